Source: an optimization exercise on an open RTL-to-GDS flow (aim: small area). Production flows keep margins and buffers that such runs may drop. RTL that was checked went through simulation tests only; none was proved equivalent to the original. Runs are listed by start time; runs that overlapped did not see each other's results, and the first one shown may already differ from the original design. The series may have gaps, and a smaller design here may also do less where the tests do not look. For runs 1 to 4, 11 to 17 and 21, only the layout was checked, not whether the RTL still works. The clock port is modelled as an ideal driver; clocking choices that lean on that would not hold on a real chip. Power is estimated from default activity; no workload was simulated.

[flow/config.mk]
export PLATFORM = sky130hd
export DESIGN_NAME = color_tracker
export DESIGN_NICKNAME = color_tracker
export VERILOG_FILES = /design/flow/design.v
export SDC_FILE = /design/flow/constraint.sdc
export NUM_CORES = 4
export LEC_CHECK = 0
export CAP_MARGIN = 20
export CORE_MARGIN = 2
export CORE_UTILIZATION = 40
export PLACE_DENSITY = 0.6
export SLEW_MARGIN = 20
[flow/design.v]
module color_convert (
  input  logic [15:0] pixel,
  input  logic        sel_cb,   
  output logic [7:0]  luma,
  output logic [7:0]  chroma
);
  logic [4:0] r5;
  logic [5:0] g6;
  logic [4:0] b5;
  logic [4:0] u5;
  logic [4:0] w5;
  logic [5:0] x6;
  assign r5 = pixel[15:11];
  assign g6 = pixel[10:5];
  assign b5 = pixel[4:0];
  assign u5 = sel_cb ? b5 : r5;
  assign w5 = sel_cb ? r5 : b5;
  assign x6 = sel_cb ? {r5, 1'b0} : g6;
  logic luma_s0, luma_c0;
  assign luma_s0 = b5[0] ^ g6[0] ^ r5[0];
  assign luma_c0 = (b5[0] & g6[0]) | (r5[0] & (b5[0] ^ g6[0]));
  logic luma_s1, luma_c1;
  assign luma_s1 = b5[1] ^ g6[0] ^ g6[1];
  assign luma_c1 = (b5[1] & g6[0]) | (g6[1] & (b5[1] ^ g6[0]));
  logic luma_s2, luma_c2;
  assign luma_s2 = r5[1] ^ luma_c0 ^ luma_s1;
  assign luma_c2 = (r5[1] & luma_c0) | (luma_s1 & (r5[1] ^ luma_c0));
  logic luma_s3, luma_c3;
  assign luma_s3 = b5[0] ^ b5[2] ^ g6[1];
  assign luma_c3 = (b5[0] & b5[2]) | (g6[1] & (b5[0] ^ b5[2]));
  logic luma_s4, luma_c4;
  assign luma_s4 = g6[2] ^ r5[0] ^ r5[2];
  assign luma_c4 = (g6[2] & r5[0]) | (r5[2] & (g6[2] ^ r5[0]));
  logic luma_s5, luma_c5;
  assign luma_s5 = luma_c1 ^ luma_s3 ^ luma_s4;
  assign luma_c5 = (luma_c1 & luma_s3) | (luma_s4 & (luma_c1 ^ luma_s3));
  logic luma_s6, luma_c6;
  assign luma_s6 = luma_c2 ^ luma_s5;
  assign luma_c6 = luma_c2 & luma_s5;
  logic luma_s7, luma_c7;
  assign luma_s7 = b5[0] ^ b5[1] ^ b5[3];
  assign luma_c7 = (b5[0] & b5[1]) | (b5[3] & (b5[0] ^ b5[1]));
  logic luma_s8, luma_c8;
  assign luma_s8 = g6[0] ^ g6[2] ^ g6[3];
  assign luma_c8 = (g6[0] & g6[2]) | (g6[3] & (g6[0] ^ g6[2]));
  logic luma_s9, luma_c9;
  assign luma_s9 = r5[0] ^ r5[1] ^ r5[3];
  assign luma_c9 = (r5[0] & r5[1]) | (r5[3] & (r5[0] ^ r5[1]));
  logic luma_s10, luma_c10;
  assign luma_s10 = luma_c3 ^ luma_c4 ^ luma_s7;
  assign luma_c10 = (luma_c3 & luma_c4) | (luma_s7 & (luma_c3 ^ luma_c4));
  logic luma_s11, luma_c11;
  assign luma_s11 = luma_s8 ^ luma_s9 ^ luma_c5;
  assign luma_c11 = (luma_s8 & luma_s9) | (luma_c5 & (luma_s8 ^ luma_s9));
  logic luma_s12, luma_c12;
  assign luma_s12 = luma_s10 ^ luma_c6 ^ luma_s11;
  assign luma_c12 = (luma_s10 & luma_c6) | (luma_s11 & (luma_s10 ^ luma_c6));
  logic luma_s13, luma_c13;
  assign luma_s13 = b5[0] ^ b5[1] ^ b5[2];
  assign luma_c13 = (b5[0] & b5[1]) | (b5[2] & (b5[0] ^ b5[1]));
  logic luma_s14, luma_c14;
  assign luma_s14 = b5[4] ^ g6[1] ^ g6[3];
  assign luma_c14 = (b5[4] & g6[1]) | (g6[3] & (b5[4] ^ g6[1]));
  logic luma_s15, luma_c15;
  assign luma_s15 = g6[4] ^ r5[1] ^ r5[2];
  assign luma_c15 = (g6[4] & r5[1]) | (r5[2] & (g6[4] ^ r5[1]));
  logic luma_s16, luma_c16;
  assign luma_s16 = r5[4] ^ luma_c7 ^ luma_c8;
  assign luma_c16 = (r5[4] & luma_c7) | (luma_c8 & (r5[4] ^ luma_c7));
  logic luma_s17, luma_c17;
  assign luma_s17 = luma_c9 ^ luma_s13 ^ luma_s14;
  assign luma_c17 = (luma_c9 & luma_s13) | (luma_s14 & (luma_c9 ^ luma_s13));
  logic luma_s18, luma_c18;
  assign luma_s18 = luma_s15 ^ luma_c10 ^ luma_s16;
  assign luma_c18 = (luma_s15 & luma_c10) | (luma_s16 & (luma_s15 ^ luma_c10));
  logic luma_s19, luma_c19;
  assign luma_s19 = luma_s17 ^ luma_c11 ^ luma_s18;
  assign luma_c19 = (luma_s17 & luma_c11) | (luma_s18 & (luma_s17 ^ luma_c11));
  logic luma_s20, luma_c20;
  assign luma_s20 = luma_c12 ^ luma_s19;
  assign luma_c20 = luma_c12 & luma_s19;
  logic luma_s21, luma_c21;
  assign luma_s21 = b5[1] ^ b5[2] ^ b5[3];
  assign luma_c21 = (b5[1] & b5[2]) | (b5[3] & (b5[1] ^ b5[2]));
  logic luma_s22, luma_c22;
  assign luma_s22 = g6[2] ^ g6[4] ^ g6[5];
  assign luma_c22 = (g6[2] & g6[4]) | (g6[5] & (g6[2] ^ g6[4]));
  logic luma_s23, luma_c23;
  assign luma_s23 = r5[2] ^ r5[3] ^ luma_c13;
  assign luma_c23 = (r5[2] & r5[3]) | (luma_c13 & (r5[2] ^ r5[3]));
  logic luma_s24, luma_c24;
  assign luma_s24 = luma_c14 ^ luma_c15 ^ luma_s21;
  assign luma_c24 = (luma_c14 & luma_c15) | (luma_s21 & (luma_c14 ^ luma_c15));
  logic luma_s25, luma_c25;
  assign luma_s25 = luma_s22 ^ luma_c16 ^ luma_c17;
  assign luma_c25 = (luma_s22 & luma_c16) | (luma_c17 & (luma_s22 ^ luma_c16));
  logic luma_s26, luma_c26;
  assign luma_s26 = luma_s23 ^ luma_s24 ^ luma_c18;
  assign luma_c26 = (luma_s23 & luma_s24) | (luma_c18 & (luma_s23 ^ luma_s24));
  logic luma_s27, luma_c27;
  assign luma_s27 = luma_s25 ^ luma_s26 ^ luma_c19;
  assign luma_c27 = (luma_s25 & luma_s26) | (luma_c19 & (luma_s25 ^ luma_s26));
  logic luma_s28, luma_c28;
  assign luma_s28 = luma_c20 ^ luma_s27;
  assign luma_c28 = luma_c20 & luma_s27;
  logic luma_s29, luma_c29;
  assign luma_s29 = b5[2] ^ b5[3] ^ b5[4];
  assign luma_c29 = (b5[2] & b5[3]) | (b5[4] & (b5[2] ^ b5[3]));
  logic luma_s30, luma_c30;
  assign luma_s30 = g6[0] ^ g6[3] ^ g6[5];
  assign luma_c30 = (g6[0] & g6[3]) | (g6[5] & (g6[0] ^ g6[3]));
  logic luma_s31, luma_c31;
  assign luma_s31 = r5[0] ^ r5[3] ^ r5[4];
  assign luma_c31 = (r5[0] & r5[3]) | (r5[4] & (r5[0] ^ r5[3]));
  logic luma_s32, luma_c32;
  assign luma_s32 = luma_c21 ^ luma_c22 ^ luma_s29;
  assign luma_c32 = (luma_c21 & luma_c22) | (luma_s29 & (luma_c21 ^ luma_c22));
  logic luma_s33, luma_c33;
  assign luma_s33 = luma_s30 ^ luma_s31 ^ luma_c23;
  assign luma_c33 = (luma_s30 & luma_s31) | (luma_c23 & (luma_s30 ^ luma_s31));
  logic luma_s34, luma_c34;
  assign luma_s34 = luma_c24 ^ luma_s32 ^ luma_c25;
  assign luma_c34 = (luma_c24 & luma_s32) | (luma_c25 & (luma_c24 ^ luma_s32));
  logic luma_s35, luma_c35;
  assign luma_s35 = luma_s33 ^ luma_c26 ^ luma_s34;
  assign luma_c35 = (luma_s33 & luma_c26) | (luma_s34 & (luma_s33 ^ luma_c26));
  logic luma_s36, luma_c36;
  assign luma_s36 = luma_c27 ^ luma_s35 ^ luma_c28;
  assign luma_c36 = (luma_c27 & luma_s35) | (luma_c28 & (luma_c27 ^ luma_s35));
  logic luma_s37, luma_c37;
  assign luma_s37 = b5[3] ^ b5[4] ^ g6[1];
  assign luma_c37 = (b5[3] & b5[4]) | (g6[1] & (b5[3] ^ b5[4]));
  logic luma_s38, luma_c38;
  assign luma_s38 = g6[4] ^ r5[1] ^ r5[4];
  assign luma_c38 = (g6[4] & r5[1]) | (r5[4] & (g6[4] ^ r5[1]));
  logic luma_s39, luma_c39;
  assign luma_s39 = luma_c29 ^ luma_c30 ^ luma_c31;
  assign luma_c39 = (luma_c29 & luma_c30) | (luma_c31 & (luma_c29 ^ luma_c30));
  logic luma_s40, luma_c40;
  assign luma_s40 = luma_s37 ^ luma_s38 ^ luma_c32;
  assign luma_c40 = (luma_s37 & luma_s38) | (luma_c32 & (luma_s37 ^ luma_s38));
  logic luma_s41, luma_c41;
  assign luma_s41 = luma_s39 ^ luma_c33 ^ luma_s40;
  assign luma_c41 = (luma_s39 & luma_c33) | (luma_s40 & (luma_s39 ^ luma_c33));
  logic luma_s42, luma_c42;
  assign luma_s42 = luma_c34 ^ luma_s41 ^ luma_c35;
  assign luma_c42 = (luma_c34 & luma_s41) | (luma_c35 & (luma_c34 ^ luma_s41));
  logic luma_s43, luma_c43;
  assign luma_s43 = luma_s42 ^ luma_c36;
  assign luma_c43 = luma_s42 & luma_c36;
  logic luma_s44, luma_c44;
  assign luma_s44 = b5[4] ^ g6[2] ^ g6[5];
  assign luma_c44 = (b5[4] & g6[2]) | (g6[5] & (b5[4] ^ g6[2]));
  logic luma_s45, luma_c45;
  assign luma_s45 = r5[2] ^ luma_c37 ^ luma_c38;
  assign luma_c45 = (r5[2] & luma_c37) | (luma_c38 & (r5[2] ^ luma_c37));
  logic luma_s46, luma_c46;
  assign luma_s46 = luma_s44 ^ luma_c39 ^ luma_s45;
  assign luma_c46 = (luma_s44 & luma_c39) | (luma_s45 & (luma_s44 ^ luma_c39));
  logic luma_s47, luma_c47;
  assign luma_s47 = luma_c40 ^ luma_s46 ^ luma_c41;
  assign luma_c47 = (luma_c40 & luma_s46) | (luma_c41 & (luma_c40 ^ luma_s46));
  logic luma_s48, luma_c48;
  assign luma_s48 = luma_s47 ^ luma_c42 ^ luma_c43;
  assign luma_c48 = (luma_s47 & luma_c42) | (luma_c43 & (luma_s47 ^ luma_c42));
  logic luma_s49, luma_c49;
  assign luma_s49 = g6[3] ^ r5[3] ^ luma_c44;
  assign luma_c49 = (g6[3] & r5[3]) | (luma_c44 & (g6[3] ^ r5[3]));
  logic luma_s50, luma_c50;
  assign luma_s50 = luma_c45 ^ luma_s49 ^ luma_c46;
  assign luma_c50 = (luma_c45 & luma_s49) | (luma_c46 & (luma_c45 ^ luma_s49));
  logic luma_s51, luma_c51;
  assign luma_s51 = luma_s50 ^ luma_c47 ^ luma_c48;
  assign luma_c51 = (luma_s50 & luma_c47) | (luma_c48 & (luma_s50 ^ luma_c47));
  logic luma_s52, luma_c52;
  assign luma_s52 = g6[4] ^ r5[4] ^ luma_c49;
  assign luma_c52 = (g6[4] & r5[4]) | (luma_c49 & (g6[4] ^ r5[4]));
  logic luma_s53, luma_c53;
  assign luma_s53 = luma_s52 ^ luma_c50 ^ luma_c51;
  assign luma_c53 = (luma_s52 & luma_c50) | (luma_c51 & (luma_s52 ^ luma_c50));
  logic luma_s54, luma_c54;
  assign luma_s54 = g6[5] ^ luma_c52 ^ luma_c53;
  assign luma_c54 = (g6[5] & luma_c52) | (luma_c53 & (g6[5] ^ luma_c52));
  assign luma = {luma_c54, luma_s54, luma_s53, luma_s51, luma_s48, luma_s43, luma_s36, luma_s28};
  logic chroma_s0, chroma_c0;
  assign chroma_s0 = 1'b1 ^ ~g6[0];
  assign chroma_c0 = 1'b1 & ~g6[0];
  logic chroma_s1, chroma_c1;
  assign chroma_s1 = ~g6[1] ^ chroma_c0 ^ ~w5[0];
  assign chroma_c1 = (~g6[1] & chroma_c0) | (~w5[0] & (~g6[1] ^ chroma_c0));
  logic chroma_s2, chroma_c2;
  assign chroma_s2 = ~x6[0] ^ chroma_s1;
  assign chroma_c2 = ~x6[0] & chroma_s1;
  logic chroma_s3, chroma_c3;
  assign chroma_s3 = 1'b1 ^ ~g6[0] ^ ~g6[2];
  assign chroma_c3 = (1'b1 & ~g6[0]) | (~g6[2] & (1'b1 ^ ~g6[0]));
  logic chroma_s4, chroma_c4;
  assign chroma_s4 = ~w5[1] ^ ~x6[0] ^ ~x6[1];
  assign chroma_c4 = (~w5[1] & ~x6[0]) | (~x6[1] & (~w5[1] ^ ~x6[0]));
  logic chroma_s5, chroma_c5;
  assign chroma_s5 = chroma_s3 ^ chroma_c1 ^ chroma_s4;
  assign chroma_c5 = (chroma_s3 & chroma_c1) | (chroma_s4 & (chroma_s3 ^ chroma_c1));
  logic chroma_s6, chroma_c6;
  assign chroma_s6 = chroma_c2 ^ chroma_s5;
  assign chroma_c6 = chroma_c2 & chroma_s5;
  logic chroma_s7, chroma_c7;
  assign chroma_s7 = ~g6[1] ^ ~g6[3] ^ ~w5[0];
  assign chroma_c7 = (~g6[1] & ~g6[3]) | (~w5[0] & (~g6[1] ^ ~g6[3]));
  logic chroma_s8, chroma_c8;
  assign chroma_s8 = ~w5[2] ^ ~x6[1] ^ ~x6[2];
  assign chroma_c8 = (~w5[2] & ~x6[1]) | (~x6[2] & (~w5[2] ^ ~x6[1]));
  logic chroma_s9, chroma_c9;
  assign chroma_s9 = chroma_c3 ^ chroma_c4 ^ chroma_s7;
  assign chroma_c9 = (chroma_c3 & chroma_c4) | (chroma_s7 & (chroma_c3 ^ chroma_c4));
  logic chroma_s10, chroma_c10;
  assign chroma_s10 = chroma_s8 ^ chroma_c5 ^ chroma_s9;
  assign chroma_c10 = (chroma_s8 & chroma_c5) | (chroma_s9 & (chroma_s8 ^ chroma_c5));
  logic chroma_s11, chroma_c11;
  assign chroma_s11 = chroma_c6 ^ chroma_s10;
  assign chroma_c11 = chroma_c6 & chroma_s10;
  logic chroma_s12, chroma_c12;
  assign chroma_s12 = 1'b1 ^ ~g6[0] ^ ~g6[2];
  assign chroma_c12 = (1'b1 & ~g6[0]) | (~g6[2] & (1'b1 ^ ~g6[0]));
  logic chroma_s13, chroma_c13;
  assign chroma_s13 = ~g6[4] ^ ~w5[1] ^ ~w5[3];
  assign chroma_c13 = (~g6[4] & ~w5[1]) | (~w5[3] & (~g6[4] ^ ~w5[1]));
  logic chroma_s14, chroma_c14;
  assign chroma_s14 = ~x6[0] ^ ~x6[2] ^ ~x6[3];
  assign chroma_c14 = (~x6[0] & ~x6[2]) | (~x6[3] & (~x6[0] ^ ~x6[2]));
  logic chroma_s15, chroma_c15;
  assign chroma_s15 = chroma_s12 ^ chroma_c7 ^ chroma_c8;
  assign chroma_c15 = (chroma_s12 & chroma_c7) | (chroma_c8 & (chroma_s12 ^ chroma_c7));
  logic chroma_s16, chroma_c16;
  assign chroma_s16 = chroma_s13 ^ chroma_s14 ^ chroma_c9;
  assign chroma_c16 = (chroma_s13 & chroma_s14) | (chroma_c9 & (chroma_s13 ^ chroma_s14));
  logic chroma_s17, chroma_c17;
  assign chroma_s17 = chroma_s15 ^ chroma_s16 ^ chroma_c10;
  assign chroma_c17 = (chroma_s15 & chroma_s16) | (chroma_c10 & (chroma_s15 ^ chroma_s16));
  logic chroma_s18, chroma_c18;
  assign chroma_s18 = chroma_c11 ^ chroma_s17;
  assign chroma_c18 = chroma_c11 & chroma_s17;
  logic chroma_s19, chroma_c19;
  assign chroma_s19 = ~g6[1] ^ ~g6[3] ^ ~g6[5];
  assign chroma_c19 = (~g6[1] & ~g6[3]) | (~g6[5] & (~g6[1] ^ ~g6[3]));
  logic chroma_s20, chroma_c20;
  assign chroma_s20 = ~w5[0] ^ ~w5[2] ^ ~w5[4];
  assign chroma_c20 = (~w5[0] & ~w5[2]) | (~w5[4] & (~w5[0] ^ ~w5[2]));
  logic chroma_s21, chroma_c21;
  assign chroma_s21 = ~x6[1] ^ ~x6[3] ^ ~x6[4];
  assign chroma_c21 = (~x6[1] & ~x6[3]) | (~x6[4] & (~x6[1] ^ ~x6[3]));
  logic chroma_s22, chroma_c22;
  assign chroma_s22 = chroma_c12 ^ chroma_s19 ^ chroma_c13;
  assign chroma_c22 = (chroma_c12 & chroma_s19) | (chroma_c13 & (chroma_c12 ^ chroma_s19));
  logic chroma_s23, chroma_c23;
  assign chroma_s23 = chroma_c14 ^ chroma_s20 ^ chroma_s21;
  assign chroma_c23 = (chroma_c14 & chroma_s20) | (chroma_s21 & (chroma_c14 ^ chroma_s20));
  logic chroma_s24, chroma_c24;
  assign chroma_s24 = chroma_c15 ^ chroma_s22 ^ chroma_s23;
  assign chroma_c24 = (chroma_c15 & chroma_s22) | (chroma_s23 & (chroma_c15 ^ chroma_s22));
  logic chroma_s25, chroma_c25;
  assign chroma_s25 = chroma_c16 ^ chroma_s24 ^ chroma_c17;
  assign chroma_c25 = (chroma_c16 & chroma_s24) | (chroma_c17 & (chroma_c16 ^ chroma_s24));
  logic chroma_s26, chroma_c26;
  assign chroma_s26 = chroma_c18 ^ chroma_s25;
  assign chroma_c26 = chroma_c18 & chroma_s25;
  logic chroma_s27, chroma_c27;
  assign chroma_s27 = ~g6[0] ^ ~g6[2] ^ ~g6[4];
  assign chroma_c27 = (~g6[0] & ~g6[2]) | (~g6[4] & (~g6[0] ^ ~g6[2]));
  logic chroma_s28, chroma_c28;
  assign chroma_s28 = ~w5[1] ^ ~w5[3] ^ ~x6[2];
  assign chroma_c28 = (~w5[1] & ~w5[3]) | (~x6[2] & (~w5[1] ^ ~w5[3]));
  logic chroma_s29, chroma_c29;
  assign chroma_s29 = ~x6[4] ^ ~x6[5] ^ chroma_c19;
  assign chroma_c29 = (~x6[4] & ~x6[5]) | (chroma_c19 & (~x6[4] ^ ~x6[5]));
  logic chroma_s30, chroma_c30;
  assign chroma_s30 = chroma_s27 ^ chroma_c20 ^ chroma_c21;
  assign chroma_c30 = (chroma_s27 & chroma_c20) | (chroma_c21 & (chroma_s27 ^ chroma_c20));
  logic chroma_s31, chroma_c31;
  assign chroma_s31 = chroma_s28 ^ chroma_s29 ^ chroma_c22;
  assign chroma_c31 = (chroma_s28 & chroma_s29) | (chroma_c22 & (chroma_s28 ^ chroma_s29));
  logic chroma_s32, chroma_c32;
  assign chroma_s32 = chroma_c23 ^ chroma_s30 ^ chroma_s31;
  assign chroma_c32 = (chroma_c23 & chroma_s30) | (chroma_s31 & (chroma_c23 ^ chroma_s30));
  logic chroma_s33, chroma_c33;
  assign chroma_s33 = chroma_c24 ^ chroma_s32 ^ chroma_c25;
  assign chroma_c33 = (chroma_c24 & chroma_s32) | (chroma_c25 & (chroma_c24 ^ chroma_s32));
  logic chroma_s34, chroma_c34;
  assign chroma_s34 = chroma_c26 ^ chroma_s33;
  assign chroma_c34 = chroma_c26 & chroma_s33;
  logic chroma_s35, chroma_c35;
  assign chroma_s35 = 1'b1 ^ ~g6[1] ^ ~g6[3];
  assign chroma_c35 = (1'b1 & ~g6[1]) | (~g6[3] & (1'b1 ^ ~g6[1]));
  logic chroma_s36, chroma_c36;
  assign chroma_s36 = ~g6[5] ^ ~w5[2] ^ ~w5[4];
  assign chroma_c36 = (~g6[5] & ~w5[2]) | (~w5[4] & (~g6[5] ^ ~w5[2]));
  logic chroma_s37, chroma_c37;
  assign chroma_s37 = ~x6[3] ^ ~x6[5] ^ chroma_c27;
  assign chroma_c37 = (~x6[3] & ~x6[5]) | (chroma_c27 & (~x6[3] ^ ~x6[5]));
  logic chroma_s38, chroma_c38;
  assign chroma_s38 = chroma_s35 ^ chroma_c28 ^ chroma_s36;
  assign chroma_c38 = (chroma_s35 & chroma_c28) | (chroma_s36 & (chroma_s35 ^ chroma_c28));
  logic chroma_s39, chroma_c39;
  assign chroma_s39 = chroma_c29 ^ chroma_s37 ^ chroma_c30;
  assign chroma_c39 = (chroma_c29 & chroma_s37) | (chroma_c30 & (chroma_c29 ^ chroma_s37));
  logic chroma_s40, chroma_c40;
  assign chroma_s40 = chroma_s38 ^ chroma_c31 ^ chroma_s39;
  assign chroma_c40 = (chroma_s38 & chroma_c31) | (chroma_s39 & (chroma_s38 ^ chroma_c31));
  logic chroma_s41, chroma_c41;
  assign chroma_s41 = chroma_c32 ^ chroma_s40 ^ chroma_c33;
  assign chroma_c41 = (chroma_c32 & chroma_s40) | (chroma_c33 & (chroma_c32 ^ chroma_s40));
  logic chroma_s42, chroma_c42;
  assign chroma_s42 = chroma_c34 ^ chroma_s41;
  assign chroma_c42 = chroma_c34 & chroma_s41;
  logic chroma_s43, chroma_c43;
  assign chroma_s43 = ~g6[2] ^ ~g6[4] ^ u5[0];
  assign chroma_c43 = (~g6[2] & ~g6[4]) | (u5[0] & (~g6[2] ^ ~g6[4]));
  logic chroma_s44, chroma_c44;
  assign chroma_s44 = ~w5[3] ^ ~x6[4] ^ chroma_c35;
  assign chroma_c44 = (~w5[3] & ~x6[4]) | (chroma_c35 & (~w5[3] ^ ~x6[4]));
  logic chroma_s45, chroma_c45;
  assign chroma_s45 = chroma_c36 ^ chroma_s43 ^ chroma_c37;
  assign chroma_c45 = (chroma_c36 & chroma_s43) | (chroma_c37 & (chroma_c36 ^ chroma_s43));
  logic chroma_s46, chroma_c46;
  assign chroma_s46 = chroma_s44 ^ chroma_c38 ^ chroma_s45;
  assign chroma_c46 = (chroma_s44 & chroma_c38) | (chroma_s45 & (chroma_s44 ^ chroma_c38));
  logic chroma_s47, chroma_c47;
  assign chroma_s47 = chroma_c39 ^ chroma_s46 ^ chroma_c40;
  assign chroma_c47 = (chroma_c39 & chroma_s46) | (chroma_c40 & (chroma_c39 ^ chroma_s46));
  logic chroma_s48, chroma_c48;
  assign chroma_s48 = chroma_s47 ^ chroma_c41 ^ chroma_c42;
  assign chroma_c48 = (chroma_s47 & chroma_c41) | (chroma_c42 & (chroma_s47 ^ chroma_c41));
  logic chroma_s49, chroma_c49;
  assign chroma_s49 = ~g6[3] ^ ~g6[5] ^ u5[1];
  assign chroma_c49 = (~g6[3] & ~g6[5]) | (u5[1] & (~g6[3] ^ ~g6[5]));
  logic chroma_s50, chroma_c50;
  assign chroma_s50 = ~w5[4] ^ ~x6[5] ^ chroma_c43;
  assign chroma_c50 = (~w5[4] & ~x6[5]) | (chroma_c43 & (~w5[4] ^ ~x6[5]));
  logic chroma_s51, chroma_c51;
  assign chroma_s51 = chroma_s49 ^ chroma_c44 ^ chroma_s50;
  assign chroma_c51 = (chroma_s49 & chroma_c44) | (chroma_s50 & (chroma_s49 ^ chroma_c44));
  logic chroma_s52, chroma_c52;
  assign chroma_s52 = chroma_c45 ^ chroma_s51 ^ chroma_c46;
  assign chroma_c52 = (chroma_c45 & chroma_s51) | (chroma_c46 & (chroma_c45 ^ chroma_s51));
  logic chroma_s53, chroma_c53;
  assign chroma_s53 = chroma_s52 ^ chroma_c47 ^ chroma_c48;
  assign chroma_c53 = (chroma_s52 & chroma_c47) | (chroma_c48 & (chroma_s52 ^ chroma_c47));
  logic chroma_s54, chroma_c54;
  assign chroma_s54 = ~g6[4] ^ u5[2] ^ chroma_c49;
  assign chroma_c54 = (~g6[4] & u5[2]) | (chroma_c49 & (~g6[4] ^ u5[2]));
  logic chroma_s55, chroma_c55;
  assign chroma_s55 = chroma_c50 ^ chroma_s54 ^ chroma_c51;
  assign chroma_c55 = (chroma_c50 & chroma_s54) | (chroma_c51 & (chroma_c50 ^ chroma_s54));
  logic chroma_s56, chroma_c56;
  assign chroma_s56 = chroma_s55 ^ chroma_c52 ^ chroma_c53;
  assign chroma_c56 = (chroma_s55 & chroma_c52) | (chroma_c53 & (chroma_s55 ^ chroma_c52));
  logic chroma_s57, chroma_c57;
  assign chroma_s57 = ~g6[5] ^ u5[3] ^ chroma_c54;
  assign chroma_c57 = (~g6[5] & u5[3]) | (chroma_c54 & (~g6[5] ^ u5[3]));
  logic chroma_s58, chroma_c58;
  assign chroma_s58 = chroma_s57 ^ chroma_c55 ^ chroma_c56;
  assign chroma_c58 = (chroma_s57 & chroma_c55) | (chroma_c56 & (chroma_s57 ^ chroma_c55));
  logic chroma_s59, chroma_c59;
  assign chroma_s59 = u5[4] ^ chroma_c57 ^ chroma_c58;
  assign chroma_c59 = (u5[4] & chroma_c57) | (chroma_c58 & (u5[4] ^ chroma_c57));
  assign chroma = {chroma_c59, chroma_s59, chroma_s58, chroma_s56, chroma_s53, chroma_s48, chroma_s42, chroma_s34};
endmodule
module channel_threshold (
  input  logic [15:0] pixel,
  input  logic [7:0]  luma,
  input  logic [7:0]  chroma,    
  input  logic [2:0]  channel_sel,
  input  logic [7:0]  lower_bound,
  input  logic [7:0]  upper_bound,
  output logic [7:0]  channel,
  output logic        in_range
);
  always_comb begin
    case (channel_sel)
      3'b000:  channel = {pixel[10:5], 2'b00};   
      3'b001:  channel = {pixel[15:11], 3'b000};  
      3'b010:  channel = {pixel[4:0], 3'b000};   
      3'b100:  channel = luma;
      3'b101:  channel = chroma;  
      3'b110:  channel = chroma;  
      default: channel = '0;  
    endcase
  end
  assign in_range = (channel >= lower_bound) && (channel <= upper_bound);
endmodule
module com_divider (
  input  logic [21:0] window,
  input  logic [21:0] divisor,
  input  logic        enable,    
  output logic [20:0] rem_next,  
  output logic        q_bit
);
  logic [22:0] diff;
  assign diff     = {1'b0, window} - {1'b0, divisor};
  assign q_bit    = enable && !diff[22];
  assign rem_next = q_bit ? diff[20:0] : window[20:0];
endmodule
module com_accumulator (
  input  logic        clk_pixel,
  input  logic        sys_rst,
  input  logic        mark,        
  input  logic        new_frame,
  input  logic [10:0] hcount,
  input  logic [9:0]  vcount,
  output logic [10:0] x_com,
  output logic [9:0]  y_com,
  output logic        com_valid
);
  localparam int X_STEPS = 11;
  localparam int Y_FIRST = 32;  
  localparam int LAST    = 42;  
  logic [31:0] x_sum;   
  logic [30:0] y_sum;
  logic [21:0] count;
  logic        busy;
  logic [5:0]  step;
  logic        step_en;
  logic [20:0] rem_next;
  logic        q_bit;
  assign step_en = (step < 6'(X_STEPS)) || (step >= 6'(Y_FIRST));
  com_divider div_i (
    .window   (x_sum[31:10]),
    .divisor  (count),
    .enable   (step_en),
    .rem_next (rem_next),
    .q_bit    (q_bit)
  );
  always_ff @(posedge clk_pixel) begin
    if (sys_rst) begin
      x_sum     <= '0;
      y_sum     <= '0;
      count     <= '0;
      busy      <= 1'b0;
      step      <= '0;
      x_com     <= '0;
      y_com     <= '0;
      com_valid <= 1'b0;
    end else begin
      com_valid <= 1'b0;
      if (busy) begin
        step <= step + 1'b1;
        if (step == 6'(LAST)) begin
          busy      <= 1'b0;
          x_com     <= x_sum[10:0];
          y_com     <= y_sum[9:0];
          com_valid <= 1'b1;
          x_sum     <= '0;
          y_sum     <= '0;
          count     <= '0;
        end else begin
          x_sum <= {rem_next, x_sum[9:0], y_sum[30]};
          y_sum <= {y_sum[29:0], q_bit};
        end
      end else if (new_frame) begin
        busy <= (count != '0);
        step <= '0;
      end else if (mark) begin
        x_sum <= x_sum + 32'(hcount);
        y_sum <= y_sum + 31'(vcount);
        count <= count + 1'b1;
      end
    end
  end
endmodule
module overlay_mux (
  input  logic [15:0] bg_pix,
  input  logic        mask,
  input  logic [10:0] hcount,
  input  logic [9:0]  vcount,
  input  logic [1:0]  bg_sel,
  input  logic [1:0]  target_sel,
  input  logic [10:0] x_com,
  input  logic [9:0]  y_com,
  output logic [23:0] pixel_out
);
  logic [7:0]  gray;
  logic [23:0] bg;
  logic        on_cross;
  assign gray = bg_pix[7:0];
  always_comb begin
    case (bg_sel)
      2'b00:   bg = {bg_pix[15:11], 3'b000, bg_pix[10:5], 2'b00, bg_pix[4:0], 3'b000};
      2'b01:   bg = {gray, gray, gray};
      2'b10:   bg = {24{mask}};
      default: bg = mask ? 24'hFF00FF : {gray, gray, gray};
    endcase
  end
  assign on_cross = (target_sel == 2'b01) && ((hcount == x_com) || (vcount == y_com));
  assign pixel_out = on_cross ? 24'hFFFFFF : bg;
endmodule
module color_tracker #(
  parameter int SUM_BITS = 32  
) (
  input  logic        clk_pixel,
  input  logic        sys_rst,
  input  logic [15:0] pixel,
  input  logic [24:0] timing,
  input  logic [2:0]  channel_sel,
  input  logic [7:0]  lower_bound,
  input  logic [7:0]  upper_bound,
  input  logic [1:0]  bg_sel,
  input  logic [1:0]  target_sel,
  output logic [23:0] pixel_out,
  output logic [24:0] timing_out,
  output logic [10:0] x_com,
  output logic [9:0]  y_com,
  output logic        com_valid
);
  logic [15:0] pix_q1, pix_q2, pix_q3, pix_q4;
  logic [24:0] tim_q1, tim_q2, tim_q3, tim_q4, tim_q5;
  logic [3:0]  rst_hist;  
  logic [7:0]  luma, chroma, channel;
  logic        in_range;
  logic [15:0] bg_q;
  logic        mask_q;
  color_convert color_convert_i (
    .pixel  (pix_q4),
    .sel_cb (channel_sel[1]),
    .luma   (luma),
    .chroma (chroma)
  );
  channel_threshold channel_threshold_i (
    .pixel       (pix_q4),
    .luma        (luma),
    .chroma      (chroma),
    .channel_sel (channel_sel),
    .lower_bound (lower_bound),
    .upper_bound (upper_bound),
    .channel     (channel),
    .in_range    (in_range)
  );
  always_ff @(posedge clk_pixel) begin
    pix_q1   <= pixel;
    pix_q2   <= pix_q1;
    pix_q3   <= pix_q2;
    pix_q4   <= pix_q3;
    tim_q1   <= timing;
    tim_q2   <= tim_q1;
    tim_q3   <= tim_q2;
    tim_q4   <= tim_q3;
    rst_hist <= {rst_hist[2:0], sys_rst};
    if (sys_rst || (rst_hist != '0)) tim_q5 <= '0;
    else tim_q5 <= tim_q4;
    mask_q   <= in_range;
    bg_q[15:8] <= pix_q4[15:8];
    if (bg_sel == 2'b00) bg_q[7:0] <= pix_q4[7:0];
    else if (bg_sel[1]) bg_q[7:0] <= luma;
    else bg_q[7:0] <= channel;
  end
  assign timing_out = tim_q5;
  com_accumulator com_accumulator_i (
    .clk_pixel (clk_pixel),
    .sys_rst   (sys_rst),
    .mark      (tim_q5[3] && mask_q),
    .new_frame (tim_q5[0]),
    .hcount    (tim_q5[24:14]),
    .vcount    (tim_q5[13:4]),
    .x_com     (x_com),
    .y_com     (y_com),
    .com_valid (com_valid)
  );
  overlay_mux overlay_mux_i (
    .bg_pix     (bg_q),
    .mask       (mask_q),
    .hcount     (tim_q5[24:14]),
    .vcount     (tim_q5[13:4]),
    .bg_sel     (bg_sel),
    .target_sel (target_sel),
    .x_com      (x_com),
    .y_com      (y_com),
    .pixel_out  (pixel_out)
  );
endmodule
[flow/run.sh]
#!/bin/bash
# synth_recipe.tcl (not shown) runs the flow's synth.tcl, then flattens the netlist and writes it again
# the make line also repeats each setting of config.mk as NAME=value (left out here)
make -C /OpenROAD-flow-scripts/flow DESIGN_CONFIG=/design/flow/config.mk WORK_HOME=/design/flow/orfs CLKGATE_MAP_FILE= SYNTH_SCRIPT=/design/flow/synth_recipe.tcl finish
[flow/constraint.sdc]
create_clock -name core_clock -period 6.7 [get_ports {clk_pixel}]
set_input_delay 1.3400 -clock core_clock [delete_from_list [all_inputs] [get_ports {clk_pixel}]]
set_output_delay 1.3400 -clock core_clock [all_outputs]
set_load 0.01 [all_outputs]
==> results.toml, run 1 <==
[outcome]
so.violations = "setup timing"
status = "failed layout checks"

[critical_path]
cp_max_fo = 7
r2r-end = "mask_q"
start_kind = "input pin"
worstSetupPathType = "in2reg"
rr_worst_depth = 25
crit_family = "adder cells"
crit-reg2reg-launch = "pix_q4[0]"
path_common_cell = "fa_2"
path_buf_inv = 5
r2r_slack_ps = 50
crit_path_max_incr_delay_ps = 500
cp-end-kind = "register"
slowest_stage = "fa_1"
worstPathArrival_ps = 7630
worst-endpoint-required_ps = 7140

[logic_synthesis]
synth_seq_cells = 324
netlist_top_cells_area = "dfxtp_1 (40%), fa_1 (12%), ha_1 (5.7%), inv_1 (4.1%), nor2_1 (3.6%)"
avgSynthCellArea_sq_um = 9.58
synth_cell_types = 79
synth_top_area_share_pct = 40.4
synth.most_common_cell = "dfxtp_1"
synth_edf_count = 0
yosys.area.top_type = "dfxtp_1"
syn_inst = 1678
synth-async-reset-ratio_pct = 0
ys_seq_area_share_pct = 40.4
synthesis.area_sq_um = 16100
synthFlopType = "dfxtp_1"
synth_common_cells = "dfxtp_1 (324), inv_1 (177), nor2_1 (154)"
synth.yosys.warnings = 4

[floorplan]
rows = 73
io_pins = 137
start_util_pct = 40.5
die_h_um = 204
die_w_um = 204
die-area_sq_um = 41800
coreArea_sq_um = 39700

[cts]
htreeDepth = 2
clock_path_buffers = 3
cts_tree = "built"
cts_buffers = 35
cts-root-buf = "clkbuf_16"
clkSlewWorstSetupHoldPaths_ps = 60
cts.sinks = 324
worstSkewPairLatency_ps = 550

[timing]
hold_viol = 0
setup-violations-final = 2
relSlewSlack_pct = 43.2
worst_hold_slack_ps = 302
fmax_mhz = 139
tightest_slew_ps = 849
skew_ps = 29.9
min_period_over_period_pct = 107
finalMaxSlewViolations = 0
fin_ws_ps = -489
min_period_ps = 7190
rsz0062_at_grt = "true"

[place]
placed_cells_incl_taps = 2344
portBuffers = 136
place_congestion = 0.899
dp_hpwl_um = 31600

[worst_hold_path]
hold_end = "pix_q4[3]"
hold_depth = 0
hp-start = "pix_q3[3]"
hold_class = "reg2reg"

[global_routing]
overflow = 0
track_usage_pct = 20.7
grt_max_degree = 38
antenna_found_initial = 1
grt_pass1_wl_um = 67800
grt_pass1_vias = 12500

[routing]
drt-pass1-iter-count = 5
wl_met2_um = 18400
viasPerCell = 5.17
wl_um = 42500
drc = 0
wl_per_cell_um = 17.6
drtIter0Drc = 780
highest-signal-layer = "met4"
ant_nets = 0
met3_length_um = 2930
num_vias = 12500
met1_length_um = 20200

[run]
maxCapViolations = 0

[cells_and_area]
nets = 2105
area_growth_pct = 22.9
post-route-util_pct = 49.7
seq_area_sq_um = 6490
stdcell_count = 2415
drive_gt1_share_pct = 10.4
antenna_cells = 0
multiInputGateArea_sq_um = 8780
n_fill_cell = 3705

[pwr]
p_per_area_nw_per_um2 = 297
ir_drop_uv = 285
p_leak_nw = 8.20
## state kept, by name, summed over array words and instances, names as in the netlist
name and cells:
tim_q1 25, pix_q4 16, com_accumulator_i.x_sum 32, com_accumulator_i.y_com 10, tim_q4 25, pix_q3 16
com_accumulator_i.com_valid 1, pix_q2 16, tim_q2 25, tim_q5 25, rst_hist 4, tim_q3 25
mask_q 1, com_accumulator_i.step 6, bg_q 16, pix_q1 16, com_accumulator_i.busy 1, com_accumulator_i.count 22
com_accumulator_i.x_com 11, com_accumulator_i.y_sum 31
## power by group
group	total (mW)	switching (mW)	leakage [nW]	internal, mW
Clock	1.99	0.792	0.583	1.19
Combinational	1.82	0.960	4.93	0.858
Sequential	2.07	0.0505	2.68	2.02
Total	5.87	1.80	8.20	4.07
## stage by stage
stage	TNS [ps]	total power, mW	instance area [sq um]	setup WS (ps)
4_1_cts	-717	5.91	19700	-451
2_1_floorplan	-1990	3.18	16200	-875
6_report	-853	5.87	19700	-489
3_5_place_dp	-4860	3.84	18400	-1440
3_3_place_gp	-4270	3.81	18400	-1330
5_1_grt	-1320	6.24	19700	-694
## worst max path at each step
stage                   startpoint      to  slack, ps  depth (start not counted)
global placement    channel_sel[1]  mask_q      -1330                         29
finish              channel_sel[1]  mask_q       -490                         27
global route        channel_sel[1]  mask_q       -690                         29
detailed placement  channel_sel[1]  mask_q      -1440                         29
floorplan           channel_sel[1]  mask_q       -880                         27
CTS                 channel_sel[1]  mask_q       -450                         27
## timing repair
item,4_1_cts,5_1_grt
endpoints found under the setup margin,4,3
hold buffers,0,0
resized for setup,15,16
setup buffers,9,0
pin swaps,8,2
gates cloned,1,0
## cells in the final DEF (no fill, tap or decap), types with 31 or more instances in the layout
| master | instances |
|---|---|
| xor2_1 | 31 |
| inv_1 | 170 |
| nand3_1 | 34 |
| and2_1 | 35 |
| clkdlybuf4s50_1 | 134 |
| mux2i_1 | 40 |
| nor3_1 | 40 |
| ha_1 | 71 |
| nand2_1 | 108 |
| fa_1 | 89 |
| nor2_1 | 152 |
| buf_4 | 74 |
| xnor2_1 | 56 |
| clkbuf_16 | 36 |
| dfxtp_1 | 324 |
| a21oi_1 | 82 |
| o21ai_0 | 55 |
## logic make-up after synthesis
logic type,after synthesis,share of synthesized area [%]
buffers and inverters,239,5.74
XOR/XNOR,87,4.74
AO/OA/AOI/OAI,331,13.7
flip-flops,324,40.4
multiplexers,45,2.84
adder cells (fa/ha/maj),174,18.2
AND/OR/NAND/NOR,478,14.4
## per-layer routing
layer / global-route usage, % / vias to the layer above
li1: - / 6071
met1: 29.4 / 5966
met2: 31.7 / 377
met3: 4.27 / 60
met4: 6.47 / 0
met5: 0 / -
## final cells by class
type                       count  area share (%)
clock buffer                  45            4.94
multi-input combinational   1115            44.4
sequential                   324            32.8
inverter                     178            3.38
tap                          525            3.33
clock inverter                16            1.12
timing repair buffer         212            9.95
==> run 2, diff against run 1 <==
==> flow/design.v (replaced) <==
module color_convert (
  input  logic [15:0] pixel,
  input  logic        sel_cb,   
  output logic [7:0]  luma,
  output logic [7:0]  chroma
);
  logic [4:0] r5;
  logic [5:0] g6;
  logic [4:0] b5;
  logic [4:0] u5;
  logic [4:0] w5;
  logic [5:0] x6;
  assign r5 = pixel[15:11];
  assign g6 = pixel[10:5];
  assign b5 = pixel[4:0];
  assign u5 = sel_cb ? b5 : r5;
  assign w5 = sel_cb ? r5 : b5;
  assign x6 = sel_cb ? {r5, 1'b0} : g6;
  logic luma_s0, luma_c0;
  assign luma_c0 = (b5[0] & g6[0]) | (r5[0] & (b5[0] | g6[0]));
  logic luma_s1, luma_c1;
  csa_fa luma_fa2 (.a(b5[1]), .b(g6[0]), .c(g6[1]), .s(luma_s1), .co(luma_c1));
  logic luma_s2, luma_c2;
  assign luma_c2 = (r5[1] & luma_c0) | (luma_s1 & (r5[1] | luma_c0));
  logic luma_s3, luma_c3;
  csa_fa luma_fa4 (.a(b5[0]), .b(b5[2]), .c(g6[1]), .s(luma_s3), .co(luma_c3));
  logic luma_s4, luma_c4;
  csa_fa luma_fa5 (.a(g6[2]), .b(r5[0]), .c(r5[2]), .s(luma_s4), .co(luma_c4));
  logic luma_s5, luma_c5;
  csa_fa luma_fa6 (.a(luma_c1), .b(luma_s3), .c(luma_s4), .s(luma_s5), .co(luma_c5));
  logic luma_s6, luma_c6;
  assign luma_c6 = luma_c2 & luma_s5;
  logic luma_s7, luma_c7;
  csa_fa luma_fa8 (.a(b5[0]), .b(b5[1]), .c(b5[3]), .s(luma_s7), .co(luma_c7));
  logic luma_s8, luma_c8;
  csa_fa luma_fa9 (.a(g6[0]), .b(g6[2]), .c(g6[3]), .s(luma_s8), .co(luma_c8));
  logic luma_s9, luma_c9;
  csa_fa luma_fa10 (.a(r5[0]), .b(r5[1]), .c(r5[3]), .s(luma_s9), .co(luma_c9));
  logic luma_s10, luma_c10;
  csa_fa luma_fa11 (.a(luma_c3), .b(luma_c4), .c(luma_s7), .s(luma_s10), .co(luma_c10));
  logic luma_s11, luma_c11;
  csa_fa luma_fa12 (.a(luma_s8), .b(luma_s9), .c(luma_c5), .s(luma_s11), .co(luma_c11));
  logic luma_s12, luma_c12;
  assign luma_c12 = (luma_s10 & luma_c6) | (luma_s11 & (luma_s10 | luma_c6));
  logic luma_s13, luma_c13;
  csa_fa luma_fa14 (.a(b5[0]), .b(b5[1]), .c(b5[2]), .s(luma_s13), .co(luma_c13));
  logic luma_s14, luma_c14;
  csa_fa luma_fa15 (.a(b5[4]), .b(g6[1]), .c(g6[3]), .s(luma_s14), .co(luma_c14));
  logic luma_s15, luma_c15;
  csa_fa luma_fa16 (.a(g6[4]), .b(r5[1]), .c(r5[2]), .s(luma_s15), .co(luma_c15));
  logic luma_s16, luma_c16;
  csa_fa luma_fa17 (.a(r5[4]), .b(luma_c7), .c(luma_c8), .s(luma_s16), .co(luma_c16));
  logic luma_s17, luma_c17;
  csa_fa luma_fa18 (.a(luma_c9), .b(luma_s13), .c(luma_s14), .s(luma_s17), .co(luma_c17));
  logic luma_s18, luma_c18;
  csa_fa luma_fa19 (.a(luma_s15), .b(luma_c10), .c(luma_s16), .s(luma_s18), .co(luma_c18));
  logic luma_s19, luma_c19;
  csa_fa luma_fa20 (.a(luma_s17), .b(luma_c11), .c(luma_s18), .s(luma_s19), .co(luma_c19));
  logic luma_s20, luma_c20;
  assign luma_c20 = luma_c12 & luma_s19;
  logic luma_s21, luma_c21;
  csa_fa luma_fa22 (.a(b5[1]), .b(b5[2]), .c(b5[3]), .s(luma_s21), .co(luma_c21));
  logic luma_s22, luma_c22;
  csa_fa luma_fa23 (.a(g6[2]), .b(g6[4]), .c(g6[5]), .s(luma_s22), .co(luma_c22));
  logic luma_s23, luma_c23;
  csa_fa luma_fa24 (.a(r5[2]), .b(r5[3]), .c(luma_c13), .s(luma_s23), .co(luma_c23));
  logic luma_s24, luma_c24;
  csa_fa luma_fa25 (.a(luma_c14), .b(luma_c15), .c(luma_s21), .s(luma_s24), .co(luma_c24));
  logic luma_s25, luma_c25;
  csa_fa luma_fa26 (.a(luma_s22), .b(luma_c16), .c(luma_c17), .s(luma_s25), .co(luma_c25));
  logic luma_s26, luma_c26;
  csa_fa luma_fa27 (.a(luma_s23), .b(luma_s24), .c(luma_c18), .s(luma_s26), .co(luma_c26));
  logic luma_s27, luma_c27;
  csa_fa luma_fa28 (.a(luma_s25), .b(luma_s26), .c(luma_c19), .s(luma_s27), .co(luma_c27));
  logic luma_s28, luma_c28;
  csa_ha luma_ha29 (.a(luma_c20), .b(luma_s27), .s(luma_s28), .co(luma_c28));
  logic luma_s29, luma_c29;
  csa_fa luma_fa30 (.a(b5[2]), .b(b5[3]), .c(b5[4]), .s(luma_s29), .co(luma_c29));
  logic luma_s30, luma_c30;
  csa_fa luma_fa31 (.a(g6[0]), .b(g6[3]), .c(g6[5]), .s(luma_s30), .co(luma_c30));
  logic luma_s31, luma_c31;
  csa_fa luma_fa32 (.a(r5[0]), .b(r5[3]), .c(r5[4]), .s(luma_s31), .co(luma_c31));
  logic luma_s32, luma_c32;
  csa_fa luma_fa33 (.a(luma_c21), .b(luma_c22), .c(luma_s29), .s(luma_s32), .co(luma_c32));
  logic luma_s33, luma_c33;
  csa_fa luma_fa34 (.a(luma_s30), .b(luma_s31), .c(luma_c23), .s(luma_s33), .co(luma_c33));
  logic luma_s34, luma_c34;
  csa_fa luma_fa35 (.a(luma_c24), .b(luma_s32), .c(luma_c25), .s(luma_s34), .co(luma_c34));
  logic luma_s35, luma_c35;
  csa_fa luma_fa36 (.a(luma_s33), .b(luma_c26), .c(luma_s34), .s(luma_s35), .co(luma_c35));
  logic luma_s36, luma_c36;
  csa_fa luma_fa37 (.a(luma_c27), .b(luma_s35), .c(luma_c28), .s(luma_s36), .co(luma_c36));
  logic luma_s37, luma_c37;
  csa_fa luma_fa38 (.a(b5[3]), .b(b5[4]), .c(g6[1]), .s(luma_s37), .co(luma_c37));
  logic luma_s38, luma_c38;
  csa_fa luma_fa39 (.a(g6[4]), .b(r5[1]), .c(r5[4]), .s(luma_s38), .co(luma_c38));
  logic luma_s39, luma_c39;
  csa_fa luma_fa40 (.a(luma_c29), .b(luma_c30), .c(luma_c31), .s(luma_s39), .co(luma_c39));
  logic luma_s40, luma_c40;
  csa_fa luma_fa41 (.a(luma_s37), .b(luma_s38), .c(luma_c32), .s(luma_s40), .co(luma_c40));
  logic luma_s41, luma_c41;
  csa_fa luma_fa42 (.a(luma_s39), .b(luma_c33), .c(luma_s40), .s(luma_s41), .co(luma_c41));
  logic luma_s42, luma_c42;
  csa_fa luma_fa43 (.a(luma_c34), .b(luma_s41), .c(luma_c35), .s(luma_s42), .co(luma_c42));
  logic luma_s43, luma_c43;
  csa_ha luma_ha44 (.a(luma_s42), .b(luma_c36), .s(luma_s43), .co(luma_c43));
  logic luma_s44, luma_c44;
  csa_fa luma_fa45 (.a(b5[4]), .b(g6[2]), .c(g6[5]), .s(luma_s44), .co(luma_c44));
  logic luma_s45, luma_c45;
  csa_fa luma_fa46 (.a(r5[2]), .b(luma_c37), .c(luma_c38), .s(luma_s45), .co(luma_c45));
  logic luma_s46, luma_c46;
  csa_fa luma_fa47 (.a(luma_s44), .b(luma_c39), .c(luma_s45), .s(luma_s46), .co(luma_c46));
  logic luma_s47, luma_c47;
  csa_fa luma_fa48 (.a(luma_c40), .b(luma_s46), .c(luma_c41), .s(luma_s47), .co(luma_c47));
  logic luma_s48, luma_c48;
  csa_fa luma_fa49 (.a(luma_s47), .b(luma_c42), .c(luma_c43), .s(luma_s48), .co(luma_c48));
  logic luma_s49, luma_c49;
  csa_fa luma_fa50 (.a(g6[3]), .b(r5[3]), .c(luma_c44), .s(luma_s49), .co(luma_c49));
  logic luma_s50, luma_c50;
  csa_fa luma_fa51 (.a(luma_c45), .b(luma_s49), .c(luma_c46), .s(luma_s50), .co(luma_c50));
  logic luma_s51, luma_c51;
  csa_fa luma_fa52 (.a(luma_s50), .b(luma_c47), .c(luma_c48), .s(luma_s51), .co(luma_c51));
  logic luma_s52, luma_c52;
  csa_fa luma_fa53 (.a(g6[4]), .b(r5[4]), .c(luma_c49), .s(luma_s52), .co(luma_c52));
  logic luma_s53, luma_c53;
  csa_fa luma_fa54 (.a(luma_s52), .b(luma_c50), .c(luma_c51), .s(luma_s53), .co(luma_c53));
  logic luma_s54, luma_c54;
  csa_fa luma_fa55 (.a(g6[5]), .b(luma_c52), .c(luma_c53), .s(luma_s54), .co(luma_c54));
  assign luma = {luma_c54, luma_s54, luma_s53, luma_s51, luma_s48, luma_s43, luma_s36, luma_s28};
  logic chroma_s0, chroma_c0;
  assign chroma_c0 = 1'b1 & ~g6[0];
  logic chroma_s1, chroma_c1;
  csa_fa chroma_fa2 (.a(~g6[1]), .b(chroma_c0), .c(~w5[0]), .s(chroma_s1), .co(chroma_c1));
  logic chroma_s2, chroma_c2;
  assign chroma_c2 = ~x6[0] & chroma_s1;
  logic chroma_s3, chroma_c3;
  assign chroma_s3 = 1'b1 ^ (~g6[0] ^ ~g6[2]);
  assign chroma_c3 = (1'b1 & ~g6[0]) | (~g6[2] & (1'b1 | ~g6[0]));
  logic chroma_s4, chroma_c4;
  csa_fa chroma_fa5 (.a(~w5[1]), .b(~x6[0]), .c(~x6[1]), .s(chroma_s4), .co(chroma_c4));
  logic chroma_s5, chroma_c5;
  csa_fa chroma_fa6 (.a(chroma_s3), .b(chroma_c1), .c(chroma_s4), .s(chroma_s5), .co(chroma_c5));
  logic chroma_s6, chroma_c6;
  assign chroma_c6 = chroma_c2 & chroma_s5;
  logic chroma_s7, chroma_c7;
  csa_fa chroma_fa8 (.a(~g6[1]), .b(~g6[3]), .c(~w5[0]), .s(chroma_s7), .co(chroma_c7));
  logic chroma_s8, chroma_c8;
  csa_fa chroma_fa9 (.a(~w5[2]), .b(~x6[1]), .c(~x6[2]), .s(chroma_s8), .co(chroma_c8));
  logic chroma_s9, chroma_c9;
  csa_fa chroma_fa10 (.a(chroma_c3), .b(chroma_c4), .c(chroma_s7), .s(chroma_s9), .co(chroma_c9));
  logic chroma_s10, chroma_c10;
  csa_fa chroma_fa11 (.a(chroma_s8), .b(chroma_c5), .c(chroma_s9), .s(chroma_s10), .co(chroma_c10));
  logic chroma_s11, chroma_c11;
  assign chroma_c11 = chroma_c6 & chroma_s10;
  logic chroma_s12, chroma_c12;
  assign chroma_s12 = 1'b1 ^ (~g6[0] ^ ~g6[2]);
  assign chroma_c12 = (1'b1 & ~g6[0]) | (~g6[2] & (1'b1 | ~g6[0]));
  logic chroma_s13, chroma_c13;
  csa_fa chroma_fa14 (.a(~g6[4]), .b(~w5[1]), .c(~w5[3]), .s(chroma_s13), .co(chroma_c13));
  logic chroma_s14, chroma_c14;
  csa_fa chroma_fa15 (.a(~x6[0]), .b(~x6[2]), .c(~x6[3]), .s(chroma_s14), .co(chroma_c14));
  logic chroma_s15, chroma_c15;
  csa_fa chroma_fa16 (.a(chroma_s12), .b(chroma_c7), .c(chroma_c8), .s(chroma_s15), .co(chroma_c15));
  logic chroma_s16, chroma_c16;
  csa_fa chroma_fa17 (.a(chroma_s13), .b(chroma_s14), .c(chroma_c9), .s(chroma_s16), .co(chroma_c16));
  logic chroma_s17, chroma_c17;
  csa_fa chroma_fa18 (.a(chroma_s15), .b(chroma_s16), .c(chroma_c10), .s(chroma_s17), .co(chroma_c17));
  logic chroma_s18, chroma_c18;
  assign chroma_c18 = chroma_c11 & chroma_s17;
  logic chroma_s19, chroma_c19;
  csa_fa chroma_fa20 (.a(~g6[1]), .b(~g6[3]), .c(~g6[5]), .s(chroma_s19), .co(chroma_c19));
  logic chroma_s20, chroma_c20;
  csa_fa chroma_fa21 (.a(~w5[0]), .b(~w5[2]), .c(~w5[4]), .s(chroma_s20), .co(chroma_c20));
  logic chroma_s21, chroma_c21;
  csa_fa chroma_fa22 (.a(~x6[1]), .b(~x6[3]), .c(~x6[4]), .s(chroma_s21), .co(chroma_c21));
  logic chroma_s22, chroma_c22;
  csa_fa chroma_fa23 (.a(chroma_c12), .b(chroma_s19), .c(chroma_c13), .s(chroma_s22), .co(chroma_c22));
  logic chroma_s23, chroma_c23;
  csa_fa chroma_fa24 (.a(chroma_c14), .b(chroma_s20), .c(chroma_s21), .s(chroma_s23), .co(chroma_c23));
  logic chroma_s24, chroma_c24;
  csa_fa chroma_fa25 (.a(chroma_c15), .b(chroma_s22), .c(chroma_s23), .s(chroma_s24), .co(chroma_c24));
  logic chroma_s25, chroma_c25;
  csa_fa chroma_fa26 (.a(chroma_c16), .b(chroma_s24), .c(chroma_c17), .s(chroma_s25), .co(chroma_c25));
  logic chroma_s26, chroma_c26;
  assign chroma_c26 = chroma_c18 & chroma_s25;
  logic chroma_s27, chroma_c27;
  csa_fa chroma_fa28 (.a(~g6[0]), .b(~g6[2]), .c(~g6[4]), .s(chroma_s27), .co(chroma_c27));
  logic chroma_s28, chroma_c28;
  csa_fa chroma_fa29 (.a(~w5[1]), .b(~w5[3]), .c(~x6[2]), .s(chroma_s28), .co(chroma_c28));
  logic chroma_s29, chroma_c29;
  csa_fa chroma_fa30 (.a(~x6[4]), .b(~x6[5]), .c(chroma_c19), .s(chroma_s29), .co(chroma_c29));
  logic chroma_s30, chroma_c30;
  csa_fa chroma_fa31 (.a(chroma_s27), .b(chroma_c20), .c(chroma_c21), .s(chroma_s30), .co(chroma_c30));
  logic chroma_s31, chroma_c31;
  csa_fa chroma_fa32 (.a(chroma_s28), .b(chroma_s29), .c(chroma_c22), .s(chroma_s31), .co(chroma_c31));
  logic chroma_s32, chroma_c32;
  csa_fa chroma_fa33 (.a(chroma_c23), .b(chroma_s30), .c(chroma_s31), .s(chroma_s32), .co(chroma_c32));
  logic chroma_s33, chroma_c33;
  csa_fa chroma_fa34 (.a(chroma_c24), .b(chroma_s32), .c(chroma_c25), .s(chroma_s33), .co(chroma_c33));
  logic chroma_s34, chroma_c34;
  csa_ha chroma_ha35 (.a(chroma_c26), .b(chroma_s33), .s(chroma_s34), .co(chroma_c34));
  logic chroma_s35, chroma_c35;
  assign chroma_s35 = 1'b1 ^ (~g6[1] ^ ~g6[3]);
  assign chroma_c35 = (1'b1 & ~g6[1]) | (~g6[3] & (1'b1 | ~g6[1]));
  logic chroma_s36, chroma_c36;
  csa_fa chroma_fa37 (.a(~g6[5]), .b(~w5[2]), .c(~w5[4]), .s(chroma_s36), .co(chroma_c36));
  logic chroma_s37, chroma_c37;
  csa_fa chroma_fa38 (.a(~x6[3]), .b(~x6[5]), .c(chroma_c27), .s(chroma_s37), .co(chroma_c37));
  logic chroma_s38, chroma_c38;
  csa_fa chroma_fa39 (.a(chroma_s35), .b(chroma_c28), .c(chroma_s36), .s(chroma_s38), .co(chroma_c38));
  logic chroma_s39, chroma_c39;
  csa_fa chroma_fa40 (.a(chroma_c29), .b(chroma_s37), .c(chroma_c30), .s(chroma_s39), .co(chroma_c39));
  logic chroma_s40, chroma_c40;
  csa_fa chroma_fa41 (.a(chroma_s38), .b(chroma_c31), .c(chroma_s39), .s(chroma_s40), .co(chroma_c40));
  logic chroma_s41, chroma_c41;
  csa_fa chroma_fa42 (.a(chroma_c32), .b(chroma_s40), .c(chroma_c33), .s(chroma_s41), .co(chroma_c41));
  logic chroma_s42, chroma_c42;
  csa_ha chroma_ha43 (.a(chroma_c34), .b(chroma_s41), .s(chroma_s42), .co(chroma_c42));
  logic chroma_s43, chroma_c43;
  csa_fa chroma_fa44 (.a(~g6[2]), .b(~g6[4]), .c(u5[0]), .s(chroma_s43), .co(chroma_c43));
  logic chroma_s44, chroma_c44;
  csa_fa chroma_fa45 (.a(~w5[3]), .b(~x6[4]), .c(chroma_c35), .s(chroma_s44), .co(chroma_c44));
  logic chroma_s45, chroma_c45;
  csa_fa chroma_fa46 (.a(chroma_c36), .b(chroma_s43), .c(chroma_c37), .s(chroma_s45), .co(chroma_c45));
  logic chroma_s46, chroma_c46;
  csa_fa chroma_fa47 (.a(chroma_s44), .b(chroma_c38), .c(chroma_s45), .s(chroma_s46), .co(chroma_c46));
  logic chroma_s47, chroma_c47;
  csa_fa chroma_fa48 (.a(chroma_c39), .b(chroma_s46), .c(chroma_c40), .s(chroma_s47), .co(chroma_c47));
  logic chroma_s48, chroma_c48;
  csa_fa chroma_fa49 (.a(chroma_s47), .b(chroma_c41), .c(chroma_c42), .s(chroma_s48), .co(chroma_c48));
  logic chroma_s49, chroma_c49;
  csa_fa chroma_fa50 (.a(~g6[3]), .b(~g6[5]), .c(u5[1]), .s(chroma_s49), .co(chroma_c49));
  logic chroma_s50, chroma_c50;
  csa_fa chroma_fa51 (.a(~w5[4]), .b(~x6[5]), .c(chroma_c43), .s(chroma_s50), .co(chroma_c50));
  logic chroma_s51, chroma_c51;
  csa_fa chroma_fa52 (.a(chroma_s49), .b(chroma_c44), .c(chroma_s50), .s(chroma_s51), .co(chroma_c51));
  logic chroma_s52, chroma_c52;
  csa_fa chroma_fa53 (.a(chroma_c45), .b(chroma_s51), .c(chroma_c46), .s(chroma_s52), .co(chroma_c52));
  logic chroma_s53, chroma_c53;
  csa_fa chroma_fa54 (.a(chroma_s52), .b(chroma_c47), .c(chroma_c48), .s(chroma_s53), .co(chroma_c53));
  logic chroma_s54, chroma_c54;
  csa_fa chroma_fa55 (.a(~g6[4]), .b(u5[2]), .c(chroma_c49), .s(chroma_s54), .co(chroma_c54));
  logic chroma_s55, chroma_c55;
  csa_fa chroma_fa56 (.a(chroma_c50), .b(chroma_s54), .c(chroma_c51), .s(chroma_s55), .co(chroma_c55));
  logic chroma_s56, chroma_c56;
  csa_fa chroma_fa57 (.a(chroma_s55), .b(chroma_c52), .c(chroma_c53), .s(chroma_s56), .co(chroma_c56));
  logic chroma_s57, chroma_c57;
  csa_fa chroma_fa58 (.a(~g6[5]), .b(u5[3]), .c(chroma_c54), .s(chroma_s57), .co(chroma_c57));
  logic chroma_s58, chroma_c58;
  csa_fa chroma_fa59 (.a(chroma_s57), .b(chroma_c55), .c(chroma_c56), .s(chroma_s58), .co(chroma_c58));
  logic chroma_s59, chroma_c59;
  csa_fa chroma_fa60 (.a(u5[4]), .b(chroma_c57), .c(chroma_c58), .s(chroma_s59), .co(chroma_c59));
  assign chroma = {chroma_c59, chroma_s59, chroma_s58, chroma_s56, chroma_s53, chroma_s48, chroma_s42, chroma_s34};
endmodule
module channel_threshold (
  input  logic [15:0] pixel,
  input  logic [7:0]  luma,
  input  logic [7:0]  chroma,    
  input  logic [2:0]  channel_sel,
  input  logic [7:0]  lower_bound,
  input  logic [7:0]  upper_bound,
  output logic [7:0]  channel,
  output logic        in_range
);
  always_comb begin
    case (channel_sel)
      3'b000:  channel = {pixel[10:5], 2'b00};   
      3'b001:  channel = {pixel[15:11], 3'b000};  
      3'b010:  channel = {pixel[4:0], 3'b000};   
      3'b100:  channel = luma;
      3'b101:  channel = chroma;  
      3'b110:  channel = chroma;  
      default: channel = '0;  
    endcase
  end
  assign in_range = (channel >= lower_bound) && (channel <= upper_bound);
endmodule
module csa_fa (
  input  logic a,
  input  logic b,
  input  logic c,
  output logic s,
  output logic co
);
  assign s  = a ^ (b ^ c);
  assign co = (a & b) | (c & (a | b));
endmodule
module csa_ha (
  input  logic a,
  input  logic b,
  output logic s,
  output logic co
);
  assign s  = a ^ b;
  assign co = a & b;
endmodule
module rc_add #(
  parameter int W = 8
) (
  input  logic [W-1:0] a,
  input  logic [W-1:0] b,
  input  logic         ci,
  output logic [W-1:0] s,
  output logic         co
);
  logic [W:0] c;
  assign c[0] = ci;
  for (genvar i = 0; i < W; i++) begin : g_bit
    csa_fa fa_i (.a(a[i]), .b(b[i]), .c(c[i]), .s(s[i]), .co(c[i+1]));
  end
  assign co = c[W];
endmodule
module rc_inc #(
  parameter int W = 8
) (
  input  logic [W-1:0] a,
  input  logic         ci,
  output logic [W-1:0] s,
  output logic         co
);
  logic [W:0] c;
  assign c[0] = ci;
  for (genvar i = 0; i < W; i++) begin : g_bit
    csa_ha ha_i (.a(a[i]), .b(c[i]), .s(s[i]), .co(c[i+1]));
  end
  assign co = c[W];
endmodule
module com_divider (
  input  logic [21:0] window,
  input  logic [21:0] divisor_n,  
  input  logic        enable,     
  output logic [20:0] rem_next,   
  output logic        q_bit
);
  logic [10:0] lo_diff;
  logic        lo_carry;    
  logic [10:0] hi_diff0, hi_diff1;
  logic        hi_carry0, hi_carry1;
  logic        fits;
  rc_add #(.W(11)) lo_i  (.a(window[10:0]),  .b(divisor_n[10:0]),  .ci(1'b1),
                          .s(lo_diff),  .co(lo_carry));
  rc_add #(.W(11)) hi0_i (.a(window[21:11]), .b(divisor_n[21:11]), .ci(1'b0),
                          .s(hi_diff0), .co(hi_carry0));
  rc_add #(.W(11)) hi1_i (.a(window[21:11]), .b(divisor_n[21:11]), .ci(1'b1),
                          .s(hi_diff1), .co(hi_carry1));
  assign fits     = lo_carry ? hi_carry1 : hi_carry0;
  assign q_bit    = enable && fits;
  assign rem_next = !q_bit ? window[20:0]
                  : lo_carry ? {hi_diff1[9:0], lo_diff} : {hi_diff0[9:0], lo_diff};
endmodule
module com_accumulator (
  input  logic        clk_pixel,
  input  logic        sys_rst,
  input  logic        mark,        
  input  logic        new_frame,
  input  logic [10:0] hcount,
  input  logic [9:0]  vcount,
  output logic [10:0] x_com,
  output logic [9:0]  y_com,
  output logic        com_valid
);
  localparam logic [5:0] X_STEPS = 6'd11;
  localparam logic [5:0] LAST    = 6'd42;  
  logic [31:0] x_sum;    
  logic [30:0] y_sum;
  logic [21:0] count_n;  
  logic        x_carry;  
  logic        y_carry;  
  logic        busy;
  logic [5:0]  step;
  logic        last;
  logic        clear;
  logic        load;
  logic        keep;
  logic [10:0] h_add;
  logic [9:0]  v_add;
  logic [11:0] x_lo;
  logic        x_lo_co;
  logic [19:0] x_hi;
  logic [10:0] y_lo;
  logic        y_lo_co;
  logic [19:0] y_hi;
  logic [20:0] rem_next;
  logic        q_bit;
  assign h_add = mark ? hcount : '0;
  assign v_add = mark ? vcount : '0;
  rc_add #(.W(11)) x_lo_i (.a(x_sum[10:0]), .b(h_add), .ci(1'b0),
                           .s(x_lo[10:0]), .co(x_lo[11]));
  assign x_lo_co = x_lo[11] & x_sum[11];
  rc_inc #(.W(20)) x_hi_i (.a(x_sum[31:12]), .ci(x_carry), .s(x_hi), .co());
  rc_add #(.W(10)) y_lo_i (.a(y_sum[9:0]), .b(v_add), .ci(1'b0),
                           .s(y_lo[9:0]), .co(y_lo[10]));
  assign y_lo_co = y_lo[10] & y_sum[10];
  rc_inc #(.W(20)) y_hi_i (.a(y_sum[30:11]), .ci(y_carry), .s(y_hi), .co());
  com_divider div_i (
    .window    (x_sum[31:10]),
    .divisor_n (count_n),
    .enable    ((step < X_STEPS) || step[5]),
    .rem_next  (rem_next),
    .q_bit     (q_bit)
  );
  assign last  = (step == LAST);
  assign clear = sys_rst || (busy && last);
  always_ff @(posedge clk_pixel) begin
    if (clear) begin
      x_sum   <= '0;
      y_sum   <= '0;
      count_n <= '1;
      x_carry <= 1'b0;
      y_carry <= 1'b0;
    end else if (busy) begin
      x_sum <= {rem_next, x_sum[9:0], y_sum[30]};
      y_sum <= {y_sum[29:0], q_bit};
    end else begin
      x_sum   <= {x_hi, x_lo[11] ^ x_sum[11], x_lo[10:0]};
      y_sum   <= {y_hi, y_lo[10] ^ y_sum[10], y_lo[9:0]};
      x_carry <= x_lo_co;
      y_carry <= y_lo_co;
      count_n <= count_n - 22'(mark);
    end
  end
  always_ff @(posedge clk_pixel) begin
    if (sys_rst) begin
      busy <= 1'b0;
      step <= '0;
    end else if (busy) begin
      busy <= !last;
      step <= last ? '0 : step + 1'b1;
    end else begin
      busy <= new_frame && (count_n != '1);
      step <= '0;
    end
  end
  assign load = busy && last && !sys_rst;
  assign keep = !(busy && last) && !sys_rst;
  always_ff @(posedge clk_pixel) begin
    x_com     <= (x_sum[10:0] & {11{load}}) | (x_com & {11{keep}});
    y_com     <= (y_sum[9:0] & {10{load}}) | (y_com & {10{keep}});
    com_valid <= load;
  end
endmodule
module overlay_mux (
  input  logic [15:0] bg_pix,
  input  logic        mask,
  input  logic [10:0] hcount,
  input  logic [9:0]  vcount,
  input  logic [1:0]  bg_sel,
  input  logic [1:0]  target_sel,
  input  logic [10:0] x_com,
  input  logic [9:0]  y_com,
  output logic [23:0] pixel_out
);
  logic [7:0]  gray;
  logic [23:0] bg;
  logic        on_cross;
  assign gray = bg_pix[7:0];
  always_comb begin
    case (bg_sel)
      2'b00:   bg = {bg_pix[15:11], 3'b000, bg_pix[10:5], 2'b00, bg_pix[4:0], 3'b000};
      2'b01:   bg = {gray, gray, gray};
      2'b10:   bg = {24{mask}};
      default: bg = mask ? 24'hFF00FF : {gray, gray, gray};
    endcase
  end
  assign on_cross = (target_sel == 2'b01) && ((hcount == x_com) || (vcount == y_com));
  assign pixel_out = on_cross ? 24'hFFFFFF : bg;
endmodule
module color_tracker #(
  parameter int SUM_BITS = 32  
) (
  input  logic        clk_pixel,
  input  logic        sys_rst,
  input  logic [15:0] pixel,
  input  logic [24:0] timing,
  input  logic [2:0]  channel_sel,
  input  logic [7:0]  lower_bound,
  input  logic [7:0]  upper_bound,
  input  logic [1:0]  bg_sel,
  input  logic [1:0]  target_sel,
  output logic [23:0] pixel_out,
  output logic [24:0] timing_out,
  output logic [10:0] x_com,
  output logic [9:0]  y_com,
  output logic        com_valid
);
  logic [15:0] pix_q1, pix_q2, pix_q3, pix_q4;
  logic [24:0] tim_q1, tim_q2, tim_q3, tim_q4, tim_q5;
  logic [3:0]  rst_hist;  
  logic [7:0]  luma, chroma, channel;
  logic        in_range;
  logic [15:0] bg_q;
  logic        mask_q;
  logic        sel_cb_q;  
  color_convert color_convert_i (
    .pixel  (pix_q4),
    .sel_cb (sel_cb_q),
    .luma   (luma),
    .chroma (chroma)
  );
  channel_threshold channel_threshold_i (
    .pixel       (pix_q4),
    .luma        (luma),
    .chroma      (chroma),
    .channel_sel (channel_sel),
    .lower_bound (lower_bound),
    .upper_bound (upper_bound),
    .channel     (channel),
    .in_range    (in_range)
  );
  always_ff @(posedge clk_pixel) begin
    pix_q1   <= pixel;
    pix_q2   <= pix_q1;
    pix_q3   <= pix_q2;
    pix_q4   <= pix_q3;
    tim_q1   <= timing;
    tim_q2   <= tim_q1;
    tim_q3   <= tim_q2;
    tim_q4   <= tim_q3;
    rst_hist <= {rst_hist[2:0], sys_rst};
    if (sys_rst || (rst_hist != '0)) tim_q5 <= '0;
    else tim_q5 <= tim_q4;
    mask_q   <= in_range;
    sel_cb_q <= channel_sel[1];  
    bg_q[15:8] <= pix_q4[15:8];
    if (bg_sel == 2'b00) bg_q[7:0] <= pix_q4[7:0];
    else if (bg_sel[1]) bg_q[7:0] <= luma;
    else bg_q[7:0] <= channel;
  end
  assign timing_out = tim_q5;
  com_accumulator com_accumulator_i (
    .clk_pixel (clk_pixel),
    .sys_rst   (sys_rst),
    .mark      (tim_q5[3] && mask_q),
    .new_frame (tim_q5[0]),
    .hcount    (tim_q5[24:14]),
    .vcount    (tim_q5[13:4]),
    .x_com     (x_com),
    .y_com     (y_com),
    .com_valid (com_valid)
  );
  overlay_mux overlay_mux_i (
    .bg_pix     (bg_q),
    .mask       (mask_q),
    .hcount     (tim_q5[24:14]),
    .vcount     (tim_q5[13:4]),
    .bg_sel     (bg_sel),
    .target_sel (target_sel),
    .x_com      (x_com),
    .y_com      (y_com),
    .pixel_out  (pixel_out)
  );
endmodule
--- a/flow/config.mk
+++ b/flow/config.mk
@@ -11,2 +11,3 @@
 export PLACE_DENSITY = 0.6
 export SLEW_MARGIN = 20
+export SYNTH_HIERARCHICAL = 1
==> results.toml, run 2 <==
[run]
maxCapViolations = 0

[timing]
rsz0062_at_grt = "true"
hold_viol = 0
fin_ws_ps = -386
finalMaxSlewViolations = 0
setup-violations-final = 1
tightest_slew_ps = 994
min_period_ps = 7090
min_period_over_period_pct = 106
skew_ps = 14.3
fin_setup_tns_ps = -386
fmax_mhz = 141
relSlewSlack_pct = 33.7

[routing]
drc = 0
num_vias = 9267
viasPerCell = 4.90
drt-pass1-iter-count = 5
drtIter0Drc = 438
wl_um = 31000
wl_per_cell_um = 16.4
ant_nets = 0

[logic_synthesis]
synth.yosys.warnings = 10
ys_seq_area_share_pct = 43.5
synthesis.area_sq_um = 15000
synth_seq_cells = 327
synth_top_area_share_pct = 43.5
synth.most_common_cell = "dfxtp_1"
synth_common_cells = "dfxtp_1 (327), fa_1 (151), mux2i_1 (107)"
synth-async-reset-ratio_pct = 0
synthFlopType = "dfxtp_1"
synth_edf_count = 0
synth_cell_types = 64
netlist_top_cells_area = "dfxtp_1 (44%), fa_1 (20%), mux2i_1 (7.1%), ha_1 (5.7%), nor2_1 (2.5%)"
syn_inst = 1232
yosys.area.top_type = "dfxtp_1"
avgSynthCellArea_sq_um = 12.2

[cts]
clock_path_buffers = 3
cts_tree = "built"
cts.sinks = 327
clkSlewWorstSetupHoldPaths_ps = 60
cts-root-buf = "clkbuf_16"
htreeDepth = 2
worstSkewPairLatency_ps = 520
cts_buffers = 35
hold_buffers = 0

[cells_and_area]
final_cell_mix = "dfxtp_1 (325), fa_1 (140), clkdlybuf4s50_1 (136)"
layout_commonest_cell = "dfxtp_1"
drive_gt1_share_pct = 13.9
stdcell_count = 1892
nets = 1680
largest_reg_flops = 32
area_growth_pct = 21.3
top_register = "com_accumulator_i.x_sum"
reg.largest.list = "com_accumulator_i.x_sum (32), com_accumulator_i.y_sum (31)"
antenna_cells = 0

[floorplan]
die_w_um = 198
rows = 71
start_util_pct = 40.3
coreArea_sq_um = 37300
die_h_um = 198
io_pins = 137
die-area_sq_um = 39200

[critical_path]
worst-endpoint-required_ps = 7120
worstPathArrival_ps = 7510
start_kind = "register"
cp-end-kind = "register"
cp_max_fo = 4
worstSetupPathType = "reg2reg"

[place]
place_congestion = 0.860
placed_cells_incl_taps = 1828
portBuffers = 136
dp_hpwl_um = 23300

[outcome]
so.violations = "setup timing"
status = "failed layout checks"

[global_routing]
track_usage_pct = 16.6
overflow = 0
grt_pass1_wl_um = 51200
grt_max_degree = 62
grt_pass1_vias = 9634
antenna_found_initial = 0

[pwr]
p_leak_nw = 7.48
p_per_area_nw_per_um2 = 313
ir_drop_uv = 179

[worst_hold_path]
hold_class = "reg2reg"
[run 2: cell types whose count changed in the layout (fill, tap and decap cells not counted), sizes merged, moves of 19 or more]
cell	before	now
nor2	154	101
xnor2	56	24
o21ai	66	24
xor2	31	9
fa	100	151
mux2i	40	107
nor3	42	11
nor3b	2	27
a21oi	86	48
inv	181	33
nand3	34	15
nand2	112	58
o21a	21	1
o22ai	19	0
[run 2: worst paths after layout]
path                            startpoint   endpoint  slack [ps]  cells past startpoint
worst max register to register    sel_cb_q     mask_q        -390                     24
worst min register to register   tim_q3[4]  tim_q4[4]         320                      0
worst min-delay path             tim_q3[4]  tim_q4[4]         320                      0
worst max-delay path              sel_cb_q     mask_q        -390                     24
[run 2: final cells by class]
type                       instances  area, sq um
timing repair buffer             198         1840
multi-input combinational        801         8040
clock buffer                      45          943
fill                            3366        19100
inverter                          32          120
sequential                       327         6550
clock inverter                    15          153
tap                              474          593
[run 2: metal layers]
metal  vias to the layer above  track usage [%]  part of all wire [%]
met5                         -                0                     0
met4                         0             5.63                   3.0
li1                       4465                -                     -
met3                        65             3.24                   4.3
met2                       198             28.0                    49
met1                      4539             21.4                    43
[run 2: Yosys stat by module, one instance, submodules excluded, a selection]
| module | cells inside | flip-flops and latches | cell area, sq um |
|---|---|---|---|
| com_accumulator | 438 | 116 | 4440 |
| channel_threshold | 111 | 0 | 763 |
| csa_fa | 1 | 0 | 20.0 |
| color_tracker | 270 | 211 | 4750 |
| csa_ha | 1 | 0 | 12.5 |
| com_divider | 52 | 0 | 435 |
| color_convert | 55 | 0 | 419 |
| overlay_mux | 111 | 0 | 659 |
[run 2: cells by family after synthesis]
kind of cell	share of synthesized area [%]
AO/OA/AOI/OAI	5.37
XOR/XNOR	1.92
adder cells (fa/ha/maj)	25.8
buffers and inverters	3.86
flip-flops	43.5
multiplexers	8.79
other	0.0749
AND/OR/NAND/NOR	10.6
[run 2: power breakdown]
part	switching (mW)	internal, mW	total [mW]
registers	0.0569	2.04	2.09
logic	0.940	0.857	1.80
clock network	0.780	1.05	1.83
total	1.78	3.94	5.72
[run 2: through the flow]
step	setup WS, ps	hold WS, ps	power, mW	util, %	cell area (sq um)
floorplan	-255	310	3.56	-	15100
CTS	-406	319	5.77	48.7	18200
detailed placement	-438	312	3.92	45.8	17100
global route	-582	324	6.07	48.9	18200
finish	-386	317	5.72	48.9	18200
global placement	-247	310	3.87	45.8	17100
[run 2: worst max-delay path, stage by stage (launching register included)]
cell and delay, ps:
dfxtp_4 360, buf_6 120, mux2i_4 180, fa_1 550
fa_2 450, fa_2 360, fa_2 360, fa_2 340
fa_2 340, fa_1 440, ha_2 190, fa_2 340
fa_2 380, fa_2 350, fa_2 340, fa_2 420
mux2i_1 140, nor2_1 50, a21oi_1 170, a21oi_2 100
ha_1 330, nand4_1 140, nor3_2 240, nor2_1 60
a211oi_1 210
[run 2: timing repair]
action	CTS	global route
setup buffers	0	3
setup endpoints to repair	1	3
endpoints found under the hold margin	0	0
cloned	0	0
gates resized for setup	2	12
pin swaps	1	9
==> run 3, diff against run 2 <==
--- a/flow/config.mk
+++ b/flow/config.mk
@@ -9,4 +9,5 @@
 export CORE_MARGIN = 2
 export CORE_UTILIZATION = 40
+export CTS_BUF_LIST = sky130_fd_sc_hd__clkbuf_4 sky130_fd_sc_hd__clkbuf_8
 export PLACE_DENSITY = 0.6
 export SLEW_MARGIN = 20
==> results.toml, run 3 <==
[floorplan]
die_h_um = 198
rows = 71
coreArea_sq_um = 37300
start_util_pct = 40.3
die-area_sq_um = 39200
die_w_um = 198
io_pins = 137

[logic_synthesis]
synth-async-reset-ratio_pct = 0
synth_edf_count = 0
synth_top_area_share_pct = 43.5
syn_inst = 1232
synth_seq_cells = 327
netlist_top_cells_area = "dfxtp_1 (44%), fa_1 (20%), mux2i_1 (7.1%), ha_1 (5.7%), nor2_1 (2.5%)"
synthesis.area_sq_um = 15000
synth.yosys.warnings = 10
synth.most_common_cell = "dfxtp_1"
yosys.area.top_type = "dfxtp_1"
synth_common_cells = "dfxtp_1 (327), fa_1 (151), mux2i_1 (107)"
synth_cell_types = 64
avgSynthCellArea_sq_um = 12.2
synthFlopType = "dfxtp_1"
ys_seq_area_share_pct = 43.5

[timing]
finalMaxSlewViolations = 0
min_period_over_period_pct = 105
fin_ws_ps = -318
setup-violations-final = 1
fmax_mhz = 142
rsz0062_at_grt = "true"
tightest_slew_ps = 998
min_period_ps = 7020
fin_setup_tns_ps = -318
hold_viol = 0
relSlewSlack_pct = 33.5
skew_ps = 8.87

[cts]
cts-root-buf = "clkbuf_8"
hold_buffers = 0
cts_buffers = 53
htreeDepth = 2
cts.sinks = 327
clkSlewWorstSetupHoldPaths_ps = 60
cts_tree = "built"
worstSkewPairLatency_ps = 600
clock_path_buffers = 3

[worst_hold_path]
hold_class = "reg2reg"

[cells_and_area]
fin_area_sq_um = 18500
area_growth_pct = 22.9
largest_reg_flops = 32
drive_gt1_share_pct = 16.6
layout_commonest_cell = "dfxtp_1"
post-route-util_pct = 49.5
n_fill_cell = 3373
reg.largest.list = "com_accumulator_i.x_sum (32), com_accumulator_i.y_sum (31)"
top_register = "com_accumulator_i.x_sum"
final_cell_mix = "dfxtp_1 (325), fa_1 (139), clkdlybuf4s50_1 (136)"
nets = 1697

[routing]
viasPerCell = 4.87
wl_um = 31200
wl_per_cell_um = 16.2
ant_nets = 0
drc = 0
num_vias = 9392
drt-pass1-iter-count = 5
drtIter0Drc = 470

[place]
placed_cell_area_sq_um = 17100
portBuffers = 136
dp_hpwl_um = 23300
dp_slack_ps = -438
place_congestion = 0.860

[global_routing]
use_met1_pct = 21.5
overflow = 0
grt_max_degree = 62
grt_util_met2_pct = 27.4
busiest_layer = "met2"
grt_pass1_wl_um = 51400
grtUsageMet3_pct = 3.44
grt_pass1_vias = 9745
antenna_found_initial = 0
track_usage_pct = 16.7

[pwr]
ir_drop_uv = 231
total_power_mw = 5.94
p_per_area_nw_per_um2 = 321
p_leak_nw = 7.63

[critical_path]
worst-endpoint-required_ps = 7180
cp-end-kind = "register"
worstSetupPathType = "reg2reg"
start_kind = "register"
cp_max_fo = 4
worstPathArrival_ps = 7500

[outcome]
status = "failed layout checks"
so.violations = "setup timing"

[run]
maxCapViolations = 0
run 3: cell counts after synthesis:
Identical to the previous run, type by type.
run 3: layout make-up:
class	instances	area [sq um]	share of cell area, %
multi-input cells	801	8060	43.6
flip-flops and latches	327	6550	35.5
repair buffers	197	1840	9.94
clock buffers	88	1150	6.25
well taps	474	593	3.21
clock inverters	7	163	0.880
inverters	32	120	0.650
diodes	1	2.50	0.0135
run 3: worst max-delay path, cell delays in order, from the launching register on:
cell	delay, ps
dfxtp_4	360
buf_6	120
mux2i_4	180
fa_1	560
fa_2	450
fa_2	360
fa_2	360
fa_2	340
fa_2	340
fa_1	440
ha_2	190
fa_2	340
fa_2	380
fa_2	350
fa_2	340
fa_2	420
mux2i_1	140
nor2_1	50
a21oi_1	180
a21oi_2	100
ha_1	320
nand4_1	130
buf_4	170
buf_6	100
nor2_2	100
a211oi_2	70
run 3: power by group:
part	switching, mW	leakage (nW)	internal (mW)	total (mW)
registers	0.0579	2.71	2.04	2.09
logic	0.946	4.24	0.859	1.80
clock network	0.791	0.688	1.25	2.04
total	1.80	7.63	4.14	5.94
run 3: cells by family (layout without fill, tap and decap cells):
kind of cell	Yosys count	after routing	synth area share (%)
mux	126	126	8.79
buf+inv	106	324	3.86
fa+ha+maj	220	220	25.8
xor+xnor	33	33	1.92
simple gates	292	292	10.6
other cells	3	6	0.0749
compound gates	125	125	5.37
flops	327	327	43.5
run 3: through the flow:
step                      cells  hold slack (ps)
after global placement     1828              310
after floorplan            1234              310
after CTS                  1924              323
after detailed placement   1828              312
after global routing       1926              328
final                      1927              322
run 3: path summary, 6_finish.rpt:
path	from	slack (ps)	depth (start not counted)	to
worst min-delay path	tim_q3[21]	320	0	tim_q4[21]
worst max register to register	sel_cb_q	-320	25	mask_q
worst max-delay path	sel_cb_q	-320	25	mask_q
worst min register to register	tim_q3[21]	320	0	tim_q4[21]
run 3: per-module statistics from Yosys (local to each module, per instance), excerpt:
module | times used | cells inside | area (sq um)
channel_threshold | 1 | 111 | 763
color_convert | 1 | 55 | 419
color_tracker | 1 | 270 | 4750
com_accumulator | 1 | 438 | 4440
com_divider | 1 | 52 | 435
csa_fa | 151 | 1 | 20.0
csa_ha | 44 | 1 | 12.5
overlay_mux | 1 | 111 | 659
run 3: metal layers:
| metal | wire length [um] | up-vias | part of all wire (%) |
|---|---|---|---|
| met5 | 0 | - | 0 |
| li1 | - | 4514 | - |
| met1 | 13500 | 4594 | 43 |
| met3 | 1490 | 71 | 4.8 |
| met4 | 1100 | 0 | 3.5 |
| met2 | 15100 | 213 | 49 |
run 3: what timing repair did:
| action | CTS | global route |
|---|---|---|
| pin swaps | 7 | 7 |
| setup buffers | 1 | 1 |
| gates resized for setup | 6 | 13 |
| cloned | 0 | 0 |
| endpoints found under the setup margin | 1 | 3 |
==> run 4, diff against run 3 <==
==> flow/design.v (replaced) <==
module color_convert (
  input  logic [15:0] pixel,
  input  logic        sel_cb,   
  output logic [7:0]  luma,
  output logic [7:0]  chroma
);
  logic [4:0] r5;
  logic [5:0] g6;
  logic [4:0] b5;
  logic [4:0] u5;
  logic [4:0] w5;
  logic [5:0] x6;
  assign r5 = pixel[15:11];
  assign g6 = pixel[10:5];
  assign b5 = pixel[4:0];
  assign u5 = sel_cb ? b5 : r5;
  assign w5 = sel_cb ? r5 : b5;
  assign x6 = sel_cb ? {r5, 1'b0} : g6;
  logic luma_s0, luma_c0;
  csa_ha luma_ha1 (.a(r5[1]), .b(r5[2]), .s(luma_s0), .co(luma_c0));
  logic luma_s1, luma_c1;
  csa_fa luma_fa2 (.a(r5[0]), .b(r5[1]), .c(r5[3]), .s(luma_s1), .co(luma_c1));
  logic luma_s2, luma_c2;
  csa_ha luma_ha3 (.a(g6[0]), .b(g6[2]), .s(luma_s2), .co(luma_c2));
  logic luma_s3, luma_c3;
  csa_fa luma_fa4 (.a(r5[4]), .b(g6[1]), .c(g6[3]), .s(luma_s3), .co(luma_c3));
  logic luma_s4, luma_c4;
  csa_fa luma_fa5 (.a(g6[4]), .b(b5[0]), .c(b5[1]), .s(luma_s4), .co(luma_c4));
  logic luma_s5, luma_c5;
  csa_ha luma_ha6 (.a(b5[2]), .b(b5[4]), .s(luma_s5), .co(luma_c5));
  logic luma_s6, luma_c6;
  csa_fa luma_fa7 (.a(r5[2]), .b(r5[3]), .c(g6[2]), .s(luma_s6), .co(luma_c6));
  logic luma_s7, luma_c7;
  csa_fa luma_fa8 (.a(g6[4]), .b(g6[5]), .c(b5[1]), .s(luma_s7), .co(luma_c7));
  logic luma_s8, luma_c8;
  csa_fa luma_fa9 (.a(b5[2]), .b(b5[3]), .c(luma_c0), .s(luma_s8), .co(luma_c8));
  logic luma_s9, luma_c9;
  csa_fa luma_fa10 (.a(r5[0]), .b(r5[3]), .c(r5[4]), .s(luma_s9), .co(luma_c9));
  logic luma_s10, luma_c10;
  csa_fa luma_fa11 (.a(g6[0]), .b(g6[3]), .c(g6[5]), .s(luma_s10), .co(luma_c10));
  logic luma_s11, luma_c11;
  csa_fa luma_fa12 (.a(b5[2]), .b(b5[3]), .c(b5[4]), .s(luma_s11), .co(luma_c11));
  logic luma_s12, luma_c12;
  csa_fa luma_fa13 (.a(r5[1]), .b(r5[4]), .c(g6[1]), .s(luma_s12), .co(luma_c12));
  logic luma_s13, luma_c13;
  csa_ha luma_ha14 (.a(g6[4]), .b(b5[3]), .s(luma_s13), .co(luma_c13));
  logic luma_s14, luma_c14;
  csa_fa luma_fa15 (.a(r5[0]), .b(r5[2]), .c(g6[1]), .s(luma_s14), .co(luma_c14));
  logic luma_s15, luma_c15;
  csa_fa luma_fa16 (.a(g6[3]), .b(b5[0]), .c(b5[1]), .s(luma_s15), .co(luma_c15));
  logic luma_s16, luma_c16;
  csa_ha luma_ha17 (.a(b5[3]), .b(luma_s1), .s(luma_s16), .co(luma_c16));
  logic luma_s17, luma_c17;
  csa_fa luma_fa18 (.a(luma_s0), .b(luma_c1), .c(luma_c2), .s(luma_s17), .co(luma_c17));
  logic luma_s18, luma_c18;
  csa_fa luma_fa19 (.a(luma_s3), .b(luma_s4), .c(luma_s5), .s(luma_s18), .co(luma_c18));
  logic luma_s19, luma_c19;
  csa_fa luma_fa20 (.a(luma_c3), .b(luma_c4), .c(luma_c5), .s(luma_s19), .co(luma_c19));
  logic luma_s20, luma_c20;
  csa_fa luma_fa21 (.a(luma_s6), .b(luma_s7), .c(luma_s8), .s(luma_s20), .co(luma_c20));
  logic luma_s21, luma_c21;
  csa_fa luma_fa22 (.a(luma_c6), .b(luma_c7), .c(luma_c8), .s(luma_s21), .co(luma_c21));
  logic luma_s22, luma_c22;
  csa_fa luma_fa23 (.a(luma_s9), .b(luma_s10), .c(luma_s11), .s(luma_s22), .co(luma_c22));
  logic luma_s23, luma_c23;
  csa_fa luma_fa24 (.a(b5[4]), .b(luma_c9), .c(luma_c10), .s(luma_s23), .co(luma_c23));
  logic luma_s24, luma_c24;
  csa_fa luma_fa25 (.a(luma_c11), .b(luma_s12), .c(luma_s13), .s(luma_s24), .co(luma_c24));
  logic luma_s25, luma_c25;
  csa_fa luma_fa26 (.a(r5[2]), .b(g6[2]), .c(g6[5]), .s(luma_s25), .co(luma_c25));
  logic luma_s26, luma_c26;
  csa_fa luma_fa27 (.a(b5[4]), .b(luma_c12), .c(luma_c13), .s(luma_s26), .co(luma_c26));
  logic luma_s27, luma_c27;
  csa_ha luma_ha28 (.a(r5[1]), .b(g6[0]), .s(luma_s27), .co(luma_c27));
  logic luma_s28, luma_c28;
  csa_fa luma_fa29 (.a(g6[2]), .b(b5[0]), .c(b5[2]), .s(luma_s28), .co(luma_c28));
  logic luma_s29, luma_c29;
  csa_fa luma_fa30 (.a(luma_s2), .b(luma_c14), .c(luma_s15), .s(luma_s29), .co(luma_c29));
  logic luma_s30, luma_c30;
  csa_fa luma_fa31 (.a(luma_c15), .b(luma_c16), .c(luma_s17), .s(luma_s30), .co(luma_c30));
  logic luma_s31, luma_c31;
  csa_fa luma_fa32 (.a(luma_c17), .b(luma_c18), .c(luma_s19), .s(luma_s31), .co(luma_c31));
  logic luma_s32, luma_c32;
  csa_fa luma_fa33 (.a(luma_c19), .b(luma_c20), .c(luma_s21), .s(luma_s32), .co(luma_c32));
  logic luma_s33, luma_c33;
  csa_fa luma_fa34 (.a(luma_c21), .b(luma_c22), .c(luma_s23), .s(luma_s33), .co(luma_c33));
  logic luma_s34, luma_c34;
  csa_fa luma_fa35 (.a(luma_c23), .b(luma_c24), .c(luma_s25), .s(luma_s34), .co(luma_c34));
  logic luma_s35, luma_c35;
  csa_fa luma_fa36 (.a(r5[3]), .b(g6[3]), .c(luma_c25), .s(luma_s35), .co(luma_c35));
  logic luma_s36, luma_c36;
  csa_ha luma_ha37 (.a(r5[0]), .b(g6[0]), .s(luma_s36), .co(luma_c36));
  logic luma_s37, luma_c37;
  csa_fa luma_fa38 (.a(g6[1]), .b(b5[1]), .c(luma_s27), .s(luma_s37), .co(luma_c37));
  logic luma_s38, luma_c38;
  csa_fa luma_fa39 (.a(luma_s14), .b(luma_c27), .c(luma_s28), .s(luma_s38), .co(luma_c38));
  logic luma_s39, luma_c39;
  csa_fa luma_fa40 (.a(luma_s16), .b(luma_c28), .c(luma_s29), .s(luma_s39), .co(luma_c39));
  logic luma_s40, luma_c40;
  csa_fa luma_fa41 (.a(luma_s18), .b(luma_c29), .c(luma_s30), .s(luma_s40), .co(luma_c40));
  logic luma_s41, luma_c41;
  csa_fa luma_fa42 (.a(luma_s20), .b(luma_c30), .c(luma_s31), .s(luma_s41), .co(luma_c41));
  logic luma_s42, luma_c42;
  csa_fa luma_fa43 (.a(luma_s22), .b(luma_c31), .c(luma_s32), .s(luma_s42), .co(luma_c42));
  logic luma_s43, luma_c43;
  csa_fa luma_fa44 (.a(luma_s24), .b(luma_c32), .c(luma_s33), .s(luma_s43), .co(luma_c43));
  logic luma_s44, luma_c44;
  csa_fa luma_fa45 (.a(luma_s26), .b(luma_c33), .c(luma_s34), .s(luma_s44), .co(luma_c44));
  logic luma_s45, luma_c45;
  csa_fa luma_fa46 (.a(luma_c26), .b(luma_c34), .c(luma_s35), .s(luma_s45), .co(luma_c45));
  logic luma_s46, luma_c46;
  csa_fa luma_fa47 (.a(r5[4]), .b(g6[4]), .c(luma_c35), .s(luma_s46), .co(luma_c46));
  logic [12:0] luma_ra, luma_rb, luma_sum;
  assign luma_ra = {1'b0, g6[5], luma_c45, luma_c44, luma_c43, luma_c42, luma_c41, luma_c40, luma_c39, luma_c38, luma_c37, luma_c36, b5[0]};
  assign luma_rb = {1'b0, luma_c46, luma_s46, luma_s45, luma_s44, luma_s43, luma_s42, luma_s41, luma_s40, luma_s39, luma_s38, luma_s37, luma_s36};
  assign luma_sum = luma_ra + luma_rb;
  assign luma = luma_sum[12:5];
  logic chroma_s0, chroma_c0;
  csa_fa chroma_fa1 (.a(~g6[0]), .b(~g6[2]), .c(~g6[4]), .s(chroma_s0), .co(chroma_c0));
  logic chroma_s1, chroma_c1;
  csa_ha chroma_ha2 (.a(~w5[1]), .b(~w5[3]), .s(chroma_s1), .co(chroma_c1));
  logic chroma_s2, chroma_c2;
  csa_fa chroma_fa3 (.a(~g6[1]), .b(~g6[3]), .c(~g6[5]), .s(chroma_s2), .co(chroma_c2));
  logic chroma_s3, chroma_c3;
  csa_fa chroma_fa4 (.a(~w5[0]), .b(~w5[2]), .c(~w5[4]), .s(chroma_s3), .co(chroma_c3));
  logic chroma_s4, chroma_c4;
  csa_ha chroma_ha5 (.a(~x6[1]), .b(~x6[3]), .s(chroma_s4), .co(chroma_c4));
  logic chroma_s5, chroma_c5;
  csa_fa chroma_fa6 (.a(~g6[0]), .b(~g6[2]), .c(~g6[4]), .s(chroma_s5), .co(chroma_c5));
  logic chroma_s6, chroma_c6;
  csa_fa chroma_fa7 (.a(~w5[1]), .b(~w5[3]), .c(~x6[2]), .s(chroma_s6), .co(chroma_c6));
  logic chroma_s7, chroma_c7;
  csa_ha chroma_ha8 (.a(~x6[4]), .b(~x6[5]), .s(chroma_s7), .co(chroma_c7));
  logic chroma_s8, chroma_c8;
  csa_fa chroma_fa9 (.a(~g6[1]), .b(~g6[3]), .c(~g6[5]), .s(chroma_s8), .co(chroma_c8));
  logic chroma_s9, chroma_c9;
  csa_fa chroma_fa10 (.a(~w5[2]), .b(~w5[4]), .c(~x6[3]), .s(chroma_s9), .co(chroma_c9));
  logic chroma_s10, chroma_c10;
  assign chroma_s10 = ~x6[5] ^ 1'b1;
  assign chroma_c10 = ~x6[5] & 1'b1;
  logic chroma_s11, chroma_c11;
  csa_fa chroma_fa12 (.a(~g6[2]), .b(~g6[4]), .c(~w5[3]), .s(chroma_s11), .co(chroma_c11));
  logic chroma_s12, chroma_c12;
  csa_fa chroma_fa13 (.a(~g6[0]), .b(~g6[2]), .c(~w5[1]), .s(chroma_s12), .co(chroma_c12));
  logic chroma_s13, chroma_c13;
  csa_fa chroma_fa14 (.a(~g6[1]), .b(~g6[3]), .c(~w5[0]), .s(chroma_s13), .co(chroma_c13));
  logic chroma_s14, chroma_c14;
  csa_ha chroma_ha15 (.a(~w5[2]), .b(~x6[1]), .s(chroma_s14), .co(chroma_c14));
  logic chroma_s15, chroma_c15;
  csa_fa chroma_fa16 (.a(~x6[0]), .b(~x6[2]), .c(~x6[3]), .s(chroma_s15), .co(chroma_c15));
  logic chroma_s16, chroma_c16;
  assign chroma_s16 = 1'b1 ^ (chroma_s0 ^ chroma_s1);
  assign chroma_c16 = (1'b1 & chroma_s0) | (chroma_s1 & (1'b1 | chroma_s0));
  logic chroma_s17, chroma_c17;
  csa_fa chroma_fa18 (.a(~x6[4]), .b(chroma_c0), .c(chroma_c1), .s(chroma_s17), .co(chroma_c17));
  logic chroma_s18, chroma_c18;
  csa_fa chroma_fa19 (.a(chroma_s2), .b(chroma_s3), .c(chroma_s4), .s(chroma_s18), .co(chroma_c18));
  logic chroma_s19, chroma_c19;
  csa_fa chroma_fa20 (.a(chroma_c2), .b(chroma_c3), .c(chroma_c4), .s(chroma_s19), .co(chroma_c19));
  logic chroma_s20, chroma_c20;
  csa_fa chroma_fa21 (.a(chroma_s5), .b(chroma_s6), .c(chroma_s7), .s(chroma_s20), .co(chroma_c20));
  logic chroma_s21, chroma_c21;
  csa_fa chroma_fa22 (.a(chroma_c5), .b(chroma_c6), .c(chroma_c7), .s(chroma_s21), .co(chroma_c21));
  logic chroma_s22, chroma_c22;
  csa_fa chroma_fa23 (.a(chroma_s8), .b(chroma_s9), .c(chroma_s10), .s(chroma_s22), .co(chroma_c22));
  logic chroma_s23, chroma_c23;
  csa_fa chroma_fa24 (.a(~x6[4]), .b(u5[0]), .c(chroma_c8), .s(chroma_s23), .co(chroma_c23));
  logic chroma_s24, chroma_c24;
  csa_fa chroma_fa25 (.a(chroma_c9), .b(chroma_c10), .c(chroma_s11), .s(chroma_s24), .co(chroma_c24));
  logic chroma_s25, chroma_c25;
  csa_fa chroma_fa26 (.a(~g6[3]), .b(~g6[5]), .c(~w5[4]), .s(chroma_s25), .co(chroma_c25));
  logic chroma_s26, chroma_c26;
  csa_fa chroma_fa27 (.a(~x6[5]), .b(u5[1]), .c(chroma_c11), .s(chroma_s26), .co(chroma_c26));
  logic chroma_s27, chroma_c27;
  csa_ha chroma_ha28 (.a(~x6[0]), .b(~x6[1]), .s(chroma_s27), .co(chroma_c27));
  logic chroma_s28, chroma_c28;
  csa_fa chroma_fa29 (.a(~x6[2]), .b(chroma_c12), .c(chroma_s13), .s(chroma_s28), .co(chroma_c28));
  logic chroma_s29, chroma_c29;
  csa_fa chroma_fa30 (.a(chroma_c13), .b(chroma_c14), .c(chroma_s15), .s(chroma_s29), .co(chroma_c29));
  logic chroma_s30, chroma_c30;
  csa_fa chroma_fa31 (.a(chroma_c15), .b(chroma_c16), .c(chroma_s17), .s(chroma_s30), .co(chroma_c30));
  logic chroma_s31, chroma_c31;
  csa_fa chroma_fa32 (.a(chroma_c17), .b(chroma_c18), .c(chroma_s19), .s(chroma_s31), .co(chroma_c31));
  logic chroma_s32, chroma_c32;
  csa_fa chroma_fa33 (.a(chroma_c19), .b(chroma_c20), .c(chroma_s21), .s(chroma_s32), .co(chroma_c32));
  logic chroma_s33, chroma_c33;
  csa_fa chroma_fa34 (.a(chroma_c21), .b(chroma_c22), .c(chroma_s23), .s(chroma_s33), .co(chroma_c33));
  logic chroma_s34, chroma_c34;
  csa_fa chroma_fa35 (.a(chroma_c23), .b(chroma_c24), .c(chroma_s25), .s(chroma_s34), .co(chroma_c34));
  logic chroma_s35, chroma_c35;
  csa_fa chroma_fa36 (.a(~g6[4]), .b(u5[2]), .c(chroma_c25), .s(chroma_s35), .co(chroma_c35));
  logic chroma_s36, chroma_c36;
  csa_ha chroma_ha37 (.a(~g6[1]), .b(~w5[0]), .s(chroma_s36), .co(chroma_c36));
  logic chroma_s37, chroma_c37;
  assign chroma_s37 = 1'b1 ^ (chroma_s12 ^ chroma_s27);
  assign chroma_c37 = (1'b1 & chroma_s12) | (chroma_s27 & (1'b1 | chroma_s12));
  logic chroma_s38, chroma_c38;
  csa_fa chroma_fa39 (.a(chroma_s14), .b(chroma_c27), .c(chroma_s28), .s(chroma_s38), .co(chroma_c38));
  logic chroma_s39, chroma_c39;
  csa_fa chroma_fa40 (.a(chroma_s16), .b(chroma_c28), .c(chroma_s29), .s(chroma_s39), .co(chroma_c39));
  logic chroma_s40, chroma_c40;
  csa_fa chroma_fa41 (.a(chroma_s18), .b(chroma_c29), .c(chroma_s30), .s(chroma_s40), .co(chroma_c40));
  logic chroma_s41, chroma_c41;
  csa_fa chroma_fa42 (.a(chroma_s20), .b(chroma_c30), .c(chroma_s31), .s(chroma_s41), .co(chroma_c41));
  logic chroma_s42, chroma_c42;
  csa_fa chroma_fa43 (.a(chroma_s22), .b(chroma_c31), .c(chroma_s32), .s(chroma_s42), .co(chroma_c42));
  logic chroma_s43, chroma_c43;
  csa_fa chroma_fa44 (.a(chroma_s24), .b(chroma_c32), .c(chroma_s33), .s(chroma_s43), .co(chroma_c43));
  logic chroma_s44, chroma_c44;
  csa_fa chroma_fa45 (.a(chroma_s26), .b(chroma_c33), .c(chroma_s34), .s(chroma_s44), .co(chroma_c44));
  logic chroma_s45, chroma_c45;
  csa_fa chroma_fa46 (.a(chroma_c26), .b(chroma_c34), .c(chroma_s35), .s(chroma_s45), .co(chroma_c45));
  logic chroma_s46, chroma_c46;
  csa_fa chroma_fa47 (.a(~g6[5]), .b(u5[3]), .c(chroma_c35), .s(chroma_s46), .co(chroma_c46));
  logic [13:0] chroma_ra, chroma_rb, chroma_sum;
  assign chroma_ra = {1'b0, u5[4], chroma_c45, chroma_c44, chroma_c43, chroma_c42, chroma_c41, chroma_c40, chroma_c39, chroma_c38, chroma_c37, chroma_c36, ~x6[0], ~g6[0]};
  assign chroma_rb = {1'b0, chroma_c46, chroma_s46, chroma_s45, chroma_s44, chroma_s43, chroma_s42, chroma_s41, chroma_s40, chroma_s39, chroma_s38, chroma_s37, chroma_s36, 1'b1};
  assign chroma_sum = chroma_ra + chroma_rb;
  assign chroma = chroma_sum[13:6];
endmodule
module channel_threshold (
  input  logic [15:0] pixel,
  input  logic [7:0]  luma,
  input  logic [7:0]  chroma,    
  input  logic [2:0]  channel_sel,
  input  logic [7:0]  lower_bound,
  input  logic [7:0]  upper_bound,
  output logic [7:0]  channel,
  output logic        in_range
);
  always_comb begin
    case (channel_sel)
      3'b000:  channel = {pixel[10:5], 2'b00};   
      3'b001:  channel = {pixel[15:11], 3'b000};  
      3'b010:  channel = {pixel[4:0], 3'b000};   
      3'b100:  channel = luma;
      3'b101:  channel = chroma;  
      3'b110:  channel = chroma;  
      default: channel = '0;  
    endcase
  end
  assign in_range = (channel >= lower_bound) && (channel <= upper_bound);
endmodule
module csa_fa (
  input  logic a,
  input  logic b,
  input  logic c,
  output logic s,
  output logic co
);
  assign s  = a ^ (b ^ c);
  assign co = (a & b) | (c & (a | b));
endmodule
module csa_ha (
  input  logic a,
  input  logic b,
  output logic s,
  output logic co
);
  assign s  = a ^ b;
  assign co = a & b;
endmodule
module rc_add #(
  parameter int W = 8
) (
  input  logic [W-1:0] a,
  input  logic [W-1:0] b,
  input  logic         ci,
  output logic [W-1:0] s,
  output logic         co
);
  logic [W:0] c;
  assign c[0] = ci;
  for (genvar i = 0; i < W; i++) begin : g_bit
    csa_fa fa_i (.a(a[i]), .b(b[i]), .c(c[i]), .s(s[i]), .co(c[i+1]));
  end
  assign co = c[W];
endmodule
module rc_inc #(
  parameter int W = 8
) (
  input  logic [W-1:0] a,
  input  logic         ci,
  output logic [W-1:0] s,
  output logic         co
);
  logic [W:0] c;
  assign c[0] = ci;
  for (genvar i = 0; i < W; i++) begin : g_bit
    csa_ha ha_i (.a(a[i]), .b(c[i]), .s(s[i]), .co(c[i+1]));
  end
  assign co = c[W];
endmodule
module com_divider (
  input  logic [21:0] window,
  input  logic [21:0] divisor_n,  
  input  logic        enable,     
  output logic [20:0] rem_next,   
  output logic        q_bit
);
  logic [10:0] lo_diff;
  logic        lo_carry;    
  logic [10:0] hi_diff0, hi_diff1;
  logic        hi_carry0, hi_carry1;
  logic        fits;
  rc_add #(.W(11)) lo_i  (.a(window[10:0]),  .b(divisor_n[10:0]),  .ci(1'b1),
                          .s(lo_diff),  .co(lo_carry));
  rc_add #(.W(11)) hi0_i (.a(window[21:11]), .b(divisor_n[21:11]), .ci(1'b0),
                          .s(hi_diff0), .co(hi_carry0));
  rc_add #(.W(11)) hi1_i (.a(window[21:11]), .b(divisor_n[21:11]), .ci(1'b1),
                          .s(hi_diff1), .co(hi_carry1));
  assign fits     = lo_carry ? hi_carry1 : hi_carry0;
  assign q_bit    = enable && fits;
  assign rem_next = !q_bit ? window[20:0]
                  : lo_carry ? {hi_diff1[9:0], lo_diff} : {hi_diff0[9:0], lo_diff};
endmodule
module com_accumulator (
  input  logic        clk_pixel,
  input  logic        sys_rst,
  input  logic        mark,        
  input  logic        new_frame,
  input  logic [10:0] hcount,
  input  logic [9:0]  vcount,
  output logic [10:0] x_com,
  output logic [9:0]  y_com,
  output logic        com_valid
);
  localparam logic [5:0] X_STEPS = 6'd11;
  localparam logic [5:0] LAST    = 6'd42;  
  logic [31:0] x_sum;    
  logic [30:0] y_sum;
  logic [21:0] count_n;  
  logic        x_carry;  
  logic        y_carry;  
  logic        busy;
  logic [5:0]  step;
  logic        last;
  logic        clear;
  logic        load;
  logic        keep;
  logic [10:0] h_add;
  logic [9:0]  v_add;
  logic [11:0] x_lo;
  logic        x_lo_co;
  logic [19:0] x_hi;
  logic [10:0] y_lo;
  logic        y_lo_co;
  logic [19:0] y_hi;
  logic [20:0] rem_next;
  logic        q_bit;
  assign h_add = mark ? hcount : '0;
  assign v_add = mark ? vcount : '0;
  rc_add #(.W(11)) x_lo_i (.a(x_sum[10:0]), .b(h_add), .ci(1'b0),
                           .s(x_lo[10:0]), .co(x_lo[11]));
  assign x_lo_co = x_lo[11] & x_sum[11];
  rc_inc #(.W(20)) x_hi_i (.a(x_sum[31:12]), .ci(x_carry), .s(x_hi), .co());
  rc_add #(.W(10)) y_lo_i (.a(y_sum[9:0]), .b(v_add), .ci(1'b0),
                           .s(y_lo[9:0]), .co(y_lo[10]));
  assign y_lo_co = y_lo[10] & y_sum[10];
  rc_inc #(.W(20)) y_hi_i (.a(y_sum[30:11]), .ci(y_carry), .s(y_hi), .co());
  com_divider div_i (
    .window    (x_sum[31:10]),
    .divisor_n (count_n),
    .enable    ((step < X_STEPS) || step[5]),
    .rem_next  (rem_next),
    .q_bit     (q_bit)
  );
  assign last  = (step == LAST);
  assign clear = sys_rst || (busy && last);
  always_ff @(posedge clk_pixel) begin
    if (clear) begin
      x_sum   <= '0;
      y_sum   <= '0;
      count_n <= '1;
      x_carry <= 1'b0;
      y_carry <= 1'b0;
    end else if (busy) begin
      x_sum <= {rem_next, x_sum[9:0], y_sum[30]};
      y_sum <= {y_sum[29:0], q_bit};
    end else begin
      x_sum   <= {x_hi, x_lo[11] ^ x_sum[11], x_lo[10:0]};
      y_sum   <= {y_hi, y_lo[10] ^ y_sum[10], y_lo[9:0]};
      x_carry <= x_lo_co;
      y_carry <= y_lo_co;
      count_n <= count_n - 22'(mark);
    end
  end
  always_ff @(posedge clk_pixel) begin
    if (sys_rst) begin
      busy <= 1'b0;
      step <= '0;
    end else if (busy) begin
      busy <= !last;
      step <= last ? '0 : step + 1'b1;
    end else begin
      busy <= new_frame && (count_n != '1);
      step <= '0;
    end
  end
  assign load = busy && last && !sys_rst;
  assign keep = !(busy && last) && !sys_rst;
  always_ff @(posedge clk_pixel) begin
    x_com     <= (x_sum[10:0] & {11{load}}) | (x_com & {11{keep}});
    y_com     <= (y_sum[9:0] & {10{load}}) | (y_com & {10{keep}});
    com_valid <= load;
  end
endmodule
module overlay_mux (
  input  logic [15:0] bg_pix,
  input  logic        mask,
  input  logic [10:0] hcount,
  input  logic [9:0]  vcount,
  input  logic [1:0]  bg_sel,
  input  logic [1:0]  target_sel,
  input  logic [10:0] x_com,
  input  logic [9:0]  y_com,
  output logic [23:0] pixel_out
);
  logic [7:0]  gray;
  logic [23:0] bg;
  logic        on_cross;
  assign gray = bg_pix[7:0];
  always_comb begin
    case (bg_sel)
      2'b00:   bg = {bg_pix[15:11], 3'b000, bg_pix[10:5], 2'b00, bg_pix[4:0], 3'b000};
      2'b01:   bg = {gray, gray, gray};
      2'b10:   bg = {24{mask}};
      default: bg = mask ? 24'hFF00FF : {gray, gray, gray};
    endcase
  end
  assign on_cross = (target_sel == 2'b01) && ((hcount == x_com) || (vcount == y_com));
  assign pixel_out = on_cross ? 24'hFFFFFF : bg;
endmodule
module color_tracker #(
  parameter int SUM_BITS = 32  
) (
  input  logic        clk_pixel,
  input  logic        sys_rst,
  input  logic [15:0] pixel,
  input  logic [24:0] timing,
  input  logic [2:0]  channel_sel,
  input  logic [7:0]  lower_bound,
  input  logic [7:0]  upper_bound,
  input  logic [1:0]  bg_sel,
  input  logic [1:0]  target_sel,
  output logic [23:0] pixel_out,
  output logic [24:0] timing_out,
  output logic [10:0] x_com,
  output logic [9:0]  y_com,
  output logic        com_valid
);
  logic [15:0] pix_q1, pix_q2, pix_q3, pix_q4;
  logic [24:0] tim_q1, tim_q2, tim_q3, tim_q4, tim_q5;
  logic [3:0]  rst_hist;  
  logic [7:0]  luma, chroma, channel;
  logic        in_range;
  logic [15:0] bg_q;
  logic        mask_q;
  logic        sel_cb_q;  
  color_convert color_convert_i (
    .pixel  (pix_q4),
    .sel_cb (sel_cb_q),
    .luma   (luma),
    .chroma (chroma)
  );
  channel_threshold channel_threshold_i (
    .pixel       (pix_q4),
    .luma        (luma),
    .chroma      (chroma),
    .channel_sel (channel_sel),
    .lower_bound (lower_bound),
    .upper_bound (upper_bound),
    .channel     (channel),
    .in_range    (in_range)
  );
  always_ff @(posedge clk_pixel) begin
    pix_q1   <= pixel;
    pix_q2   <= pix_q1;
    pix_q3   <= pix_q2;
    pix_q4   <= pix_q3;
    tim_q1   <= timing;
    tim_q2   <= tim_q1;
    tim_q3   <= tim_q2;
    tim_q4   <= tim_q3;
    rst_hist <= {rst_hist[2:0], sys_rst};
    if (sys_rst || (rst_hist != '0)) tim_q5 <= '0;
    else tim_q5 <= tim_q4;
    mask_q   <= in_range;
    sel_cb_q <= channel_sel[1];  
    bg_q[15:8] <= pix_q4[15:8];
    if (bg_sel == 2'b00) bg_q[7:0] <= pix_q4[7:0];
    else if (bg_sel[1]) bg_q[7:0] <= luma;
    else bg_q[7:0] <= channel;
  end
  assign timing_out = tim_q5;
  com_accumulator com_accumulator_i (
    .clk_pixel (clk_pixel),
    .sys_rst   (sys_rst),
    .mark      (tim_q5[3] && mask_q),
    .new_frame (tim_q5[0]),
    .hcount    (tim_q5[24:14]),
    .vcount    (tim_q5[13:4]),
    .x_com     (x_com),
    .y_com     (y_com),
    .com_valid (com_valid)
  );
  overlay_mux overlay_mux_i (
    .bg_pix     (bg_q),
    .mask       (mask_q),
    .hcount     (tim_q5[24:14]),
    .vcount     (tim_q5[13:4]),
    .bg_sel     (bg_sel),
    .target_sel (target_sel),
    .x_com      (x_com),
    .y_com      (y_com),
    .pixel_out  (pixel_out)
  );
endmodule
--- a/flow/config.mk
+++ b/flow/config.mk
@@ -9,5 +9,4 @@
 export CORE_MARGIN = 2
 export CORE_UTILIZATION = 40
-export CTS_BUF_LIST = sky130_fd_sc_hd__clkbuf_4 sky130_fd_sc_hd__clkbuf_8
 export PLACE_DENSITY = 0.6
 export SLEW_MARGIN = 20
==> results.toml, run 4 <==
[run]
maxCapViolations = 0

[cts]
cts_buffers = 36
cts.sinks = 327
post_cts_buffers = 0
clock_path_buffers = 3
htreeDepth = 2
cts-root-buf = "clkbuf_16"
clkSlewWorstSetupHoldPaths_ps = 50
cts_resized = 0
worstSkewPairLatency_ps = 540
cts_tree = "built"
hold_buffers = 0

[logic_synthesis]
synth_common_cells = "dfxtp_1 (327), fa_1 (132), nor2_1 (107)"
synth_seq_cells = 327
ys_seq_area_share_pct = 42.5
synth_top_area_share_pct = 42.5
synth.yosys.warnings = 10
synth_edf_count = 0
syn_inst = 1302
synthFlopType = "dfxtp_1"
synth_cell_types = 77
avgSynthCellArea_sq_um = 11.8
synthesis.area_sq_um = 15400
netlist_top_cells_area = "dfxtp_1 (42%), fa_1 (17%), ha_1 (8.1%), mux2i_1 (6.8%), nor2_1 (2.6%)"
yosys.area.top_type = "dfxtp_1"
synth-async-reset-ratio_pct = 0
synth.most_common_cell = "dfxtp_1"

[global_routing]
grt_max_degree = 69
antenna_found_initial = 1
grt_pass1_wl_um = 53100
overflow = 0
grt_pass1_vias = 9834
track_usage_pct = 16.4

[outcome]
status = "complete, no violations"

[floorplan]
io_pins = 137
rows = 71
die-area_sq_um = 40100
die_h_um = 200
die_w_um = 200
coreArea_sq_um = 37800
start_util_pct = 40.8

[pwr]
ir_drop_uv = 235
p_leak_nw = 7.71
total_power_mw = 6.30
p_per_area_nw_per_um2 = 341

[routing]
drt-pass1-iter-count = 4
num_vias = 9712
drtIter0Drc = 546
wl_um = 32700
drc = 0
viasPerCell = 4.91
wl_per_cell_um = 16.5
ant_nets = 0

[cells_and_area]
antenna_cells = 0
n_fill_cell = 3360
drive_gt1_share_pct = 9.67
largest_reg_flops = 32
area_growth_pct = 20.1
stdcell_count = 1979
reg.largest.list = "com_accumulator_i.x_sum (32), com_accumulator_i.y_sum (31)"
nets = 1738
top_register = "com_accumulator_i.x_sum"
layout_commonest_cell = "dfxtp_1"
post-route-util_pct = 49.0
fin_area_sq_um = 18500
final_cell_mix = "dfxtp_1 (326), clkdlybuf4s50_1 (135), fa_1 (132)"

[timing]
setup-violations-final = 0
min_period_ps = 6220
relSlewSlack_pct = 38.7
fin_ws_ps = 476
fin_setup_tns_ps = 0
fmax_mhz = 161
skew_ps = 29.5
tightest_slew_ps = 917
worst_hold_slack_ps = 323
rsz0062_at_grt = "false"
min_period_over_period_pct = 92.9
finalMaxSlewViolations = 0
hold_viol = 0

[critical_path]
worst-endpoint-required_ps = 7070
cp-end-kind = "register"
worstPathArrival_ps = 6600
cp_max_fo = 21
start_kind = "register"
worstSetupPathType = "reg2reg"

[place]
placed_cell_area_sq_um = 17200
portBuffers = 136
placed_cells_incl_taps = 1913
dp_hpwl_um = 24400
dp_slack_ps = 495
place_congestion = 0.847

[worst_hold_path]
hold_class = "reg2reg"
run 4: cell count changes in the layout (fill, tap and decap cells not counted), moves of 8 or more:
cell / change
inv_1: +10
a21oi_1: +9
fa_2: -12
clkbuf_8: -74
clkbuf_4: -9
buf_4: -34
clkbuf_16: +38
clkbuf_1: +8
ha_1: +33
run 4: modules after synthesis (local to each module, per instance), a selection:
| module | cells inside | copies in the design |
|---|---|---|
| channel_threshold | 115 | 1 |
| color_tracker | 270 | 1 |
| csa_fa | 1 | 132 |
| csa_ha | 1 | 53 |
| com_divider | 52 | 1 |
| com_accumulator | 438 | 1 |
| color_convert | 131 | 1 |
| overlay_mux | 111 | 1 |
run 4: kinds of logic (layout without fill, tap and decap cells):
| family | Yosys count | count (layout) | share of synthesized area [%] |
|---|---|---|---|
| flip-flops | 327 | 327 | 42.5 |
| AND/OR/NAND/NOR | 315 | 315 | 11.2 |
| multiplexers | 124 | 124 | 8.45 |
| buffers and inverters | 102 | 266 | 3.39 |
| adder cells (fa/ha/maj) | 232 | 232 | 25.3 |
| other | 3 | 5 | 0.0731 |
| AO/OA/AOI/OAI | 155 | 155 | 6.59 |
| XOR/XNOR | 44 | 44 | 2.50 |
run 4: final timing paths:
path / startpoint / to / slack [ps] / cells past startpoint
worst max-delay path: com_accumulator_i.x_sum[10] / com_accumulator_i.x_sum[12] / 480 / 16
worst min-delay path: pix_q3[15] / pix_q4[15] / 320 / 0
worst max register to register: com_accumulator_i.x_sum[10] / com_accumulator_i.x_sum[12] / 480 / 16
worst min register to register: pix_q3[15] / pix_q4[15] / 320 / 0
run 4: where the power goes:
| group | leakage, nW | internal [mW] | total (mW) | switching (mW) |
|---|---|---|---|---|
| clock network | 0.619 | 1.29 | 2.07 | 0.779 |
| logic | 4.38 | 0.938 | 2.14 | 1.20 |
| registers | 2.71 | 2.04 | 2.09 | 0.0569 |
| total | 7.71 | 4.26 | 6.30 | 2.04 |
run 4: layout make-up:
type | instances | area [sq um] | share of cell area, %
inverter | 42 | 158 | 0.852
clock buffer | 51 | 1050 | 5.67
tap | 511 | 639 | 3.46
clock inverter | 15 | 220 | 1.19
multi-input combinational | 875 | 8360 | 45.2
timing repair buffer | 158 | 1520 | 8.22
sequential | 327 | 6550 | 35.4
run 4: metal layers:
metal	wire [um]	up-vias	share of wire (%)	GRT usage (%)
met5	0	-	0	0
met4	716	0	2.2	5.08
met3	1560	43	4.8	3.38
met2	15100	211	46	26.2
met1	15300	4741	47	22.5
li1	-	4717	-	-
run 4: worst max-delay path, stage by stage (launching register included):
cell and delay [ps]:
dfxtp_1 370, fa_1 460, fa_1 400, fa_1 390, fa_1 390, fa_1 390
fa_1 390, fa_1 390, fa_1 390, fa_1 390, fa_1 390, fa_1 430
mux2_4 430, nand2_2 340, mux2_1 360, mux2i_1 130, nor2_1 50
==> run 5, diff against run 4 <==
==> flow/design.v (replaced) <==
module color_convert (
  input  logic [15:0] pixel,
  input  logic        sel_cb,   
  output logic [7:0]  luma,
  output logic [7:0]  chroma
);
  logic [4:0] r5;
  logic [5:0] g6;
  logic [4:0] b5;
  logic [4:0] u5;
  logic [4:0] w5;
  logic [5:0] x6;
  assign r5 = pixel[15:11];
  assign g6 = pixel[10:5];
  assign b5 = pixel[4:0];
  assign u5 = sel_cb ? b5 : r5;
  assign w5 = sel_cb ? r5 : b5;
  assign x6 = sel_cb ? {r5, 1'b0} : g6;
  logic luma_s0, luma_c0;
  csa_fa luma_fa1 (.a(b5[0]), .b(g6[0]), .c(r5[0]), .s(luma_s0), .co(luma_c0));
  logic luma_s1, luma_c1;
  csa_fa luma_fa2 (.a(b5[1]), .b(g6[0]), .c(g6[1]), .s(luma_s1), .co(luma_c1));
  logic luma_s2, luma_c2;
  csa_fa luma_fa3 (.a(r5[1]), .b(luma_c0), .c(luma_s1), .s(luma_s2), .co(luma_c2));
  logic luma_s3, luma_c3;
  csa_fa luma_fa4 (.a(b5[0]), .b(b5[2]), .c(g6[1]), .s(luma_s3), .co(luma_c3));
  logic luma_s4, luma_c4;
  csa_fa luma_fa5 (.a(g6[2]), .b(r5[0]), .c(r5[2]), .s(luma_s4), .co(luma_c4));
  logic luma_s5, luma_c5;
  csa_fa luma_fa6 (.a(luma_c1), .b(luma_s3), .c(luma_s4), .s(luma_s5), .co(luma_c5));
  logic luma_s6, luma_c6;
  csa_fa luma_fa7 (.a(b5[0]), .b(b5[1]), .c(b5[3]), .s(luma_s6), .co(luma_c6));
  logic luma_s7, luma_c7;
  csa_fa luma_fa8 (.a(g6[0]), .b(g6[2]), .c(g6[3]), .s(luma_s7), .co(luma_c7));
  logic luma_s8, luma_c8;
  csa_fa luma_fa9 (.a(r5[0]), .b(r5[1]), .c(r5[3]), .s(luma_s8), .co(luma_c8));
  logic luma_s9, luma_c9;
  csa_fa luma_fa10 (.a(luma_c3), .b(luma_c4), .c(luma_s6), .s(luma_s9), .co(luma_c9));
  logic luma_s10, luma_c10;
  csa_fa luma_fa11 (.a(luma_s7), .b(luma_s8), .c(luma_c5), .s(luma_s10), .co(luma_c10));
  logic luma_s11, luma_c11;
  csa_fa luma_fa12 (.a(b5[0]), .b(b5[1]), .c(b5[2]), .s(luma_s11), .co(luma_c11));
  logic luma_s12, luma_c12;
  csa_fa luma_fa13 (.a(b5[4]), .b(g6[1]), .c(g6[3]), .s(luma_s12), .co(luma_c12));
  logic luma_s13, luma_c13;
  csa_fa luma_fa14 (.a(g6[4]), .b(r5[1]), .c(r5[2]), .s(luma_s13), .co(luma_c13));
  logic luma_s14, luma_c14;
  csa_fa luma_fa15 (.a(r5[4]), .b(luma_c6), .c(luma_c7), .s(luma_s14), .co(luma_c14));
  logic luma_s15, luma_c15;
  csa_fa luma_fa16 (.a(luma_c8), .b(luma_s11), .c(luma_s12), .s(luma_s15), .co(luma_c15));
  logic luma_s16, luma_c16;
  csa_fa luma_fa17 (.a(luma_s13), .b(luma_c9), .c(luma_s14), .s(luma_s16), .co(luma_c16));
  logic luma_s17, luma_c17;
  csa_fa luma_fa18 (.a(luma_s15), .b(luma_c10), .c(luma_s16), .s(luma_s17), .co(luma_c17));
  logic luma_s18, luma_c18;
  csa_fa luma_fa19 (.a(b5[1]), .b(b5[2]), .c(b5[3]), .s(luma_s18), .co(luma_c18));
  logic luma_s19, luma_c19;
  csa_fa luma_fa20 (.a(g6[2]), .b(g6[4]), .c(g6[5]), .s(luma_s19), .co(luma_c19));
  logic luma_s20, luma_c20;
  csa_fa luma_fa21 (.a(r5[2]), .b(r5[3]), .c(luma_c11), .s(luma_s20), .co(luma_c20));
  logic luma_s21, luma_c21;
  csa_fa luma_fa22 (.a(luma_c12), .b(luma_c13), .c(luma_s18), .s(luma_s21), .co(luma_c21));
  logic luma_s22, luma_c22;
  csa_fa luma_fa23 (.a(luma_s19), .b(luma_c14), .c(luma_c15), .s(luma_s22), .co(luma_c22));
  logic luma_s23, luma_c23;
  csa_fa luma_fa24 (.a(luma_s20), .b(luma_s21), .c(luma_c16), .s(luma_s23), .co(luma_c23));
  logic luma_s24, luma_c24;
  csa_fa luma_fa25 (.a(luma_s22), .b(luma_s23), .c(luma_c17), .s(luma_s24), .co(luma_c24));
  logic luma_s25, luma_c25;
  csa_fa luma_fa26 (.a(b5[2]), .b(b5[3]), .c(b5[4]), .s(luma_s25), .co(luma_c25));
  logic luma_s26, luma_c26;
  csa_fa luma_fa27 (.a(g6[0]), .b(g6[3]), .c(g6[5]), .s(luma_s26), .co(luma_c26));
  logic luma_s27, luma_c27;
  csa_fa luma_fa28 (.a(r5[0]), .b(r5[3]), .c(r5[4]), .s(luma_s27), .co(luma_c27));
  logic luma_s28, luma_c28;
  csa_fa luma_fa29 (.a(luma_c18), .b(luma_c19), .c(luma_s25), .s(luma_s28), .co(luma_c28));
  logic luma_s29, luma_c29;
  csa_fa luma_fa30 (.a(luma_s26), .b(luma_s27), .c(luma_c20), .s(luma_s29), .co(luma_c29));
  logic luma_s30, luma_c30;
  csa_fa luma_fa31 (.a(luma_c21), .b(luma_s28), .c(luma_c22), .s(luma_s30), .co(luma_c30));
  logic luma_s31, luma_c31;
  csa_fa luma_fa32 (.a(luma_s29), .b(luma_c23), .c(luma_s30), .s(luma_s31), .co(luma_c31));
  logic luma_s32, luma_c32;
  csa_fa luma_fa33 (.a(b5[3]), .b(b5[4]), .c(g6[1]), .s(luma_s32), .co(luma_c32));
  logic luma_s33, luma_c33;
  csa_fa luma_fa34 (.a(g6[4]), .b(r5[1]), .c(r5[4]), .s(luma_s33), .co(luma_c33));
  logic luma_s34, luma_c34;
  csa_fa luma_fa35 (.a(luma_c25), .b(luma_c26), .c(luma_c27), .s(luma_s34), .co(luma_c34));
  logic luma_s35, luma_c35;
  csa_fa luma_fa36 (.a(luma_s32), .b(luma_s33), .c(luma_c28), .s(luma_s35), .co(luma_c35));
  logic luma_s36, luma_c36;
  csa_fa luma_fa37 (.a(luma_s34), .b(luma_c29), .c(luma_s35), .s(luma_s36), .co(luma_c36));
  logic luma_s37, luma_c37;
  csa_fa luma_fa38 (.a(luma_c30), .b(luma_s36), .c(luma_c31), .s(luma_s37), .co(luma_c37));
  logic luma_s38, luma_c38;
  csa_fa luma_fa39 (.a(b5[4]), .b(g6[2]), .c(g6[5]), .s(luma_s38), .co(luma_c38));
  logic luma_s39, luma_c39;
  csa_fa luma_fa40 (.a(r5[2]), .b(luma_c32), .c(luma_c33), .s(luma_s39), .co(luma_c39));
  logic luma_s40, luma_c40;
  csa_fa luma_fa41 (.a(luma_s38), .b(luma_c34), .c(luma_s39), .s(luma_s40), .co(luma_c40));
  logic luma_s41, luma_c41;
  csa_fa luma_fa42 (.a(luma_c35), .b(luma_s40), .c(luma_c36), .s(luma_s41), .co(luma_c41));
  logic luma_s42, luma_c42;
  csa_fa luma_fa43 (.a(g6[3]), .b(r5[3]), .c(luma_c38), .s(luma_s42), .co(luma_c42));
  logic luma_s43, luma_c43;
  csa_fa luma_fa44 (.a(luma_c39), .b(luma_s42), .c(luma_c40), .s(luma_s43), .co(luma_c43));
  logic luma_s44, luma_c44;
  csa_fa luma_fa45 (.a(g6[4]), .b(r5[4]), .c(luma_c42), .s(luma_s44), .co(luma_c44));
  logic [12:0] luma_ra, luma_rb, luma_sum;
  assign luma_ra = {1'b0, g6[5], luma_s44, luma_s43, luma_s41, luma_s37, luma_c24, luma_s24, luma_s17, luma_s9, luma_c2, luma_s2, luma_s0};
  assign luma_rb = {1'b0, luma_c44, luma_c43, luma_c41, luma_c37, 1'b0, luma_s31, 1'b0, 1'b0, luma_s10, luma_s5, 1'b0, 1'b0};
  assign luma_sum = luma_ra + luma_rb;
  assign luma = {luma_sum[12], luma_sum[11], luma_sum[10], luma_sum[9], luma_sum[8], luma_sum[7], luma_sum[6], luma_sum[5]};
  logic chroma_s0, chroma_c0;
  csa_fa chroma_fa1 (.a(~g6[1]), .b(~w5[0]), .c(~x6[0]), .s(chroma_s0), .co(chroma_c0));
  logic chroma_s1, chroma_c1;
  assign chroma_s1 = 1'b1 ^ (~g6[0] ^ ~g6[2]);
  assign chroma_c1 = (1'b1 & ~g6[0]) | (~g6[2] & (1'b1 | ~g6[0]));
  logic chroma_s2, chroma_c2;
  csa_fa chroma_fa3 (.a(~w5[1]), .b(~x6[0]), .c(~x6[1]), .s(chroma_s2), .co(chroma_c2));
  logic chroma_s3, chroma_c3;
  csa_fa chroma_fa4 (.a(chroma_s1), .b(chroma_c0), .c(chroma_s2), .s(chroma_s3), .co(chroma_c3));
  logic chroma_s4, chroma_c4;
  csa_fa chroma_fa5 (.a(~g6[1]), .b(~g6[3]), .c(~w5[0]), .s(chroma_s4), .co(chroma_c4));
  logic chroma_s5, chroma_c5;
  csa_fa chroma_fa6 (.a(~w5[2]), .b(~x6[1]), .c(~x6[2]), .s(chroma_s5), .co(chroma_c5));
  logic chroma_s6, chroma_c6;
  csa_fa chroma_fa7 (.a(chroma_c1), .b(chroma_c2), .c(chroma_s4), .s(chroma_s6), .co(chroma_c6));
  logic chroma_s7, chroma_c7;
  csa_fa chroma_fa8 (.a(chroma_s5), .b(chroma_c3), .c(chroma_s6), .s(chroma_s7), .co(chroma_c7));
  logic chroma_s8, chroma_c8;
  assign chroma_s8 = 1'b1 ^ (~g6[0] ^ ~g6[2]);
  assign chroma_c8 = (1'b1 & ~g6[0]) | (~g6[2] & (1'b1 | ~g6[0]));
  logic chroma_s9, chroma_c9;
  csa_fa chroma_fa10 (.a(~g6[4]), .b(~w5[1]), .c(~w5[3]), .s(chroma_s9), .co(chroma_c9));
  logic chroma_s10, chroma_c10;
  csa_fa chroma_fa11 (.a(~x6[0]), .b(~x6[2]), .c(~x6[3]), .s(chroma_s10), .co(chroma_c10));
  logic chroma_s11, chroma_c11;
  csa_fa chroma_fa12 (.a(chroma_s8), .b(chroma_c4), .c(chroma_c5), .s(chroma_s11), .co(chroma_c11));
  logic chroma_s12, chroma_c12;
  csa_fa chroma_fa13 (.a(chroma_s10), .b(chroma_s9), .c(chroma_c6), .s(chroma_s12), .co(chroma_c12));
  logic chroma_s13, chroma_c13;
  csa_fa chroma_fa14 (.a(chroma_s11), .b(chroma_s12), .c(chroma_c7), .s(chroma_s13), .co(chroma_c13));
  logic chroma_s14, chroma_c14;
  csa_fa chroma_fa15 (.a(~g6[1]), .b(~g6[3]), .c(~g6[5]), .s(chroma_s14), .co(chroma_c14));
  logic chroma_s15, chroma_c15;
  csa_fa chroma_fa16 (.a(~w5[0]), .b(~w5[2]), .c(~w5[4]), .s(chroma_s15), .co(chroma_c15));
  logic chroma_s16, chroma_c16;
  csa_fa chroma_fa17 (.a(~x6[1]), .b(~x6[3]), .c(~x6[4]), .s(chroma_s16), .co(chroma_c16));
  logic chroma_s17, chroma_c17;
  csa_fa chroma_fa18 (.a(chroma_c8), .b(chroma_s14), .c(chroma_c10), .s(chroma_s17), .co(chroma_c17));
  logic chroma_s18, chroma_c18;
  csa_fa chroma_fa19 (.a(chroma_c9), .b(chroma_s15), .c(chroma_s16), .s(chroma_s18), .co(chroma_c18));
  logic chroma_s19, chroma_c19;
  csa_fa chroma_fa20 (.a(chroma_c11), .b(chroma_s17), .c(chroma_s18), .s(chroma_s19), .co(chroma_c19));
  logic chroma_s20, chroma_c20;
  csa_fa chroma_fa21 (.a(chroma_c12), .b(chroma_s19), .c(chroma_c13), .s(chroma_s20), .co(chroma_c20));
  logic chroma_s21, chroma_c21;
  csa_fa chroma_fa22 (.a(~g6[0]), .b(~g6[2]), .c(~g6[4]), .s(chroma_s21), .co(chroma_c21));
  logic chroma_s22, chroma_c22;
  csa_fa chroma_fa23 (.a(~w5[1]), .b(~w5[3]), .c(~x6[2]), .s(chroma_s22), .co(chroma_c22));
  logic chroma_s23, chroma_c23;
  csa_fa chroma_fa24 (.a(~x6[4]), .b(~x6[5]), .c(chroma_c14), .s(chroma_s23), .co(chroma_c23));
  logic chroma_s24, chroma_c24;
  csa_fa chroma_fa25 (.a(chroma_s21), .b(chroma_c15), .c(chroma_c16), .s(chroma_s24), .co(chroma_c24));
  logic chroma_s25, chroma_c25;
  csa_fa chroma_fa26 (.a(chroma_s22), .b(chroma_s23), .c(chroma_c17), .s(chroma_s25), .co(chroma_c25));
  logic chroma_s26, chroma_c26;
  csa_fa chroma_fa27 (.a(chroma_c18), .b(chroma_s24), .c(chroma_s25), .s(chroma_s26), .co(chroma_c26));
  logic chroma_s27, chroma_c27;
  csa_fa chroma_fa28 (.a(chroma_c19), .b(chroma_s26), .c(chroma_c20), .s(chroma_s27), .co(chroma_c27));
  logic chroma_s28, chroma_c28;
  assign chroma_s28 = 1'b1 ^ (~g6[1] ^ ~g6[3]);
  assign chroma_c28 = (1'b1 & ~g6[1]) | (~g6[3] & (1'b1 | ~g6[1]));
  logic chroma_s29, chroma_c29;
  csa_fa chroma_fa30 (.a(~g6[5]), .b(~w5[2]), .c(~w5[4]), .s(chroma_s29), .co(chroma_c29));
  logic chroma_s30, chroma_c30;
  csa_fa chroma_fa31 (.a(~x6[3]), .b(~x6[5]), .c(chroma_c21), .s(chroma_s30), .co(chroma_c30));
  logic chroma_s31, chroma_c31;
  csa_fa chroma_fa32 (.a(chroma_s28), .b(chroma_c22), .c(chroma_s29), .s(chroma_s31), .co(chroma_c31));
  logic chroma_s32, chroma_c32;
  csa_fa chroma_fa33 (.a(chroma_c23), .b(chroma_s30), .c(chroma_c24), .s(chroma_s32), .co(chroma_c32));
  logic chroma_s33, chroma_c33;
  csa_fa chroma_fa34 (.a(chroma_s31), .b(chroma_c25), .c(chroma_s32), .s(chroma_s33), .co(chroma_c33));
  logic chroma_s34, chroma_c34;
  csa_fa chroma_fa35 (.a(chroma_c26), .b(chroma_s33), .c(chroma_c27), .s(chroma_s34), .co(chroma_c34));
  logic chroma_s35, chroma_c35;
  csa_fa chroma_fa36 (.a(~g6[2]), .b(~g6[4]), .c(u5[0]), .s(chroma_s35), .co(chroma_c35));
  logic chroma_s36, chroma_c36;
  csa_fa chroma_fa37 (.a(~w5[3]), .b(~x6[4]), .c(chroma_c28), .s(chroma_s36), .co(chroma_c36));
  logic chroma_s37, chroma_c37;
  csa_fa chroma_fa38 (.a(chroma_c29), .b(chroma_s35), .c(chroma_c30), .s(chroma_s37), .co(chroma_c37));
  logic chroma_s38, chroma_c38;
  csa_fa chroma_fa39 (.a(chroma_s36), .b(chroma_c31), .c(chroma_s37), .s(chroma_s38), .co(chroma_c38));
  logic chroma_s39, chroma_c39;
  csa_fa chroma_fa40 (.a(chroma_c32), .b(chroma_s38), .c(chroma_c33), .s(chroma_s39), .co(chroma_c39));
  logic chroma_s40, chroma_c40;
  csa_fa chroma_fa41 (.a(~g6[3]), .b(~g6[5]), .c(u5[1]), .s(chroma_s40), .co(chroma_c40));
  logic chroma_s41, chroma_c41;
  csa_fa chroma_fa42 (.a(~w5[4]), .b(~x6[5]), .c(chroma_c35), .s(chroma_s41), .co(chroma_c41));
  logic chroma_s42, chroma_c42;
  csa_fa chroma_fa43 (.a(chroma_s40), .b(chroma_c36), .c(chroma_s41), .s(chroma_s42), .co(chroma_c42));
  logic chroma_s43, chroma_c43;
  csa_fa chroma_fa44 (.a(chroma_c37), .b(chroma_s42), .c(chroma_c38), .s(chroma_s43), .co(chroma_c43));
  logic chroma_s44, chroma_c44;
  csa_fa chroma_fa45 (.a(~g6[4]), .b(u5[2]), .c(chroma_c40), .s(chroma_s44), .co(chroma_c44));
  logic chroma_s45, chroma_c45;
  csa_fa chroma_fa46 (.a(chroma_c41), .b(chroma_s44), .c(chroma_c42), .s(chroma_s45), .co(chroma_c45));
  logic chroma_s46, chroma_c46;
  csa_fa chroma_fa47 (.a(~g6[5]), .b(u5[3]), .c(chroma_c44), .s(chroma_s46), .co(chroma_c46));
  logic [13:0] chroma_ra, chroma_rb, chroma_sum;
  assign chroma_ra = {1'b0, u5[4], chroma_s46, chroma_s45, chroma_s43, chroma_s39, chroma_s34, chroma_s27, chroma_s20, chroma_s13, chroma_s7, chroma_s3, chroma_s0, 1'b1};
  assign chroma_rb = {1'b0, chroma_c46, chroma_c45, chroma_c43, chroma_c39, chroma_c34, 1'b0, 1'b0, 1'b0, 1'b0, 1'b0, 1'b0, 1'b0, ~g6[0]};
  assign chroma_sum = chroma_ra + chroma_rb;
  assign chroma = {chroma_sum[13], chroma_sum[12], chroma_sum[11], chroma_sum[10], chroma_sum[9], chroma_sum[8], chroma_sum[7], chroma_sum[6]};
endmodule
module channel_threshold (
  input  logic [15:0] pixel,
  input  logic [7:0]  luma,
  input  logic [7:0]  chroma,    
  input  logic [2:0]  channel_sel,
  input  logic [7:0]  lower_bound,
  input  logic [7:0]  upper_bound,
  output logic [7:0]  channel,
  output logic        in_range
);
  always_comb begin
    case (channel_sel)
      3'b000:  channel = {pixel[10:5], 2'b00};   
      3'b001:  channel = {pixel[15:11], 3'b000};  
      3'b010:  channel = {pixel[4:0], 3'b000};   
      3'b100:  channel = luma;
      3'b101:  channel = chroma;  
      3'b110:  channel = chroma;  
      default: channel = '0;  
    endcase
  end
  assign in_range = (channel >= lower_bound) && (channel <= upper_bound);
endmodule
module csa_fa (
  input  logic a,
  input  logic b,
  input  logic c,
  output logic s,
  output logic co
);
  assign s  = a ^ (b ^ c);
  assign co = (a & b) | (c & (a | b));
endmodule
module csa_ha (
  input  logic a,
  input  logic b,
  output logic s,
  output logic co
);
  assign s  = a ^ b;
  assign co = a & b;
endmodule
module rc_add #(
  parameter int W = 8
) (
  input  logic [W-1:0] a,
  input  logic [W-1:0] b,
  input  logic         ci,
  output logic [W-1:0] s,
  output logic         co
);
  logic [W:0] c;
  assign c[0] = ci;
  for (genvar i = 0; i < W; i++) begin : g_bit
    csa_fa fa_i (.a(a[i]), .b(b[i]), .c(c[i]), .s(s[i]), .co(c[i+1]));
  end
  assign co = c[W];
endmodule
module rc_inc #(
  parameter int W = 8
) (
  input  logic [W-1:0] a,
  input  logic         ci,
  output logic [W-1:0] s,
  output logic         co
);
  logic [W:0] c;
  assign c[0] = ci;
  for (genvar i = 0; i < W; i++) begin : g_bit
    csa_ha ha_i (.a(a[i]), .b(c[i]), .s(s[i]), .co(c[i+1]));
  end
  assign co = c[W];
endmodule
module com_divider (
  input  logic [21:0] window,
  input  logic [21:0] divisor_n,  
  input  logic        enable,     
  output logic [20:0] rem_next,   
  output logic        q_bit
);
  logic [10:0] lo_diff;
  logic        lo_carry;    
  logic [10:0] hi_diff0, hi_diff1;
  logic        hi_carry0, hi_carry1;
  logic        fits;
  rc_add #(.W(11)) lo_i  (.a(window[10:0]),  .b(divisor_n[10:0]),  .ci(1'b1),
                          .s(lo_diff),  .co(lo_carry));
  rc_add #(.W(11)) hi0_i (.a(window[21:11]), .b(divisor_n[21:11]), .ci(1'b0),
                          .s(hi_diff0), .co(hi_carry0));
  rc_add #(.W(11)) hi1_i (.a(window[21:11]), .b(divisor_n[21:11]), .ci(1'b1),
                          .s(hi_diff1), .co(hi_carry1));
  assign fits     = lo_carry ? hi_carry1 : hi_carry0;
  assign q_bit    = enable && fits;
  assign rem_next = !q_bit ? window[20:0]
                  : lo_carry ? {hi_diff1[9:0], lo_diff} : {hi_diff0[9:0], lo_diff};
endmodule
module com_accumulator (
  input  logic        clk_pixel,
  input  logic        sys_rst,
  input  logic        mark,        
  input  logic        new_frame,
  input  logic [10:0] hcount,
  input  logic [9:0]  vcount,
  output logic [10:0] x_com,
  output logic [9:0]  y_com,
  output logic        com_valid
);
  localparam logic [5:0] X_STEPS = 6'd11;
  localparam logic [5:0] LAST    = 6'd42;  
  logic [31:0] x_sum;    
  logic [30:0] y_sum;
  logic [21:0] count_n;  
  logic        x_carry;  
  logic        y_carry;  
  logic        busy;
  logic [5:0]  step;
  logic        last;
  logic        clear;
  logic        load;
  logic        keep;
  logic [10:0] h_add;
  logic [9:0]  v_add;
  logic [11:0] x_lo;
  logic        x_lo_co;
  logic [19:0] x_hi;
  logic [10:0] y_lo;
  logic        y_lo_co;
  logic [19:0] y_hi;
  logic [20:0] rem_next;
  logic        q_bit;
  assign h_add = mark ? hcount : '0;
  assign v_add = mark ? vcount : '0;
  rc_add #(.W(11)) x_lo_i (.a(x_sum[10:0]), .b(h_add), .ci(1'b0),
                           .s(x_lo[10:0]), .co(x_lo[11]));
  assign x_lo_co = x_lo[11] & x_sum[11];
  rc_inc #(.W(20)) x_hi_i (.a(x_sum[31:12]), .ci(x_carry), .s(x_hi), .co());
  rc_add #(.W(10)) y_lo_i (.a(y_sum[9:0]), .b(v_add), .ci(1'b0),
                           .s(y_lo[9:0]), .co(y_lo[10]));
  assign y_lo_co = y_lo[10] & y_sum[10];
  rc_inc #(.W(20)) y_hi_i (.a(y_sum[30:11]), .ci(y_carry), .s(y_hi), .co());
  com_divider div_i (
    .window    (x_sum[31:10]),
    .divisor_n (count_n),
    .enable    ((step < X_STEPS) || step[5]),
    .rem_next  (rem_next),
    .q_bit     (q_bit)
  );
  assign last  = (step == LAST);
  assign clear = sys_rst || (busy && last);
  always_ff @(posedge clk_pixel) begin
    if (clear) begin
      x_sum   <= '0;
      y_sum   <= '0;
      count_n <= '1;
      x_carry <= 1'b0;
      y_carry <= 1'b0;
    end else if (busy) begin
      x_sum <= {rem_next, x_sum[9:0], y_sum[30]};
      y_sum <= {y_sum[29:0], q_bit};
    end else begin
      x_sum   <= {x_hi, x_lo[11] ^ x_sum[11], x_lo[10:0]};
      y_sum   <= {y_hi, y_lo[10] ^ y_sum[10], y_lo[9:0]};
      x_carry <= x_lo_co;
      y_carry <= y_lo_co;
      count_n <= count_n - 22'(mark);
    end
  end
  always_ff @(posedge clk_pixel) begin
    if (sys_rst) begin
      busy <= 1'b0;
      step <= '0;
    end else if (busy) begin
      busy <= !last;
      step <= last ? '0 : step + 1'b1;
    end else begin
      busy <= new_frame && (count_n != '1);
      step <= '0;
    end
  end
  assign load = busy && last && !sys_rst;
  assign keep = !(busy && last) && !sys_rst;
  always_ff @(posedge clk_pixel) begin
    x_com     <= (x_sum[10:0] & {11{load}}) | (x_com & {11{keep}});
    y_com     <= (y_sum[9:0] & {10{load}}) | (y_com & {10{keep}});
    com_valid <= load;
  end
endmodule
module overlay_mux (
  input  logic [15:0] bg_pix,
  input  logic        mask,
  input  logic [10:0] hcount,
  input  logic [9:0]  vcount,
  input  logic [1:0]  bg_sel,
  input  logic [1:0]  target_sel,
  input  logic [10:0] x_com,
  input  logic [9:0]  y_com,
  output logic [23:0] pixel_out
);
  logic [7:0]  gray;
  logic [23:0] bg;
  logic        on_cross;
  assign gray = bg_pix[7:0];
  always_comb begin
    case (bg_sel)
      2'b00:   bg = {bg_pix[15:11], 3'b000, bg_pix[10:5], 2'b00, bg_pix[4:0], 3'b000};
      2'b01:   bg = {gray, gray, gray};
      2'b10:   bg = {24{mask}};
      default: bg = mask ? 24'hFF00FF : {gray, gray, gray};
    endcase
  end
  assign on_cross = (target_sel == 2'b01) && ((hcount == x_com) || (vcount == y_com));
  assign pixel_out = on_cross ? 24'hFFFFFF : bg;
endmodule
module color_tracker #(
  parameter int SUM_BITS = 32  
) (
  input  logic        clk_pixel,
  input  logic        sys_rst,
  input  logic [15:0] pixel,
  input  logic [24:0] timing,
  input  logic [2:0]  channel_sel,
  input  logic [7:0]  lower_bound,
  input  logic [7:0]  upper_bound,
  input  logic [1:0]  bg_sel,
  input  logic [1:0]  target_sel,
  output logic [23:0] pixel_out,
  output logic [24:0] timing_out,
  output logic [10:0] x_com,
  output logic [9:0]  y_com,
  output logic        com_valid
);
  logic [15:0] pix_q1, pix_q2, pix_q3, pix_q4;
  logic [24:0] tim_q1, tim_q2, tim_q3, tim_q4, tim_q5;
  logic [3:0]  rst_hist;  
  logic [7:0]  luma, chroma, channel;
  logic        in_range;
  logic [15:0] bg_q;
  logic        mask_q;
  logic        sel_cb_q;  
  color_convert color_convert_i (
    .pixel  (pix_q4),
    .sel_cb (sel_cb_q),
    .luma   (luma),
    .chroma (chroma)
  );
  channel_threshold channel_threshold_i (
    .pixel       (pix_q4),
    .luma        (luma),
    .chroma      (chroma),
    .channel_sel (channel_sel),
    .lower_bound (lower_bound),
    .upper_bound (upper_bound),
    .channel     (channel),
    .in_range    (in_range)
  );
  always_ff @(posedge clk_pixel) begin
    pix_q1   <= pixel;
    pix_q2   <= pix_q1;
    pix_q3   <= pix_q2;
    pix_q4   <= pix_q3;
    tim_q1   <= timing;
    tim_q2   <= tim_q1;
    tim_q3   <= tim_q2;
    tim_q4   <= tim_q3;
    rst_hist <= {rst_hist[2:0], sys_rst};
    if (sys_rst || (rst_hist != '0)) tim_q5 <= '0;
    else tim_q5 <= tim_q4;
    mask_q   <= in_range;
    sel_cb_q <= channel_sel[1];  
    bg_q[15:8] <= pix_q4[15:8];
    if (bg_sel == 2'b00) bg_q[7:0] <= pix_q4[7:0];
    else if (bg_sel[1]) bg_q[7:0] <= luma;
    else bg_q[7:0] <= channel;
  end
  assign timing_out = tim_q5;
  com_accumulator com_accumulator_i (
    .clk_pixel (clk_pixel),
    .sys_rst   (sys_rst),
    .mark      (tim_q5[3] && mask_q),
    .new_frame (tim_q5[0]),
    .hcount    (tim_q5[24:14]),
    .vcount    (tim_q5[13:4]),
    .x_com     (x_com),
    .y_com     (y_com),
    .com_valid (com_valid)
  );
  overlay_mux overlay_mux_i (
    .bg_pix     (bg_q),
    .mask       (mask_q),
    .hcount     (tim_q5[24:14]),
    .vcount     (tim_q5[13:4]),
    .bg_sel     (bg_sel),
    .target_sel (target_sel),
    .x_com      (x_com),
    .y_com      (y_com),
    .pixel_out  (pixel_out)
  );
endmodule
==> results.toml, run 5 <==
[logic_synthesis]
synth_mux_area_share_pct = 8.68
avgSynthCellArea_sq_um = 12.1
synthesis.area_sq_um = 15100
synth-simple-area-share_pct = 10.9
synth.most_common_cell = "dfxtp_1"
yosys.area.top_type = "dfxtp_1"
synth_edf_count = 0
netlist_top_cells_area = "dfxtp_1 (43%), fa_1 (19%), mux2i_1 (7.0%), ha_1 (6.2%), nor2_1 (2.5%)"
synth.yosys.warnings = 10
ys_seq_area_share_pct = 43.3
synth_seq_cells = 327
synth_xor_area_share_pct = 2.72
synth_fa_ha_area_share_pct = 25.1
synth-async-reset-ratio_pct = 0
synthFlopType = "dfxtp_1"
syn_inst = 1250
synth-compound-area-share_pct = 6.04
synth_comb_area_leader = "adder cells"
synth_common_cells = "dfxtp_1 (327), fa_1 (143), mux2i_1 (106)"
synth_cell_types = 69
synth_top_area_share_pct = 43.3

[critical_path]
worstPathArrival_ps = 6800
cp_max_fo = 9
worstSetupPathType = "reg2reg"
start_kind = "register"
crit_path_max_incr_delay_ps = 480
cp-end-kind = "register"
crit_family = "adder cells"
path_common_cell = "fa_1"
worst-endpoint-required_ps = 7130
slowest_stage = "fa_1"
path_buf_inv = 1
path_cells = "buf_4, nand2b_2, fa_1, fa_1, fa_1, fa_1, fa_1, fa_1, fa_1, ha_1, nand2_1, o31ai_4, o31a_1, a21o_1, mux2i_1, nor2_1, a21oi_1, a21oi_1, ha_1, nand4_1, nor3_2, nor2_1, a211oi_1"

[floorplan]
die_h_um = 198
io_pins = 137
coreArea_sq_um = 37400
die_w_um = 198
rows = 71
die-area_sq_um = 39400
start_util_pct = 40.4

[cts]
clkSlewWorstSetupHoldPaths_ps = 60
cts.sinks = 327
clock_path_buffers = 3
cts_tree = "built"
hold_buffers = 0
htreeDepth = 2
worstSkewPairLatency_ps = 520
cts_buffers = 36
cts-root-buf = "clkbuf_16"

[cells_and_area]
layout_commonest_cell = "dfxtp_1"
stdcell_count = 1941
final_cell_mix = "dfxtp_1 (325), fa_1 (143), clkdlybuf4s50_1 (135)"
seq_area_sq_um = 6550
area_growth_pct = 20.6
fin_area_sq_um = 18200
largest_reg_flops = 32
nets = 1688
multiInputGateArea_sq_um = 8150
n_fill_cell = 3363
post-route-util_pct = 48.7
reg.largest.list = "com_accumulator_i.x_sum (32), com_accumulator_i.y_sum (31)"
drive_gt1_share_pct = 11.2
top_register = "com_accumulator_i.x_sum"

[timing]
skew_ps = 23.2
fin_setup_tns_ps = 0
relSlewSlack_pct = 30.5
min_period_ps = 6370
fin_ws_ps = 330
fmax_mhz = 157
rsz0062_at_grt = "false"
worst_hold_slack_ps = 313
tightest_slew_ps = 1040
min_period_over_period_pct = 95.1
finalMaxSlewViolations = 0
setup-violations-final = 0
hold_viol = 0

[routing]
met1_length_um = 14100
wl_um = 31600
met3_length_um = 1250
highest-signal-layer = "met4"
drt-pass1-iter-count = 5
num_vias = 9398
drc = 0
viasPerCell = 4.84
drtIter0Drc = 403
ant_nets = 0
wl_met2_um = 15400
wl_per_cell_um = 16.3

[global_routing]
grt_max_degree = 44
grt_pass1_vias = 9860
track_usage_pct = 16.7
overflow = 0
grt_pass1_wl_um = 52000
antenna_found_initial = 0

[place]
dp_hpwl_um = 23500
portBuffers = 136
dp_slack_ps = 34.3
place_congestion = 0.856
placed_cells_incl_taps = 1877
placed_cell_area_sq_um = 17100

[pwr]
p_per_area_nw_per_um2 = 324
p_leak_nw = 7.49
combinationalPowerShare_pct = 33.4
clockPowerShare_pct = 31.2
pwr-share-seq_pct = 35.4
total_power_mw = 5.90
swShare_pct = 32.2
ir_drop_uv = 306
p_sw_mw = 1.90
intPower_mw = 4.00

[outcome]
status = "complete, no violations"

[run]
maxCapViolations = 0

[worst_hold_path]
hold_class = "reg2reg"
-- run 5: cell types whose count changed after synthesis, sizes merged, moves of 4 or more --
| cell | previous run | this run |
|---|---|---|
| a21oi | 55 | 51 |
| inv | 42 | 34 |
| ha | 100 | 75 |
| o21ai | 28 | 24 |
| fa | 132 | 143 |
| nor2 | 107 | 101 |
| nor3 | 17 | 12 |
| nor2b | 6 | 2 |
| xor2 | 14 | 18 |
-- run 5: power by group through the flow --
stage,logic [mW],registers (mW),clock network [mW]
floorplan,1.39,2.11,0
global placement,1.89,2.13,0
detailed placement,1.94,2.13,0
CTS,1.95,2.09,1.91
global route,2.21,2.10,1.99
finish,1.97,2.09,1.84
-- run 5: worst reg2reg max path, stage by stage, from the launching register on --
cell and delay, ps:
dfxtp_4 390, buf_4 170, nand2b_2 230, fa_1 430, fa_1 410, fa_1 480, fa_1 430, fa_1 390
fa_1 390, fa_1 380, ha_1 350, nand2_1 130, o31ai_4 80, o31a_1 280, a21o_1 200, mux2i_1 130
nor2_1 60, a21oi_1 140, a21oi_1 130, ha_1 380, nand4_1 150, nor3_2 250, nor2_1 70, a211oi_1 250
-- run 5: path summary, 6_finish.rpt --
| check | startpoint | to | slack, ps | cells past startpoint |
|---|---|---|---|---|
| worst min-delay path | pix_q1[11] | pix_q2[11] | 310 | 0 |
| worst min register to register | pix_q1[11] | pix_q2[11] | 310 | 0 |
| worst max-delay path | sel_cb_q | mask_q | 330 | 23 |
| worst max register to register | sel_cb_q | mask_q | 330 | 23 |
-- run 5: final cells by class --
class,instances,share of cell area (%)
Clock inverter,12,0.488
Multi-Input combinational cell,832,44.7
Timing Repair Buffer,173,8.97
Clock buffer,51,5.64
Antenna cell,1,0.0137
Inverter,34,0.700
Sequential cell,327,36.0
Tap cell,511,3.51
-- run 5: layer usage --
layer	GRT usage, %	vias to the layer above
met5	0	-
met1	21.9	4618
met3	2.76	59
met2	28.0	170
met4	5.88	0
li1	-	4551
-- run 5: timing repair --
action | CTS | global route
gates resized for setup | 1 | 6
setup buffers | 0 | 0
pin swaps | 0 | 1
endpoints found under the setup margin | 1 | 1
-- run 5: cell families (layout without fill, tap and decap cells) --
family / after synthesis / in the layout
xor+xnor: 47 / 47
other cells: 3 / 6
mux: 125 / 125
compound gates: 137 / 137
flops: 327 / 327
fa+ha+maj: 218 / 218
buf+inv: 93 / 270
simple gates: 300 / 300
-- run 5: Yosys stat by module (local to each module, per instance), excerpt --
| module | copies in the design | cell area (sq um) | cells | flops+latches |
|---|---|---|---|---|
| color_tracker | 1 | 4750 | 270 | 211 |
| com_divider | 1 | 435 | 52 | 0 |
| csa_ha | 40 | 12.5 | 1 | 0 |
| color_convert | 1 | 698 | 85 | 0 |
| channel_threshold | 1 | 763 | 111 | 0 |
| com_accumulator | 1 | 4440 | 438 | 116 |
| csa_fa | 143 | 20.0 | 1 | 0 |
| overlay_mux | 1 | 659 | 111 | 0 |
==> run 6, diff against run 5 <==
==> flow/flow/run.sh (new file) <==
#!/bin/bash
# The standard layout (standard synthesis and ORFS flow), with one change:
# the port buffers use the smallest buffer cell instead of the default pick.
set -uo pipefail
export BUFFER_PORTS_ARGS="-buffer_cell sky130_fd_sc_hd__buf_1"
bash standard.sh finish > standard_flow.log 2>&1
status=$?
cp -r orfs/logs/sky130hd/color_tracker/base flow_logs 2>/dev/null || true
exit $status
==> flow/standard.sh (new file) <==
#!/bin/bash
# synth_recipe.tcl (not shown) runs the flow's synth.tcl, then flattens the netlist and writes it again
# the make line also repeats each setting of config.mk as NAME=value (left out here)
make -C /OpenROAD-flow-scripts/flow DESIGN_CONFIG=/design/flow/config.mk WORK_HOME=/design/flow/orfs CLKGATE_MAP_FILE= SYNTH_SCRIPT=/design/flow/synth_recipe.tcl "${@:-finish}"
removed: flow/run.sh
==> results.toml, run 6 <==
[routing]
drc = 0
wl_per_cell_um = 16.2
wl_um = 31300
drtIter0Drc = 383
ant_nets = 0
viasPerCell = 4.82
drt-pass1-iter-count = 5
num_vias = 9326

[logic_synthesis]
yosys.area.top_type = "dfxtp_1"
netlist_top_cells_area = "dfxtp_1 (43%), fa_1 (19%), mux2i_1 (7.0%), ha_1 (6.2%), nor2_1 (2.5%)"
syn_inst = 1250
synth_edf_count = 0
ys_seq_area_share_pct = 43.3
synth-async-reset-ratio_pct = 0
synth.yosys.warnings = 10
avgSynthCellArea_sq_um = 12.1
synth_common_cells = "dfxtp_1 (327), fa_1 (143), mux2i_1 (106)"
synthesis.area_sq_um = 15100
synth_top_area_share_pct = 43.3
synthFlopType = "dfxtp_1"
synth.most_common_cell = "dfxtp_1"
synth_cell_types = 69
synth_seq_cells = 327

[timing]
fin_ws_ps = 333
relSlewSlack_pct = 27.6
min_period_ps = 6370
finalMaxSlewViolations = 0
worst_hold_slack_ps = 317
skew_ps = 12.7
fin_setup_tns_ps = 0
rsz0062_at_grt = "false"
min_period_over_period_pct = 95.0
setup-violations-final = 0
fmax_mhz = 157
tightest_slew_ps = 1090
hold_viol = 0

[cells_and_area]
reg.largest.list = "com_accumulator_i.x_sum (32), com_accumulator_i.y_sum (31)"
area_growth_pct = 15.6
stdcell_count = 1936
n_fill_cell = 3434
nets = 1683
final_cell_mix = "dfxtp_1 (325), fa_1 (143), buf_1 (135)"
antenna_cells = 0
drive_gt1_share_pct = 11.3
largest_reg_flops = 32
top_register = "com_accumulator_i.x_sum"
layout_commonest_cell = "dfxtp_1"

[floorplan]
io_pins = 137
rows = 71
die_w_um = 198
die_h_um = 198
die-area_sq_um = 39400
start_util_pct = 40.4
coreArea_sq_um = 37400

[place]
dp_hpwl_um = 22900
dp_slack_ps = 111
placed_cells_incl_taps = 1872
portBuffers = 136
place_congestion = 0.890

[critical_path]
worstSetupPathType = "reg2reg"
crit-reg2reg-launch = "sel_cb_q"
worstPathArrival_ps = 6810
cp_max_fo = 12
cp-end-kind = "register"
start_kind = "register"
worst-endpoint-required_ps = 7150
startpoint = "sel_cb_q"

[global_routing]
track_usage_pct = 16.6
grt_pass1_wl_um = 51000
grt_pass1_vias = 9642
antenna_found_initial = 0
overflow = 0
grt_max_degree = 68

[cts]
worstSkewPairLatency_ps = 540
clock_path_buffers = 3
hold_buffers = 0
cts_buffers = 36
clkSlewWorstSetupHoldPaths_ps = 60
htreeDepth = 2
cts.sinks = 327
cts-root-buf = "clkbuf_16"
cts_tree = "built"

[run]
maxCapViolations = 0

[outcome]
status = "complete, no violations"

[worst_hold_path]
hold_class = "reg2reg"
hp-start = "tim_q1[3]"

[pwr]
total_power_mw = 5.96
ir_drop_uv = 239
p_per_area_nw_per_um2 = 341
p_leak_nw = 7.16
==> run 6: cell families (layout without fill, tap and decap cells) <==
family                   Yosys count  in the layout  synth area share [%]
AO/OA/AOI/OAI                    137            137                  6.04
XOR/XNOR                          47             47                  2.72
adder cells (fa/ha/maj)          218            218                  25.1
buffers and inverters             93            266                  3.10
flip-flops                       327            327                  43.3
multiplexers                     125            125                  8.68
other                              3              5                0.0745
AND/OR/NAND/NOR                  300            300                  10.9
==> run 6: timing repair <==
action,4_1_cts,5_1_grt
endpoints found under the setup margin,0,1
resized for setup,0,10
setup buffers,0,0
==> run 6: routing by layer <==
metal  vias up  wire (um)  global-route usage, %
li1       4531          -                      -
met1      4600      14200                   21.4
met2       142      15300                   27.9
met3        53        944                   2.78
met4         0        830                   6.43
met5         -          0                      0
==> run 6: path summary, 6_finish.rpt <==
check	endpoint	slack (ps)	cells past startpoint
max	mask_q	330	23
min	tim_q2[3]	320	0
max reg2reg	mask_q	330	23
min reg2reg	tim_q2[3]	320	0
==> run 6: critical path, stage by stage (launching register included) <==
cell,delay [ps]
dfxtp_4,380
buf_6,170
nand2b_1,250
fa_1,450
fa_1,420
fa_1,470
fa_1,430
fa_1,400
fa_1,390
fa_1,370
ha_1,340
nand2_1,120
o31ai_4,80
o31a_1,280
a21o_1,200
mux2i_1,130
nor2_1,50
a21oi_1,140
a21oi_1,130
ha_1,390
nand4_1,120
nor3_1,270
nor2_1,70
a211oi_1,220
==> run 6: stage by stage <==
step,util (%),instance area [sq um]
after detailed placement,43.3,16200
final,46.7,17500
after CTS,46.6,17400
after floorplan,-,15100
after global placement,43.3,16200
after global routing,46.7,17500
==> run 6: cell type report <==
cell class / instances / area, sq um / area share (%)
Multi-Input combinational cell: 832 / 8170 / 46.8
Sequential cell: 327 / 6550 / 37.5
Clock buffer: 48 / 1040 / 5.94
Timing Repair Buffer: 168 / 756 / 4.33
Tap cell: 511 / 639 / 3.66
Clock inverter: 16 / 184 / 1.05
Inverter: 34 / 128 / 0.731
==> run 6: modules after synthesis (local to each module, per instance), excerpt <==
| module | cells | cell area [sq um] |
|---|---|---|
| com_divider | 52 | 435 |
| csa_fa | 1 | 20.0 |
| com_accumulator | 438 | 4440 |
| color_convert | 85 | 698 |
| csa_ha | 1 | 12.5 |
| channel_threshold | 111 | 763 |
| color_tracker | 270 | 4750 |
| overlay_mux | 111 | 659 |
==> run 6: power breakdown <==
part	internal, mW	switching (mW)	total [mW]
Clock	1.21	0.797	2.01
Sequential	2.04	0.0559	2.09
Combinational	0.792	1.06	1.86
Total	4.04	1.92	5.96
==> run 7, diff against run 6 <==
--- a/flow/config.mk
+++ b/flow/config.mk
@@ -9,4 +9,6 @@
 export CORE_MARGIN = 2
 export CORE_UTILIZATION = 40
+export CTS_CLUSTER_DIAMETER = 50
+export CTS_CLUSTER_SIZE = 35
 export PLACE_DENSITY = 0.6
 export SLEW_MARGIN = 20
==> results.toml, run 7 <==
[logic_synthesis]
synth_seq_cells = 327
synth.most_common_cell = "dfxtp_1"
synth_xor_area_share_pct = 2.72
synth_common_cells = "dfxtp_1 (327), fa_1 (143), mux2i_1 (106)"
synth-compound-area-share_pct = 6.04
synthFlopType = "dfxtp_1"
syn_inst = 1250
netlist_top_cells_area = "dfxtp_1 (43%), fa_1 (19%), mux2i_1 (7.0%), ha_1 (6.2%), nor2_1 (2.5%)"
ys_seq_area_share_pct = 43.3
synth_fa_ha_area_share_pct = 25.1
yosys.area.top_type = "dfxtp_1"
synth_cell_types = 69
synth.yosys.warnings = 10
avgSynthCellArea_sq_um = 12.1
synth_comb_area_leader = "adder cells"
synth_top_area_share_pct = 43.3
synth_mux_area_share_pct = 8.68
synthesis.area_sq_um = 15100
synth_edf_count = 0
synth-async-reset-ratio_pct = 0
synth-simple-area-share_pct = 10.9

[timing]
setup-violations-final = 0
finalMaxSlewViolations = 0
rsz0062_at_grt = "false"
min_period_ps = 6400
skew_ps = 22.6
relSlewSlack_pct = 28.9
fin_setup_tns_ps = 0
fmax_mhz = 156
hold_viol = 0
min_period_over_period_pct = 95.5
tightest_slew_ps = 1070

[critical_path]
worstSetupPathType = "reg2reg"
worstPathArrival_ps = 6900
cp-end-kind = "register"
worst-endpoint-required_ps = 7200
slowest_stage = "fa_1"
start_kind = "register"
cp_max_fo = 12
crit_family = "adder cells"
crit_path_max_incr_delay_ps = 470
path_common_cell = "fa_1"
path_buf_inv = 1
path_cells = "buf_6, mux2i_2, fa_1, fa_1, fa_1, fa_1, fa_1, fa_1, fa_1, ha_1, nand2_1, o31ai_4, o31a_1, a21o_1, mux2i_1, nor2_1, a21oi_1, a21oi_1, ha_1, nand4_1, nor3_1, nor2_1, a211oi_1"

[outcome]
status = "complete, no violations"

[cells_and_area]
post-route-util_pct = 46.9
nets = 1679
final_cell_mix = "dfxtp_1 (325), fa_1 (143), buf_1 (135)"
drive_gt1_share_pct = 11.3
area_growth_pct = 16.1
layout_commonest_cell = "dfxtp_1"
largest_reg_flops = 32
antenna_cells = 0
reg.largest.list = "com_accumulator_i.x_sum (32), com_accumulator_i.y_sum (31)"
top_register = "com_accumulator_i.x_sum"

[routing]
drt-pass1-iter-count = 5
drc = 0
wl_per_cell_um = 16.1
num_vias = 9360
ant_nets = 0
viasPerCell = 4.85
drtIter0Drc = 375
wl_um = 31000

[floorplan]
die_h_um = 198
io_pins = 137
die_w_um = 198
coreArea_sq_um = 37400
rows = 71
die-area_sq_um = 39400
start_util_pct = 40.4

[global_routing]
overflow = 0
antenna_found_initial = 0
grt_pass1_vias = 9629
grt_max_degree = 68
grt_pass1_wl_um = 50800
track_usage_pct = 16.3

[place]
place_congestion = 0.890
portBuffers = 136
dp_hpwl_um = 22900

[cts]
worstSkewPairLatency_ps = 590
cts_buffers = 31
cts_tree = "built"
clock_path_buffers = 3
hold_buffers = 0
cts.sinks = 327
cts-root-buf = "clkbuf_16"
clkSlewWorstSetupHoldPaths_ps = 90
htreeDepth = 1

[run]
maxCapViolations = 0

[pwr]
ir_drop_uv = 280
p_leak_nw = 7.18
total_power_mw = 6.00
p_per_area_nw_per_um2 = 342

[worst_hold_path]
hold_class = "reg2reg"
run 7: cell counts after synthesis:
Identical to the previous run, type by type.
run 7: cell type report:
type                            count  area, sq um
Clock inverter                     27          523
Multi-Input combinational cell    832         8170
Tap cell                          511          639
Inverter                           34          128
Clock buffer                       31          776
Fill cell                        3428        19800
Timing Repair Buffer              169          763
Sequential cell                   327         6550
run 7: modules after synthesis (local to each module, per instance), a selection:
| module | area (sq um) | flops+latches | copies in the design |
|---|---|---|---|
| csa_ha | 12.5 | 0 | 40 |
| overlay_mux | 659 | 0 | 1 |
| csa_fa | 20.0 | 0 | 143 |
| color_tracker | 4750 | 211 | 1 |
| channel_threshold | 763 | 0 | 1 |
| com_divider | 435 | 0 | 1 |
| com_accumulator | 4440 | 116 | 1 |
| color_convert | 698 | 0 | 1 |
run 7: path summary, 6_finish.rpt:
kind,startpoint,endpoint,slack [ps],cells after the start
worst min register to register,pix_q2[6],pix_q3[6],320,0
worst max-delay path,sel_cb_q,mask_q,300,23
worst min-delay path,pix_q2[6],pix_q3[6],320,0
worst max register to register,sel_cb_q,mask_q,300,23
run 7: power breakdown:
| group | internal [mW] | switching [mW] | leakage [nW] | total [mW] |
|---|---|---|---|---|
| combinational | 0.796 | 1.07 | 3.86 | 1.87 |
| clock | 1.00 | 1.04 | 0.606 | 2.04 |
| sequential | 2.03 | 0.0565 | 2.71 | 2.09 |
run 7: metal layers:
layer  vias to the layer above  track usage, %  routed length [um]  share of wire (%)
li1                       4533               -                   -                  -
met1                      4628            21.3               14000                 45
met2                       156            27.9               15300                 49
met3                        43            2.42                1060                3.4
met4                         0            5.18                 684                2.2
met5                         -               0                   0                  0
run 7: through the flow:
stage	instance area, sq um	setup slack (ps)	hold slack, ps	instances
after detailed placement	16200	111	312	1872
after CTS	17500	55.6	311	1930
final	17600	300	322	1931
after global routing	17600	4.38	326	1931
after global placement	16200	301	310	1872
after floorplan	15100	295	310	1252
run 7: cell families (layout without fill, tap and decap cells):
group / after synthesis / count (layout)
other: 3 / 5
AOI/OAI and AO/OA: 137 / 137
DFF: 327 / 327
buffers and inverters: 93 / 261
adders and majority gates: 218 / 218
muxes: 125 / 125
and+or+nand+nor: 300 / 300
xor gates and xnor gates: 47 / 47
run 7: what timing repair did:
action,in CTS,in global routing
setup endpoints to repair,0,1
resized for setup,0,10
setup buffers,0,1
==> run 8, diff against run 7 <==
--- a/flow/config.mk
+++ b/flow/config.mk
@@ -9,6 +9,6 @@
 export CORE_MARGIN = 2
 export CORE_UTILIZATION = 40
-export CTS_CLUSTER_DIAMETER = 50
-export CTS_CLUSTER_SIZE = 35
+export CTS_CLUSTER_DIAMETER = 100
+export CTS_CLUSTER_SIZE = 30
 export PLACE_DENSITY = 0.6
 export SLEW_MARGIN = 20
==> results.toml, run 8 <==
[floorplan]
die_h_um = 198
io_pins = 137
die-area_sq_um = 39400
start_util_pct = 40.4
rows = 71
die_w_um = 198
coreArea_sq_um = 37400

[cts]
cts-root-buf = "clkbuf_16"
htreeDepth = 1
hold_buffers = 0
clkSlewWorstSetupHoldPaths_ps = 110
cts.sinks = 327
cts_tree = "built"
cts_buffers = 16
clock_path_buffers = 3
worstSkewPairLatency_ps = 520

[cells_and_area]
layout_commonest_cell = "dfxtp_1"
nets = 1663
antenna_cells = 0
final_cell_mix = "dfxtp_1 (325), fa_1 (143), buf_1 (135)"
top_register = "com_accumulator_i.x_sum"
area_growth_pct = 10.9
largest_reg_flops = 32
reg.largest.list = "com_accumulator_i.x_sum (32), com_accumulator_i.y_sum (31)"
post-route-util_pct = 44.8
drive_gt1_share_pct = 9.08

[routing]
met1_length_um = 14000
drc = 0
met3_length_um = 952
drt-pass1-iter-count = 4
drtIter0Drc = 365
viasPerCell = 4.85
highest-signal-layer = "met4"
wl_per_cell_um = 16.2
num_vias = 9209
wl_um = 30800
ant_nets = 0
wl_met2_um = 15200

[logic_synthesis]
netlist_top_cells_area = "dfxtp_1 (43%), fa_1 (19%), mux2i_1 (7.0%), ha_1 (6.2%), nor2_1 (2.5%)"
synth.most_common_cell = "dfxtp_1"
synthFlopType = "dfxtp_1"
ys_seq_area_share_pct = 43.3
synth.yosys.warnings = 10
synth-async-reset-ratio_pct = 0
syn_inst = 1250
avgSynthCellArea_sq_um = 12.1
synthesis.area_sq_um = 15100
synth_seq_cells = 327
synth_top_area_share_pct = 43.3
synth_common_cells = "dfxtp_1 (327), fa_1 (143), mux2i_1 (106)"
synth_edf_count = 0
yosys.area.top_type = "dfxtp_1"
synth_cell_types = 69

[worst_hold_path]
hold_depth = 0
hold_class = "reg2reg"

[global_routing]
overflow = 0
grt_pass1_wl_um = 50100
antenna_found_initial = 0
track_usage_pct = 16.0
grt_pass1_vias = 9390
grt_max_degree = 68

[timing]
fin_setup_tns_ps = 0
fmax_mhz = 157
finalMaxSlewViolations = 0
rsz0062_at_grt = "false"
min_period_ps = 6380
relSlewSlack_pct = 27.9
tightest_slew_ps = 1080
setup-violations-final = 0
hold_viol = 0
skew_ps = 18.6
min_period_over_period_pct = 95.3
worst_hold_slack_ps = 322

[outcome]
status = "complete, no violations"

[critical_path]
rr_worst_depth = 23
worstPathArrival_ps = 6820
worstSetupPathType = "reg2reg"
worst-endpoint-required_ps = 7130
start_kind = "register"
cp-end-kind = "register"
cp_max_fo = 12

[pwr]
ir_drop_uv = 232
p_per_area_nw_per_um2 = 304
clockPowerShare_pct = 22.4
pwr-share-seq_pct = 41.1
intPower_mw = 3.31
swShare_pct = 34.9
combinationalPowerShare_pct = 36.5
p_leak_nw = 6.81
p_sw_mw = 1.77

[place]
place_congestion = 0.890
portBuffers = 136
dp_hpwl_um = 22900

[run]
maxCapViolations = 0
==> run 8: changes by cell type in the layout (fill, tap and decap cells not counted), moves of 3 or more <==
cell / change
inv_12: -7
clkinv_16: -7
clkinv_8: -3
clkbuf_16: -14
inv_16: -4
==> run 8: area by class of cell <==
cell class,count,area (sq um)
Multi-Input combinational cell,832,8170
Timing Repair Buffer,168,756
Tap cell,511,639
Clock buffer,18,429
Inverter,34,128
Clock inverter,8,82.6
Fill cell,3512,20600
Sequential cell,327,6550
==> run 8: kinds of logic (layout without fill, tap and decap cells) <==
logic type	Yosys count	in the layout	share of synthesized area (%)
AND/OR/NAND/NOR	300	300	10.9
multiplexers	125	125	8.68
buffers and inverters	93	228	3.10
other	3	5	0.0745
XOR/XNOR	47	47	2.72
AO/OA/AOI/OAI	137	137	6.04
flip-flops	327	327	43.3
adder cells (fa/ha/maj)	218	218	25.1
==> run 8: worst max-delay path, cell delays in order (launching register included) <==
cell,delay (ps)
dfxtp_4,420
buf_6,200
mux2i_2,280
fa_1,470
fa_1,400
fa_1,410
fa_1,400
fa_1,400
fa_1,390
fa_1,370
ha_1,350
nand2_1,120
o31ai_4,80
o31a_1,280
a21o_1,210
mux2i_1,130
nor2_1,50
a21oi_1,140
a21oi_1,130
ha_1,390
nand4_1,120
nor3_1,270
nor2_1,60
a211oi_1,220
==> run 8: per-layer routing <==
metal,track usage (%),vias up
li1,-,4477
met1,21.4,4552
met2,27.9,149
met3,1.87,31
met4,3.68,0
met5,0,-
==> run 8: timing repair <==
item,CTS,global route
setup buffers,0,0
gates resized for setup,0,10
setup endpoints to repair,0,1
==> run 8: stage by stage <==
step	area (sq um)	power, mW	cells	setup WS [ps]
3_3_place_gp	16200	3.93	1872	301
6_report	16800	5.09	1898	316
4_1_cts	16700	5.13	1898	74.4
3_5_place_dp	16200	3.96	1872	111
5_1_grt	16800	5.48	1898	21.7
2_1_floorplan	15100	3.51	1252	295
==> run 8: path summary, 6_finish.rpt <==
kind                  start         to  slack, ps
setup / recovery   sel_cb_q     mask_q        320
hold / removal    tim_q3[7]  tim_q4[7]        320
setup reg to reg   sel_cb_q     mask_q        320
hold reg to reg   tim_q3[7]  tim_q4[7]        320
==> run 8: modules after synthesis (local to each module, per instance), excerpt <==
module | flops+latches | area, sq um | copies in the design | cells inside
com_divider | 0 | 435 | 1 | 52
csa_ha | 0 | 12.5 | 40 | 1
channel_threshold | 0 | 763 | 1 | 111
csa_fa | 0 | 20.0 | 143 | 1
overlay_mux | 0 | 659 | 1 | 111
com_accumulator | 116 | 4440 | 1 | 438
color_tracker | 211 | 4750 | 1 | 270
color_convert | 0 | 698 | 1 | 85
==> run 8: power groups by stage <==
stage | registers, mW | clock network (mW) | logic (mW)
floorplan | 2.11 | 0 | 1.39
global placement | 2.13 | 0 | 1.79
detailed placement | 2.13 | 0 | 1.83
CTS | 2.09 | 1.20 | 1.84
global route | 2.10 | 1.26 | 2.12
finish | 2.09 | 1.14 | 1.86
==> run 9, diff against run 8 <==
--- a/flow/design.v
+++ b/flow/design.v
@@ -291,23 +291,19 @@
   input  logic [21:0] window,
   input  logic [21:0] divisor_n,  
+  input  logic        lo_carry_q,  
   input  logic        enable,     
+  output logic        lo_carry,   
   output logic [20:0] rem_next,   
   output logic        q_bit
 );
   logic [10:0] lo_diff;
-  logic        lo_carry;    
-  logic [10:0] hi_diff0, hi_diff1;
-  logic        hi_carry0, hi_carry1;
-  logic        fits;
-  rc_add #(.W(11)) lo_i  (.a(window[10:0]),  .b(divisor_n[10:0]),  .ci(1'b1),
-                          .s(lo_diff),  .co(lo_carry));
-  rc_add #(.W(11)) hi0_i (.a(window[21:11]), .b(divisor_n[21:11]), .ci(1'b0),
-                          .s(hi_diff0), .co(hi_carry0));
-  rc_add #(.W(11)) hi1_i (.a(window[21:11]), .b(divisor_n[21:11]), .ci(1'b1),
-                          .s(hi_diff1), .co(hi_carry1));
-  assign fits     = lo_carry ? hi_carry1 : hi_carry0;
-  assign q_bit    = enable && fits;
-  assign rem_next = !q_bit ? window[20:0]
-                  : lo_carry ? {hi_diff1[9:0], lo_diff} : {hi_diff0[9:0], lo_diff};
+  logic [10:0] hi_diff;
+  logic        hi_carry;   
+  rc_add #(.W(11)) lo_i (.a(window[10:0]),  .b(divisor_n[10:0]),  .ci(1'b1),
+                         .s(lo_diff), .co(lo_carry));
+  rc_add #(.W(11)) hi_i (.a(window[21:11]), .b(divisor_n[21:11]), .ci(lo_carry_q),
+                         .s(hi_diff), .co(hi_carry));
+  assign q_bit    = enable && hi_carry;
+  assign rem_next = q_bit ? {hi_diff[9:0], lo_diff} : window[20:0];
 endmodule
 module com_accumulator (
@@ -323,5 +319,5 @@
 );
   localparam logic [5:0] X_STEPS = 6'd11;
-  localparam logic [5:0] LAST    = 6'd42;  
+  localparam logic [6:0] LAST    = 7'd84;  
   logic [31:0] x_sum;    
   logic [30:0] y_sum;
@@ -330,5 +326,8 @@
   logic        y_carry;  
   logic        busy;
-  logic [5:0]  step;
+  logic [6:0]  step;       
+  logic        lo_carry;
+  logic        lo_carry_q;
+  logic        mark_add;
   logic        last;
   logic        clear;
@@ -345,6 +344,7 @@
   logic [20:0] rem_next;
   logic        q_bit;
-  assign h_add = mark ? hcount : '0;
-  assign v_add = mark ? vcount : '0;
+  assign mark_add = mark && !busy;
+  assign h_add = mark_add ? hcount : '0;
+  assign v_add = mark_add ? vcount : '0;
   rc_add #(.W(11)) x_lo_i (.a(x_sum[10:0]), .b(h_add), .ci(1'b0),
                            .s(x_lo[10:0]), .co(x_lo[11]));
@@ -358,5 +358,7 @@
     .window    (x_sum[31:10]),
     .divisor_n (count_n),
-    .enable    ((step < X_STEPS) || step[5]),
+    .lo_carry_q(lo_carry_q),
+    .enable    ((step[6:1] < X_STEPS) || step[6]),
+    .lo_carry  (lo_carry),
     .rem_next  (rem_next),
     .q_bit     (q_bit)
@@ -371,5 +373,5 @@
       x_carry <= 1'b0;
       y_carry <= 1'b0;
-    end else if (busy) begin
+    end else if (busy && step[0]) begin
       x_sum <= {rem_next, x_sum[9:0], y_sum[30]};
       y_sum <= {y_sum[29:0], q_bit};
@@ -379,8 +381,11 @@
       x_carry <= x_lo_co;
       y_carry <= y_lo_co;
-      count_n <= count_n - 22'(mark);
+      count_n <= count_n - 22'(mark_add);
     end
   end
   always_ff @(posedge clk_pixel) begin
+    lo_carry_q <= lo_carry;
+  end
+  always_ff @(posedge clk_pixel) begin
     if (sys_rst) begin
       busy <= 1'b0;
--- a/flow/config.mk
+++ b/flow/config.mk
@@ -8,8 +8,8 @@
 export CAP_MARGIN = 20
 export CORE_MARGIN = 2
-export CORE_UTILIZATION = 40
+export CORE_UTILIZATION = 60
 export CTS_CLUSTER_DIAMETER = 100
 export CTS_CLUSTER_SIZE = 30
-export PLACE_DENSITY = 0.6
+export PLACE_DENSITY = 0.75
 export SLEW_MARGIN = 20
 export SYNTH_HIERARCHICAL = 1
==> results.toml, run 9 <==
[pwr]
swShare_pct = 35.5
combinationalPowerShare_pct = 38.3
clockPowerShare_pct = 20.3
ir_drop_uv = 297
intPower_mw = 3.26
p_per_area_nw_per_um2 = 313
p_leak_nw = 6.75
pwr-share-seq_pct = 41.4
p_sw_mw = 1.80

[logic_synthesis]
syn_inst = 1301
yosys.area.top_type = "dfxtp_1"
synth_xor_area_share_pct = 2.77
synth_common_cells = "dfxtp_1 (329), nand2_1 (191), fa_1 (132)"
synth_mux_area_share_pct = 4.54
synth-simple-area-share_pct = 13.0
synth_comb_area_leader = "adder cells"
synth_cell_types = 72
ys_seq_area_share_pct = 44.4
synth-compound-area-share_pct = 7.85
synth_top_area_share_pct = 44.4
synthesis.area_sq_um = 14800
synth.yosys.warnings = 10
synth_fa_ha_area_share_pct = 24.1
synth.most_common_cell = "dfxtp_1"
avgSynthCellArea_sq_um = 11.4
netlist_top_cells_area = "dfxtp_1 (44%), fa_1 (18%), ha_1 (6.3%), nand2_1 (4.8%), a21oi_1 (3.8%)"
synth_seq_cells = 329
synth_edf_count = 0
synth-async-reset-ratio_pct = 0
synthFlopType = "dfxtp_1"

[routing]
viasPerCell = 5.38
ant_nets = 0
num_vias = 9452
wl_um = 29500
drt-pass1-iter-count = 5
wl_per_cell_um = 16.8
drtIter0Drc = 739
drc = 0

[cells_and_area]
largest_reg_flops = 32
area_growth_pct = 8.89
reg.largest.list = "com_accumulator_i.x_sum (32), com_accumulator_i.y_sum (31)"
layout_commonest_cell = "dfxtp_1"
n_fill_cell = 1893
top_register = "com_accumulator_i.x_sum"
antenna_cells = 0
drive_gt1_share_pct = 9.56
final_cell_mix = "dfxtp_1 (328), nand2_1 (190), buf_1 (135)"
nets = 1704

[cts]
hold_buffers = 0
htreeDepth = 1
cts_tree = "built"
cts_buffers = 15
clock_path_buffers = 3
worstSkewPairLatency_ps = 500
cts.sinks = 329
clkSlewWorstSetupHoldPaths_ps = 110
cts-root-buf = "clkbuf_16"

[critical_path]
slowest_stage = "fa_1"
start_kind = "register"
path_common_cell = "fa_1"
path_buf_inv = 1
worst-endpoint-required_ps = 7100
rr_worst_depth = 23
cp_max_fo = 5
path_cells = "buf_4, nand2b_1, fa_1, fa_1, fa_1, fa_1, fa_1, fa_1, fa_1, ha_1, a21oi_2, o31ai_4, o31a_1, a21o_1, mux2i_1, nor2_1, a21oi_1, a21oi_1, ha_1, nand4_1, nor3_2, nor2_1, a211oi_1"
worstSetupPathType = "reg2reg"
cp-end-kind = "register"
crit_family = "adder cells"
worstPathArrival_ps = 6800
crit_path_max_incr_delay_ps = 480
cp.depth = 23

[worst_hold_path]
hold_class = "reg2reg"
hold_depth = 0

[global_routing]
grt_pass1_vias = 9348
track_usage_pct = 23.1
grt_pass1_wl_um = 48300
antenna_found_initial = 0
overflow = 0
grt_max_degree = 65

[place]
dp_hpwl_um = 21900
place_congestion = 0.912
portBuffers = 136

[timing]
hold_viol = 0
min_period_over_period_pct = 95.6
min_period_ps = 6400
finalMaxSlewViolations = 0
fin_setup_tns_ps = 0
skew_ps = 25.6
relSlewSlack_pct = 27.6
rsz0062_at_grt = "false"
worst_hold_slack_ps = 302
setup-violations-final = 0
fmax_mhz = 156
tightest_slew_ps = 1090

[floorplan]
die_h_um = 161
die-area_sq_um = 26000
die_w_um = 161
coreArea_sq_um = 24300
start_util_pct = 61.0
rows = 57
io_pins = 137

[outcome]
status = "complete, no violations"

[run]
maxCapViolations = 0
## run 9: cell types whose count changed in the layout (fill, tap and decap cells not counted), moves of 5 or more
| cell | delta |
|---|---|
| nand2_1 | +132 |
| mux2i_1 | -75 |
| nor2_1 | -64 |
| a21oi_1 | +61 |
| fa_1 | -11 |
| a31oi_1 | -9 |
| mux2_4 | +9 |
| and3_1 | +7 |
| o21ai_1 | +6 |
| or4_1 | -5 |
## run 9: timing repair
item	4_1_cts	5_1_grt
resized for setup	0	9
endpoints found under the setup margin	0	1
setup buffers	0	0
## run 9: final timing paths
check / start / endpoint / slack [ps]
worst max-delay path: sel_cb_q / mask_q / 300
worst min-delay path: pix_q3[2] / pix_q4[2] / 300
worst max register to register: sel_cb_q / mask_q / 300
worst min register to register: pix_q3[2] / pix_q4[2] / 300
## run 9: cell type report
class / count / area, sq um / share of cell area (%)
multi-input cells: 877 / 7820 / 48.4
flip-flops and latches: 329 / 6590 / 40.8
repair buffers: 172 / 795 / 4.91
well taps: 324 / 405 / 2.51
clock buffers: 15 / 375 / 2.32
inverters: 36 / 135 / 0.836
clock inverters: 4 / 45.0 / 0.279
## run 9: power groups by stage
stage | combinational, mW | clock [mW] | sequential [mW]
global placement | 1.82 | 0 | 2.13
finish | 1.94 | 1.02 | 2.09
detailed placement | 1.87 | 0 | 2.14
global route | 2.13 | 1.12 | 2.10
floorplan | 1.39 | 0 | 2.13
CTS | 1.89 | 1.05 | 2.09
## run 9: cells by family after synthesis
logic type | after synthesis
AND/OR/NAND/NOR | 370
flip-flops | 329
adder cells (fa/ha/maj) | 207
AO/OA/AOI/OAI | 193
buffers and inverters | 96
multiplexers | 57
XOR/XNOR | 47
other | 2
## run 9: layer usage
metal	part of all wire (%)	routed length [um]	track usage, %
met1	46	13600	33.3
met2	47	13900	37.8
met3	4.6	1360	2.98
met4	2.1	632	5.15
met5	0	0	0
## run 9: worst register-to-register path, delay by kind of cell, from the launching register on
kind	cells	cell delay, ps
buffers and inverters	1	160
muxes	1	130
AOI/OAI and AO/OA	7	1340
adders and majority gates	9	3580
DFF	1	380
and+or+nand+nor	5	710
## run 9: through the flow
step / util, % / cells / setup WS [ps] / power [mW] / area, sq um
final: 66.5 / 1757 / 298 / 5.06 / 16200
after detailed placement: 64.6 / 1738 / 138 / 4.01 / 15700
after floorplan: - / 1302 / 295 / 3.51 / 14800
after global placement: 64.6 / 1738 / 301 / 3.95 / 15700
after CTS: 66.3 / 1757 / 53.4 / 5.03 / 16100
after global routing: 66.5 / 1757 / 27.2 / 5.36 / 16200
## run 9: per-module statistics from Yosys, one instance, submodules excluded, excerpt
module / cell area, sq um / cells inside / times used / flip-flops and latches
channel_threshold: 763 / 111 / 1 / 0
color_convert: 698 / 85 / 1 / 0
com_divider: 344 / 26 / 1 / 0
color_tracker: 4750 / 270 / 1 / 211
com_accumulator: 4480 / 526 / 1 / 118
csa_fa: 20.0 / 1 / 132 / 0
csa_ha: 12.5 / 1 / 40 / 0
overlay_mux: 659 / 111 / 1 / 0
==> run 10, diff against run 9 <==
--- a/flow/config.mk
+++ b/flow/config.mk
@@ -8,8 +8,8 @@
 export CAP_MARGIN = 20
 export CORE_MARGIN = 2
-export CORE_UTILIZATION = 60
+export CORE_UTILIZATION = 40
 export CTS_CLUSTER_DIAMETER = 100
 export CTS_CLUSTER_SIZE = 30
-export PLACE_DENSITY = 0.75
+export PLACE_DENSITY = 0.6
 export SLEW_MARGIN = 20
 export SYNTH_HIERARCHICAL = 1
==> results.toml, run 10 <==
[cells_and_area]
nets = 1704
layout_commonest_cell = "dfxtp_1"
area_growth_pct = 10.2
reg.largest.list = "com_accumulator_i.x_sum (32), com_accumulator_i.y_sum (31)"
largest_reg_flops = 32
top_register = "com_accumulator_i.x_sum"
final_cell_mix = "dfxtp_1 (327), nand2_1 (190), buf_1 (135)"
drive_gt1_share_pct = 9.56
antenna_cells = 0
n_fill_cell = 3473

[critical_path]
r2r_slack_ps = 370
cp-end-kind = "register"
worstPathArrival_ps = 6760
path_cells = "buf_6, nand2b_2, fa_1, fa_1, fa_1, fa_1, fa_1, fa_1, fa_1, ha_1, nand2_1, o31ai_4, o31a_1, a21o_1, mux2i_1, nor2_1, a21oi_1, a21oi_1, ha_1, nand4_1, nor3_2, nor2_1, a211oi_1"
worst-endpoint-required_ps = 7130
crit_path_max_incr_delay_ps = 460
slowest_stage = "fa_1"
path_common_cell = "fa_1"
rr_worst_depth = 23
crit_family = "adder cells"
cp_max_fo = 12
start_kind = "register"
worstSetupPathType = "reg2reg"
cp.depth = 23
path_buf_inv = 1

[logic_synthesis]
ys_seq_area_share_pct = 44.4
synth.yosys.warnings = 10
synthesis.area_sq_um = 14800
syn_inst = 1301
synth_top_area_share_pct = 44.4
synth_cell_types = 72
synth_seq_cells = 329
avgSynthCellArea_sq_um = 11.4
netlist_top_cells_area = "dfxtp_1 (44%), fa_1 (18%), ha_1 (6.3%), nand2_1 (4.8%), a21oi_1 (3.8%)"
synth.most_common_cell = "dfxtp_1"
synth-async-reset-ratio_pct = 0
synth_common_cells = "dfxtp_1 (329), nand2_1 (191), fa_1 (132)"
synthFlopType = "dfxtp_1"
synth_edf_count = 0
yosys.area.top_type = "dfxtp_1"

[cts]
htreeDepth = 1
cts.sinks = 329
cts-root-buf = "clkbuf_16"
clkSlewWorstSetupHoldPaths_ps = 120
worstSkewPairLatency_ps = 520
cts_buffers = 15
hold_buffers = 0
clock_path_buffers = 3
cts_tree = "built"

[global_routing]
grt_max_degree = 72
antenna_found_initial = 0
grtUsageMet3_pct = 1.88
grt_pass1_vias = 9476
grt_util_met2_pct = 27.4
busiest_layer = "met2"
use_met1_pct = 22.9
overflow = 0
grt_pass1_wl_um = 50500
track_usage_pct = 16.3

[routing]
wl_per_cell_um = 16.0
num_vias = 9288
ant_nets = 0
drtIter0Drc = 478
wl_um = 30500
drc = 0
drt-pass1-iter-count = 5
viasPerCell = 4.89

[pwr]
p_leak_nw = 6.76
p_per_area_nw_per_um2 = 308
ir_drop_uv = 232

[worst_hold_path]
hold_depth = 0
hold_class = "reg2reg"

[place]
place_congestion = 0.839
portBuffers = 136
dp_hpwl_um = 22900

[timing]
rsz0062_at_grt = "false"
fmax_mhz = 158
min_period_over_period_pct = 94.4
tightest_slew_ps = 948
min_period_ps = 6330
skew_ps = 29.5
fin_setup_tns_ps = 0
finalMaxSlewViolations = 0
setup-violations-final = 0
hold_viol = 0
relSlewSlack_pct = 36.8
worst_hold_slack_ps = 321

[floorplan]
die_h_um = 197
io_pins = 137
die-area_sq_um = 38700
die_w_um = 197
start_util_pct = 40.6
coreArea_sq_um = 36600
rows = 70

[run]
maxCapViolations = 0

[outcome]
status = "complete, no violations"
[run 10: cell count changes in the layout (fill, tap and decap cells not counted), sizes merged]
cell / previous run / this run
clkbuf: 16 / 17
clkinvlp: 1 / 0
[run 10: path summary, 6_finish.rpt]
kind / startpoint / endpoint
max: sel_cb_q / mask_q
max reg2reg: sel_cb_q / mask_q
min reg2reg: pix_q1[6] / pix_q2[6]
min: pix_q1[6] / pix_q2[6]
[run 10: cell families (layout without fill, tap and decap cells)]
logic type | Yosys count | count (layout) | share of synthesized area, %
multiplexers | 57 | 57 | 4.54
AND/OR/NAND/NOR | 370 | 370 | 13.0
AO/OA/AOI/OAI | 193 | 193 | 7.85
buffers and inverters | 96 | 227 | 3.32
adder cells (fa/ha/maj) | 207 | 207 | 24.1
other | 2 | 3 | 0.0506
flip-flops | 329 | 329 | 44.4
XOR/XNOR | 47 | 47 | 2.77
[run 10: timing repair]
item / 4_1_cts / 5_1_grt
endpoints found under the setup margin: 0 / 1
setup buffers: 0 / 0
gates resized for setup: 0 / 12
[run 10: power breakdown]
group          switching (mW)  internal (mW)  leakage, nW
clock network           0.616          0.425        0.207
logic                    1.11          0.791         3.83
registers              0.0581           2.05         2.72
total                    1.78           3.26         6.76
[run 10: metal layers]
layer	vias to the layer above	part of all wire (%)	wire, um
li1	4582	-	-
met1	4506	46	14200
met2	165	48	14600
met3	35	3.7	1120
met4	0	2.0	624
met5	-	0	0
[run 10: per-stage QoR]
step	utilization [%]	worst slack (ps)	cells	cell area [sq um]	power [mW]
floorplan	-	295	1302	14800	3.51
CTS	44.5	176	1901	16300	5.05
global route	44.7	4.63	1901	16400	5.38
global placement	43.3	330	1882	15900	3.95
detailed placement	43.3	219	1882	15900	4.00
finish	44.7	374	1901	16400	5.04
[run 10: Yosys stat by module, one instance, submodules excluded, excerpt]
module	area, sq um	flip-flops and latches	cells inside	copies in the design
com_divider	344	0	26	1
csa_fa	20.0	0	1	132
color_convert	698	0	85	1
com_accumulator	4480	118	526	1
csa_ha	12.5	0	1	40
channel_threshold	763	0	111	1
overlay_mux	659	0	111	1
color_tracker	4750	211	270	1
[run 10: final cells by class]
class	count	area, sq um	area share (%)
well taps	468	586	3.58
inverters	36	135	0.826
repair buffers	172	786	4.80
clock buffers	16	379	2.32
clock inverters	3	47.5	0.291
multi-input cells	877	7830	47.9
flip-flops and latches	329	6590	40.3
==> run 11, diff against run 10 <==
--- a/flow/design.v
+++ b/flow/design.v
@@ -236,5 +236,11 @@
     endcase
   end
-  assign in_range = (channel >= lower_bound) && (channel <= upper_bound);
+  function automatic logic ge8(input logic [7:0] a, input logic [7:0] b);
+    logic c;
+    c = 1'b1;
+    for (int i = 0; i < 8; i++) c = (a[i] & ~b[i]) | (c & (a[i] | ~b[i]));
+    ge8 = c;
+  endfunction
+  assign in_range = ge8(channel, lower_bound) && ge8(upper_bound, channel);
 endmodule
 module csa_fa (
==> flow/flow/run.sh (replaced) <==
#!/bin/bash
# The standard layout (standard synthesis and ORFS flow), with two changes:
# the port buffers use the smallest buffer cell instead of the default pick,
# and after the post-placement repair, cells on paths with slack are downsized.
set -uo pipefail
export BUFFER_PORTS_ARGS="-buffer_cell sky130_fd_sc_hd__buf_1"
export POST_RESIZE_TCL="$PWD/flow/recover.tcl"
bash standard.sh finish > standard_flow.log 2>&1
==> flow/flow/recover.tcl (new file) <==
# after global placement and its design repair: give back area on paths with
# timing slack by downsizing cells
puts "recover: area before [sta::format_area [rsz::design_area] 0]"
repair_timing -recover_power 100 -verbose
puts "recover: area after [sta::format_area [rsz::design_area] 0]"
==> results.toml, run 11 <==
[outcome]
status = "complete, no violations"

[timing]
setup-violations-final = 0
min_period_over_period_pct = 93.8
tightest_slew_ps = 866
worst_hold_slack_ps = 327
fmax_mhz = 159
fin_ws_ps = 415
finalMaxSlewViolations = 0
min_period_ps = 6280
skew_ps = 25.0
rsz0062_at_grt = "false"
hold_viol = 0
fin_setup_tns_ps = 0
relSlewSlack_pct = 42.2

[critical_path]
worst-endpoint-required_ps = 7130
slowest_stage = "dfxtp_2"
crit_path_max_incr_delay_ps = 530
path_common_cell = "fa_1"
path_cells = "mux2i_1, fa_1, fa_1, fa_1, fa_1, fa_1, fa_1, fa_1, ha_1, nand2_1, o31ai_2, a21oi_1, xnor2_1, mux2i_1, mux4_2, nor2_1, maj3_1, a211oi_1, o22ai_1, nor3_2"
r2r_slack_ps = 420
cp_max_fo = 11
start_kind = "register"
cp.depth = 20
rr_worst_depth = 20
worstPathArrival_ps = 6720
cp-end-kind = "register"
worstSetupPathType = "reg2reg"
crit_family = "adder cells"
path_buf_inv = 0

[logic_synthesis]
syn_inst = 1286
synthesis.area_sq_um = 14800
netlist_top_cells_area = "dfxtp_1 (44%), fa_1 (18%), ha_1 (5.0%), nand2_1 (4.9%), a21oi_1 (3.2%)"
synth_mux_area_share_pct = 4.65
synth_top_area_share_pct = 44.4
synth-compound-area-share_pct = 8.64
synth_comb_area_leader = "adder cells"
avgSynthCellArea_sq_um = 11.5
synth.yosys.warnings = 10
synth_cell_types = 90
synth_seq_cells = 329
synthFlopType = "dfxtp_1"
synth-simple-area-share_pct = 13.3
yosys.area.top_type = "dfxtp_1"
synth_common_cells = "dfxtp_1 (329), nand2_1 (193), fa_1 (132)"
synth.most_common_cell = "dfxtp_1"
synth_xor_area_share_pct = 2.83
synth_edf_count = 0
ys_seq_area_share_pct = 44.4
synth-async-reset-ratio_pct = 0
synth_fa_ha_area_share_pct = 22.9

[cells_and_area]
area_growth_pct = 9.97
n_fill_cell = 3402
final_cell_mix = "dfxtp_1 (328), nand2_1 (193), buf_1 (134)"
largest_reg_flops = 32
post-route-util_pct = 44.6
layout_commonest_cell = "dfxtp_1"
stdcell_count = 1889
reg.largest.list = "com_accumulator_i.x_sum (32), com_accumulator_i.y_sum (31)"
fin_area_sq_um = 16300
nets = 1673
antenna_cells = 0
top_register = "com_accumulator_i.x_sum"
drive_gt1_share_pct = 8.80

[place]
place_congestion = 0.833
portBuffers = 136
placed_cells_incl_taps = 1864
dp_slack_ps = 122
placed_cell_area_sq_um = 15700
dp_hpwl_um = 23100

[global_routing]
antenna_found_initial = 1
use_met1_pct = 23.2
grtUsageMet3_pct = 2.45
overflow = 0
busiest_layer = "met2"
grt_max_degree = 59
grt_pass1_vias = 9312
grt_pass1_wl_um = 50400
track_usage_pct = 16.3
grt_util_met2_pct = 26.0

[cts]
hold_buffers = 0
cts_buffers = 16
post_cts_buffers = 0
cts.sinks = 329
cts_resized = 0
cts_tree = "built"
worstSkewPairLatency_ps = 520
clkSlewWorstSetupHoldPaths_ps = 110
clock_path_buffers = 3
htreeDepth = 1
cts-root-buf = "clkbuf_16"

[run]
maxCapViolations = 0

[floorplan]
die-area_sq_um = 38600
coreArea_sq_um = 36600
io_pins = 137
die_h_um = 197
rows = 70
start_util_pct = 40.5
die_w_um = 197

[worst_hold_path]
hold_class = "reg2reg"
hold_depth = 0

[pwr]
p_per_area_nw_per_um2 = 316
ir_drop_uv = 196
total_power_mw = 5.15
p_leak_nw = 6.64

[routing]
wl_per_cell_um = 16.4
num_vias = 9303
drt-pass1-iter-count = 5
viasPerCell = 4.92
drtIter0Drc = 449
drc = 0
ant_nets = 0
wl_um = 31000
[run 11: cell types whose count changed in the layout (fill, tap and decap cells not counted), sizes merged, moves of 3 or more]
cell and change:
buf -14, mux2i -6, clkbuf +15, nand2b +6, a22oi +3, a211oi -4
a21oi -16, mux2 +4, nor2 -9, o21ai -4, o211ai +4, a221oi +4
ha -16
[run 11: kinds of logic (layout without fill, tap and decap cells)]
family | after synthesis | after routing
AO/OA/AOI/OAI | 193 | 193
other | 2 | 3
flip-flops | 329 | 329
multiplexers | 56 | 56
XOR/XNOR | 48 | 48
AND/OR/NAND/NOR | 371 | 371
buffers and inverters | 94 | 228
adder cells (fa/ha/maj) | 193 | 193
[run 11: worst paths after layout]
check | from | end
hold / removal | pix_q2[13] | pix_q3[13]
setup reg to reg | sel_cb_q | mask_q
setup / recovery | sel_cb_q | mask_q
hold reg to reg | pix_q2[13] | pix_q3[13]
[run 11: per-layer routing]
layer  vias to the layer above  part of all wire (%)
met1                      4536                    48
met3                        40                   4.5
li1                       4559                     -
met4                         2                   2.3
met5                         -                 0.039
met2                       166                    45
[run 11: report_power, final]
| group | total, mW | internal, mW | switching (mW) |
|---|---|---|---|
| clock | 1.14 | 0.496 | 0.646 |
| sequential | 2.10 | 2.05 | 0.0508 |
| combinational | 1.91 | 0.801 | 1.11 |
[run 11: layout make-up]
type                            instances  area [sq um]  area share [%]
Sequential cell                       329          6590            40.4
Timing Repair Buffer                  171           769            4.72
Tap cell                              468           586            3.59
Clock inverter                          5          75.1           0.460
Multi-Input combinational cell        864          7730            47.4
Clock buffer                           18           439            2.69
Inverter                               34           128           0.782
[run 11: modules after synthesis (local to each module, per instance), excerpt]
module	flip-flops and latches	area, sq um	cells inside	copies in the design
csa_ha	0	12.5	1	40
overlay_mux	0	659	111	1
channel_threshold	0	754	96	1
com_divider	0	344	26	1
color_tracker	211	4750	270	1
color_convert	0	698	85	1
com_accumulator	118	4480	526	1
csa_fa	0	20.0	1	132
==> run 12, diff against run 11 <==
--- a/flow/design.v
+++ b/flow/design.v
@@ -294,23 +294,4 @@
   assign co = c[W];
 endmodule
-module com_divider (
-  input  logic [21:0] window,
-  input  logic [21:0] divisor_n,  
-  input  logic        lo_carry_q,  
-  input  logic        enable,     
-  output logic        lo_carry,   
-  output logic [20:0] rem_next,   
-  output logic        q_bit
-);
-  logic [10:0] lo_diff;
-  logic [10:0] hi_diff;
-  logic        hi_carry;   
-  rc_add #(.W(11)) lo_i (.a(window[10:0]),  .b(divisor_n[10:0]),  .ci(1'b1),
-                         .s(lo_diff), .co(lo_carry));
-  rc_add #(.W(11)) hi_i (.a(window[21:11]), .b(divisor_n[21:11]), .ci(lo_carry_q),
-                         .s(hi_diff), .co(hi_carry));
-  assign q_bit    = enable && hi_carry;
-  assign rem_next = q_bit ? {hi_diff[9:0], lo_diff} : window[20:0];
-endmodule
 module com_accumulator (
   input  logic        clk_pixel,
@@ -334,4 +315,7 @@
   logic [6:0]  step;       
   logic        lo_carry;
+  logic [10:0] lo_diff;
+  logic [10:0] hi_diff;
+  logic        hi_carry;   
   logic        lo_carry_q;
   logic        mark_add;
@@ -361,13 +345,10 @@
   assign y_lo_co = y_lo[10] & y_sum[10];
   rc_inc #(.W(20)) y_hi_i (.a(y_sum[30:11]), .ci(y_carry), .s(y_hi), .co());
-  com_divider div_i (
-    .window    (x_sum[31:10]),
-    .divisor_n (count_n),
-    .lo_carry_q(lo_carry_q),
-    .enable    ((step[6:1] < X_STEPS) || step[6]),
-    .lo_carry  (lo_carry),
-    .rem_next  (rem_next),
-    .q_bit     (q_bit)
-  );
+  rc_add #(.W(11)) div_lo_i (.a(x_sum[20:10]), .b(count_n[10:0]), .ci(1'b1),
+                             .s(lo_diff), .co(lo_carry));
+  rc_add #(.W(11)) div_hi_i (.a(x_sum[31:21]), .b(count_n[21:11]), .ci(lo_carry_q),
+                             .s(hi_diff), .co(hi_carry));
+  assign q_bit    = ((step[6:1] < X_STEPS) || step[6]) && hi_carry;
+  assign rem_next = q_bit ? {hi_diff[9:0], lo_diff} : x_sum[30:10];
   assign last  = (step == LAST);
   assign clear = sys_rst || (busy && last);
==> results.toml, run 12 <==
[logic_synthesis]
ys_seq_area_share_pct = 44.8
avgSynthCellArea_sq_um = 11.4
synthFlopType = "dfxtp_1"
synth-async-reset-ratio_pct = 0
synthesis.area_sq_um = 14700
synth_top_area_share_pct = 44.8
synth_edf_count = 0
syn_inst = 1289
synth_seq_cells = 329
netlist_top_cells_area = "dfxtp_1 (45%), fa_1 (18%), ha_1 (5.0%), nand2_1 (4.4%), a21oi_1 (4.0%)"
synth.yosys.warnings = 10
synth_common_cells = "dfxtp_1 (329), nand2_1 (174), fa_1 (132)"
synth.most_common_cell = "dfxtp_1"
yosys.area.top_type = "dfxtp_1"
synth_cell_types = 87

[pwr]
ir_drop_uv = 271
p_leak_nw = 6.54
p_per_area_nw_per_um2 = 317

[routing]
wl_um = 31300
drc = 0
drtIter0Drc = 461
drt-pass1-iter-count = 4
num_vias = 9341
ant_nets = 0
viasPerCell = 4.96
wl_per_cell_um = 16.6

[cells_and_area]
fin_area_sq_um = 16200
final_cell_mix = "dfxtp_1 (329), nand2_1 (173), buf_1 (133)"
layout_commonest_cell = "dfxtp_1"
drive_gt1_share_pct = 8.06
post-route-util_pct = 44.3
top_register = "com_accumulator_i.x_sum"
antenna_cells = 0
largest_reg_flops = 32
area_growth_pct = 9.95
n_fill_cell = 3426
reg.largest.list = "com_accumulator_i.x_sum (32), com_accumulator_i.y_sum (31)"
nets = 1668

[cts]
cts-root-buf = "clkbuf_16"
cts_tree = "built"
clock_path_buffers = 3
cts.sinks = 329
post_cts_buffers = 0
htreeDepth = 1
cts_buffers = 15
clkSlewWorstSetupHoldPaths_ps = 110
worstSkewPairLatency_ps = 510

[critical_path]
cp-end-kind = "register"
worstSetupPathType = "reg2reg"
r2r_slack_ps = 350
path_common_cell = "fa_1"
worstPathArrival_ps = 6810
crit_path_max_incr_delay_ps = 470
r2r-end = "mask_q"
crit_family = "adder cells"
cp_max_fo = 6
path_cells = "buf_4, mux2i_2, fa_1, fa_1, fa_1, fa_1, fa_1, fa_1, fa_1, ha_1, nand2_1, o31ai_2, a21oi_1, xnor2_1, mux2i_1, mux4_2, nor2_1, maj3_1, a211oi_2, o22ai_1, nor3_2"
path_buf_inv = 1
rr_worst_depth = 21
crit-reg2reg-launch = "sel_cb_q"
worst-endpoint-required_ps = 7150
start_kind = "register"
slowest_stage = "fa_1"

[timing]
fin_setup_tns_ps = 0
min_period_ps = 6350
fmax_mhz = 157
rsz0062_at_grt = "false"
worst_hold_slack_ps = 322
fin_ws_ps = 347
min_period_over_period_pct = 94.8
setup-violations-final = 0
relSlewSlack_pct = 37.0
skew_ps = 23.1
tightest_slew_ps = 945
hold_viol = 0
finalMaxSlewViolations = 0

[worst_hold_path]
hp-start = "pix_q2[6]"
hold_end = "pix_q3[6]"
hold_depth = 0
hold_class = "reg2reg"

[global_routing]
grt_pass1_vias = 9395
track_usage_pct = 16.5
grt_max_degree = 65
antenna_found_initial = 0
overflow = 0
grt_pass1_wl_um = 51000

[floorplan]
coreArea_sq_um = 36400
start_util_pct = 40.3
rows = 70
die_w_um = 196
die_h_um = 196
die-area_sq_um = 38300
io_pins = 137

[run]
maxCapViolations = 0

[outcome]
status = "complete, no violations"

[place]
portBuffers = 136
dp_hpwl_um = 23300
place_congestion = 0.877
dp_slack_ps = 180
placed_cell_area_sq_um = 15600
==> run 12: worst register-to-register path: stages, from the launching register on <==
cell      delay [ps]
dfxtp_1          460
buf_4            200
mux2i_2          280
fa_1             470
fa_1             400
fa_1             460
fa_1             410
fa_1             400
fa_1             390
fa_1             390
ha_1             340
nand2_1           80
o31ai_2          300
a21oi_1          150
xnor2_1          170
mux2i_1          140
mux4_2           310
nor2_1            60
maj3_1           380
a211oi_2         230
o22ai_1          120
nor3_2           160
==> run 12: cells by family (layout without fill, tap and decap cells) <==
kind of cell | Yosys count | count (layout) | synth area share (%)
buffers and inverters | 97 | 222 | 3.38
adders and majority gates | 193 | 193 | 23.2
other | 2 | 3 | 0.0511
DFF | 329 | 329 | 44.8
muxes | 35 | 35 | 2.60
AOI/OAI and AO/OA | 234 | 234 | 10.2
and+or+nand+nor | 350 | 350 | 12.8
xor gates and xnor gates | 49 | 49 | 2.92
==> run 12: repair_timing <==
item,4_1_cts,5_1_grt
setup endpoints to repair,0,1
resized for setup,0,7
endpoints found under the hold margin,0,0
hold buffers,0,0
==> run 12: Yosys stat by module, one instance, submodules excluded, a selection <==
module / cells inside / area, sq um
csa_ha: 1 / 12.5
csa_fa: 1 / 20.0
color_tracker: 270 / 4750
color_convert: 85 / 698
com_accumulator: 555 / 4690
overlay_mux: 111 / 659
channel_threshold: 96 / 754
==> run 12: area by class of cell <==
class | count | area (sq um) | area share [%]
multi-input cells | 864 | 7640 | 47.3
flip-flops and latches | 329 | 6590 | 40.8
repair buffers | 168 | 759 | 4.70
well taps | 468 | 586 | 3.62
clock buffers | 17 | 393 | 2.43
inverters | 33 | 124 | 0.767
clock inverters | 4 | 73.8 | 0.457
==> run 12: worst max path at each step <==
stage,cells after the start,slack (ps),startpoint,end
6_report,21,350,sel_cb_q,mask_q
5_1_grt,21,20,sel_cb_q,mask_q
4_1_cts,20,160,pix_q4[9],mask_q
3_5_place_dp,20,180,pix_q4[9],mask_q
3_3_place_gp,20,470,sel_cb_q,mask_q
2_1_floorplan,22,360,sel_cb_q,mask_q
==> run 12: power by group <==
group	total [mW]	switching (mW)	internal, mW
Sequential	2.09	0.0476	2.05
Clock	1.09	0.614	0.475
Combinational	1.93	1.14	0.791
Total	5.11	1.80	3.31
==> run 12: per-layer routing <==
layer,track usage [%],share of wire (%),vias to the layer above
li1,-,-,4584
met1,23.4,48,4528
met2,27.0,47,175
met3,1.70,2.9,54
met4,4.60,2.8,0
met5,0,0,-
==> run 12: per-stage QoR <==
stage | power [mW] | std cells
2_1_floorplan | 3.55 | 1290
3_5_place_dp | 4.06 | 1860
4_1_cts | 5.16 | 1881
5_1_grt | 5.45 | 1883
6_report | 5.11 | 1883
3_3_place_gp | 4.05 | 1860
==> run 13, diff against run 12 <==
==> flow/flow/run.sh (replaced) <==
#!/bin/bash
# The standard layout (standard synthesis and ORFS flow), with two changes:
# the port buffers use the smallest buffer cell instead of the default pick,
# and after the post-placement repair and after clock tree synthesis, cells on
# paths with slack are downsized.
set -uo pipefail
export BUFFER_PORTS_ARGS="-buffer_cell sky130_fd_sc_hd__buf_1"
export POST_RESIZE_TCL="$PWD/flow/recover.tcl"
export POST_CTS_TCL="$PWD/flow/recover_cts.tcl"
bash standard.sh finish > standard_flow.log 2>&1
==> flow/flow/recover_cts.tcl (new file) <==
# after clock tree synthesis and its timing repair: give back area on paths
# with timing slack by downsizing cells, then legalize the placement again
puts "recover: area before [sta::format_area [rsz::design_area] 0]"
estimate_parasitics -placement
repair_timing -recover_power 100 -verbose
detailed_placement
check_placement -verbose
puts "recover: area after [sta::format_area [rsz::design_area] 0]"
==> results.toml, run 13 <==
[cells_and_area]
nets = 1668
largest_reg_flops = 32
drive_gt1_share_pct = 7.77
top_register = "com_accumulator_i.x_sum"
antenna_cells = 0
seq_area_sq_um = 6590
layout_commonest_cell = "dfxtp_1"
multiInputGateArea_sq_um = 7590
reg.largest.list = "com_accumulator_i.x_sum (32), com_accumulator_i.y_sum (31)"
n_fill_cell = 3431
area_growth_pct = 9.69
stdcell_count = 1883
final_cell_mix = "dfxtp_1 (327), nand2_1 (173), buf_1 (133)"

[critical_path]
cp.depth = 21
path_buf_inv = 1
r2r_slack_ps = 380
startpoint = "sel_cb_q"
cp_max_fo = 6
path_cells = "buf_4, mux2i_2, fa_1, fa_1, fa_1, fa_1, fa_1, fa_1, fa_1, ha_1, nand2_1, o31ai_2, a21oi_1, xnor2_1, mux2i_1, mux4_2, nor2_1, maj3_1, a211oi_1, o22ai_1, nor3_2"
cp-end-kind = "register"
rr_worst_depth = 21
worst-endpoint-required_ps = 7150
crit_path_max_incr_delay_ps = 470
slowest_stage = "fa_1"
crit-reg2reg-launch = "sel_cb_q"
crit_family = "adder cells"
worstSetupPathType = "reg2reg"
crit_end = "mask_q"
worstPathArrival_ps = 6770
path_common_cell = "fa_1"
start_kind = "register"
r2r-end = "mask_q"

[routing]
viasPerCell = 4.94
ant_nets = 0
num_vias = 9311
wl_met2_um = 14600
drt-pass1-iter-count = 4
highest-signal-layer = "met4"
met3_length_um = 809
wl_um = 31300
wl_per_cell_um = 16.6
met1_length_um = 15100
drtIter0Drc = 478
drc = 0

[place]
dp_hpwl_um = 23300
placed_cells_incl_taps = 1860
dp_slack_ps = 180
portBuffers = 136
place_congestion = 0.877

[timing]
setup-violations-final = 0
fmax_mhz = 158
min_period_over_period_pct = 94.3
relSlewSlack_pct = 37.0
tightest_slew_ps = 945
skew_ps = 24.0
worst_hold_slack_ps = 322
hold_viol = 0
finalMaxSlewViolations = 0
rsz0062_at_grt = "false"
fin_setup_tns_ps = 0
fin_ws_ps = 384
min_period_ps = 6320

[logic_synthesis]
netlist_top_cells_area = "dfxtp_1 (45%), fa_1 (18%), ha_1 (5.0%), nand2_1 (4.4%), a21oi_1 (4.0%)"
avgSynthCellArea_sq_um = 11.4
synth_top_area_share_pct = 44.8
synth_cell_types = 87
synth-async-reset-ratio_pct = 0
synth.most_common_cell = "dfxtp_1"
ys_seq_area_share_pct = 44.8
synth.yosys.warnings = 10
synth_common_cells = "dfxtp_1 (329), nand2_1 (174), fa_1 (132)"
synthesis.area_sq_um = 14700
synth_edf_count = 0
synth_seq_cells = 329
syn_inst = 1289
yosys.area.top_type = "dfxtp_1"
synthFlopType = "dfxtp_1"

[pwr]
combinationalPowerShare_pct = 37.7
p_leak_nw = 6.52
p_sw_mw = 1.80
ir_drop_uv = 271
intPower_mw = 3.31
clockPowerShare_pct = 21.4
total_power_mw = 5.11
swShare_pct = 35.3
p_per_area_nw_per_um2 = 317
pwr-share-seq_pct = 41.0

[global_routing]
grt_pass1_vias = 9384
track_usage_pct = 16.5
grt_pass1_wl_um = 50900
antenna_found_initial = 0
overflow = 0
grt_max_degree = 65

[cts]
cts_tree = "built"
clkSlewWorstSetupHoldPaths_ps = 110
cts.sinks = 329
worstSkewPairLatency_ps = 510

[floorplan]
die-area_sq_um = 38300
die_h_um = 196
coreArea_sq_um = 36400
start_util_pct = 40.3
io_pins = 137
rows = 70
die_w_um = 196

[run]
maxCapViolations = 0

[outcome]
status = "complete, no violations"

[worst_hold_path]
hold_class = "reg2reg"
## run 13: worst min path at each step
stage / end / slack (ps) / cells after the start / startpoint
finish: pix_q3[6] / 320 / 0 / pix_q2[6]
global route: pix_q2[12] / 330 / 0 / pix_q1[12]
global placement: pix_q4[3] / 310 / 0 / pix_q3[3]
floorplan: pix_q2[0] / 310 / 0 / pix_q1[0]
detailed placement: pix_q2[1] / 310 / 0 / pix_q1[1]
## run 13: cell type report
class | count | share of cell area [%]
Multi-Input combinational cell | 864 | 47.1
Sequential cell | 329 | 40.9
Timing Repair Buffer | 168 | 4.71
Tap cell | 468 | 3.63
Clock buffer | 17 | 2.44
Inverter | 33 | 0.768
Clock inverter | 4 | 0.458
## run 13: modules after synthesis, one instance, submodules excluded, a selection
module,cell area (sq um),flip-flops and latches
csa_fa,20.0,0
channel_threshold,754,0
com_accumulator,4690,118
color_convert,698,0
color_tracker,4750,211
csa_ha,12.5,0
overlay_mux,659,0
## run 13: cell families after synthesis
group,after synthesis,synth area share [%]
AND/OR/NAND/NOR,350,12.8
flip-flops,329,44.8
AO/OA/AOI/OAI,234,10.2
adder cells (fa/ha/maj),193,23.2
buffers and inverters,97,3.38
XOR/XNOR,49,2.92
multiplexers,35,2.60
other,2,0.0511
## run 13: power by group through the flow
stage                     sequential [mW]  clock, mW  combinational, mW
after floorplan                      2.13          0               1.42
after global placement               2.14          0               1.91
after detailed placement             2.14          0               1.92
after global routing                 2.11       1.20               2.14
final                                2.09       1.09               1.93
## run 13: through the flow
step                      area [sq um]  util, %
after global routing             16100     44.2
after floorplan                  14700        -
after global placement           15700     43.0
after detailed placement         15600     42.8
final                            16100     44.2
## run 13: routing by layer
layer,global-route usage (%),up-vias
met5,0,-
met4,4.49,0
met3,1.70,51
met2,27.1,153
met1,23.4,4521
li1,-,4586
==> run 14, diff against run 13 <==
--- a/flow/config.mk
+++ b/flow/config.mk
@@ -9,6 +9,7 @@
 export CORE_MARGIN = 2
 export CORE_UTILIZATION = 40
-export CTS_CLUSTER_DIAMETER = 100
-export CTS_CLUSTER_SIZE = 30
+export CTS_BUF_LIST = sky130_fd_sc_hd__clkbuf_4 sky130_fd_sc_hd__clkbuf_8
+export CTS_CLUSTER_DIAMETER = 60
+export CTS_CLUSTER_SIZE = 12
 export PLACE_DENSITY = 0.6
 export SLEW_MARGIN = 20
==> results.toml, run 14 <==
[critical_path]
start_kind = "register"
r2r-end = "mask_q"
r2r_slack_ps = 360
worstPathArrival_ps = 6830
cp-end-kind = "register"
startpoint = "sel_cb_q"
worstSetupPathType = "reg2reg"
worst-endpoint-required_ps = 7190
crit-reg2reg-launch = "sel_cb_q"
rr_worst_depth = 21
crit_end = "mask_q"
cp_max_fo = 6

[pwr]
combinationalPowerShare_pct = 36.5
p_leak_nw = 6.64
intPower_mw = 3.44
total_power_mw = 5.34
swShare_pct = 35.6
p_per_area_nw_per_um2 = 327
p_sw_mw = 1.90
pwr-share-seq_pct = 39.2
clockPowerShare_pct = 24.3
ir_drop_uv = 219

[logic_synthesis]
synthFlopType = "dfxtp_1"
synth_cell_types = 87
synth.most_common_cell = "dfxtp_1"
synth_common_cells = "dfxtp_1 (329), nand2_1 (174), fa_1 (132)"
avgSynthCellArea_sq_um = 11.4
synthesis.area_sq_um = 14700
synth_seq_cells = 329
ys_seq_area_share_pct = 44.8
synth_edf_count = 0
synth.yosys.warnings = 10
yosys.area.top_type = "dfxtp_1"
synth-async-reset-ratio_pct = 0
netlist_top_cells_area = "dfxtp_1 (45%), fa_1 (18%), ha_1 (5.0%), nand2_1 (4.4%), a21oi_1 (4.0%)"
synth_top_area_share_pct = 44.8
syn_inst = 1289

[timing]
worst_hold_slack_ps = 323
fin_ws_ps = 364
tightest_slew_ps = 943
skew_ps = 21.8
finalMaxSlewViolations = 0
rsz0062_at_grt = "false"
fmax_mhz = 158
relSlewSlack_pct = 37.1
hold_viol = 0
min_period_ps = 6340
fin_setup_tns_ps = 0
min_period_over_period_pct = 94.6
setup-violations-final = 0

[floorplan]
coreArea_sq_um = 36400
die_w_um = 196
die-area_sq_um = 38300
die_h_um = 196
io_pins = 137
rows = 70
start_util_pct = 40.3

[global_routing]
overflow = 0
track_usage_pct = 17.0
antenna_found_initial = 0
grt_pass1_wl_um = 51900
grt_max_degree = 65
grt_pass1_vias = 9635

[cells_and_area]
antenna_cells = 0
final_cell_mix = "dfxtp_1 (329), nand2_1 (173), buf_1 (133)"
largest_reg_flops = 32
stdcell_count = 1913
reg.largest.list = "com_accumulator_i.x_sum (32), com_accumulator_i.y_sum (31)"
nets = 1689
area_growth_pct = 11.0
fin_area_sq_um = 16300
top_register = "com_accumulator_i.x_sum"
post-route-util_pct = 44.8
drive_gt1_share_pct = 9.62
layout_commonest_cell = "dfxtp_1"

[routing]
drtIter0Drc = 419
wl_per_cell_um = 16.6
drt-pass1-iter-count = 5
num_vias = 9453
drc = 0
viasPerCell = 4.94
ant_nets = 0
wl_um = 31800

[place]
placed_cells_incl_taps = 1860
portBuffers = 136
dp_slack_ps = 180
dp_hpwl_um = 23300
placed_cell_area_sq_um = 15600
place_congestion = 0.877

[run]
maxCapViolations = 0

[cts]
worstSkewPairLatency_ps = 570
cts_tree = "built"
cts.sinks = 329
clkSlewWorstSetupHoldPaths_ps = 80

[worst_hold_path]
hold_class = "reg2reg"

[outcome]
status = "complete, no violations"
## run 14: cell type report
cell class / instances / area [sq um]
Fill cell: 3416 / 20100
Multi-Input combinational cell: 864 / 7600
Sequential cell: 329 / 6590
Timing Repair Buffer: 168 / 759
Tap cell: 468 / 586
Clock buffer: 42 / 559
Inverter: 33 / 124
Clock inverter: 9 / 96.3
## run 14: Yosys stat by module (local to each module, per instance), a selection
module             cell area, sq um  copies in the design
color_convert                   698                     1
csa_ha                         12.5                    40
channel_threshold               754                     1
overlay_mux                     659                     1
color_tracker                  4750                     1
csa_fa                         20.0                   132
com_accumulator                4690                     1
## run 14: power by group through the flow
stage,clock [mW],sequential (mW),combinational (mW)
after floorplan,0,2.13,1.42
after global placement,0,2.14,1.91
after detailed placement,0,2.14,1.92
after global routing,1.42,2.10,2.16
final,1.30,2.09,1.95
## run 14: cell families (layout without fill, tap and decap cells)
kind of cell             after synthesis  after routing  share of synthesized area [%]
AO/OA/AOI/OAI                        234            234                           10.2
AND/OR/NAND/NOR                      350            350                           12.8
other                                  2              3                         0.0511
multiplexers                          35             35                           2.60
adder cells (fa/ha/maj)              193            193                           23.2
buffers and inverters                 97            252                           3.38
XOR/XNOR                              49             49                           2.92
flip-flops                           329            329                           44.8
## run 14: how the worst min path moves through the flow
stage | depth (start not counted) | slack [ps] | to | startpoint
2_1_floorplan | 0 | 310 | pix_q2[0] | pix_q1[0]
3_3_place_gp | 0 | 310 | pix_q4[3] | pix_q3[3]
3_5_place_dp | 0 | 310 | pix_q2[1] | pix_q1[1]
5_1_grt | 0 | 330 | pix_q3[12] | pix_q2[12]
6_report | 0 | 320 | pix_q3[12] | pix_q2[12]
## run 14: routing by layer
layer	wire length, um	vias up	global-route usage [%]
li1	-	4632	-
met1	14900	4589	23.4
met2	14900	162	27.3
met3	1070	70	2.61
met4	994	0	5.89
met5	0	-	0
## run 14: critical path, stage by stage, from the launching register on
cell,delay (ps)
dfxtp_1,440
buf_4,200
mux2i_2,280
fa_1,470
fa_1,400
fa_1,460
fa_1,410
fa_1,400
fa_1,390
fa_1,390
ha_1,350
nand2_1,100
o31ai_4,230
a21oi_1,130
xnor2_1,160
mux2i_1,130
mux4_2,310
nor2_1,60
maj3_1,370
a211oi_1,270
o22ai_1,140
nor3_2,170
==> run 15, diff against run 14 <==
--- a/flow/config.mk
+++ b/flow/config.mk
@@ -9,7 +9,7 @@
 export CORE_MARGIN = 2
 export CORE_UTILIZATION = 40
-export CTS_BUF_LIST = sky130_fd_sc_hd__clkbuf_4 sky130_fd_sc_hd__clkbuf_8
-export CTS_CLUSTER_DIAMETER = 60
-export CTS_CLUSTER_SIZE = 12
+export CTS_BUF_LIST = sky130_fd_sc_hd__clkbuf_8
+export CTS_CLUSTER_DIAMETER = 80
+export CTS_CLUSTER_SIZE = 20
 export PLACE_DENSITY = 0.6
 export SLEW_MARGIN = 20
==> results.toml, run 15 <==
[logic_synthesis]
netlist_top_cells_area = "dfxtp_1 (45%), fa_1 (18%), ha_1 (5.0%), nand2_1 (4.4%), a21oi_1 (4.0%)"
yosys.area.top_type = "dfxtp_1"
ys_seq_area_share_pct = 44.8
synth-async-reset-ratio_pct = 0
synth_common_cells = "dfxtp_1 (329), nand2_1 (174), fa_1 (132)"
synth_cell_types = 87
syn_inst = 1289
avgSynthCellArea_sq_um = 11.4
synthesis.area_sq_um = 14700
synth_seq_cells = 329
synth_edf_count = 0
synthFlopType = "dfxtp_1"
synth_top_area_share_pct = 44.8
synth.most_common_cell = "dfxtp_1"
synth.yosys.warnings = 10

[routing]
wl_um = 31600
drtIter0Drc = 419
drc = 0
drt-pass1-iter-count = 4
ant_nets = 0
viasPerCell = 4.96
wl_per_cell_um = 16.7
num_vias = 9371

[pwr]
total_power_mw = 4.94
p_per_area_nw_per_um2 = 309
ir_drop_uv = 250
p_leak_nw = 6.47

[global_routing]
overflow = 0
track_usage_pct = 16.7
grt_max_degree = 65
antenna_found_initial = 0
grt_pass1_vias = 9448
grt_pass1_wl_um = 51400

[timing]
relSlewSlack_pct = 37.0
tightest_slew_ps = 944
fin_setup_tns_ps = 0
worst_hold_slack_ps = 322
min_period_ps = 6320
rsz0062_at_grt = "false"
setup-violations-final = 0
min_period_over_period_pct = 94.3
hold_viol = 0
finalMaxSlewViolations = 0
fin_ws_ps = 380
fmax_mhz = 158
skew_ps = 19.9

[critical_path]
crit_path_max_incr_delay_ps = 470
worstPathArrival_ps = 6830
path_buf_inv = 1
path_common_cell = "fa_1"
worstSetupPathType = "reg2reg"
cp-end-kind = "register"
cp_max_fo = 6
path_cells = "buf_4, mux2i_2, fa_1, fa_1, fa_1, fa_1, fa_1, fa_1, fa_1, ha_1, nand2_1, o31ai_2, a21oi_1, xnor2_1, mux2i_1, mux4_2, nor2_1, maj3_1, a211oi_1, o22ai_1, nor3_2"
slowest_stage = "fa_1"
start_kind = "register"
worst-endpoint-required_ps = 7210
crit_family = "adder cells"

[cts]
clkSlewWorstSetupHoldPaths_ps = 120
cts.sinks = 329
worstSkewPairLatency_ps = 570
cts_tree = "built"

[cells_and_area]
final_cell_mix = "dfxtp_1 (327), nand2_1 (173), buf_1 (133)"
drive_gt1_share_pct = 8.16
n_fill_cell = 3450
area_growth_pct = 8.84
nets = 1674
antenna_cells = 0
fin_area_sq_um = 16000
top_register = "com_accumulator_i.x_sum"
reg.largest.list = "com_accumulator_i.x_sum (32), com_accumulator_i.y_sum (31)"
layout_commonest_cell = "dfxtp_1"
largest_reg_flops = 32

[floorplan]
io_pins = 137
die_w_um = 196
start_util_pct = 40.3
coreArea_sq_um = 36400
die_h_um = 196
rows = 70
die-area_sq_um = 38300

[place]
place_congestion = 0.877
dp_hpwl_um = 23300
portBuffers = 136
dp_slack_ps = 180
placed_cell_area_sq_um = 15600

[outcome]
status = "complete, no violations"

[run]
maxCapViolations = 0

[worst_hold_path]
hold_class = "reg2reg"
-- run 15: changes by cell type in the layout (fill, tap and decap cells not counted), sizes merged --
cell,before,now
clkinvlp,0,2
bufinv,1,0
inv,37,35
clkinv,4,2
clkbuf,55,34
-- run 15: layout make-up --
| cell class | count | area, sq um | area share, % |
|---|---|---|---|
| multi-input combinational | 864 | 7590 | 47.5 |
| sequential | 329 | 6590 | 41.2 |
| timing repair buffer | 168 | 759 | 4.75 |
| tap | 468 | 586 | 3.66 |
| clock buffer | 21 | 289 | 1.81 |
| inverter | 33 | 124 | 0.774 |
| clock inverter | 6 | 52.6 | 0.329 |
-- run 15: report_power, final --
part           leakage [nW]  internal, mW  switching, mW
combinational          3.57         0.788           1.14
clock                 0.172         0.299          0.616
sequential             2.72          2.05         0.0481
-- run 15: per-module statistics from Yosys (local to each module, per instance), excerpt --
module | cell area, sq um | copies in the design | flip-flops and latches
channel_threshold | 754 | 1 | 0
color_convert | 698 | 1 | 0
color_tracker | 4750 | 1 | 211
com_accumulator | 4690 | 1 | 118
csa_fa | 20.0 | 132 | 0
csa_ha | 12.5 | 40 | 0
overlay_mux | 659 | 1 | 0
-- run 15: through the flow --
stage               instances  utilization (%)
floorplan                1290                -
global placement         1860             43.0
detailed placement       1860             42.8
global route             1889             43.9
finish                   1889             43.9
-- run 15: routing by layer --
metal	GRT usage (%)	share of wire (%)	wire length, um	vias up
met5	0	0	0	-
met4	5.13	3.0	946	0
met3	1.91	3.0	949	57
met2	27.3	47	14800	169
met1	23.4	47	14900	4561
li1	-	-	-	4584
-- run 15: cells by family (layout without fill, tap and decap cells) --
family	Yosys count	in the layout	share of synthesized area, %
xor+xnor	49	49	2.92
simple gates	350	350	12.8
other cells	2	3	0.0511
compound gates	234	234	10.2
buf+inv	97	228	3.38
flops	329	329	44.8
mux	35	35	2.60
fa+ha+maj	193	193	23.2
-- run 15: worst paths after layout --
check	from	to	slack, ps	depth (start not counted)
worst min-delay path	pix_q2[6]	pix_q3[6]	320	0
worst max register to register	sel_cb_q	mask_q	380	21
worst max-delay path	sel_cb_q	mask_q	380	21
worst min register to register	pix_q2[6]	pix_q3[6]	320	0
==> run 16, diff against run 15 <==
--- a/flow/config.mk
+++ b/flow/config.mk
@@ -11,5 +11,5 @@
 export CTS_BUF_LIST = sky130_fd_sc_hd__clkbuf_8
 export CTS_CLUSTER_DIAMETER = 80
-export CTS_CLUSTER_SIZE = 20
+export CTS_CLUSTER_SIZE = 16
 export PLACE_DENSITY = 0.6
 export SLEW_MARGIN = 20
==> results.toml, run 16 <==
[critical_path]
crit-reg2reg-launch = "pix_q4[0]"
start_kind = "register"
worstSetupPathType = "reg2reg"
path_buf_inv = 1
path_cells = "mux2i_2, buf_4, fa_1, fa_1, fa_1, fa_1, fa_1, fa_1, fa_1, ha_1, nand2_1, o31ai_2, a21oi_1, xnor2_1, mux2i_1, mux4_2, nor2_1, maj3_1, a211oi_1, o22ai_1, nor3_2"
worstPathArrival_ps = 6840
cp-end-kind = "register"
cp_max_fo = 8
worst-endpoint-required_ps = 7240
r2r_slack_ps = 400
crit_path_max_incr_delay_ps = 610
startpoint = "pix_q4[0]"
path_common_cell = "fa_1"
slowest_stage = "dfxtp_1"
crit_family = "adder cells"

[logic_synthesis]
synth_mux_area_share_pct = 2.60
syn_inst = 1289
synth_cell_types = 87
ys_seq_area_share_pct = 44.8
synth_comb_area_leader = "adder cells"
avgSynthCellArea_sq_um = 11.4
yosys.area.top_type = "dfxtp_1"
synth_common_cells = "dfxtp_1 (329), nand2_1 (174), fa_1 (132)"
synth-simple-area-share_pct = 12.8
synth_xor_area_share_pct = 2.92
synth_top_area_share_pct = 44.8
synth-compound-area-share_pct = 10.2
synth-async-reset-ratio_pct = 0
synth.yosys.warnings = 10
synth_fa_ha_area_share_pct = 23.2
synth.most_common_cell = "dfxtp_1"
synth_seq_cells = 329
netlist_top_cells_area = "dfxtp_1 (45%), fa_1 (18%), ha_1 (5.0%), nand2_1 (4.4%), a21oi_1 (4.0%)"
synth_edf_count = 0
synthesis.area_sq_um = 14700
synthFlopType = "dfxtp_1"

[timing]
min_period_over_period_pct = 94.1
fmax_mhz = 159
tightest_slew_ps = 943
skew_ps = 40.9
fin_setup_tns_ps = 0
min_period_ps = 6300
hold_viol = 0
setup-violations-final = 0
relSlewSlack_pct = 37.1
finalMaxSlewViolations = 0

[pwr]
ir_drop_uv = 222
total_power_mw = 5.02
p_leak_nw = 6.51
p_per_area_nw_per_um2 = 313

[floorplan]
die_h_um = 196
die-area_sq_um = 38300
die_w_um = 196
coreArea_sq_um = 36400
start_util_pct = 40.3
rows = 70
io_pins = 137

[worst_hold_path]
hold_class = "reg2reg"
hp-start = "tim_q2[13]"

[cells_and_area]
post-route-util_pct = 44.1
top_register = "com_accumulator_i.x_sum"
layout_commonest_cell = "dfxtp_1"
final_cell_mix = "dfxtp_1 (328), nand2_1 (173), buf_1 (133)"
drive_gt1_share_pct = 8.42
reg.largest.list = "com_accumulator_i.x_sum (32), com_accumulator_i.y_sum (31)"
fin_area_sq_um = 16100
antenna_cells = 0
stdcell_count = 1893
nets = 1678
largest_reg_flops = 32
n_fill_cell = 3446
area_growth_pct = 9.28

[place]
place_congestion = 0.877
portBuffers = 136
placed_cell_area_sq_um = 15600
placed_cells_incl_taps = 1860
dp_hpwl_um = 23300

[cts]
cts.sinks = 329
cts_tree = "built"
worstSkewPairLatency_ps = 600
clkSlewWorstSetupHoldPaths_ps = 110

[routing]
ant_nets = 0
wl_per_cell_um = 16.7
num_vias = 9375
viasPerCell = 4.95
wl_um = 31600
drtIter0Drc = 391
drt-pass1-iter-count = 5
drc = 0

[global_routing]
grt_pass1_wl_um = 51600
grt_max_degree = 65
overflow = 0
track_usage_pct = 16.7
grt_pass1_vias = 9503
antenna_found_initial = 0

[run]
maxCapViolations = 0

[outcome]
status = "complete, no violations"
run 16: where the power goes:
group / leakage [nW] / internal, mW / switching (mW)
Clock: 0.215 / 0.372 / 0.627
Sequential: 2.72 / 2.05 / 0.0482
Combinational: 3.57 / 0.788 / 1.14
Total: 6.51 / 3.21 / 1.82
run 16: cell families after synthesis:
| logic type | count (synthesis) |
|---|---|
| buf+inv | 97 |
| other cells | 2 |
| flops | 329 |
| fa+ha+maj | 193 |
| compound gates | 234 |
| mux | 35 |
| simple gates | 350 |
| xor+xnor | 49 |
run 16: layout make-up:
class / count / area, sq um / area share [%]
well taps: 468 / 586 / 3.65
flip-flops and latches: 329 / 6590 / 41.0
multi-input cells: 864 / 7590 / 47.3
clock buffers: 27 / 372 / 2.31
repair buffers: 168 / 759 / 4.73
clock inverters: 4 / 36.3 / 0.226
inverters: 33 / 124 / 0.771
run 16: through the flow:
| stage | setup WS (ps) | hold slack, ps |
|---|---|---|
| after floorplan | 357 | 310 |
| after global placement | 475 | 311 |
| after detailed placement | 180 | 312 |
| after global routing | -19.6 | 324 |
| final | 396 | 310 |
run 16: worst paths after layout:
| path | cells past startpoint | to |
|---|---|---|
| worst max register to register | 21 | mask_q |
| worst max-delay path | 21 | mask_q |
| worst min-delay path | 0 | tim_q3[13] |
| worst min register to register | 0 | tim_q3[13] |
run 16: per-module statistics from Yosys (local to each module, per instance), a selection:
module | cells | times used
overlay_mux | 111 | 1
channel_threshold | 96 | 1
color_convert | 85 | 1
csa_ha | 1 | 40
com_accumulator | 555 | 1
csa_fa | 1 | 132
color_tracker | 270 | 1
run 16: layer usage:
layer  up-vias  track usage [%]  part of all wire (%)
li1       4595                -                     -
met1      4536             23.4                    47
met2       185             27.3                    46
met3        59             2.06                   3.3
met4         0             5.30                   3.4
met5         -                0                     0
==> run 17, diff against run 16 <==
--- a/flow/config.mk
+++ b/flow/config.mk
@@ -10,6 +10,6 @@
 export CORE_UTILIZATION = 40
 export CTS_BUF_LIST = sky130_fd_sc_hd__clkbuf_8
-export CTS_CLUSTER_DIAMETER = 80
-export CTS_CLUSTER_SIZE = 16
+export CTS_CLUSTER_DIAMETER = 50
+export CTS_CLUSTER_SIZE = 20
 export PLACE_DENSITY = 0.6
 export SLEW_MARGIN = 20
==> results.toml, run 17 <==
[outcome]
status = "complete, no violations"

[worst_hold_path]
hold_class = "reg2reg"
hp-start = "pix_q2[1]"

[timing]
tightest_slew_ps = 941
skew_ps = 42.1
relSlewSlack_pct = 37.3
fin_setup_tns_ps = 0
rsz0062_at_grt = "false"
hold_viol = 0
setup-violations-final = 0
fmax_mhz = 157
min_period_ps = 6360
min_period_over_period_pct = 95.0
finalMaxSlewViolations = 0

[cts]
worstSkewPairLatency_ps = 570
clkSlewWorstSetupHoldPaths_ps = 110
cts_tree = "built"
cts.sinks = 329

[cells_and_area]
n_fill_cell = 3418
reg.largest.list = "com_accumulator_i.x_sum (32), com_accumulator_i.y_sum (31)"
area_growth_pct = 12.3
final_cell_mix = "dfxtp_1 (329), nand2_1 (173), buf_1 (133)"
seq_area_sq_um = 6590
nets = 1688
multiInputGateArea_sq_um = 7600
largest_reg_flops = 32
layout_commonest_cell = "dfxtp_1"
top_register = "com_accumulator_i.x_sum"
drive_gt1_share_pct = 10.1
antenna_cells = 0

[place]
portBuffers = 136
dp_hpwl_um = 23300
place_congestion = 0.877

[routing]
ant_nets = 0
wl_per_cell_um = 16.5
wl_um = 31800
viasPerCell = 4.93
num_vias = 9487
drt-pass1-iter-count = 5
drc = 0
drtIter0Drc = 420

[floorplan]
die_w_um = 196
io_pins = 137
die_h_um = 196
die-area_sq_um = 38300
rows = 70
start_util_pct = 40.3
coreArea_sq_um = 36400

[logic_synthesis]
synthesis.area_sq_um = 14700
synthFlopType = "dfxtp_1"
syn_inst = 1289
synth_common_cells = "dfxtp_1 (329), nand2_1 (174), fa_1 (132)"
synth_edf_count = 0
synth.yosys.warnings = 10
ys_seq_area_share_pct = 44.8
netlist_top_cells_area = "dfxtp_1 (45%), fa_1 (18%), ha_1 (5.0%), nand2_1 (4.4%), a21oi_1 (4.0%)"
synth_top_area_share_pct = 44.8
yosys.area.top_type = "dfxtp_1"
synth_cell_types = 87
avgSynthCellArea_sq_um = 11.4
synth.most_common_cell = "dfxtp_1"
synth_seq_cells = 329
synth-async-reset-ratio_pct = 0

[pwr]
p_per_area_nw_per_um2 = 336
ir_drop_uv = 252
total_power_mw = 5.54
p_leak_nw = 6.72

[critical_path]
worstPathArrival_ps = 6840
startpoint = "sel_cb_q"
cp-end-kind = "register"
worstSetupPathType = "reg2reg"
crit-reg2reg-launch = "sel_cb_q"
cp_max_fo = 6
start_kind = "register"
worst-endpoint-required_ps = 7170

[global_routing]
grt_pass1_vias = 9614
grt_max_degree = 65
grt_pass1_wl_um = 51900
track_usage_pct = 17.0
antenna_found_initial = 0
overflow = 0

[run]
maxCapViolations = 0
-- run 17: per-module statistics from Yosys, one instance, submodules excluded, a selection --
| module | times used | flops+latches | cells | cell area [sq um] |
|---|---|---|---|---|
| channel_threshold | 1 | 0 | 96 | 754 |
| csa_ha | 40 | 0 | 1 | 12.5 |
| overlay_mux | 1 | 0 | 111 | 659 |
| color_convert | 1 | 0 | 85 | 698 |
| csa_fa | 132 | 0 | 1 | 20.0 |
| com_accumulator | 1 | 118 | 555 | 4690 |
| color_tracker | 1 | 211 | 270 | 4750 |
-- run 17: cells by family after synthesis --
group	synth area share, %
AND/OR/NAND/NOR	12.8
AO/OA/AOI/OAI	10.2
other	0.0511
XOR/XNOR	2.92
adder cells (fa/ha/maj)	23.2
buffers and inverters	3.38
multiplexers	2.60
flip-flops	44.8
-- run 17: where the power goes --
part           internal, mW  switching (mW)  leakage [nW]
Clock                 0.722           0.772         0.426
Combinational         0.794            1.15          3.57
Sequential             2.05          0.0480          2.72
Total                  3.56            1.97          6.72
-- run 17: metal layers --
metal	vias up	track usage, %	wire length (um)
li1	4641	-	-
met1	4596	23.3	14800
met2	180	27.5	14900
met3	70	2.68	1080
met4	0	6.17	993
met5	-	0	0
-- run 17: layout make-up --
type	instances	share of cell area [%]
timing repair buffer	168	4.60
tap	468	3.55
inverter	33	0.751
clock inverter	21	1.65
sequential	329	39.9
clock buffer	41	3.42
multi-input combinational	864	46.1
-- run 17: critical path, stage by stage (launching register included) --
cell and delay, ps:
dfxtp_1 460, buf_4 210, mux2i_2 280, fa_1 470
fa_1 400, fa_1 460, fa_1 410, fa_1 400
fa_1 390, fa_1 390, ha_1 340, nand2_1 100
o31ai_4 230, a21oi_1 130, xnor2_1 160, mux2i_1 130
mux4_2 310, nor2_1 60, maj3_1 370, a211oi_1 270
o22ai_1 140, nor3_2 170
-- run 17: worst paths after layout --
check / end / slack [ps] / cells after the start
setup / recovery: mask_q / 340 / 21
hold / removal: pix_q3[1] / 310 / 0
setup reg to reg: mask_q / 340 / 21
hold reg to reg: pix_q3[1] / 310 / 0
-- run 17: through the flow --
| stage | instance area [sq um] | util, % | std cells | worst slack, ps | hold slack [ps] |
|---|---|---|---|---|---|
| floorplan | 14700 | - | 1290 | 357 | 310 |
| global placement | 15700 | 43.0 | 1860 | 475 | 311 |
| detailed placement | 15600 | 42.8 | 1860 | 180 | 312 |
| global route | 16500 | 45.3 | 1924 | 19.0 | 313 |
| finish | 16500 | 45.3 | 1924 | 336 | 313 |
==> run 18, diff against run 17 <==
--- a/flow/design.v
+++ b/flow/design.v
@@ -440,5 +440,7 @@
   logic [15:0] pix_q1, pix_q2, pix_q3, pix_q4;
   logic [24:0] tim_q1, tim_q2, tim_q3, tim_q4, tim_q5;
-  logic [3:0]  rst_hist;  
+  logic [2:0]  rst_hist;  
+  logic        rst_recent;  
+  logic        tim_keep;  
   logic [7:0]  luma, chroma, channel;
   logic        in_range;
@@ -471,7 +473,7 @@
     tim_q3   <= tim_q2;
     tim_q4   <= tim_q3;
-    rst_hist <= {rst_hist[2:0], sys_rst};
-    if (sys_rst || (rst_hist != '0)) tim_q5 <= '0;
-    else tim_q5 <= tim_q4;
+    rst_hist   <= {rst_hist[1:0], sys_rst};
+    rst_recent <= sys_rst || (rst_hist != '0);
+    tim_q5     <= tim_q4 & {25{tim_keep}};
     mask_q   <= in_range;
     sel_cb_q <= channel_sel[1];  
@@ -481,4 +483,5 @@
     else bg_q[7:0] <= channel;
   end
+  assign tim_keep   = !(sys_rst || rst_recent);
   assign timing_out = tim_q5;
   com_accumulator com_accumulator_i (
--- a/flow/config.mk
+++ b/flow/config.mk
@@ -10,6 +10,6 @@
 export CORE_UTILIZATION = 40
 export CTS_BUF_LIST = sky130_fd_sc_hd__clkbuf_8
-export CTS_CLUSTER_DIAMETER = 50
-export CTS_CLUSTER_SIZE = 20
+export CTS_CLUSTER_DIAMETER = 100
+export CTS_CLUSTER_SIZE = 18
 export PLACE_DENSITY = 0.6
 export SLEW_MARGIN = 20
==> results.toml, run 18 <==
[logic_synthesis]
ys_seq_area_share_pct = 45.5
synth_cell_types = 90
synth_edf_count = 0
synthesis.area_sq_um = 14500
synth.yosys.warnings = 10
synth_top_area_share_pct = 45.5
netlist_top_cells_area = "dfxtp_1 (45%), fa_1 (18%), ha_1 (5.1%), nand2_1 (4.5%), a21oi_1 (3.7%)"
synth_seq_cells = 329
synth-async-reset-ratio_pct = 0
synth_common_cells = "dfxtp_1 (329), nand2_1 (174), fa_1 (132)"
synth.most_common_cell = "dfxtp_1"
yosys.area.top_type = "dfxtp_1"
syn_inst = 1285
synthFlopType = "dfxtp_1"
avgSynthCellArea_sq_um = 11.3

[timing]
worst_hold_slack_ps = 319
tightest_slew_ps = 928
rsz0062_at_grt = "false"
skew_ps = 17.4
fin_setup_tns_ps = 0
hold_viol = 0
relSlewSlack_pct = 38.1
fmax_mhz = 158
min_period_ps = 6340
min_period_over_period_pct = 94.7
setup-violations-final = 0
finalMaxSlewViolations = 0

[floorplan]
die-area_sq_um = 37800
die_h_um = 194
rows = 69
die_w_um = 194
io_pins = 137
start_util_pct = 40.6
coreArea_sq_um = 35700

[global_routing]
overflow = 0
track_usage_pct = 16.4
grt_pass1_wl_um = 50400
grt_max_degree = 65
grt_pass1_vias = 9545
antenna_found_initial = 0

[critical_path]
cp-end-kind = "register"
crit_family = "adder cells"
cp_max_fo = 6
worst-endpoint-required_ps = 7200
path_common_cell = "fa_1"
path_buf_inv = 1
worstSetupPathType = "reg2reg"
path_cells = "clkbuf_2, mux2i_2, fa_1, fa_1, fa_1, fa_1, fa_1, fa_1, ha_1, nand2_1, o31ai_2, a21oi_1, xnor2_1, mux2i_1, mux4_2, nor2_1, maj3_1, a211oi_1, o22ai_1, nor3_2"
crit_path_max_incr_delay_ps = 540
slowest_stage = "fa_1"
worstPathArrival_ps = 6840
start_kind = "register"

[cts]
cts_tree = "built"
worstSkewPairLatency_ps = 570
cts.sinks = 329
clkSlewWorstSetupHoldPaths_ps = 120

[pwr]
p_per_area_nw_per_um2 = 309
ir_drop_uv = 192
p_leak_nw = 6.41

[routing]
drc = 0
wl_um = 30400
num_vias = 9298
drtIter0Drc = 434
ant_nets = 0
drt-pass1-iter-count = 7
wl_per_cell_um = 16.2
viasPerCell = 4.94

[cells_and_area]
top_register = "com_accumulator_i.x_sum"
area_growth_pct = 9.63
nets = 1676
layout_commonest_cell = "dfxtp_1"
final_cell_mix = "dfxtp_1 (329), nand2_1 (173), buf_1 (134)"
n_fill_cell = 3399
reg.largest.list = "com_accumulator_i.x_sum (32), com_accumulator_i.y_sum (31)"
antenna_cells = 0
multiInputGateArea_sq_um = 7520
seq_area_sq_um = 6590
largest_reg_flops = 32
drive_gt1_share_pct = 7.11

[place]
dp_hpwl_um = 22700
portBuffers = 136
place_congestion = 0.885

[outcome]
status = "complete, no violations"

[run]
maxCapViolations = 0

[worst_hold_path]
hold_class = "reg2reg"
run 18: changes by cell type after synthesis, moves of 6 or more:
cell	previous run	this run
and2_1	24	50
o21ai_1	10	2
nor3b_1	8	2
or4_1	2	9
nand3_1	14	20
clkbuf_1	29	36
nor3b_2	20	0
a21oi_1	116	107
and3_1	12	3
buf_2	17	9
o31ai_1	1	7
run 18: layout make-up:
class,count,share of cell area (%)
inverters,34,0.804
clock inverters,3,0.205
well taps,461,3.63
repair buffers,168,4.65
flip-flops and latches,329,41.5
clock buffers,22,1.91
multi-input cells,864,47.3
run 18: per-module statistics from Yosys, one instance, submodules excluded, excerpt:
module	cells	copies in the design	cell area, sq um	flops+latches
channel_threshold	96	1	754	0
color_convert	85	1	698	0
color_tracker	267	1	4570	211
com_accumulator	554	1	4660	118
csa_fa	1	132	20.0	0
csa_ha	1	40	12.5	0
overlay_mux	111	1	659	0
run 18: worst paths after layout:
check                           startpoint          to  slack, ps  cells after the start
worst min register to register  tim_q3[20]  tim_q4[20]        320                      0
worst min-delay path            tim_q3[20]  tim_q4[20]        320                      0
worst max register to register    sel_cb_q      mask_q        360                     20
worst max-delay path              sel_cb_q      mask_q        360                     20
run 18: report_power, final:
part           total, mW  internal [mW]  switching, mW
Combinational       1.89          0.790           1.10
Clock              0.913          0.307          0.606
Sequential          2.09           2.05         0.0484
Total               4.90           3.14           1.76
run 18: cells by family (layout without fill, tap and decap cells):
group                    Yosys count  after routing  synth area share (%)
AND/OR/NAND/NOR                  355            355                  12.1
flip-flops                       329            329                  45.5
AO/OA/AOI/OAI                    229            229                  10.3
adder cells (fa/ha/maj)          193            193                  23.5
buffers and inverters             93            227                  2.97
XOR/XNOR                          48             48                  2.90
multiplexers                      36             36                  2.70
other                              2              3                0.0518
run 18: worst register-to-register path, stage by stage (launching register included):
cell      delay (ps)
dfxtp_1          490
clkbuf_2         300
mux2i_2          390
fa_1             500
fa_1             540
fa_1             440
fa_1             430
fa_1             400
fa_1             380
ha_1             350
nand2_1           80
o31ai_2          280
a21oi_1          130
xnor2_1          150
mux2i_1          120
mux4_2           310
nor2_1            60
maj3_1           390
a211oi_1         230
o22ai_1          120
nor3_2           180
run 18: through the flow:
stage	std cells	setup WS (ps)	total power, mW	utilization [%]	area (sq um)
after floorplan	1286	357	3.54	-	14500
after global placement	1854	468	4.01	43.6	15500
after detailed placement	1854	166	4.03	43.4	15500
after global routing	1881	21.3	5.23	44.5	15900
final	1881	356	4.90	44.5	15900
run 18: per-layer routing:
| metal | global-route usage [%] | up-vias | wire [um] |
|---|---|---|---|
| met5 | 0 | - | 0 |
| met4 | 4.05 | 0 | 700 |
| met1 | 22.3 | 4533 | 14000 |
| li1 | - | 4572 | - |
| met2 | 27.6 | 146 | 14600 |
| met3 | 2.60 | 47 | 1090 |
==> run 19, diff against run 18 <==
--- a/flow/config.mk
+++ b/flow/config.mk
@@ -10,6 +10,6 @@
 export CORE_UTILIZATION = 40
 export CTS_BUF_LIST = sky130_fd_sc_hd__clkbuf_8
-export CTS_CLUSTER_DIAMETER = 100
-export CTS_CLUSTER_SIZE = 18
+export CTS_CLUSTER_DIAMETER = 80
+export CTS_CLUSTER_SIZE = 16
 export PLACE_DENSITY = 0.6
 export SLEW_MARGIN = 20
==> results.toml, run 19 <==
[logic_synthesis]
ys_seq_area_share_pct = 45.5
synthesis.area_sq_um = 14500
synthFlopType = "dfxtp_1"
synth_edf_count = 0
synth.yosys.warnings = 10
synth.most_common_cell = "dfxtp_1"
avgSynthCellArea_sq_um = 11.3
synth_cell_types = 90
synth_top_area_share_pct = 45.5
netlist_top_cells_area = "dfxtp_1 (45%), fa_1 (18%), ha_1 (5.1%), nand2_1 (4.5%), a21oi_1 (3.7%)"
synth_seq_cells = 329
syn_inst = 1285
synth_common_cells = "dfxtp_1 (329), nand2_1 (174), fa_1 (132)"
yosys.area.top_type = "dfxtp_1"
synth-async-reset-ratio_pct = 0

[floorplan]
die_w_um = 194
coreArea_sq_um = 35700
rows = 69
start_util_pct = 40.6
io_pins = 137
die_h_um = 194
die-area_sq_um = 37800

[timing]
fin_ws_ps = 364
setup-violations-final = 0
skew_ps = 34.8
min_period_ps = 6340
hold_viol = 0
rsz0062_at_grt = "false"
fmax_mhz = 158
min_period_over_period_pct = 94.6
finalMaxSlewViolations = 0
fin_setup_tns_ps = 0
tightest_slew_ps = 916
relSlewSlack_pct = 38.9
worst_hold_slack_ps = 315

[critical_path]
crit_path_max_incr_delay_ps = 540
start_kind = "register"
r2r_slack_ps = 360
slowest_stage = "fa_1"
worstSetupPathType = "reg2reg"
crit_family = "adder cells"
worstPathArrival_ps = 6840
path_buf_inv = 1
cp_max_fo = 6
worst-endpoint-required_ps = 7200
path_common_cell = "fa_1"
path_cells = "clkbuf_2, mux2i_2, fa_1, fa_1, fa_1, fa_1, fa_1, fa_1, ha_1, nand2_1, o31ai_2, a21oi_1, xnor2_1, mux2i_1, mux4_2, nor2_1, maj3_1, a211oi_1, o22ai_1, nor3_2"
cp-end-kind = "register"

[pwr]
total_power_mw = 5.02
p_leak_nw = 6.46
p_per_area_nw_per_um2 = 314
ir_drop_uv = 202

[place]
dp_hpwl_um = 22700
portBuffers = 136
dp_slack_ps = 166
place_congestion = 0.885

[cells_and_area]
largest_reg_flops = 32
layout_commonest_cell = "dfxtp_1"
reg.largest.list = "com_accumulator_i.x_sum (32), com_accumulator_i.y_sum (31)"
nets = 1680
antenna_cells = 0
area_growth_pct = 10.4
final_cell_mix = "dfxtp_1 (329), nand2_1 (173), buf_1 (134)"
drive_gt1_share_pct = 7.63
post-route-util_pct = 44.9
top_register = "com_accumulator_i.x_sum"

[routing]
ant_nets = 0
wl_um = 30400
drtIter0Drc = 389
drt-pass1-iter-count = 15
drc = 0
viasPerCell = 4.96
num_vias = 9364
wl_per_cell_um = 16.1

[global_routing]
grt_pass1_vias = 9574
grt_max_degree = 65
track_usage_pct = 16.5
antenna_found_initial = 0
grt_pass1_wl_um = 50600
overflow = 0

[cts]
clkSlewWorstSetupHoldPaths_ps = 110
worstSkewPairLatency_ps = 590
cts.sinks = 329
cts_tree = "built"

[run]
maxCapViolations = 0

[worst_hold_path]
hold_class = "reg2reg"

[outcome]
status = "complete, no violations"
-- run 19: cell counts after synthesis --
Identical to the previous run, type by type.
-- run 19: layout make-up --
cell class / count / area, sq um
fill: 3397 / 19700
multi-input combinational: 864 / 7520
sequential: 329 / 6590
timing repair buffer: 168 / 738
tap: 461 / 577
clock buffer: 28 / 385
inverter: 34 / 128
clock inverter: 5 / 65.1
-- run 19: worst paths after layout --
check | end | depth (start not counted) | startpoint
setup / recovery | mask_q | 20 | sel_cb_q
hold / removal | pix_q3[13] | 0 | pix_q2[13]
setup reg to reg | mask_q | 20 | sel_cb_q
hold reg to reg | pix_q3[13] | 0 | pix_q2[13]
-- run 19: metal layers --
layer / part of all wire (%) / track usage [%] / vias to the layer above
met5: 0 / 0 / -
met4: 2.2 / 4.07 / 0
met3: 3.5 / 2.39 / 42
met2: 48 / 27.7 / 145
met1: 46 / 22.4 / 4587
li1: - / - / 4590
-- run 19: worst register-to-register path, delay by kind of cell, from the launching register on --
family,cells,cell delay (ps)
fa+ha+maj,8,3430
mux,3,830
compound gates,4,780
flops,1,480
simple gates,3,330
buf+inv,1,300
xor+xnor,1,150
-- run 19: Yosys stat by module (local to each module, per instance), excerpt --
module	cells	flops+latches
csa_ha	1	0
color_tracker	267	211
overlay_mux	111	0
color_convert	85	0
com_accumulator	554	118
channel_threshold	96	0
csa_fa	1	0
-- run 19: power by group --
part	total (mW)	switching [mW]	internal, mW
Sequential	2.09	0.0486	2.05
Combinational	1.89	1.10	0.790
Clock	1.03	0.638	0.390
Total	5.02	1.79	3.23
-- run 19: through the flow --
stage | instance area (sq um) | cells
after floorplan | 14500 | 1286
after global placement | 15500 | 1854
after detailed placement | 15500 | 1854
after global routing | 16000 | 1889
final | 16000 | 1889
-- run 19: cells by family (layout without fill, tap and decap cells) --
| family | count (synthesis) | in the layout | synth area share, % |
|---|---|---|---|
| buffers and inverters | 93 | 235 | 2.97 |
| other | 2 | 3 | 0.0518 |
| flip-flops | 329 | 329 | 45.5 |
| AO/OA/AOI/OAI | 229 | 229 | 10.3 |
| multiplexers | 36 | 36 | 2.70 |
| AND/OR/NAND/NOR | 355 | 355 | 12.1 |
| adder cells (fa/ha/maj) | 193 | 193 | 23.5 |
| XOR/XNOR | 48 | 48 | 2.90 |
==> run 20, diff against run 19 <==
--- a/flow/config.mk
+++ b/flow/config.mk
@@ -6,5 +6,5 @@
 export NUM_CORES = 4
 export LEC_CHECK = 0
-export CAP_MARGIN = 20
+export CAP_MARGIN = 0
 export CORE_MARGIN = 2
 export CORE_UTILIZATION = 40
@@ -13,4 +13,4 @@
 export CTS_CLUSTER_SIZE = 16
 export PLACE_DENSITY = 0.6
-export SLEW_MARGIN = 20
+export SLEW_MARGIN = 0
 export SYNTH_HIERARCHICAL = 1
==> results.toml, run 20 <==
[critical_path]
worstSetupPathType = "reg2reg"
crit_path_max_incr_delay_ps = 540
rr_worst_depth = 20
worst-endpoint-required_ps = 7200
cp-end-kind = "register"
crit_family = "adder cells"
r2r-end = "mask_q"
crit-reg2reg-launch = "sel_cb_q"
path_buf_inv = 1
r2r_slack_ps = 380
path_common_cell = "fa_1"
start_kind = "register"
worstPathArrival_ps = 6820
cp_max_fo = 6
slowest_stage = "fa_1"
path_cells = "clkbuf_2, mux2i_2, fa_1, fa_1, fa_1, fa_1, fa_1, fa_1, ha_1, nand2_1, o31ai_2, a21oi_1, xnor2_1, mux2i_1, mux4_2, nor2_1, maj3_1, a211oi_1, o22ai_1, nor3_2"

[logic_synthesis]
synth-compound-area-share_pct = 10.3
synth_top_area_share_pct = 45.5
synth-async-reset-ratio_pct = 0
synth_comb_area_leader = "adder cells"
synthFlopType = "dfxtp_1"
synth.most_common_cell = "dfxtp_1"
synth_edf_count = 0
synth_fa_ha_area_share_pct = 23.5
synth-simple-area-share_pct = 12.1
avgSynthCellArea_sq_um = 11.3
synth_common_cells = "dfxtp_1 (329), nand2_1 (174), fa_1 (132)"
ys_seq_area_share_pct = 45.5
synth_seq_cells = 329
syn_inst = 1285
yosys.area.top_type = "dfxtp_1"
synth_cell_types = 90
synth.yosys.warnings = 10
netlist_top_cells_area = "dfxtp_1 (45%), fa_1 (18%), ha_1 (5.1%), nand2_1 (4.5%), a21oi_1 (3.7%)"
synthesis.area_sq_um = 14500
synth_xor_area_share_pct = 2.90
synth_mux_area_share_pct = 2.70

[pwr]
p_leak_nw = 6.47
total_power_mw = 5.02
ir_drop_uv = 202
p_per_area_nw_per_um2 = 313

[routing]
drc = 0
drt-pass1-iter-count = 7
viasPerCell = 4.95
num_vias = 9362
wl_per_cell_um = 16.1
wl_um = 30500
drtIter0Drc = 410
ant_nets = 0

[cells_and_area]
top_register = "com_accumulator_i.x_sum"
largest_reg_flops = 32
drive_gt1_share_pct = 7.63
stdcell_count = 1890
reg.largest.list = "com_accumulator_i.x_sum (32), com_accumulator_i.y_sum (31)"
nets = 1681
antenna_cells = 0
area_growth_pct = 10.6
fin_area_sq_um = 16000
layout_commonest_cell = "dfxtp_1"
final_cell_mix = "dfxtp_1 (329), nand2_1 (173), buf_1 (134)"

[floorplan]
die-area_sq_um = 37800
start_util_pct = 40.6
die_w_um = 194
io_pins = 137
coreArea_sq_um = 35700
rows = 69
die_h_um = 194

[place]
place_congestion = 0.885
placed_cells_incl_taps = 1854
placed_cell_area_sq_um = 15500
dp_hpwl_um = 22700
dp_slack_ps = 166
portBuffers = 136

[timing]
tightest_slew_ps = 1230
relSlewSlack_pct = 17.7
fmax_mhz = 158
fin_setup_tns_ps = 0
setup-violations-final = 0
hold_viol = 0
min_period_ps = 6320
fin_ws_ps = 379
skew_ps = 38.4
finalMaxSlewViolations = 0
min_period_over_period_pct = 94.3
rsz0062_at_grt = "false"

[cts]
cts_tree = "built"
clkSlewWorstSetupHoldPaths_ps = 110
cts.sinks = 329
worstSkewPairLatency_ps = 590

[global_routing]
grt_max_degree = 65
grt_pass1_vias = 9574
antenna_found_initial = 0
grt_pass1_wl_um = 50600
overflow = 0
track_usage_pct = 16.5

[outcome]
status = "complete, no violations"

[worst_hold_path]
hold_depth = 0
hp-start = "pix_q2[13]"
hold_class = "reg2reg"
hold_end = "pix_q3[13]"

[run]
maxCapViolations = 0
==> run 20: cell counts after synthesis <==
No cell type changed its count.
==> run 20: through the flow <==
step | hold slack, ps | utilization (%)
after global placement | 310 | 43.6
final | 315 | 44.9
after detailed placement | 312 | 43.4
after global routing | 330 | 44.9
after floorplan | 310 | -
==> run 20: worst max-delay path by stage <==
stage | start | to | slack, ps | cells past startpoint
after floorplan | sel_cb_q | mask_q | 360 | 22
after global placement | sel_cb_q | mask_q | 470 | 20
after detailed placement | sel_cb_q | mask_q | 170 | 20
after global routing | sel_cb_q | mask_q | 50 | 20
final | sel_cb_q | mask_q | 380 | 20
==> run 20: final cells by class <==
class                   instances  area [sq um]
flip-flops and latches        329          6590
clock buffers                  28           385
inverters                      34           128
fillers                      3395         19600
well taps                     461           577
repair buffers                169           758
multi-input cells             864          7520
clock inverters                 5          65.1
==> run 20: kinds of logic (layout without fill, tap and decap cells) <==
family	Yosys count	in the layout
XOR/XNOR	48	48
flip-flops	329	329
AND/OR/NAND/NOR	355	355
other	2	3
buffers and inverters	93	236
adder cells (fa/ha/maj)	193	193
AO/OA/AOI/OAI	229	229
multiplexers	36	36
==> run 20: layer usage <==
| layer | GRT usage (%) | routed length, um |
|---|---|---|
| met1 | 22.4 | 13900 |
| met2 | 27.7 | 14700 |
| met3 | 2.39 | 1160 |
| met4 | 4.07 | 687 |
| met5 | 0 | 0 |
==> run 20: where the power goes <==
part / internal (mW) / switching, mW / leakage [nW]
clock network: 0.391 / 0.641 / 0.226
registers: 2.05 / 0.0486 / 2.72
logic: 0.791 / 1.10 / 3.52
==> run 20: modules after synthesis, one instance, submodules excluded, a selection <==
module,cell area [sq um],flip-flops and latches,times used
csa_fa,20.0,0,132
channel_threshold,754,0,1
color_convert,698,0,1
overlay_mux,659,0,1
csa_ha,12.5,0,40
color_tracker,4570,211,1
com_accumulator,4660,118,1
==> run 21, diff against run 20 <==
--- a/flow/design.v
+++ b/flow/design.v
@@ -322,4 +322,10 @@
   logic        last;
   logic        clear;
+  logic        sel_shift;
+  logic        sel_add;
+  logic        sel_sub;
+  logic        sel_keep;
+  logic [31:0] x_add;
+  logic [30:0] y_add;
   logic        load;
   logic        keep;
@@ -332,5 +338,4 @@
   logic        y_lo_co;
   logic [19:0] y_hi;
-  logic [20:0] rem_next;
   logic        q_bit;
   assign mark_add = mark && !busy;
@@ -350,20 +355,25 @@
                              .s(hi_diff), .co(hi_carry));
   assign q_bit    = ((step[6:1] < X_STEPS) || step[6]) && hi_carry;
-  assign rem_next = q_bit ? {hi_diff[9:0], lo_diff} : x_sum[30:10];
   assign last  = (step == LAST);
   assign clear = sys_rst || (busy && last);
+  assign sel_shift = busy && step[0] && !clear;
+  assign sel_add   = !(busy && step[0]) && !clear;
+  assign sel_sub   = sel_shift && q_bit;
+  assign sel_keep  = sel_shift && !q_bit;
+  assign x_add     = {x_hi, x_lo[11] ^ x_sum[11], x_lo[10:0]};
+  assign y_add     = {y_hi, y_lo[10] ^ y_sum[10], y_lo[9:0]};
   always_ff @(posedge clk_pixel) begin
+    x_sum[31:11] <= ({hi_diff[9:0], lo_diff} & {21{sel_sub}})
+                  | (x_sum[30:10] & {21{sel_keep}})
+                  | (x_add[31:11] & {21{sel_add}});
+    x_sum[10:0]  <= ({x_sum[9:0], y_sum[30]} & {11{sel_shift}})
+                  | (x_add[10:0] & {11{sel_add}});
+    y_sum        <= ({y_sum[29:0], q_bit} & {31{sel_shift}})
+                  | (y_add & {31{sel_add}});
     if (clear) begin
-      x_sum   <= '0;
-      y_sum   <= '0;
       count_n <= '1;
       x_carry <= 1'b0;
       y_carry <= 1'b0;
-    end else if (busy && step[0]) begin
-      x_sum <= {rem_next, x_sum[9:0], y_sum[30]};
-      y_sum <= {y_sum[29:0], q_bit};
-    end else begin
-      x_sum   <= {x_hi, x_lo[11] ^ x_sum[11], x_lo[10:0]};
-      y_sum   <= {y_hi, y_lo[10] ^ y_sum[10], y_lo[9:0]};
+    end else if (!(busy && step[0])) begin
       x_carry <= x_lo_co;
       y_carry <= y_lo_co;
--- a/flow/config.mk
+++ b/flow/config.mk
@@ -6,5 +6,5 @@
 export NUM_CORES = 4
 export LEC_CHECK = 0
-export CAP_MARGIN = 0
+export CAP_MARGIN = 20
 export CORE_MARGIN = 2
 export CORE_UTILIZATION = 40
@@ -13,4 +13,4 @@
 export CTS_CLUSTER_SIZE = 16
 export PLACE_DENSITY = 0.6
-export SLEW_MARGIN = 0
+export SLEW_MARGIN = 20
 export SYNTH_HIERARCHICAL = 1
==> results.toml, run 21 <==
[outcome]
status = "complete, no violations"

[global_routing]
grt_max_degree = 68
use_met1_pct = 23.0
busiest_layer = "met2"
antenna_found_initial = 0
overflow = 0
track_usage_pct = 16.4
grt_pass1_vias = 8789
grt_pass1_wl_um = 47800
grt_util_met2_pct = 26.2
grtUsageMet3_pct = 2.86

[critical_path]
worstSetupPathType = "reg2reg"
worstPathArrival_ps = 6830
worst-endpoint-required_ps = 7220
cp_max_fo = 6
start_kind = "register"
cp-end-kind = "register"

[run]
maxCapViolations = 0

[cells_and_area]
largest_reg_flops = 32
drive_gt1_share_pct = 8.32
final_cell_mix = "dfxtp_1 (327), buf_1 (133), fa_1 (132)"
top_register = "com_accumulator_i.x_sum"
post-route-util_pct = 44.8
nets = 1548
area_growth_pct = 11.0
fin_area_sq_um = 15800
reg.largest.list = "com_accumulator_i.x_sum (32), com_accumulator_i.y_sum (31)"
layout_commonest_cell = "dfxtp_1"
antenna_cells = 0

[routing]
viasPerCell = 4.90
wl_per_cell_um = 16.9
wl_um = 29800
num_vias = 8625
ant_nets = 0
drtIter0Drc = 298
drc = 0
drt-pass1-iter-count = 4

[place]
dp_hpwl_um = 22300
place_congestion = 0.879
portBuffers = 136
placed_cell_area_sq_um = 15300

[worst_hold_path]
hold_class = "reg2reg"

[logic_synthesis]
synth_seq_cells = 329
synth.yosys.warnings = 10
ys_seq_area_share_pct = 46.2
synthesis.area_sq_um = 14300
synthFlopType = "dfxtp_1"
avgSynthCellArea_sq_um = 12.5
netlist_top_cells_area = "dfxtp_1 (46%), fa_1 (19%), ha_1 (5.2%), a22o_1 (3.9%), and2_1 (3.1%)"
synth_cell_types = 93
synth.most_common_cell = "dfxtp_1"
synth_top_area_share_pct = 46.2
synth_common_cells = "dfxtp_1 (329), fa_1 (132), and2_1 (70)"
synth_edf_count = 0
yosys.area.top_type = "dfxtp_1"
synth-async-reset-ratio_pct = 0
syn_inst = 1142

[floorplan]
die_w_um = 193
rows = 69
die-area_sq_um = 37200
start_util_pct = 40.4
die_h_um = 193
io_pins = 137
coreArea_sq_um = 35300

[timing]
worst_hold_slack_ps = 329
skew_ps = 12.7
hold_viol = 0
fin_setup_tns_ps = 0
setup-violations-final = 0
rsz0062_at_grt = "false"
fmax_mhz = 159
min_period_ps = 6300
min_period_over_period_pct = 94.0
finalMaxSlewViolations = 0
relSlewSlack_pct = 39.0
tightest_slew_ps = 915

[cts]
worstSkewPairLatency_ps = 590
cts_tree = "built"
clkSlewWorstSetupHoldPaths_ps = 100
cts.sinks = 329

[pwr]
ir_drop_uv = 185
total_power_mw = 5.09
p_per_area_nw_per_um2 = 322
p_leak_nw = 6.60
run 21: stage by stage:
stage,worst slack (ps),std cells
after global routing,15.1,1759
after detailed placement,256,1722
after floorplan,357,1143
after global placement,441,1721
final,399,1759
run 21: layer usage:
layer,vias up,share of wire [%]
met5,-,0
met4,0,2.2
met3,48,4.5
li1,4229,-
met2,167,47
met1,4181,46
run 21: cell type report:
class                           count  area [sq um]
Inverter                           32           120
Tap cell                          461           577
Timing Repair Buffer              168           756
Sequential cell                   329          6590
Clock buffer                       27           372
Fill cell                        3325         19500
Multi-Input combinational cell    734          7290
Clock inverter                      8           120
run 21: cells by family (layout without fill, tap and decap cells):
kind of cell,after synthesis,count (layout),share of synthesized area [%]
DFF,329,329,46.2
other,2,3,0.0527
xor gates and xnor gates,49,49,3.01
and+or+nand+nor,263,263,10.5
buffers and inverters,80,235,2.75
AOI/OAI and AO/OA,190,190,10.9
adders and majority gates,193,193,23.9
muxes,36,36,2.75
run 21: Yosys stat by module, one instance, submodules excluded, excerpt:
module / flip-flops and latches / area, sq um / copies in the design
channel_threshold: 0 / 754 / 1
color_tracker: 211 / 4570 / 1
csa_fa: 0 / 20.0 / 132
com_accumulator: 118 / 4430 / 1
overlay_mux: 0 / 659 / 1
color_convert: 0 / 698 / 1
csa_ha: 0 / 12.5 / 40
run 21: critical path: stages, from the launching register on:
cell	delay (ps)
dfxtp_1	480
mux2i_1	320
fa_1	500
fa_1	430
fa_1	470
fa_1	410
fa_1	390
fa_1	380
fa_1	380
ha_1	340
nand2_1	60
o31ai_1	380
a21oi_1	150
xnor2_1	160
mux2i_1	120
mux4_2	310
nor2_1	60
maj3_1	370
a211oi_1	240
o22ai_1	120
nor3_2	160
run 21: worst paths after layout:
check                           startpoint    endpoint  slack (ps)  cells past startpoint
worst max register to register    sel_cb_q      mask_q         400                     20
worst min register to register  tim_q3[13]  tim_q4[13]         330                      0
worst max-delay path              sel_cb_q      mask_q         400                     20
worst min-delay path            tim_q3[13]  tim_q4[13]         330                      0
run 21: where the power goes:
part / internal [mW] / leakage [nW] / total, mW / switching (mW)
Clock: 0.455 / 0.246 / 1.10 / 0.648
Sequential: 2.05 / 2.72 / 2.09 / 0.0465
Combinational: 0.786 / 3.63 / 1.89 / 1.11
Total: 3.29 / 6.60 / 5.09 / 1.80
==> run 22, diff against run 21 <==
--- a/flow/design.v
+++ b/flow/design.v
@@ -375,5 +375,5 @@
       x_carry <= 1'b0;
       y_carry <= 1'b0;
-    end else if (!(busy && step[0])) begin
+    end else begin
       x_carry <= x_lo_co;
       y_carry <= y_lo_co;
--- a/flow/config.mk
+++ b/flow/config.mk
@@ -12,4 +12,6 @@
 export CTS_CLUSTER_DIAMETER = 80
 export CTS_CLUSTER_SIZE = 16
+export GPL_ROUTABILITY_DRIVEN = 0
+export GPL_TIMING_DRIVEN = 0
 export PLACE_DENSITY = 0.6
 export SLEW_MARGIN = 20
==> results.toml, run 22 <==
[logic_synthesis]
synthFlopType = "dfxtp_1"
synth.yosys.warnings = 10
avgSynthCellArea_sq_um = 12.5
yosys.area.top_type = "dfxtp_1"
netlist_top_cells_area = "dfxtp_1 (46%), fa_1 (19%), ha_1 (5.2%), a22o_1 (3.8%), and2_1 (3.1%)"
synth_fa_ha_area_share_pct = 23.9
synth_cell_types = 91
synth-compound-area-share_pct = 10.6
synth_edf_count = 0
synth_comb_area_leader = "adder cells"
synth.most_common_cell = "dfxtp_1"
synthesis.area_sq_um = 14200
syn_inst = 1141
synth_top_area_share_pct = 46.3
ys_seq_area_share_pct = 46.3
synth_common_cells = "dfxtp_1 (329), fa_1 (132), and2_1 (71)"
synth-simple-area-share_pct = 10.6
synth-async-reset-ratio_pct = 0
synth_mux_area_share_pct = 2.68
synth_xor_area_share_pct = 3.08
synth_seq_cells = 329

[routing]
num_vias = 8793
drt-pass1-iter-count = 4
viasPerCell = 4.97
drc = 0
wl_um = 29400
wl_per_cell_um = 16.6
drtIter0Drc = 370
ant_nets = 0

[worst_hold_path]
hold_class = "reg2reg"
hold_depth = 0

[global_routing]
grt_max_degree = 17
grt_pass1_wl_um = 46900
grtUsageMet3_pct = 2.38
overflow = 0
busiest_layer = "met2"
grt_util_met2_pct = 26.1
use_met1_pct = 22.5
antenna_found_initial = 0
track_usage_pct = 16.1
grt_pass1_vias = 8845

[cells_and_area]
nets = 1561
reg.largest.list = "com_accumulator_i.x_sum (32), com_accumulator_i.y_sum (31)"
seq_area_sq_um = 6600
area_growth_pct = 10.6
post-route-util_pct = 44.5
layout_commonest_cell = "dfxtp_1"
n_fill_cell = 3293
top_register = "com_accumulator_i.x_sum"
drive_gt1_share_pct = 7.26
antenna_cells = 0
multiInputGateArea_sq_um = 7260
largest_reg_flops = 32
stdcell_count = 1769
fin_area_sq_um = 15700
final_cell_mix = "dfxtp_1 (323), buf_1 (132), fa_1 (132)"

[timing]
tightest_slew_ps = 1090
min_period_ps = 6420
finalMaxSlewViolations = 0
relSlewSlack_pct = 26.4
hold_viol = 0
setup-violations-final = 0
min_period_over_period_pct = 95.8
skew_ps = 31.6
fmax_mhz = 156

[pwr]
p_per_area_nw_per_um2 = 318
p_leak_nw = 6.53
ir_drop_uv = 213

[place]
portBuffers = 134
placed_cells_incl_taps = 1737
placed_cell_area_sq_um = 15200
dp_hpwl_um = 22400

[critical_path]
worstPathArrival_ps = 6880
rr_worst_depth = 21
worst-endpoint-required_ps = 7150
cp-end-kind = "register"
start_kind = "register"
worstSetupPathType = "reg2reg"
cp_max_fo = 10

[outcome]
status = "complete, no violations"

[floorplan]
die_w_um = 193
die_h_um = 193
start_util_pct = 40.3
coreArea_sq_um = 35300
die-area_sq_um = 37100
rows = 69
io_pins = 137

[cts]
cts.sinks = 329
clkSlewWorstSetupHoldPaths_ps = 90
cts_tree = "built"
worstSkewPairLatency_ps = 590

[run]
maxCapViolations = 0
==> run 22: cell count changes after synthesis, sizes merged, moves of 3 or more <==
cell / before / now
clkbuf: 18 / 23
nand2: 61 / 65
buf: 30 / 23
nand4: 14 / 11
xnor2: 27 / 31
nor2: 31 / 34
xor2: 22 / 19
==> run 22: kinds of logic (layout without fill, tap and decap cells) <==
| group | after synthesis | count (layout) |
|---|---|---|
| AO/OA/AOI/OAI | 183 | 183 |
| flip-flops | 329 | 329 |
| XOR/XNOR | 50 | 50 |
| AND/OR/NAND/NOR | 269 | 269 |
| buffers and inverters | 80 | 246 |
| multiplexers | 35 | 35 |
| adder cells (fa/ha/maj) | 193 | 193 |
| other | 2 | 3 |
==> run 22: power breakdown <==
part | internal [mW] | leakage, nW | switching (mW)
sequential | 2.05 | 2.72 | 0.0645
combinational | 0.788 | 3.58 | 1.09
clock | 0.379 | 0.225 | 0.629
==> run 22: routing by layer <==
metal / vias up / share of wire, %
met5: - / 0
met4: 0 / 2.3
met3: 45 / 3.9
met2: 157 / 47
met1: 4353 / 47
li1: 4238 / -
==> run 22: worst paths after layout <==
kind                            startpoint        end  slack, ps
worst max-delay path              sel_cb_q     mask_q        280
worst min-delay path             pix_q3[3]  pix_q4[3]        310
worst max register to register    sel_cb_q     mask_q        280
worst min register to register   pix_q3[3]  pix_q4[3]        310
==> run 22: cell type report <==
| class | count | share of cell area (%) |
|---|---|---|
| inverter | 34 | 0.811 |
| buffer | 45 | 1.44 |
| timing repair buffer | 135 | 3.23 |
| sequential | 329 | 41.9 |
| tap | 461 | 3.67 |
| multi-input combinational | 733 | 46.1 |
| clock buffer | 27 | 2.36 |
| clock inverter | 5 | 0.414 |
==> run 22: critical path, cell delays in order (launching register included) <==
cell      delay (ps)
dfxtp_4          420
buf_6            210
mux2i_4          330
fa_1             480
fa_1             400
fa_1             470
fa_1             430
fa_1             390
fa_1             390
fa_1             370
ha_1             340
nand2_1          100
o31ai_4          240
a21oi_1          120
xnor2_1          210
mux2i_1          100
mux4_2           550
nor2_1           140
maj3_2           230
a211oi_2          70
o22ai_1          200
nor3_2            90
==> run 22: stage by stage <==
| stage | setup TNS (ps) | hold slack [ps] | power, mW | setup WS [ps] |
|---|---|---|---|---|
| 6_report | 0 | 310 | 5.00 | 279 |
| 5_1_grt | -2.35 | 317 | 5.33 | -2.35 |
| 3_5_place_dp | -397 | 312 | 4.00 | -380 |
| 3_3_place_gp | -288 | 310 | 3.98 | -288 |
| 2_1_floorplan | 0 | 310 | 3.54 | 357 |
==> run 22: per-module statistics from Yosys (local to each module, per instance), excerpt <==
module | cells | flip-flops and latches | cell area (sq um) | copies in the design
color_tracker | 267 | 211 | 4570 | 1
com_accumulator | 410 | 118 | 4400 | 1
channel_threshold | 96 | 0 | 754 | 1
color_convert | 85 | 0 | 698 | 1
overlay_mux | 111 | 0 | 659 | 1
csa_fa | 1 | 0 | 20.0 | 132
csa_ha | 1 | 0 | 12.5 | 40
==> run 23, diff against run 22 <==
--- a/flow/config.mk
+++ b/flow/config.mk
@@ -12,6 +12,4 @@
 export CTS_CLUSTER_DIAMETER = 80
 export CTS_CLUSTER_SIZE = 16
-export GPL_ROUTABILITY_DRIVEN = 0
-export GPL_TIMING_DRIVEN = 0
 export PLACE_DENSITY = 0.6
 export SLEW_MARGIN = 20
==> results.toml, run 23 <==
[cts]
worstSkewPairLatency_ps = 610
cts.sinks = 329
clkSlewWorstSetupHoldPaths_ps = 100
cts_tree = "built"

[critical_path]
crit_end = "mask_q"
r2r-end = "mask_q"
worstSetupPathType = "reg2reg"
path_cells = "mux2i_1, fa_1, fa_1, fa_1, fa_1, fa_1, fa_1, fa_1, ha_1, nand2_1, o31ai_2, a21oi_1, xnor2_1, mux2i_1, mux4_2, nor2_1, maj3_1, a211oi_1, o22ai_1, nor3_2"
r2r_slack_ps = 400
path_common_cell = "fa_1"
rr_worst_depth = 20
cp-end-kind = "register"
start_kind = "register"
worstPathArrival_ps = 6840
slowest_stage = "dfxtp_2"
cp_max_fo = 11
crit-reg2reg-launch = "sel_cb_q"
worst-endpoint-required_ps = 7240
startpoint = "sel_cb_q"
crit_path_max_incr_delay_ps = 530

[logic_synthesis]
synth_cell_types = 91
netlist_top_cells_area = "dfxtp_1 (46%), fa_1 (19%), ha_1 (5.2%), a22o_1 (3.8%), and2_1 (3.1%)"
synth-async-reset-ratio_pct = 0
ys_seq_area_share_pct = 46.3
synth_edf_count = 0
synth.yosys.warnings = 10
syn_inst = 1141
yosys.area.top_type = "dfxtp_1"
synth_top_area_share_pct = 46.3
synth_seq_cells = 329
avgSynthCellArea_sq_um = 12.5
synth.most_common_cell = "dfxtp_1"
synthesis.area_sq_um = 14200
synthFlopType = "dfxtp_1"
synth_common_cells = "dfxtp_1 (329), fa_1 (132), and2_1 (71)"

[pwr]
total_power_mw = 5.06
clockPowerShare_pct = 20.6
ir_drop_uv = 222
pwr-share-seq_pct = 41.4
swShare_pct = 36.3
p_per_area_nw_per_um2 = 321
p_sw_mw = 1.84
combinationalPowerShare_pct = 38.0
p_leak_nw = 6.58
intPower_mw = 3.23

[timing]
fin_ws_ps = 403
fmax_mhz = 159
min_period_ps = 6300
relSlewSlack_pct = 39.1
hold_viol = 0
setup-violations-final = 0
tightest_slew_ps = 913
finalMaxSlewViolations = 0
fin_setup_tns_ps = 0
min_period_over_period_pct = 94.0
skew_ps = 23.4
rsz0062_at_grt = "false"

[cells_and_area]
reg.largest.list = "com_accumulator_i.x_sum (32), com_accumulator_i.y_sum (31)"
drive_gt1_share_pct = 8.32
antenna_cells = 0
final_cell_mix = "dfxtp_1 (326), buf_1 (133), fa_1 (132)"
n_fill_cell = 3278
multiInputGateArea_sq_um = 7240
largest_reg_flops = 32
nets = 1550
top_register = "com_accumulator_i.x_sum"
area_growth_pct = 10.7
layout_commonest_cell = "dfxtp_1"
seq_area_sq_um = 6590

[floorplan]
io_pins = 137
die_h_um = 193
start_util_pct = 40.3
die-area_sq_um = 37100
coreArea_sq_um = 35300
rows = 69
die_w_um = 193

[worst_hold_path]
hold_depth = 0
hold_class = "reg2reg"

[place]
dp_slack_ps = 225
dp_hpwl_um = 22400
portBuffers = 136
place_congestion = 0.846

[routing]
viasPerCell = 4.92
wl_per_cell_um = 16.9
wl_um = 29700
drt-pass1-iter-count = 5
ant_nets = 0
num_vias = 8654
drtIter0Drc = 409
drc = 0

[global_routing]
grt_pass1_wl_um = 47700
overflow = 0
antenna_found_initial = 0
grt_pass1_vias = 8774
grt_max_degree = 52
track_usage_pct = 16.4

[outcome]
status = "complete, no violations"

[run]
maxCapViolations = 0
-- run 23: changes by cell type in the layout (fill, tap and decap cells not counted), moves of 2 or more --
cell | before | now
clkbuf_2 | 0 | 6
buf_4 | 1 | 18
dfxtp_1 | 323 | 326
buf_16 | 0 | 2
clkbuf_1 | 32 | 8
dfxtp_2 | 5 | 3
mux2i_4 | 3 | 0
buf_2 | 8 | 0
buf_6 | 5 | 1
mux2i_1 | 20 | 22
clkbuf_4 | 2 | 0
-- run 23: Yosys stat by module, one instance, submodules excluded, excerpt --
module	area, sq um	cells	copies in the design
color_tracker	4570	267	1
overlay_mux	659	111	1
csa_fa	20.0	1	132
csa_ha	12.5	1	40
channel_threshold	754	96	1
color_convert	698	85	1
com_accumulator	4400	410	1
-- run 23: logic make-up (layout without fill, tap and decap cells) --
family                     after synthesis  count (layout)  share of synthesized area, %
other                                    2               3                        0.0528
buffers and inverters                   80             236                          2.73
xor gates and xnor gates                50              50                          3.08
AOI/OAI and AO/OA                      183             183                          10.6
and+or+nand+nor                        269             269                          10.6
adders and majority gates              193             193                          23.9
muxes                                   35              35                          2.68
DFF                                    329             329                          46.3
-- run 23: layout make-up --
class / count / area share, %
clock inverter: 7 / 0.516
sequential: 329 / 41.8
multi-input combinational: 733 / 46.0
inverter: 34 / 0.810
tap: 461 / 3.66
clock buffer: 27 / 2.36
timing repair buffer: 168 / 4.83
-- run 23: per-stage QoR --
step | utilization [%] | hold WS [ps] | area, sq um | instances
2_1_floorplan | - | 310 | 14200 | 1142
3_3_place_gp | 43.3 | 311 | 15300 | 1722
3_5_place_dp | 43.1 | 312 | 15200 | 1722
5_1_grt | 44.6 | 320 | 15800 | 1759
6_report | 44.6 | 308 | 15800 | 1759
-- run 23: power by group through the flow --
stage	clock network [mW]	logic, mW	registers [mW]
6_report	1.04	1.93	2.10
2_1_floorplan	0	1.41	2.13
5_1_grt	1.16	2.14	2.11
3_5_place_dp	0	1.91	2.14
3_3_place_gp	0	1.91	2.14
-- run 23: worst min-delay path by stage --
stage / startpoint / end
6_report: pix_q2[6] / pix_q3[6]
5_1_grt: pix_q1[3] / pix_q2[3]
3_5_place_dp: pix_q1[4] / pix_q2[4]
3_3_place_gp: tim_q2[1] / tim_q3[1]
2_1_floorplan: pix_q1[0] / pix_q2[0]
-- run 23: critical path, delay by kind of cell, from the launching register on --
kind | cells | cell delay, ps
AND/OR/NAND/NOR | 3 | 300
AO/OA/AOI/OAI | 4 | 760
adder cells (fa/ha/maj) | 9 | 3700
multiplexers | 3 | 780
flip-flops | 1 | 530
XOR/XNOR | 1 | 150
-- run 23: routing by layer --
| layer | part of all wire (%) | GRT usage [%] | up-vias | wire length (um) |
|---|---|---|---|---|
| met5 | 0 | 0 | - | 0 |
| met4 | 2.0 | 3.96 | 0 | 596 |
| met3 | 3.7 | 2.78 | 34 | 1110 |
| met2 | 46 | 25.7 | 140 | 13800 |
| met1 | 48 | 23.5 | 4260 | 14200 |
| li1 | - | - | 4220 | - |
==> run 24, diff against run 23 <==
==> flow/flow/run.sh (replaced) <==
#!/bin/bash
# The standard layout (standard synthesis and ORFS flow), with these changes:
# the port buffers use the smallest buffer cell instead of the default pick;
# after the post-placement repair and after clock tree synthesis, cells on
# paths with slack are downsized; clock tree synthesis adds no dummy loads.
set -uo pipefail
export BUFFER_PORTS_ARGS="-buffer_cell sky130_fd_sc_hd__buf_1"
export POST_RESIZE_TCL="$PWD/flow/recover.tcl"
export POST_CTS_TCL="$PWD/flow/recover_cts.tcl"
export CTS_ARGS="-sink_clustering_enable -repair_clock_nets -sink_clustering_size 16 -sink_clustering_max_diameter 80 -buf_list sky130_fd_sc_hd__clkbuf_8 -dont_use_dummy_load"
bash standard.sh finish > standard_flow.log 2>&1
==> results.toml, run 24 <==
[outcome]
status = "complete, no violations"

[floorplan]
die_h_um = 193
coreArea_sq_um = 35300
io_pins = 137
start_util_pct = 40.3
die_w_um = 193
die-area_sq_um = 37100
rows = 69

[cells_and_area]
nets = 1549
final_cell_mix = "dfxtp_1 (326), buf_1 (133), fa_1 (132)"
antenna_cells = 0
area_growth_pct = 10.1
layout_commonest_cell = "dfxtp_1"
largest_reg_flops = 32
reg.largest.list = "com_accumulator_i.x_sum (32), com_accumulator_i.y_sum (31)"
drive_gt1_share_pct = 7.75
top_register = "com_accumulator_i.x_sum"
n_fill_cell = 3290

[timing]
min_period_ps = 6330
fin_setup_tns_ps = 0
hold_viol = 0
tightest_slew_ps = 929
fin_ws_ps = 372
setup-violations-final = 0
rsz0062_at_grt = "false"
min_period_over_period_pct = 94.4
skew_ps = 83.2
finalMaxSlewViolations = 0
relSlewSlack_pct = 38.1
fmax_mhz = 158

[global_routing]
grt_max_degree = 52
grt_pass1_vias = 8748
grt_pass1_wl_um = 47600
overflow = 0
antenna_found_initial = 0
track_usage_pct = 16.3

[routing]
drc = 0
ant_nets = 0
drtIter0Drc = 425
wl_per_cell_um = 17.0
wl_um = 29700
drt-pass1-iter-count = 4
viasPerCell = 4.93
num_vias = 8641

[logic_synthesis]
synthFlopType = "dfxtp_1"
synth.most_common_cell = "dfxtp_1"
avgSynthCellArea_sq_um = 12.5
synth_edf_count = 0
synthesis.area_sq_um = 14200
synth_common_cells = "dfxtp_1 (329), fa_1 (132), and2_1 (71)"
synth-async-reset-ratio_pct = 0
synth_top_area_share_pct = 46.3
synth_cell_types = 91
ys_seq_area_share_pct = 46.3
netlist_top_cells_area = "dfxtp_1 (46%), fa_1 (19%), ha_1 (5.2%), a22o_1 (3.8%), and2_1 (3.1%)"
synth_seq_cells = 329
synth.yosys.warnings = 10
syn_inst = 1141
yosys.area.top_type = "dfxtp_1"

[cts]
worstSkewPairLatency_ps = 600
cts_tree = "built"
clkSlewWorstSetupHoldPaths_ps = 100
cts.sinks = 329

[pwr]
p_per_area_nw_per_um2 = 318
p_leak_nw = 6.53
ir_drop_uv = 222

[critical_path]
start_kind = "register"
worst-endpoint-required_ps = 7210
cp-end-kind = "register"
cp_max_fo = 11
worstPathArrival_ps = 6840
worstSetupPathType = "reg2reg"

[place]
portBuffers = 136
dp_hpwl_um = 22400
place_congestion = 0.846
dp_slack_ps = 225

[worst_hold_path]
hold_class = "reg2reg"

[run]
maxCapViolations = 0
run 24: worst paths after layout:
| kind | startpoint | endpoint | slack (ps) | cells after the start |
|---|---|---|---|---|
| min reg2reg | pix_q2[6] | pix_q3[6] | 270 | 0 |
| max reg2reg | sel_cb_q | mask_q | 370 | 20 |
| max | sel_cb_q | mask_q | 370 | 20 |
| min | pix_q2[6] | pix_q3[6] | 270 | 0 |
run 24: modules after synthesis (local to each module, per instance), a selection:
module	times used	flip-flops and latches	cells inside
overlay_mux	1	0	111
color_convert	1	0	85
channel_threshold	1	0	96
color_tracker	1	211	267
com_accumulator	1	118	410
csa_fa	132	0	1
csa_ha	40	0	1
run 24: logic make-up (layout without fill, tap and decap cells):
logic type / count (synthesis) / after routing / synth area share [%]
mux: 35 / 35 / 2.68
flops: 329 / 329 / 46.3
other cells: 2 / 3 / 0.0528
compound gates: 183 / 183 / 10.6
fa+ha+maj: 193 / 193 / 23.9
buf+inv: 80 / 228 / 2.73
simple gates: 269 / 269 / 10.6
xor+xnor: 50 / 50 / 3.08
run 24: worst max-delay path: stages (launching register included):
cell	delay, ps
dfxtp_2	530
mux2i_1	320
fa_1	480
fa_1	410
fa_1	480
fa_1	420
fa_1	390
fa_1	410
fa_1	390
ha_1	340
nand2_1	80
o31ai_2	280
a21oi_1	130
xnor2_1	150
mux2i_1	150
mux4_2	310
nor2_1	60
maj3_1	390
a211oi_1	240
o22ai_1	110
nor3_2	160
run 24: power by group:
part / leakage, nW / switching [mW] / internal (mW)
clock network: 0.194 / 0.598 / 0.358
logic: 3.62 / 1.13 / 0.794
registers: 2.72 / 0.0497 / 2.05
total: 6.53 / 1.78 / 3.20
run 24: layer usage:
layer	part of all wire [%]	global-route usage (%)	vias to the layer above	wire length, um
met5	0	0	-	0
met4	2.0	3.88	0	596
met3	3.6	2.78	36	1060
met2	46	25.7	133	13700
met1	48	23.5	4263	14300
li1	-	-	4209	-
run 24: cell type report:
cell class                      count  area (sq um)  area share [%]
Timing Repair Buffer              167           746            4.76
Sequential cell                   329          6590            42.1
Clock buffer                       27           372            2.37
Inverter                           34           128           0.815
Multi-Input combinational cell    733          7240            46.3
Tap cell                          461           577            3.68
run 24: through the flow:
step                hold WS (ps)  instance area (sq um)  std cells  power (mW)  util, %
floorplan                    310                  14200       1142        3.54        -
global placement             311                  15300       1722        4.05     43.3
detailed placement           312                  15200       1722        4.05     43.1
global route                 276                  15700       1751        5.32     44.3
finish                       266                  15700       1751        4.98     44.3
==> run 25, diff against run 24 <==
--- a/flow/flow/run.sh
+++ b/flow/flow/run.sh
@@ -8,4 +8,4 @@
 export POST_RESIZE_TCL="$PWD/flow/recover.tcl"
 export POST_CTS_TCL="$PWD/flow/recover_cts.tcl"
-export CTS_ARGS="-sink_clustering_enable -repair_clock_nets -sink_clustering_size 16 -sink_clustering_max_diameter 80 -buf_list sky130_fd_sc_hd__clkbuf_8 -dont_use_dummy_load"
+export CTS_ARGS="-sink_clustering_enable -repair_clock_nets -sink_clustering_size 30 -sink_clustering_max_diameter 100 -buf_list sky130_fd_sc_hd__clkbuf_16 -dont_use_dummy_load"
 bash standard.sh finish > standard_flow.log 2>&1
--- a/flow/config.mk
+++ b/flow/config.mk
@@ -9,7 +9,7 @@
 export CORE_MARGIN = 2
 export CORE_UTILIZATION = 40
-export CTS_BUF_LIST = sky130_fd_sc_hd__clkbuf_8
-export CTS_CLUSTER_DIAMETER = 80
-export CTS_CLUSTER_SIZE = 16
+export CTS_BUF_LIST = sky130_fd_sc_hd__clkbuf_16
+export CTS_CLUSTER_DIAMETER = 100
+export CTS_CLUSTER_SIZE = 30
 export PLACE_DENSITY = 0.6
 export SLEW_MARGIN = 20
==> results.toml, run 25 <==
[routing]
viasPerCell = 4.92
num_vias = 8566
wl_per_cell_um = 16.9
drt-pass1-iter-count = 5
drc = 0
drtIter0Drc = 457
ant_nets = 0
wl_um = 29400

[cells_and_area]
seq_area_sq_um = 6590
layout_commonest_cell = "dfxtp_1"
drive_gt1_share_pct = 6.96
final_cell_mix = "dfxtp_1 (326), buf_1 (133), fa_1 (132)"
largest_reg_flops = 32
area_growth_pct = 10.3
reg.largest.list = "com_accumulator_i.x_sum (32), com_accumulator_i.y_sum (31)"
antenna_cells = 0
stdcell_count = 1740
post-route-util_pct = 44.4
nets = 1538
fin_area_sq_um = 15700
top_register = "com_accumulator_i.x_sum"
multiInputGateArea_sq_um = 7240
n_fill_cell = 3286

[critical_path]
worstPathArrival_ps = 6740
worstSetupPathType = "reg2reg"
start_kind = "register"
cp_max_fo = 11
cp-end-kind = "register"
worst-endpoint-required_ps = 7120

[place]
portBuffers = 136
placed_cell_area_sq_um = 15200
dp_slack_ps = 225
place_congestion = 0.846
placed_cells_incl_taps = 1722
dp_hpwl_um = 22400

[logic_synthesis]
syn_inst = 1141
synth_edf_count = 0
synth.yosys.warnings = 10
synth_cell_types = 91
netlist_top_cells_area = "dfxtp_1 (46%), fa_1 (19%), ha_1 (5.2%), a22o_1 (3.8%), and2_1 (3.1%)"
synthFlopType = "dfxtp_1"
ys_seq_area_share_pct = 46.3
synthesis.area_sq_um = 14200
synth_top_area_share_pct = 46.3
synth_common_cells = "dfxtp_1 (329), fa_1 (132), and2_1 (71)"
synth-async-reset-ratio_pct = 0
synth.most_common_cell = "dfxtp_1"
yosys.area.top_type = "dfxtp_1"
avgSynthCellArea_sq_um = 12.5
synth_seq_cells = 329

[pwr]
total_power_mw = 5.03
p_leak_nw = 6.54
ir_drop_uv = 221
p_per_area_nw_per_um2 = 320

[floorplan]
die_h_um = 193
start_util_pct = 40.3
rows = 69
die_w_um = 193
io_pins = 137
coreArea_sq_um = 35300
die-area_sq_um = 37100

[timing]
fin_ws_ps = 375
hold_viol = 0
finalMaxSlewViolations = 0
fmax_mhz = 158
setup-violations-final = 0
rsz0062_at_grt = "false"
relSlewSlack_pct = 37.4
skew_ps = 68.5
min_period_ps = 6320
worst_hold_slack_ps = 308
fin_setup_tns_ps = 0
tightest_slew_ps = 939
min_period_over_period_pct = 94.4

[cts]
clkSlewWorstSetupHoldPaths_ps = 110
cts_tree = "built"
cts.sinks = 329
worstSkewPairLatency_ps = 500

[worst_hold_path]
hold_class = "reg2reg"

[global_routing]
grt_pass1_vias = 8659
overflow = 0
grt_pass1_wl_um = 47200
track_usage_pct = 16.1
antenna_found_initial = 0
grt_max_degree = 52

[run]
maxCapViolations = 0

[outcome]
status = "complete, no violations"
run 25: Yosys stat by module, one instance, submodules excluded, a selection:
module | times used | flops+latches
channel_threshold | 1 | 0
color_convert | 1 | 0
color_tracker | 1 | 211
com_accumulator | 1 | 118
csa_fa | 132 | 0
csa_ha | 40 | 0
run 25: power breakdown:
part | switching, mW | internal [mW] | leakage (nW)
registers | 0.0498 | 2.05 | 2.72
clock network | 0.577 | 0.430 | 0.197
logic | 1.13 | 0.793 | 3.62
total | 1.76 | 3.27 | 6.54
run 25: logic make-up after synthesis:
group	Yosys count	synth area share (%)
flip-flops	329	46.3
AND/OR/NAND/NOR	269	10.6
adder cells (fa/ha/maj)	193	23.9
AO/OA/AOI/OAI	183	10.6
buffers and inverters	80	2.73
XOR/XNOR	50	3.08
multiplexers	35	2.68
other	2	0.0528
run 25: metal layers:
| metal | vias up | global-route usage (%) | wire (um) |
|---|---|---|---|
| met5 | - | 0 | 0 |
| met1 | 4205 | 23.5 | 14100 |
| met2 | 144 | 25.7 | 13700 |
| li1 | 4189 | - | - |
| met4 | 0 | 2.99 | 487 |
| met3 | 28 | 2.36 | 1090 |
run 25: worst paths after layout:
path	end	cells after the start	slack, ps	from
setup / recovery	mask_q	20	380	sel_cb_q
hold / removal	pix_q4[7]	0	310	pix_q3[7]
setup reg to reg	mask_q	20	380	sel_cb_q
hold reg to reg	pix_q4[7]	0	310	pix_q3[7]
run 25: layout make-up:
cell class              instances  share of cell area (%)
multi-input cells             733                    46.2
flip-flops and latches        329                    42.0
repair buffers                167                    4.80
well taps                     461                    3.68
clock buffers                  16                    2.55
inverters                      34                   0.813
run 25: worst max-delay path, cell delays in order, from the launching register on:
cell and delay, ps:
dfxtp_2 530, mux2i_1 320, fa_1 480, fa_1 410, fa_1 470, fa_1 420, fa_1 390, fa_1 410
fa_1 390, ha_1 340, nand2_1 80, o31ai_2 280, a21oi_1 130, xnor2_1 150, mux2i_1 150, mux4_2 310
nor2_1 60, maj3_1 390, a211oi_1 240, o22ai_1 110, nor3_2 160
==> run 26, diff against run 25 <==
--- a/flow/flow/run.sh
+++ b/flow/flow/run.sh
@@ -8,4 +8,4 @@
 export POST_RESIZE_TCL="$PWD/flow/recover.tcl"
 export POST_CTS_TCL="$PWD/flow/recover_cts.tcl"
-export CTS_ARGS="-sink_clustering_enable -repair_clock_nets -sink_clustering_size 30 -sink_clustering_max_diameter 100 -buf_list sky130_fd_sc_hd__clkbuf_16 -dont_use_dummy_load"
+export CTS_ARGS="-sink_clustering_enable -repair_clock_nets -sink_clustering_size 16 -sink_clustering_max_diameter 80 -buf_list sky130_fd_sc_hd__clkbuf_8 -dont_use_dummy_load"
 bash standard.sh finish > standard_flow.log 2>&1
==> flow/config.mk (replaced) <==
export PLATFORM = sky130hd
export DESIGN_NAME = color_tracker
export DESIGN_NICKNAME = color_tracker
export VERILOG_FILES = /design/flow/design.v
export SDC_FILE = /design/flow/constraint.sdc
export NUM_CORES = 4
export LEC_CHECK = 0
export CAP_MARGIN = 20
export CORE_MARGIN = 2
export CORE_UTILIZATION = 50
export CTS_BUF_LIST = sky130_fd_sc_hd__clkbuf_8
export CTS_CLUSTER_DIAMETER = 80
export CTS_CLUSTER_SIZE = 16
export PLACE_DENSITY = 0.8
export SLEW_MARGIN = 20
export SYNTH_HIERARCHICAL = 1
==> results.toml, run 26 <==
[cts]
cts.sinks = 329
clkSlewWorstSetupHoldPaths_ps = 100
cts_tree = "built"
worstSkewPairLatency_ps = 570

[floorplan]
die_w_um = 173
die_h_um = 173
rows = 61
coreArea_sq_um = 27900
io_pins = 137
start_util_pct = 50.9
die-area_sq_um = 29800

[logic_synthesis]
synthFlopType = "dfxtp_1"
synth_top_area_share_pct = 46.3
synthesis.area_sq_um = 14200
synth.yosys.warnings = 10
synth-async-reset-ratio_pct = 0
synth_cell_types = 91
ys_seq_area_share_pct = 46.3
synth_common_cells = "dfxtp_1 (329), fa_1 (132), and2_1 (71)"
synth_edf_count = 0
yosys.area.top_type = "dfxtp_1"
synth.most_common_cell = "dfxtp_1"
avgSynthCellArea_sq_um = 12.5
syn_inst = 1141
synth_seq_cells = 329
netlist_top_cells_area = "dfxtp_1 (46%), fa_1 (19%), ha_1 (5.2%), a22o_1 (3.8%), and2_1 (3.1%)"

[run]
maxCapViolations = 0

[routing]
viasPerCell = 5.33
wl_per_cell_um = 16.8
drc = 0
ant_nets = 0
drt-pass1-iter-count = 5
drtIter0Drc = 541
num_vias = 8856
wl_um = 27900

[pwr]
p_per_area_nw_per_um2 = 315
p_leak_nw = 6.53
ir_drop_uv = 239
total_power_mw = 4.91

[cells_and_area]
nets = 1543
drive_gt1_share_pct = 8.02
final_cell_mix = "dfxtp_1 (326), buf_1 (133), fa_1 (132)"
antenna_cells = 0
layout_commonest_cell = "dfxtp_1"
area_growth_pct = 9.51
reg.largest.list = "com_accumulator_i.x_sum (32), com_accumulator_i.y_sum (31)"
largest_reg_flops = 32
stdcell_count = 1662
post-route-util_pct = 55.8
n_fill_cell = 2348
fin_area_sq_um = 15600
top_register = "com_accumulator_i.x_sum"

[global_routing]
overflow = 0
grt_pass1_vias = 8842
track_usage_pct = 18.9
grt_max_degree = 52
grt_pass1_wl_um = 45800
antenna_found_initial = 0

[critical_path]
path_common_cell = "fa_1"
start_kind = "register"
startpoint = "sel_cb_q"
worst-endpoint-required_ps = 7190
worstPathArrival_ps = 6910
crit_path_max_incr_delay_ps = 510
crit-reg2reg-launch = "sel_cb_q"
cp_max_fo = 7
path_cells = "mux2i_1, fa_1, fa_1, fa_1, fa_1, fa_1, fa_1, fa_1, ha_1, nand2_1, o31ai_1, a21oi_1, xnor2_1, mux2i_1, mux4_2, nor2_1, maj3_1, a211oi_1, o22ai_1, nor3_2"
worstSetupPathType = "reg2reg"
cp-end-kind = "register"
slowest_stage = "fa_1"

[place]
dp_slack_ps = 121
portBuffers = 136
dp_hpwl_um = 21000
place_congestion = 0.887
placed_cell_area_sq_um = 15100
placed_cells_incl_taps = 1632

[timing]
rsz0062_at_grt = "false"
finalMaxSlewViolations = 0
relSlewSlack_pct = 33.7
hold_viol = 0
setup-violations-final = 0
worst_hold_slack_ps = 312
tightest_slew_ps = 995
fin_ws_ps = 279
min_period_over_period_pct = 95.8
fin_setup_tns_ps = 0
fmax_mhz = 156
min_period_ps = 6420
skew_ps = 74.1

[outcome]
status = "complete, no violations"

[worst_hold_path]
hold_class = "reg2reg"
hp-start = "pix_q2[6]"
[run 26: area by class of cell]
type | instances | area (sq um) | area share (%)
Multi-Input combinational cell | 733 | 7300 | 46.8
Sequential cell | 329 | 6590 | 42.3
Timing Repair Buffer | 162 | 733 | 4.71
Tap cell | 378 | 473 | 3.04
Clock buffer | 26 | 358 | 2.30
Inverter | 34 | 128 | 0.819
[run 26: worst max-delay path, delay by kind of cell (launching register included)]
kind,cells,cell delay [ps]
adders and majority gates,9,3690
AOI/OAI and AO/OA,4,930
muxes,3,800
DFF,1,460
and+or+nand+nor,3,280
xor gates and xnor gates,1,160
[run 26: per-module statistics from Yosys, one instance, submodules excluded, excerpt]
module	copies in the design	cell area, sq um	cells inside
csa_fa	132	20.0	1
overlay_mux	1	659	111
color_tracker	1	4570	267
com_accumulator	1	4400	410
csa_ha	40	12.5	1
color_convert	1	698	85
channel_threshold	1	754	96
[run 26: cells by family (layout without fill, tap and decap cells)]
logic type                 count (synthesis)  in the layout  share of synthesized area [%]
AOI/OAI and AO/OA                        183            183                           10.6
muxes                                     35             35                           2.68
buffers and inverters                     80            222                           2.73
adders and majority gates                193            193                           23.9
and+or+nand+nor                          269            269                           10.6
xor gates and xnor gates                  50             50                           3.08
DFF                                      329            329                           46.3
other                                      2              3                         0.0528
[run 26: worst paths after layout]
| kind | endpoint | slack (ps) | depth (start not counted) |
|---|---|---|---|
| min reg2reg | pix_q3[6] | 310 | 0 |
| min | pix_q3[6] | 310 | 0 |
| max reg2reg | mask_q | 280 | 20 |
| max | mask_q | 280 | 20 |
[run 26: report_power, final]
part           leakage (nW)  internal (mW)  switching [mW]  total, mW
logic                  3.62          0.789            1.10       1.89
registers              2.72           2.05          0.0546       2.10
clock network         0.187          0.346           0.575      0.921
[run 26: per-layer routing]
| metal | vias to the layer above | wire (um) | global-route usage [%] | part of all wire, % |
|---|---|---|---|---|
| li1 | 4202 | - | - | - |
| met1 | 4343 | 12200 | 25.6 | 44 |
| met2 | 250 | 13200 | 30.8 | 47 |
| met3 | 61 | 1730 | 4.02 | 6.2 |
| met4 | 0 | 809 | 5.08 | 2.9 |
| met5 | - | 0 | 0 | 0 |
==> run 27, diff against run 26 <==
--- a/flow/design.v
+++ b/flow/design.v
@@ -18,9 +18,9 @@
   assign x6 = sel_cb ? {r5, 1'b0} : g6;
   logic luma_s0, luma_c0;
-  csa_fa luma_fa1 (.a(b5[0]), .b(g6[0]), .c(r5[0]), .s(luma_s0), .co(luma_c0));
+  assign luma_c0 = (b5[0] & g6[0]) | (r5[0] & (b5[0] | g6[0]));
   logic luma_s1, luma_c1;
   csa_fa luma_fa2 (.a(b5[1]), .b(g6[0]), .c(g6[1]), .s(luma_s1), .co(luma_c1));
   logic luma_s2, luma_c2;
-  csa_fa luma_fa3 (.a(r5[1]), .b(luma_c0), .c(luma_s1), .s(luma_s2), .co(luma_c2));
+  assign luma_c2 = (r5[1] & luma_c0) | (luma_s1 & (r5[1] | luma_c0));
   logic luma_s3, luma_c3;
   csa_fa luma_fa4 (.a(b5[0]), .b(b5[2]), .c(g6[1]), .s(luma_s3), .co(luma_c3));
@@ -30,186 +30,204 @@
   csa_fa luma_fa6 (.a(luma_c1), .b(luma_s3), .c(luma_s4), .s(luma_s5), .co(luma_c5));
   logic luma_s6, luma_c6;
-  csa_fa luma_fa7 (.a(b5[0]), .b(b5[1]), .c(b5[3]), .s(luma_s6), .co(luma_c6));
+  assign luma_c6 = luma_c2 & luma_s5;
   logic luma_s7, luma_c7;
-  csa_fa luma_fa8 (.a(g6[0]), .b(g6[2]), .c(g6[3]), .s(luma_s7), .co(luma_c7));
+  csa_fa luma_fa8 (.a(b5[0]), .b(b5[1]), .c(b5[3]), .s(luma_s7), .co(luma_c7));
   logic luma_s8, luma_c8;
-  csa_fa luma_fa9 (.a(r5[0]), .b(r5[1]), .c(r5[3]), .s(luma_s8), .co(luma_c8));
+  csa_fa luma_fa9 (.a(g6[0]), .b(g6[2]), .c(g6[3]), .s(luma_s8), .co(luma_c8));
   logic luma_s9, luma_c9;
-  csa_fa luma_fa10 (.a(luma_c3), .b(luma_c4), .c(luma_s6), .s(luma_s9), .co(luma_c9));
+  csa_fa luma_fa10 (.a(r5[0]), .b(r5[1]), .c(r5[3]), .s(luma_s9), .co(luma_c9));
   logic luma_s10, luma_c10;
-  csa_fa luma_fa11 (.a(luma_s7), .b(luma_s8), .c(luma_c5), .s(luma_s10), .co(luma_c10));
+  csa_fa luma_fa11 (.a(luma_c3), .b(luma_c4), .c(luma_s7), .s(luma_s10), .co(luma_c10));
   logic luma_s11, luma_c11;
-  csa_fa luma_fa12 (.a(b5[0]), .b(b5[1]), .c(b5[2]), .s(luma_s11), .co(luma_c11));
+  csa_fa luma_fa12 (.a(luma_s8), .b(luma_s9), .c(luma_c5), .s(luma_s11), .co(luma_c11));
   logic luma_s12, luma_c12;
-  csa_fa luma_fa13 (.a(b5[4]), .b(g6[1]), .c(g6[3]), .s(luma_s12), .co(luma_c12));
+  assign luma_c12 = (luma_s10 & luma_c6) | (luma_s11 & (luma_s10 | luma_c6));
   logic luma_s13, luma_c13;
-  csa_fa luma_fa14 (.a(g6[4]), .b(r5[1]), .c(r5[2]), .s(luma_s13), .co(luma_c13));
+  csa_fa luma_fa14 (.a(b5[0]), .b(b5[1]), .c(b5[2]), .s(luma_s13), .co(luma_c13));
   logic luma_s14, luma_c14;
-  csa_fa luma_fa15 (.a(r5[4]), .b(luma_c6), .c(luma_c7), .s(luma_s14), .co(luma_c14));
+  csa_fa luma_fa15 (.a(b5[4]), .b(g6[1]), .c(g6[3]), .s(luma_s14), .co(luma_c14));
   logic luma_s15, luma_c15;
-  csa_fa luma_fa16 (.a(luma_c8), .b(luma_s11), .c(luma_s12), .s(luma_s15), .co(luma_c15));
+  csa_fa luma_fa16 (.a(g6[4]), .b(r5[1]), .c(r5[2]), .s(luma_s15), .co(luma_c15));
   logic luma_s16, luma_c16;
-  csa_fa luma_fa17 (.a(luma_s13), .b(luma_c9), .c(luma_s14), .s(luma_s16), .co(luma_c16));
+  csa_fa luma_fa17 (.a(r5[4]), .b(luma_c7), .c(luma_c8), .s(luma_s16), .co(luma_c16));
   logic luma_s17, luma_c17;
-  csa_fa luma_fa18 (.a(luma_s15), .b(luma_c10), .c(luma_s16), .s(luma_s17), .co(luma_c17));
+  csa_fa luma_fa18 (.a(luma_c9), .b(luma_s13), .c(luma_s14), .s(luma_s17), .co(luma_c17));
   logic luma_s18, luma_c18;
-  csa_fa luma_fa19 (.a(b5[1]), .b(b5[2]), .c(b5[3]), .s(luma_s18), .co(luma_c18));
+  csa_fa luma_fa19 (.a(luma_s15), .b(luma_c10), .c(luma_s16), .s(luma_s18), .co(luma_c18));
   logic luma_s19, luma_c19;
-  csa_fa luma_fa20 (.a(g6[2]), .b(g6[4]), .c(g6[5]), .s(luma_s19), .co(luma_c19));
+  csa_fa luma_fa20 (.a(luma_s17), .b(luma_c11), .c(luma_s18), .s(luma_s19), .co(luma_c19));
   logic luma_s20, luma_c20;
-  csa_fa luma_fa21 (.a(r5[2]), .b(r5[3]), .c(luma_c11), .s(luma_s20), .co(luma_c20));
+  assign luma_c20 = luma_c12 & luma_s19;
   logic luma_s21, luma_c21;
-  csa_fa luma_fa22 (.a(luma_c12), .b(luma_c13), .c(luma_s18), .s(luma_s21), .co(luma_c21));
+  csa_fa luma_fa22 (.a(b5[1]), .b(b5[2]), .c(b5[3]), .s(luma_s21), .co(luma_c21));
   logic luma_s22, luma_c22;
-  csa_fa luma_fa23 (.a(luma_s19), .b(luma_c14), .c(luma_c15), .s(luma_s22), .co(luma_c22));
+  csa_fa luma_fa23 (.a(g6[2]), .b(g6[4]), .c(g6[5]), .s(luma_s22), .co(luma_c22));
   logic luma_s23, luma_c23;
-  csa_fa luma_fa24 (.a(luma_s20), .b(luma_s21), .c(luma_c16), .s(luma_s23), .co(luma_c23));
+  csa_fa luma_fa24 (.a(r5[2]), .b(r5[3]), .c(luma_c13), .s(luma_s23), .co(luma_c23));
   logic luma_s24, luma_c24;
-  csa_fa luma_fa25 (.a(luma_s22), .b(luma_s23), .c(luma_c17), .s(luma_s24), .co(luma_c24));
+  csa_fa luma_fa25 (.a(luma_c14), .b(luma_c15), .c(luma_s21), .s(luma_s24), .co(luma_c24));
   logic luma_s25, luma_c25;
-  csa_fa luma_fa26 (.a(b5[2]), .b(b5[3]), .c(b5[4]), .s(luma_s25), .co(luma_c25));
+  csa_fa luma_fa26 (.a(luma_s22), .b(luma_c16), .c(luma_c17), .s(luma_s25), .co(luma_c25));
   logic luma_s26, luma_c26;
-  csa_fa luma_fa27 (.a(g6[0]), .b(g6[3]), .c(g6[5]), .s(luma_s26), .co(luma_c26));
+  csa_fa luma_fa27 (.a(luma_s23), .b(luma_s24), .c(luma_c18), .s(luma_s26), .co(luma_c26));
   logic luma_s27, luma_c27;
-  csa_fa luma_fa28 (.a(r5[0]), .b(r5[3]), .c(r5[4]), .s(luma_s27), .co(luma_c27));
+  csa_fa luma_fa28 (.a(luma_s25), .b(luma_s26), .c(luma_c19), .s(luma_s27), .co(luma_c27));
   logic luma_s28, luma_c28;
-  csa_fa luma_fa29 (.a(luma_c18), .b(luma_c19), .c(luma_s25), .s(luma_s28), .co(luma_c28));
+  csa_fa luma_fa29 (.a(b5[2]), .b(b5[3]), .c(b5[4]), .s(luma_s28), .co(luma_c28));
   logic luma_s29, luma_c29;
-  csa_fa luma_fa30 (.a(luma_s26), .b(luma_s27), .c(luma_c20), .s(luma_s29), .co(luma_c29));
+  csa_fa luma_fa30 (.a(g6[0]), .b(g6[3]), .c(g6[5]), .s(luma_s29), .co(luma_c29));
   logic luma_s30, luma_c30;
-  csa_fa luma_fa31 (.a(luma_c21), .b(luma_s28), .c(luma_c22), .s(luma_s30), .co(luma_c30));
+  csa_fa luma_fa31 (.a(r5[0]), .b(r5[3]), .c(r5[4]), .s(luma_s30), .co(luma_c30));
   logic luma_s31, luma_c31;
-  csa_fa luma_fa32 (.a(luma_s29), .b(luma_c23), .c(luma_s30), .s(luma_s31), .co(luma_c31));
+  csa_fa luma_fa32 (.a(luma_c21), .b(luma_c22), .c(luma_s28), .s(luma_s31), .co(luma_c31));
   logic luma_s32, luma_c32;
-  csa_fa luma_fa33 (.a(b5[3]), .b(b5[4]), .c(g6[1]), .s(luma_s32), .co(luma_c32));
+  csa_fa luma_fa33 (.a(luma_s29), .b(luma_s30), .c(luma_c23), .s(luma_s32), .co(luma_c32));
   logic luma_s33, luma_c33;
-  csa_fa luma_fa34 (.a(g6[4]), .b(r5[1]), .c(r5[4]), .s(luma_s33), .co(luma_c33));
+  csa_fa luma_fa34 (.a(luma_c24), .b(luma_s31), .c(luma_c25), .s(luma_s33), .co(luma_c33));
   logic luma_s34, luma_c34;
-  csa_fa luma_fa35 (.a(luma_c25), .b(luma_c26), .c(luma_c27), .s(luma_s34), .co(luma_c34));
+  csa_fa luma_fa35 (.a(luma_s32), .b(luma_c26), .c(luma_s33), .s(luma_s34), .co(luma_c34));
   logic luma_s35, luma_c35;
-  csa_fa luma_fa36 (.a(luma_s32), .b(luma_s33), .c(luma_c28), .s(luma_s35), .co(luma_c35));
+  csa_fa luma_fa36 (.a(b5[3]), .b(b5[4]), .c(g6[1]), .s(luma_s35), .co(luma_c35));
   logic luma_s36, luma_c36;
-  csa_fa luma_fa37 (.a(luma_s34), .b(luma_c29), .c(luma_s35), .s(luma_s36), .co(luma_c36));
+  csa_fa luma_fa37 (.a(g6[4]), .b(r5[1]), .c(r5[4]), .s(luma_s36), .co(luma_c36));
   logic luma_s37, luma_c37;
-  csa_fa luma_fa38 (.a(luma_c30), .b(luma_s36), .c(luma_c31), .s(luma_s37), .co(luma_c37));
+  csa_fa luma_fa38 (.a(luma_c28), .b(luma_c29), .c(luma_c30), .s(luma_s37), .co(luma_c37));
   logic luma_s38, luma_c38;
-  csa_fa luma_fa39 (.a(b5[4]), .b(g6[2]), .c(g6[5]), .s(luma_s38), .co(luma_c38));
+  csa_fa luma_fa39 (.a(luma_s35), .b(luma_s36), .c(luma_c31), .s(luma_s38), .co(luma_c38));
   logic luma_s39, luma_c39;
-  csa_fa luma_fa40 (.a(r5[2]), .b(luma_c32), .c(luma_c33), .s(luma_s39), .co(luma_c39));
+  csa_fa luma_fa40 (.a(luma_s37), .b(luma_c32), .c(luma_s38), .s(luma_s39), .co(luma_c39));
   logic luma_s40, luma_c40;
-  csa_fa luma_fa41 (.a(luma_s38), .b(luma_c34), .c(luma_s39), .s(luma_s40), .co(luma_c40));
+  csa_fa luma_fa41 (.a(luma_c33), .b(luma_s39), .c(luma_c34), .s(luma_s40), .co(luma_c40));
   logic luma_s41, luma_c41;
-  csa_fa luma_fa42 (.a(luma_c35), .b(luma_s40), .c(luma_c36), .s(luma_s41), .co(luma_c41));
+  csa_fa luma_fa42 (.a(b5[4]), .b(g6[2]), .c(g6[5]), .s(luma_s41), .co(luma_c41));
   logic luma_s42, luma_c42;
-  csa_fa luma_fa43 (.a(g6[3]), .b(r5[3]), .c(luma_c38), .s(luma_s42), .co(luma_c42));
+  csa_fa luma_fa43 (.a(r5[2]), .b(luma_c35), .c(luma_c36), .s(luma_s42), .co(luma_c42));
   logic luma_s43, luma_c43;
-  csa_fa luma_fa44 (.a(luma_c39), .b(luma_s42), .c(luma_c40), .s(luma_s43), .co(luma_c43));
+  csa_fa luma_fa44 (.a(luma_s41), .b(luma_c37), .c(luma_s42), .s(luma_s43), .co(luma_c43));
   logic luma_s44, luma_c44;
-  csa_fa luma_fa45 (.a(g6[4]), .b(r5[4]), .c(luma_c42), .s(luma_s44), .co(luma_c44));
+  csa_fa luma_fa45 (.a(luma_c38), .b(luma_s43), .c(luma_c39), .s(luma_s44), .co(luma_c44));
+  logic luma_s45, luma_c45;
+  csa_fa luma_fa46 (.a(g6[3]), .b(r5[3]), .c(luma_c41), .s(luma_s45), .co(luma_c45));
+  logic luma_s46, luma_c46;
+  csa_fa luma_fa47 (.a(luma_c42), .b(luma_s45), .c(luma_c43), .s(luma_s46), .co(luma_c46));
+  logic luma_s47, luma_c47;
+  csa_fa luma_fa48 (.a(g6[4]), .b(r5[4]), .c(luma_c45), .s(luma_s47), .co(luma_c47));
   logic [12:0] luma_ra, luma_rb, luma_sum;
-  assign luma_ra = {1'b0, g6[5], luma_s44, luma_s43, luma_s41, luma_s37, luma_c24, luma_s24, luma_s17, luma_s9, luma_c2, luma_s2, luma_s0};
-  assign luma_rb = {1'b0, luma_c44, luma_c43, luma_c41, luma_c37, 1'b0, luma_s31, 1'b0, 1'b0, luma_s10, luma_s5, 1'b0, 1'b0};
+  assign luma_ra = {1'b0, g6[5], luma_s47, luma_s46, luma_s44, luma_s40, luma_c27, luma_c20, 1'b0, 1'b0, 1'b0, 1'b0, 1'b0};
+  assign luma_rb = {1'b0, luma_c47, luma_c46, luma_c44, luma_c40, 1'b0, luma_s34, luma_s27, 1'b0, 1'b0, 1'b0, 1'b0, 1'b0};
   assign luma_sum = luma_ra + luma_rb;
   assign luma = {luma_sum[12], luma_sum[11], luma_sum[10], luma_sum[9], luma_sum[8], luma_sum[7], luma_sum[6], luma_sum[5]};
   logic chroma_s0, chroma_c0;
-  csa_fa chroma_fa1 (.a(~g6[1]), .b(~w5[0]), .c(~x6[0]), .s(chroma_s0), .co(chroma_c0));
+  assign chroma_c0 = 1'b1 & ~g6[0];
   logic chroma_s1, chroma_c1;
-  assign chroma_s1 = 1'b1 ^ (~g6[0] ^ ~g6[2]);
-  assign chroma_c1 = (1'b1 & ~g6[0]) | (~g6[2] & (1'b1 | ~g6[0]));
+  csa_fa chroma_fa2 (.a(~g6[1]), .b(chroma_c0), .c(~w5[0]), .s(chroma_s1), .co(chroma_c1));
   logic chroma_s2, chroma_c2;
-  csa_fa chroma_fa3 (.a(~w5[1]), .b(~x6[0]), .c(~x6[1]), .s(chroma_s2), .co(chroma_c2));
+  assign chroma_c2 = ~x6[0] & chroma_s1;
   logic chroma_s3, chroma_c3;
-  csa_fa chroma_fa4 (.a(chroma_s1), .b(chroma_c0), .c(chroma_s2), .s(chroma_s3), .co(chroma_c3));
+  assign chroma_s3 = 1'b1 ^ (~g6[0] ^ ~g6[2]);
+  assign chroma_c3 = (1'b1 & ~g6[0]) | (~g6[2] & (1'b1 | ~g6[0]));
   logic chroma_s4, chroma_c4;
-  csa_fa chroma_fa5 (.a(~g6[1]), .b(~g6[3]), .c(~w5[0]), .s(chroma_s4), .co(chroma_c4));
+  csa_fa chroma_fa5 (.a(~w5[1]), .b(~x6[0]), .c(~x6[1]), .s(chroma_s4), .co(chroma_c4));
   logic chroma_s5, chroma_c5;
-  csa_fa chroma_fa6 (.a(~w5[2]), .b(~x6[1]), .c(~x6[2]), .s(chroma_s5), .co(chroma_c5));
+  csa_fa chroma_fa6 (.a(chroma_s3), .b(chroma_c1), .c(chroma_s4), .s(chroma_s5), .co(chroma_c5));
   logic chroma_s6, chroma_c6;
-  csa_fa chroma_fa7 (.a(chroma_c1), .b(chroma_c2), .c(chroma_s4), .s(chroma_s6), .co(chroma_c6));
+  assign chroma_c6 = chroma_c2 & chroma_s5;
   logic chroma_s7, chroma_c7;
-  csa_fa chroma_fa8 (.a(chroma_s5), .b(chroma_c3), .c(chroma_s6), .s(chroma_s7), .co(chroma_c7));
+  csa_fa chroma_fa8 (.a(~g6[1]), .b(~g6[3]), .c(~w5[0]), .s(chroma_s7), .co(chroma_c7));
   logic chroma_s8, chroma_c8;
-  assign chroma_s8 = 1'b1 ^ (~g6[0] ^ ~g6[2]);
-  assign chroma_c8 = (1'b1 & ~g6[0]) | (~g6[2] & (1'b1 | ~g6[0]));
+  csa_fa chroma_fa9 (.a(~w5[2]), .b(~x6[1]), .c(~x6[2]), .s(chroma_s8), .co(chroma_c8));
   logic chroma_s9, chroma_c9;
-  csa_fa chroma_fa10 (.a(~g6[4]), .b(~w5[1]), .c(~w5[3]), .s(chroma_s9), .co(chroma_c9));
+  csa_fa chroma_fa10 (.a(chroma_c3), .b(chroma_c4), .c(chroma_s7), .s(chroma_s9), .co(chroma_c9));
   logic chroma_s10, chroma_c10;
-  csa_fa chroma_fa11 (.a(~x6[0]), .b(~x6[2]), .c(~x6[3]), .s(chroma_s10), .co(chroma_c10));
+  csa_fa chroma_fa11 (.a(chroma_s8), .b(chroma_c5), .c(chroma_s9), .s(chroma_s10), .co(chroma_c10));
   logic chroma_s11, chroma_c11;
-  csa_fa chroma_fa12 (.a(chroma_s8), .b(chroma_c4), .c(chroma_c5), .s(chroma_s11), .co(chroma_c11));
+  assign chroma_c11 = chroma_c6 & chroma_s10;
   logic chroma_s12, chroma_c12;
-  csa_fa chroma_fa13 (.a(chroma_s10), .b(chroma_s9), .c(chroma_c6), .s(chroma_s12), .co(chroma_c12));
+  assign chroma_s12 = 1'b1 ^ (~g6[0] ^ ~g6[2]);
+  assign chroma_c12 = (1'b1 & ~g6[0]) | (~g6[2] & (1'b1 | ~g6[0]));
   logic chroma_s13, chroma_c13;
-  csa_fa chroma_fa14 (.a(chroma_s11), .b(chroma_s12), .c(chroma_c7), .s(chroma_s13), .co(chroma_c13));
+  csa_fa chroma_fa14 (.a(~g6[4]), .b(~w5[1]), .c(~w5[3]), .s(chroma_s13), .co(chroma_c13));
   logic chroma_s14, chroma_c14;
-  csa_fa chroma_fa15 (.a(~g6[1]), .b(~g6[3]), .c(~g6[5]), .s(chroma_s14), .co(chroma_c14));
+  csa_fa chroma_fa15 (.a(~x6[0]), .b(~x6[2]), .c(~x6[3]), .s(chroma_s14), .co(chroma_c14));
   logic chroma_s15, chroma_c15;
-  csa_fa chroma_fa16 (.a(~w5[0]), .b(~w5[2]), .c(~w5[4]), .s(chroma_s15), .co(chroma_c15));
+  csa_fa chroma_fa16 (.a(chroma_s12), .b(chroma_c7), .c(chroma_c8), .s(chroma_s15), .co(chroma_c15));
   logic chroma_s16, chroma_c16;
-  csa_fa chroma_fa17 (.a(~x6[1]), .b(~x6[3]), .c(~x6[4]), .s(chroma_s16), .co(chroma_c16));
+  csa_fa chroma_fa17 (.a(chroma_s13), .b(chroma_s14), .c(chroma_c9), .s(chroma_s16), .co(chroma_c16));
   logic chroma_s17, chroma_c17;
-  csa_fa chroma_fa18 (.a(chroma_c8), .b(chroma_s14), .c(chroma_c10), .s(chroma_s17), .co(chroma_c17));
+  csa_fa chroma_fa18 (.a(chroma_s15), .b(chroma_s16), .c(chroma_c10), .s(chroma_s17), .co(chroma_c17));
   logic chroma_s18, chroma_c18;
-  csa_fa chroma_fa19 (.a(chroma_c9), .b(chroma_s15), .c(chroma_s16), .s(chroma_s18), .co(chroma_c18));
+  assign chroma_c18 = chroma_c11 & chroma_s17;
   logic chroma_s19, chroma_c19;
-  csa_fa chroma_fa20 (.a(chroma_c11), .b(chroma_s17), .c(chroma_s18), .s(chroma_s19), .co(chroma_c19));
+  csa_fa chroma_fa20 (.a(~g6[1]), .b(~g6[3]), .c(~g6[5]), .s(chroma_s19), .co(chroma_c19));
   logic chroma_s20, chroma_c20;
-  csa_fa chroma_fa21 (.a(chroma_c12), .b(chroma_s19), .c(chroma_c13), .s(chroma_s20), .co(chroma_c20));
+  csa_fa chroma_fa21 (.a(~w5[0]), .b(~w5[2]), .c(~w5[4]), .s(chroma_s20), .co(chroma_c20));
   logic chroma_s21, chroma_c21;
-  csa_fa chroma_fa22 (.a(~g6[0]), .b(~g6[2]), .c(~g6[4]), .s(chroma_s21), .co(chroma_c21));
+  csa_fa chroma_fa22 (.a(~x6[1]), .b(~x6[3]), .c(~x6[4]), .s(chroma_s21), .co(chroma_c21));
   logic chroma_s22, chroma_c22;
-  csa_fa chroma_fa23 (.a(~w5[1]), .b(~w5[3]), .c(~x6[2]), .s(chroma_s22), .co(chroma_c22));
+  csa_fa chroma_fa23 (.a(chroma_c12), .b(chroma_s19), .c(chroma_c13), .s(chroma_s22), .co(chroma_c22));
   logic chroma_s23, chroma_c23;
-  csa_fa chroma_fa24 (.a(~x6[4]), .b(~x6[5]), .c(chroma_c14), .s(chroma_s23), .co(chroma_c23));
+  csa_fa chroma_fa24 (.a(chroma_c14), .b(chroma_s20), .c(chroma_s21), .s(chroma_s23), .co(chroma_c23));
   logic chroma_s24, chroma_c24;
-  csa_fa chroma_fa25 (.a(chroma_s21), .b(chroma_c15), .c(chroma_c16), .s(chroma_s24), .co(chroma_c24));
+  csa_fa chroma_fa25 (.a(chroma_c15), .b(chroma_s22), .c(chroma_s23), .s(chroma_s24), .co(chroma_c24));
   logic chroma_s25, chroma_c25;
-  csa_fa chroma_fa26 (.a(chroma_s22), .b(chroma_s23), .c(chroma_c17), .s(chroma_s25), .co(chroma_c25));
+  csa_fa chroma_fa26 (.a(chroma_c16), .b(chroma_s24), .c(chroma_c17), .s(chroma_s25), .co(chroma_c25));
   logic chroma_s26, chroma_c26;
-  csa_fa chroma_fa27 (.a(chroma_c18), .b(chroma_s24), .c(chroma_s25), .s(chroma_s26), .co(chroma_c26));
+  assign chroma_c26 = chroma_c18 & chroma_s25;
   logic chroma_s27, chroma_c27;
-  csa_fa chroma_fa28 (.a(chroma_c19), .b(chroma_s26), .c(chroma_c20), .s(chroma_s27), .co(chroma_c27));
+  csa_fa chroma_fa28 (.a(~g6[0]), .b(~g6[2]), .c(~g6[4]), .s(chroma_s27), .co(chroma_c27));
   logic chroma_s28, chroma_c28;
-  assign chroma_s28 = 1'b1 ^ (~g6[1] ^ ~g6[3]);
-  assign chroma_c28 = (1'b1 & ~g6[1]) | (~g6[3] & (1'b1 | ~g6[1]));
+  csa_fa chroma_fa29 (.a(~w5[1]), .b(~w5[3]), .c(~x6[2]), .s(chroma_s28), .co(chroma_c28));
   logic chroma_s29, chroma_c29;
-  csa_fa chroma_fa30 (.a(~g6[5]), .b(~w5[2]), .c(~w5[4]), .s(chroma_s29), .co(chroma_c29));
+  csa_fa chroma_fa30 (.a(~x6[4]), .b(~x6[5]), .c(chroma_c19), .s(chroma_s29), .co(chroma_c29));
   logic chroma_s30, chroma_c30;
-  csa_fa chroma_fa31 (.a(~x6[3]), .b(~x6[5]), .c(chroma_c21), .s(chroma_s30), .co(chroma_c30));
+  csa_fa chroma_fa31 (.a(chroma_s27), .b(chroma_c20), .c(chroma_c21), .s(chroma_s30), .co(chroma_c30));
   logic chroma_s31, chroma_c31;
-  csa_fa chroma_fa32 (.a(chroma_s28), .b(chroma_c22), .c(chroma_s29), .s(chroma_s31), .co(chroma_c31));
+  csa_fa chroma_fa32 (.a(chroma_s28), .b(chroma_s29), .c(chroma_c22), .s(chroma_s31), .co(chroma_c31));
   logic chroma_s32, chroma_c32;
-  csa_fa chroma_fa33 (.a(chroma_c23), .b(chroma_s30), .c(chroma_c24), .s(chroma_s32), .co(chroma_c32));
+  csa_fa chroma_fa33 (.a(chroma_c23), .b(chroma_s30), .c(chroma_s31), .s(chroma_s32), .co(chroma_c32));
   logic chroma_s33, chroma_c33;
-  csa_fa chroma_fa34 (.a(chroma_s31), .b(chroma_c25), .c(chroma_s32), .s(chroma_s33), .co(chroma_c33));
+  csa_fa chroma_fa34 (.a(chroma_c24), .b(chroma_s32), .c(chroma_c25), .s(chroma_s33), .co(chroma_c33));
   logic chroma_s34, chroma_c34;
-  csa_fa chroma_fa35 (.a(chroma_c26), .b(chroma_s33), .c(chroma_c27), .s(chroma_s34), .co(chroma_c34));
+  assign chroma_s34 = 1'b1 ^ (~g6[1] ^ ~g6[3]);
+  assign chroma_c34 = (1'b1 & ~g6[1]) | (~g6[3] & (1'b1 | ~g6[1]));
   logic chroma_s35, chroma_c35;
-  csa_fa chroma_fa36 (.a(~g6[2]), .b(~g6[4]), .c(u5[0]), .s(chroma_s35), .co(chroma_c35));
+  csa_fa chroma_fa36 (.a(~g6[5]), .b(~w5[2]), .c(~w5[4]), .s(chroma_s35), .co(chroma_c35));
   logic chroma_s36, chroma_c36;
-  csa_fa chroma_fa37 (.a(~w5[3]), .b(~x6[4]), .c(chroma_c28), .s(chroma_s36), .co(chroma_c36));
+  csa_fa chroma_fa37 (.a(~x6[3]), .b(~x6[5]), .c(chroma_c27), .s(chroma_s36), .co(chroma_c36));
   logic chroma_s37, chroma_c37;
-  csa_fa chroma_fa38 (.a(chroma_c29), .b(chroma_s35), .c(chroma_c30), .s(chroma_s37), .co(chroma_c37));
+  csa_fa chroma_fa38 (.a(chroma_s34), .b(chroma_c28), .c(chroma_s35), .s(chroma_s37), .co(chroma_c37));
   logic chroma_s38, chroma_c38;
-  csa_fa chroma_fa39 (.a(chroma_s36), .b(chroma_c31), .c(chroma_s37), .s(chroma_s38), .co(chroma_c38));
+  csa_fa chroma_fa39 (.a(chroma_c29), .b(chroma_s36), .c(chroma_c30), .s(chroma_s38), .co(chroma_c38));
   logic chroma_s39, chroma_c39;
-  csa_fa chroma_fa40 (.a(chroma_c32), .b(chroma_s38), .c(chroma_c33), .s(chroma_s39), .co(chroma_c39));
+  csa_fa chroma_fa40 (.a(chroma_s37), .b(chroma_c31), .c(chroma_s38), .s(chroma_s39), .co(chroma_c39));
   logic chroma_s40, chroma_c40;
-  csa_fa chroma_fa41 (.a(~g6[3]), .b(~g6[5]), .c(u5[1]), .s(chroma_s40), .co(chroma_c40));
+  csa_fa chroma_fa41 (.a(chroma_c32), .b(chroma_s39), .c(chroma_c33), .s(chroma_s40), .co(chroma_c40));
   logic chroma_s41, chroma_c41;
-  csa_fa chroma_fa42 (.a(~w5[4]), .b(~x6[5]), .c(chroma_c35), .s(chroma_s41), .co(chroma_c41));
+  csa_fa chroma_fa42 (.a(~g6[2]), .b(~g6[4]), .c(u5[0]), .s(chroma_s41), .co(chroma_c41));
   logic chroma_s42, chroma_c42;
-  csa_fa chroma_fa43 (.a(chroma_s40), .b(chroma_c36), .c(chroma_s41), .s(chroma_s42), .co(chroma_c42));
+  csa_fa chroma_fa43 (.a(~w5[3]), .b(~x6[4]), .c(chroma_c34), .s(chroma_s42), .co(chroma_c42));
   logic chroma_s43, chroma_c43;
-  csa_fa chroma_fa44 (.a(chroma_c37), .b(chroma_s42), .c(chroma_c38), .s(chroma_s43), .co(chroma_c43));
+  csa_fa chroma_fa44 (.a(chroma_c35), .b(chroma_s41), .c(chroma_c36), .s(chroma_s43), .co(chroma_c43));
   logic chroma_s44, chroma_c44;
-  csa_fa chroma_fa45 (.a(~g6[4]), .b(u5[2]), .c(chroma_c40), .s(chroma_s44), .co(chroma_c44));
+  csa_fa chroma_fa45 (.a(chroma_s42), .b(chroma_c37), .c(chroma_s43), .s(chroma_s44), .co(chroma_c44));
   logic chroma_s45, chroma_c45;
-  csa_fa chroma_fa46 (.a(chroma_c41), .b(chroma_s44), .c(chroma_c42), .s(chroma_s45), .co(chroma_c45));
+  csa_fa chroma_fa46 (.a(chroma_c38), .b(chroma_s44), .c(chroma_c39), .s(chroma_s45), .co(chroma_c45));
   logic chroma_s46, chroma_c46;
-  csa_fa chroma_fa47 (.a(~g6[5]), .b(u5[3]), .c(chroma_c44), .s(chroma_s46), .co(chroma_c46));
+  csa_fa chroma_fa47 (.a(~g6[3]), .b(~g6[5]), .c(u5[1]), .s(chroma_s46), .co(chroma_c46));
+  logic chroma_s47, chroma_c47;
+  csa_fa chroma_fa48 (.a(~w5[4]), .b(~x6[5]), .c(chroma_c41), .s(chroma_s47), .co(chroma_c47));
+  logic chroma_s48, chroma_c48;
+  csa_fa chroma_fa49 (.a(chroma_s46), .b(chroma_c42), .c(chroma_s47), .s(chroma_s48), .co(chroma_c48));
+  logic chroma_s49, chroma_c49;
+  csa_fa chroma_fa50 (.a(chroma_c43), .b(chroma_s48), .c(chroma_c44), .s(chroma_s49), .co(chroma_c49));
+  logic chroma_s50, chroma_c50;
+  csa_fa chroma_fa51 (.a(~g6[4]), .b(u5[2]), .c(chroma_c46), .s(chroma_s50), .co(chroma_c50));
+  logic chroma_s51, chroma_c51;
+  csa_fa chroma_fa52 (.a(chroma_c47), .b(chroma_s50), .c(chroma_c48), .s(chroma_s51), .co(chroma_c51));
+  logic chroma_s52, chroma_c52;
+  csa_fa chroma_fa53 (.a(~g6[5]), .b(u5[3]), .c(chroma_c50), .s(chroma_s52), .co(chroma_c52));
   logic [13:0] chroma_ra, chroma_rb, chroma_sum;
-  assign chroma_ra = {1'b0, u5[4], chroma_s46, chroma_s45, chroma_s43, chroma_s39, chroma_s34, chroma_s27, chroma_s20, chroma_s13, chroma_s7, chroma_s3, chroma_s0, 1'b1};
-  assign chroma_rb = {1'b0, chroma_c46, chroma_c45, chroma_c43, chroma_c39, chroma_c34, 1'b0, 1'b0, 1'b0, 1'b0, 1'b0, 1'b0, 1'b0, ~g6[0]};
+  assign chroma_ra = {1'b0, u5[4], chroma_s52, chroma_s51, chroma_s49, chroma_s45, chroma_s40, chroma_c26, 1'b0, 1'b0, 1'b0, 1'b0, 1'b0, 1'b0};
+  assign chroma_rb = {1'b0, chroma_c52, chroma_c51, chroma_c49, chroma_c45, chroma_c40, 1'b0, chroma_s33, 1'b0, 1'b0, 1'b0, 1'b0, 1'b0, 1'b0};
   assign chroma_sum = chroma_ra + chroma_rb;
   assign chroma = {chroma_sum[13], chroma_sum[12], chroma_sum[11], chroma_sum[10], chroma_sum[9], chroma_sum[8], chroma_sum[7], chroma_sum[6]};
--- a/flow/config.mk
+++ b/flow/config.mk
@@ -8,9 +8,9 @@
 export CAP_MARGIN = 20
 export CORE_MARGIN = 2
-export CORE_UTILIZATION = 50
+export CORE_UTILIZATION = 40
 export CTS_BUF_LIST = sky130_fd_sc_hd__clkbuf_8
 export CTS_CLUSTER_DIAMETER = 80
 export CTS_CLUSTER_SIZE = 16
-export PLACE_DENSITY = 0.8
+export PLACE_DENSITY = 0.6
 export SLEW_MARGIN = 20
 export SYNTH_HIERARCHICAL = 1
==> results.toml, run 27 <==
[global_routing]
grt_pass1_wl_um = 46700
grt_pass1_vias = 8649
grt_max_degree = 51
overflow = 0
antenna_found_initial = 0
track_usage_pct = 16.1

[routing]
num_vias = 8674
drt-pass1-iter-count = 5
drtIter0Drc = 251
wl_um = 29200
ant_nets = 0
wl_per_cell_um = 16.7
viasPerCell = 4.96
drc = 0

[timing]
rsz0062_at_grt = "false"
hold_viol = 0
setup-violations-final = 0
skew_ps = 61.4
fin_setup_tns_ps = 0
finalMaxSlewViolations = 0
min_period_over_period_pct = 95.1
min_period_ps = 6370
relSlewSlack_pct = 30.1
worst_hold_slack_ps = 324
fmax_mhz = 157
tightest_slew_ps = 1040

[logic_synthesis]
synth_top_area_share_pct = 46.3
synth_common_cells = "dfxtp_1 (329), fa_1 (131), and2_1 (71)"
avgSynthCellArea_sq_um = 12.4
synth_mux_area_share_pct = 2.68
synth_comb_area_leader = "adder cells"
synth_seq_cells = 329
yosys.area.top_type = "dfxtp_1"
synthFlopType = "dfxtp_1"
synth_edf_count = 0
synth.yosys.warnings = 10
synth_cell_types = 88
ys_seq_area_share_pct = 46.3
synth-async-reset-ratio_pct = 0
synth.most_common_cell = "dfxtp_1"
synth_xor_area_share_pct = 2.71
syn_inst = 1146
netlist_top_cells_area = "dfxtp_1 (46%), fa_1 (18%), ha_1 (5.4%), a22o_1 (3.8%), and2_1 (3.1%)"
synth_fa_ha_area_share_pct = 24.0
synthesis.area_sq_um = 14200
synth-simple-area-share_pct = 10.8
synth-compound-area-share_pct = 10.7

[outcome]
status = "complete, no violations"

[floorplan]
rows = 69
coreArea_sq_um = 35300
start_util_pct = 40.3
die-area_sq_um = 37100
die_h_um = 193
die_w_um = 193
io_pins = 137

[cts]
clkSlewWorstSetupHoldPaths_ps = 100
worstSkewPairLatency_ps = 600
cts_tree = "built"
cts.sinks = 329

[cells_and_area]
area_growth_pct = 9.66
layout_commonest_cell = "dfxtp_1"
reg.largest.list = "com_accumulator_i.x_sum (32), com_accumulator_i.y_sum (31)"
antenna_cells = 0
top_register = "com_accumulator_i.x_sum"
post-route-util_pct = 44.2
nets = 1548
final_cell_mix = "dfxtp_1 (327), buf_1 (134), fa_1 (131)"
stdcell_count = 1749
largest_reg_flops = 32
drive_gt1_share_pct = 6.91

[critical_path]
worstSetupPathType = "reg2reg"
worst-endpoint-required_ps = 7200
cp-end-kind = "register"
r2r_slack_ps = 330
cp_max_fo = 9
start_kind = "register"
worstPathArrival_ps = 6870
rr_worst_depth = 19

[place]
placed_cells_incl_taps = 1719
portBuffers = 136
dp_hpwl_um = 22000
place_congestion = 0.862

[pwr]
p_per_area_nw_per_um2 = 316
ir_drop_uv = 242
p_leak_nw = 6.50

[run]
maxCapViolations = 0

[worst_hold_path]
hold_class = "reg2reg"
hold_depth = 0
## run 27: changes by cell type in the layout (fill, tap and decap cells not counted), sizes merged, moves of 2 or more
cell,delta
xor2,-6
nand3,+3
a211oi,+2
a31oi,+2
ha,+2
nor3,+2
## run 27: where the power goes
| part | switching, mW | internal, mW | total (mW) |
|---|---|---|---|
| clock | 0.591 | 0.359 | 0.950 |
| sequential | 0.0531 | 2.05 | 2.10 |
| combinational | 1.08 | 0.791 | 1.87 |
## run 27: cell type report
class	count	area, sq um
flip-flops and latches	329	6590
inverters	33	124
repair buffers	160	696
clock buffers	27	372
multi-input cells	739	7240
fillers	3304	19700
well taps	461	577
## run 27: metal layers
layer  part of all wire (%)  wire length [um]  track usage [%]
met1                     45             13000             21.2
met2                     49             14200             27.3
met3                    4.4              1280             3.36
met4                    2.4               690             3.93
met5                      0                 0                0
## run 27: final timing paths
check,startpoint,to
max reg2reg,sel_cb_q,mask_q
min,tim_q3[16],tim_q4[16]
max,sel_cb_q,mask_q
min reg2reg,tim_q3[16],tim_q4[16]
## run 27: modules after synthesis, one instance, submodules excluded, excerpt
module	copies in the design	area, sq um	cells
color_tracker	1	4570	267
csa_fa	130	20.0	1
csa_ha	40	12.5	1
com_accumulator	1	4400	410
color_convert	1	733	92
overlay_mux	1	659	111
channel_threshold	1	754	96
## run 27: cell families after synthesis
kind of cell	Yosys count
AOI/OAI and AO/OA	188
xor gates and xnor gates	44
adders and majority gates	195
buffers and inverters	79
DFF	329
muxes	35
other	2
and+or+nand+nor	274
## run 27: worst max-delay path, cell delays in order (launching register included)
cell,delay [ps]
dfxtp_2,480
mux2i_2,410
fa_1,500
fa_1,400
fa_1,470
fa_1,420
fa_1,400
fa_1,400
fa_1,390
ha_1,360
a31oi_1,310
o2bb2ai_1,190
xnor2_1,110
mux2i_1,130
mux4_2,300
nor2_1,60
maj3_1,390
a211oi_1,260
o22ai_1,130
nor3_2,170
## run 27: through the flow
stage	area, sq um	total power, mW	worst slack [ps]
final	15600	4.92	332
after global routing	15600	5.26	4.41
after detailed placement	15100	4.03	138
after global placement	15200	4.02	301
after floorplan	14200	3.52	416
==> run 28, diff against run 27 <==
--- a/flow/flow/run.sh
+++ b/flow/flow/run.sh
@@ -6,4 +6,5 @@
 set -uo pipefail
 export BUFFER_PORTS_ARGS="-buffer_cell sky130_fd_sc_hd__buf_1"
+export POST_FLOORPLAN_TCL="$PWD/flow/recover.tcl"
 export POST_RESIZE_TCL="$PWD/flow/recover.tcl"
 export POST_CTS_TCL="$PWD/flow/recover_cts.tcl"
==> results.toml, run 28 <==
[outcome]
status = "complete, no violations"

[logic_synthesis]
synth_common_cells = "dfxtp_1 (329), fa_1 (131), and2_1 (71)"
netlist_top_cells_area = "dfxtp_1 (46%), fa_1 (18%), ha_1 (5.4%), a22o_1 (3.8%), and2_1 (3.1%)"
syn_inst = 1146
synth_edf_count = 0
ys_seq_area_share_pct = 46.3
synth_top_area_share_pct = 46.3
synth-async-reset-ratio_pct = 0
synth_seq_cells = 329
synth.most_common_cell = "dfxtp_1"
avgSynthCellArea_sq_um = 12.4
synthFlopType = "dfxtp_1"
yosys.area.top_type = "dfxtp_1"
synth_cell_types = 88
synthesis.area_sq_um = 14200
synth.yosys.warnings = 10

[critical_path]
rr_worst_depth = 19
cp_max_fo = 12
path_cells = "buf_4, mux2i_1, fa_1, fa_1, fa_1, fa_1, fa_1, fa_1, ha_1, a31oi_1, o2bb2ai_1, xnor2_1, mux2i_1, mux4_2, nor2_1, maj3_1, a211oi_1, o22ai_1, nor3_2"
worstSetupPathType = "reg2reg"
crit_path_max_incr_delay_ps = 550
r2r_slack_ps = 330
slowest_stage = "fa_1"
path_common_cell = "fa_1"
crit-reg2reg-launch = "sel_cb_q"
cp-end-kind = "register"
r2r-end = "mask_q"
worst-endpoint-required_ps = 7200
worstPathArrival_ps = 6870
start_kind = "register"

[worst_hold_path]
hp-start = "tim_q3[18]"
hold_depth = 0
hold_class = "reg2reg"
hold_end = "tim_q4[18]"

[cells_and_area]
multiInputGateArea_sq_um = 7220
seq_area_sq_um = 6590
nets = 1546
layout_commonest_cell = "dfxtp_1"
antenna_cells = 0
final_cell_mix = "dfxtp_1 (329), buf_1 (134), fa_1 (131)"
post-route-util_pct = 44.0
area_growth_pct = 9.27
n_fill_cell = 3262
top_register = "com_accumulator_i.x_sum"
stdcell_count = 1747
drive_gt1_share_pct = 6.14
largest_reg_flops = 32
reg.largest.list = "com_accumulator_i.x_sum (32), com_accumulator_i.y_sum (31)"

[global_routing]
grt_pass1_wl_um = 47800
grt_max_degree = 53
antenna_found_initial = 0
overflow = 0
track_usage_pct = 16.5
grt_pass1_vias = 8746

[timing]
fin_ws_ps = 331
finalMaxSlewViolations = 0
fmax_mhz = 157
rsz0062_at_grt = "false"
worst_hold_slack_ps = 322
relSlewSlack_pct = 37.2
hold_viol = 0
fin_setup_tns_ps = 0
min_period_over_period_pct = 95.1
setup-violations-final = 0
tightest_slew_ps = 943
skew_ps = 35.5
min_period_ps = 6370

[cts]
cts_tree = "built"
worstSkewPairLatency_ps = 580
clkSlewWorstSetupHoldPaths_ps = 100
cts.sinks = 329

[run]
maxCapViolations = 0

[pwr]
combinationalPowerShare_pct = 38.3
p_sw_mw = 1.74
intPower_mw = 3.17
swShare_pct = 35.5
p_leak_nw = 6.48
ir_drop_uv = 244
clockPowerShare_pct = 18.9
pwr-share-seq_pct = 42.7
p_per_area_nw_per_um2 = 316

[routing]
ant_nets = 0
drt-pass1-iter-count = 4
drtIter0Drc = 424
viasPerCell = 4.96
wl_per_cell_um = 17.0
num_vias = 8658
drc = 0
wl_um = 29700

[place]
place_congestion = 0.855
dp_hpwl_um = 22500
placed_cells_incl_taps = 1720
portBuffers = 136
dp_slack_ps = 279

[floorplan]
die_w_um = 193
coreArea_sq_um = 35300
io_pins = 137
rows = 69
start_util_pct = 40.3
die-area_sq_um = 37100
die_h_um = 193
-- run 28: layer usage --
layer | part of all wire [%] | routed length (um) | vias up | track usage [%]
met3 | 4.5 | 1330 | 41 | 2.96
li1 | - | - | 4236 | -
met1 | 47 | 13900 | 4229 | 22.6
met2 | 47 | 13900 | 152 | 27.0
met5 | 0 | 0 | - | 0
met4 | 2.1 | 637 | 0 | 4.14
-- run 28: cell families after synthesis --
group | count (synthesis) | synth area share, %
DFF | 329 | 46.3
and+or+nand+nor | 274 | 10.8
adders and majority gates | 195 | 24.0
AOI/OAI and AO/OA | 188 | 10.7
buffers and inverters | 79 | 2.70
xor gates and xnor gates | 44 | 2.71
muxes | 35 | 2.68
other | 2 | 0.0528
-- run 28: power by group through the flow --
stage / Combinational (mW) / Clock (mW) / Sequential [mW]
global route: 2.09 / 1.05 / 2.11
global placement: 1.89 / 0 / 2.14
finish: 1.88 / 0.930 / 2.10
detailed placement: 1.88 / 0 / 2.14
floorplan: 1.39 / 0 / 2.13
-- run 28: worst max-delay path: cells and delay by family, from the launching register on --
family,cells,cell delay (ps)
xor gates and xnor gates,1,110
DFF,1,460
buffers and inverters,1,270
muxes,3,950
AOI/OAI and AO/OA,4,820
and+or+nand+nor,2,230
adders and majority gates,8,3470
-- run 28: how the worst max path moves through the flow --
stage               endpoint  cells after the start  slack, ps       start
floorplan             mask_q                     21        420    sel_cb_q
global placement      mask_q                     19        410    sel_cb_q
detailed placement    mask_q                     19        280  pix_q4[12]
global route          mask_q                     19          2    sel_cb_q
finish                mask_q                     19        330    sel_cb_q
-- run 28: layout make-up --
type	count	area share (%)
clock buffers	25	2.21
multi-input cells	739	46.4
inverters	33	0.797
flip-flops and latches	329	42.4
well taps	461	3.71
repair buffers	160	4.44
-- run 28: modules after synthesis, one instance, submodules excluded, excerpt --
module | flip-flops and latches | copies in the design | cells | area (sq um)
channel_threshold | 0 | 1 | 96 | 754
color_convert | 0 | 1 | 92 | 733
com_accumulator | 118 | 1 | 410 | 4400
csa_fa | 0 | 130 | 1 | 20.0
csa_ha | 0 | 40 | 1 | 12.5
overlay_mux | 0 | 1 | 111 | 659
color_tracker | 211 | 1 | 267 | 4570
-- run 28: per-stage QoR --
step           power (mW)  instance area (sq um)
3_3_place_gp         4.04                  15200
2_1_floorplan        3.52                  14200
5_1_grt              5.25                  15500
3_5_place_dp         4.03                  15100
6_report             4.91                  15500
==> run 29, diff against run 28 <==
--- a/flow/flow/run.sh
+++ b/flow/flow/run.sh
@@ -2,6 +2,8 @@
 # The standard layout (standard synthesis and ORFS flow), with these changes:
 # the port buffers use the smallest buffer cell instead of the default pick;
-# after the post-placement repair and after clock tree synthesis, cells on
-# paths with slack are downsized; clock tree synthesis adds no dummy loads.
+# after the floorplan repair, after the post-placement repair and after clock
+# tree synthesis, cells on paths with slack are downsized; clock tree
+# synthesis adds no dummy loads. All tool output goes to standard_flow.log and
+# ORFS's own per-step logs under orfs/logs.
 set -uo pipefail
 export BUFFER_PORTS_ARGS="-buffer_cell sky130_fd_sc_hd__buf_1"
==> flow/flow/recover.tcl (replaced) <==
# area recovery: give back area on paths with timing slack by downsizing
# cells (used after floorplan repair and after post-placement repair; the
# following detailed placement legalizes)
puts "recover: area before [sta::format_area [rsz::design_area] 0]"
repair_timing -recover_power 100 -verbose
puts "recover: area after [sta::format_area [rsz::design_area] 0]"
==> results.toml, run 29 <==
[critical_path]
crit_family = "adder cells"
worst-endpoint-required_ps = 7200
worstPathArrival_ps = 6870
startpoint = "sel_cb_q"
cp-end-kind = "register"
crit_path_max_incr_delay_ps = 550
path_common_cell = "fa_1"
path_cells = "buf_4, mux2i_1, fa_1, fa_1, fa_1, fa_1, fa_1, fa_1, ha_1, a31oi_1, o2bb2ai_1, xnor2_1, mux2i_1, mux4_2, nor2_1, maj3_1, a211oi_1, o22ai_1, nor3_2"
start_kind = "register"
crit-reg2reg-launch = "sel_cb_q"
path_buf_inv = 1
crit_end = "mask_q"
r2r-end = "mask_q"
r2r_slack_ps = 330
cp.depth = 19
cp_max_fo = 12
slowest_stage = "fa_1"
rr_worst_depth = 19
worstSetupPathType = "reg2reg"

[floorplan]
die-area_sq_um = 37100
die_w_um = 193
die_h_um = 193
start_util_pct = 40.3
coreArea_sq_um = 35300
rows = 69
io_pins = 137

[timing]
fin_ws_ps = 331
relSlewSlack_pct = 37.2
setup-violations-final = 0
skew_ps = 35.5
worst_hold_slack_ps = 322
tightest_slew_ps = 943
fmax_mhz = 157
finalMaxSlewViolations = 0
hold_viol = 0
fin_setup_tns_ps = 0
rsz0062_at_grt = "false"
min_period_ps = 6370
min_period_over_period_pct = 95.1

[routing]
wl_um = 29700
wl_per_cell_um = 17.0
viasPerCell = 4.96
ant_nets = 0
drtIter0Drc = 424
drc = 0
drt-pass1-iter-count = 4
num_vias = 8658

[cells_and_area]
n_fill_cell = 3262
drive_gt1_share_pct = 6.14
nets = 1546
stdcell_count = 1747
layout_commonest_cell = "dfxtp_1"
top_register = "com_accumulator_i.x_sum"
antenna_cells = 0
reg.largest.list = "com_accumulator_i.x_sum (32), com_accumulator_i.y_sum (31)"
multiInputGateArea_sq_um = 7220
area_growth_pct = 9.27
largest_reg_flops = 32
final_cell_mix = "dfxtp_1 (329), buf_1 (134), fa_1 (131)"
seq_area_sq_um = 6590

[place]
dp_slack_ps = 279
place_congestion = 0.855
dp_hpwl_um = 22500
portBuffers = 136
placed_cells_incl_taps = 1720

[pwr]
p_per_area_nw_per_um2 = 316
clockPowerShare_pct = 18.9
p_sw_mw = 1.74
intPower_mw = 3.17
pwr-share-seq_pct = 42.7
ir_drop_uv = 244
total_power_mw = 4.91
p_leak_nw = 6.48
combinationalPowerShare_pct = 38.3
swShare_pct = 35.5

[worst_hold_path]
hold_class = "reg2reg"

[global_routing]
overflow = 0
grtUsageMet3_pct = 2.96
antenna_found_initial = 0
busiest_layer = "met2"
grt_pass1_vias = 8746
grt_max_degree = 53
grt_pass1_wl_um = 47800
use_met1_pct = 22.6
track_usage_pct = 16.5
grt_util_met2_pct = 27.0

[logic_synthesis]
syn_inst = 1146
synth.most_common_cell = "dfxtp_1"
synth-async-reset-ratio_pct = 0
synth_common_cells = "dfxtp_1 (329), fa_1 (131), and2_1 (71)"
synth.yosys.warnings = 10
synth_top_area_share_pct = 46.3
synth_cell_types = 88
synth_edf_count = 0
avgSynthCellArea_sq_um = 12.4
synthesis.area_sq_um = 14200
synthFlopType = "dfxtp_1"
netlist_top_cells_area = "dfxtp_1 (46%), fa_1 (18%), ha_1 (5.4%), a22o_1 (3.8%), and2_1 (3.1%)"
synth_seq_cells = 329
ys_seq_area_share_pct = 46.3
yosys.area.top_type = "dfxtp_1"

[outcome]
status = "complete, no violations"

[run]
maxCapViolations = 0

[cts]
worstSkewPairLatency_ps = 580
cts_tree = "built"
clkSlewWorstSetupHoldPaths_ps = 100
cts.sinks = 329
[run 29: cell counts in the layout (fill, tap and decap cells not counted)]
No cell type changed its count.
[run 29: how the worst min path moves through the flow]
stage | cells past startpoint | from | slack [ps] | to
5_1_grt | 0 | tim_q3[5] | 320 | tim_q4[5]
3_5_place_dp | 0 | pix_q1[6] | 310 | pix_q2[6]
6_report | 0 | tim_q3[18] | 320 | tim_q4[18]
2_1_floorplan | 0 | pix_q1[0] | 310 | pix_q2[0]
3_3_place_gp | 0 | pix_q3[15] | 310 | pix_q4[15]
[run 29: cell type report]
cell class              instances  area share (%)
clock buffers                  25            2.21
repair buffers                160            4.44
flip-flops and latches        329            42.4
multi-input cells             739            46.4
well taps                     461            3.71
inverters                      33           0.797
[run 29: stage by stage]
stage,util (%),area (sq um)
finish,44.0,15500
global route,44.0,15500
detailed placement,42.9,15100
global placement,43.1,15200
floorplan,-,14200
[run 29: per-module statistics from Yosys, one instance, submodules excluded, excerpt]
module	times used	flops+latches	area [sq um]
color_tracker	1	211	4570
color_convert	1	0	733
csa_fa	130	0	20.0
overlay_mux	1	0	659
channel_threshold	1	0	754
com_accumulator	1	118	4400
csa_ha	40	0	12.5
[run 29: metal layers]
layer | share of wire, % | wire, um | up-vias
met5 | 0 | 0 | -
met4 | 2.1 | 637 | 0
met3 | 4.5 | 1330 | 41
met2 | 47 | 13900 | 152
met1 | 47 | 13900 | 4229
li1 | - | - | 4236
[run 29: cells by family (layout without fill, tap and decap cells)]
kind of cell    count (synthesis)  count (layout)  share of synthesized area (%)
fa+ha+maj                     195             195                           24.0
xor+xnor                       44              44                           2.71
mux                            35              35                           2.68
buf+inv                        79             218                           2.70
flops                         329             329                           46.3
simple gates                  274             274                           10.8
compound gates                188             188                           10.7
other cells                     2               3                         0.0528
[run 29: power groups by stage]
stage          Clock, mW  Combinational, mW  Sequential, mW
2_1_floorplan          0               1.39            2.13
3_3_place_gp           0               1.89            2.14
3_5_place_dp           0               1.88            2.14
5_1_grt             1.05               2.09            2.11
6_report           0.930               1.88            2.10
==> run 30, diff against run 29 <==
--- a/flow/flow/run.sh
+++ b/flow/flow/run.sh
@@ -11,4 +11,4 @@
 export POST_RESIZE_TCL="$PWD/flow/recover.tcl"
 export POST_CTS_TCL="$PWD/flow/recover_cts.tcl"
-export CTS_ARGS="-sink_clustering_enable -repair_clock_nets -sink_clustering_size 16 -sink_clustering_max_diameter 80 -buf_list sky130_fd_sc_hd__clkbuf_8 -dont_use_dummy_load"
+export CTS_ARGS="-sink_clustering_enable -repair_clock_nets -sink_clustering_size 10 -sink_clustering_max_diameter 60 -buf_list sky130_fd_sc_hd__clkbuf_4 -dont_use_dummy_load"
 bash standard.sh finish > standard_flow.log 2>&1
--- a/flow/config.mk
+++ b/flow/config.mk
@@ -9,7 +9,7 @@
 export CORE_MARGIN = 2
 export CORE_UTILIZATION = 40
-export CTS_BUF_LIST = sky130_fd_sc_hd__clkbuf_8
-export CTS_CLUSTER_DIAMETER = 80
-export CTS_CLUSTER_SIZE = 16
+export CTS_BUF_LIST = sky130_fd_sc_hd__clkbuf_4
+export CTS_CLUSTER_DIAMETER = 60
+export CTS_CLUSTER_SIZE = 10
 export PLACE_DENSITY = 0.6
 export SLEW_MARGIN = 20
==> results.toml, run 30 <==
[outcome]
status = "complete, no violations"

[pwr]
p_per_area_nw_per_um2 = 315
intPower_mw = 3.13
total_power_mw = 4.88
p_sw_mw = 1.75
pwr-share-seq_pct = 43.0
combinationalPowerShare_pct = 38.4
swShare_pct = 35.9
ir_drop_uv = 217
p_leak_nw = 6.49
clockPowerShare_pct = 18.5

[critical_path]
path_cells = "mux2i_1, fa_1, fa_1, fa_1, fa_1, fa_1, fa_1, fa_1, ha_1, a31oi_1, o2bb2ai_1, xnor2_1, mux2i_1, mux4_2, nor2_1, maj3_1, a211oi_1, o22ai_1, nor3_2"
worstSetupPathType = "reg2reg"
cp_max_fo = 9
worst-endpoint-required_ps = 7330
r2r-end = "mask_q"
r2r_slack_ps = 300
slowest_stage = "fa_1"
path_common_cell = "fa_1"
crit-reg2reg-launch = "pix_q4[11]"
cp-end-kind = "register"
rr_worst_depth = 19
crit_path_max_incr_delay_ps = 520
start_kind = "register"
worstPathArrival_ps = 7020

[logic_synthesis]
synthFlopType = "dfxtp_1"
synth_cell_types = 88
synth_seq_cells = 329
yosys.area.top_type = "dfxtp_1"
synth_common_cells = "dfxtp_1 (329), fa_1 (131), and2_1 (71)"
synth.most_common_cell = "dfxtp_1"
ys_seq_area_share_pct = 46.3
netlist_top_cells_area = "dfxtp_1 (46%), fa_1 (18%), ha_1 (5.4%), a22o_1 (3.8%), and2_1 (3.1%)"
synth_edf_count = 0
avgSynthCellArea_sq_um = 12.4
synth_top_area_share_pct = 46.3
synth-async-reset-ratio_pct = 0
syn_inst = 1146
synth.yosys.warnings = 10
synthesis.area_sq_um = 14200

[worst_hold_path]
hold_depth = 0
hold_end = "pix_q4[5]"
hp-start = "pix_q3[5]"
hold_class = "reg2reg"

[floorplan]
die-area_sq_um = 37100
die_w_um = 193
coreArea_sq_um = 35300
die_h_um = 193
start_util_pct = 40.3
io_pins = 137
rows = 69

[global_routing]
overflow = 0
grt_pass1_vias = 8918
track_usage_pct = 16.8
antenna_found_initial = 1
grt_max_degree = 53
grt_pass1_wl_um = 48100

[timing]
rsz0062_at_grt = "false"
setup-violations-final = 0
min_period_ps = 6400
min_period_over_period_pct = 95.5
skew_ps = 78.4
finalMaxSlewViolations = 0
fmax_mhz = 156
relSlewSlack_pct = 37.7
fin_setup_tns_ps = 0
tightest_slew_ps = 934
hold_viol = 0

[routing]
drt-pass1-iter-count = 5
ant_nets = 0
num_vias = 8745
drtIter0Drc = 491
wl_um = 29900
wl_per_cell_um = 17.0
drc = 0
viasPerCell = 4.96

[place]
portBuffers = 136
place_congestion = 0.855
dp_hpwl_um = 22500

[run]
maxCapViolations = 0

[cells_and_area]
reg.largest.list = "com_accumulator_i.x_sum (32), com_accumulator_i.y_sum (31)"
top_register = "com_accumulator_i.x_sum"
layout_commonest_cell = "dfxtp_1"
drive_gt1_share_pct = 7.30
largest_reg_flops = 32
final_cell_mix = "dfxtp_1 (329), buf_1 (134), fa_1 (131)"
area_growth_pct = 9.11
nets = 1562

[cts]
cts_tree = "built"
cts.sinks = 329
worstSkewPairLatency_ps = 720
clkSlewWorstSetupHoldPaths_ps = 100
run 30: changes by cell type in the layout (fill, tap and decap cells not counted), sizes merged:
cell | before | now
buf | 150 | 149
clkbuf | 35 | 52
diode | 0 | 1
run 30: power by group through the flow:
| stage | sequential [mW] | combinational, mW | clock, mW |
|---|---|---|---|
| finish | 2.10 | 1.88 | 0.905 |
| global route | 2.11 | 2.09 | 1.03 |
| detailed placement | 2.14 | 1.88 | 0 |
| global placement | 2.14 | 1.89 | 0 |
| floorplan | 2.13 | 1.39 | 0 |
run 30: cell families (layout without fill, tap and decap cells):
logic type | count (synthesis) | in the layout | synth area share (%)
AO/OA/AOI/OAI | 188 | 188 | 10.7
adder cells (fa/ha/maj) | 195 | 195 | 24.0
flip-flops | 329 | 329 | 46.3
other | 2 | 4 | 0.0528
buffers and inverters | 79 | 234 | 2.70
AND/OR/NAND/NOR | 274 | 274 | 10.8
XOR/XNOR | 44 | 44 | 2.71
multiplexers | 35 | 35 | 2.68
run 30: per-module statistics from Yosys (local to each module, per instance), excerpt:
module,flip-flops and latches,cell area [sq um],cells,times used
channel_threshold,0,754,96,1
color_convert,0,733,92,1
color_tracker,211,4570,267,1
com_accumulator,118,4400,410,1
csa_fa,0,20.0,1,130
csa_ha,0,12.5,1,40
overlay_mux,0,659,111,1
run 30: critical path: cells and delay by family (launching register included):
kind	cells	cell delay (ps)
DFF	1	460
xor gates and xnor gates	1	110
AOI/OAI and AO/OA	4	820
and+or+nand+nor	2	230
adders and majority gates	9	3720
muxes	3	940
run 30: worst max-delay path by stage:
| stage | startpoint | end | slack [ps] | cells past startpoint |
|---|---|---|---|---|
| final | pix_q4[11] | mask_q | 300 | 19 |
| after global routing | pix_q4[11] | mask_q | 10 | 19 |
| after detailed placement | pix_q4[12] | mask_q | 280 | 19 |
| after global placement | sel_cb_q | mask_q | 410 | 19 |
| after floorplan | sel_cb_q | mask_q | 420 | 21 |
run 30: layout make-up:
class,count,area [sq um]
Inverter,33,124
Multi-Input combinational cell,739,7230
Clock buffer,43,323
Antenna cell,1,2.50
Sequential cell,329,6590
Fill cell,3276,19800
Timing Repair Buffer,158,674
Tap cell,461,577
run 30: metrics by stage:
step                      area, sq um  setup WS (ps)  hold WS (ps)  cells  util, %
after floorplan                 14200            416           310   1147        -
after global placement          15200            405           310   1719     43.1
after detailed placement        15100            279           312   1720     42.9
after global routing            15500           10.7           311   1764     43.9
final                           15500            302           310   1764     43.9
run 30: per-layer routing:
metal	up-vias	share of wire, %	track usage (%)
met5	-	0	0
met3	59	4.4	3.44
met2	166	46	26.8
met1	4243	46	22.4
met4	0	3.2	6.93
li1	4277	-	-

==> re-timing with driven ports <==
No port has a modelled driver above. Below, the same layouts with a new extraction and two added sets of constraints.
Step 1 assumes that a clkbuf_16 drives the clock port and a buf_2 every other input.
Step 2 moves the port delays by t, midway between the first and last clock arrival at a register: inputs arrive t later, outputs are due t later. That takes back most of the time a late clock gives input paths.
Slacks: ideal ports / drivers / drivers and shift; pairs: ideal ports / drivers.
run | t, ns | setup slack, ns | worst register clock-pin slew, ns
run 1 | 0.591 | -0.489 / -0.472 / -1.062 | 0.06 / 0.06
run 2 | 0.570 | -0.386 / -0.386 / -0.386 | 0.06 / 0.06
run 3 | 0.649 | -0.318 / -0.318 / -0.318 | 0.06 / 0.06
run 4 | 0.572 | 0.476 / 0.476 / 0.476 | 0.07 / 0.07
run 5 | 0.562 | 0.330 / 0.330 / 0.330 | 0.06 / 0.06
run 6 | 0.585 | 0.333 / 0.333 / 0.333 | 0.06 / 0.06
run 7 | 0.634 | 0.300 / 0.300 / 0.300 | 0.09 / 0.09
run 8 | 0.559 | 0.316 / 0.315 / 0.315 | 0.11 / 0.11
run 9 | 0.540 | 0.298 / 0.298 / 0.298 | 0.12 / 0.12
run 10 | 0.556 | 0.374 / 0.374 / 0.374 | 0.12 / 0.12
run 11 | 0.560 | 0.415 / 0.415 / 0.415 | 0.11 / 0.11
run 12 | 0.542 | 0.347 / 0.347 / 0.347 | 0.11 / 0.11
run 13 | 0.542 | 0.384 / 0.384 / 0.384 | 0.12 / 0.12
run 14 | 0.601 | 0.364 / 0.364 / 0.364 | 0.09 / 0.09
run 15 | 0.607 | 0.380 / 0.380 / 0.380 | 0.12 / 0.12
run 16 | 0.623 | 0.396 / 0.396 / 0.396 | 0.11 / 0.11
run 17 | 0.589 | 0.336 / 0.336 / 0.336 | 0.11 / 0.11
run 18 | 0.612 | 0.356 / 0.356 / 0.356 | 0.12 / 0.12
run 19 | 0.625 | 0.364 / 0.364 / 0.364 | 0.11 / 0.11
run 20 | 0.623 | 0.379 / 0.379 / 0.379 | 0.11 / 0.11
run 21 | 0.629 | 0.399 / 0.399 / 0.399 | 0.11 / 0.11
run 22 | 0.615 | 0.279 / 0.279 / 0.279 | 0.11 / 0.11
run 23 | 0.641 | 0.403 / 0.403 / 0.403 | 0.11 / 0.11
run 24 | 0.608 | 0.372 / 0.372 / 0.372 | 0.11 / 0.11
run 25 | 0.516 | 0.375 / 0.375 / 0.375 | 0.11 / 0.11
run 26 | 0.578 | 0.279 / 0.279 / 0.279 | 0.11 / 0.11
run 27 | 0.606 | 0.332 / 0.332 / 0.332 | 0.10 / 0.10
run 28 | 0.597 | 0.331 / 0.331 / 0.331 | 0.10 / 0.10
run 29 | 0.597 | 0.331 / 0.331 / 0.331 | 0.10 / 0.10
run 30 | 0.726 | 0.302 / 0.302 / 0.302 | 0.11 / 0.11
For run 1, which loses most, drivers alone change the setup slack by +0.017 ns; drivers and shift together by -0.573 ns.
